Context: an optimization exercise on an open-source flow, tuned for small area, a short achievable clock period and few clock cycles per item. The choices shown serve that exercise and are no tape-out recipe.
At most, simulation tests tie the RTL to the original design; equivalence was not proved.
Runs are listed by start time; runs that overlapped did not see each other's results, and the first one shown may already differ from the original design.
Some runs may be left out. An edit can pass the tests and still lose a function that they never use.
Only the layout flow was run in runs 3 to 13, 15 and 25 to 28; the RTL was not checked for function there.
Power is estimated from default activity; no workload was simulated.

**flow/design.v**
```verilog
package rsa_pkg;
  localparam int PW_DEF  = 16;
  localparam int NW_DEF  = 2 * PW_DEF;
  localparam int DIV_LAT = NW_DEF;
  typedef enum logic [2:0] {
    IDLE,
    CHECK,
    DIV,
    WAIT,
    UPDATE,
    FINAL,
    DONE
  } state_t;
endpackage
import rsa_pkg::*;
module rsa_seq_div
#(
  parameter int W = rsa_pkg::DIV_LAT
) (
  input  logic         clk,
  input  logic         rst,
  input  logic         start,
  input  logic [W-1:0] dividend,
  input  logic [W-1:0] divisor,
  output logic [W-1:0] quot,
  output logic [W-1:0] rem,
  output logic         done
);
  localparam int CW = $clog2(W + 1);
  logic [W-1:0]  rem_q, quo_q, dsr_q;
  logic [CW-1:0] cnt;
  logic          active;
  logic [W-1:0]  src_rem, src_quo, src_dsr, nxt_rem, nxt_quo;
  logic [W:0]    trial;
  logic          qbit;
  always_comb begin
    src_rem = start ? '0       : rem_q;
    src_quo = start ? dividend : quo_q;
    src_dsr = start ? divisor  : dsr_q;
    trial   = {src_rem, src_quo[W-1]};
    if (trial >= {1'b0, src_dsr}) begin
      nxt_rem = W'(trial - {1'b0, src_dsr});
      qbit    = 1'b1;
    end else begin
      nxt_rem = trial[W-1:0];
      qbit    = 1'b0;
    end
    nxt_quo = {src_quo[W-2:0], qbit};
  end
  always_ff @(posedge clk) begin
    if (rst) begin
      active <= 1'b0;
      done   <= 1'b0;
      cnt    <= '0;
    end else begin
      done <= 1'b0;
      if (start) begin
        active <= 1'b1;
        cnt    <= CW'(1);
      end else if (active) begin
        cnt <= cnt + CW'(1);
        if (cnt == CW'(W - 1)) begin
          active <= 1'b0;
          done   <= 1'b1;
        end
      end
    end
  end
  always_ff @(posedge clk) begin
    if (start || active) begin
      rem_q <= nxt_rem;
      quo_q <= nxt_quo;
    end
    if (start) dsr_q <= divisor;
  end
  assign quot = quo_q;
  assign rem  = rem_q;
endmodule
import rsa_pkg::*;
module rsa_key_setup
#(
  parameter int PW = rsa_pkg::PW_DEF
) (
  input  logic            clk,
  input  logic            rst,
  input  logic            start,
  input  logic [PW-1:0]   p,
  input  logic [PW-1:0]   q,
  input  logic [2*PW-1:0] ext_e,
  output logic            busy,
  output logic            done,
  output logic [2*PW-1:0] n,
  output logic [2*PW-1:0] e_o,
  output logic [2*PW-1:0] d,
  output logic            invalid
);
  localparam int NW = 2 * PW;
  localparam int TW = NW + 2;
  function automatic logic [NW-1:0] wrap_mod(input logic signed [TW-1:0] tv,
                                              input logic [NW-1:0] m);
    wrap_mod = tv[TW-1] ? NW'(tv + $signed({2'b00, m})) : NW'(tv);
  endfunction
  rsa_pkg::state_t state;
  logic [PW-1:0]          p_r, q_r;
  logic [NW-1:0]          n_c, phi, r_prev, r_cur, d_c;
  logic signed [TW-1:0]   t_prev, t_cur, prod;
  logic                   inv_c;
  logic [PW-1:0]          pm1, qm1;
  logic [NW-1:0]          n_calc, phi_calc;
  logic                   bad;
  logic                   div_start, div_done;
  logic [NW-1:0]          div_quot, div_rem;
  always_comb begin
    pm1      = p_r - PW'(1);
    qm1      = q_r - PW'(1);
    n_calc   = NW'(p_r) * NW'(q_r);
    phi_calc = NW'(pm1) * NW'(qm1);
    bad      = (p_r < PW'(2)) || (q_r < PW'(2)) || (p_r == q_r) ||
               (e_o < NW'(2)) || (e_o >= phi_calc);
  end
  assign prod      = $signed({2'b00, div_quot}) * t_cur;
  assign div_start = (state == DIV);
  rsa_seq_div #(
    .W (NW)
  ) u_div (
    .clk      (clk),
    .rst      (rst),
    .start    (div_start),
    .dividend (r_prev),
    .divisor  (r_cur),
    .quot     (div_quot),
    .rem      (div_rem),
    .done     (div_done)
  );
  always_ff @(posedge clk) begin
    if (rst) begin
      state   <= IDLE;
      busy    <= 1'b0;
      done    <= 1'b0;
      invalid <= 1'b0;
      n       <= '0;
      e_o     <= '0;
      d       <= '0;
    end else begin
      done <= 1'b0;
      case (state)
        IDLE: begin
          busy <= 1'b0;
          if (start && !busy) begin
            p_r     <= p;
            q_r     <= q;
            e_o     <= ext_e;
            n       <= '0;
            d       <= '0;
            invalid <= 1'b0;
            busy    <= 1'b1;
            state   <= CHECK;
          end
        end
        CHECK: begin
          n_c    <= n_calc;
          phi    <= phi_calc;
          inv_c  <= bad;
          r_prev <= phi_calc;
          r_cur  <= e_o;
          t_prev <= '0;
          t_cur  <= TW'(1);
          state  <= bad ? DONE : DIV;
        end
        DIV: state <= WAIT;
        WAIT: if (div_done) state <= UPDATE;
        UPDATE: begin
          r_prev <= r_cur;
          r_cur  <= div_rem;
          t_prev <= t_cur;
          t_cur  <= t_prev - prod;
          state  <= (div_rem == '0) ? FINAL : DIV;
        end
        FINAL: begin
          d_c <= wrap_mod(t_prev, phi);
          if (r_prev != NW'(1)) begin
            inv_c <= 1'b1;
            state <= DONE;
          end else begin
            state   <= DONE;
          end
        end
        DONE: begin
          done    <= 1'b1;
          n       <= n_c;
          invalid <= inv_c;
          d       <= inv_c ? '0 : d_c;
          state   <= IDLE;
        end
        default: state <= IDLE;
      endcase
    end
  end
endmodule
```
**flow/run.sh**
```bash
#!/bin/bash
# synth_recipe.tcl (not shown) runs the flow's synth.tcl, then flattens the netlist and writes it again
# the make line also repeats each setting of config.mk as NAME=value (left out here)
make -C /OpenROAD-flow-scripts/flow DESIGN_CONFIG=/design/flow/config.mk WORK_HOME=/design/flow/orfs CLKGATE_MAP_FILE= SYNTH_SCRIPT=/design/flow/synth_recipe.tcl finish
```
**flow/config.mk**
```make
export PLATFORM = sky130hd
export DESIGN_NAME = rsa_key_setup
export DESIGN_NICKNAME = rsa_key_setup
export VERILOG_FILES = /design/flow/design.v
export SDC_FILE = /design/flow/constraint.sdc
export NUM_CORES = 4
export LEC_CHECK = 0
export CAP_MARGIN = 20
export CORE_MARGIN = 2
export CORE_UTILIZATION = 40
export SLEW_MARGIN = 20
```
**flow/constraint.sdc**
```tcl
create_clock -name core_clock -period 10.0 [get_ports {clk}]
set_input_delay 2.0000 -clock core_clock [delete_from_list [all_inputs] [get_ports {clk}]]
set_output_delay 2.0000 -clock core_clock [all_outputs]
set_load 0.01 [all_outputs]
```
==> results of run 1 <==
-- cells in the mapped netlist, drive strengths merged (49+ instances only) --
master	n
inv	949
fa	891
nand2	856
and2	569
ha	487
edfxtp	325
nor2	253
clkbuf	230
a21oi	183
xnor2	156
dfxtp	142
o21ai	104
xor2	74
a21o	56
nor3	49
-- cells in the final DEF (no fill, tap or decap), types with 142 or more instances in the layout --
master           synthesis  final
inv_1                  947    947
ha_1                   487    487
edfxtp_1               325    325
nand2_1                855    854
dfxtp_1                142    142
fa_1                   891    891
nor2_1                 252    246
clkdlybuf4s50_1          0    164
and2_1                 568    568
xnor2_1                150    149
a21oi_1                179    179
-- sequential cells by signal, summed over array words and instances, names as in the netlist --
register and count:
t_cur 34, t_prev 34, d 32, d_c 32, e_o 32, n 32
n_c 32, phi 32, r_cur 32, r_prev 32, u_div.dsr_q 32, u_div.quo_q 32
u_div.rem_q 32, p_r 16, q_r 16, u_div.cnt 6, state 3, busy 1
done 1, inv_c 1, invalid 1, u_div.active 1, u_div.done 1
-- cell families (layout without fill, tap and decap cells) --
kind of cell	count (synthesis)	after routing	share of synthesized area, %
compound gates	573	573	6.72
xor+xnor	230	230	3.60
fa+ha+maj	1378	1378	41.7
buf+inv	1211	1344	7.94
flops	467	467	22.0
mux	64	64	1.18
other cells	0	1	0
simple gates	1984	1984	16.9
-- final cells by class --
type                    instances  area, sq um  share of cell area (%)
multi-input cells            4229        40300                    63.6
flip-flops and latches        467        12600                    19.9
inverters                     951         3570                    5.63
repair buffers                283         2550                    4.03
well taps                    1890         2360                    3.73
clock buffers                  73         1580                    2.49
clock inverters                37          430                   0.679
diodes                          1         2.50                 0.00395
-- per-stage QoR --
step / utilization (%) / instances / setup WS [ns]
after floorplan: - / 5907 / 0.393
after global placement: 43.2 / 7819 / 1.02
after detailed placement: 43.3 / 7820 / 0.851
after CTS: 44.7 / 7930 / 0.816
after global routing: 44.7 / 7930 / 0.136
final: 44.7 / 7931 / 0.705
-- how the worst min path moves through the flow --
stage | startpoint | end | slack (ns) | cells after the start
2_1_floorplan | u_div.dsr_q[0] | u_div.dsr_q[0] | 0.42 | 2
3_3_place_gp | u_div.dsr_q[30] | u_div.dsr_q[30] | 0.45 | 2
3_5_place_dp | n_c[21] | n[21] | 0.45 | 1
4_1_cts | n_c[7] | n[7] | 0.46 | 1
5_1_grt | n_c[8] | n[8] | 0.48 | 1
6_report | n_c[19] | n[19] | 0.46 | 1
-- worst register-to-register path: cells and delay by family (launching register included) --
kind	cells	cell delay, ns
adders and majority gates	8	3.61
buffers and inverters	6	0.51
xor gates and xnor gates	2	0.84
and+or+nand+nor	10	1.98
DFF	1	0.40
AOI/OAI and AO/OA	9	1.86
-- layer usage --
layer,up-vias,GRT usage (%),wire length (microns)
li1,18800,-,-
met1,21200,32.1,73300
met2,1264,37.0,75900
met3,205,3.21,10200
met4,2,5.53,4010
met5,-,0,13
==> run_results.csv, run 1 <==
group,metric,value,unit
status,status,"no timing/DRC/antenna violations",
clock_network,cts.sinks,467,
global_route,overflow,0,
sta,setup_tns,0,ns
synth,synth-seq-cells,467,
synth,async_flop_share,0,%
synth,ys_warn_count,2,
clock_network,htreeDepth,2,
floorplanning,die_h,383,microns
sta,worst_pin_slew,1.24,ns
clock_network,ctsResizeCount,0,
critical_path,critical_path_buf_inv_count,6,
critical_path,r2r-start,"q_r[4]",
critical_path,crit_slowest_cell,"xor2_1",
floorplanning,dieArea,147000,sq um
synth,synth.top_cell.area_share,31.1,%
critical_path,slowest_delay,0.65,ns
sta,slew_viol_final,0,
synth,synth_edf_count,325,
critical_path,crit_path_end_kind,"register",
route,vias,41600,
route,antenna_left,0,
placement,io_buffers,165,
critical_path,timing.reg2reg.setup_slack,0.70,ns
clock_network,clk_pin_slew,0.06,ns
global_route,grtUsageTotal,22.8,%
final_layout,fillCellCount,13600,
placement,place.gp.congestion,0.922,
final_layout,area_growth,10.5,%
route,wl_per_cell,20.6,microns
critical_path,required,10.58,ns
final_layout,nets,7435,
global_route,grt_pass1_vias,43300,
sta,clock.fmax,108,MHz
critical_path,critical-path-top-delay-family,"adder cells",
critical_path,cp_max_fo,8,
floorplanning,rows,138,
critical_path,cp.depth,35,
clock_network,numCtsBuffers,58,
global_route,antenna_found_initial,4,
sta,min_period_over_period,93.0,%
synth,synthTopCellsByArea,"fa_1, edfxtp_1, ha_1",
sta,rsz0062_at_grt,"no",
clock_network,cts_buffer_depth,3,
clock_network,cts_root_buf,"clkbuf_16",
route,drt_first_pass_iters,6,
global_route,grt_pass1_wl,258,mm
final_layout,fin_area,63400,sq um
clock_network,postCtsHoldBufs,0,
sta,final-setup-viol-count,0,
floorplanning,ios,166,
critical_path,start_kind,"register",
route,drt-total-wl,163,mm
synth,ys_types,96,
floorplanning,core,142000,sq um
synth,ys.flop_type,"edfxtp_1",
critical_path,arrival,9.88,ns
global_route,grt_start_max_net_pins,90,
synth,avgSynthCellArea,9.71,sq um
sta,holdWs,0.459,ns
critical_path,worst_r2r_endpoint,"state[2]",
sta,maxSlewHeadroom,16.9,%
placement,placed_area,61400,sq um
floorplanning,start_util,40.4,%
hold_path,hp-class,"register to register",
route,routed_via_density,5.24,
route,drc,0,
route,drtIter0Drc,2781,
synth,syn-num-nets,7352,
synth,yosysSeqAreaShare,22.0,%
clock_network,cts_tree,"done",
critical_path,worstSetupPathType,"register to register",
final_layout,layout-drive-gt1-share,5.20,%
sta,hold_viol_final,0,
critical_path,critPathMostFrequentCell,"fa_1",
placement,dp_hpwl,129,mm
sta,fin_crit,9.30,ns
floorplanning,dieWidth,383,microns
critical_path,r2r_cells,35,
clock_network,cts_setup_buffers,0,
synth,synthesis.area,57400,sq um
synth,syn_inst,5907,
run,maxCapViolations,0,
synth,synth.largest_area_cell,"fa_1",
critical_path,endpoint,"state[2]",
clock_network,worstSkewPairLatency,0.71,ns
critical_path,crit_start,"q_r[4]",
sta,skew,0.111,ns
Testbench counts, summed over its fixed seeds: cycles 517,250, keys 1,200.
Power of run 1 is left out: the tool's default activity adds up to more than one toggle a clock period on the data nets, which glitch-free logic cannot reach.
==> inputs of run 2 (changes only) <==
==> flow/design.v (replaced) <==
package rsa_pkg;
  localparam int PW_DEF  = 16;
  localparam int NW_DEF  = 2 * PW_DEF;
  localparam int DIV_LAT = NW_DEF;
endpackage
import rsa_pkg::*;
module rsa_seq_div
#(
  parameter int W = rsa_pkg::DIV_LAT
) (
  input  logic         clk,
  input  logic         rst,
  input  logic         start,
  input  logic [W-1:0] dividend,
  input  logic [W-1:0] divisor,
  output logic [W-1:0] quot,
  output logic [W-1:0] rem,
  output logic         done
);
  localparam int CW = $clog2(W + 1);
  logic [W-1:0]  rem_q, quo_q, dsr_q;
  logic [CW-1:0] cnt;
  logic          active;
  logic [W-1:0]  src_rem, src_quo, src_dsr, nxt_rem, nxt_quo;
  logic [W:0]    trial;
  logic          qbit;
  always_comb begin
    src_rem = start ? '0       : rem_q;
    src_quo = start ? dividend : quo_q;
    src_dsr = start ? divisor  : dsr_q;
    trial   = {src_rem, src_quo[W-1]};
    if (trial >= {1'b0, src_dsr}) begin
      nxt_rem = W'(trial - {1'b0, src_dsr});
      qbit    = 1'b1;
    end else begin
      nxt_rem = trial[W-1:0];
      qbit    = 1'b0;
    end
    nxt_quo = {src_quo[W-2:0], qbit};
  end
  always_ff @(posedge clk) begin
    if (rst) begin
      active <= 1'b0;
      done   <= 1'b0;
      cnt    <= '0;
    end else begin
      done <= 1'b0;
      if (start) begin
        active <= 1'b1;
        cnt    <= CW'(1);
      end else if (active) begin
        cnt <= cnt + CW'(1);
        if (cnt == CW'(W - 1)) begin
          active <= 1'b0;
          done   <= 1'b1;
        end
      end
    end
  end
  always_ff @(posedge clk) begin
    if (start || active) begin
      rem_q <= nxt_rem;
      quo_q <= nxt_quo;
    end
    if (start) dsr_q <= divisor;
  end
  assign quot = quo_q;
  assign rem  = rem_q;
endmodule
module rsa_key_setup
#(
  parameter int PW = rsa_pkg::PW_DEF
) (
  input  logic            clk,
  input  logic            rst,
  input  logic            start,
  input  logic [PW-1:0]   p,
  input  logic [PW-1:0]   q,
  input  logic [2*PW-1:0] ext_e,
  output logic            busy,
  output logic            done,
  output logic [2*PW-1:0] n,
  output logic [2*PW-1:0] e_o,
  output logic [2*PW-1:0] d,
  output logic            invalid
);
  localparam logic [2:0] S_IDLE = 3'd0, S_MUL = 3'd1, S_CHK = 3'd2,
                         S_GCD  = 3'd3, S_FIX = 3'd4, S_MV  = 3'd5,
                         S_HEN  = 3'd6;
  logic [2:0]  st;
  logic [4:0]  cnt;
  logic        borrow, case2, pqbad, cus, lb;
  logic [31:0] phr;         
  logic [31:0] u;           
  logic [31:0] vn;          
  logic [32:0] t;
  logic [33:0] ct;
  logic [32:0] cvn;
  logic in_mul, in_chk, in_gcd, in_fix, in_hen;
  assign in_mul = (st == S_MUL);
  assign in_chk = (st == S_CHK);
  assign in_gcd = (st == S_GCD);
  assign in_fix = (st == S_FIX);
  assign in_hen = (st == S_HEN);
  logic        t_neg, va_b, va_su;
  logic [33:0] va_oth, va_sum;
  always_comb begin
    t_neg  = t[32];
    va_su  = (in_gcd | in_chk) & t_neg;
    va_b   = in_chk | (t[0] ^ (in_mul & borrow));
    va_oth = va_b ? (va_su ? {2'b00, u} : {2'b11, vn}) : 34'd0;
    va_sum = {t[32], t} + va_oth;
  end
  logic        ysel_cu, yen, par, zen, zneg, ct_neg;
  logic [34:0] yop, mop, ca_y, ca_z, ca_sum;
  always_comb begin
    ct_neg  = ct[33];
    ysel_cu = in_fix | (in_gcd & t_neg);
    if (in_hen)       yop = {3'b111, phr};
    else if (ysel_cu) yop = {{2{cus}}, cus, d};
    else              yop = {{2{cvn[32]}}, cvn};
    yen = (in_mul & ct[0]) | (in_gcd & t[0]) | in_fix | (in_hen & lb);
    ca_y = yen ? yop : 35'd0;
    mop  = case2 ? {3'b111, phr} : {3'b000, e_o};
    par  = ct[0] ^ (yen & yop[0]);
    if (in_fix) begin
      zen  = case2 ? cus : ~cus;
      zneg = 1'b1;
    end else if (in_hen) begin
      zen  = par;
      zneg = 1'b1;
    end else begin
      zen  = in_gcd & par;
      zneg = ~ct_neg ^ case2;
    end
    ca_z   = zen ? (zneg ? ~mop : mop) : 35'd0;
    ca_sum = {ct[33], ct} + ca_y + ca_z + {34'd0, zen & zneg};
  end
  always_ff @(posedge clk) begin
    if (rst) begin
      st      <= S_IDLE;
      busy    <= 1'b0;
      done    <= 1'b0;
      invalid <= 1'b0;
      n       <= '0;
      e_o     <= '0;
      d       <= '0;
    end else begin
      done <= 1'b0;
      case (st)
        S_IDLE: begin
          busy <= 1'b0;
          if (start && !busy) begin
            busy   <= 1'b1;
            e_o    <= ext_e;
            u      <= ext_e;
            ct     <= {18'd0, q};
            cvn    <= {1'b0, p, 16'd0};
            t      <= {17'd0, q};
            vn     <= {~(p - 16'd2), 16'd0};
            borrow <= 1'b1;
            pqbad  <= (p < 16'd2) || (q < 16'd2) || (p == q);
            cnt    <= '0;
            st     <= S_MUL;
          end
        end
        S_MUL: begin
          ct     <= ca_sum[34:1];
          t      <= va_sum[33:1];
          borrow <= borrow & ~t[0];
          cnt    <= cnt + 5'd1;
          if (cnt == 5'd15) st <= S_CHK;
        end
        S_CHK: begin
          n   <= ct[31:0];
          phr <= t[31:0];
          if (pqbad || (e_o < 32'd2) || !va_sum[33] || (!e_o[0] && !t[0])) begin
            done    <= 1'b1;
            invalid <= 1'b1;
            d       <= '0;
            st      <= S_IDLE;
          end else begin
            case2 <= ~e_o[0];
            d     <= '0;
            cus   <= 1'b0;
            cvn   <= '0;
            ct    <= e_o[0] ? {34{1'b1}} : 34'd1;
            if (!e_o[0]) begin
              vn <= t[31:0];
              t  <= {1'b0, u};
            end
            st <= S_GCD;
          end
        end
        S_GCD: begin
          if (t == 33'd0) begin
            if (u == 32'd1) st <= S_FIX;
            else begin
              done    <= 1'b1;
              invalid <= 1'b1;
              d       <= '0;
              st      <= S_IDLE;
            end
          end else begin
            t  <= va_sum[33:1];
            ct <= ca_sum[34:1];
            if (t[0]) begin
              if (t_neg) begin
                vn  <= t[31:0];
                cvn <= ct[32:0];
              end else begin
                u   <= t[31:0];
                cus <= ct[32];
                d   <= ct[31:0];
              end
            end
          end
        end
        S_FIX: begin
          ct <= ca_sum[34:1];
          lb <= ca_sum[0];
          st <= S_MV;
        end
        S_MV: begin
          d   <= ct[31:0];
          ct  <= 34'd1;
          cnt <= '0;
          st  <= S_HEN;
        end
        S_HEN: begin
          lb  <= d[0];
          d   <= {case2 ? lb : par, d[31:1]};
          ct  <= ca_sum[34:1];
          cnt <= cnt + 5'd1;
          if (cnt == 5'd31) begin
            done    <= 1'b1;
            invalid <= 1'b0;
            st      <= S_IDLE;
          end
        end
        default: st <= S_IDLE;
      endcase
    end
  end
endmodule
==> run 2 against run 1 <==
Net effect:
- register-to-register slack better by 1.5 ns
- count of clock-buffer cells in the layout decreased by 17
- routed wire length down 60%
- still clean on timing, DRC and antenna
- highest routed layer is now met4
- non-clock buffer count decreased by 91
- design area shrank 65%
- global-route usage increased by 4.0 points
- fmax rose by 19%
- via count is 61% lower
==> run_results.csv, run 2 <==
group,metric,value,unit
clock_network,numCtsBuffers,37,
clock_network,worstSkewPairLatency,0.56,ns
floorplanning,dieWidth,220,microns
clock_network,htreeDepth,2,
synth,yosysSeqAreaShare,44.0,%
sta,worst_pin_slew,0.999,ns
floorplanning,rows,79,
floorplanning,ios,166,
power,p_per_area,289,nW/um^2
final_layout,mostFrequentLayoutCells,"nand2_1, edfxtp_1, a21oi_1, nor2_1, clkdlybuf4s50_1",
placement,dp_hpwl,46.6,mm
final_layout,fillCellCount,4367,
critical_path,required,10.31,ns
sta,skew,0.0198,ns
route,drc,0,
clock_network,postCtsHoldBufs,0,
route,drt_first_pass_iters,7,
sta,final-setup-viol-count,0,
run,maxCapViolations,0,
synth,synth_commonest_cells,"nand2_1, edfxtp_1, a21oi_1",
route,vias,16100,
global_route,grtUsageTotal,26.8,%
final_layout,ff_latch_area,8230,sq um
clock_network,cts_buffer_depth,3,
hold_path,hp-start,"n[20]",
critical_path,cp_max_fo,33,
final_layout,n_antenna_cell,0,
synth,synthesis.area,18700,sq um
sta,maxSlewHeadroom,33.2,%
sta,fin_crit,7.83,ns
power,vdd_drop_max,0.143,mV
critical_path,timing.reg2reg.setup_slack,2.17,ns
final_layout,top_register,"ct",
floorplanning,start_util,40.3,%
critical_path,worstSetupPathType,"register to register",
placement,place.gp.congestion,0.903,
global_route,antenna_found_initial,0,
final_layout,layout-drive-gt1-share,5.31,%
global_route,overflow,0,
floorplanning,core,46400,sq um
sta,min_period_over_period,78.3,%
sta,setup_tns,0,ns
sta,rsz0062_at_grt,"no",
status,status,"no timing/DRC/antenna violations",
floorplanning,die_h,220,microns
synth,syn_inst,2006,
clock_network,ctsResizeCount,0,
clock_network,cts_setup_buffers,0,
synth,synth.largest_area_cell,"edfxtp_1",
sta,clock.fmax,128,MHz
hold_path,hp-class,"register to register",
synth,ys_warn_count,1,
route,antenna_left,0,
critical_path,r2r-start,"st[2]",
synth,synth-seq-cells,308,
final_layout,largest_register_ffs,34,
power,p_total,6.39,mW
synth,async_flop_share,0,%
hold_path,whs_endpoint,"n[20]",
synth,synthTopCellsByArea,"edfxtp_1, dfxtp_1, nand2_1",
global_route,grt_pass1_vias,15700,
clock_network,cts_tree,"done",
power,p_leak,8.60,nW
final_layout,multi_input_area,10000,sq um
sta,setup_slack,2.17,ns
route,drtIter0Drc,1670,
global_route,grt_start_max_net_pins,70,
synth,avgSynthCellArea,9.32,sq um
synth,synth_edf_count,206,
clock_network,clk_pin_slew,0.06,ns
critical_path,start_kind,"register",
route,wl_per_cell,23.5,microns
final_layout,final_common_cell,"nand2_1",
synth,synth.most_common_cell,"nand2_1",
route,routed_via_density,5.86,
final_layout,area_growth,18.5,%
critical_path,worst_r2r_endpoint,"ct[33]",
clock_network,cts_root_buf,"clkbuf_16",
clock_network,cts.sinks,308,
placement,dp_slack,2.36,ns
sta,hold_viol_final,0,
hold_path,min_delay_path_depth,2,
sta,slew_viol_final,0,
floorplanning,dieArea,48500,sq um
sta,holdWs,0.449,ns
critical_path,arrival,8.14,ns
critical_path,crit_path_end_kind,"register",
global_route,grt_pass1_wl,97.3,mm
critical_path,r2r_cells,24,
synth,ys.flop_type,"edfxtp_1",
synth,synth.top_cell.area_share,33.1,%
route,drt-total-wl,64.8,mm
final_layout,nets,2296,
synth,syn-num-nets,2183,
placement,io_buffers,165,
synth,ys_types,65,
final_layout,top_regs,"ct x34, cvn x33, t x33",
[run 2: cell types whose count changed in the layout (fill, tap and decap cells not counted), sizes merged, moves of 33 or more]
cell / previous run / this run
inv: 952 / 30
fa: 891 / 36
and2: 569 / 39
nand2: 856 / 376
ha: 487 / 74
edfxtp: 325 / 206
buf: 119 / 28
nor2: 253 / 171
xnor2: 156 / 75
dfxtp: 142 / 102
mux2i: 34 / 69
nor3: 49 / 14
nand2b: 43 / 10
[run 2: kinds of logic after synthesis]
| family | after synthesis | synth area share, % |
|---|---|---|
| simple gates | 716 | 16.7 |
| fa+ha+maj | 110 | 8.80 |
| flops | 308 | 44.0 |
| mux | 69 | 3.69 |
| buf+inv | 147 | 2.98 |
| xor+xnor | 126 | 5.90 |
| compound gates | 530 | 18.0 |
[run 2: worst max-delay path by stage]
stage                      from      to  slack [ns]  cells after the start
after global routing      st[2]  ct[33]        1.53                     24
after floorplan           st[0]  ct[33]        3.43                     24
after detailed placement  st[2]  ct[33]        2.36                     24
after CTS                 st[2]  ct[33]        2.35                     24
after global placement    st[1]  ct[33]        2.63                     23
final                     st[2]  ct[33]        2.17                     24
[run 2: area by class of cell]
type / instances / share of cell area, %
Clock buffer: 56 / 4.92
Clock inverter: 12 / 0.294
Inverter: 29 / 0.491
Multi-Input combinational cell: 1551 / 45.2
Sequential cell: 308 / 37.1
Tap cell: 607 / 3.43
Timing Repair Buffer: 192 / 8.50
[run 2: routing by layer]
metal  routed length (microns)  GRT usage, %
met5                         0             0
met4                      2760          11.4
met3                      5690          4.85
met2                     28600          40.8
met1                     27800          37.3
[run 2: critical path, stage by stage, from the launching register on]
cell	delay [ns]
dfxtp_1	0.71
inv_2	0.21
nor2_1	0.55
a22oi_2	0.09
buf_4	0.37
mux2i_1	0.19
a211oi_1	0.45
ha_1	0.36
nand2_1	0.08
o21ai_0	0.11
a22oi_2	0.47
nor2_1	0.13
fa_1	0.45
ha_1	0.24
fa_1	0.44
a211oi_1	0.36
o211ai_1	0.17
a31oi_1	0.44
o31a_1	0.28
a41oi_1	0.19
o41a_1	0.39
a21o_1	0.21
a31oi_1	0.29
nor4b_1	0.10
a211o_1	0.28
[run 2: stage by stage]
step                      utilization, %  std cells  instance area (sq um)
after global routing                47.8       2755                  22200
after CTS                           47.8       2754                  22100
after floorplan                        -       2006                  18700
after global placement              45.2       2685                  21000
after detailed placement            45.3       2686                  21000
final                               47.8       2755                  22200
[run 2: power breakdown]
part / internal (mW) / switching (mW) / total (mW)
logic: 1.10 / 1.76 / 2.86
registers: 1.82 / 0.397 / 2.22
clock network: 0.755 / 0.561 / 1.32
total: 3.68 / 2.72 / 6.39
Testbench counts for the RTL of run 2, summed over its fixed seeds: cycles 105,068, keys 1,200.
==> inputs of run 3 (changes only) <==
==> flow/design.v (replaced) <==
package rsa_pkg;
  localparam int PW_DEF  = 16;
  localparam int NW_DEF  = 2 * PW_DEF;
  localparam int DIV_LAT = NW_DEF;
endpackage
import rsa_pkg::*;
module rsa_seq_div
#(
  parameter int W = rsa_pkg::DIV_LAT
) (
  input  logic         clk,
  input  logic         rst,
  input  logic         start,
  input  logic [W-1:0] dividend,
  input  logic [W-1:0] divisor,
  output logic [W-1:0] quot,
  output logic [W-1:0] rem,
  output logic         done
);
  localparam int CW = $clog2(W + 1);
  logic [W-1:0]  rem_q, quo_q, dsr_q;
  logic [CW-1:0] cnt;
  logic          active;
  logic [W-1:0]  src_rem, src_quo, src_dsr, nxt_rem, nxt_quo;
  logic [W:0]    trial;
  logic          qbit;
  always_comb begin
    src_rem = start ? '0       : rem_q;
    src_quo = start ? dividend : quo_q;
    src_dsr = start ? divisor  : dsr_q;
    trial   = {src_rem, src_quo[W-1]};
    if (trial >= {1'b0, src_dsr}) begin
      nxt_rem = W'(trial - {1'b0, src_dsr});
      qbit    = 1'b1;
    end else begin
      nxt_rem = trial[W-1:0];
      qbit    = 1'b0;
    end
    nxt_quo = {src_quo[W-2:0], qbit};
  end
  always_ff @(posedge clk) begin
    if (rst) begin
      active <= 1'b0;
      done   <= 1'b0;
      cnt    <= '0;
    end else begin
      done <= 1'b0;
      if (start) begin
        active <= 1'b1;
        cnt    <= CW'(1);
      end else if (active) begin
        cnt <= cnt + CW'(1);
        if (cnt == CW'(W - 1)) begin
          active <= 1'b0;
          done   <= 1'b1;
        end
      end
    end
  end
  always_ff @(posedge clk) begin
    if (start || active) begin
      rem_q <= nxt_rem;
      quo_q <= nxt_quo;
    end
    if (start) dsr_q <= divisor;
  end
  assign quot = quo_q;
  assign rem  = rem_q;
endmodule
module rsa_key_setup
#(
  parameter int PW = rsa_pkg::PW_DEF
) (
  input  logic            clk,
  input  logic            rst,
  input  logic            start,
  input  logic [PW-1:0]   p,
  input  logic [PW-1:0]   q,
  input  logic [2*PW-1:0] ext_e,
  output logic            busy,
  output logic            done,
  output logic [2*PW-1:0] n,
  output logic [2*PW-1:0] e_o,
  output logic [2*PW-1:0] d,
  output logic            invalid
);
  localparam logic [1:0] S_IDLE = 2'd0, S_MUL = 2'd1, S_CHK = 2'd2,
                         S_GCD  = 2'd3;
  logic [1:0]  st;
  logic [3:0]  cnt;
  logic        borrow, case2, pqbad, first, ltf;
  logic [31:0] phr;           
  logic [32:0] a, t;
  logic [32:0] ca1, ct1, ct2;
  logic        ca2s;          
  logic [32:0] ca2;
  assign ca2 = {ca2s, d};
  logic in_mul, in_gcd;
  assign in_mul = (st == S_MUL);
  assign in_gcd = (st == S_GCD);
  logic        a_neg, t_neg, op_sub, vb, swap;
  logic [33:0] va_sum;
  logic [34:0] va_r;
  logic [32:0] t_next;
  always_comb begin
    a_neg  = a[32];
    t_neg  = t[32];
    op_sub = in_gcd & (a_neg == t_neg);
    vb     = in_mul ? (t[0] ^ borrow) : t[0];
    va_r   = {t[32], t, 1'b1} + {(op_sub ? ~{a[32], a} : {a[32], a}), op_sub};
    va_sum = va_r[34:1];
    t_next = vb ? va_sum[33:1] : {t[32], t[32:1]};
    swap   = vb & (va_sum[33] != t_neg);
  end
  function automatic logic [34:0] add3(input logic [34:0] x,
                                       input logic [34:0] y, input logic en_y, input logic neg_y,
                                       input logic [34:0] z, input logic en_z, input logic neg_z);
    logic [34:0] yy, zz, sv, cv;
    logic [35:0] r;
    yy = en_y ? (neg_y ? ~y : y) : 35'd0;
    zz = en_z ? (neg_z ? ~z : z) : 35'd0;
    sv = x ^ yy ^ zz;
    cv = {(x[33:0] & yy[33:0]) | (x[33:0] & zz[33:0]) | (yy[33:0] & zz[33:0]), en_y & neg_y};
    r  = {sv, 1'b1} + {cv, en_z & neg_z};
    add3 = r[35:1];
  endfunction
  logic        t_zero, odd, par, sigma, y1en, fix_neg;
  logic        y2en, y2neg, z2en, z2neg;
  logic [34:0] m1, m2, s1, s2;
  always_comb begin
    t_zero = (t == 33'd0);
    odd    = t[0];
    m1     = {3'b000, e_o};
    m2     = {3'b111, phr};
    par    = case2 ? (ct2[0] ^ (odd & ca2[0])) : (ct1[0] ^ (odd & ca1[0]));
    sigma  = case2 ? ct2[32] : ~ct1[32];
    y1en = in_mul ? ct1[0] : (in_gcd & odd);
    s1   = add3({{2{ct1[32]}}, ct1}, {{2{ca1[32]}}, ca1}, y1en, op_sub,
                m1, in_gcd & par, sigma);
    fix_neg = ca2s ^ a_neg;
    if (t_zero) begin
      y2en = 1'b1;    y2neg = a_neg;
      z2en = fix_neg; z2neg = 1'b1;
    end else begin
      y2en = odd;     y2neg = op_sub;
      z2en = par;     z2neg = sigma;
    end
    s2 = add3({{2{ct2[32]}}, ct2}, {{2{ca2[32]}}, ca2}, y2en, y2neg,
              m2, z2en, z2neg);
  end
  logic a_unit;
  assign a_unit = (a == 33'd1) || (a == {33{1'b1}});
  always_ff @(posedge clk) begin
    if (rst) begin
      st      <= S_IDLE;
      busy    <= 1'b0;
      done    <= 1'b0;
      invalid <= 1'b0;
      n       <= '0;
      e_o     <= '0;
      d       <= '0;
    end else begin
      done <= 1'b0;
      case (st)
        S_IDLE: begin
          busy <= 1'b0;
          if (start && !busy) begin
            busy   <= 1'b1;
            e_o    <= ext_e;
            a      <= {1'b1, ~(p - 16'd2), 16'd0};
            t      <= {17'd0, q};
            ct1    <= {17'd0, q};
            ca1    <= {1'b0, p, 16'd0};
            borrow <= 1'b1;
            pqbad  <= (p < 16'd2) || (q < 16'd2) || (p == q);
            cnt    <= '0;
            st     <= S_MUL;
          end
        end
        S_MUL: begin
          ct1    <= s1[34:1];
          t      <= t_next;
          borrow <= borrow & ~t[0];
          cnt    <= cnt + 4'd1;
          if (cnt == 4'd15) st <= S_CHK;
        end
        S_CHK: begin
          n   <= ct1[31:0];
          phr <= t[31:0];
          if (pqbad || (e_o < 32'd2) || (!e_o[0] && !t[0])) begin
            done    <= 1'b1;
            invalid <= 1'b1;
            d       <= '0;
            st      <= S_IDLE;
          end else begin
            case2 <= ~e_o[0];
            first <= 1'b1;
            if (e_o[0]) begin
              a    <= {1'b0, e_o};
              ca1  <= '0;
              ct1  <= {33{1'b1}};
              ca2s <= 1'b0;
              d    <= 32'd1;
              ct2  <= '0;
            end else begin
              a    <= t;
              t    <= {1'b0, e_o};
              ca1  <= {33{1'b1}};
              ct1  <= '0;
              ca2s <= 1'b0;
              d    <= 32'd0;
              ct2  <= 33'd1;
            end
            st <= S_GCD;
          end
        end
        S_GCD: begin
          first <= 1'b0;
          if (first) ltf <= va_sum[33];
          if (t_zero) begin
            done <= 1'b1;
            st   <= S_IDLE;
            if (ltf && a_unit) begin
              invalid <= 1'b0;
              d       <= s2[31:0];
            end else begin
              invalid <= 1'b1;
              d       <= '0;
            end
          end else begin
            t   <= t_next;
            ct1 <= s1[34:1];
            ct2 <= s2[34:1];
            if (swap) begin
              a    <= t;
              ca1  <= ct1;
              ca2s <= ct2[32];
              d    <= ct2[31:0];
            end
          end
        end
        default: st <= S_IDLE;
      endcase
    end
  end
endmodule
==> run 3 against run 2 <==
Net effect:
- clock power up 11%
- area after synthesis grew 17%
- final cell count grew 19%
- register-to-register slack gained 0.84 ns
- fmax rose by 12%
==> run_results.csv, run 3 <==
group,metric,value,unit
critical_path,arrival,7.46,ns
route,drt_first_pass_iters,6,
synth,ys_warn_count,1,
clock_network,worstSkewPairLatency,0.57,ns
final_layout,final_common_cell,"nand2_1",
global_route,grtUsageTotal,25.3,%
power,vdd_drop_max,0.0995,mV
placement,place.gp.congestion,0.979,
route,drtIter0Drc,1752,
synth,avgSynthCellArea,8.94,sq um
global_route,grt_start_max_net_pins,83,
clock_network,htreeDepth,2,
sta,clock.fmax,143,MHz
sta,final-setup-viol-count,0,
synth,ys_types,72,
clock_network,clk_pin_slew,0.06,ns
critical_path,slowest_delay,0.79,ns
critical_path,worst_r2r_endpoint,"d[23]",
hold_path,hp-start,"n[12]",
final_layout,mostFrequentLayoutCells,"nand2_1, a21oi_1, nor2_1, edfxtp_1, inv_1",
global_route,overflow,0,
floorplanning,die_h,237,microns
sta,setup_tns,0,ns
global_route,grt_pass1_vias,18600,
global_route,grt_pass1_wl,110,mm
floorplanning,start_util,40.5,%
synth,synth-seq-cells,308,
route,drc,0,
floorplanning,rows,85,
sta,min_period_over_period,69.9,%
critical_path,crit_path_end_kind,"register",
clock_network,cts.sinks,308,
critical_path,start_kind,"register",
route,vias,18600,
floorplanning,dieArea,56400,sq um
sta,fin_crit,6.99,ns
final_layout,layout-drive-gt1-share,5.54,%
floorplanning,dieWidth,237,microns
critical_path,r2r_cells,24,
critical_path,required,10.47,ns
synth,synth_edf_count,207,
critical_path,crit_slowest_cell,"nor2_4",
floorplanning,ios,166,
synth,async_flop_share,0,%
route,antenna_left,0,
clock_network,ctsResizeCount,0,
clock_network,cts_tree,"done",
global_route,grt-busiest-layer,"met2",
synth,synth.largest_area_cell,"edfxtp_1",
placement,io_buffers,165,
clock_network,postCtsHoldBufs,0,
power,p_total,4.19,mW
clock_network,cts_root_buf,"clkbuf_16",
synth,synth.most_common_cell,"nand2_1",
hold_path,hp-class,"register to register",
hold_path,min_delay_path_depth,2,
global_route,met3_usage,4.12,%
critical_path,cp_max_fo,66,
sta,rsz0062_at_grt,"no",
power,p_leak,10.2,nW
synth,yosysSeqAreaShare,37.8,%
sta,maxSlewHeadroom,28.7,%
run,maxCapViolations,0,
route,routed_via_density,5.68,
placement,dp_cells,3207,
synth,syn-num-nets,2676,
synth,synthesis.area,21800,sq um
sta,slew_viol_final,0,
clock_network,cts_setup_buffers,0,
synth,synth.top_cell.area_share,28.5,%
sta,hold_viol_final,0,
critical_path,timing.reg2reg.setup_slack,3.01,ns
synth,synth_commonest_cells,"nand2_1, a21oi_1, nor2_1",
status,status,"no timing/DRC/antenna violations",
route,drt-total-wl,71.6,mm
critical_path,crit_chain,"inv_2 > nor2_4 > inv_2 > buf_4 > nor2_4 > buf_12 > mux2i_4 > buf_4 > xor2_1 > nor2_1 > fa_1 > inv_1 > fa_1 > nand2b_1 > a21oi_1 > o211ai_1 > a211oi_1 > nor2_1 > o21ai_0 > o21a_1 > nor2_1 > xnor2_1 > a22oi_1 > a211oi_1",
critical_path,r2r-start,"st[1]",
synth,ys.flop_type,"edfxtp_1",
final_layout,area_growth,17.0,%
final_layout,n_antenna_cell,0,
global_route,antenna_found_initial,0,
critical_path,critPathMostFrequentCell,"nor2_1",
synth,synthTopCellsByArea,"edfxtp_1, dfxtp_1, fa_1",
floorplanning,core,53800,sq um
hold_path,whs_endpoint,"n[12]",
power,p_per_area,164,nW/um^2
clock_network,cts_buffer_depth,3,
critical_path,worstSetupPathType,"register to register",
final_layout,fillCellCount,5142,
final_layout,fin_cells,3279,
final_layout,nets,2789,
sta,skew,0.0269,ns
global_route,grtUsageMet2,40.2,%
placement,dp_hpwl,51.6,mm
route,wl_per_cell,21.8,microns
sta,worst_pin_slew,1.07,ns
clock_network,numCtsBuffers,39,
global_route,met1_usage,34.4,%
synth,syn_inst,2440,
[run 3: changes by cell type after synthesis, sizes merged, moves of 48 or more]
cell	change
xor2	+77
xnor2	+48
inv	+166
a21oi	+65
nand2	-77
mux2i	-50
[run 3: how the worst max path moves through the flow]
stage | from | endpoint | slack (ns) | depth (start not counted)
finish | st[1] | d[23] | 3.01 | 24
detailed placement | st[1] | d[23] | 3.06 | 24
CTS | st[1] | d[23] | 3.02 | 24
floorplan | rst | t[32] | 3.64 | 4
global route | st[1] | d[23] | 2.49 | 24
global placement | st[1] | d[23] | 3.14 | 24
[run 3: cells by family after synthesis]
kind of cell,Yosys count,synth area share (%)
buffers and inverters,324,5.71
flip-flops,308,37.8
AO/OA/AOI/OAI,615,17.9
multiplexers,22,1.03
XOR/XNOR,251,10.1
adder cells (fa/ha/maj),169,12.0
AND/OR/NAND/NOR,751,15.5
[run 3: layout make-up]
| cell class | instances | area [sq um] | area share, % |
|---|---|---|---|
| multi-input cells | 1808 | 12400 | 48.6 |
| flip-flops and latches | 308 | 8250 | 32.3 |
| repair buffers | 200 | 1930 | 7.58 |
| clock buffers | 52 | 1150 | 4.51 |
| well taps | 696 | 871 | 3.41 |
| inverters | 196 | 736 | 2.88 |
| clock inverters | 19 | 166 | 0.653 |
[run 3: per-layer routing]
metal	routed length, microns	vias to the layer above
met5	0	-
met4	2890	0
met3	5330	170
met2	32300	738
met1	31100	8980
li1	-	8731
[run 3: stage by stage]
stage	setup WS (ns)	hold slack, ns	area (sq um)	utilization, %
after global routing	2.49	0.476	25500	47.4
after CTS	3.02	0.456	25500	47.4
after floorplan	3.64	0.481	21800	-
after detailed placement	3.06	0.448	24200	44.9
after global placement	3.14	0.447	24200	44.9
final	3.01	0.452	25500	47.4
[run 3: power breakdown]
group / internal (mW) / total (mW) / leakage [nW] / switching (mW)
logic: 0.435 / 1.10 / 6.82 / 0.662
clock network: 0.864 / 1.46 / 0.648 / 0.599
registers: 1.48 / 1.63 / 2.76 / 0.147
[run 3: critical path: cells and delay by family (launching register included)]
kind / cells / cell delay, ns
AO/OA/AOI/OAI: 7 / 1.91
multiplexers: 1 / 0.12
AND/OR/NAND/NOR: 6 / 1.46
buffers and inverters: 6 / 1.34
flip-flops: 1 / 0.52
XOR/XNOR: 2 / 0.41
adder cells (fa/ha/maj): 2 / 1.01
==> inputs of run 4 (changes only) <==
--- a/flow/config.mk
+++ b/flow/config.mk
@@ -6,6 +6,8 @@
 export NUM_CORES = 4
 export LEC_CHECK = 0
+export ABC_CLOCK_PERIOD_IN_PS = 2500
 export CAP_MARGIN = 20
 export CORE_MARGIN = 2
 export CORE_UTILIZATION = 40
+export SETUP_SLACK_MARGIN = 5
 export SLEW_MARGIN = 20
==> run 4 against run 3 <==
Net effect:
- still clean
- flip-flop and latch count unchanged
- worst setup slack better by 1.9 ns
- area after synthesis unchanged
- die area unchanged
- design area up 7.6%
- utilization up 3.6 points
- routed wire length up 7.2%
- global-route usage up 1.5 points
- worst hold slack better by 0.0036 ns
- register-to-register slack better by 1.9 ns
- via count up 5.2%
==> run_results.csv, run 4 <==
group,metric,value,unit
status,status,"no timing/DRC/antenna violations",
placement,dp_hpwl,51.5,mm
critical_path,cp_max_fo,14,
synth,ys_types,72,
critical_path,crit_path_end_kind,"register",
synth,synth.largest_area_cell,"edfxtp_1",
final_layout,area_growth,25.9,%
critical_path,slowest_delay,0.51,ns
synth,syn-num-nets,2676,
critical_path,start_kind,"register",
sta,clock.fmax,195,MHz
clock_network,worstSkewPairLatency,0.56,ns
sta,setup_slack,4.87,ns
global_route,grt_start_max_net_pins,83,
synth,ys_warn_count,1,
critical_path,r2r_cells,21,
sta,slew_viol_final,0,
placement,dp_cells,3205,
global_route,met1_usage,35.7,%
sta,hold_viol_final,0,
synth,ys.flop_type,"edfxtp_1",
critical_path,critPathMostFrequentCell,"buf_4",
synth,synth.top_cell.area_share,28.5,%
critical_path,arrival,5.55,ns
route,antenna_left,0,
clock_network,cts_tree,"done",
power,p_total,4.27,mW
critical_path,worstSetupPathType,"register to register",
run,maxCapViolations,0,
sta,holdWs,0.455,ns
power,pwr-share-clk,32.3,%
final_layout,fin_cells,3395,
floorplanning,dieWidth,237,microns
placement,io_buffers,165,
synth,synth-seq-cells,308,
final_layout,layout-drive-gt1-share,13.6,%
synth,avgSynthCellArea,8.94,sq um
critical_path,endpoint,"d[27]",
global_route,grt-busiest-layer,"met2",
synth,syn_inst,2440,
critical_path,critical-path-top-delay-family,"compound AO/OA/AOI/OAI gates",
sta,setup_tns,0,ns
route,drt-total-wl,76.8,mm
route,wl_per_cell,22.6,microns
clock_network,cts_root_buf,"clkbuf_16",
clock_network,numCtsBuffers,38,
final_layout,mostFrequentLayoutCells,"nand2_1, a21oi_1, edfxtp_1, nor2_1, inv_1",
global_route,grtUsageTotal,26.8,%
global_route,grt_pass1_vias,19300,
power,p_switching,1.46,mW
placement,place.gp.congestion,0.958,
floorplanning,rows,85,
sta,min_period_over_period,51.3,%
critical_path,crit_slowest_cell,"edfxtp_1",
critical_path,crit_start,"t[19]",
final_layout,final_common_cell,"nand2_1",
route,routed_via_density,5.77,
synth,synth_commonest_cells,"nand2_1, a21oi_1, nor2_1",
global_route,overflow,0,
final_layout,nets,2904,
floorplanning,ios,166,
power,p_per_area,156,nW/um^2
synth,synth_edf_count,207,
synth,synthesis.area,21800,sq um
synth,async_flop_share,0,%
route,drtIter0Drc,1809,
clock_network,htreeDepth,2,
power,p_leak,11.0,nW
critical_path,critical_path_buf_inv_count,4,
critical_path,crit_chain,"nor4_4 > nand4_1 > or3_4 > buf_4 > buf_4 > a21o_4 > o21ai_1 > fa_1 > ha_1 > o211ai_1 > a21oi_4 > o211ai_1 > buf_4 > a211oi_2 > buf_4 > o211ai_1 > a211o_1 > xor2_2 > nor2_1 > a21oi_1 > a211oi_1",
critical_path,cp.depth,21,
final_layout,fin_area,27400,sq um
route,vias,19600,
critical_path,timing.reg2reg.setup_slack,4.87,ns
final_layout,post-route-util,51.0,%
global_route,grt_pass1_wl,116,mm
floorplanning,die_h,237,microns
clock_network,cts.sinks,308,
sta,worst_pin_slew,0.976,ns
power,p_comb_share,30.0,%
power,p_int,2.81,mW
floorplanning,start_util,40.5,%
global_route,antenna_found_initial,5,
floorplanning,dieArea,56400,sq um
power,vdd_drop_max,0.110,mV
synth,synth.most_common_cell,"nand2_1",
sta,maxSlewHeadroom,34.8,%
critical_path,required,10.42,ns
sta,skew,0.0275,ns
sta,rsz0062_at_grt,"yes",
sta,fin_crit,5.13,ns
route,drc,0,
global_route,met3_usage,4.40,%
global_route,grtUsageMet2,44.4,%
clock_network,cts_buffer_depth,3,
hold_path,hp-start,"n[10]",
sta,final-setup-viol-count,0,
placement,dp_slack,3.16,ns
floorplanning,core,53800,sq um
power,switching_share,34.3,%
hold_path,hp-class,"register to register",
critical_path,r2r-start,"t[19]",
synth,synthTopCellsByArea,"edfxtp_1, dfxtp_1, fa_1",
clock_network,clk_pin_slew,0.06,ns
route,drt_first_pass_iters,6,
critical_path,worst_r2r_endpoint,"d[27]",
power,seq_power_share,37.7,%
clock_network,postCtsHoldBufs,0,
placement,placed_area,24200,sq um
synth,yosysSeqAreaShare,37.8,%
[run 4: routing by layer]
layer	wire length, microns	vias up
met3	6330	186
li1	-	8967
met5	13	-
met2	35600	889
met1	32100	9540
met4	2810	2
[run 4: layout make-up]
type / instances / area [sq um]
flip-flops and latches: 308 / 8250
inverters: 196 / 753
diodes: 2 / 5.00
fillers: 4992 / 26400
clock inverters: 17 / 154
repair buffers: 311 / 3090
multi-input cells: 1813 / 13300
clock buffers: 52 / 1070
well taps: 696 / 871
[run 4: repair_timing]
item                                    4_1_cts  5_1_grt
resized for setup                           118       68
setup buffers                                64       45
pin swaps                                    52       62
endpoints found under the setup margin      190      142
gates cloned                                 10        0
[run 4: cells by family after synthesis]
group / synth area share, %
XOR/XNOR: 10.1
multiplexers: 1.03
adder cells (fa/ha/maj): 12.0
AND/OR/NAND/NOR: 15.5
AO/OA/AOI/OAI: 17.9
flip-flops: 37.8
buffers and inverters: 5.71
[run 4: power groups by stage]
stage | Clock, mW | Combinational, mW | Sequential, mW
floorplan | 0 | 0.751 | 1.58
global placement | 0 | 1.06 | 1.65
detailed placement | 0 | 1.08 | 1.65
CTS | 1.40 | 1.20 | 1.61
global route | 1.45 | 1.39 | 1.62
finish | 1.38 | 1.28 | 1.61
[run 4: worst min path at each step]
stage / depth (start not counted) / to
5_1_grt: 2 / n[0]
3_3_place_gp: 2 / n[0]
6_report: 2 / n[10]
3_5_place_dp: 2 / n[17]
4_1_cts: 2 / n[17]
2_1_floorplan: 2 / n[0]
[run 4: worst reg2reg max path, stage by stage, from the launching register on]
cell and delay [ns]:
edfxtp_1 0.51, nor4_4 0.31, nand4_1 0.18, or3_4 0.44, buf_4 0.16, buf_4 0.13, a21o_4 0.26, o21ai_1 0.27
fa_1 0.48, ha_1 0.37, o211ai_1 0.16, a21oi_4 0.15, o211ai_1 0.11, buf_4 0.15, a211oi_2 0.16, buf_4 0.18
o211ai_1 0.12, a211o_1 0.35, xor2_2 0.17, nor2_1 0.06, a21oi_1 0.18, a211oi_1 0.09
==> inputs of run 5 (changes only) <==
--- a/flow/design.v
+++ b/flow/design.v
@@ -88,5 +88,5 @@
                          S_GCD  = 2'd3;
   logic [1:0]  st;
-  logic [3:0]  cnt;
+  logic [2:0]  cnt;
   logic        borrow, case2, pqbad, first, ltf;
   logic [31:0] phr;           
@@ -99,53 +99,85 @@
   assign in_mul = (st == S_MUL);
   assign in_gcd = (st == S_GCD);
-  logic        a_neg, t_neg, op_sub, vb, swap;
+  logic        a_neg, t_neg, op_sub, swap;
+  logic [34:0] va_r;
   logic [33:0] va_sum;
-  logic [34:0] va_r;
   logic [32:0] t_next;
   always_comb begin
     a_neg  = a[32];
     t_neg  = t[32];
-    op_sub = in_gcd & (a_neg == t_neg);
-    vb     = in_mul ? (t[0] ^ borrow) : t[0];
+    op_sub = (a_neg == t_neg);
     va_r   = {t[32], t, 1'b1} + {(op_sub ? ~{a[32], a} : {a[32], a}), op_sub};
     va_sum = va_r[34:1];
-    t_next = vb ? va_sum[33:1] : {t[32], t[32:1]};
-    swap   = vb & (va_sum[33] != t_neg);
-  end
-  function automatic logic [34:0] add3(input logic [34:0] x,
-                                       input logic [34:0] y, input logic en_y, input logic neg_y,
-                                       input logic [34:0] z, input logic en_z, input logic neg_z);
-    logic [34:0] yy, zz, sv, cv;
-    logic [35:0] r;
-    yy = en_y ? (neg_y ? ~y : y) : 35'd0;
-    zz = en_z ? (neg_z ? ~z : z) : 35'd0;
-    sv = x ^ yy ^ zz;
-    cv = {(x[33:0] & yy[33:0]) | (x[33:0] & zz[33:0]) | (yy[33:0] & zz[33:0]), en_y & neg_y};
-    r  = {sv, 1'b1} + {cv, en_z & neg_z};
-    add3 = r[35:1];
+    if (t[0]) t_next = va_sum[1] ? va_sum[33:1] : {va_sum[33], va_sum[33:2]};
+    else      t_next = t[1] ? {t[32], t[32:1]} : {{2{t[32]}}, t[32:2]};
+    swap   = t[0] & (va_sum[33] != t_neg);
+  end
+  function automatic logic [35:0] add4(input logic [35:0] x,
+                                       input logic [35:0] y, input logic en_y, input logic neg_y,
+                                       input logic [35:0] z, input logic en_z, input logic neg_z,
+                                       input logic en_w, input logic neg_w);
+    logic [35:0] yy, zz, ww, s1v, c1v, s2v, c2v;
+    logic [36:0] r;
+    yy  = en_y ? (neg_y ? ~y : y) : 36'd0;
+    zz  = en_z ? (neg_z ? ~z : z) : 36'd0;
+    ww  = en_w ? (neg_w ? {~z[34:0], 1'b1} : {z[34:0], 1'b0}) : 36'd0;
+    s1v = x ^ yy ^ zz;
+    c1v = {(x[34:0] & yy[34:0]) | (x[34:0] & zz[34:0]) | (yy[34:0] & zz[34:0]), en_y & neg_y};
+    s2v = s1v ^ c1v ^ ww;
+    c2v = {(s1v[34:0] & c1v[34:0]) | (s1v[34:0] & ww[34:0]) | (c1v[34:0] & ww[34:0]), en_z & neg_z};
+    r   = {s2v, 1'b1} + {c2v, en_w & neg_w};
+    add4 = r[36:1];
   endfunction
-  logic        t_zero, odd, par, sigma, y1en, fix_neg;
-  logic        y2en, y2neg, z2en, z2neg;
-  logic [34:0] m1, m2, s1, s2;
+  logic        t_zero, odd, par, par2, sigma, dbl, sh2, fix_neg, c0, c1;
+  logic        y1en, y1neg, z1en, z1neg, w1en, w1neg;
+  logic        y2en, y2neg, z2en, z2neg, w2en, w2neg;
+  logic [35:0] m1, m2, s1, s2;
+  logic [2:0]  lo;
   always_comb begin
     t_zero = (t == 33'd0);
     odd    = t[0];
-    m1     = {3'b000, e_o};
-    m2     = {3'b111, phr};
+    m1     = {4'b0000, e_o};
+    m2     = {4'b1111, phr};
     par    = case2 ? (ct2[0] ^ (odd & ca2[0])) : (ct1[0] ^ (odd & ca1[0]));
     sigma  = case2 ? ct2[32] : ~ct1[32];
-    y1en = in_mul ? ct1[0] : (in_gcd & odd);
-    s1   = add3({{2{ct1[32]}}, ct1}, {{2{ca1[32]}}, ca1}, y1en, op_sub,
-                m1, in_gcd & par, sigma);
+    dbl    = in_gcd & (odd ? ~va_sum[1] : ~t[1]);
+    sh2    = in_mul | dbl;
+    if (case2)
+      lo = {1'b0, ct2[1:0]} + {1'b0, (odd ? (op_sub ? ~ca2[1:0] : ca2[1:0]) : 2'b00)}
+         + {1'b0, (par ? (sigma ? ~phr[1:0] : phr[1:0]) : 2'b00)}
+         + {2'b00, odd & op_sub} + {2'b00, par & sigma};
+    else
+      lo = {1'b0, ct1[1:0]} + {1'b0, (odd ? (op_sub ? ~ca1[1:0] : ca1[1:0]) : 2'b00)}
+         + {1'b0, (par ? (sigma ? ~e_o[1:0] : e_o[1:0]) : 2'b00)}
+         + {2'b00, odd & op_sub} + {2'b00, par & sigma};
+    par2 = lo[1];
+    c0 = ct2[0] ^ borrow;
+    c1 = ct2[1] ^ (borrow & ~ct2[0]);
     fix_neg = ca2s ^ a_neg;
-    if (t_zero) begin
-      y2en = 1'b1;    y2neg = a_neg;
-      z2en = fix_neg; z2neg = 1'b1;
-    end else begin
-      y2en = odd;     y2neg = op_sub;
-      z2en = par;     z2neg = sigma;
-    end
-    s2 = add3({{2{ct2[32]}}, ct2}, {{2{ca2[32]}}, ca2}, y2en, y2neg,
-              m2, z2en, z2neg);
+    if (in_mul) begin
+      y1en = ct1[0];  y1neg = 1'b0;
+      z1en = 1'b0;    z1neg = 1'b0;
+      w1en = ct1[1];  w1neg = 1'b0;
+      y2en = c0;      y2neg = 1'b0;
+      z2en = 1'b0;    z2neg = 1'b0;
+      w2en = c1;      w2neg = 1'b0;
+    end else begin
+      y1en = odd;        y1neg = op_sub;
+      z1en = par;        z1neg = sigma;
+      w1en = dbl & par2; w1neg = sigma;
+      if (t_zero) begin
+        y2en = 1'b1;    y2neg = a_neg;
+        z2en = fix_neg; z2neg = 1'b1;
+        w2en = 1'b0;    w2neg = 1'b0;
+      end else begin
+        y2en = odd;        y2neg = op_sub;
+        z2en = par;        z2neg = sigma;
+        w2en = dbl & par2; w2neg = sigma;
+      end
+    end
+    s1 = add4({{3{ct1[32]}}, ct1}, {{3{ca1[32]}}, ca1}, y1en, y1neg,
+              m1, z1en, z1neg, w1en, w1neg);
+    s2 = add4({{3{ct2[32]}}, ct2}, {{3{ca2[32]}}, ca2}, y2en, y2neg,
+              m2, z2en, z2neg, w2en, w2neg);
   end
   logic a_unit;
@@ -167,9 +199,12 @@
           if (start && !busy) begin
             busy   <= 1'b1;
-            e_o    <= ext_e;
-            a      <= {1'b1, ~(p - 16'd2), 16'd0};
-            t      <= {17'd0, q};
+            a      <= {1'b0, ext_e};
+            e_o    <= {p, 16'd0};
             ct1    <= {17'd0, q};
             ca1    <= {1'b0, p, 16'd0};
+            ct2    <= {17'd0, q};
+            ca2s   <= 1'b1;
+            d      <= {~(p - 16'd2), 16'd0};
+            phr    <= {~(p - 16'd2), 16'd0};
             borrow <= 1'b1;
             pqbad  <= (p < 16'd2) || (q < 16'd2) || (p == q);
@@ -179,14 +214,15 @@
         end
         S_MUL: begin
-          ct1    <= s1[34:1];
-          t      <= t_next;
-          borrow <= borrow & ~t[0];
-          cnt    <= cnt + 4'd1;
-          if (cnt == 4'd15) st <= S_CHK;
+          ct1    <= s1[34:2];
+          ct2    <= s2[34:2];
+          borrow <= borrow & ~ct2[0] & ~ct2[1];
+          cnt    <= cnt + 3'd1;
+          if (cnt == 3'd7) st <= S_CHK;
         end
         S_CHK: begin
           n   <= ct1[31:0];
-          phr <= t[31:0];
-          if (pqbad || (e_o < 32'd2) || (!e_o[0] && !t[0])) begin
+          phr <= ct2[31:0];
+          e_o <= a[31:0];
+          if (pqbad || (a[31:1] == 31'd0) || (!a[0] && !ct2[0])) begin
             done    <= 1'b1;
             invalid <= 1'b1;
@@ -194,8 +230,8 @@
             st      <= S_IDLE;
           end else begin
-            case2 <= ~e_o[0];
+            case2 <= ~a[0];
             first <= 1'b1;
-            if (e_o[0]) begin
-              a    <= {1'b0, e_o};
+            if (a[0]) begin
+              t    <= ct2;
               ca1  <= '0;
               ct1  <= {33{1'b1}};
@@ -204,6 +240,6 @@
               ct2  <= '0;
             end else begin
-              a    <= t;
-              t    <= {1'b0, e_o};
+              a    <= ct2;
+              t    <= a;
               ca1  <= {33{1'b1}};
               ct1  <= '0;
@@ -230,6 +266,6 @@
           end else begin
             t   <= t_next;
-            ct1 <= s1[34:1];
-            ct2 <= s2[34:1];
+            ct1 <= sh2 ? s1[34:2] : s1[33:1];
+            ct2 <= sh2 ? s2[34:2] : s2[33:1];
             if (swap) begin
               a    <= t;
==> run 5 against run 4 <==
Net effect:
- global-route usage up 5.2 points
- still clean
- design area is 25% higher
- first-iteration DRC count grew 45%
- register-to-register slack got worse by 1.8 ns
- final cell count rose by 23%
- synthesized cell count increased by 24%
- area after synthesis is 20% higher
- flip-flop and latch count shrank 1
- clock power up 11%
- routed wire length increased by 46%
==> run_results.csv, run 5 <==
group,metric,value,unit
status,status,"no timing/DRC/antenna violations",
critical_path,worst_r2r_endpoint,"ct2[4]",
placement,place.gp.congestion,0.998,
critical_path,slowest_delay,0.51,ns
critical_path,r2r-start,"t[32]",
run,maxCapViolations,0,
global_route,grtUsageTotal,32.0,%
final_layout,post-route-util,53.1,%
global_route,overflow,0,
floorplanning,die_h,260,microns
final_layout,nets,3585,
placement,dp_slack,2.22,ns
route,wl_per_cell,27.0,microns
clock_network,cts_buffer_depth,3,
synth,synthTopCellsByArea,"edfxtp_1, fa_1, dfxtp_1",
global_route,grt_start_max_net_pins,85,
floorplanning,rows,93,
power,p_per_area,253,nW/um^2
floorplanning,dieArea,67700,sq um
route,antenna_left,0,
synth,synth.largest_area_cell,"edfxtp_1",
global_route,antenna_found_initial,3,
critical_path,arrival,7.29,ns
floorplanning,core,64700,sq um
synth,synthesis.area,26300,sq um
route,vias,25900,
route,drc,0,
placement,dp_hpwl,76.3,mm
clock_network,cts_root_buf,"clkbuf_16",
synth,ys.flop_type,"edfxtp_1",
final_layout,fin_cells,4160,
sta,setup_tns,0,ns
final_layout,mostFrequentLayoutCells,"nand2_1, nor2_1, edfxtp_1, a21oi_1, buf_4",
final_layout,layout-drive-gt1-share,20.7,%
final_layout,area_growth,30.9,%
synth,synth-seq-cells,307,
sta,setup_slack,3.05,ns
clock_network,htreeDepth,2,
floorplanning,ios,166,
synth,synth.top_cell.area_share,23.6,%
critical_path,critPathMostFrequentCell,"buf_4",
critical_path,crit_slowest_cell,"fa_1",
synth,syn-num-nets,3338,
floorplanning,dieWidth,260,microns
hold_path,min_delay_path_depth,2,
sta,final-setup-viol-count,0,
global_route,grt_pass1_wl,163,mm
sta,hold_viol_final,0,
placement,io_buffers,165,
critical_path,cp_max_fo,7,
synth,synth_edf_count,206,
power,vdd_drop_max,0.166,mV
power,p_total,8.68,mW
critical_path,start_kind,"register",
synth,synth.most_common_cell,"nand2_1",
synth,avgSynthCellArea,8.68,sq um
clock_network,worstSkewPairLatency,0.60,ns
clock_network,clk_pin_slew,0.06,ns
clock_network,cts.sinks,307,
clock_network,cts_tree,"done",
sta,min_period_over_period,69.5,%
clock_network,numCtsBuffers,40,
synth,syn_inst,3025,
synth,ys_warn_count,1,
critical_path,crit_path_end_kind,"register",
hold_path,hp-class,"register to register",
route,drt-total-wl,112,mm
sta,skew,0.0290,ns
synth,synth_commonest_cells,"nand2_1, nor2_1, a21oi_1",
route,drtIter0Drc,2630,
power,p_leak,13.5,nW
critical_path,required,10.34,ns
sta,rsz0062_at_grt,"yes",
hold_path,hp-start,"n[5]",
sta,slew_viol_final,0,
sta,worst_pin_slew,1.24,ns
sta,fin_crit,6.95,ns
placement,dp_cells,3895,
floorplanning,start_util,40.6,%
critical_path,worstSetupPathType,"register to register",
synth,yosysSeqAreaShare,31.3,%
hold_path,whs_endpoint,"n[5]",
sta,maxSlewHeadroom,17.1,%
sta,clock.fmax,144,MHz
critical_path,r2r_cells,33,
route,drt_first_pass_iters,8,
final_layout,final_common_cell,"nand2_1",
synth,async_flop_share,0,%
global_route,grt_pass1_vias,25100,
synth,ys_types,88,
route,routed_via_density,6.21,
critical_path,timing.reg2reg.setup_slack,3.05,ns
-- run 5: cell types whose count changed after synthesis, sizes merged, moves of 33 or more --
cell and delta:
a221oi +42, nand2 +117, nor2 +57, mux2i +46, o21ai +92, xor2 -33
clkbuf +54, xnor2 +55, fa +69
-- run 5: final cells by class --
type,instances,area [sq um]
diodes,1,2.50
clock buffers,54,1130
clock inverters,20,229
fillers,5842,30300
inverters,179,673
multi-input cells,2352,19300
flip-flops and latches,307,8210
well taps,855,1070
repair buffers,392,3760
-- run 5: worst max-delay path by stage --
stage / cells after the start / startpoint / endpoint / slack [ns]
floorplan: 34 / t[32] / ct2[32] / 3.42
global placement: 31 / t[32] / ct2[32] / 2.36
detailed placement: 30 / a[32] / ct2[32] / 2.22
CTS: 30 / a[32] / ct2[32] / 3.20
global route: 30 / t[32] / ct2[21] / 2.87
finish: 33 / t[32] / ct2[4] / 3.05
-- run 5: repair_timing --
item,in CTS,in global routing
gates resized for setup,290,199
setup buffers,133,50
pin swaps,145,152
hold buffers,0,0
setup endpoints to repair,169,169
cloned,5,1
-- run 5: metal layers --
| metal | global-route usage (%) | share of wire (%) |
|---|---|---|
| met1 | 40.8 | 39 |
| met2 | 50.1 | 45 |
| met3 | 7.26 | 10 |
| met4 | 17.4 | 6.4 |
| met5 | 0 | 0.012 |
-- run 5: through the flow --
stage                     hold slack [ns]  instance area, sq um
final                               0.450                 34400
after global routing                0.476                 34400
after CTS                           0.455                 32900
after detailed placement            0.447                 29000
after global placement              0.443                 29000
after floorplan                     0.481                 26700
-- run 5: cell families (layout without fill, tap and decap cells) --
| family | count (synthesis) | count (layout) | synth area share, % |
|---|---|---|---|
| fa+ha+maj | 246 | 246 | 15.6 |
| other cells | 0 | 1 | 0 |
| flops | 307 | 307 | 31.3 |
| mux | 67 | 67 | 2.56 |
| compound gates | 826 | 827 | 20.5 |
| xor+xnor | 273 | 273 | 9.18 |
| buf+inv | 370 | 645 | 5.36 |
| simple gates | 936 | 939 | 15.6 |
-- run 5: critical path, delay by kind of cell, from the launching register on --
kind,cells,cell delay [ns]
AOI/OAI and AO/OA,8,1.45
adders and majority gates,4,1.47
buffers and inverters,13,1.66
and+or+nand+nor,6,1.24
DFF,1,0.41
xor gates and xnor gates,2,0.41
-- run 5: power breakdown --
part	internal, mW	switching (mW)	total, mW
clock	0.901	0.632	1.53
sequential	1.51	0.214	1.73
combinational	2.44	2.98	5.43
total	4.86	3.83	8.68
==> inputs of run 6 (changes only) <==
--- a/flow/design.v
+++ b/flow/design.v
@@ -85,7 +85,5 @@
   output logic            invalid
 );
-  localparam logic [1:0] S_IDLE = 2'd0, S_MUL = 2'd1, S_CHK = 2'd2,
-                         S_GCD  = 2'd3;
-  logic [1:0]  st;
+  logic        in_idle, in_mul, in_chk, in_gcd;
   logic [2:0]  cnt;
   logic        borrow, case2, pqbad, first, ltf;
@@ -96,7 +94,5 @@
   logic [32:0] ca2;
   assign ca2 = {ca2s, d};
-  logic in_mul, in_gcd;
-  assign in_mul = (st == S_MUL);
-  assign in_gcd = (st == S_GCD);
+  logic        tz;            
   logic        a_neg, t_neg, op_sub, swap;
   logic [34:0] va_r;
@@ -135,5 +131,5 @@
   logic [2:0]  lo;
   always_comb begin
-    t_zero = (t == 33'd0);
+    t_zero = tz;
     odd    = t[0];
     m1     = {4'b0000, e_o};
@@ -185,5 +181,8 @@
   always_ff @(posedge clk) begin
     if (rst) begin
-      st      <= S_IDLE;
+      in_idle <= 1'b1;
+      in_mul  <= 1'b0;
+      in_chk  <= 1'b0;
+      in_gcd  <= 1'b0;
       busy    <= 1'b0;
       done    <= 1'b0;
@@ -194,6 +193,5 @@
     end else begin
       done <= 1'b0;
-      case (st)
-        S_IDLE: begin
+      if (in_idle) begin
           busy <= 1'b0;
           if (start && !busy) begin
@@ -210,15 +208,20 @@
             pqbad  <= (p < 16'd2) || (q < 16'd2) || (p == q);
             cnt    <= '0;
-            st     <= S_MUL;
-          end
-        end
-        S_MUL: begin
+            in_idle <= 1'b0;
+            in_mul  <= 1'b1;
+          end
+      end
+      else if (in_mul) begin
           ct1    <= s1[34:2];
           ct2    <= s2[34:2];
           borrow <= borrow & ~ct2[0] & ~ct2[1];
           cnt    <= cnt + 3'd1;
-          if (cnt == 3'd7) st <= S_CHK;
-        end
-        S_CHK: begin
+          if (cnt == 3'd7) begin
+            in_mul <= 1'b0;
+            in_chk <= 1'b1;
+          end
+      end
+      else if (in_chk) begin
+          in_chk <= 1'b0;
           n   <= ct1[31:0];
           phr <= ct2[31:0];
@@ -228,7 +231,8 @@
             invalid <= 1'b1;
             d       <= '0;
-            st      <= S_IDLE;
+            in_idle <= 1'b1;
           end else begin
             case2 <= ~a[0];
+            tz    <= 1'b0;
             first <= 1'b1;
             if (a[0]) begin
@@ -248,13 +252,14 @@
               ct2  <= 33'd1;
             end
-            st <= S_GCD;
-          end
-        end
-        S_GCD: begin
+            in_gcd <= 1'b1;
+          end
+      end
+      else if (in_gcd) begin
           first <= 1'b0;
           if (first) ltf <= va_sum[33];
           if (t_zero) begin
-            done <= 1'b1;
-            st   <= S_IDLE;
+            done    <= 1'b1;
+            in_gcd  <= 1'b0;
+            in_idle <= 1'b1;
             if (ltf && a_unit) begin
               invalid <= 1'b0;
@@ -266,4 +271,5 @@
           end else begin
             t   <= t_next;
+            tz  <= (t_next == 33'd0);
             ct1 <= sh2 ? s1[34:2] : s1[33:1];
             ct2 <= sh2 ? s2[34:2] : s2[33:1];
@@ -275,7 +281,5 @@
             end
           end
-        end
-        default: st <= S_IDLE;
-      endcase
+      end
     end
   end
==> run 6 against run 5 <==
Net effect:
- still clean
- power is 18% lower
- global-route usage is 1.5 points lower
- synthesized cell count is 3.7% higher
- design area is 2.1% higher
- non-clock buffer count is 18 lower
- fmax hardly changed
- flip-flop and latch count is 3 higher
- worst setup slack better by 0.0058 ns
- sequential share of layout area is 0.28 points lower
- highest routed layer unchanged
==> run_results.csv, run 6 <==
group,metric,value,unit
floorplanning,ios,166,
floorplanning,die_h,265,microns
placement,io_buffers,165,
synth,synthTopCellsByArea,"edfxtp_1, fa_1, dfxtp_1",
global_route,grt_pass1_vias,25100,
floorplanning,rows,95,
clock_network,cts.sinks,310,
synth,ys_types,94,
sta,min_period_over_period,69.5,%
route,drtIter0Drc,2463,
final_layout,mostFrequentLayoutCells,"nand2_1, nor2_1, inv_1, edfxtp_1, a21oi_1",
synth,synth_compound_area_share,20.4,%
placement,dp_slack,1.60,ns
critical_path,worstSetupPathType,"register to register",
final_layout,nets,3690,
clock_network,postCtsHoldBufs,0,
synth,yosysSeqAreaShare,30.5,%
final_layout,area_growth,29.2,%
power,p_per_area,204,nW/um^2
final_layout,final_common_cell,"nand2_1",
synth,ys.flop_type,"edfxtp_1",
clock_network,cts_root_buf,"clkbuf_16",
sta,worst_pin_slew,1.20,ns
sta,fin_crit,6.95,ns
sta,setup_tns,0,ns
route,drc,0,
final_layout,layout-drive-gt1-share,19.3,%
final_layout,n_antenna_cell,0,
placement,dp_hpwl,77.6,mm
route,drt-total-wl,111,mm
sta,maxSlewHeadroom,19.9,%
synth,synth-seq-cells,310,
route,vias,25800,
global_route,grt_start_max_net_pins,79,
synth,ys_warn_count,1,
sta,setup_slack,3.05,ns
final_layout,fillCellCount,6116,
route,antenna_left,0,
critical_path,slowest_delay,0.53,ns
critical_path,critPathMostFrequentCell,"buf_12",
clock_network,htreeDepth,2,
critical_path,start_kind,"register",
global_route,grt_pass1_wl,162,mm
sta,rsz0062_at_grt,"yes",
synth,synth.most_common_cell,"nand2_1",
synth,async_flop_share,0,%
synth,synth_adder_area_share,15.0,%
clock_network,clk_pin_slew,0.06,ns
global_route,grtUsageTotal,30.4,%
hold_path,hp-class,"register to register",
sta,skew,0.0366,ns
route,drt_first_pass_iters,6,
synth,avgSynthCellArea,8.66,sq um
clock_network,worstSkewPairLatency,0.59,ns
power,vdd_drop_max,0.172,mV
floorplanning,dieWidth,265,microns
critical_path,cp_max_fo,8,
synth,syn-num-nets,3450,
global_route,antenna_found_initial,1,
sta,final-setup-viol-count,0,
critical_path,crit_path_end_kind,"register",
clock_network,cts_tree,"done",
clock_network,numCtsBuffers,40,
synth,synth-xor-area-share,9.76,%
synth,yosys.area_share.simple,15.8,%
sta,clock.fmax,144,MHz
synth,synthMuxAreaShare,2.81,%
sta,slew_viol_final,0,
clock_network,cts_buffer_depth,3,
synth,synth_commonest_cells,"nand2_1, a21oi_1, nor2_1",
synth,syn_inst,3138,
synth,synth_comb_area_leader,"compound AO/OA/AOI/OAI gates",
global_route,overflow,0,
run,maxCapViolations,0,
synth,synth.top_cell.area_share,22.9,%
synth,synth.largest_area_cell,"edfxtp_1",
synth,synth_edf_count,207,
floorplanning,core,67200,sq um
route,wl_per_cell,25.8,microns
synth,synthesis.area,27200,sq um
placement,place.gp.congestion,1.00,
floorplanning,start_util,40.5,%
status,status,"no timing/DRC/antenna violations",
critical_path,arrival,7.29,ns
floorplanning,dieArea,70000,sq um
critical_path,crit_slowest_cell,"fa_1",
route,routed_via_density,6.03,
sta,hold_viol_final,0,
power,p_leak,14.3,nW
critical_path,required,10.34,ns
==> run 6: cell types whose count changed in the layout (fill, tap and decap cells not counted), sizes merged, moves of 20 or more <==
cell | before | now
xor2 | 95 | 155
inv | 182 | 233
a221oi | 45 | 8
xnor2 | 178 | 147
a22oi | 26 | 56
and3 | 42 | 16
o22ai | 36 | 11
nand2b | 22 | 46
nor2 | 272 | 248
a21oi | 232 | 253
buf | 227 | 206
o21ai | 189 | 168
a22o | 9 | 29
==> run 6: worst paths after layout <==
| path | slack (ns) | endpoint | startpoint | cells after the start |
|---|---|---|---|---|
| setup / recovery | 3.05 | ct2[27] | a[32] | 31 |
| hold / removal | 0.45 | n[10] | n[10] | 2 |
| setup reg to reg | 3.05 | ct2[27] | a[32] | 31 |
| hold reg to reg | 0.45 | n[10] | n[10] | 2 |
==> run 6: cell families (layout without fill, tap and decap cells) <==
logic type / count (synthesis) / count (layout)
adder cells (fa/ha/maj): 245 / 245
AND/OR/NAND/NOR: 962 / 962
buffers and inverters: 411 / 681
multiplexers: 75 / 75
XOR/XNOR: 302 / 302
AO/OA/AOI/OAI: 833 / 835
flip-flops: 310 / 310
==> run 6: stage by stage <==
step	util [%]	cell area, sq um	instances	power (mW)	hold slack [ns]
after floorplan	-	27900	3138	3.78	0.481
after CTS	50.1	33700	4213	6.62	0.457
after global placement	45.0	30200	4040	4.54	0.442
final	52.2	35100	4283	7.16	0.454
after global routing	52.2	35100	4283	7.53	0.474
after detailed placement	45.0	30200	4040	4.57	0.449
==> run 6: metal layers <==
layer | GRT usage [%] | up-vias | share of wire [%]
met5 | 0 | - | 0.012
met4 | 15.2 | 2 | 6.3
met3 | 4.53 | 296 | 7.3
met2 | 49.8 | 1162 | 46
met1 | 39.3 | 12800 | 40
li1 | - | 11500 | -
==> run 6: what timing repair did <==
action                                  CTS  global route
pin swaps                               157           160
setup buffers                            94            67
resized for setup                       246           153
gates cloned                              5             3
endpoints found under the setup margin  173           170
==> run 6: critical path, delay by kind of cell (launching register included) <==
kind / cells / cell delay (ns)
DFF: 1 / 0.38
buffers and inverters: 7 / 0.82
xor gates and xnor gates: 1 / 0.21
and+or+nand+nor: 8 / 1.56
adders and majority gates: 4 / 1.61
AOI/OAI and AO/OA: 11 / 2.09
==> run 6: final cells by class <==
cell class                      count  area (sq um)  share of cell area (%)
Clock inverter                     18           146                   0.417
Clock buffer                       56          1180                    3.38
Timing Repair Buffer              374          3660                    10.4
Inverter                          233           882                    2.51
Sequential cell                   310          8290                    23.6
Multi-Input combinational cell   2419         19800                    56.5
Tap cell                          873          1090                    3.11
==> run 6: where the power goes <==
part	internal [mW]	switching, mW
sequential	1.48	0.128
clock	0.879	0.615
combinational	1.79	2.27
total	4.15	3.01
==> inputs of run 7 (changes only) <==
--- a/flow/design.v
+++ b/flow/design.v
@@ -95,5 +95,5 @@
   assign ca2 = {ca2s, d};
   logic        tz;            
-  logic        a_neg, t_neg, op_sub, swap;
+  logic        a_neg, t_neg, op_sub, swap, h2;
   logic [34:0] va_r;
   logic [33:0] va_sum;
@@ -105,6 +105,7 @@
     va_r   = {t[32], t, 1'b1} + {(op_sub ? ~{a[32], a} : {a[32], a}), op_sub};
     va_sum = va_r[34:1];
-    if (t[0]) t_next = va_sum[1] ? va_sum[33:1] : {va_sum[33], va_sum[33:2]};
-    else      t_next = t[1] ? {t[32], t[32:1]} : {{2{t[32]}}, t[32:2]};
+    h2     = t[0] ? (t[1] ^ a[1] ^ op_sub) : ~t[1];
+    if (t[0]) t_next = h2 ? {va_sum[33], va_sum[33:2]} : va_sum[33:1];
+    else      t_next = h2 ? {{2{t[32]}}, t[32:2]} : {t[32], t[32:1]};
     swap   = t[0] & (va_sum[33] != t_neg);
   end
@@ -137,5 +138,5 @@
     par    = case2 ? (ct2[0] ^ (odd & ca2[0])) : (ct1[0] ^ (odd & ca1[0]));
     sigma  = case2 ? ct2[32] : ~ct1[32];
-    dbl    = in_gcd & (odd ? ~va_sum[1] : ~t[1]);
+    dbl    = in_gcd & h2;
     sh2    = in_mul | dbl;
     if (case2)
==> run 7 against run 6 <==
Net effect:
- flip-flop and latch count unchanged
- fmax decreased by 7.0%
- utilization decreased by 1.5 points
- highest routed layer unchanged
- die area increased by 0.47%
- still clean on timing, DRC and antenna
==> run_results.csv, run 7 <==
group,metric,value,unit
synth,synthesis.area,27300,sq um
clock_network,cts.sinks,310,
synth,synth.top_cell.area_share,22.8,%
floorplanning,die_h,265,microns
synth,avgSynthCellArea,8.51,sq um
hold_path,min_delay_path_depth,2,
route,drt_first_pass_iters,7,
final_layout,n_antenna_cell,0,
synth,synth_comb_area_leader,"compound AO/OA/AOI/OAI gates",
synth,synth_edf_count,207,
route,routed_via_density,5.98,
final_layout,fillCellCount,6314,
placement,place.gp.congestion,1.01,
floorplanning,start_util,40.5,%
critical_path,critPathMostFrequentCell,"or4_4",
hold_path,hp-class,"register to register",
final_layout,final_common_cell,"nand2_1",
synth,synthTopCellsByArea,"edfxtp_1, fa_1, dfxtp_1",
route,drc,0,
clock_network,clk_pin_slew,0.06,ns
placement,io_buffers,165,
synth,ys_types,81,
critical_path,crit_slowest_cell,"or4_4",
critical_path,worst_r2r_endpoint,"ct2[23]",
synth,syn_inst,3206,
final_layout,multi_input_area,19200,sq um
sta,rsz0062_at_grt,"yes",
placement,dp_hpwl,76.6,mm
critical_path,r2r-start,"a[32]",
final_layout,mostFrequentLayoutCells,"nand2_1, nor2_1, inv_1, edfxtp_1, a21oi_1",
synth,synth_compound_area_share,20.1,%
synth,async_flop_share,0,%
synth,ys.flop_type,"edfxtp_1",
critical_path,cp_max_fo,6,
sta,skew,0.0203,ns
final_layout,nets,3714,
status,status,"no timing/DRC/antenna violations",
sta,hold_viol_final,0,
critical_path,required,10.29,ns
critical_path,slowest_delay,0.58,ns
floorplanning,dieArea,70300,sq um
synth,yosys.area_share.simple,16.6,%
sta,worst_pin_slew,1.25,ns
clock_network,numCtsBuffers,42,
critical_path,timing.reg2reg.setup_slack,2.53,ns
final_layout,ff_latch_area,8290,sq um
critical_path,r2r_cells,27,
run,maxCapViolations,0,
synth,synth-seq-cells,310,
power,p_leak,13.8,nW
critical_path,start_kind,"register",
critical_path,worstSetupPathType,"register to register",
critical_path,arrival,7.76,ns
synth,synth-xor-area-share,9.79,%
sta,clock.fmax,134,MHz
final_layout,layout-drive-gt1-share,15.9,%
route,drtIter0Drc,2608,
floorplanning,dieWidth,265,microns
clock_network,cts_tree,"done",
power,vdd_drop_max,0.133,mV
global_route,grtUsageTotal,29.6,%
sta,final-setup-viol-count,0,
sta,min_period_over_period,74.7,%
clock_network,cts_buffer_depth,3,
synth,yosysSeqAreaShare,30.3,%
hold_path,whs_endpoint,"n[21]",
synth,syn-num-nets,3518,
clock_network,worstSkewPairLatency,0.59,ns
power,p_per_area,201,nW/um^2
synth,synth.most_common_cell,"nand2_1",
route,vias,25800,
sta,fin_crit,7.47,ns
clock_network,cts_root_buf,"clkbuf_16",
synth,synth_commonest_cells,"nand2_1, nor2_1, inv_1",
clock_network,htreeDepth,2,
floorplanning,ios,166,
critical_path,critical-path-top-delay-family,"simple AND/OR/NAND/NOR gates",
sta,maxSlewHeadroom,16.8,%
critical_path,crit_path_end_kind,"register",
route,wl_per_cell,24.8,microns
sta,holdWs,0.451,ns
final_layout,area_growth,25.2,%
sta,setup_tns,0,ns
floorplanning,core,67400,sq um
route,drt-total-wl,107,mm
global_route,grt_pass1_wl,158,mm
synth,synthMuxAreaShare,2.52,%
hold_path,hp-start,"n[21]",
sta,slew_viol_final,0,
critical_path,critical_path_buf_inv_count,5,
global_route,grt_pass1_vias,24400,
floorplanning,rows,95,
route,antenna_left,0,
global_route,antenna_found_initial,1,
synth,ys_warn_count,1,
synth,synth.largest_area_cell,"edfxtp_1",
global_route,grt_start_max_net_pins,87,
synth,synth_adder_area_share,14.9,%
global_route,overflow,0,
## run 7: cell types whose count changed after synthesis, sizes merged, moves of 20 or more
cell | before | now
nand2b | 46 | 18
xnor2 | 147 | 167
a22o | 29 | 9
xor2 | 155 | 132
a21oi | 253 | 222
mux2i | 64 | 44
nand2 | 425 | 497
## run 7: kinds of logic after synthesis
logic type               count (synthesis)
AO/OA/AOI/OAI                          840
XOR/XNOR                               299
adder cells (fa/ha/maj)                245
buffers and inverters                  415
flip-flops                             310
multiplexers                            66
AND/OR/NAND/NOR                       1031
## run 7: repair_timing
| item | CTS | global route |
|---|---|---|
| gates cloned | 4 | 2 |
| setup buffers | 70 | 52 |
| pin swaps | 113 | 108 |
| endpoints found under the setup margin | 167 | 166 |
| resized for setup | 162 | 141 |
| hold buffers | 0 | 0 |
## run 7: worst max-delay path by stage
stage | start | endpoint | slack (ns) | cells past startpoint
2_1_floorplan | t[0] | ct2[32] | 2.60 | 32
3_3_place_gp | t[0] | ct2[30] | 1.72 | 26
3_5_place_dp | t[0] | ct2[30] | 1.62 | 26
4_1_cts | a[32] | ct2[21] | 2.75 | 30
5_1_grt | a[32] | ct2[23] | 2.36 | 29
6_report | a[32] | ct2[23] | 2.53 | 27
## run 7: per-layer routing
| metal | vias up | wire length [microns] | global-route usage, % | share of wire, % |
|---|---|---|---|---|
| li1 | 11600 | - | - | - |
| met1 | 12600 | 43900 | 39.9 | 41 |
| met2 | 1274 | 47100 | 45.8 | 44 |
| met3 | 281 | 9580 | 5.25 | 9.0 |
| met4 | 2 | 6160 | 14.4 | 5.8 |
| met5 | - | 10 | 0 | 0.0094 |
## run 7: final cells by class
type	instances	share of cell area, %
Multi-Input combinational cell	2484	56.3
Sequential cell	310	24.2
Timing Repair Buffer	336	9.57
Clock buffer	69	3.79
Tap cell	873	3.20
Inverter	228	2.50
Clock inverter	9	0.414
## run 7: power breakdown
group	switching (mW)	internal (mW)
combinational	2.11	1.56
sequential	0.127	1.48
clock	0.622	0.963
## run 7: worst reg2reg max path, delay by kind of cell, from the launching register on
| kind | cells | cell delay (ns) |
|---|---|---|
| mux | 1 | 0.21 |
| compound gates | 8 | 1.55 |
| simple gates | 8 | 2.69 |
| fa+ha+maj | 4 | 1.43 |
| buf+inv | 5 | 0.67 |
| flops | 1 | 0.46 |
| xor+xnor | 1 | 0.18 |
## run 7: through the flow
stage | setup slack (ns) | std cells | instance area (sq um) | total power, mW | utilization, %
after floorplan | 2.60 | 3206 | 27800 | 3.71 | -
after global placement | 1.72 | 4103 | 30100 | 4.47 | 44.7
after detailed placement | 1.62 | 4103 | 30100 | 4.47 | 44.7
after CTS | 2.75 | 4255 | 33000 | 6.44 | 48.9
after global routing | 2.36 | 4309 | 34200 | 7.23 | 50.7
final | 2.53 | 4309 | 34200 | 6.86 | 50.7
==> inputs of run 8 (changes only) <==
--- a/flow/config.mk
+++ b/flow/config.mk
@@ -6,8 +6,7 @@
 export NUM_CORES = 4
 export LEC_CHECK = 0
-export ABC_CLOCK_PERIOD_IN_PS = 2500
+export ABC_CLOCK_PERIOD_IN_PS = 3500
 export CAP_MARGIN = 20
 export CORE_MARGIN = 2
 export CORE_UTILIZATION = 40
-export SETUP_SLACK_MARGIN = 5
 export SLEW_MARGIN = 20
==> run 8 against run 7 <==
Net effect:
- register-to-register slack got worse by 1.2 ns
- final cell count decreased by 3.0%
- routed wire length shrank 3.0%
- sequential power is essentially flat
- flip-flop and latch count unchanged
- utilization shrank 4.6 points
- count of clock-buffer cells in the layout shrank 11
- via count down 3.6%
- synthesized cell count unchanged
==> run_results.csv, run 8 <==
group,metric,value,unit
run,maxCapViolations,0,
synth,async_flop_share,0,%
final_layout,mostFrequentLayoutCells,"nand2_1, nor2_1, inv_1, a21oi_1, edfxtp_1",
critical_path,start_kind,"register",
route,antenna_left,0,
clock_network,cts_root_buf,"clkbuf_16",
power,vdd_drop_max,0.126,mV
synth,yosys.area_share.simple,16.6,%
synth,synth-seq-cells,310,
floorplanning,ios,166,
synth,yosysSeqAreaShare,30.3,%
route,wl_per_cell,24.8,microns
hold_path,min_delay_path_depth,2,
power,p_per_area,190,nW/um^2
clock_network,postCtsHoldBufs,0,
clock_network,cts.sinks,310,
synth,synth-xor-area-share,9.79,%
global_route,grtUsageTotal,29.1,%
clock_network,cts_buffer_depth,3,
global_route,grt_start_max_net_pins,83,
final_layout,fillCellCount,6639,
clock_network,numCtsBuffers,41,
clock_network,worstSkewPairLatency,0.60,ns
critical_path,arrival,8.98,ns
final_layout,multi_input_area,17500,sq um
placement,io_buffers,165,
global_route,antenna_found_initial,0,
route,drc,0,
floorplanning,start_util,40.5,%
floorplanning,die_h,265,microns
power,p_leak,12.6,nW
critical_path,crit_slowest_cell,"edfxtp_1",
synth,syn_inst,3206,
sta,slew_viol_final,0,
sta,hold_viol_final,0,
sta,setup_tns,0,ns
floorplanning,core,67400,sq um
route,drtIter0Drc,2430,
clock_network,htreeDepth,2,
route,routed_via_density,5.94,
clock_network,cts_setup_buffers,0,
sta,worst_pin_slew,1.14,ns
synth,synth.most_common_cell,"nand2_1",
synth,synth.largest_area_cell,"edfxtp_1",
clock_network,ctsResizeCount,0,
synth,ys_types,81,
synth,synthMuxAreaShare,2.52,%
final_layout,nets,3586,
route,drt-total-wl,104,mm
synth,ys.flop_type,"edfxtp_1",
critical_path,worstSetupPathType,"register to register",
placement,dp_hpwl,77.2,mm
global_route,grt_pass1_vias,23800,
final_layout,area_growth,13.9,%
global_route,overflow,0,
synth,synth.top_cell.area_share,22.8,%
floorplanning,dieArea,70300,sq um
synth,synthesis.area,27300,sq um
final_layout,n_antenna_cell,0,
synth,synth_commonest_cells,"nand2_1, nor2_1, inv_1",
floorplanning,rows,95,
route,vias,24800,
final_layout,final_common_cell,"nand2_1",
sta,maxSlewHeadroom,23.7,%
hold_path,hp-class,"register to register",
final_layout,layout-drive-gt1-share,5.57,%
final_layout,post-route-util,46.2,%
status,status,"no timing/DRC/antenna violations",
synth,synth_compound_area_share,20.1,%
placement,place.gp.congestion,0.977,
sta,fin_crit,8.66,ns
critical_path,r2r_cells,30,
sta,rsz0062_at_grt,"no",
route,drt_first_pass_iters,5,
critical_path,slowest_delay,0.64,ns
critical_path,required,10.31,ns
global_route,grt_pass1_wl,154,mm
critical_path,cp_max_fo,19,
sta,min_period_over_period,86.6,%
synth,ys_warn_count,1,
synth,avgSynthCellArea,8.51,sq um
synth,synth_adder_area_share,14.9,%
critical_path,crit_path_end_kind,"register",
clock_network,cts_tree,"done",
floorplanning,dieWidth,265,microns
sta,skew,0.0228,ns
clock_network,clk_pin_slew,0.06,ns
final_layout,ff_latch_area,8290,sq um
synth,synthTopCellsByArea,"edfxtp_1, fa_1, dfxtp_1",
sta,final-setup-viol-count,0,
synth,syn-num-nets,3518,
synth,synth_comb_area_leader,"compound AO/OA/AOI/OAI gates",
sta,clock.fmax,115,MHz
synth,synth_edf_count,207,
[run 8: cell count changes in the layout (fill, tap and decap cells not counted), moves of 27 or more]
cell | previous run | this run
a21oi_1 | 179 | 218
o21ai_0 | 126 | 179
a21oi_2 | 34 | 3
buf_6 | 27 | 0
buf_4 | 128 | 48
o21ai_1 | 38 | 3
[run 8: power by group]
| part | switching (mW) | internal [mW] | total [mW] |
|---|---|---|---|
| Clock | 0.649 | 0.845 | 1.49 |
| Combinational | 1.76 | 1.05 | 2.81 |
| Sequential | 0.125 | 1.48 | 1.60 |
| Total | 2.53 | 3.37 | 5.91 |
[run 8: layer usage]
layer / wire [microns] / GRT usage, % / vias up
met1: 44100 / 39.2 / 12100
met5: 0 / 0 / -
met2: 46100 / 46.0 / 1089
met3: 7830 / 4.43 / 223
li1: - / - / 11400
met4: 5420 / 13.6 / 0
[run 8: worst paths after layout]
check	startpoint	endpoint	slack [ns]
worst max-delay path	t[0]	ct2[30]	1.34
worst min register to register	n[24]	n[24]	0.45
worst max register to register	t[0]	ct2[30]	1.34
worst min-delay path	n[24]	n[24]	0.45
[run 8: worst max-delay path: cells and delay by family, from the launching register on]
kind | cells | cell delay [ns]
AOI/OAI and AO/OA | 14 | 2.97
xor gates and xnor gates | 1 | 0.22
adders and majority gates | 3 | 1.20
buffers and inverters | 2 | 0.45
DFF | 1 | 0.64
and+or+nand+nor | 10 | 2.88
[run 8: layout make-up]
cell class / count / area share [%]
Tap cell: 873 / 3.51
Inverter: 228 / 2.75
Multi-Input combinational cell: 2481 / 56.4
Clock inverter: 17 / 0.370
Clock buffer: 58 / 3.87
Timing Repair Buffer: 212 / 6.44
Sequential cell: 310 / 26.6
[run 8: cells by family (layout without fill, tap and decap cells)]
group | Yosys count | in the layout
AOI/OAI and AO/OA | 840 | 840
and+or+nand+nor | 1031 | 1031
DFF | 310 | 310
xor gates and xnor gates | 299 | 299
muxes | 66 | 66
adders and majority gates | 245 | 245
buffers and inverters | 415 | 515
[run 8: stage by stage]
stage / area [sq um] / hold WS [ns] / power, mW / std cells / setup slack [ns]
6_report: 31100 / 0.450 / 5.91 / 4179 / 1.34
5_1_grt: 31100 / 0.469 / 6.25 / 4179 / 0.853
4_1_cts: 31100 / 0.454 / 5.88 / 4179 / 1.50
3_5_place_dp: 29800 / 0.446 / 4.37 / 4104 / 1.50
3_3_place_gp: 29800 / 0.443 / 4.38 / 4104 / 1.65
2_1_floorplan: 27300 / 0.406 / 3.58 / 3206 / 1.05
==> inputs of run 9 (changes only) <==
--- a/flow/design.v
+++ b/flow/design.v
@@ -85,7 +85,7 @@
   output logic            invalid
 );
-  logic        in_idle, in_mul, in_chk, in_gcd;
+  logic        in_idle, in_mul, in_gcd;
   logic [2:0]  cnt;
-  logic        borrow, case2, pqbad, first, ltf;
+  logic        borrow, case2, pqbad, phiodd, first, ltf;
   logic [31:0] phr;           
   logic [32:0] a, t;
@@ -130,5 +130,4 @@
   logic        y2en, y2neg, z2en, z2neg, w2en, w2neg;
   logic [35:0] m1, m2, s1, s2;
-  logic [2:0]  lo;
   always_comb begin
     t_zero = tz;
@@ -141,12 +140,9 @@
     sh2    = in_mul | dbl;
     if (case2)
-      lo = {1'b0, ct2[1:0]} + {1'b0, (odd ? (op_sub ? ~ca2[1:0] : ca2[1:0]) : 2'b00)}
-         + {1'b0, (par ? (sigma ? ~phr[1:0] : phr[1:0]) : 2'b00)}
-         + {2'b00, odd & op_sub} + {2'b00, par & sigma};
+      par2 = ct2[1] ^ (odd & (ca2[1] ^ (op_sub & ca2[0]))) ^ (par & (phr[1] ^ sigma))
+           ^ (ct2[0] | (odd & ca2[0]));
     else
-      lo = {1'b0, ct1[1:0]} + {1'b0, (odd ? (op_sub ? ~ca1[1:0] : ca1[1:0]) : 2'b00)}
-         + {1'b0, (par ? (sigma ? ~e_o[1:0] : e_o[1:0]) : 2'b00)}
-         + {2'b00, odd & op_sub} + {2'b00, par & sigma};
-    par2 = lo[1];
+      par2 = ct1[1] ^ (odd & (ca1[1] ^ (op_sub & ca1[0]))) ^ (par & (e_o[1] ^ sigma))
+           ^ (ct1[0] | (odd & ca1[0]));
     c0 = ct2[0] ^ borrow;
     c1 = ct2[1] ^ (borrow & ~ct2[0]);
@@ -184,5 +180,4 @@
       in_idle <= 1'b1;
       in_mul  <= 1'b0;
-      in_chk  <= 1'b0;
       in_gcd  <= 1'b0;
       busy    <= 1'b0;
@@ -208,4 +203,5 @@
             borrow <= 1'b1;
             pqbad  <= (p < 16'd2) || (q < 16'd2) || (p == q);
+            phiodd <= ~p[0] & ~q[0];
             cnt    <= '0;
             in_idle <= 1'b0;
@@ -220,38 +216,34 @@
           if (cnt == 3'd7) begin
             in_mul <= 1'b0;
-            in_chk <= 1'b1;
-          end
-      end
-      else if (in_chk) begin
-          in_chk <= 1'b0;
-          n   <= ct1[31:0];
-          phr <= ct2[31:0];
-          e_o <= a[31:0];
-          if (pqbad || (a[31:1] == 31'd0) || (!a[0] && !ct2[0])) begin
-            done    <= 1'b1;
-            invalid <= 1'b1;
-            d       <= '0;
-            in_idle <= 1'b1;
-          end else begin
-            case2 <= ~a[0];
-            tz    <= 1'b0;
-            first <= 1'b1;
-            if (a[0]) begin
-              t    <= ct2;
-              ca1  <= '0;
-              ct1  <= {33{1'b1}};
-              ca2s <= 1'b0;
-              d    <= 32'd1;
-              ct2  <= '0;
+            n      <= s1[33:2];
+            phr    <= s2[33:2];
+            e_o    <= a[31:0];
+            if (pqbad || (a[31:1] == 31'd0) || (!a[0] && !phiodd)) begin
+              done    <= 1'b1;
+              invalid <= 1'b1;
+              d       <= '0;
+              in_idle <= 1'b1;
             end else begin
-              a    <= ct2;
-              t    <= a;
-              ca1  <= {33{1'b1}};
-              ct1  <= '0;
-              ca2s <= 1'b0;
-              d    <= 32'd0;
-              ct2  <= 33'd1;
+              case2 <= ~a[0];
+              tz    <= 1'b0;
+              first <= 1'b1;
+              if (a[0]) begin
+                t    <= s2[34:2];
+                ca1  <= '0;
+                ct1  <= {33{1'b1}};
+                ca2s <= 1'b0;
+                d    <= 32'd1;
+                ct2  <= '0;
+              end else begin
+                a    <= s2[34:2];
+                t    <= a;
+                ca1  <= {33{1'b1}};
+                ct1  <= '0;
+                ca2s <= 1'b0;
+                d    <= 32'd0;
+                ct2  <= 33'd1;
+              end
+              in_gcd <= 1'b1;
             end
-            in_gcd <= 1'b1;
           end
       end
--- a/flow/config.mk
+++ b/flow/config.mk
@@ -6,7 +6,8 @@
 export NUM_CORES = 4
 export LEC_CHECK = 0
-export ABC_CLOCK_PERIOD_IN_PS = 3500
+export ABC_CLOCK_PERIOD_IN_PS = 2500
 export CAP_MARGIN = 20
 export CORE_MARGIN = 2
 export CORE_UTILIZATION = 40
+export SETUP_SLACK_MARGIN = 5
 export SLEW_MARGIN = 20
==> run 9 against run 8 <==
Net effect:
- still clean on timing, DRC and antenna
- design area increased by 17%
- worst hold slack improved by 0.0053 ns
- fmax increased by 37%
- clock power increased by 7%
==> run_results.csv, run 9 <==
group,metric,value,unit
floorplanning,ios,166,
critical_path,crit_slowest_cell,"mux4_2",
placement,dp_hpwl,77.1,mm
synth,ys_types,100,
sta,clock.fmax,158,MHz
sta,worst_pin_slew,1.10,ns
placement,place.gp.congestion,0.963,
synth,synthesis.area,27200,sq um
synth,avgSynthCellArea,8.54,sq um
final_layout,final_common_cell,"nand2_1",
global_route,grt_pass1_vias,25800,
synth,synth_edf_count,208,
power,p_per_area,261,nW/um^2
critical_path,crit_path_end_kind,"register",
final_layout,ff_latch_area,8300,sq um
hold_path,min_delay_path_depth,2,
route,drtIter0Drc,2944,
placement,placed_area,30000,sq um
placement,io_buffers,165,
sta,min_period_over_period,63.4,%
synth,synth_commonest_cells,"nand2_1, a21oi_1, nor2_1",
final_layout,post-route-util,54.0,%
clock_network,worstSkewPairLatency,0.59,ns
route,vias,26800,
critical_path,worstSetupPathType,"register to register",
global_route,overflow,0,
route,wl_per_cell,25.7,microns
sta,hold_viol_final,0,
sta,holdWs,0.456,ns
power,p_leak,15.0,nW
floorplanning,rows,95,
clock_network,cts_buffer_depth,3,
critical_path,arrival,6.66,ns
final_layout,n_antenna_cell,0,
clock_network,cts.sinks,310,
sta,setup_tns,0,ns
critical_path,slowest_delay,0.49,ns
route,drc,0,
synth,yosysSeqAreaShare,30.5,%
clock_network,cts_tree,"done",
final_layout,area_growth,33.6,%
floorplanning,core,67200,sq um
route,antenna_left,0,
final_layout,nets,3799,
sta,skew,0.0266,ns
final_layout,fin_area,36300,sq um
final_layout,fillCellCount,5842,
run,maxCapViolations,0,
synth,synth.most_common_cell,"nand2_1",
floorplanning,dieArea,70000,sq um
final_layout,layout-drive-gt1-share,22.6,%
clock_network,numCtsBuffers,39,
synth,synth-seq-cells,310,
critical_path,r2r_cells,30,
synth,ys.flop_type,"edfxtp_1",
synth,syn_inst,3179,
floorplanning,die_h,265,microns
global_route,grt_pass1_wl,165,mm
route,drt_first_pass_iters,5,
route,drt-total-wl,113,mm
sta,fin_crit,6.34,ns
critical_path,start_kind,"register",
critical_path,cp_max_fo,7,
status,status,"no timing/DRC/antenna violations",
power,vdd_drop_max,0.187,mV
synth,async_flop_share,0,%
synth,synthTopCellsByArea,"edfxtp_1, fa_1, dfxtp_1",
floorplanning,start_util,40.4,%
final_layout,mostFrequentLayoutCells,"nand2_1, nor2_1, inv_1, a21oi_1, edfxtp_1",
final_layout,multi_input_area,20000,sq um
global_route,antenna_found_initial,1,
synth,synth.top_cell.area_share,23.0,%
synth,ys_warn_count,1,
sta,maxSlewHeadroom,26.6,%
synth,syn-num-nets,3490,
critical_path,timing.reg2reg.setup_slack,3.66,ns
critical_path,required,10.32,ns
synth,synth.largest_area_cell,"edfxtp_1",
hold_path,hp-class,"register to register",
global_route,grtUsageTotal,31.3,%
sta,rsz0062_at_grt,"yes",
clock_network,htreeDepth,2,
floorplanning,dieWidth,265,microns
clock_network,clk_pin_slew,0.06,ns
clock_network,cts_root_buf,"clkbuf_16",
sta,slew_viol_final,0,
route,routed_via_density,6.09,
sta,final-setup-viol-count,0,
global_route,grt_start_max_net_pins,73,
## run 9: changes by cell type in the layout (fill, tap and decap cells not counted), moves of 21 or more
| cell | previous run | this run |
|---|---|---|
| buf_4 | 48 | 190 |
| xnor2_1 | 164 | 78 |
| nand2_1 | 495 | 414 |
| o21ai_1 | 3 | 79 |
| o21ai_0 | 179 | 111 |
| buf_6 | 0 | 67 |
| a21oi_2 | 3 | 57 |
| ha_1 | 110 | 66 |
| a22oi_1 | 66 | 26 |
| ha_4 | 0 | 36 |
| xnor2_2 | 2 | 29 |
| buf_12 | 0 | 21 |
| o21ai_2 | 2 | 23 |
## run 9: final timing paths
kind / startpoint / endpoint
max reg2reg: t[0] / ct2[12]
min: n[2] / n[2]
min reg2reg: n[2] / n[2]
max: t[0] / ct2[12]
## run 9: stage by stage
stage / setup WS (ns) / std cells / power [mW]
floorplan: 3.79 / 3179 / 4.34
global route: 3.47 / 4392 / 9.87
CTS: 3.87 / 4324 / 8.75
global placement: 2.75 / 4080 / 5.49
detailed placement: 2.76 / 4080 / 5.50
finish: 3.66 / 4392 / 9.45
## run 9: where the power goes
part           switching [mW]  internal [mW]
logic                    3.42           2.79
registers               0.109           1.53
clock network           0.643          0.960
total                    4.17           5.28
## run 9: cell type report
type | count | share of cell area, %
multi-input combinational | 2442 | 55.2
sequential | 310 | 22.9
timing repair buffer | 451 | 12.4
clock buffer | 51 | 3.21
tap | 873 | 3.01
inverter | 244 | 2.54
clock inverter | 21 | 0.748
## run 9: routing by layer
layer | up-vias | track usage (%) | wire length (microns)
met2 | 1537 | 47.1 | 48600
li1 | 11800 | - | -
met1 | 13100 | 41.5 | 45000
met5 | - | 0 | 0
met4 | 0 | 15.5 | 6710
met3 | 330 | 8.17 | 12700
## run 9: critical path: cells and delay by family, from the launching register on
kind            cells  cell delay, ns
compound gates     10            1.65
xor+xnor            2            0.41
fa+ha+maj           3            1.01
buf+inv             7            0.96
flops               1            0.42
mux                 3            1.13
simple gates        5            0.46
## run 9: logic make-up (layout without fill, tap and decap cells)
logic type      count (synthesis)  count (layout)  share of synthesized area (%)
buf+inv                       428             767                           6.02
fa+ha+maj                     244             244                           14.9
flops                         310             310                           30.5
compound gates                903             903                           21.4
xor+xnor                      270             270                           8.92
simple gates                  956             957                           15.7
mux                            68              68                           2.62
## run 9: timing repair
item,CTS,global route
setup buffers,165,66
hold buffers,0,0
gates cloned,7,1
pin swaps,197,103
endpoints found under the setup margin,296,294
gates resized for setup,427,146
==> inputs of run 10 (changes only) <==
--- a/flow/config.mk
+++ b/flow/config.mk
@@ -6,8 +6,6 @@
 export NUM_CORES = 4
 export LEC_CHECK = 0
-export ABC_CLOCK_PERIOD_IN_PS = 2500
 export CAP_MARGIN = 20
 export CORE_MARGIN = 2
 export CORE_UTILIZATION = 40
-export SETUP_SLACK_MARGIN = 5
 export SLEW_MARGIN = 20
==> run 10 against run 9 <==
Net effect:
- register-to-register slack got worse by 1.4 ns
- combinational power down 38%
- worst hold slack lost 0.0023 ns
- design area decreased by 14%
- clock power fell by 7%
- clock skew is 0.0088 ns higher
- die area is the same
- largest cell class unchanged
==> run_results.csv, run 10 <==
group,metric,value,unit
status,status,"no timing/DRC/antenna violations",
final_layout,fin_area,31000,sq um
sta,final-setup-viol-count,0,
critical_path,r2r_cells,24,
synth,avgSynthCellArea,8.54,sq um
clock_network,cts_tree,"done",
critical_path,worstSetupPathType,"register to register",
power,pwr-share-clk,21.3,%
final_layout,fin_cells,4156,
floorplanning,dieWidth,265,microns
power,p_leak,12.9,nW
synth,synthTopCellsByArea,"edfxtp_1, fa_1, dfxtp_1",
global_route,antenna_found_initial,4,
clock_network,worstSkewPairLatency,0.61,ns
route,wl_per_cell,25.4,microns
clock_network,ctsResizeCount,0,
sta,min_period_over_period,77.0,%
final_layout,nets,3561,
hold_path,whs_endpoint,"n[16]",
route,routed_via_density,5.98,
floorplanning,dieArea,70000,sq um
sta,clock.fmax,130,MHz
critical_path,timing.reg2reg.setup_slack,2.30,ns
clock_network,cts_setup_buffers,0,
clock_network,numCtsBuffers,40,
synth,ys_warn_count,1,
final_layout,mostFrequentLayoutCells,"nand2_1, a21oi_1, nor2_1, inv_1, edfxtp_1",
power,p_int,3.69,mW
hold_path,hp-start,"n[16]",
clock_network,postCtsHoldBufs,0,
placement,dp_slack,2.47,ns
final_layout,area_growth,14.2,%
hold_path,hp-class,"register to register",
placement,dp_cells,4081,
placement,placed_area,29700,sq um
critical_path,cp_max_fo,36,
global_route,grtUsageTotal,29.8,%
run,maxCapViolations,0,
hold_path,min_delay_path_depth,2,
sta,worst_pin_slew,1.18,ns
placement,place.gp.congestion,0.961,
final_layout,final_common_cell,"nand2_1",
sta,maxSlewHeadroom,20.7,%
route,drtIter0Drc,2648,
critical_path,required,10.44,ns
route,drt-total-wl,106,mm
synth,synth-seq-cells,310,
critical_path,r2r-start,"t[0]",
floorplanning,core,67200,sq um
placement,io_buffers,165,
floorplanning,start_util,40.4,%
critical_path,start_kind,"register",
power,switching_share,47.2,%
power,p_per_area,226,nW/um^2
sta,hold_viol_final,0,
power,seq_power_share,23.5,%
critical_path,crit_slowest_cell,"xor2_1",
route,antenna_left,0,
route,vias,24800,
critical_path,crit_path_end_kind,"register",
sta,holdWs,0.453,ns
critical_path,slowest_delay,0.70,ns
synth,synth_commonest_cells,"nand2_1, a21oi_1, nor2_1",
synth,syn-num-nets,3490,
clock_network,clk_pin_slew,0.07,ns
critical_path,crit_chain,"buf_4 > inv_2 > nor4b_1 > nor3_1 > mux2_2 > nor3_4 > nand3_2 > buf_4 > nor2_1 > a21oi_1 > fa_1 > inv_1 > ha_1 > a21o_1 > a21o_1 > a21oi_1 > o211ai_1 > a41o_1 > a41o_1 > a21oi_1 > xor2_1 > nor2_1 > a2111oi_0 > nor3_1",
synth,yosysSeqAreaShare,30.5,%
power,p_switching,3.30,mW
synth,ys.flop_type,"edfxtp_1",
route,drc,0,
power,vdd_drop_max,0.151,mV
critical_path,critPathMostFrequentCell,"a21oi_1",
synth,async_flop_share,0,%
route,drt_first_pass_iters,6,
synth,synth.top_cell.area_share,23.0,%
sta,slew_viol_final,0,
sta,setup_tns,0,ns
placement,dp_hpwl,77.9,mm
global_route,grt_pass1_wl,157,mm
sta,setup_slack,2.30,ns
critical_path,crit_start,"t[0]",
global_route,grt_pass1_vias,23900,
synth,synth_edf_count,208,
final_layout,layout-drive-gt1-share,6.19,%
clock_network,cts_root_buf,"clkbuf_16",
synth,syn_inst,3179,
floorplanning,rows,95,
synth,synth.largest_area_cell,"edfxtp_1",
power,p_comb_share,55.2,%
sta,rsz0062_at_grt,"no",
floorplanning,ios,166,
global_route,overflow,0,
clock_network,htreeDepth,2,
critical_path,arrival,8.14,ns
clock_network,cts_buffer_depth,3,
synth,synthesis.area,27200,sq um
synth,ys_types,100,
synth,synth.most_common_cell,"nand2_1",
global_route,grt_start_max_net_pins,72,
critical_path,worst_r2r_endpoint,"d[16]",
sta,skew,0.0355,ns
sta,fin_crit,7.70,ns
floorplanning,die_h,265,microns
clock_network,cts.sinks,310,
-- run 10: cell type report --
cell class / count / area, sq um
clock inverters: 16 / 115
well taps: 873 / 1090
fillers: 6551 / 36100
multi-input cells: 2441 / 17400
clock buffers: 58 / 1210
inverters: 244 / 916
repair buffers: 213 / 2010
diodes: 1 / 2.50
flip-flops and latches: 310 / 8290
-- run 10: per-layer routing --
metal / track usage [%] / up-vias / share of wire (%)
met1: 40.5 / 12100 / 42
met5: 0 / - / 0.028
met3: 7.82 / 210 / 11
met4: 11.7 / 4 / 4.2
li1: - / 11300 / -
met2: 45.2 / 1218 / 43
-- run 10: worst max-delay path: cells and delay by family (launching register included) --
kind	cells	cell delay, ns
simple gates	7	1.93
compound gates	9	1.90
buf+inv	4	1.21
fa+ha+maj	2	0.89
xor+xnor	1	0.70
flops	1	0.47
mux	1	0.40
-- run 10: worst max path at each step --
| stage | endpoint | slack, ns | cells after the start |
|---|---|---|---|
| floorplan | a[10] | 0.26 | 6 |
| global placement | t[19] | 2.54 | 25 |
| detailed placement | t[19] | 2.47 | 25 |
| CTS | a[19] | 2.41 | 24 |
| global route | d[16] | 1.74 | 24 |
| finish | d[16] | 2.30 | 24 |
-- run 10: metrics by stage --
stage	power, mW	utilization [%]
finish	7.00	46.2
global placement	5.41	44.2
detailed placement	5.41	44.2
CTS	6.92	46.2
floorplan	4.20	-
global route	7.41	46.2
-- run 10: logic make-up (layout without fill, tap and decap cells) --
family,count (synthesis),count (layout),share of synthesized area [%]
mux,68,68,2.62
other cells,0,1,0
compound gates,903,903,21.4
buf+inv,428,531,6.02
flops,310,310,30.5
xor+xnor,270,270,8.92
simple gates,956,956,15.7
fa+ha+maj,244,244,14.9
-- run 10: power groups by stage --
stage | logic (mW) | clock network [mW] | registers (mW)
floorplan | 2.58 | 0 | 1.62
global placement | 3.75 | 0 | 1.66
detailed placement | 3.75 | 0 | 1.66
CTS | 3.78 | 1.51 | 1.64
global route | 4.21 | 1.54 | 1.65
finish | 3.86 | 1.49 | 1.64
==> inputs of run 11 (changes only) <==
--- a/flow/design.v
+++ b/flow/design.v
@@ -95,6 +95,10 @@
   assign ca2 = {ca2s, d};
   logic        tz;            
+  logic [1:0]  dct, dca;      
+  logic        dm1;           
   logic        a_neg, t_neg, op_sub, swap, h2;
   logic [34:0] va_r;
+  logic [33:0] va_y, va_or;
+  logic        va_zero;
   logic [33:0] va_sum;
   logic [32:0] t_next;
@@ -103,5 +107,8 @@
     t_neg  = t[32];
     op_sub = (a_neg == t_neg);
-    va_r   = {t[32], t, 1'b1} + {(op_sub ? ~{a[32], a} : {a[32], a}), op_sub};
+    va_y   = op_sub ? ~{a[32], a} : {a[32], a};
+    va_r   = {t[32], t, 1'b1} + {va_y, op_sub};
+    va_or   = {t[32], t} | va_y;
+    va_zero = (({t[32], t} ^ va_y) == {va_or[32:0], op_sub});
     va_sum = va_r[34:1];
     h2     = t[0] ? (t[1] ^ a[1] ^ op_sub) : ~t[1];
@@ -135,14 +142,10 @@
     m1     = {4'b0000, e_o};
     m2     = {4'b1111, phr};
-    par    = case2 ? (ct2[0] ^ (odd & ca2[0])) : (ct1[0] ^ (odd & ca1[0]));
+    par    = dct[0] ^ (odd & dca[0]);
     sigma  = case2 ? ct2[32] : ~ct1[32];
     dbl    = in_gcd & h2;
     sh2    = in_mul | dbl;
-    if (case2)
-      par2 = ct2[1] ^ (odd & (ca2[1] ^ (op_sub & ca2[0]))) ^ (par & (phr[1] ^ sigma))
-           ^ (ct2[0] | (odd & ca2[0]));
-    else
-      par2 = ct1[1] ^ (odd & (ca1[1] ^ (op_sub & ca1[0]))) ^ (par & (e_o[1] ^ sigma))
-           ^ (ct1[0] | (odd & ca1[0]));
+    par2   = dct[1] ^ (odd & (dca[1] ^ (op_sub & dca[0]))) ^ (par & (dm1 ^ sigma))
+           ^ (dct[0] | (odd & dca[0]));
     c0 = ct2[0] ^ borrow;
     c1 = ct2[1] ^ (borrow & ~ct2[0]);
@@ -228,4 +231,7 @@
               tz    <= 1'b0;
               first <= 1'b1;
+              dca  <= 2'b00;
+              dct  <= a[0] ? 2'b11 : 2'b01;
+              dm1  <= a[0] ? a[1] : s2[3];
               if (a[0]) begin
                 t    <= s2[34:2];
@@ -264,8 +270,11 @@
           end else begin
             t   <= t_next;
-            tz  <= (t_next == 33'd0);
+            tz  <= t[0] & va_zero;
             ct1 <= sh2 ? s1[34:2] : s1[33:1];
             ct2 <= sh2 ? s2[34:2] : s2[33:1];
+            if (case2) dct <= sh2 ? s2[3:2] : s2[2:1];
+            else       dct <= sh2 ? s1[3:2] : s1[2:1];
             if (swap) begin
+              dca  <= dct;
               a    <= t;
               ca1  <= ct1;
--- a/flow/config.mk
+++ b/flow/config.mk
@@ -9,3 +9,4 @@
 export CORE_MARGIN = 2
 export CORE_UTILIZATION = 40
+export SETUP_SLACK_MARGIN = 4
 export SLEW_MARGIN = 20
==> run 11 against run 10 <==
Net effect:
- critical path depth up 2
- sequential share of layout area shrank 2.4 points
- critical endpoint is now a[32]
- utilization grew 4.3 points
- power rose by 25%
- register-to-register slack improved by 1.7 ns
- largest cell class unchanged
- synthesized cell count grew 3.3%
- worst setup slack better by 1.7 ns
- die area is 2.8% higher
- fmax up 29%
==> run_results.csv, run 11 <==
group,metric,value,unit
route,drc,0,
synth,syn-num-nets,3627,
sta,hold_viol_final,0,
clock_network,cts.sinks,315,
synth,synth_commonest_cells,"nand2_1, inv_1, a21oi_1",
power,p_leak,14.3,nW
clock_network,clk_pin_slew,0.06,ns
placement,dp_cells,4242,
synth,avgSynthCellArea,8.51,sq um
synth,yosysSeqAreaShare,30.2,%
synth,synth_adder_area_share,16.0,%
global_route,grt_pass1_vias,25000,
synth,syn_inst,3283,
hold_path,hp-class,"register to register",
sta,clock.fmax,167,MHz
placement,io_buffers,165,
critical_path,critical_path_buf_inv_count,6,
critical_path,crit_path_end_kind,"register",
power,vdd_drop_max,0.174,mV
global_route,antenna_found_initial,5,
floorplanning,start_util,40.6,%
final_layout,fin_area,34700,sq um
critical_path,start_kind,"register",
final_layout,post-route-util,50.5,%
run,maxCapViolations,0,
synth,synthTopCellsByArea,"edfxtp_1, fa_1, dfxtp_1",
clock_network,numCtsBuffers,42,
power,p_per_area,251,nW/um^2
route,antenna_left,0,
clock_network,postCtsHoldBufs,0,
clock_network,cts_tree,"done",
synth,ys_types,86,
sta,min_period_over_period,59.9,%
floorplanning,die_h,268,microns
critical_path,arrival,6.31,ns
synth,async_flop_share,0,%
global_route,grtUsageTotal,31.0,%
route,wl_per_cell,26.0,microns
route,drt-total-wl,115,mm
sta,rsz0062_at_grt,"yes",
floorplanning,rows,96,
floorplanning,ios,166,
synth,synthMuxAreaShare,2.18,%
synth,ys_warn_count,1,
synth,synth.most_common_cell,"nand2_1",
final_layout,area_growth,24.3,%
clock_network,cts_root_buf,"clkbuf_16",
global_route,grt_pass1_wl,165,mm
synth,synth_compound_area_share,20.3,%
final_layout,fin_cells,4438,
critical_path,cp_max_fo,4,
clock_network,htreeDepth,2,
critical_path,critical-path-top-delay-family,"compound AO/OA/AOI/OAI gates",
placement,placed_area,30600,sq um
sta,maxSlewHeadroom,24.0,%
route,routed_via_density,6.01,
placement,dp_hpwl,83.4,mm
synth,synth_edf_count,213,
sta,skew,0.0195,ns
critical_path,crit_slowest_cell,"fa_1",
floorplanning,core,68800,sq um
final_layout,mostFrequentLayoutCells,"nand2_1, inv_1, nor2_1, a21oi_1, edfxtp_1",
synth,ys.flop_type,"edfxtp_1",
final_layout,final_common_cell,"nand2_1",
clock_network,worstSkewPairLatency,0.61,ns
status,status,"no timing/DRC/antenna violations",
final_layout,nets,3815,
global_route,grt_start_max_net_pins,81,
critical_path,slowest_delay,0.55,ns
sta,fin_crit,5.99,ns
synth,synthesis.area,27900,sq um
synth,synth.top_cell.area_share,22.9,%
critical_path,worstSetupPathType,"register to register",
placement,place.gp.congestion,0.991,
synth,yosys.area_share.simple,14.9,%
critical_path,required,10.32,ns
sta,worst_pin_slew,1.14,ns
sta,setup_tns,0,ns
floorplanning,dieWidth,268,microns
final_layout,layout-drive-gt1-share,13.4,%
sta,final-setup-viol-count,0,
route,vias,26700,
synth,synth.largest_area_cell,"edfxtp_1",
synth,synth_comb_area_leader,"compound AO/OA/AOI/OAI gates",
clock_network,cts_buffer_depth,3,
floorplanning,dieArea,72000,sq um
route,drt_first_pass_iters,6,
global_route,overflow,0,
power,p_total,8.71,mW
sta,slew_viol_final,0,
route,drtIter0Drc,3492,
synth,synth-seq-cells,315,
synth,synth-xor-area-share,9.51,%
run 11: cell count changes after synthesis, sizes merged, moves of 23 or more:
cell	before	now
clkbuf	141	177
ha	111	143
xnor2	121	179
xor2	148	118
a21oi	282	240
inv	244	305
nand2	437	460
run 11: cell families after synthesis:
logic type,count (synthesis)
muxes,60
xor gates and xnor gates,299
adders and majority gates,277
and+or+nand+nor,949
DFF,315
AOI/OAI and AO/OA,876
buffers and inverters,507
run 11: per-layer routing:
layer / track usage, % / share of wire, %
met1: 41.5 / 39
met2: 47.7 / 44
met3: 7.21 / 11
met4: 14.0 / 5.2
met5: 0 / 0.049
run 11: worst paths after layout:
kind / end / startpoint / cells after the start / slack (ns)
min: n[27] / n[27] / 2 / 0.45
max: a[32] / t[32] / 26 / 4.01
min reg2reg: n[27] / n[27] / 2 / 0.45
max reg2reg: a[32] / t[32] / 26 / 4.01
run 11: timing repair:
item	in CTS	in global routing
pin swaps	23	86
gates cloned	3	4
setup endpoints to repair	271	150
setup buffers	45	64
gates resized for setup	107	193
run 11: per-stage QoR:
step,worst slack [ns],hold slack (ns)
after floorplan,3.99,0.481
after global placement,2.61,0.445
after detailed placement,2.57,0.447
after CTS,3.97,0.456
after global routing,3.83,0.470
final,4.01,0.453
run 11: layout make-up:
type | instances | area (sq um)
flip-flops and latches | 315 | 8440
clock buffers | 51 | 1120
inverters | 305 | 1140
diodes | 2 | 5.00
multi-input cells | 2461 | 19100
well taps | 931 | 1160
fillers | 6501 | 34100
repair buffers | 346 | 3460
clock inverters | 27 | 300
run 11: worst register-to-register path, delay by kind of cell, from the launching register on:
| family | cells | cell delay, ns |
|---|---|---|
| AND/OR/NAND/NOR | 3 | 0.55 |
| AO/OA/AOI/OAI | 12 | 2.26 |
| XOR/XNOR | 3 | 0.88 |
| adder cells (fa/ha/maj) | 2 | 0.77 |
| buffers and inverters | 6 | 0.80 |
| flip-flops | 1 | 0.45 |
run 11: where the power goes:
part	switching [mW]	total, mW	internal (mW)
registers	0.111	1.67	1.56
logic	3.30	5.44	2.14
clock network	0.687	1.61	0.918
total	4.10	8.71	4.61
==> inputs of run 12 (changes only) <==
==> flow/design.v (replaced) <==
package rsa_pkg;
  localparam int PW_DEF  = 16;
  localparam int NW_DEF  = 2 * PW_DEF;
  localparam int DIV_LAT = NW_DEF;
endpackage
import rsa_pkg::*;
module rsa_seq_div
#(
  parameter int W = rsa_pkg::DIV_LAT
) (
  input  logic         clk,
  input  logic         rst,
  input  logic         start,
  input  logic [W-1:0] dividend,
  input  logic [W-1:0] divisor,
  output logic [W-1:0] quot,
  output logic [W-1:0] rem,
  output logic         done
);
  localparam int CW = $clog2(W + 1);
  logic [W-1:0]  rem_q, quo_q, dsr_q;
  logic [CW-1:0] cnt;
  logic          active;
  logic [W-1:0]  src_rem, src_quo, src_dsr, nxt_rem, nxt_quo;
  logic [W:0]    trial;
  logic          qbit;
  always_comb begin
    src_rem = start ? '0       : rem_q;
    src_quo = start ? dividend : quo_q;
    src_dsr = start ? divisor  : dsr_q;
    trial   = {src_rem, src_quo[W-1]};
    if (trial >= {1'b0, src_dsr}) begin
      nxt_rem = W'(trial - {1'b0, src_dsr});
      qbit    = 1'b1;
    end else begin
      nxt_rem = trial[W-1:0];
      qbit    = 1'b0;
    end
    nxt_quo = {src_quo[W-2:0], qbit};
  end
  always_ff @(posedge clk) begin
    if (rst) begin
      active <= 1'b0;
      done   <= 1'b0;
      cnt    <= '0;
    end else begin
      done <= 1'b0;
      if (start) begin
        active <= 1'b1;
        cnt    <= CW'(1);
      end else if (active) begin
        cnt <= cnt + CW'(1);
        if (cnt == CW'(W - 1)) begin
          active <= 1'b0;
          done   <= 1'b1;
        end
      end
    end
  end
  always_ff @(posedge clk) begin
    if (start || active) begin
      rem_q <= nxt_rem;
      quo_q <= nxt_quo;
    end
    if (start) dsr_q <= divisor;
  end
  assign quot = quo_q;
  assign rem  = rem_q;
endmodule
module rsa_key_setup
#(
  parameter int PW = rsa_pkg::PW_DEF
) (
  input  logic            clk,
  input  logic            rst,
  input  logic            start,
  input  logic [PW-1:0]   p,
  input  logic [PW-1:0]   q,
  input  logic [2*PW-1:0] ext_e,
  output logic            busy,
  output logic            done,
  output logic [2*PW-1:0] n,
  output logic [2*PW-1:0] e_o,
  output logic [2*PW-1:0] d,
  output logic            invalid
);
  logic        in_idle, in_mul, in_gcd;
  logic [2:0]  cnt;
  logic        borrow, case2, pqbad, phiodd, first, ltf;
  logic [31:0] phr;           
  logic [32:0] a, t;
  logic [32:0] ca1, ct1, ct2;
  logic        ca2s;          
  logic [32:0] ca2;
  assign ca2 = {ca2s, d};
  logic        tz;            
  logic [1:0]  dct, dca;      
  logic        dmx;           
  logic        parr;          
  function automatic logic [36:0] ks37(input logic [36:0] x, input logic [36:0] y,
                                       input logic ci);
    logic [36:0] g, p, gg, pp, g2, p2;
    g = x & y;
    p = x ^ y;
    gg = g;
    pp = p;
    gg[0] = g[0] | (p[0] & ci);
    for (int k = 1; k < 37; k = k * 2) begin
      g2 = gg;
      p2 = pp;
      for (int i = k; i < 37; i++) begin
        g2[i] = gg[i] | (pp[i] & gg[i-k]);
        p2[i] = pp[i] & pp[i-k];
      end
      gg = g2;
      pp = p2;
    end
    ks37 = p ^ {gg[35:0], ci};
  endfunction
  logic        swap, h2;
  logic [33:0] va_x, va_y, va_sum;
  logic [36:0] va_ks;
  logic        va_zero;
  logic [32:0] t_next;
  always_comb begin
    va_x   = {t[32], t};
    va_y   = {a[32], a};
    va_ks  = ks37({{3{va_x[33]}}, va_x}, {{3{va_y[33]}}, va_y}, 1'b0);
    va_sum = va_ks[33:0];
    va_zero = ((va_x ^ va_y) == {(va_x[32:0] | va_y[32:0]), 1'b0});
    h2     = t[0] ? (t[1] ^ a[1]) : ~t[1];
    if (t[0]) t_next = h2 ? {va_sum[33], va_sum[33:2]} : va_sum[33:1];
    else      t_next = h2 ? {{2{t[32]}}, t[32:2]} : {t[32], t[32:1]};
    swap   = t[0] & (va_sum[33] != t[32]);
  end
  function automatic logic [35:0] add4(input logic [35:0] x,
                                       input logic [35:0] y, input logic en_y,
                                       input logic [35:0] z, input logic en_z, input logic en_w,
                                       input logic neg_z);
    logic [35:0] yy, zx, zz, ww, s1v, c1v, s2v, c2v;
    logic [36:0] r;
    yy  = en_y ? y : 36'd0;
    zx  = neg_z ? ~z : z;
    zz  = en_z ? zx : 36'd0;
    ww  = en_w ? {zx[34:0], neg_z} : 36'd0;
    s1v = x ^ yy ^ zz;
    c1v = {(x[34:0] & yy[34:0]) | (x[34:0] & zz[34:0]) | (yy[34:0] & zz[34:0]), 1'b0};
    s2v = s1v ^ c1v ^ ww;
    c2v = {(s1v[34:0] & c1v[34:0]) | (s1v[34:0] & ww[34:0]) | (c1v[34:0] & ww[34:0]), en_z & neg_z};
    r   = ks37({s2v, 1'b1}, {c2v, en_w & neg_z}, 1'b0);
    add4 = r[36:1];
  endfunction
  logic        run, odd, par, par2, sigma, dbl, sh2, c0, c1;
  logic        y1en, z1en, z1neg, w1en;
  logic        y2en, z2en, z2neg, w2en;
  logic [35:0] m1, m2, s1, s2;
  logic [1:0]  dct_n;
  always_comb begin
    run    = in_gcd & ~tz;
    odd    = t[0];
    m1     = {4'b0000, e_o};
    m2     = {4'b1111, phr};
    par    = parr;
    sigma  = ~(case2 ? ct2[32] : ct1[32]);
    dbl    = in_gcd & h2;
    sh2    = in_mul | dbl;
    par2   = dct[1] ^ (odd & dca[1]) ^ (par & (dmx ^ sigma))
           ^ (dct[0] | (odd & dca[0]));
    c0 = ct2[0] ^ borrow;
    c1 = ct2[1] ^ (borrow & ~ct2[0]);
    if (in_mul) begin
      y1en = 1'b0;  z1en = ct1[0];  w1en = ct1[1];  z1neg = 1'b0;
      y2en = 1'b0;  z2en = c0;      w2en = c1;      z2neg = 1'b0;
    end else if (run) begin
      y1en = odd;   z1en = par;     w1en = dbl & par2;  z1neg = sigma;
      y2en = odd;   z2en = par;     w2en = dbl & par2;  z2neg = ~sigma;
    end else begin
      y1en = 1'b0;  z1en = 1'b0;    w1en = 1'b0;    z1neg = 1'b0;
      y2en = 1'b1;  z2en = ca2s;    w2en = 1'b0;    z2neg = 1'b1;
    end
    s1 = add4({{3{ct1[32]}}, ct1}, {{3{ca1[32]}}, ca1}, y1en, m1, z1en, w1en, z1neg);
    s2 = add4({{3{ct2[32]}}, ct2}, {{3{ca2[32]}}, ca2}, y2en, m2, z2en, w2en, z2neg);
    dct_n = case2 ? (sh2 ? s2[3:2] : s2[2:1]) : (sh2 ? s1[3:2] : s1[2:1]);
  end
  always_ff @(posedge clk) begin
    if (rst) begin
      in_idle <= 1'b1;
      in_mul  <= 1'b0;
      in_gcd  <= 1'b0;
      busy    <= 1'b0;
      done    <= 1'b0;
      invalid <= 1'b0;
      n       <= '0;
      e_o     <= '0;
      d       <= '0;
    end else begin
      done <= 1'b0;
      if (in_idle) begin
        busy <= 1'b0;
        if (start && !busy) begin
          busy    <= 1'b1;
          a       <= {1'b0, ext_e};
          e_o     <= {p, 16'd0};
          phr     <= {~(p - 16'd2), 16'd0};
          ct1     <= {17'd0, q};
          ct2     <= {17'd0, q};
          borrow  <= 1'b1;
          pqbad   <= (p < 16'd2) || (q < 16'd2) || (p == q);
          phiodd  <= ~p[0] & ~q[0];
          cnt     <= '0;
          in_idle <= 1'b0;
          in_mul  <= 1'b1;
        end
      end
      else if (in_mul) begin
        ct1    <= s1[34:2];
        ct2    <= s2[34:2];
        borrow <= borrow & ~ct2[0] & ~ct2[1];
        cnt    <= cnt + 3'd1;
        if (cnt == 3'd7) begin
          in_mul <= 1'b0;
          n      <= s1[33:2];
          phr    <= s2[33:2];
          e_o    <= a[31:0];
          if (pqbad || (a[31:1] == 31'd0) || (!a[0] && !phiodd)) begin
            done    <= 1'b1;
            invalid <= 1'b1;
            d       <= '0;
            in_idle <= 1'b1;
          end else begin
            case2 <= ~a[0];
            tz    <= 1'b0;
            first <= 1'b1;
            dca   <= 2'b00;
            dct   <= 2'b11;
            dmx   <= a[0] ? a[1] : ~s2[3];
            parr  <= 1'b1;
            if (a[0]) begin
              t    <= s2[34:2];
              ca1  <= '0;
              ct1  <= {33{1'b1}};
              ca2s <= 1'b1;
              d    <= {32{1'b1}};
              ct2  <= '0;
            end else begin
              a    <= s2[34:2];
              t    <= a;
              ca1  <= {33{1'b1}};
              ct1  <= '0;
              ca2s <= 1'b0;
              d    <= 32'd0;
              ct2  <= {33{1'b1}};
            end
            in_gcd <= 1'b1;
          end
        end
      end
      else if (in_gcd) begin
        first <= 1'b0;
        if (first) ltf <= va_sum[33];
        if (tz) begin
          done    <= 1'b1;
          in_gcd  <= 1'b0;
          in_idle <= 1'b1;
          if (ltf && (a == {33{1'b1}})) begin
            invalid <= 1'b0;
            d       <= s2[31:0];
          end else begin
            invalid <= 1'b1;
            d       <= '0;
          end
        end else begin
          t   <= t_next;
          tz  <= t[0] & va_zero;
          ct1 <= sh2 ? s1[34:2] : s1[33:1];
          ct2 <= sh2 ? s2[34:2] : s2[33:1];
          dct <= dct_n;
          parr <= dct_n[0] ^ (t_next[0] & (swap ? dct[0] : dca[0]));
          if (swap) begin
            a    <= t;
            ca1  <= ct1;
            ca2s <= ct2[32];
            d    <= ct2[31:0];
            dca  <= dct;
          end
        end
      end
    end
  end
endmodule
==> run 12 against run 11 <==
Net effect:
- final cell count is 8.2% lower
- routed wire length is 9.1% lower
- die area is 4.0% lower
- combinational power is 54% lower
- flip-flop and latch count is 1 higher
==> run_results.csv, run 12 <==
group,metric,value,unit
status,status,"no timing/DRC/antenna violations",
power,pwr-share-clk,27.9,%
floorplanning,rows,94,
floorplanning,core,66100,sq um
sta,slew_viol_final,0,
sta,hold_viol_final,0,
sta,final-setup-viol-count,0,
synth,synth_compound_area_share,19.7,%
sta,min_period_over_period,59.7,%
clock_network,numCtsBuffers,40,
critical_path,critical_path_buf_inv_count,6,
synth,synth.most_common_cell,"nand2_1",
synth,synthesis.area,26800,sq um
synth,synth_commonest_cells,"nand2_1, inv_1, edfxtp_1",
power,switching_share,41.8,%
route,drt_first_pass_iters,6,
critical_path,crit_path_end_kind,"register",
run,maxCapViolations,0,
clock_network,htreeDepth,2,
synth,ys_types,83,
route,drtIter0Drc,2794,
final_layout,nets,3521,
critical_path,crit_chain,"buf_12 > clkinvlp_4 > ha_4 > and2_4 > o21ai_2 > or4_4 > o211ai_1 > buf_4 > buf_8 > buf_4 > nand2_1 > fa_1 > inv_1 > ha_4 > nand4_1 > o31a_1 > and3_1 > a21oi_4 > a31oi_4 > o211ai_4 > a31oi_2 > xnor2_2 > a221o_1 > a221o_1",
sta,holdWs,0.462,ns
final_layout,mostFrequentLayoutCells,"nand2_1, inv_1, edfxtp_1, nor2_1, a21oi_1",
synth,synth_adder_area_share,16.6,%
clock_network,cts_root_buf,"clkbuf_16",
critical_path,required,10.34,ns
synth,avgSynthCellArea,8.80,sq um
synth,syn_inst,3045,
floorplanning,dieWidth,263,microns
clock_network,cts.sinks,316,
sta,rsz0062_at_grt,"yes",
final_layout,fin_area,31800,sq um
sta,maxSlewHeadroom,25.0,%
route,wl_per_cell,25.7,microns
power,p_leak,13.3,nW
global_route,grtUsageTotal,29.4,%
synth,ys.flop_type,"edfxtp_1",
synth,syn-num-nets,3387,
hold_path,hp-class,"register to register",
synth,synth.top_cell.area_share,24.0,%
route,drt-total-wl,105,mm
floorplanning,dieArea,69100,sq um
synth,synth_comb_area_leader,"compound AO/OA/AOI/OAI gates",
final_layout,final_common_cell,"nand2_1",
sta,fin_crit,5.97,ns
global_route,overflow,0,
critical_path,critical-path-top-delay-family,"compound AO/OA/AOI/OAI gates",
global_route,antenna_found_initial,1,
power,p_comb_share,43.9,%
final_layout,area_growth,18.9,%
final_layout,n_antenna_cell,0,
power,p_per_area,178,nW/um^2
synth,synth_edf_count,214,
floorplanning,start_util,40.5,%
sta,clock.fmax,167,MHz
global_route,grt_pass1_vias,23200,
sta,worst_pin_slew,1.12,ns
synth,yosysSeqAreaShare,31.6,%
clock_network,cts_tree,"done",
power,seq_power_share,28.2,%
synth,async_flop_share,0,%
final_layout,layout-drive-gt1-share,9.72,%
critical_path,worstSetupPathType,"register to register",
global_route,grt_pass1_wl,154,mm
synth,ys_warn_count,1,
clock_network,clk_pin_slew,0.06,ns
synth,synthTopCellsByArea,"edfxtp_1, fa_1, dfxtp_1",
clock_network,postCtsHoldBufs,0,
placement,placed_area,29400,sq um
clock_network,worstSkewPairLatency,0.60,ns
global_route,grt_start_max_net_pins,101,
placement,dp_hpwl,76.5,mm
power,p_switching,2.37,mW
critical_path,arrival,6.31,ns
sta,skew,0.0250,ns
power,vdd_drop_max,0.131,mV
route,antenna_left,0,
critical_path,cp_max_fo,7,
critical_path,slowest_delay,0.59,ns
route,routed_via_density,6.00,
floorplanning,die_h,263,microns
placement,io_buffers,165,
floorplanning,ios,166,
sta,setup_tns,0,ns
route,drc,0,
synth,synth.largest_area_cell,"edfxtp_1",
power,p_int,3.30,mW
clock_network,cts_buffer_depth,3,
synth,synth-seq-cells,316,
route,vias,24500,
synth,yosys.area_share.simple,14.7,%
synth,synthMuxAreaShare,3.21,%
critical_path,start_kind,"register",
final_layout,post-route-util,48.2,%
synth,synth-xor-area-share,7.33,%
placement,place.gp.congestion,0.981,
critical_path,crit_slowest_cell,"or4_4",
run 12: cell types whose count changed after synthesis, sizes merged, moves of 22 or more:
cell,before,now
nand2,460,354
a221oi,11,38
a211oi,21,44
clkbuf,177,143
xnor2,179,127
o21ai,216,181
a21oi,240,199
inv,305,327
nor2,234,208
xor2,118,93
and2,24,61
run 12: what timing repair did:
item                       CTS  global route
resized for setup           42            67
gates cloned                 5             0
setup endpoints to repair  164           108
setup buffers               21            12
pin swaps                   10            26
run 12: worst paths after layout:
kind,startpoint,end,slack [ns],depth (start not counted)
min,invalid,invalid,0.46,2
min reg2reg,invalid,invalid,0.46,2
max,t[1],t[28],4.03,24
max reg2reg,t[1],t[28],4.03,24
run 12: final cells by class:
type                    count  area (sq um)
clock buffers              59          1240
clock inverters            15           166
fillers                  6211         34200
inverters                 327          1230
multi-input cells        2242         17300
flip-flops and latches    316          8480
well taps                 864          1080
repair buffers            252          2400
run 12: stage by stage:
stage	worst slack (ns)	std cells	total power, mW
CTS	4.01	4063	5.46
finish	4.03	4075	5.67
detailed placement	2.95	3963	3.82
floorplan	4.01	3045	2.98
global route	3.87	4075	5.90
global placement	3.14	3963	3.80
run 12: kinds of logic after synthesis:
family          after synthesis
simple gates                864
compound gates              798
buf+inv                     489
flops                       316
fa+ha+maj                   275
xor+xnor                    220
mux                          83
run 12: tightest hold or removal path, cell delays in order, from the launching register on:
cell and delay (ns):
dfxtp_1 0.31, inv_1 0.05, a211oi_1 0.05
run 12: layer usage:
| metal | wire length [microns] | vias up | track usage, % |
|---|---|---|---|
| met4 | 3580 | 0 | 9.85 |
| met5 | 0 | - | 0 |
| met2 | 45200 | 1363 | 44.7 |
| met1 | 44900 | 12000 | 42.0 |
| li1 | - | 10900 | - |
| met3 | 11100 | 203 | 5.71 |
run 12: power by group through the flow:
stage | clock network, mW | registers (mW) | logic [mW]
global placement | 0 | 1.62 | 2.17
CTS | 1.59 | 1.60 | 2.27
detailed placement | 0 | 1.62 | 2.20
global route | 1.64 | 1.61 | 2.66
floorplan | 0 | 1.59 | 1.39
finish | 1.58 | 1.60 | 2.49
==> inputs of run 13 (changes only) <==
--- a/flow/design.v
+++ b/flow/design.v
@@ -98,4 +98,6 @@
   logic        dmx;           
   logic        parr;          
+  logic        h2r;           
+  logic        p2q;           
   function automatic logic [36:0] ks37(input logic [36:0] x, input logic [36:0] y,
                                        input logic ci);
@@ -129,5 +131,5 @@
     va_sum = va_ks[33:0];
     va_zero = ((va_x ^ va_y) == {(va_x[32:0] | va_y[32:0]), 1'b0});
-    h2     = t[0] ? (t[1] ^ a[1]) : ~t[1];
+    h2     = h2r;
     if (t[0]) t_next = h2 ? {va_sum[33], va_sum[33:2]} : va_sum[33:1];
     else      t_next = h2 ? {{2{t[32]}}, t[32:2]} : {t[32], t[32:1]};
@@ -155,5 +157,6 @@
   logic        y2en, z2en, z2neg, w2en;
   logic [35:0] m1, m2, s1, s2;
-  logic [1:0]  dct_n;
+  logic [1:0]  dct_n, dca_n;
+  logic        par_n;
   always_comb begin
     run    = in_gcd & ~tz;
@@ -165,6 +168,5 @@
     dbl    = in_gcd & h2;
     sh2    = in_mul | dbl;
-    par2   = dct[1] ^ (odd & dca[1]) ^ (par & (dmx ^ sigma))
-           ^ (dct[0] | (odd & dca[0]));
+    par2   = p2q ^ (par & sigma);
     c0 = ct2[0] ^ borrow;
     c1 = ct2[1] ^ (borrow & ~ct2[0]);
@@ -182,4 +184,6 @@
     s2 = add4({{3{ct2[32]}}, ct2}, {{3{ca2[32]}}, ca2}, y2en, m2, z2en, w2en, z2neg);
     dct_n = case2 ? (sh2 ? s2[3:2] : s2[2:1]) : (sh2 ? s1[3:2] : s1[2:1]);
+    dca_n = swap ? dct : dca;
+    par_n = dct_n[0] ^ (t_next[0] & dca_n[0]);
   end
   always_ff @(posedge clk) begin
@@ -236,4 +240,6 @@
             dmx   <= a[0] ? a[1] : ~s2[3];
             parr  <= 1'b1;
+            p2q   <= a[0] ? a[1] : ~s2[3];
+            h2r   <= a[0] ? (s2[2] ? (s2[3] ^ a[1]) : ~s2[3]) : ~a[1];
             if (a[0]) begin
               t    <= s2[34:2];
@@ -276,5 +282,8 @@
           ct2 <= sh2 ? s2[34:2] : s2[33:1];
           dct <= dct_n;
-          parr <= dct_n[0] ^ (t_next[0] & (swap ? dct[0] : dca[0]));
+          parr <= par_n;
+          p2q  <= dct_n[1] ^ (t_next[0] & dca_n[1]) ^ (par_n & dmx)
+                ^ (dct_n[0] | (t_next[0] & dca_n[0]));
+          h2r  <= t_next[0] ? (t_next[1] ^ (swap ? t[1] : a[1])) : ~t_next[1];
           if (swap) begin
             a    <= t;
==> run 13 against run 12 <==
Net effect:
- combinational power down about 10%
- routed wire length is 0.63% higher
- via count increased by 0.62%
- power shrank 3.1%
- clock skew up 0.0086 ns
- first-iteration DRC count down 5.7%
- synthesized cell count is 0.72% higher
- register-to-register slack is essentially flat
- count of clock-buffer cells in the layout is 3 lower
- critical endpoint is now t[14]
- largest power group unchanged
==> run_results.csv, run 13 <==
group,metric,value,unit
route,routed_via_density,6.04,
global_route,grt_pass1_wl,154,mm
critical_path,r2r_cells,15,
critical_path,arrival,6.39,ns
global_route,grt_start_max_net_pins,86,
run,maxCapViolations,0,
critical_path,slowest_delay,1.04,ns
synth,synth.largest_area_cell,"edfxtp_1",
sta,skew,0.0336,ns
final_layout,nets,3506,
sta,min_period_over_period,59.8,%
critical_path,worstSetupPathType,"register to register",
critical_path,cp_max_fo,51,
clock_network,clk_pin_slew,0.06,ns
route,wl_per_cell,25.9,microns
floorplanning,die_h,264,microns
synth,synth.top_cell.area_share,24.0,%
placement,io_buffers,165,
critical_path,critical_path_buf_inv_count,2,
power,p_total,5.50,mW
clock_network,cts_root_buf,"clkbuf_16",
floorplanning,start_util,40.3,%
floorplanning,dieWidth,264,microns
final_layout,fillCellCount,6459,
route,drt-total-wl,105,mm
critical_path,required,10.40,ns
hold_path,hp-class,"register to register",
synth,yosysSeqAreaShare,31.6,%
synth,ys.flop_type,"edfxtp_1",
floorplanning,dieArea,69600,sq um
sta,hold_viol_final,0,
sta,setup_tns,0,ns
critical_path,crit_path_end_kind,"register",
final_layout,area_growth,17.0,%
critical_path,critical-path-top-delay-family,"compound AO/OA/AOI/OAI gates",
synth,async_flop_share,0,%
synth,syn_inst,3067,
global_route,overflow,0,
clock_network,worstSkewPairLatency,0.59,ns
power,p_per_area,174,nW/um^2
route,drtIter0Drc,2634,
status,status,"no timing/DRC/antenna violations",
sta,fin_crit,5.98,ns
global_route,grt_pass1_vias,23800,
placement,place.gp.congestion,0.980,
route,vias,24600,
floorplanning,rows,95,
final_layout,mostFrequentLayoutCells,"nand2_1, inv_1, edfxtp_1, nor2_1, a21oi_1",
placement,dp_slack,3.14,ns
synth,synth-seq-cells,318,
synth,synth.most_common_cell,"nand2_1",
synth,ys_warn_count,1,
floorplanning,ios,166,
synth,synthTopCellsByArea,"edfxtp_1, fa_1, dfxtp_1",
clock_network,numCtsBuffers,42,
route,antenna_left,0,
sta,maxSlewHeadroom,12.7,%
global_route,met1_usage,40.9,%
critical_path,start_kind,"register",
synth,synth_commonest_cells,"nand2_1, inv_1, edfxtp_1",
critical_path,crit_slowest_cell,"xor2_1",
sta,setup_slack,4.02,ns
global_route,antenna_found_initial,6,
synth,synth_edf_count,216,
synth,ys_types,83,
floorplanning,core,67000,sq um
global_route,met3_usage,6.06,%
sta,rsz0062_at_grt,"no",
critical_path,cp.depth,15,
global_route,grt-busiest-layer,"met2",
final_layout,final_common_cell,"nand2_1",
critical_path,crit_chain,"buf_6 > a21oi_2 > buf_6 > and2_1 > fa_1 > fa_1 > ha_1 > o211ai_1 > a211oi_2 > o211ai_1 > and2_1 > o41ai_2 > xor2_1 > mux2i_1 > o221ai_1",
clock_network,cts_tree,"done",
placement,dp_hpwl,75.5,mm
hold_path,min_delay_path_depth,2,
clock_network,htreeDepth,2,
global_route,grtUsageTotal,29.3,%
sta,worst_pin_slew,1.31,ns
final_layout,layout-drive-gt1-share,8.01,%
global_route,grtUsageMet2,43.9,%
clock_network,cts_buffer_depth,3,
route,drc,0,
sta,clock.fmax,167,MHz
sta,slew_viol_final,0,
clock_network,cts.sinks,318,
power,p_leak,12.9,nW
route,drt_first_pass_iters,9,
sta,final-setup-viol-count,0,
power,vdd_drop_max,0.109,mV
synth,syn-num-nets,3410,
synth,avgSynthCellArea,8.80,sq um
synth,synthesis.area,27000,sq um
run 13: changes by cell type in the layout (fill, tap and decap cells not counted), sizes merged, moves of 22 or more:
| cell | before | now |
|---|---|---|
| and2 | 61 | 32 |
| xnor2 | 127 | 150 |
| nand2 | 354 | 420 |
| a21o | 102 | 76 |
| a221oi | 38 | 16 |
| inv | 330 | 306 |
| a22oi | 35 | 57 |
| nor3 | 52 | 27 |
run 13: final cells by class:
class	instances	area (sq um)	area share, %
Inverter	302	1130	3.59
Tap cell	873	1090	3.46
Clock buffer	56	1220	3.86
Multi-Input combinational cell	2267	17100	54.0
Antenna cell	4	10.0	0.0317
Timing Repair Buffer	232	2270	7.18
Clock inverter	20	254	0.804
Sequential cell	318	8540	27.0
run 13: logic make-up after synthesis:
logic type | Yosys count | share of synthesized area (%)
AND/OR/NAND/NOR | 894 | 14.9
flip-flops | 318 | 31.6
AO/OA/AOI/OAI | 793 | 19.6
XOR/XNOR | 222 | 7.26
adder cells (fa/ha/maj) | 276 | 16.5
multiplexers | 82 | 3.45
buffers and inverters | 482 | 6.74
run 13: layer usage:
metal | routed length [microns] | share of wire (%)
met5 | 0 | 0
met4 | 4820 | 4.6
met3 | 10600 | 10
met2 | 45200 | 43
met1 | 44800 | 43
run 13: worst min-delay path, stage by stage (launching register included):
cell and delay [ns]:
dfxtp_1 0.31, nand2_1 0.05, a21oi_1 0.05
run 13: path summary, 6_finish.rpt:
path	from	to	slack (ns)
hold / removal	n[2]	n[2]	0.46
setup / recovery	in_mul	t[14]	4.02
hold reg to reg	n[2]	n[2]	0.46
setup reg to reg	in_mul	t[14]	4.02
run 13: power by group:
part | internal [mW] | total (mW) | switching, mW
Clock | 0.992 | 1.66 | 0.664
Combinational | 0.748 | 2.24 | 1.49
Sequential | 1.52 | 1.60 | 0.0860
Total | 3.26 | 5.50 | 2.24
run 13: metrics by stage:
stage	instance area [sq um]	hold slack, ns	utilization [%]	std cells
after floorplan	27000	0.481	-	3067
after CTS	31200	0.457	46.6	4054
after global routing	31600	0.467	47.1	4068
after global placement	29500	0.447	44.0	3971
final	31600	0.458	47.1	4072
after detailed placement	29500	0.449	44.0	3971
run 13: what timing repair did:
item | 4_1_cts | 5_1_grt
setup buffers | 7 | 10
hold buffers | 0 | 0
setup endpoints to repair | 179 | 86
gates cloned | 0 | 4
gates resized for setup | 33 | 34
pin swaps | 0 | 5
==> inputs of run 14 (changes only) <==
--- a/flow/design.v
+++ b/flow/design.v
@@ -97,30 +97,6 @@
   logic [1:0]  dct, dca;      
   logic        dmx;           
-  logic        parr;          
-  logic        h2r;           
-  logic        p2q;           
-  function automatic logic [36:0] ks37(input logic [36:0] x, input logic [36:0] y,
-                                       input logic ci);
-    logic [36:0] g, p, gg, pp, g2, p2;
-    g = x & y;
-    p = x ^ y;
-    gg = g;
-    pp = p;
-    gg[0] = g[0] | (p[0] & ci);
-    for (int k = 1; k < 37; k = k * 2) begin
-      g2 = gg;
-      p2 = pp;
-      for (int i = k; i < 37; i++) begin
-        g2[i] = gg[i] | (pp[i] & gg[i-k]);
-        p2[i] = pp[i] & pp[i-k];
-      end
-      gg = g2;
-      pp = p2;
-    end
-    ks37 = p ^ {gg[35:0], ci};
-  endfunction
   logic        swap, h2;
   logic [33:0] va_x, va_y, va_sum;
-  logic [36:0] va_ks;
   logic        va_zero;
   logic [32:0] t_next;
@@ -128,8 +104,7 @@
     va_x   = {t[32], t};
     va_y   = {a[32], a};
-    va_ks  = ks37({{3{va_x[33]}}, va_x}, {{3{va_y[33]}}, va_y}, 1'b0);
-    va_sum = va_ks[33:0];
+    va_sum = va_x + va_y;
     va_zero = ((va_x ^ va_y) == {(va_x[32:0] | va_y[32:0]), 1'b0});
-    h2     = h2r;
+    h2     = t[0] ? (t[1] ^ a[1]) : ~t[1];
     if (t[0]) t_next = h2 ? {va_sum[33], va_sum[33:2]} : va_sum[33:1];
     else      t_next = h2 ? {{2{t[32]}}, t[32:2]} : {t[32], t[32:1]};
@@ -150,5 +125,5 @@
     s2v = s1v ^ c1v ^ ww;
     c2v = {(s1v[34:0] & c1v[34:0]) | (s1v[34:0] & ww[34:0]) | (c1v[34:0] & ww[34:0]), en_z & neg_z};
-    r   = ks37({s2v, 1'b1}, {c2v, en_w & neg_z}, 1'b0);
+    r   = {s2v, 1'b1} + {c2v, en_w & neg_z};
     add4 = r[36:1];
   endfunction
@@ -157,6 +132,4 @@
   logic        y2en, z2en, z2neg, w2en;
   logic [35:0] m1, m2, s1, s2;
-  logic [1:0]  dct_n, dca_n;
-  logic        par_n;
   always_comb begin
     run    = in_gcd & ~tz;
@@ -164,9 +137,10 @@
     m1     = {4'b0000, e_o};
     m2     = {4'b1111, phr};
-    par    = parr;
+    par    = dct[0] ^ (odd & dca[0]);
     sigma  = ~(case2 ? ct2[32] : ct1[32]);
     dbl    = in_gcd & h2;
     sh2    = in_mul | dbl;
-    par2   = p2q ^ (par & sigma);
+    par2   = dct[1] ^ (odd & dca[1]) ^ (par & (dmx ^ sigma))
+           ^ (dct[0] | (odd & dca[0]));
     c0 = ct2[0] ^ borrow;
     c1 = ct2[1] ^ (borrow & ~ct2[0]);
@@ -183,7 +157,4 @@
     s1 = add4({{3{ct1[32]}}, ct1}, {{3{ca1[32]}}, ca1}, y1en, m1, z1en, w1en, z1neg);
     s2 = add4({{3{ct2[32]}}, ct2}, {{3{ca2[32]}}, ca2}, y2en, m2, z2en, w2en, z2neg);
-    dct_n = case2 ? (sh2 ? s2[3:2] : s2[2:1]) : (sh2 ? s1[3:2] : s1[2:1]);
-    dca_n = swap ? dct : dca;
-    par_n = dct_n[0] ^ (t_next[0] & dca_n[0]);
   end
   always_ff @(posedge clk) begin
@@ -239,7 +210,4 @@
             dct   <= 2'b11;
             dmx   <= a[0] ? a[1] : ~s2[3];
-            parr  <= 1'b1;
-            p2q   <= a[0] ? a[1] : ~s2[3];
-            h2r   <= a[0] ? (s2[2] ? (s2[3] ^ a[1]) : ~s2[3]) : ~a[1];
             if (a[0]) begin
               t    <= s2[34:2];
@@ -281,9 +249,6 @@
           ct1 <= sh2 ? s1[34:2] : s1[33:1];
           ct2 <= sh2 ? s2[34:2] : s2[33:1];
-          dct <= dct_n;
-          parr <= par_n;
-          p2q  <= dct_n[1] ^ (t_next[0] & dca_n[1]) ^ (par_n & dmx)
-                ^ (dct_n[0] | (t_next[0] & dca_n[0]));
-          h2r  <= t_next[0] ? (t_next[1] ^ (swap ? t[1] : a[1])) : ~t_next[1];
+          if (case2) dct <= sh2 ? s2[3:2] : s2[2:1];
+          else       dct <= sh2 ? s1[3:2] : s1[2:1];
           if (swap) begin
             a    <= t;
==> run 14 against run 13 <==
Net effect:
- critical path depth rose by 7
- combinational power fell by 8%
- synthesized cell count rose by 1.3%
- still clean
- largest power group unchanged
==> run_results.csv, run 14 <==
group,metric,value,unit
status,status,"no timing/DRC/antenna violations",
global_route,antenna_found_initial,1,
global_route,met1_usage,41.0,%
global_route,grt-busiest-layer,"met2",
sta,slew_viol_final,0,
placement,place.gp.congestion,0.996,
final_layout,multi_input_area,17100,sq um
final_layout,nets,3543,
sta,fin_crit,5.85,ns
floorplanning,dieArea,69300,sq um
sta,final-setup-viol-count,0,
final_layout,layout-drive-gt1-share,8.42,%
route,wl_per_cell,26.0,microns
critical_path,arrival,6.18,ns
clock_network,cts.sinks,315,
synth,synth.most_common_cell,"nand2_1",
synth,ys_warn_count,1,
route,drt_first_pass_iters,9,
critical_path,timing.reg2reg.setup_slack,4.15,ns
clock_network,worstSkewPairLatency,0.59,ns
route,vias,24600,
final_layout,n_antenna_cell,0,
sta,clock.fmax,171,MHz
synth,synthesis.area,26900,sq um
synth,synth_edf_count,213,
power,p_per_area,165,nW/um^2
sta,worst_pin_slew,1.17,ns
synth,ys.flop_type,"edfxtp_1",
final_layout,final_common_cell,"nand2_1",
global_route,grt_pass1_wl,157,mm
critical_path,cp_max_fo,7,
critical_path,slowest_delay,0.50,ns
floorplanning,die_h,263,microns
synth,ys_types,76,
global_route,grtUsageTotal,30.0,%
critical_path,critPathMostFrequentCell,"a21o_1",
synth,avgSynthCellArea,8.65,sq um
global_route,grt_start_max_net_pins,67,
critical_path,worst_r2r_endpoint,"ct2[29]",
floorplanning,dieWidth,263,microns
synth,synth.top_cell.area_share,23.8,%
synth,synth-seq-cells,315,
run,maxCapViolations,0,
sta,setup_tns,0,ns
critical_path,r2r_cells,22,
synth,synth.largest_area_cell,"edfxtp_1",
global_route,overflow,0,
clock_network,cts_buffer_depth,3,
synth,async_flop_share,0,%
clock_network,numCtsBuffers,41,
sta,skew,0.0278,ns
synth,syn-num-nets,3450,
floorplanning,rows,95,
synth,syn_inst,3107,
critical_path,start_kind,"register",
hold_path,whs_endpoint,"n[25]",
clock_network,htreeDepth,2,
hold_path,min_delay_path_depth,2,
power,p_leak,13.0,nW
clock_network,cts_tree,"done",
power,vdd_drop_max,0.113,mV
sta,maxSlewHeadroom,22.1,%
synth,synth_commonest_cells,"nand2_1, inv_1, a21oi_1",
clock_network,clk_pin_slew,0.06,ns
route,drtIter0Drc,2740,
floorplanning,core,66800,sq um
critical_path,r2r-start,"t[0]",
synth,synthTopCellsByArea,"edfxtp_1, fa_1, dfxtp_1",
route,drt-total-wl,107,mm
power,p_total,5.24,mW
sta,min_period_over_period,58.5,%
critical_path,crit_path_end_kind,"register",
route,antenna_left,0,
placement,io_buffers,165,
floorplanning,start_util,40.2,%
synth,yosysSeqAreaShare,31.4,%
final_layout,fillCellCount,6464,
hold_path,hp-start,"n[25]",
critical_path,required,10.33,ns
hold_path,hp-class,"register to register",
final_layout,ff_latch_area,8450,sq um
global_route,met3_usage,5.65,%
clock_network,cts_root_buf,"clkbuf_16",
placement,dp_hpwl,78.1,mm
global_route,grt_pass1_vias,24200,
final_layout,area_growth,17.9,%
critical_path,crit_slowest_cell,"fa_1",
sta,hold_viol_final,0,
critical_path,crit_chain,"nand2_1 > ha_1 > and3b_2 > a211oi_4 > a21o_4 > buf_12 > nor2_1 > fa_1 > inv_1 > fa_1 > inv_1 > ha_1 > a21oi_1 > o21bai_1 > a21o_1 > a21o_1 > a21o_1 > a21o_1 > a21oi_1 > o21ai_0 > or3_4 > a221o_1",
sta,rsz0062_at_grt,"yes",
floorplanning,ios,166,
final_layout,mostFrequentLayoutCells,"nand2_1, inv_1, edfxtp_1, a21oi_1, nor2_1",
critical_path,worstSetupPathType,"register to register",
route,drc,0,
route,routed_via_density,6.00,
global_route,grtUsageMet2,47.2,%
## run 14: repair_timing
action / in CTS / in global routing
setup buffers: 15 / 16
pin swaps: 5 / 15
setup endpoints to repair: 191 / 137
resized for setup: 45 / 57
gates cloned: 1 / 2
hold buffers: 0 / 0
## run 14: worst max-delay path by stage
| stage | cells after the start | end | slack [ns] | startpoint |
|---|---|---|---|---|
| 2_1_floorplan | 25 | ct2[29] | 4.01 | t[0] |
| 5_1_grt | 20 | ct1[32] | 3.91 | t[0] |
| 6_report | 22 | ct2[29] | 4.15 | t[0] |
| 3_3_place_gp | 21 | a[31] | 3.02 | a[1] |
| 4_1_cts | 22 | ct1[28] | 3.99 | a[1] |
| 3_5_place_dp | 21 | a[31] | 2.83 | a[1] |
## run 14: critical path, delay by kind of cell, from the launching register on
| family | cells | cell delay (ns) |
|---|---|---|
| AOI/OAI and AO/OA | 11 | 2.38 |
| buffers and inverters | 3 | 0.23 |
| adders and majority gates | 4 | 1.71 |
| and+or+nand+nor | 4 | 0.83 |
| DFF | 1 | 0.44 |
## run 14: layout make-up
cell class	instances	share of cell area (%)
inverters	328	3.91
clock inverters	15	0.596
clock buffers	60	3.91
multi-input cells	2272	54.1
well taps	873	3.45
flip-flops and latches	315	26.7
repair buffers	242	7.44
## run 14: layer usage
layer | up-vias | wire length (microns)
li1 | 11000 | -
met2 | 1188 | 47000
met5 | - | 0
met3 | 235 | 10000
met1 | 12200 | 45200
met4 | 0 | 4620
## run 14: logic make-up (layout without fill, tap and decap cells)
logic type	count (synthesis)	count (layout)	synth area share (%)
AO/OA/AOI/OAI	841	842	20.4
XOR/XNOR	226	226	7.39
AND/OR/NAND/NOR	861	862	14.4
flip-flops	315	315	31.4
buffers and inverters	522	645	7.31
multiplexers	66	66	2.51
adder cells (fa/ha/maj)	276	276	16.6
## run 14: power breakdown
group / switching, mW / internal, mW
logic: 1.35 / 0.713
registers: 0.0757 / 1.49
clock network: 0.647 / 0.964
total: 2.07 / 3.17
## run 14: per-stage QoR
stage                     utilization, %  worst slack, ns  hold WS (ns)  std cells  cell area, sq um
after global routing                47.4             3.91         0.476       4105             31700
after CTS                           46.7             3.99         0.455       4086             31200
after floorplan                        -             4.01         0.442       3107             26900
after detailed placement            44.0             2.83         0.448       3995             29400
after global placement              44.0             3.02         0.444       3995             29400
final                               47.4             4.15         0.452       4105             31700
Testbench counts for the RTL of run 14, summed over its fixed seeds: cycles 44,928, keys 1,200.
==> inputs of run 15 (changes only) <==
==> flow/design.v: back to that of run 13 <==
--- a/flow/config.mk
+++ b/flow/config.mk
@@ -9,4 +9,4 @@
 export CORE_MARGIN = 2
 export CORE_UTILIZATION = 40
-export SETUP_SLACK_MARGIN = 4
+export SETUP_SLACK_MARGIN = 5
 export SLEW_MARGIN = 20
==> run 15 against run 14 <==
Net effect:
- still clean on timing, DRC and antenna
- register-to-register slack improved by 0.43 ns
- global-route usage rose by 1.6 points
- power rose by 25%
- fmax rose by 8.0%
- critical path type unchanged
- critical endpoint is now t[17]
- largest cell class unchanged
- highest routed layer is now met5
==> run_results.csv, run 15 <==
group,metric,value,unit
status,status,"no timing/DRC/antenna violations",
power,p_comb_share,51.9,%
critical_path,r2r-start,"ct1[32]",
sta,holdWs,0.451,ns
final_layout,fin_cells,4337,
hold_path,min_delay_path_depth,2,
global_route,overflow,0,
sta,maxSlewHeadroom,15.6,%
sta,rsz0062_at_grt,"yes",
power,p_switching,2.70,mW
clock_network,cts_buffer_depth,3,
floorplanning,start_util,40.3,%
route,antenna_left,0,
synth,ys.flop_type,"edfxtp_1",
final_layout,layout-drive-gt1-share,26.0,%
final_layout,fin_area,37400,sq um
route,drtIter0Drc,3514,
synth,synthTopCellsByArea,"edfxtp_1, fa_1, dfxtp_1",
sta,final-setup-viol-count,0,
floorplanning,dieArea,69600,sq um
synth,synth_edf_count,216,
placement,place.gp.congestion,0.969,
synth,synthesis.area,27000,sq um
synth,syn-num-nets,3410,
power,pwr-share-clk,23.7,%
route,drt_first_pass_iters,9,
final_layout,n_antenna_cell,0,
synth,ys_warn_count,1,
critical_path,worstSetupPathType,"register to register",
final_layout,area_growth,38.4,%
placement,dp_hpwl,76.7,mm
hold_path,whs_endpoint,"n[16]",
synth,synth.top_cell.area_share,24.0,%
sta,clock.fmax,185,MHz
critical_path,required,10.33,ns
clock_network,cts_tree,"done",
route,routed_via_density,6.16,
critical_path,r2r_cells,20,
synth,synth_commonest_cells,"nand2_1, inv_1, edfxtp_1",
clock_network,cts_root_buf,"clkbuf_16",
power,switching_share,41.2,%
synth,ys_types,83,
final_layout,mostFrequentLayoutCells,"nand2_1, inv_1, buf_4, edfxtp_1, nor2_1",
power,seq_power_share,24.4,%
global_route,grt_start_max_net_pins,82,
route,drc,0,
power,p_int,3.86,mW
clock_network,htreeDepth,2,
synth,synth-seq-cells,318,
sta,setup_tns,0,ns
power,p_total,6.56,mW
clock_network,numCtsBuffers,42,
placement,dp_slack,2.94,ns
final_layout,fillCellCount,5723,
placement,placed_area,29600,sq um
global_route,grt_pass1_vias,25600,
sta,worst_pin_slew,1.26,ns
clock_network,postCtsHoldBufs,0,
sta,fin_crit,5.41,ns
critical_path,arrival,5.75,ns
critical_path,timing.reg2reg.setup_slack,4.59,ns
hold_path,hp-start,"n[16]",
floorplanning,core,67000,sq um
final_layout,nets,3773,
clock_network,clk_pin_slew,0.06,ns
sta,setup_slack,4.59,ns
power,p_per_area,175,nW/um^2
hold_path,hp-class,"register to register",
floorplanning,ios,166,
sta,min_period_over_period,54.1,%
final_layout,post-route-util,55.8,%
clock_network,worstSkewPairLatency,0.59,ns
synth,async_flop_share,0,%
sta,hold_viol_final,0,
power,vdd_drop_max,0.129,mV
synth,synth.most_common_cell,"nand2_1",
synth,avgSynthCellArea,8.80,sq um
critical_path,worst_r2r_endpoint,"t[17]",
placement,dp_cells,3968,
final_layout,final_common_cell,"nand2_1",
route,wl_per_cell,26.9,microns
critical_path,cp_max_fo,7,
critical_path,start_kind,"register",
synth,synth.largest_area_cell,"edfxtp_1",
run,maxCapViolations,0,
clock_network,cts.sinks,318,
power,p_leak,15.1,nW
synth,yosysSeqAreaShare,31.6,%
route,vias,26700,
global_route,antenna_found_initial,1,
floorplanning,dieWidth,264,microns
floorplanning,die_h,264,microns
placement,io_buffers,165,
sta,skew,0.0204,ns
critical_path,crit_path_end_kind,"register",
global_route,grt_pass1_wl,166,mm
sta,slew_viol_final,0,
synth,syn_inst,3067,
global_route,grtUsageTotal,31.6,%
floorplanning,rows,95,
route,drt-total-wl,116,mm
-- run 15: cell count changes after synthesis, moves of 19 or more --
cell      delta
nand2_1     +53
a21oi_1     -33
inv_1       -27
a221oi_1    -25
nor2_1      -19
-- run 15: per-layer routing --
metal | wire, microns | part of all wire, % | GRT usage, % | vias up
met5 | 70 | 0.060 | 0 | -
met4 | 6600 | 5.7 | 14.1 | 6
met3 | 12700 | 11 | 6.83 | 421
met2 | 50800 | 44 | 47.4 | 1677
met1 | 46400 | 40 | 43.8 | 13100
li1 | - | - | - | 11500
-- run 15: timing repair --
item | in CTS | in global routing
cloned | 11 | 2
resized for setup | 447 | 283
endpoints found under the setup margin | 232 | 186
pin swaps | 173 | 182
setup buffers | 177 | 101
-- run 15: kinds of logic (layout without fill, tap and decap cells) --
family / after synthesis / after routing / share of synthesized area [%]
AOI/OAI and AO/OA: 793 / 793 / 19.6
DFF: 318 / 318 / 31.6
muxes: 82 / 82 / 3.45
buffers and inverters: 482 / 876 / 6.74
xor gates and xnor gates: 222 / 222 / 7.26
and+or+nand+nor: 894 / 897 / 14.9
adders and majority gates: 276 / 276 / 16.5
-- run 15: area by class of cell --
cell class / instances / area, sq um / share of cell area (%)
Timing Repair Buffer: 495 / 4950 / 13.2
Timing Repair inverter: 1 / 8.76 / 0.0234
Clock inverter: 23 / 233 / 0.623
Multi-Input combinational cell: 2270 / 20300 / 54.2
Sequential cell: 318 / 8540 / 22.8
Tap cell: 873 / 1090 / 2.92
Inverter: 302 / 1160 / 3.09
Clock buffer: 55 / 1150 / 3.08
-- run 15: power by group through the flow --
stage / sequential (mW) / clock [mW] / combinational [mW]
after floorplan: 1.59 / 0 / 1.34
after global placement: 1.62 / 0 / 2.05
after detailed placement: 1.62 / 0 / 2.08
after CTS: 1.59 / 1.56 / 2.78
after global routing: 1.60 / 1.61 / 3.55
final: 1.60 / 1.55 / 3.41
-- run 15: worst max path at each step --
stage	startpoint	to	slack, ns	cells past startpoint
final	ct1[32]	t[17]	4.59	20
after floorplan	case2	t[17]	4.93	20
after global placement	t[0]	d[22]	3.01	17
after CTS	in_mul	p2q	4.74	25
after detailed placement	t[0]	a[20]	2.94	17
after global routing	ct1[32]	ct1[29]	4.38	20
-- run 15: critical path: stages, from the launching register on --
cell,delay [ns]
edfxtp_1,0.51
mux2_4,0.36
o21ai_4,0.16
buf_12,0.16
buf_12,0.16
buf_4,0.12
xnor2_1,0.13
nand2_1,0.13
fa_2,0.57
fa_1,0.42
inv_1,0.11
ha_4,0.26
a21oi_4,0.23
o21bai_1,0.11
a21oi_1,0.23
o21ai_2,0.10
a221oi_2,0.35
o21ai_2,0.11
xor2_2,0.24
a221o_1,0.41
a221o_1,0.27
==> inputs of run 16 (changes only) <==
==> flow/design.v: back to that of run 14 <==
==> run 16 against run 15 <==
Net effect:
- synthesized cell count rose by 1.3%
- worst hold slack improved by 0.0020 ns
- routed wire length fell by 1.7%
- final cell count fell by 0.62%
- count of clock-buffer cells in the layout rose by 6
- power fell by 6.9%
- utilization fell by 0.78 points
- combinational power fell by 14%
- worst setup slack got worse by 0.14 ns
- critical endpoint is now t[29]
==> run_results.csv, run 16 <==
group,metric,value,unit
status,status,"no timing/DRC/antenna violations",
floorplanning,dieArea,69300,sq um
synth,ys.flop_type,"edfxtp_1",
power,switching_share,39.5,%
power,p_int,3.69,mW
sta,setup_tns,0,ns
sta,setup_slack,4.44,ns
clock_network,worstSkewPairLatency,0.59,ns
final_layout,post-route-util,55.0,%
synth,synth.most_common_cell,"nand2_1",
clock_network,cts_buffer_depth,3,
sta,min_period_over_period,55.6,%
power,p_switching,2.41,mW
floorplanning,core,66800,sq um
hold_path,hp-start,"n[13]",
critical_path,worstSetupPathType,"register to register",
sta,worst_pin_slew,1.19,ns
power,vdd_drop_max,0.136,mV
sta,hold_viol_final,0,
global_route,grt_pass1_vias,25600,
synth,synthesis.area,26900,sq um
synth,syn_inst,3107,
power,seq_power_share,25.9,%
critical_path,start_kind,"register",
hold_path,min_delay_path_depth,2,
floorplanning,ios,166,
critical_path,r2r-start,"t[0]",
route,drt-total-wl,114,mm
final_layout,layout-drive-gt1-share,25.0,%
floorplanning,start_util,40.2,%
sta,final-setup-viol-count,0,
critical_path,r2r_cells,24,
critical_path,required,10.31,ns
final_layout,fillCellCount,5840,
sta,rsz0062_at_grt,"yes",
final_layout,mostFrequentLayoutCells,"nand2_1, inv_1, edfxtp_1, nor2_1, buf_4",
clock_network,htreeDepth,2,
synth,synth_edf_count,213,
power,pwr-share-clk,26.2,%
critical_path,crit_path_end_kind,"register",
sta,fin_crit,5.56,ns
power,p_leak,14.9,nW
floorplanning,die_h,263,microns
final_layout,final_common_cell,"nand2_1",
synth,synth.top_cell.area_share,23.8,%
power,p_comb_share,47.9,%
synth,synthTopCellsByArea,"edfxtp_1, fa_1, dfxtp_1",
clock_network,numCtsBuffers,40,
floorplanning,rows,95,
global_route,grt_start_max_net_pins,68,
sta,skew,0.0351,ns
critical_path,arrival,5.87,ns
route,drc,0,
final_layout,ff_latch_area,8450,sq um
hold_path,whs_endpoint,"n[13]",
clock_network,cts_tree,"done",
final_layout,nets,3748,
synth,async_flop_share,0,%
clock_network,postCtsHoldBufs,0,
route,routed_via_density,6.04,
route,vias,26000,
power,p_per_area,166,nW/um^2
placement,dp_hpwl,77.2,mm
synth,synth.largest_area_cell,"edfxtp_1",
global_route,antenna_found_initial,1,
sta,maxSlewHeadroom,20.4,%
critical_path,worst_r2r_endpoint,"t[29]",
placement,dp_slack,2.11,ns
clock_network,cts_root_buf,"clkbuf_16",
synth,synth-seq-cells,315,
floorplanning,dieWidth,263,microns
clock_network,cts.sinks,315,
global_route,grt_pass1_wl,166,mm
sta,clock.fmax,180,MHz
synth,avgSynthCellArea,8.65,sq um
synth,ys_warn_count,1,
route,wl_per_cell,26.6,microns
global_route,overflow,0,
critical_path,timing.reg2reg.setup_slack,4.44,ns
final_layout,multi_input_area,20000,sq um
hold_path,hp-class,"register to register",
placement,io_buffers,165,
synth,yosysSeqAreaShare,31.4,%
placement,place.gp.congestion,0.945,
clock_network,clk_pin_slew,0.06,ns
final_layout,area_growth,36.6,%
global_route,grtUsageTotal,31.9,%
route,antenna_left,0,
route,drtIter0Drc,2716,
synth,syn-num-nets,3450,
synth,ys_types,76,
synth,synth_commonest_cells,"nand2_1, inv_1, a21oi_1",
route,drt_first_pass_iters,6,
critical_path,cp_max_fo,7,
sta,slew_viol_final,0,
run,maxCapViolations,0,
==> run 16: kinds of logic after synthesis <==
logic type | Yosys count | synth area share, %
AO/OA/AOI/OAI | 841 | 20.4
XOR/XNOR | 226 | 7.39
flip-flops | 315 | 31.4
buffers and inverters | 522 | 7.31
adder cells (fa/ha/maj) | 276 | 16.6
AND/OR/NAND/NOR | 861 | 14.4
multiplexers | 66 | 2.51
==> run 16: final cells by class <==
| type | count | share of cell area [%] |
|---|---|---|
| clock buffers | 61 | 3.36 |
| multi-input cells | 2273 | 54.5 |
| repair buffers | 447 | 12.3 |
| flip-flops and latches | 315 | 23.0 |
| well taps | 873 | 2.97 |
| clock inverters | 12 | 0.474 |
| inverters | 328 | 3.36 |
| diodes | 1 | 0.00681 |
==> run 16: metrics by stage <==
step	power [mW]	area, sq um	hold slack (ns)	cells
floorplan	2.82	27300	0.442	3107
global placement	3.47	29600	0.446	3989
detailed placement	3.47	29600	0.445	3989
CTS	5.76	35300	0.454	4255
global route	6.32	36700	0.471	4309
finish	6.10	36700	0.453	4310
==> run 16: power by group through the flow <==
| stage | logic (mW) | clock network, mW | registers (mW) |
|---|---|---|---|
| floorplan | 1.26 | 0 | 1.56 |
| global placement | 1.87 | 0 | 1.60 |
| detailed placement | 1.87 | 0 | 1.60 |
| CTS | 2.58 | 1.60 | 1.58 |
| global route | 3.09 | 1.65 | 1.58 |
| finish | 2.93 | 1.60 | 1.58 |
==> run 16: worst max-delay path by stage <==
| stage | startpoint | endpoint | slack, ns | depth (start not counted) |
|---|---|---|---|---|
| 4_1_cts | ct2[32] | a[31] | 4.57 | 22 |
| 2_1_floorplan | t[0] | ct2[30] | 4.56 | 26 |
| 6_report | t[0] | t[29] | 4.44 | 24 |
| 3_3_place_gp | t[1] | t[14] | 2.26 | 23 |
| 3_5_place_dp | t[1] | ct2[31] | 2.11 | 23 |
| 5_1_grt | t[0] | t[29] | 4.34 | 24 |
==> run 16: metal layers <==
| layer | wire (microns) | vias up | track usage (%) |
|---|---|---|---|
| met1 | 47900 | 13000 | 43.7 |
| li1 | - | 11400 | - |
| met5 | 0 | - | 0 |
| met3 | 10100 | 267 | 5.97 |
| met4 | 5490 | 0 | 13.7 |
| met2 | 50800 | 1339 | 49.4 |
==> run 16: repair_timing <==
action	4_1_cts	5_1_grt
setup endpoints to repair	301	232
resized for setup	516	222
setup buffers	185	51
cloned	8	0
pin swaps	192	176
==> run 16: critical path, stage by stage, from the launching register on <==
cell and delay [ns]:
edfxtp_1 0.50, nand2_4 0.12, ha_4 0.20, and3b_2 0.25, a211oi_4 0.24, a21oi_2 0.08
buf_6 0.16, buf_12 0.14, and2_4 0.13, fa_1 0.47, inv_1 0.05, fa_1 0.49
inv_2 0.05, ha_4 0.22, buf_4 0.14, buf_4 0.13, a21o_1 0.17, a21oi_2 0.19
o21ai_1 0.10, nand2b_1 0.13, o311a_4 0.23, o21ai_4 0.09, nor4b_4 0.15, or3_4 0.48
a221o_1 0.37
Testbench counts for the RTL of run 16, summed over its fixed seeds: cycles 44,928, keys 1,200.
==> inputs of run 17 (changes only) <==
--- a/flow/design.v
+++ b/flow/design.v
@@ -97,6 +97,26 @@
   logic [1:0]  dct, dca;      
   logic        dmx;           
+  logic        h2r;           
+  function automatic logic [35:0] ks36(input logic [35:0] x, input logic [35:0] y);
+    logic [35:0] g, p, gg, pp, g2, p2;
+    g = x & y;
+    p = x ^ y;
+    gg = g;
+    pp = p;
+    for (int k = 1; k < 36; k = k * 2) begin
+      g2 = gg;
+      p2 = pp;
+      for (int i = k; i < 36; i++) begin
+        g2[i] = gg[i] | (pp[i] & gg[i-k]);
+        p2[i] = pp[i] & pp[i-k];
+      end
+      gg = g2;
+      pp = p2;
+    end
+    ks36 = p ^ {gg[34:0], 1'b0};
+  endfunction
   logic        swap, h2;
   logic [33:0] va_x, va_y, va_sum;
+  logic [35:0] va_ks;
   logic        va_zero;
   logic [32:0] t_next;
@@ -104,57 +124,50 @@
     va_x   = {t[32], t};
     va_y   = {a[32], a};
-    va_sum = va_x + va_y;
+    va_ks  = ks36({{2{va_x[33]}}, va_x}, {{2{va_y[33]}}, va_y});
+    va_sum = va_ks[33:0];
     va_zero = ((va_x ^ va_y) == {(va_x[32:0] | va_y[32:0]), 1'b0});
-    h2     = t[0] ? (t[1] ^ a[1]) : ~t[1];
+    h2     = h2r;
     if (t[0]) t_next = h2 ? {va_sum[33], va_sum[33:2]} : va_sum[33:1];
     else      t_next = h2 ? {{2{t[32]}}, t[32:2]} : {t[32], t[32:1]};
     swap   = t[0] & (va_sum[33] != t[32]);
   end
-  function automatic logic [35:0] add4(input logic [35:0] x,
-                                       input logic [35:0] y, input logic en_y,
-                                       input logic [35:0] z, input logic en_z, input logic en_w,
+  function automatic logic [34:0] add4(input logic [34:0] x,
+                                       input logic [34:0] y, input logic en_y,
+                                       input logic [34:0] z, input logic en_z, input logic en_w,
                                        input logic neg_z);
-    logic [35:0] yy, zx, zz, ww, s1v, c1v, s2v, c2v;
-    logic [36:0] r;
-    yy  = en_y ? y : 36'd0;
+    logic [34:0] yy, zx, zz, ww, s1v, c1v, s2v, c2v;
+    logic [35:0] r;
+    yy  = en_y ? y : 35'd0;
     zx  = neg_z ? ~z : z;
-    zz  = en_z ? zx : 36'd0;
-    ww  = en_w ? {zx[34:0], neg_z} : 36'd0;
+    zz  = en_z ? zx : 35'd0;
+    ww  = en_w ? {zx[33:0], neg_z} : 35'd0;
     s1v = x ^ yy ^ zz;
-    c1v = {(x[34:0] & yy[34:0]) | (x[34:0] & zz[34:0]) | (yy[34:0] & zz[34:0]), 1'b0};
+    c1v = {(x[33:0] & yy[33:0]) | (x[33:0] & zz[33:0]) | (yy[33:0] & zz[33:0]), 1'b0};
     s2v = s1v ^ c1v ^ ww;
-    c2v = {(s1v[34:0] & c1v[34:0]) | (s1v[34:0] & ww[34:0]) | (c1v[34:0] & ww[34:0]), en_z & neg_z};
-    r   = {s2v, 1'b1} + {c2v, en_w & neg_z};
-    add4 = r[36:1];
+    c2v = {(s1v[33:0] & c1v[33:0]) | (s1v[33:0] & ww[33:0]) | (c1v[33:0] & ww[33:0]), en_z & neg_z};
+    r   = ks36({s2v, 1'b1}, {c2v, en_w & neg_z});
+    add4 = r[35:1];
   endfunction
-  logic        run, odd, par, par2, sigma, dbl, sh2, c0, c1;
-  logic        y1en, z1en, z1neg, w1en;
-  logic        y2en, z2en, z2neg, w2en;
-  logic [35:0] m1, m2, s1, s2;
+  logic        yen1, zen1, zng1, wa1, yen2, zen2, zng2, wa2, wb;
+  logic        sh2;
+  logic [34:0] m1, m2, s1, s2;
+  logic [1:0]  dct_n, dca_n;
+  logic        par_n, sig_n, h2_n, p2q_n, odd_i, h2_i, bor_n;
   always_comb begin
-    run    = in_gcd & ~tz;
-    odd    = t[0];
-    m1     = {4'b0000, e_o};
-    m2     = {4'b1111, phr};
-    par    = dct[0] ^ (odd & dca[0]);
-    sigma  = ~(case2 ? ct2[32] : ct1[32]);
-    dbl    = in_gcd & h2;
-    sh2    = in_mul | dbl;
-    par2   = dct[1] ^ (odd & dca[1]) ^ (par & (dmx ^ sigma))
-           ^ (dct[0] | (odd & dca[0]));
-    c0 = ct2[0] ^ borrow;
-    c1 = ct2[1] ^ (borrow & ~ct2[0]);
-    if (in_mul) begin
-      y1en = 1'b0;  z1en = ct1[0];  w1en = ct1[1];  z1neg = 1'b0;
-      y2en = 1'b0;  z2en = c0;      w2en = c1;      z2neg = 1'b0;
-    end else if (run) begin
-      y1en = odd;   z1en = par;     w1en = dbl & par2;  z1neg = sigma;
-      y2en = odd;   z2en = par;     w2en = dbl & par2;  z2neg = ~sigma;
-    end else begin
-      y1en = 1'b0;  z1en = 1'b0;    w1en = 1'b0;    z1neg = 1'b0;
-      y2en = 1'b1;  z2en = ca2s;    w2en = 1'b0;    z2neg = 1'b1;
-    end
-    s1 = add4({{3{ct1[32]}}, ct1}, {{3{ca1[32]}}, ca1}, y1en, m1, z1en, w1en, z1neg);
-    s2 = add4({{3{ct2[32]}}, ct2}, {{3{ca2[32]}}, ca2}, y2en, m2, z2en, w2en, z2neg);
+    m1  = {3'b000, e_o};
+    m2  = {3'b111, phr};
+    sh2 = in_mul | (in_gcd & h2r);
+    s1 = add4({{2{ct1[32]}}, ct1}, {{2{ca1[32]}}, ca1}, yen1, m1, zen1, wa1 ^ (wb & zng1), zng1);
+    s2 = add4({{2{ct2[32]}}, ct2}, {{2{ca2[32]}}, ca2}, yen2, m2, zen2, wa2 ^ (wb & zng1), zng2);
+    dct_n = case2 ? (sh2 ? s2[3:2] : s2[2:1]) : (sh2 ? s1[3:2] : s1[2:1]);
+    dca_n = swap ? dct : dca;
+    par_n = dct_n[0] ^ (t_next[0] & dca_n[0]);
+    sig_n = ~(case2 ? (sh2 ? s2[34] : s2[33]) : (sh2 ? s1[34] : s1[33]));
+    h2_n  = t_next[0] ? (t_next[1] ^ (swap ? t[1] : a[1])) : ~t_next[1];
+    p2q_n = dct_n[1] ^ (t_next[0] & dca_n[1]) ^ (par_n & dmx)
+          ^ (dct_n[0] | (t_next[0] & dca_n[0]));
+    bor_n = borrow & ~ct2[0] & ~ct2[1];
+    odd_i = a[0] & s2[2];
+    h2_i  = a[0] ? (s2[2] ? (s2[3] ^ a[1]) : ~s2[3]) : ~a[1];
   end
   always_ff @(posedge clk) begin
@@ -183,4 +196,7 @@
           pqbad   <= (p < 16'd2) || (q < 16'd2) || (p == q);
           phiodd  <= ~p[0] & ~q[0];
+          yen1    <= 1'b0;  zen1 <= q[0];   wa1 <= q[1];              zng1 <= 1'b0;
+          yen2    <= 1'b0;  zen2 <= ~q[0];  wa2 <= q[1] ^ ~q[0];      zng2 <= 1'b0;
+          wb      <= 1'b0;
           cnt     <= '0;
           in_idle <= 1'b0;
@@ -191,6 +207,10 @@
         ct1    <= s1[34:2];
         ct2    <= s2[34:2];
-        borrow <= borrow & ~ct2[0] & ~ct2[1];
+        borrow <= bor_n;
         cnt    <= cnt + 3'd1;
+        zen1   <= s1[2];
+        wa1    <= s1[3];
+        zen2   <= s2[2] ^ bor_n;
+        wa2    <= s2[3] ^ (bor_n & ~s2[2]);
         if (cnt == 3'd7) begin
           in_mul <= 1'b0;
@@ -210,4 +230,10 @@
             dct   <= 2'b11;
             dmx   <= a[0] ? a[1] : ~s2[3];
+            h2r   <= h2_i;
+            yen1  <= odd_i;  zen1 <= 1'b1;  zng1 <= 1'b0;
+            yen2  <= odd_i;  zen2 <= 1'b1;  zng2 <= 1'b1;
+            wa1   <= h2_i & (a[0] ? a[1] : ~s2[3]);
+            wa2   <= h2_i & (a[0] ? a[1] : ~s2[3]);
+            wb    <= h2_i;
             if (a[0]) begin
               t    <= s2[34:2];
@@ -249,6 +275,15 @@
           ct1 <= sh2 ? s1[34:2] : s1[33:1];
           ct2 <= sh2 ? s2[34:2] : s2[33:1];
-          if (case2) dct <= sh2 ? s2[3:2] : s2[2:1];
-          else       dct <= sh2 ? s1[3:2] : s1[2:1];
+          dct <= dct_n;
+          h2r  <= h2_n;
+          if (t[0] & va_zero) begin
+            yen1 <= 1'b0;  zen1 <= 1'b0;  zng1 <= 1'b0;  wa1 <= 1'b0;
+            yen2 <= 1'b1;  zen2 <= swap ? ct2[32] : ca2s;  zng2 <= 1'b1;  wa2 <= 1'b0;
+            wb   <= 1'b0;
+          end else begin
+            yen1 <= t_next[0];  zen1 <= par_n;  zng1 <= sig_n;   wa1 <= h2_n & p2q_n;
+            yen2 <= t_next[0];  zen2 <= par_n;  zng2 <= ~sig_n;  wa2 <= h2_n & p2q_n;
+            wb   <= h2_n & par_n;
+          end
           if (swap) begin
             a    <= t;
--- a/flow/config.mk
+++ b/flow/config.mk
@@ -9,4 +9,4 @@
 export CORE_MARGIN = 2
 export CORE_UTILIZATION = 40
-export SETUP_SLACK_MARGIN = 5
+export SETUP_SLACK_MARGIN = 4
 export SLEW_MARGIN = 20
==> run 17 against run 16 <==
Net effect:
- fmax decreased by 0.91%
- clock skew decreased by 0.016 ns
- routed wire length decreased by 15%
- design area decreased by 15%
- synthesized cell count about the same
- worst setup slack got worse by 0.051 ns
- critical path depth decreased by 5
- die area increased by 1.6%
- sequential share of layout area increased by 4.9 points
- still clean
- count of clock-buffer cells in the layout decreased by 2
- clock power decreased by 4%
==> run_results.csv, run 17 <==
group,metric,value,unit
status,status,"no timing/DRC/antenna violations",
final_layout,mostFrequentLayoutCells,"nand2_1, inv_1, edfxtp_1, nor2_1, o21ai_0",
final_layout,fillCellCount,6462,
global_route,overflow,0,
power,vdd_drop_max,0.148,mV
critical_path,crit_start,"zng2",
sta,maxSlewHeadroom,23.4,%
clock_network,htreeDepth,2,
synth,async_flop_share,0,%
synth,syn-num-nets,3447,
floorplanning,dieWidth,265,microns
final_layout,layout-drive-gt1-share,6.18,%
global_route,grt_pass1_vias,23100,
power,p_comb_share,56.9,%
sta,slew_viol_final,0,
final_layout,nets,3530,
synth,synth-seq-cells,325,
critical_path,timing.reg2reg.setup_slack,4.39,ns
route,antenna_left,0,
synth,synth_edf_count,223,
power,p_leak,13.0,nW
placement,dp_hpwl,71.5,mm
final_layout,n_antenna_cell,0,
final_layout,final_common_cell,"nand2_1",
sta,fin_crit,5.61,ns
hold_path,hp-class,"register to register",
critical_path,arrival,6.01,ns
synth,ys_warn_count,1,
route,drc,0,
synth,synth.largest_area_cell,"edfxtp_1",
floorplanning,start_util,40.5,%
global_route,grtUsageTotal,27.3,%
route,drt_first_pass_iters,6,
critical_path,r2r_cells,19,
clock_network,cts.sinks,325,
clock_network,worstSkewPairLatency,0.59,ns
route,drtIter0Drc,2403,
synth,synth.most_common_cell,"nand2_1",
critical_path,worstSetupPathType,"register to register",
global_route,antenna_found_initial,1,
sta,worst_pin_slew,1.14,ns
placement,place.gp.congestion,0.926,
critical_path,start_kind,"register",
clock_network,cts_buffer_depth,3,
critical_path,required,10.41,ns
synth,synthTopCellsByArea,"edfxtp_1, fa_1, dfxtp_1",
run,maxCapViolations,0,
synth,synthesis.area,27300,sq um
floorplanning,dieArea,70400,sq um
critical_path,worst_r2r_endpoint,"wa2",
power,p_switching,3.56,mW
clock_network,postCtsHoldBufs,0,
hold_path,hp-start,"n[15]",
synth,ys.flop_type,"edfxtp_1",
synth,ys_types,88,
power,p_int,3.93,mW
power,seq_power_share,22.5,%
clock_network,clk_pin_slew,0.06,ns
floorplanning,core,67400,sq um
power,p_per_area,239,nW/um^2
floorplanning,rows,95,
hold_path,min_delay_path_depth,2,
sta,holdWs,0.452,ns
global_route,grt_pass1_wl,146,mm
power,p_total,7.48,mW
final_layout,post-route-util,46.4,%
sta,hold_viol_final,0,
synth,syn_inst,3105,
route,routed_via_density,5.84,
placement,io_buffers,165,
route,vias,23900,
hold_path,whs_endpoint,"n[15]",
clock_network,cts_tree,"done",
sta,rsz0062_at_grt,"no",
critical_path,crit_path_end_kind,"register",
sta,setup_tns,0,ns
floorplanning,ios,166,
synth,synth_commonest_cells,"nand2_1, inv_1, edfxtp_1",
final_layout,area_growth,14.6,%
critical_path,cp_max_fo,39,
sta,clock.fmax,178,MHz
synth,yosysSeqAreaShare,32.0,%
route,drt-total-wl,97.2,mm
floorplanning,die_h,265,microns
clock_network,cts_root_buf,"clkbuf_16",
synth,avgSynthCellArea,8.80,sq um
critical_path,r2r-start,"zng2",
power,switching_share,47.5,%
sta,final-setup-viol-count,0,
power,pwr-share-clk,20.6,%
sta,skew,0.0188,ns
synth,synth.top_cell.area_share,24.5,%
clock_network,numCtsBuffers,40,
route,wl_per_cell,23.7,microns
global_route,grt_start_max_net_pins,74,
sta,min_period_over_period,56.1,%
[run 17: cell count changes after synthesis, moves of 13 or more]
cell      before  now
a211oi_1      57   41
a21o_1        93   52
a21oi_1      219  196
and3_1        21    8
clkbuf_1     176  149
mux2i_1       56   72
nand2_1      367  413
nor3_1        28   60
xnor2_1      165   76
xor2_1        60  150
[run 17: routing by layer]
metal,wire length [microns],vias to the layer above,track usage [%]
met3,9540,174,6.76
met2,41900,1075,41.3
met5,20,-,0
li1,-,11000,-
met1,41800,11700,37.7
met4,3890,2,10.2
[run 17: repair_timing]
| item | in CTS | in global routing |
|---|---|---|
| setup buffers | 0 | 0 |
| gates resized for setup | 1 | 3 |
| setup endpoints to repair | 2 | 6 |
| endpoints found under the hold margin | 0 | 0 |
[run 17: how the worst max path moves through the flow]
| stage | depth (start not counted) | endpoint |
|---|---|---|
| 4_1_cts | 18 | zng2 |
| 3_5_place_dp | 18 | zng2 |
| 5_1_grt | 17 | zng2 |
| 2_1_floorplan | 5 | a[10] |
| 3_3_place_gp | 18 | zng1 |
| 6_report | 19 | wa2 |
[run 17: cell type report]
| class | count | area, sq um | share of cell area (%) |
|---|---|---|---|
| clock buffers | 59 | 1230 | 3.93 |
| flip-flops and latches | 325 | 8740 | 27.9 |
| repair buffers | 216 | 2060 | 6.58 |
| clock inverters | 15 | 145 | 0.464 |
| multi-input cells | 2288 | 16800 | 53.8 |
| well taps | 873 | 1090 | 3.49 |
| inverters | 317 | 1190 | 3.80 |
[run 17: metrics by stage]
stage / cells / setup WS [ns] / area, sq um
after floorplan: 3105 / 4.26 / 27300
after global placement: 4016 / 4.08 / 29800
after detailed placement: 4018 / 3.96 / 29900
after CTS: 4092 / 4.10 / 31200
after global routing: 4093 / 4.09 / 31300
final: 4093 / 4.39 / 31300
[run 17: logic make-up (layout without fill, tap and decap cells)]
kind of cell	count (synthesis)	count (layout)	synth area share, %
AOI/OAI and AO/OA	781	781	19.0
xor gates and xnor gates	229	229	7.43
adders and majority gates	275	275	16.3
buffers and inverters	492	607	6.86
DFF	325	325	32.0
muxes	89	89	3.55
and+or+nand+nor	914	914	15.0
[run 17: worst max-delay path, stage by stage, from the launching register on]
cell	delay, ns
edfxtp_1	0.34
buf_6	0.41
xor2_1	0.23
nand2_1	0.10
fa_1	0.62
inv_1	0.06
ha_1	0.27
ha_1	0.35
a31o_2	0.16
a21oi_1	0.07
xnor2_1	0.84
inv_1	0.38
o21ai_0	0.25
a21oi_1	0.13
ha_1	0.37
nand2_1	0.08
xor2_1	0.15
xnor2_1	0.14
xnor2_1	0.17
o31ai_1	0.26
[run 17: power by group through the flow]
| stage | combinational (mW) | sequential [mW] | clock (mW) |
|---|---|---|---|
| detailed placement | 4.11 | 1.71 | 0 |
| global route | 4.66 | 1.69 | 1.61 |
| CTS | 4.15 | 1.68 | 1.56 |
| floorplan | 2.78 | 1.68 | 0 |
| global placement | 4.12 | 1.71 | 0 |
| finish | 4.25 | 1.68 | 1.54 |
Testbench counts for the RTL of run 17, summed over its fixed seeds: cycles 44,928, keys 1,200.
==> inputs of run 18 (changes only) <==
--- a/flow/config.mk
+++ b/flow/config.mk
@@ -9,4 +9,4 @@
 export CORE_MARGIN = 2
 export CORE_UTILIZATION = 40
-export SETUP_SLACK_MARGIN = 4
+export SETUP_SLACK_MARGIN = 5
 export SLEW_MARGIN = 20
==> run 18 against run 17 <==
Net effect:
- worst setup slack improved by 0.56 ns
- combinational power rose by 22%
- synthesized cell count stayed put
- power up 14%
- largest cell class unchanged
==> run_results.csv, run 18 <==
group,metric,value,unit
sta,clock.fmax,198,MHz
hold_path,hp-class,"register to register",
sta,fin_crit,5.05,ns
global_route,overflow,0,
synth,synth_edf_count,223,
hold_path,whs_endpoint,"n[4]",
placement,dp_hpwl,75.1,mm
clock_network,numCtsBuffers,42,
clock_network,cts.sinks,325,
sta,min_period_over_period,50.5,%
synth,synth.top_cell.area_share,24.5,%
sta,setup_tns,0,ns
placement,io_buffers,165,
critical_path,crit_chain,"buf_6 > buf_8 > xor2_2 > nand2_1 > fa_1 > inv_1 > fa_1 > ha_4 > o21ai_0 > a21oi_1 > o211ai_1 > or3_4 > a21boi_4 > a41oi_4 > buf_6 > o31ai_4 > xor2_4 > a221o_1",
sta,worst_pin_slew,1.25,ns
floorplanning,rows,95,
critical_path,timing.reg2reg.setup_slack,4.95,ns
synth,yosysSeqAreaShare,32.0,%
critical_path,required,10.33,ns
sta,slew_viol_final,0,
synth,synth_commonest_cells,"nand2_1, inv_1, edfxtp_1",
hold_path,hp-start,"n[4]",
power,vdd_drop_max,0.172,mV
hold_path,min_delay_path_depth,2,
clock_network,cts_buffer_depth,3,
final_layout,layout-drive-gt1-share,13.0,%
sta,maxSlewHeadroom,16.0,%
sta,hold_viol_final,0,
synth,async_flop_share,0,%
global_route,grt_pass1_wl,155,mm
critical_path,r2r_cells,18,
placement,place.gp.congestion,0.973,
route,vias,24800,
critical_path,crit_slowest_cell,"fa_1",
synth,avgSynthCellArea,8.80,sq um
critical_path,critical-path-top-delay-family,"compound AO/OA/AOI/OAI gates",
floorplanning,die_h,265,microns
synth,synth.largest_area_cell,"edfxtp_1",
synth,synthTopCellsByArea,"edfxtp_1, fa_1, dfxtp_1",
final_layout,area_growth,21.9,%
clock_network,postCtsHoldBufs,0,
route,wl_per_cell,25.4,microns
critical_path,start_kind,"register",
clock_network,worstSkewPairLatency,0.59,ns
status,status,"no timing/DRC/antenna violations",
power,p_leak,13.6,nW
global_route,grtUsageTotal,29.2,%
floorplanning,core,67400,sq um
power,p_per_area,255,nW/um^2
synth,ys_types,88,
global_route,grt_start_max_net_pins,78,
sta,skew,0.0159,ns
sta,rsz0062_at_grt,"yes",
route,drt_first_pass_iters,6,
clock_network,cts_root_buf,"clkbuf_16",
route,routed_via_density,5.98,
synth,syn_inst,3105,
critical_path,cp_max_fo,13,
synth,synthesis.area,27300,sq um
clock_network,htreeDepth,2,
sta,final-setup-viol-count,0,
critical_path,r2r-start,"zng2",
critical_path,slowest_delay,0.52,ns
floorplanning,ios,166,
clock_network,cts_tree,"done",
floorplanning,start_util,40.5,%
floorplanning,dieArea,70400,sq um
clock_network,clk_pin_slew,0.06,ns
synth,ys_warn_count,1,
final_layout,nets,3588,
critical_path,crit_path_end_kind,"register",
route,drtIter0Drc,2715,
critical_path,critical_path_buf_inv_count,4,
route,antenna_left,0,
synth,ys.flop_type,"edfxtp_1",
critical_path,arrival,5.37,ns
route,drt-total-wl,105,mm
power,p_total,8.50,mW
synth,syn-num-nets,3447,
global_route,antenna_found_initial,2,
critical_path,worst_r2r_endpoint,"t[25]",
final_layout,final_common_cell,"nand2_1",
floorplanning,dieWidth,265,microns
synth,synth.most_common_cell,"nand2_1",
global_route,grt_pass1_vias,24300,
run,maxCapViolations,0,
synth,synth-seq-cells,325,
sta,holdWs,0.455,ns
critical_path,worstSetupPathType,"register to register",
route,drc,0,
final_layout,mostFrequentLayoutCells,"nand2_1, inv_1, edfxtp_1, nor2_1, a21oi_1",
run 18: cell counts after synthesis:
Identical to the previous run, type by type.
run 18: cells by family after synthesis:
group,after synthesis,share of synthesized area (%)
DFF,325,32.0
adders and majority gates,275,16.3
muxes,89,3.55
xor gates and xnor gates,229,7.43
buffers and inverters,492,6.86
AOI/OAI and AO/OA,781,19.0
and+or+nand+nor,914,15.0
run 18: cell type report:
type | count | area [sq um]
well taps | 873 | 1090
inverters | 317 | 1190
fillers | 6304 | 34100
clock inverters | 16 | 185
multi-input cells | 2288 | 18200
diodes | 2 | 5.00
flip-flops and latches | 325 | 8740
clock buffers | 61 | 1260
repair buffers | 272 | 2670
run 18: where the power goes:
group / switching, mW / internal [mW] / total [mW]
Sequential: 0.0880 / 1.60 / 1.69
Clock: 0.642 / 0.976 / 1.62
Combinational: 3.22 / 1.97 / 5.19
Total: 3.95 / 4.55 / 8.50
run 18: timing repair:
action	4_1_cts	5_1_grt
endpoints found under the hold margin	0	0
pin swaps	16	83
gates resized for setup	70	192
setup buffers	19	36
endpoints found under the setup margin	138	134
gates cloned	2	2
run 18: how the worst max path moves through the flow:
stage	startpoint	to	slack, ns	cells after the start
5_1_grt	zng2	t[25]	4.81	18
3_3_place_gp	zng2	zng1	3.94	17
2_1_floorplan	zng1	zng2	5.00	19
3_5_place_dp	zng1	zng1	4.30	17
6_report	zng2	t[25]	4.95	18
4_1_cts	zng2	zng1	4.82	18
run 18: tightest hold or removal path: stages, from the launching register on:
cell     delay [ns]
dfxtp_1        0.31
nand2_1        0.05
a21oi_1        0.05
run 18: metal layers:
layer  global-route usage [%]  up-vias  part of all wire (%)
met4                     11.7        2                   4.2
met3                     6.90      236                    10
li1                         -    11100                     -
met2                     44.6     1239                    44
met1                     39.9    12200                    42
met5                        0        -                 0.012
run 18: stage by stage:
| step | cell area [sq um] | worst slack (ns) | util [%] | instances |
|---|---|---|---|---|
| after detailed placement | 29900 | 4.30 | 44.3 | 4013 |
| after global routing | 33300 | 4.81 | 49.4 | 4152 |
| after global placement | 29800 | 3.94 | 44.3 | 4012 |
| after CTS | 31900 | 4.82 | 47.4 | 4111 |
| final | 33300 | 4.95 | 49.4 | 4154 |
| after floorplan | 27300 | 5.00 | - | 3105 |
==> inputs of run 19 (changes only) <==
--- a/flow/design.v
+++ b/flow/design.v
@@ -172,4 +172,13 @@
   end
   always_ff @(posedge clk) begin
+    t    <= t_next;
+    tz   <= t[0] & va_zero;
+    ct1  <= sh2 ? s1[34:2] : s1[33:1];
+    ct2  <= sh2 ? s2[34:2] : s2[33:1];
+    dct  <= dct_n;
+    h2r  <= h2_n;
+    yen1 <= t_next[0];  zen1 <= par_n;  zng1 <= sig_n;   wa1 <= h2_n & p2q_n;
+    yen2 <= t_next[0];  zen2 <= par_n;  zng2 <= ~sig_n;  wa2 <= h2_n & p2q_n;
+    wb   <= h2_n & par_n;
     if (rst) begin
       in_idle <= 1'b1;
@@ -205,12 +214,9 @@
       end
       else if (in_mul) begin
-        ct1    <= s1[34:2];
-        ct2    <= s2[34:2];
         borrow <= bor_n;
         cnt    <= cnt + 3'd1;
-        zen1   <= s1[2];
-        wa1    <= s1[3];
-        zen2   <= s2[2] ^ bor_n;
-        wa2    <= s2[3] ^ (bor_n & ~s2[2]);
+        yen1   <= 1'b0;  zen1 <= s1[2];          wa1 <= s1[3];                      zng1 <= 1'b0;
+        yen2   <= 1'b0;  zen2 <= s2[2] ^ bor_n;  wa2 <= s2[3] ^ (bor_n & ~s2[2]);   zng2 <= 1'b0;
+        wb     <= 1'b0;
         if (cnt == 3'd7) begin
           in_mul <= 1'b0;
@@ -271,18 +277,8 @@
           end
         end else begin
-          t   <= t_next;
-          tz  <= t[0] & va_zero;
-          ct1 <= sh2 ? s1[34:2] : s1[33:1];
-          ct2 <= sh2 ? s2[34:2] : s2[33:1];
-          dct <= dct_n;
-          h2r  <= h2_n;
           if (t[0] & va_zero) begin
             yen1 <= 1'b0;  zen1 <= 1'b0;  zng1 <= 1'b0;  wa1 <= 1'b0;
             yen2 <= 1'b1;  zen2 <= swap ? ct2[32] : ca2s;  zng2 <= 1'b1;  wa2 <= 1'b0;
             wb   <= 1'b0;
-          end else begin
-            yen1 <= t_next[0];  zen1 <= par_n;  zng1 <= sig_n;   wa1 <= h2_n & p2q_n;
-            yen2 <= t_next[0];  zen2 <= par_n;  zng2 <= ~sig_n;  wa2 <= h2_n & p2q_n;
-            wb   <= h2_n & par_n;
           end
           if (swap) begin
--- a/flow/config.mk
+++ b/flow/config.mk
@@ -8,5 +8,5 @@
 export CAP_MARGIN = 20
 export CORE_MARGIN = 2
-export CORE_UTILIZATION = 40
+export CORE_UTILIZATION = 55
 export SETUP_SLACK_MARGIN = 5
 export SLEW_MARGIN = 20
==> run 19 against run 18 <==
Net effect:
- still clean on timing, DRC and antenna
- flip-flop and latch count unchanged
- routed wire length down 12%
- count of clock-buffer cells in the layout up 2
- largest cell class unchanged
==> run_results.csv, run 19 <==
group,metric,value,unit
clock_network,postCtsHoldBufs,0,
sta,slew_viol_final,0,
placement,placed_area,28100,sq um
synth,ys.flop_type,"dfxtp_1",
sta,hold_viol_final,0,
sta,final-setup-viol-count,0,
sta,fin_crit,5.00,ns
hold_path,min_delay_path_depth,2,
synth,synthTopCellsByArea,"dfxtp_1, edfxtp_1, fa_1",
global_route,overflow,0,
clock_network,worstSkewPairLatency,0.58,ns
sta,worst_pin_slew,1.09,ns
sta,maxSlewHeadroom,26.9,%
global_route,grt_pass1_wl,139,mm
floorplanning,core,46700,sq um
final_layout,ff_latch_area,7630,sq um
hold_path,hp-start,"n[24]",
critical_path,cp_max_fo,8,
critical_path,timing.reg2reg.setup_slack,5.00,ns
global_route,grtUsageMet2,60.4,%
synth,synthesis.area,26100,sq um
clock_network,htreeDepth,2,
route,vias,23700,
global_route,antenna_found_initial,4,
sta,skew,0.0131,ns
global_route,met3_usage,5.80,%
synth,ys_warn_count,1,
synth,synth_commonest_cells,"nand2_1, inv_1, dfxtp_1",
sta,min_period_over_period,50.0,%
run,maxCapViolations,0,
critical_path,r2r-start,"zng1",
synth,synth-seq-cells,325,
final_layout,multi_input_area,17000,sq um
final_layout,fin_area,30200,sq um
critical_path,r2r_cells,18,
critical_path,start_kind,"register",
placement,dp_cells,3646,
route,antenna_left,0,
sta,rsz0062_at_grt,"yes",
synth,synth.top_cell.area_share,16.4,%
global_route,grt_pass1_vias,23100,
sta,clock.fmax,200,MHz
route,drt-total-wl,92.8,mm
hold_path,hp-class,"register to register",
final_layout,layout-drive-gt1-share,8.61,%
critical_path,crit_path_end_kind,"register",
route,wl_per_cell,24.8,microns
route,drtIter0Drc,2857,
hold_path,whs_endpoint,"n[24]",
placement,dp_hpwl,67.1,mm
critical_path,worstSetupPathType,"register to register",
synth,ys_types,91,
final_layout,post-route-util,64.7,%
synth,synth.largest_area_cell,"dfxtp_1",
route,drc,0,
synth,avgSynthCellArea,8.65,sq um
clock_network,numCtsBuffers,40,
clock_network,cts_root_buf,"clkbuf_16",
status,status,"no timing/DRC/antenna violations",
route,routed_via_density,6.32,
clock_network,cts_buffer_depth,3,
route,drt_first_pass_iters,19,
synth,syn_inst,3015,
clock_network,clk_pin_slew,0.06,ns
global_route,met1_usage,47.7,%
synth,async_flop_share,0,%
critical_path,required,10.47,ns
global_route,grt-busiest-layer,"met2",
final_layout,area_growth,15.8,%
final_layout,mostFrequentLayoutCells,"nand2_1, inv_1, dfxtp_1, clkdlybuf4s50_1, nor2_1",
floorplanning,die_h,222,microns
floorplanning,rows,79,
floorplanning,dieWidth,222,microns
clock_network,cts.sinks,325,
critical_path,arrival,5.47,ns
synth,synth.most_common_cell,"nand2_1",
global_route,grtUsageTotal,37.0,%
placement,place.gp.congestion,0.988,
floorplanning,start_util,55.9,%
placement,io_buffers,165,
clock_network,cts_tree,"done",
floorplanning,ios,166,
sta,setup_tns,0,ns
synth,yosysSeqAreaShare,29.2,%
final_layout,nets,3448,
synth,syn-num-nets,3357,
final_layout,final_common_cell,"nand2_1",
floorplanning,dieArea,49200,sq um
final_layout,fillCellCount,3955,
final_layout,fin_cells,3745,
global_route,grt_start_max_net_pins,69,
synth,synth_edf_count,111,
critical_path,worst_r2r_endpoint,"zng2",
run 19: cell count changes after synthesis, moves of 17 or more:
cell / change
nor3_1: -24
o211ai_1: +18
xor2_1: -17
mux2i_1: -17
xnor2_1: +21
a21oi_1: -38
dfxtp_1: +112
o21ai_0: -78
edfxtp_1: -112
a21o_1: +28
o21ai_1: +42
nor3_2: +22
nor2_1: -54
run 19: logic make-up (layout without fill, tap and decap cells):
logic type                 count (synthesis)  count (layout)  share of synthesized area, %
AOI/OAI and AO/OA                        723             723                          18.9
xor gates and xnor gates                 232             232                          7.85
adders and majority gates                275             275                          17.0
buffers and inverters                    507             628                          7.42
DFF                                      325             325                          29.2
muxes                                     84              84                          4.10
other                                      0               2                             0
and+or+nand+nor                          869             869                          15.5
run 19: repair_timing:
action / in CTS / in global routing
pin swaps: 4 / 13
cloned: 1 / 3
gates resized for setup: 30 / 44
endpoints found under the setup margin: 143 / 106
hold endpoints to repair: 0 / 0
setup buffers: 4 / 16
run 19: layer usage:
metal  share of wire, %  vias to the layer above
met5              0.033                        -
met4                5.6                        4
met3                9.2                      270
met2                 46                     1295
met1                 40                    11500
li1                   -                    10600
run 19: worst max-delay path by stage:
stage / startpoint / endpoint
6_report: zng1 / zng2
2_1_floorplan: zng2 / zng2
3_5_place_dp: zng1 / wa1
4_1_cts: zng2 / zng2
3_3_place_gp: zng1 / wa1
5_1_grt: zng1 / zng2
run 19: layout make-up:
class	instances	area share, %
diodes	2	0.0166
clock buffers	63	4.18
clock inverters	9	0.207
inverters	330	4.10
multi-input cells	2183	56.2
flip-flops and latches	325	25.3
well taps	607	2.52
repair buffers	226	7.51
run 19: stage by stage:
stage	setup WS [ns]	hold WS (ns)
4_1_cts	5.00	0.454
6_report	5.00	0.453
3_3_place_gp	4.09	0.442
2_1_floorplan	5.02	0.406
5_1_grt	4.88	0.473
3_5_place_dp	4.34	0.445
run 19: worst max-delay path, stage by stage, from the launching register on:
cell and delay, ns:
dfxtp_4 0.43, buf_12 0.15, buf_4 0.12, xor2_1 0.18
nand2_1 0.10, fa_1 0.49, fa_1 0.49, inv_1 0.04
ha_1 0.35, and3_1 0.24, a221oi_2 0.33, o211ai_1 0.19
and3_1 0.24, a21oi_4 0.21, a31oi_4 0.16, a221oi_4 0.33
xnor2_2 0.13, mux4_2 0.49, a21o_1 0.19
Testbench counts for the RTL of run 19, summed over its fixed seeds: cycles 44,928, keys 1,200.
Power of run 19 is not shown: default switching activity piles up to over one toggle a cycle in this logic, so the estimate is an artifact.
==> inputs of run 20 (changes only) <==
--- a/flow/config.mk
+++ b/flow/config.mk
@@ -8,5 +8,5 @@
 export CAP_MARGIN = 20
 export CORE_MARGIN = 2
-export CORE_UTILIZATION = 55
+export CORE_UTILIZATION = 40
 export SETUP_SLACK_MARGIN = 5
 export SLEW_MARGIN = 20
==> run 20 against run 19 <==
Net effect:
- largest cell class unchanged
- non-clock buffer count is 18 higher
- register-to-register slack improved by 0.03 ns
- highest routed layer is now met4
- global-route usage shrank 8.4 points
- clock skew rose by 0.011 ns
- synthesized cell count stayed put
- worst setup slack improved by 0.035 ns
- critical path depth rose by 1
- fmax is 0.70% higher
- die area rose by 37%
- routed wire length grew 5.9%
==> run_results.csv, run 20 <==
group,metric,value,unit
status,status,"no timing/DRC/antenna violations",
floorplanning,die_h,259,microns
global_route,overflow,0,
synth,synthMuxAreaShare,4.10,%
synth,yosysSeqAreaShare,29.2,%
global_route,grtUsageTotal,28.6,%
critical_path,crit_chain,"buf_12 > xor2_2 > and2_4 > fa_1 > inv_2 > fa_1 > inv_2 > ha_4 > o211ai_1 > a31oi_1 > o21bai_1 > a2111o_1 > a21oi_4 > buf_6 > a211oi_4 > o21ai_2 > xor2_4 > mux4_2 > a21o_1",
synth,synth.largest_area_cell,"dfxtp_1",
synth,synth_adder_area_share,17.0,%
placement,place.gp.congestion,0.961,
route,antenna_left,0,
global_route,grt_pass1_wl,146,mm
synth,syn-num-nets,3357,
synth,synth_comb_area_leader,"compound AO/OA/AOI/OAI gates",
route,drc,0,
route,drt-total-wl,98.2,mm
placement,dp_hpwl,70.8,mm
route,routed_via_density,5.84,
placement,placed_area,28500,sq um
final_layout,nets,3468,
clock_network,numCtsBuffers,41,
critical_path,arrival,5.43,ns
synth,synth_compound_area_share,18.9,%
synth,synth_edf_count,111,
global_route,grt_start_max_net_pins,83,
clock_network,cts.sinks,325,
final_layout,final_common_cell,"nand2_1",
global_route,antenna_found_initial,0,
sta,min_period_over_period,49.6,%
synth,ys.flop_type,"dfxtp_1",
final_layout,area_growth,19.3,%
sta,rsz0062_at_grt,"yes",
floorplanning,dieArea,67200,sq um
critical_path,required,10.47,ns
final_layout,fin_cells,4014,
critical_path,crit_path_end_kind,"register",
run,maxCapViolations,0,
synth,ys_types,91,
sta,fin_crit,4.96,ns
sta,maxSlewHeadroom,19.3,%
synth,synth-xor-area-share,7.85,%
synth,synth_commonest_cells,"nand2_1, inv_1, dfxtp_1",
synth,avgSynthCellArea,8.65,sq um
floorplanning,rows,93,
final_layout,layout-drive-gt1-share,10.4,%
route,wl_per_cell,24.5,microns
floorplanning,core,64500,sq um
critical_path,slowest_delay,0.55,ns
final_layout,n_antenna_cell,0,
sta,clock.fmax,202,MHz
clock_network,cts_tree,"done",
critical_path,start_kind,"register",
clock_network,clk_pin_slew,0.06,ns
clock_network,htreeDepth,2,
sta,worst_pin_slew,1.20,ns
hold_path,hp-class,"register to register",
final_layout,post-route-util,48.2,%
critical_path,cp_max_fo,5,
synth,async_flop_share,0,%
synth,synth.most_common_cell,"nand2_1",
critical_path,crit_slowest_cell,"mux4_2",
critical_path,worstSetupPathType,"register to register",
route,vias,23500,
sta,final-setup-viol-count,0,
clock_network,cts_root_buf,"clkbuf_16",
floorplanning,ios,166,
synth,yosys.area_share.simple,15.5,%
synth,synthTopCellsByArea,"dfxtp_1, edfxtp_1, fa_1",
sta,skew,0.0242,ns
clock_network,worstSkewPairLatency,0.59,ns
synth,syn_inst,3015,
route,drt_first_pass_iters,6,
synth,synth.top_cell.area_share,16.4,%
global_route,grt_pass1_vias,23500,
critical_path,timing.reg2reg.setup_slack,5.04,ns
sta,hold_viol_final,0,
floorplanning,dieWidth,259,microns
clock_network,cts_buffer_depth,3,
sta,slew_viol_final,0,
floorplanning,start_util,40.4,%
placement,dp_cells,3896,
route,drtIter0Drc,1916,
clock_network,postCtsHoldBufs,0,
synth,ys_warn_count,1,
synth,synth-seq-cells,325,
sta,setup_tns,0,ns
final_layout,mostFrequentLayoutCells,"nand2_1, inv_1, dfxtp_1, clkdlybuf4s50_1, nor2_1",
placement,io_buffers,165,
final_layout,fin_area,31100,sq um
synth,synthesis.area,26100,sq um
-- run 20: metal layers --
layer  part of all wire (%)  vias up  global-route usage [%]
met3                    7.2      218                    4.20
li1                       -    10600                       -
met2                     47     1008                    47.4
met1                     41    11600                    36.7
met4                    5.2        0                    13.4
met5                      0        -                       0
-- run 20: area by class of cell --
| cell class | count | area (sq um) |
|---|---|---|
| clock inverter | 19 | 190 |
| sequential | 325 | 7630 |
| timing repair buffer | 244 | 2480 |
| multi-input combinational | 2184 | 17300 |
| clock buffer | 57 | 1150 |
| inverter | 330 | 1240 |
| fill | 6201 | 33400 |
| tap | 855 | 1070 |
-- run 20: logic make-up after synthesis --
group,after synthesis
AO/OA/AOI/OAI,723
XOR/XNOR,232
adder cells (fa/ha/maj),275
buffers and inverters,507
flip-flops,325
multiplexers,84
AND/OR/NAND/NOR,869
-- run 20: per-stage QoR --
stage / setup WS [ns] / hold WS (ns)
2_1_floorplan: 5.02 / 0.406
3_3_place_gp: 4.24 / 0.443
3_5_place_dp: 4.21 / 0.449
4_1_cts: 4.96 / 0.457
5_1_grt: 4.94 / 0.477
6_report: 5.04 / 0.452
-- run 20: path summary, 6_finish.rpt --
kind / start / to / cells past startpoint
worst max-delay path: zng2 / zng2 / 19
worst min-delay path: n[19] / n[19] / 2
worst min register to register: n[19] / n[19] / 2
worst max register to register: zng2 / zng2 / 19
-- run 20: repair_timing --
item                       4_1_cts  5_1_grt
setup buffers                    4       31
gates cloned                     3        2
resized for setup               47       85
pin swaps                        9       33
setup endpoints to repair      158      107
-- run 20: critical path: cells and delay by family, from the launching register on --
kind	cells	cell delay, ns
buffers and inverters	4	0.41
muxes	1	0.55
AOI/OAI and AO/OA	8	1.68
and+or+nand+nor	1	0.16
adders and majority gates	3	1.31
DFF	1	0.40
xor gates and xnor gates	2	0.33
Power of run 20 is left out for the same reason.
==> inputs of run 21 (changes only) <==
==> flow/flow/run.sh (new file) <==
#!/bin/bash
set -euo pipefail
bash standard.sh SETUP_SLACK_MARGIN=6 finish > standard_flow.log 2>&1
==> flow/standard.sh (new file) <==
#!/bin/bash
# synth_recipe.tcl (not shown) runs the flow's synth.tcl, then flattens the netlist and writes it again
# the make line also repeats each setting of config.mk as NAME=value (left out here)
make -C /OpenROAD-flow-scripts/flow DESIGN_CONFIG=/design/flow/config.mk WORK_HOME=/design/flow/orfs CLKGATE_MAP_FILE= SYNTH_SCRIPT=/design/flow/synth_recipe.tcl "${@:-finish}"
--- a/flow/config.mk
+++ b/flow/config.mk
@@ -9,4 +9,3 @@
 export CORE_MARGIN = 2
 export CORE_UTILIZATION = 40
-export SETUP_SLACK_MARGIN = 5
 export SLEW_MARGIN = 20
removed: flow/run.sh
==> run 21 against run 20 <==
Net effect:
- fmax increased by 1.7%
- sequential share of layout area down 3.5 points
- worst setup slack gained 0.085 ns
- die area is the same
- flip-flop and latch count unchanged
- final cell count grew 5.6%
- critical path depth increased by 2
- via count grew 6.6%
- routed wire length increased by 8.3%
- non-clock buffer count increased by 228
- global-route usage rose by 1.6 points
- critical endpoint is now t[17]
- largest cell class unchanged
==> run_results.csv, run 21 <==
group,metric,value,unit
global_route,antenna_found_initial,3,
synth,synth-seq-cells,325,
synth,synthesis.area,26100,sq um
clock_network,worstSkewPairLatency,0.59,ns
synth,synth_compound_area_share,18.9,%
route,vias,25000,
placement,place.gp.congestion,0.971,
clock_network,htreeDepth,2,
route,antenna_left,0,
sta,fin_crit,4.88,ns
sta,final-setup-viol-count,0,
synth,synthTopCellsByArea,"dfxtp_1, edfxtp_1, fa_1",
synth,synth-xor-area-share,7.85,%
placement,dp_hpwl,71.0,mm
synth,avgSynthCellArea,8.65,sq um
clock_network,postCtsHoldBufs,0,
sta,min_period_over_period,48.8,%
floorplanning,die_h,259,microns
sta,clock.fmax,205,MHz
synth,synth.most_common_cell,"nand2_1",
route,wl_per_cell,25.1,microns
synth,syn_inst,3015,
critical_path,worst_r2r_endpoint,"t[17]",
route,drt-total-wl,106,mm
floorplanning,core,64500,sq um
critical_path,cp_max_fo,5,
synth,synth.largest_area_cell,"dfxtp_1",
global_route,grtUsageTotal,30.2,%
clock_network,cts.sinks,325,
run,maxCapViolations,0,
synth,ys_warn_count,1,
critical_path,r2r-start,"zng2",
synth,synth_edf_count,111,
final_layout,mostFrequentLayoutCells,"nand2_1, inv_1, dfxtp_1, buf_4, clkdlybuf4s50_1",
sta,setup_tns,0,ns
global_route,met3_usage,5.14,%
critical_path,arrival,5.34,ns
global_route,overflow,0,
hold_path,min_delay_path_depth,2,
sta,slew_viol_final,0,
route,drt_first_pass_iters,5,
clock_network,numCtsBuffers,40,
clock_network,cts_tree,"done",
placement,io_buffers,165,
route,drtIter0Drc,2243,
clock_network,cts_buffer_depth,3,
critical_path,worstSetupPathType,"register to register",
floorplanning,ios,166,
route,routed_via_density,5.89,
synth,yosys.area_share.simple,15.5,%
sta,skew,0.0172,ns
floorplanning,rows,93,
critical_path,crit_path_end_kind,"register",
hold_path,hp-class,"register to register",
sta,worst_pin_slew,1.06,ns
floorplanning,dieWidth,259,microns
global_route,grt_pass1_wl,154,mm
critical_path,r2r_cells,21,
global_route,grt-busiest-layer,"met2",
floorplanning,start_util,40.4,%
sta,hold_viol_final,0,
global_route,met1_usage,39.1,%
synth,ys_types,91,
synth,synth_comb_area_leader,"compound AO/OA/AOI/OAI gates",
global_route,grt_start_max_net_pins,71,
critical_path,start_kind,"register",
route,drc,0,
final_layout,final_common_cell,"nand2_1",
critical_path,timing.reg2reg.setup_slack,5.12,ns
synth,syn-num-nets,3357,
synth,synth.top_cell.area_share,16.4,%
critical_path,required,10.47,ns
final_layout,area_growth,39.2,%
hold_path,hp-start,"n[5]",
synth,yosysSeqAreaShare,29.2,%
global_route,grtUsageMet2,48.8,%
hold_path,whs_endpoint,"n[5]",
synth,async_flop_share,0,%
synth,synthMuxAreaShare,4.10,%
sta,rsz0062_at_grt,"yes",
status,status,"no timing/DRC/antenna violations",
synth,ys.flop_type,"dfxtp_1",
sta,maxSlewHeadroom,29.1,%
clock_network,cts_root_buf,"clkbuf_16",
clock_network,clk_pin_slew,0.06,ns
final_layout,layout-drive-gt1-share,26.9,%
global_route,grt_pass1_vias,24600,
synth,synth_commonest_cells,"nand2_1, inv_1, dfxtp_1",
synth,synth_adder_area_share,17.0,%
final_layout,nets,3696,
floorplanning,dieArea,67200,sq um
run 21: cell counts after synthesis:
Identical to the previous run, type by type.
run 21: cell families (layout without fill, tap and decap cells):
logic type      count (synthesis)  in the layout
xor+xnor                      232            232
flops                         325            325
simple gates                  869            869
other cells                     0              2
fa+ha+maj                     275            275
mux                            84             84
compound gates                723            725
buf+inv                       507            873
run 21: worst max-delay path, stage by stage (launching register included):
cell and delay [ns]:
dfxtp_4 0.36, buf_12 0.15, buf_16 0.15, xor2_2 0.19
nand2_1 0.11, fa_1 0.51, fa_1 0.57, inv_1 0.09
ha_4 0.34, nand2_1 0.11, o21bai_1 0.20, a2111o_1 0.47
a21oi_4 0.18, buf_12 0.14, o41ai_4 0.06, buf_6 0.15
buf_4 0.13, buf_6 0.11, buf_6 0.11, xor2_4 0.24
nor2_1 0.07, a221o_1 0.27
run 21: worst max-delay path by stage:
stage,from,to,slack (ns)
2_1_floorplan,zng2,phr[25],5.63
3_3_place_gp,zng1,zng1,4.29
3_5_place_dp,zng1,zng1,4.27
4_1_cts,zng2,t[29],5.27
5_1_grt,zng1,n[25],5.03
6_report,zng2,t[17],5.12
run 21: per-layer routing:
| metal | routed length [microns] | share of wire (%) | vias to the layer above |
|---|---|---|---|
| met5 | 12 | 0.011 | - |
| met4 | 6430 | 6.0 | 2 |
| met3 | 8270 | 7.8 | 311 |
| met2 | 48900 | 46 | 1222 |
| met1 | 42800 | 40 | 12400 |
| li1 | - | - | 11100 |
run 21: through the flow:
| stage | instance area (sq um) | worst slack, ns | hold WS [ns] | utilization [%] | cells |
|---|---|---|---|---|---|
| 3_3_place_gp | 28800 | 4.29 | 0.444 | 44.7 | 3893 |
| 5_1_grt | 36300 | 5.03 | 0.472 | 56.3 | 4238 |
| 4_1_cts | 34000 | 5.27 | 0.456 | 52.8 | 4127 |
| 2_1_floorplan | 26600 | 5.63 | 0.406 | - | 3015 |
| 6_report | 36300 | 5.12 | 0.450 | 56.3 | 4240 |
| 3_5_place_dp | 28800 | 4.27 | 0.449 | 44.7 | 3893 |
run 21: cell type report:
type | instances | area (sq um)
fill | 5560 | 28200
multi-input combinational | 2185 | 20200
sequential | 325 | 7630
timing repair buffer | 472 | 4870
inverter | 330 | 1240
clock buffer | 52 | 1110
tap | 855 | 1070
clock inverter | 19 | 134
antenna | 2 | 5.00
run 21: repair_timing:
action                                  CTS  global route
resized for setup                       453           259
gates cloned                              9             1
endpoints found under the setup margin  318           294
setup buffers                           154           108
pin swaps                               179           226
Power of run 21 is left out for the same reason.
==> inputs of run 22 (changes only) <==
==> flow/run.sh (new file) <==
#!/bin/bash
# synth_recipe.tcl (not shown) runs the flow's synth.tcl, then flattens the netlist and writes it again
# the make line also repeats each setting of config.mk as NAME=value (left out here)
make -C /OpenROAD-flow-scripts/flow DESIGN_CONFIG=/design/flow/config.mk WORK_HOME=/design/flow/orfs CLKGATE_MAP_FILE= SYNTH_SCRIPT=/design/flow/synth_recipe.tcl finish
--- a/flow/config.mk
+++ b/flow/config.mk
@@ -9,3 +9,5 @@
 export CORE_MARGIN = 2
 export CORE_UTILIZATION = 40
+export CTS_BUF_LIST = sky130_fd_sc_hd__clkbuf_8
+export SETUP_SLACK_MARGIN = 5
 export SLEW_MARGIN = 20
removed: flow/flow/run.sh
removed: flow/standard.sh
==> run 22 against run 21 <==
Net effect:
- first-iteration DRC count decreased by 18%
- synthesized cell count stayed put
- worst setup slack worse by 0.075 ns
- critical path depth fell by 4
- fmax decreased by 1.5%
- die area stayed put
==> run_results.csv, run 22 <==
group,metric,value,unit
status,status,"no timing/DRC/antenna violations",
final_layout,final_common_cell,"nand2_1",
clock_network,clk_pin_slew,0.06,ns
sta,clock.fmax,202,MHz
final_layout,layout-drive-gt1-share,10.9,%
route,vias,23400,
critical_path,crit_chain,"clkbuf_16 > xor2_1 > nand2_1 > fa_1 > fa_1 > inv_1 > ha_1 > and4_4 > nand4_1 > nand2b_4 > a21oi_4 > nor3_4 > a21oi_4 > a311oi_4 > xnor2_4 > mux4_2 > a21o_1",
synth,syn_inst,3015,
synth,yosysSeqAreaShare,29.2,%
route,drtIter0Drc,1837,
critical_path,slowest_delay,0.55,ns
clock_network,cts_root_buf,"clkbuf_8",
synth,synthesis.area,26100,sq um
synth,ys.flop_type,"dfxtp_1",
floorplanning,dieWidth,259,microns
route,drc,0,
critical_path,crit_path_end_kind,"register",
route,antenna_left,0,
synth,syn-num-nets,3357,
synth,synthTopCellsByArea,"dfxtp_1, edfxtp_1, fa_1",
clock_network,postCtsHoldBufs,0,
run,maxCapViolations,0,
critical_path,r2r_cells,17,
critical_path,cp_max_fo,6,
sta,setup_tns,0,ns
clock_network,cts.sinks,325,
critical_path,arrival,5.53,ns
critical_path,required,10.58,ns
hold_path,hp-start,"n[19]",
synth,synth.top_cell.area_share,16.4,%
final_layout,nets,3487,
clock_network,cts_tree,"done",
hold_path,hp-class,"register to register",
global_route,grt_pass1_wl,147,mm
global_route,antenna_found_initial,2,
route,routed_via_density,5.78,
floorplanning,rows,93,
hold_path,whs_endpoint,"n[19]",
global_route,grtUsageTotal,28.8,%
synth,async_flop_share,0,%
route,drt-total-wl,98.0,mm
sta,hold_viol_final,0,
synth,synth-seq-cells,325,
sta,skew,0.0521,ns
critical_path,critical-path-top-delay-family,"adder cells",
synth,synth.most_common_cell,"nand2_1",
hold_path,min_delay_path_depth,2,
critical_path,worstSetupPathType,"register to register",
final_layout,mostFrequentLayoutCells,"nand2_1, inv_1, dfxtp_1, clkdlybuf4s50_1, nor2_1",
synth,ys_types,91,
placement,place.gp.congestion,0.961,
floorplanning,die_h,259,microns
sta,fin_crit,4.95,ns
critical_path,timing.reg2reg.setup_slack,5.05,ns
sta,maxSlewHeadroom,20.8,%
placement,io_buffers,165,
floorplanning,core,64500,sq um
placement,dp_hpwl,70.8,mm
global_route,overflow,0,
route,wl_per_cell,24.2,microns
clock_network,htreeDepth,2,
critical_path,r2r-start,"zng2",
synth,ys_warn_count,1,
clock_network,numCtsBuffers,61,
critical_path,worst_r2r_endpoint,"zng2",
global_route,grt_start_max_net_pins,83,
global_route,grt_pass1_vias,23700,
floorplanning,ios,166,
final_layout,area_growth,18.5,%
synth,synth_commonest_cells,"nand2_1, inv_1, dfxtp_1",
floorplanning,dieArea,67200,sq um
synth,avgSynthCellArea,8.65,sq um
sta,final-setup-viol-count,0,
critical_path,critical_path_buf_inv_count,2,
synth,synth.largest_area_cell,"dfxtp_1",
clock_network,worstSkewPairLatency,0.72,ns
synth,synth_edf_count,111,
sta,slew_viol_final,0,
sta,worst_pin_slew,1.18,ns
clock_network,cts_buffer_depth,3,
route,drt_first_pass_iters,8,
critical_path,crit_slowest_cell,"mux4_2",
floorplanning,start_util,40.4,%
sta,min_period_over_period,49.5,%
critical_path,start_kind,"register",
sta,rsz0062_at_grt,"yes",
run 22: worst reg2reg max path, stage by stage, from the launching register on:
cell       delay, ns
dfxtp_4         0.46
clkbuf_16       0.22
xor2_1          0.19
nand2_1         0.10
fa_1            0.50
fa_1            0.50
inv_1           0.04
ha_1            0.40
and4_4          0.32
nand4_1         0.22
nand2b_4        0.22
a21oi_4         0.23
nor3_4          0.10
a21oi_4         0.24
a311oi_4        0.16
xnor2_4         0.21
mux4_2          0.56
a21o_1          0.18
run 22: cells by family after synthesis:
| kind of cell | share of synthesized area [%] |
|---|---|
| xor+xnor | 7.85 |
| flops | 29.2 |
| compound gates | 18.9 |
| buf+inv | 7.42 |
| fa+ha+maj | 17.0 |
| simple gates | 15.5 |
| mux | 4.10 |
run 22: what timing repair did:
item / in CTS / in global routing
setup endpoints to repair: 157 / 96
setup buffers: 4 / 30
pin swaps: 9 / 28
gates resized for setup: 45 / 81
gates cloned: 4 / 1
run 22: worst max-delay path by stage:
stage / startpoint / slack [ns] / cells after the start / to
4_1_cts: zng2 / 4.98 / 18 / a[28]
3_3_place_gp: wb / 4.24 / 17 / a[30]
3_5_place_dp: wb / 4.21 / 17 / a[30]
5_1_grt: zng2 / 4.90 / 20 / a[27]
2_1_floorplan: zng2 / 5.02 / 19 / zng2
6_report: zng2 / 5.05 / 17 / zng2
run 22: final cells by class:
cell class	count	area (sq um)
Multi-Input combinational cell	2184	17300
Sequential cell	325	7630
Clock buffer	72	991
Antenna cell	4	10.0
Timing Repair Buffer	243	2440
Fill cell	6268	33600
Inverter	330	1240
Tap cell	855	1070
Clock inverter	39	211
run 22: metrics by stage:
step,instance area (sq um),utilization [%],setup slack [ns],hold slack (ns),cells
floorplan,26100,-,5.02,0.406,3015
global placement,28500,44.2,4.24,0.443,3896
detailed placement,28500,44.2,4.21,0.449,3896
CTS,30100,46.7,4.98,0.457,4015
global route,30900,47.9,4.90,0.479,4050
finish,30900,47.9,5.05,0.453,4052
run 22: per-layer routing:
layer / routed length [microns] / share of wire [%] / vias up / global-route usage [%]
met2: 45700 / 47 / 1047 / 47.6
met3: 7570 / 7.7 / 214 / 4.56
met4: 4940 / 5.0 / 2 / 13.6
met1: 39800 / 41 / 11500 / 36.8
met5: 11 / 0.011 / - / 0
li1: - / - / 10600 / -
Power of run 22 is left out for the same reason.
==> inputs of run 23 (changes only) <==
--- a/flow/config.mk
+++ b/flow/config.mk
@@ -9,5 +9,6 @@
 export CORE_MARGIN = 2
 export CORE_UTILIZATION = 40
-export CTS_BUF_LIST = sky130_fd_sc_hd__clkbuf_8
+export CTS_BUF_LIST = sky130_fd_sc_hd__clkbuf_4
+export CTS_CLUSTER_SIZE = 20
 export SETUP_SLACK_MARGIN = 5
 export SLEW_MARGIN = 20
==> run 23 against run 22 <==
Net effect:
- fmax shrank 0.44%
- design area grew 0.75%
- count of clock-buffer cells in the layout grew 68
- routed wire length grew 0.85%
- via count grew 1.9%
- non-clock buffer count grew 7
- global-route usage grew 0.091 points
- final cell count grew 1.8%
- first-iteration DRC count grew 15%
- worst setup slack lost 0.022 ns
- area after synthesis is the same
- register-to-register slack lost 0.02 ns
- critical endpoint is now t[29]
==> run_results.csv, run 23 <==
group,metric,value,unit
clock_network,postCtsHoldBufs,0,
final_layout,area_growth,19.4,%
sta,final-setup-viol-count,0,
sta,hold_viol_final,0,
critical_path,required,10.70,ns
sta,worst_pin_slew,1.16,ns
clock_network,cts.sinks,325,
synth,synth.largest_area_cell,"dfxtp_1",
sta,rsz0062_at_grt,"yes",
sta,fin_crit,4.97,ns
synth,yosysSeqAreaShare,29.2,%
final_layout,layout-drive-gt1-share,13.2,%
synth,async_flop_share,0,%
placement,dp_hpwl,70.8,mm
hold_path,hp-class,"register to register",
floorplanning,rows,93,
critical_path,start_kind,"register",
route,antenna_left,0,
synth,synth.top_cell.area_share,16.4,%
final_layout,nets,3528,
floorplanning,die_h,259,microns
floorplanning,dieWidth,259,microns
clock_network,numCtsBuffers,95,
run,maxCapViolations,0,
clock_network,htreeDepth,3,
placement,place.gp.congestion,0.961,
route,drtIter0Drc,2112,
critical_path,worstSetupPathType,"register to register",
route,routed_via_density,5.79,
critical_path,crit_slowest_cell,"fa_1",
final_layout,mostFrequentLayoutCells,"nand2_1, inv_1, dfxtp_1, clkdlybuf4s50_1, nor2_1",
clock_network,cts_root_buf,"clkbuf_4",
route,drc,0,
synth,synth_commonest_cells,"nand2_1, inv_1, dfxtp_1",
synth,syn-num-nets,3357,
clock_network,cts_tree,"done",
sta,slew_viol_final,0,
synth,synth_edf_count,111,
synth,synth-seq-cells,325,
sta,skew,0.0662,ns
sta,min_period_over_period,49.7,%
synth,synthTopCellsByArea,"dfxtp_1, edfxtp_1, fa_1",
route,drt-total-wl,98.9,mm
route,vias,23900,
synth,synthesis.area,26100,sq um
global_route,antenna_found_initial,2,
synth,syn_inst,3015,
critical_path,crit_chain,"buf_12 > xor2_2 > and2_4 > fa_1 > inv_2 > fa_1 > inv_2 > ha_4 > o211ai_1 > a31oi_1 > o21bai_1 > a2111o_1 > a21oi_4 > buf_6 > o41ai_4 > buf_4 > o31ai_4 > xor2_4 > a222oi_1 > o211ai_1",
global_route,overflow,0,
synth,avgSynthCellArea,8.65,sq um
sta,clock.fmax,201,MHz
floorplanning,start_util,40.4,%
route,drt_first_pass_iters,5,
global_route,grt_start_max_net_pins,83,
status,status,"no timing/DRC/antenna violations",
sta,setup_tns,0,ns
critical_path,crit_path_end_kind,"register",
global_route,grtUsageTotal,28.9,%
sta,holdWs,0.453,ns
global_route,grt_pass1_vias,23900,
synth,synth.most_common_cell,"nand2_1",
synth,ys_warn_count,1,
clock_network,clk_pin_slew,0.07,ns
floorplanning,core,64500,sq um
clock_network,cts_buffer_depth,3,
final_layout,final_common_cell,"nand2_1",
floorplanning,dieArea,67200,sq um
synth,ys_types,91,
critical_path,arrival,5.67,ns
clock_network,worstSkewPairLatency,0.90,ns
placement,io_buffers,165,
global_route,grt_pass1_wl,147,mm
route,wl_per_cell,24.0,microns
sta,maxSlewHeadroom,21.9,%
floorplanning,ios,166,
synth,ys.flop_type,"dfxtp_1",
critical_path,cp_max_fo,6,
critical_path,slowest_delay,0.53,ns
==> run 23: cell count changes in the layout (fill, tap and decap cells not counted), moves of 3 or more <==
cell	delta
clkbuf_4	+140
inv_1	-27
inv_2	+4
buf_6	+3
xor2_1	-3
clkinv_1	+20
o21ai_1	-4
a21oi_1	+3
xor2_4	+3
a221oi_1	-3
clkbuf_8	-72
a221oi_2	+3
==> run 23: area by class of cell <==
cell class | count | area [sq um]
antenna | 2 | 5.00
inverter | 330 | 1240
clock buffer | 140 | 1050
clock inverter | 38 | 223
fill | 6215 | 33300
timing repair buffer | 250 | 2540
tap | 855 | 1070
sequential | 325 | 7630
multi-input combinational | 2184 | 17400
==> run 23: cells by family after synthesis <==
kind of cell | synth area share, %
flops | 29.2
mux | 4.10
compound gates | 18.9
simple gates | 15.5
fa+ha+maj | 17.0
xor+xnor | 7.85
buf+inv | 7.42
==> run 23: final timing paths <==
path                            slack [ns]  start    end  cells after the start
worst max-delay path                  5.03   zng2  t[29]                     20
worst min register to register        0.45  n[19]  n[19]                      2
worst min-delay path                  0.45  n[19]  n[19]                      2
worst max register to register        5.03   zng2  t[29]                     20
==> run 23: per-layer routing <==
layer / vias up / wire, microns / track usage, %
li1: 10800 / - / -
met1: 11700 / 40100 / 36.5
met2: 1099 / 45700 / 47.5
met3: 262 / 7890 / 5.02
met4: 2 / 5220 / 14.4
met5: - / 13 / 0
==> run 23: worst max-delay path: cells and delay by family, from the launching register on <==
family,cells,cell delay (ns)
simple gates,1,0.16
xor+xnor,2,0.35
compound gates,9,1.99
fa+ha+maj,3,1.30
buf+inv,5,0.57
flops,1,0.41
==> run 23: what timing repair did <==
item,4_1_cts,5_1_grt
gates resized for setup,48,89
setup buffers,7,34
pin swaps,9,34
cloned,3,2
setup endpoints to repair,154,105
==> run 23: through the flow <==
step	worst slack, ns	cell area [sq um]	cells	util, %
floorplan	5.02	26100	3015	-
global placement	4.24	28500	3896	44.2
detailed placement	4.21	28500	3896	44.2
CTS	4.95	30200	4084	46.8
global route	4.90	31100	4123	48.3
finish	5.03	31100	4124	48.3
Power of run 23 is left out for the same reason.
==> inputs of run 24 (changes only) <==
--- a/flow/design.v
+++ b/flow/design.v
@@ -163,5 +163,5 @@
     dca_n = swap ? dct : dca;
     par_n = dct_n[0] ^ (t_next[0] & dca_n[0]);
-    sig_n = ~(case2 ? (sh2 ? s2[34] : s2[33]) : (sh2 ? s1[34] : s1[33]));
+    sig_n = ~(case2 ? s2[34] : s1[34]);
     h2_n  = t_next[0] ? (t_next[1] ^ (swap ? t[1] : a[1])) : ~t_next[1];
     p2q_n = dct_n[1] ^ (t_next[0] & dca_n[1]) ^ (par_n & dmx)
@@ -174,6 +174,6 @@
     t    <= t_next;
     tz   <= t[0] & va_zero;
-    ct1  <= sh2 ? s1[34:2] : s1[33:1];
-    ct2  <= sh2 ? s2[34:2] : s2[33:1];
+    ct1  <= {s1[34], sh2 ? s1[33:2] : s1[32:1]};
+    ct2  <= {s2[34], sh2 ? s2[33:2] : s2[32:1]};
     dct  <= dct_n;
     h2r  <= h2_n;
--- a/flow/config.mk
+++ b/flow/config.mk
@@ -9,6 +9,4 @@
 export CORE_MARGIN = 2
 export CORE_UTILIZATION = 40
-export CTS_BUF_LIST = sky130_fd_sc_hd__clkbuf_4
-export CTS_CLUSTER_SIZE = 20
 export SETUP_SLACK_MARGIN = 5
 export SLEW_MARGIN = 20
==> run 24 against run 23 <==
Net effect:
- clock skew fell by 0.046 ns
- highest routed layer is now met4
- fmax increased by 1.1%
- routed wire length is 2.6% lower
- worst setup slack better by 0.056 ns
- synthesized cell count up 0.13%
- first-iteration DRC count shrank 5.7%
- non-clock buffer count is 20 lower
- still clean on timing, DRC and antenna
==> run_results.csv, run 24 <==
group,metric,value,unit
clock_network,htreeDepth,2,
synth,synth.largest_area_cell,"dfxtp_1",
synth,syn_inst,3019,
global_route,grt_start_max_net_pins,91,
global_route,antenna_found_initial,2,
critical_path,r2r_cells,18,
critical_path,slowest_delay,0.51,ns
synth,synth.most_common_cell,"nand2_1",
clock_network,numCtsBuffers,40,
sta,maxSlewHeadroom,23.9,%
synth,ys_types,93,
floorplanning,die_h,258,microns
synth,ys.flop_type,"dfxtp_1",
critical_path,r2r-start,"zng2",
sta,min_period_over_period,49.2,%
global_route,grt_pass1_vias,23300,
critical_path,start_kind,"register",
clock_network,clk_pin_slew,0.06,ns
placement,dp_hpwl,70.2,mm
sta,slew_viol_final,0,
sta,rsz0062_at_grt,"yes",
synth,synth_compound_area_share,18.9,%
floorplanning,ios,166,
critical_path,crit_chain,"buf_12 > buf_4 > xor2_1 > nand2_1 > fa_1 > inv_1 > fa_1 > ha_2 > nand4_1 > a211o_1 > a211o_1 > and2_1 > a21oi_4 > nand2_1 > a221oi_4 > xnor2_2 > a2bb2oi_1 > nor2_1",
final_layout,final_common_cell,"nand2_1",
final_layout,fillCellCount,6249,
synth,synth_comb_area_leader,"compound AO/OA/AOI/OAI gates",
placement,place.gp.congestion,0.985,
critical_path,required,10.30,ns
critical_path,arrival,5.22,ns
run,maxCapViolations,0,
floorplanning,rows,93,
synth,synth-seq-cells,325,
sta,worst_pin_slew,1.13,ns
synth,async_flop_share,0,%
route,drtIter0Drc,1992,
floorplanning,start_util,40.3,%
synth,yosysSeqAreaShare,29.4,%
clock_network,cts_buffer_depth,3,
clock_network,worstSkewPairLatency,0.59,ns
hold_path,whs_endpoint,"n[6]",
hold_path,hp-start,"n[6]",
clock_network,cts_tree,"done",
sta,setup_tns,0,ns
final_layout,area_growth,18.6,%
status,status,"no timing/DRC/antenna violations",
synth,synthesis.area,25900,sq um
critical_path,crit_path_end_kind,"register",
route,wl_per_cell,24.0,microns
synth,synth-xor-area-share,7.61,%
hold_path,min_delay_path_depth,2,
route,vias,23400,
sta,clock.fmax,203,MHz
placement,io_buffers,165,
route,drt-total-wl,96.3,mm
sta,hold_viol_final,0,
synth,synthMuxAreaShare,4.18,%
global_route,met1_usage,36.5,%
synth,yosys.area_share.simple,15.6,%
route,drt_first_pass_iters,7,
route,drc,0,
synth,synth_adder_area_share,17.1,%
synth,synth_edf_count,111,
critical_path,crit_slowest_cell,"fa_1",
floorplanning,core,64200,sq um
synth,synth.top_cell.area_share,16.5,%
route,routed_via_density,5.85,
sta,skew,0.0202,ns
synth,ys_warn_count,1,
clock_network,cts_root_buf,"clkbuf_16",
critical_path,worstSetupPathType,"register to register",
route,antenna_left,0,
synth,syn-num-nets,3361,
critical_path,timing.reg2reg.setup_slack,5.08,ns
global_route,grt-busiest-layer,"met2",
synth,synthTopCellsByArea,"dfxtp_1, edfxtp_1, fa_1",
hold_path,hp-class,"register to register",
final_layout,multi_input_area,17000,sq um
global_route,grt_pass1_wl,144,mm
final_layout,ff_latch_area,7640,sq um
critical_path,cp_max_fo,13,
final_layout,mostFrequentLayoutCells,"nand2_1, inv_1, dfxtp_1, nor2_1, o21ai_0",
final_layout,n_antenna_cell,0,
global_route,grtUsageMet2,45.3,%
global_route,overflow,0,
synth,synth_commonest_cells,"nand2_1, inv_1, dfxtp_1",
floorplanning,dieWidth,258,microns
global_route,grtUsageTotal,28.3,%
synth,avgSynthCellArea,8.58,sq um
final_layout,nets,3462,
clock_network,cts.sinks,325,
final_layout,layout-drive-gt1-share,9.42,%
sta,fin_crit,4.92,ns
floorplanning,dieArea,66800,sq um
global_route,met3_usage,5.36,%
critical_path,worst_r2r_endpoint,"a[32]",
sta,final-setup-viol-count,0,
[run 24: area by class of cell]
class	instances	area share [%]
sequential	325	24.9
multi-input combinational	2212	55.5
timing repair buffer	230	7.48
tap	855	3.48
inverter	311	3.80
clock buffer	54	3.97
clock inverter	20	0.905
[run 24: metal layers]
| layer | vias up | part of all wire (%) |
|---|---|---|
| met5 | - | 0 |
| met4 | 0 | 6.0 |
| met3 | 228 | 7.5 |
| met2 | 1012 | 45 |
| met1 | 11600 | 41 |
| li1 | 10600 | - |
[run 24: kinds of logic (layout without fill, tap and decap cells)]
kind of cell | Yosys count | after routing
xor+xnor | 225 | 225
compound gates | 732 | 732
simple gates | 896 | 896
buf+inv | 482 | 615
flops | 325 | 325
mux | 84 | 84
fa+ha+maj | 275 | 275
[run 24: worst max path at each step]
| stage | start | end | depth (start not counted) |
|---|---|---|---|
| floorplan | zng1 | ct1[31] | 18 |
| global placement | zng1 | wa1 | 16 |
| global route | zng2 | a[32] | 18 |
| detailed placement | zng1 | wa1 | 16 |
| finish | zng2 | a[32] | 18 |
| CTS | zng2 | a[13] | 15 |
[run 24: critical path, delay by kind of cell, from the launching register on]
family / cells / cell delay [ns]
and+or+nand+nor: 5 / 0.61
xor gates and xnor gates: 2 / 0.42
buffers and inverters: 3 / 0.36
AOI/OAI and AO/OA: 5 / 1.42
DFF: 1 / 0.43
adders and majority gates: 3 / 1.37
[run 24: timing repair]
action | 4_1_cts | 5_1_grt
pin swaps | 5 | 13
hold buffers | 0 | 0
resized for setup | 31 | 72
setup buffers | 6 | 21
gates cloned | 1 | 3
endpoints found under the setup margin | 211 | 110
hold endpoints to repair | 0 | 0
[run 24: through the flow]
step | hold slack, ns | util (%) | instances | instance area (sq um) | worst slack, ns
finish | 0.452 | 47.8 | 4007 | 30700 | 5.08
CTS | 0.454 | 46.7 | 3982 | 30000 | 5.01
global placement | 0.441 | 44.0 | 3901 | 28300 | 4.22
floorplan | 0.428 | - | 3019 | 25900 | 5.16
detailed placement | 0.446 | 44.0 | 3901 | 28300 | 4.20
global route | 0.479 | 47.8 | 4007 | 30700 | 4.90
Testbench counts for the RTL of run 24, summed over its fixed seeds: cycles 44,928, keys 1,200.
Power of run 24 is left out for the same reason.
==> inputs of run 25 (changes only) <==
--- a/flow/design.v
+++ b/flow/design.v
@@ -85,5 +85,5 @@
   output logic            invalid
 );
-  logic        in_idle, in_mul, in_gcd;
+  logic        in_idle, in_mul, in_swp, in_gcd;
   logic [2:0]  cnt;
   logic        borrow, case2, pqbad, phiodd, first, ltf;
@@ -168,6 +168,6 @@
           ^ (dct_n[0] | (t_next[0] & dca_n[0]));
     bor_n = borrow & ~ct2[0] & ~ct2[1];
-    odd_i = a[0] & s2[2];
-    h2_i  = a[0] ? (s2[2] ? (s2[3] ^ a[1]) : ~s2[3]) : ~a[1];
+    odd_i = s2[2];
+    h2_i  = s2[2] ? (s2[3] ^ a[1]) : ~s2[3];
   end
   always_ff @(posedge clk) begin
@@ -184,4 +184,5 @@
       in_idle <= 1'b1;
       in_mul  <= 1'b0;
+      in_swp  <= 1'b0;
       in_gcd  <= 1'b0;
       busy    <= 1'b0;
@@ -232,34 +233,50 @@
             case2 <= ~a[0];
             tz    <= 1'b0;
-            first <= 1'b1;
+            t     <= s2[34:2];
             dca   <= 2'b00;
             dct   <= 2'b11;
-            dmx   <= a[0] ? a[1] : ~s2[3];
-            h2r   <= h2_i;
-            yen1  <= odd_i;  zen1 <= 1'b1;  zng1 <= 1'b0;
-            yen2  <= odd_i;  zen2 <= 1'b1;  zng2 <= 1'b1;
-            wa1   <= h2_i & (a[0] ? a[1] : ~s2[3]);
-            wa2   <= h2_i & (a[0] ? a[1] : ~s2[3]);
-            wb    <= h2_i;
             if (a[0]) begin
-              t    <= s2[34:2];
-              ca1  <= '0;
-              ct1  <= {33{1'b1}};
-              ca2s <= 1'b1;
-              d    <= {32{1'b1}};
-              ct2  <= '0;
+              first <= 1'b1;
+              dmx   <= a[1];
+              h2r   <= h2_i;
+              yen1  <= odd_i;  zen1 <= 1'b1;  zng1 <= 1'b0;
+              yen2  <= odd_i;  zen2 <= 1'b1;  zng2 <= 1'b1;
+              wa1   <= h2_i & a[1];
+              wa2   <= h2_i & a[1];
+              wb    <= h2_i;
+              ca1   <= '0;
+              ct1   <= {33{1'b1}};
+              ca2s  <= 1'b1;
+              d     <= {32{1'b1}};
+              ct2   <= '0;
+              in_gcd <= 1'b1;
             end else begin
-              a    <= s2[34:2];
-              t    <= a;
-              ca1  <= {33{1'b1}};
-              ct1  <= '0;
-              ca2s <= 1'b0;
-              d    <= 32'd0;
-              ct2  <= {33{1'b1}};
+              in_swp <= 1'b1;
             end
-            in_gcd <= 1'b1;
           end
         end
       end
+      else if (in_swp) begin
+        in_swp <= 1'b0;
+        in_gcd <= 1'b1;
+        first  <= 1'b1;
+        a      <= t;
+        t      <= a;
+        dmx    <= ~t[1];
+        h2r    <= ~a[1];
+        yen1   <= 1'b0;  zen1 <= 1'b1;  zng1 <= 1'b0;
+        yen2   <= 1'b0;  zen2 <= 1'b1;  zng2 <= 1'b1;
+        wa1    <= ~a[1] & ~t[1];
+        wa2    <= ~a[1] & ~t[1];
+        wb     <= ~a[1];
+        ca1    <= {33{1'b1}};
+        ct1    <= '0;
+        ca2s   <= 1'b0;
+        d      <= 32'd0;
+        ct2    <= {33{1'b1}};
+        dca    <= 2'b00;
+        dct    <= 2'b11;
+        tz     <= 1'b0;
+      end
       else if (in_gcd) begin
         first <= 1'b0;
==> run 25 against run 24 <==
Net effect:
- sequential share of layout area grew 0.22 points
- register-to-register slack lost 0.06 ns
- final cell count shrank 0.30%
- synthesized cell count shrank 0.83%
- area after synthesis shrank 0.50%
- worst setup slack lost 0.056 ns
- count of clock-buffer cells in the layout shrank 1
- worst hold slack gained 0.0030 ns
- utilization shrank 0.27 points
- critical path depth is the same
==> run_results.csv, run 25 <==
group,metric,value,unit
status,status,"no timing/DRC/antenna violations",
route,drt_first_pass_iters,6,
final_layout,fillCellCount,6148,
clock_network,cts_root_buf,"clkbuf_16",
clock_network,worstSkewPairLatency,0.59,ns
sta,min_period_over_period,49.7,%
synth,ys_warn_count,1,
sta,worst_pin_slew,1.13,ns
critical_path,start_kind,"register",
sta,final-setup-viol-count,0,
critical_path,worstSetupPathType,"register to register",
hold_path,whs_endpoint,"n[11]",
synth,synthesis.area,25800,sq um
synth,synth-seq-cells,326,
hold_path,hp-start,"n[11]",
floorplanning,dieArea,66500,sq um
placement,dp_hpwl,68.8,mm
global_route,overflow,0,
floorplanning,ios,166,
synth,synth_commonest_cells,"nand2_1, inv_1, dfxtp_1",
critical_path,timing.reg2reg.setup_slack,5.03,ns
critical_path,worst_r2r_endpoint,"zng2",
synth,synth.largest_area_cell,"dfxtp_1",
route,wl_per_cell,23.7,microns
route,drtIter0Drc,2377,
critical_path,slowest_delay,0.51,ns
global_route,grt_pass1_vias,22400,
critical_path,r2r-start,"zng2",
hold_path,min_delay_path_depth,2,
critical_path,crit_chain,"buf_12 > xor2_1 > nand2_1 > fa_1 > inv_1 > fa_1 > ha_1 > o211ai_1 > nand2_1 > o31ai_4 > o32ai_4 > o2111ai_2 > a211oi_2 > o31ai_2 > mux2i_2 > buf_4 > a211o_1 > a32oi_1",
sta,hold_viol_final,0,
sta,clock.fmax,201,MHz
placement,place.gp.congestion,0.948,
floorplanning,core,64100,sq um
global_route,grtUsageTotal,27.9,%
clock_network,cts_tree,"done",
clock_network,clk_pin_slew,0.06,ns
global_route,grt_start_max_net_pins,76,
synth,synth.most_common_cell,"nand2_1",
route,antenna_left,0,
synth,ys.flop_type,"dfxtp_1",
synth,ys_types,86,
clock_network,cts.sinks,326,
synth,avgSynthCellArea,8.60,sq um
route,routed_via_density,5.75,
final_layout,layout-drive-gt1-share,8.92,%
final_layout,multi_input_area,17000,sq um
synth,synthTopCellsByArea,"dfxtp_1, edfxtp_1, fa_1",
global_route,grt_pass1_wl,141,mm
synth,syn_inst,2994,
final_layout,nets,3449,
sta,setup_tns,0,ns
floorplanning,rows,93,
critical_path,r2r_cells,18,
run,maxCapViolations,0,
route,vias,23000,
critical_path,crit_slowest_cell,"fa_1",
route,drc,0,
sta,slew_viol_final,0,
final_layout,mostFrequentLayoutCells,"nand2_1, inv_1, dfxtp_1, a21oi_1, nor2_1",
route,drt-total-wl,94.7,mm
critical_path,cp_max_fo,8,
clock_network,cts_buffer_depth,3,
floorplanning,die_h,258,microns
sta,fin_crit,4.97,ns
clock_network,postCtsHoldBufs,0,
floorplanning,start_util,40.2,%
critical_path,crit_path_end_kind,"register",
sta,maxSlewHeadroom,24.1,%
critical_path,required,10.50,ns
placement,io_buffers,165,
final_layout,final_common_cell,"nand2_1",
critical_path,arrival,5.47,ns
hold_path,hp-class,"register to register",
synth,syn-num-nets,3337,
clock_network,htreeDepth,2,
synth,synth_edf_count,111,
final_layout,area_growth,18.3,%
synth,yosysSeqAreaShare,29.6,%
synth,synth.top_cell.area_share,16.7,%
sta,rsz0062_at_grt,"yes",
synth,async_flop_share,0,%
final_layout,ff_latch_area,7650,sq um
global_route,antenna_found_initial,2,
floorplanning,dieWidth,258,microns
clock_network,numCtsBuffers,42,
sta,skew,0.0224,ns
## run 25: cell count changes after synthesis, sizes merged, moves of 20 or more
cell	before	now
nor2b	20	52
o21ai	181	150
nor3	26	51
a22oi	55	17
a21oi	162	213
nand2	414	394
## run 25: repair_timing
| item | in CTS | in global routing |
|---|---|---|
| resized for setup | 36 | 62 |
| gates cloned | 3 | 1 |
| setup endpoints to repair | 133 | 86 |
| hold endpoints to repair | 0 | 0 |
| setup buffers | 1 | 14 |
| pin swaps | 2 | 15 |
## run 25: cell families after synthesis
family                   count (synthesis)  synth area share [%]
AO/OA/AOI/OAI                          690                  17.5
XOR/XNOR                               230                  7.82
adder cells (fa/ha/maj)                276                  17.3
buffers and inverters                  467                  6.90
flip-flops                             326                  29.6
multiplexers                            95                  4.81
AND/OR/NAND/NOR                        910                  16.1
## run 25: final cells by class
type	instances	share of cell area (%)
Clock buffer	53	3.92
Clock inverter	24	0.772
Sequential cell	326	25.1
Antenna cell	1	0.00821
Tap cell	855	3.51
Multi-Input combinational cell	2202	55.7
Timing Repair Buffer	222	7.17
Inverter	312	3.84
## run 25: critical path: cells and delay by family (launching register included)
kind            cells  cell delay, ns
buf+inv             3            0.44
compound gates      8            1.94
mux                 1            0.17
simple gates        2            0.29
flops               1            0.43
xor+xnor            1            0.21
fa+ha+maj           3            1.38
## run 25: per-layer routing
metal	share of wire [%]	track usage (%)
met1	43	38.8
met2	44	43.2
met3	8.8	5.23
met4	3.9	10.0
met5	0.013	0
## run 25: worst max path at each step
| stage | startpoint | to | cells past startpoint |
|---|---|---|---|
| floorplan | zng2 | phr[31] | 17 |
| global placement | zng1 | zng2 | 15 |
| detailed placement | zng1 | zng2 | 15 |
| CTS | zng2 | phr[31] | 16 |
| global route | zng2 | wa2 | 19 |
| finish | zng2 | zng2 | 18 |
## run 25: metrics by stage
stage | std cells | util [%] | instance area (sq um) | hold WS, ns | setup WS, ns
after floorplan | 2994 | - | 25800 | 0.481 | 5.11
after global placement | 3898 | 44.0 | 28200 | 0.445 | 4.15
after detailed placement | 3898 | 44.0 | 28200 | 0.448 | 4.08
after CTS | 3979 | 46.7 | 29900 | 0.457 | 5.00
after global routing | 3994 | 47.5 | 30500 | 0.476 | 4.88
final | 3995 | 47.5 | 30500 | 0.455 | 5.03
Power of run 25 is left out for the same reason.
==> inputs of run 26 (changes only) <==
--- a/flow/config.mk
+++ b/flow/config.mk
@@ -6,4 +6,5 @@
 export NUM_CORES = 4
 export LEC_CHECK = 0
+export ABC_AREA = 1
 export CAP_MARGIN = 20
 export CORE_MARGIN = 2
==> run 26 against run 25 <==
Net effect:
- design area up 2.2%
- first-iteration DRC count grew 16%
- clock skew up 0.0071 ns
- highest routed layer is now met4
- global-route usage up 1.8 points
- flip-flop and latch count unchanged
- die area up 4.8%
- utilization shrank 1.1 points
- count of clock-buffer cells in the layout up 4
==> run_results.csv, run 26 <==
group,metric,value,unit
status,status,"no timing/DRC/antenna violations",
synth,synth.top_cell.area_share,15.9,%
sta,final-setup-viol-count,0,
final_layout,nets,4143,
sta,worst_pin_slew,1.18,ns
critical_path,r2r-start,"zng1",
synth,synth-seq-cells,326,
global_route,grt-busiest-layer,"met2",
clock_network,numCtsBuffers,41,
clock_network,cts_buffer_depth,3,
clock_network,worstSkewPairLatency,0.60,ns
final_layout,layout-drive-gt1-share,6.84,%
global_route,antenna_found_initial,2,
route,drt_first_pass_iters,6,
global_route,met3_usage,5.68,%
placement,io_buffers,165,
synth,yosysSeqAreaShare,28.3,%
global_route,grtUsageMet2,44.2,%
hold_path,min_delay_path_depth,2,
hold_path,whs_endpoint,"n[14]",
route,drt-total-wl,106,mm
hold_path,hp-start,"n[14]",
sta,slew_viol_final,0,
placement,dp_cells,4618,
global_route,grt_pass1_wl,157,mm
synth,synth_comb_area_leader,"simple AND/OR/NAND/NOR gates",
synth,yosys.area_share.simple,22.2,%
floorplanning,die_h,264,microns
floorplanning,dieArea,69700,sq um
critical_path,worst_r2r_endpoint,"ct1[24]",
clock_network,htreeDepth,2,
synth,ys_warn_count,1,
placement,place.gp.congestion,1.01,
critical_path,r2r_cells,19,
floorplanning,ios,166,
floorplanning,core,67000,sq um
sta,skew,0.0296,ns
route,antenna_left,0,
synth,synth_commonest_cells,"nand2_1, inv_1, nor2_1",
sta,rsz0062_at_grt,"yes",
critical_path,start_kind,"register",
global_route,met1_usage,42.6,%
critical_path,crit_path_end_kind,"register",
sta,fin_crit,4.78,ns
route,drtIter0Drc,2749,
route,routed_via_density,5.57,
final_layout,final_common_cell,"nand2_1",
synth,syn_inst,3699,
sta,clock.fmax,209,MHz
critical_path,worstSetupPathType,"register to register",
final_layout,n_antenna_cell,0,
placement,dp_hpwl,80.4,mm
global_route,overflow,0,
floorplanning,rows,95,
clock_network,clk_pin_slew,0.07,ns
synth,synth_edf_count,111,
final_layout,post-route-util,46.5,%
clock_network,postCtsHoldBufs,0,
route,wl_per_cell,22.4,microns
synth,async_flop_share,0,%
hold_path,hp-class,"register to register",
synth,synth_adder_area_share,16.5,%
final_layout,mostFrequentLayoutCells,"nand2_1, inv_1, nor2_1, o21ai_0, a21oi_1",
run,maxCapViolations,0,
synth,syn-num-nets,4042,
final_layout,area_growth,15.3,%
clock_network,cts_tree,"done",
floorplanning,dieWidth,264,microns
critical_path,arrival,5.31,ns
route,vias,26200,
sta,maxSlewHeadroom,20.9,%
synth,synth.largest_area_cell,"dfxtp_1",
global_route,grt_pass1_vias,24800,
synth,avgSynthCellArea,7.31,sq um
sta,setup_tns,0,ns
critical_path,timing.reg2reg.setup_slack,5.22,ns
synth,synthTopCellsByArea,"dfxtp_1, edfxtp_1, nand2_1",
synth,ys.flop_type,"dfxtp_1",
synth,ys_types,68,
final_layout,fin_cells,4706,
global_route,grt_start_max_net_pins,86,
synth,synthesis.area,27000,sq um
critical_path,required,10.53,ns
critical_path,cp_max_fo,30,
synth,synth_compound_area_share,17.2,%
synth,synthMuxAreaShare,0.0370,%
synth,synth.most_common_cell,"nand2_1",
route,drc,0,
sta,min_period_over_period,47.8,%
global_route,grtUsageTotal,29.7,%
floorplanning,start_util,40.3,%
clock_network,cts_root_buf,"clkbuf_16",
sta,hold_viol_final,0,
sta,holdWs,0.495,ns
synth,synth-xor-area-share,5.50,%
clock_network,cts.sinks,326,
-- run 26: worst max-delay path by stage --
| stage | start | end | slack, ns | depth (start not counted) |
|---|---|---|---|---|
| final | zng1 | ct1[24] | 5.22 | 19 |
| after global placement | zen2 | wa1 | 4.23 | 24 |
| after detailed placement | zen2 | wa2 | 4.13 | 24 |
| after floorplan | start | a[0] | 5.06 | 6 |
| after CTS | zng1 | ct1[23] | 5.00 | 17 |
| after global routing | zen1 | wa2 | 4.98 | 26 |
-- run 26: per-stage QoR --
stage	cell area, sq um	worst slack (ns)
after floorplan	27000	5.06
after global placement	29500	4.23
after detailed placement	29500	4.13
after CTS	30900	5.00
after global routing	31200	4.98
final	31200	5.22
-- run 26: worst max-delay path, stage by stage, from the launching register on --
cell and delay [ns]:
dfxtp_2 0.47, buf_12 0.30, xor2_2 0.36, nand2_1 0.14, fa_1 0.50, fa_1 0.49
inv_1 0.04, ha_1 0.34, a21oi_1 0.18, inv_1 0.07, a21oi_1 0.30, a21boi_0 0.34
nor2_1 0.07, nor2_1 0.14, o21ai_2 0.12, xor2_1 0.35, or2_2 0.18, nand2_1 0.04
o21bai_1 0.16, nand2_1 0.10
-- run 26: cells by family after synthesis --
| logic type | after synthesis |
|---|---|
| buffers and inverters | 731 |
| adder cells (fa/ha/maj) | 276 |
| multiplexers | 1 |
| flip-flops | 326 |
| AND/OR/NAND/NOR | 1415 |
| XOR/XNOR | 168 |
| AO/OA/AOI/OAI | 782 |
-- run 26: layer usage --
metal / vias up / wire (microns)
met3: 153 / 9670
met5: - / 0
met1: 12700 / 47100
met4: 0 / 4200
li1: 12300 / -
met2: 1118 / 44700
-- run 26: timing repair --
| item | in CTS | in global routing |
|---|---|---|
| setup buffers | 3 | 8 |
| setup endpoints to repair | 204 | 98 |
| gates cloned | 0 | 1 |
| pin swaps | 0 | 3 |
| gates resized for setup | 17 | 35 |
-- run 26: area by class of cell --
| cell class | count | area (sq um) |
|---|---|---|
| clock inverters | 19 | 130 |
| multi-input cells | 2642 | 16800 |
| inverters | 579 | 2190 |
| well taps | 873 | 1090 |
| clock buffers | 57 | 1200 |
| repair buffers | 210 | 2070 |
| fillers | 6913 | 35900 |
| flip-flops and latches | 326 | 7650 |
Power of run 26 is left out for the same reason.
==> inputs of run 27 (changes only) <==
--- a/flow/design.v
+++ b/flow/design.v
@@ -87,5 +87,5 @@
   logic        in_idle, in_mul, in_swp, in_gcd;
   logic [2:0]  cnt;
-  logic        borrow, case2, pqbad, phiodd, first, ltf;
+  logic        ex, phx, case2, pqbad, phiodd, first, ltf;
   logic [31:0] phr;           
   logic [32:0] a, t;
@@ -116,4 +116,22 @@
     ks36 = p ^ {gg[34:0], 1'b0};
   endfunction
+  function automatic logic [36:0] ks37(input logic [36:0] x, input logic [36:0] y);
+    logic [36:0] g, p, gg, pp, g2, p2;
+    g = x & y;
+    p = x ^ y;
+    gg = g;
+    pp = p;
+    for (int k = 1; k < 37; k = k * 2) begin
+      g2 = gg;
+      p2 = pp;
+      for (int i = k; i < 37; i++) begin
+        g2[i] = gg[i] | (pp[i] & gg[i-k]);
+        p2[i] = pp[i] & pp[i-k];
+      end
+      gg = g2;
+      pp = p2;
+    end
+    ks37 = p ^ {gg[35:0], 1'b0};
+  endfunction
   logic        swap, h2;
   logic [33:0] va_x, va_y, va_sum;
@@ -132,48 +150,49 @@
     swap   = t[0] & (va_sum[33] != t[32]);
   end
-  function automatic logic [34:0] add4(input logic [34:0] x,
-                                       input logic [34:0] y, input logic en_y,
-                                       input logic [34:0] z, input logic en_z, input logic en_w,
+  function automatic logic [35:0] add4(input logic [35:0] x,
+                                       input logic [35:0] y, input logic en_y,
+                                       input logic [35:0] z, input logic en_z, input logic en_w,
                                        input logic neg_z);
-    logic [34:0] yy, zx, zz, ww, s1v, c1v, s2v, c2v;
-    logic [35:0] r;
-    yy  = en_y ? y : 35'd0;
+    logic [35:0] yy, zx, zz, ww, s1v, c1v, s2v, c2v;
+    logic [36:0] r;
+    yy  = en_y ? y : 36'd0;
     zx  = neg_z ? ~z : z;
-    zz  = en_z ? zx : 35'd0;
-    ww  = en_w ? {zx[33:0], neg_z} : 35'd0;
+    zz  = en_z ? zx : 36'd0;
+    ww  = en_w ? {zx[34:0], neg_z} : 36'd0;
     s1v = x ^ yy ^ zz;
-    c1v = {(x[33:0] & yy[33:0]) | (x[33:0] & zz[33:0]) | (yy[33:0] & zz[33:0]), 1'b0};
+    c1v = {(x[34:0] & yy[34:0]) | (x[34:0] & zz[34:0]) | (yy[34:0] & zz[34:0]), 1'b0};
     s2v = s1v ^ c1v ^ ww;
-    c2v = {(s1v[33:0] & c1v[33:0]) | (s1v[33:0] & ww[33:0]) | (c1v[33:0] & ww[33:0]), en_z & neg_z};
-    r   = ks36({s2v, 1'b1}, {c2v, en_w & neg_z});
-    add4 = r[35:1];
+    c2v = {(s1v[34:0] & c1v[34:0]) | (s1v[34:0] & ww[34:0]) | (c1v[34:0] & ww[34:0]), en_z & neg_z};
+    r   = ks37({s2v, 1'b1}, {c2v, en_w & neg_z});
+    add4 = r[36:1];
   endfunction
   logic        yen1, zen1, zng1, wa1, yen2, zen2, zng2, wa2, wb;
   logic        sh2;
-  logic [34:0] m1, m2, s1, s2;
+  logic [35:0] m1, m2, s1, s2;
   logic [1:0]  dct_n, dca_n;
-  logic        par_n, sig_n, h2_n, p2q_n, odd_i, h2_i, bor_n;
+  logic        par_n, sig_n, h2_n, p2q_n, odd_i, h2_i;
+  logic [15:0] pm2;
   always_comb begin
-    m1  = {3'b000, e_o};
-    m2  = {3'b111, phr};
-    sh2 = in_mul | (in_gcd & h2r);
-    s1 = add4({{2{ct1[32]}}, ct1}, {{2{ca1[32]}}, ca1}, yen1, m1, zen1, wa1 ^ (wb & zng1), zng1);
-    s2 = add4({{2{ct2[32]}}, ct2}, {{2{ca2[32]}}, ca2}, yen2, m2, zen2, wa2 ^ (wb & zng1), zng2);
+    pm2 = ~(p - 16'd2);
+    m1  = {3'b000, ex, e_o};
+    m2  = {3'b111, phx, phr};
+    sh2 = in_gcd & h2r;
+    s1 = add4({{3{ct1[32]}}, ct1}, {{3{ca1[32]}}, ca1}, yen1, m1, zen1, wa1 ^ (wb & zng1), zng1);
+    s2 = add4({{3{ct2[32]}}, ct2}, {{3{ca2[32]}}, ca2}, yen2, m2, zen2, wa2 ^ (wb & zng1), zng2);
     dct_n = case2 ? (sh2 ? s2[3:2] : s2[2:1]) : (sh2 ? s1[3:2] : s1[2:1]);
     dca_n = swap ? dct : dca;
     par_n = dct_n[0] ^ (t_next[0] & dca_n[0]);
-    sig_n = ~(case2 ? s2[34] : s1[34]);
+    sig_n = ~(case2 ? s2[35] : s1[35]);
     h2_n  = t_next[0] ? (t_next[1] ^ (swap ? t[1] : a[1])) : ~t_next[1];
     p2q_n = dct_n[1] ^ (t_next[0] & dca_n[1]) ^ (par_n & dmx)
           ^ (dct_n[0] | (t_next[0] & dca_n[0]));
-    bor_n = borrow & ~ct2[0] & ~ct2[1];
-    odd_i = s2[2];
-    h2_i  = s2[2] ? (s2[3] ^ a[1]) : ~s2[3];
+    odd_i = s2[3];
+    h2_i  = s2[3] ? (s2[4] ^ a[1]) : ~s2[4];
   end
   always_ff @(posedge clk) begin
     t    <= t_next;
     tz   <= t[0] & va_zero;
-    ct1  <= {s1[34], sh2 ? s1[33:2] : s1[32:1]};
-    ct2  <= {s2[34], sh2 ? s2[33:2] : s2[32:1]};
+    ct1  <= {s1[35], in_mul ? s1[34:3] : sh2 ? s1[33:2] : s1[32:1]};
+    ct2  <= {s2[35], in_mul ? s2[34:3] : sh2 ? s2[33:2] : s2[32:1]};
     dct  <= dct_n;
     h2r  <= h2_n;
@@ -199,13 +218,17 @@
           busy    <= 1'b1;
           a       <= {1'b0, ext_e};
-          e_o     <= {p, 16'd0};
-          phr     <= {~(p - 16'd2), 16'd0};
-          ct1     <= {17'd0, q};
-          ct2     <= {17'd0, q};
-          borrow  <= 1'b1;
+          e_o     <= {p[14:0], 17'd0};
+          ex      <= p[15];
+          ca1     <= {1'b0, p, 16'd0};
+          phr     <= {pm2[14:0], 17'd0};
+          phx     <= pm2[15];
+          ca2s    <= 1'b1;
+          d       <= {pm2, 16'd0};
+          ct1     <= {15'd0, q, 2'd0};
+          ct2     <= {15'd0, q - 16'd1, 2'd0};
           pqbad   <= (p < 16'd2) || (q < 16'd2) || (p == q);
           phiodd  <= ~p[0] & ~q[0];
-          yen1    <= 1'b0;  zen1 <= q[0];   wa1 <= q[1];              zng1 <= 1'b0;
-          yen2    <= 1'b0;  zen2 <= ~q[0];  wa2 <= q[1] ^ ~q[0];      zng2 <= 1'b0;
+          yen1    <= 1'b0;  zen1 <= 1'b0;  wa1 <= q[0];   zng1 <= 1'b0;
+          yen2    <= 1'b0;  zen2 <= 1'b0;  wa2 <= ~q[0];  zng2 <= 1'b0;
           wb      <= 1'b0;
           cnt     <= '0;
@@ -215,13 +238,14 @@
       end
       else if (in_mul) begin
-        borrow <= bor_n;
         cnt    <= cnt + 3'd1;
-        yen1   <= 1'b0;  zen1 <= s1[2];          wa1 <= s1[3];                      zng1 <= 1'b0;
-        yen2   <= 1'b0;  zen2 <= s2[2] ^ bor_n;  wa2 <= s2[3] ^ (bor_n & ~s2[2]);   zng2 <= 1'b0;
+        yen1   <= s1[3];  zen1 <= s1[4];  wa1 <= s1[5];  zng1 <= 1'b0;
+        yen2   <= s2[3];  zen2 <= s2[4];  wa2 <= s2[5];  zng2 <= 1'b0;
         wb     <= 1'b0;
-        if (cnt == 3'd7) begin
+        if (cnt == 3'd5) begin
           in_mul <= 1'b0;
-          n      <= s1[33:2];
-          phr    <= s2[33:2];
+          n      <= s1[34:3];
+          phr    <= s2[34:3];
+          phx    <= 1'b1;
+          ex     <= 1'b0;
           e_o    <= a[31:0];
           if (pqbad || (a[31:1] == 31'd0) || (!a[0] && !phiodd)) begin
@@ -233,5 +257,5 @@
             case2 <= ~a[0];
             tz    <= 1'b0;
-            t     <= s2[34:2];
+            t     <= s2[35:3];
             dca   <= 2'b00;
             dct   <= 2'b11;
--- a/flow/config.mk
+++ b/flow/config.mk
@@ -6,5 +6,4 @@
 export NUM_CORES = 4
 export LEC_CHECK = 0
-export ABC_AREA = 1
 export CAP_MARGIN = 20
 export CORE_MARGIN = 2
==> run 27 against run 26 <==
Net effect:
- synthesized cell count is 9.7% lower
- die area is 1.4% higher
- worst hold slack worse by 0.043 ns
- global-route usage is 0.20 points lower
- clock skew is 0.0048 ns lower
- design area is 4.2% higher
- critical endpoint is now ct2[30]
==> run_results.csv, run 27 <==
group,metric,value,unit
synth,synth.top_cell.area_share,15.7,%
route,antenna_left,0,
floorplanning,core,67500,sq um
sta,worst_pin_slew,1.21,ns
synth,synth_commonest_cells,"nand2_1, inv_1, o21ai_0",
sta,setup_tns,0,ns
synth,yosysSeqAreaShare,28.0,%
synth,ys_warn_count,1,
route,drt_first_pass_iters,6,
synth,synth.most_common_cell,"nand2_1",
global_route,overflow,0,
route,wl_per_cell,24.5,microns
floorplanning,dieArea,70600,sq um
clock_network,cts.sinks,327,
floorplanning,die_h,266,microns
hold_path,hp-class,"register to register",
route,drtIter0Drc,2928,
synth,syn-num-nets,3691,
synth,synthTopCellsByArea,"dfxtp_1, edfxtp_1, fa_1",
clock_network,numCtsBuffers,43,
clock_network,cts_root_buf,"clkbuf_16",
placement,dp_slack,4.22,ns
critical_path,arrival,5.49,ns
critical_path,cp_max_fo,10,
synth,avgSynthCellArea,8.20,sq um
floorplanning,ios,166,
clock_network,worstSkewPairLatency,0.60,ns
final_layout,fin_area,32500,sq um
global_route,grt_pass1_vias,24700,
sta,clock.fmax,200,MHz
clock_network,htreeDepth,2,
placement,place.gp.congestion,0.993,
synth,synth_edf_count,112,
clock_network,cts_tree,"done",
critical_path,crit_path_end_kind,"register",
synth,syn_inst,3342,
route,routed_via_density,5.97,
floorplanning,start_util,40.6,%
global_route,grt_pass1_wl,158,mm
clock_network,cts_buffer_depth,3,
route,drc,0,
sta,setup_slack,4.99,ns
route,vias,26000,
global_route,grt_start_max_net_pins,84,
final_layout,layout-drive-gt1-share,9.67,%
run,maxCapViolations,0,
sta,slew_viol_final,0,
final_layout,area_growth,18.4,%
synth,async_flop_share,0,%
clock_network,postCtsHoldBufs,0,
critical_path,worstSetupPathType,"register to register",
floorplanning,dieWidth,266,microns
synth,ys_types,94,
synth,synthesis.area,27400,sq um
sta,maxSlewHeadroom,19.5,%
placement,io_buffers,165,
floorplanning,rows,95,
critical_path,start_kind,"register",
final_layout,post-route-util,48.1,%
final_layout,final_common_cell,"nand2_1",
status,status,"no timing/DRC/antenna violations",
placement,placed_area,29800,sq um
critical_path,required,10.48,ns
sta,hold_viol_final,0,
route,drt-total-wl,107,mm
sta,min_period_over_period,50.1,%
sta,skew,0.0248,ns
sta,final-setup-viol-count,0,
clock_network,clk_pin_slew,0.06,ns
sta,fin_crit,5.01,ns
synth,synth-seq-cells,327,
sta,rsz0062_at_grt,"yes",
synth,synth.largest_area_cell,"dfxtp_1",
global_route,grtUsageTotal,29.5,%
placement,dp_hpwl,77.6,mm
final_layout,nets,3798,
final_layout,mostFrequentLayoutCells,"nand2_1, inv_1, o21ai_0, a21oi_1, dfxtp_1",
global_route,antenna_found_initial,3,
synth,ys.flop_type,"dfxtp_1",
[run 27: final cells by class]
| cell class | count | area, sq um |
|---|---|---|
| diodes | 1 | 2.50 |
| clock inverters | 22 | 263 |
| fillers | 6587 | 35100 |
| well taps | 873 | 1090 |
| flip-flops and latches | 327 | 7690 |
| multi-input cells | 2521 | 18500 |
| clock buffers | 58 | 1280 |
| inverters | 301 | 1130 |
| repair buffers | 255 | 2450 |
[run 27: path summary, 6_finish.rpt]
| check | start | endpoint | slack (ns) | cells after the start |
|---|---|---|---|---|
| hold reg to reg | n[20] | n[20] | 0.45 | 2 |
| setup / recovery | zng2 | ct2[30] | 4.99 | 17 |
| hold / removal | n[20] | n[20] | 0.45 | 2 |
| setup reg to reg | zng2 | ct2[30] | 4.99 | 17 |
[run 27: logic make-up (layout without fill, tap and decap cells)]
kind of cell,after synthesis,count (layout),synth area share (%)
buffers and inverters,496,636,6.91
XOR/XNOR,246,246,7.94
AND/OR/NAND/NOR,1002,1004,16.2
AO/OA/AOI/OAI,933,933,21.7
multiplexers,56,56,2.70
other,0,1,0
adder cells (fa/ha/maj),282,282,16.6
flip-flops,327,327,28.0
[run 27: routing by layer]
| layer | vias to the layer above | global-route usage (%) | routed length, microns |
|---|---|---|---|
| li1 | 11800 | - | - |
| met1 | 12600 | 39.3 | 43700 |
| met2 | 1343 | 45.1 | 46700 |
| met3 | 251 | 7.56 | 11300 |
| met4 | 6 | 12.8 | 4960 |
| met5 | - | 0 | 38 |
[run 27: what timing repair did]
| action | 4_1_cts | 5_1_grt |
|---|---|---|
| setup endpoints to repair | 134 | 118 |
| resized for setup | 29 | 101 |
| setup buffers | 5 | 34 |
| endpoints found under the hold margin | 0 | 0 |
| gates cloned | 3 | 3 |
| pin swaps | 2 | 30 |
[run 27: stage by stage]
step / hold slack (ns) / instances
after floorplan: 0.481 / 3342
after global placement: 0.443 / 4231
after detailed placement: 0.447 / 4231
after CTS: 0.455 / 4319
after global routing: 0.473 / 4357
final: 0.452 / 4358
[run 27: worst max-delay path, cell delays in order (launching register included)]
cell       delay (ns)
dfxtp_4          0.38
bufbuf_16        0.31
xor2_2           0.19
and2_1           0.18
fa_1             0.47
fa_1             0.52
ha_2             0.31
a21o_1           0.19
a211oi_2         0.29
a21oi_2          0.13
a2111o_1         0.58
buf_4            0.20
a21oi_2          0.15
o21ai_2          0.13
o311ai_4         0.28
xnor2_2          0.21
a21oi_1          0.12
a211oi_1         0.25
Power of run 27 is left out for the same reason.
==> inputs of run 28 (changes only) <==
--- a/flow/config.mk
+++ b/flow/config.mk
@@ -6,4 +6,5 @@
 export NUM_CORES = 4
 export LEC_CHECK = 0
+export ABC_AREA = 1
 export CAP_MARGIN = 20
 export CORE_MARGIN = 2
==> run 28 against run 27 <==
Net effect:
- still clean on timing, DRC and antenna
- flip-flop and latch count unchanged
- worst setup slack improved by 0.19 ns
- utilization decreased by 1.8 points
- critical path depth increased by 10
- final cell count increased by 20%
- sequential share of layout area decreased by 0.57 points
- count of clock-buffer cells in the layout decreased by 9
- non-clock buffer count decreased by 38
- routed wire length increased by 10%
- via count increased by 13%
- critical path type unchanged
==> run_results.csv, run 28 <==
group,metric,value,unit
status,status,"no timing/DRC/antenna violations",
sta,slew_viol_final,0,
placement,io_buffers,165,
critical_path,worstSetupPathType,"register to register",
global_route,grtUsageTotal,30.8,%
sta,rsz0062_at_grt,"yes",
run,maxCapViolations,0,
global_route,antenna_found_initial,3,
final_layout,nets,4591,
clock_network,postCtsHoldBufs,0,
route,drt-total-wl,118,mm
global_route,overflow,0,
placement,dp_cells,5138,
critical_path,start_kind,"register",
critical_path,worst_r2r_endpoint,"wa2",
route,vias,29300,
critical_path,slowest_delay,0.50,ns
sta,clock.fmax,207,MHz
synth,synthesis.area,29100,sq um
synth,async_flop_share,0,%
synth,avgSynthCellArea,6.99,sq um
hold_path,hp-class,"register to register",
clock_network,numCtsBuffers,41,
clock_network,cts.sinks,327,
clock_network,clk_pin_slew,0.06,ns
critical_path,r2r_cells,27,
final_layout,mostFrequentLayoutCells,"nand2_1, inv_1, nor2_1, o21ai_0, a21oi_1",
synth,synth_commonest_cells,"nand2_1, inv_1, nor2_1",
clock_network,worstSkewPairLatency,0.59,ns
floorplanning,ios,166,
synth,synth-seq-cells,327,
global_route,grt_pass1_vias,28300,
sta,worst_pin_slew,1.10,ns
synth,synth.most_common_cell,"nand2_1",
sta,hold_viol_final,0,
final_layout,layout-drive-gt1-share,6.15,%
synth,syn-num-nets,4516,
critical_path,timing.reg2reg.setup_slack,5.18,ns
sta,fin_crit,4.82,ns
sta,setup_tns,0,ns
final_layout,final_common_cell,"nand2_1",
route,drtIter0Drc,3321,
sta,min_period_over_period,48.2,%
hold_path,whs_endpoint,"e_o[8]",
route,antenna_left,0,
critical_path,cp_max_fo,23,
final_layout,area_growth,14.1,%
critical_path,required,10.52,ns
hold_path,min_delay_path_depth,2,
sta,final-setup-viol-count,0,
synth,yosysSeqAreaShare,26.3,%
critical_path,r2r-start,"zng1",
floorplanning,rows,98,
synth,ys_warn_count,1,
synth,synth.largest_area_cell,"dfxtp_1",
placement,placed_area,31500,sq um
sta,maxSlewHeadroom,25.6,%
synth,synth.top_cell.area_share,14.8,%
final_layout,fin_area,33200,sq um
critical_path,arrival,5.34,ns
clock_network,cts_tree,"done",
global_route,grt_pass1_wl,174,mm
synth,synthTopCellsByArea,"dfxtp_1, nand2_1, edfxtp_1",
synth,ys.flop_type,"dfxtp_1",
synth,syn_inst,4167,
critical_path,crit_path_end_kind,"register",
hold_path,hp-start,"e_o[8]",
global_route,grt_start_max_net_pins,84,
clock_network,htreeDepth,2,
floorplanning,dieArea,74900,sq um
critical_path,critPathMostFrequentCell,"nand2_1",
sta,skew,0.0239,ns
route,drt_first_pass_iters,6,
critical_path,crit_slowest_cell,"clkinv_2",
floorplanning,core,71700,sq um
placement,place.gp.congestion,1.01,
route,drc,0,
floorplanning,die_h,274,microns
clock_network,cts_buffer_depth,3,
floorplanning,dieWidth,274,microns
floorplanning,start_util,40.6,%
placement,dp_hpwl,90.9,mm
route,wl_per_cell,22.5,microns
route,routed_via_density,5.61,
synth,synth_edf_count,112,
final_layout,n_antenna_cell,0,
clock_network,cts_root_buf,"clkbuf_16",
final_layout,fin_cells,5225,
synth,ys_types,71,
==> run 28: cell types whose count changed after synthesis, moves of 24 or more <==
| cell | before | now |
|---|---|---|
| clkbuf_1 | 168 | 129 |
| or3_1 | 25 | 1 |
| a22oi_1 | 36 | 5 |
| xnor2_1 | 107 | 57 |
| o211ai_1 | 35 | 91 |
| nand2_1 | 497 | 1057 |
| nand3_1 | 40 | 203 |
| a21o_1 | 48 | 13 |
| nor2_1 | 212 | 321 |
| and2_1 | 47 | 3 |
| mux2i_1 | 39 | 1 |
| xor2_1 | 136 | 95 |
| inv_1 | 298 | 575 |
==> run 28: worst max-delay path: cells and delay by family, from the launching register on <==
kind,cells,cell delay (ns)
simple gates,14,1.85
compound gates,4,0.67
fa+ha+maj,3,0.89
buf+inv,4,0.66
flops,1,0.35
xor+xnor,2,0.30
==> run 28: per-stage QoR <==
step / hold slack [ns] / util (%) / worst slack, ns
floorplan: 0.490 / - / 5.23
global placement: 0.479 / 43.9 / 4.58
detailed placement: 0.479 / 43.9 / 4.66
CTS: 0.495 / 46.0 / 5.00
global route: 0.514 / 46.3 / 4.86
finish: 0.496 / 46.3 / 5.18
==> run 28: worst max-delay path by stage <==
| stage | slack, ns | to | from | cells after the start |
|---|---|---|---|---|
| floorplan | 5.23 | a[0] | start | 7 |
| global placement | 4.58 | ct1[17] | zen1 | 20 |
| detailed placement | 4.66 | ct2[13] | rst | 12 |
| CTS | 5.00 | wa2 | zen2 | 26 |
| global route | 4.86 | wa2 | zng1 | 27 |
| finish | 5.18 | wa2 | zng1 | 27 |
==> run 28: routing by layer <==
metal	track usage, %	vias to the layer above	part of all wire, %
li1	-	13800	-
met1	38.8	13900	40
met2	51.4	1312	46
met3	4.32	301	7.4
met4	15.5	4	5.8
met5	0	-	0.025
==> run 28: layout make-up <==
cell class	count	area, sq um
clock buffer	49	1090
clock inverter	27	337
fill	7465	38500
inverter	591	2230
multi-input combinational	3064	18600
sequential	327	7680
tap	950	1190
timing repair buffer	217	2120
==> run 28: cell families (layout without fill, tap and decap cells) <==
group | Yosys count | after routing | synth area share [%]
XOR/XNOR | 155 | 155 | 4.78
flip-flops | 327 | 327 | 26.3
AND/OR/NAND/NOR | 1776 | 1776 | 25.6
multiplexers | 1 | 1 | 0.0344
AO/OA/AOI/OAI | 850 | 850 | 17.3
buffers and inverters | 776 | 884 | 10.3
adder cells (fa/ha/maj) | 282 | 282 | 15.7
==> run 28: repair_timing <==
| action | 4_1_cts | 5_1_grt |
|---|---|---|
| gates cloned | 0 | 1 |
| resized for setup | 9 | 28 |
| setup endpoints to repair | 13 | 44 |
| setup buffers | 2 | 8 |
| pin swaps | 0 | 3 |
Power of run 28 is left out for the same reason.
==> inputs of run 29 (changes only) <==
==> flow/design.v: back to that of run 24 <==
==> run 29 against run 28 <==
Net effect:
- still clean
- sequential share of layout area grew 1.6 points
- count of clock-buffer cells in the layout rose by 8
- critical path depth shrank 8
- clock skew fell by 0.0024 ns
- synthesized cell count decreased by 13%
- fmax is 0.69% higher
- routed wire length decreased by 10%
==> run_results.csv, run 29 <==
group,metric,value,unit
critical_path,timing.reg2reg.setup_slack,5.21,ns
sta,min_period_over_period,47.9,%
final_layout,ff_latch_area,7640,sq um
global_route,grt_pass1_vias,25000,
route,drt-total-wl,105,mm
placement,dp_hpwl,80.6,mm
run,maxCapViolations,0,
synth,syn_inst,3627,
route,drt_first_pass_iters,6,
synth,ys_warn_count,1,
clock_network,worstSkewPairLatency,0.59,ns
synth,synth.most_common_cell,"nand2_1",
final_layout,nets,4073,
critical_path,start_kind,"register",
synth,ys_types,69,
placement,io_buffers,165,
critical_path,worstSetupPathType,"register to register",
critical_path,r2r_cells,19,
final_layout,multi_input_area,16600,sq um
sta,slew_viol_final,0,
synth,synth_edf_count,111,
route,wl_per_cell,22.8,microns
global_route,overflow,0,
route,vias,25900,
floorplanning,dieWidth,263,microns
sta,clock.fmax,209,MHz
clock_network,cts_tree,"done",
hold_path,whs_endpoint,"n[16]",
critical_path,crit_slowest_cell,"fa_1",
final_layout,fillCellCount,6655,
global_route,grtUsageTotal,30.0,%
clock_network,cts.sinks,325,
clock_network,numCtsBuffers,40,
synth,synth.largest_area_cell,"dfxtp_1",
floorplanning,ios,166,
hold_path,min_delay_path_depth,2,
route,antenna_left,0,
clock_network,clk_pin_slew,0.06,ns
synth,synth.top_cell.area_share,16.0,%
critical_path,crit_chain,"buf_4 > xor2_1 > nand2_1 > fa_1 > fa_1 > inv_1 > ha_1 > a21oi_1 > inv_1 > nor2_1 > o21ai_0 > or2_2 > a21oi_1 > o21bai_1 > nand2_1 > nand3_1 > nand3_1 > o21ai_0 > o21ai_0",
sta,setup_tns,0,ns
critical_path,required,10.46,ns
critical_path,cp_max_fo,8,
global_route,grt_start_max_net_pins,85,
floorplanning,die_h,263,microns
clock_network,postCtsHoldBufs,0,
clock_network,cts_buffer_depth,3,
floorplanning,rows,94,
sta,maxSlewHeadroom,14.3,%
sta,hold_viol_final,0,
final_layout,area_growth,15.3,%
sta,rsz0062_at_grt,"yes",
synth,yosysSeqAreaShare,28.5,%
synth,synth_commonest_cells,"nand2_1, inv_1, nor2_1",
sta,final-setup-viol-count,0,
synth,async_flop_share,0,%
clock_network,htreeDepth,2,
hold_path,hp-class,"register to register",
synth,ys.flop_type,"dfxtp_1",
sta,worst_pin_slew,1.28,ns
critical_path,worst_r2r_endpoint,"ct1[26]",
global_route,antenna_found_initial,2,
floorplanning,core,66000,sq um
hold_path,hp-start,"n[16]",
route,drtIter0Drc,2702,
critical_path,r2r-start,"zng1",
sta,fin_crit,4.79,ns
final_layout,mostFrequentLayoutCells,"nand2_1, inv_1, nor2_1, o21ai_0, dfxtp_1",
global_route,grt_pass1_wl,157,mm
clock_network,cts_root_buf,"clkbuf_16",
synth,syn-num-nets,3969,
critical_path,crit_path_end_kind,"register",
synth,synthTopCellsByArea,"dfxtp_1, edfxtp_1, nand2_1",
synth,avgSynthCellArea,7.38,sq um
sta,skew,0.0215,ns
critical_path,critPathMostFrequentCell,"o21ai_0",
critical_path,slowest_delay,0.53,ns
route,drc,0,
final_layout,layout-drive-gt1-share,6.41,%
floorplanning,start_util,40.6,%
critical_path,arrival,5.24,ns
synth,synthesis.area,26800,sq um
synth,synth-seq-cells,325,
route,routed_via_density,5.60,
final_layout,final_common_cell,"nand2_1",
placement,place.gp.congestion,1.04,
status,status,"no timing/DRC/antenna violations",
floorplanning,dieArea,69000,sq um
-- run 29: cell count changes after synthesis, moves of 16 or more --
cell,delta
a21oi_1,-57
clkbuf_1,-19
inv_1,-38
nand2_1,-318
nand3b_1,-16
nor2_1,-35
nor3_1,-18
o211ai_1,-32
o21ai_0,-22
xnor2_1,+20
-- run 29: repair_timing --
action,4_1_cts,5_1_grt
endpoints found under the setup margin,167,39
hold endpoints to repair,0,0
pin swaps,1,2
gates cloned,1,0
gates resized for setup,12,18
setup buffers,6,10
-- run 29: kinds of logic (layout without fill, tap and decap cells) --
kind of cell | after synthesis | in the layout | synth area share, %
DFF | 325 | 325 | 28.5
adders and majority gates | 275 | 275 | 16.6
other | 0 | 1 | 0
AOI/OAI and AO/OA | 760 | 760 | 16.9
and+or+nand+nor | 1380 | 1380 | 21.9
buffers and inverters | 708 | 842 | 10.1
xor gates and xnor gates | 177 | 178 | 5.93
muxes | 2 | 2 | 0.0795
-- run 29: final cells by class --
cell class / instances / share of cell area [%]
clock buffer: 57 / 3.86
sequential: 325 / 24.7
inverter: 556 / 6.81
multi-input combinational: 2595 / 53.8
timing repair buffer: 213 / 6.70
clock inverter: 16 / 0.616
tap: 864 / 3.50
antenna: 1 / 0.00811
-- run 29: worst max-delay path by stage --
stage	slack, ns	from	endpoint	depth (start not counted)
2_1_floorplan	5.46	zng1	wa1	28
3_3_place_gp	4.26	zen2	a[25]	17
3_5_place_dp	4.13	zen2	a[25]	17
4_1_cts	5.00	zen2	wa1	26
5_1_grt	4.93	zen1	wa1	26
6_report	5.21	zng1	ct1[26]	19
-- run 29: stage by stage --
| stage | setup WS (ns) | instances | cell area, sq um | hold WS [ns] | util [%] |
|---|---|---|---|---|---|
| 6_report | 5.21 | 4627 | 30900 | 0.495 | 46.8 |
| 5_1_grt | 4.93 | 4626 | 30900 | 0.519 | 46.8 |
| 4_1_cts | 5.00 | 4616 | 30700 | 0.500 | 46.5 |
| 3_5_place_dp | 4.13 | 4536 | 29200 | 0.479 | 44.2 |
| 3_3_place_gp | 4.26 | 4536 | 29200 | 0.486 | 44.2 |
| 2_1_floorplan | 5.46 | 3627 | 26800 | 0.459 | - |
-- run 29: critical path, delay by kind of cell (launching register included) --
family / cells / cell delay, ns
adder cells (fa/ha/maj): 3 / 1.35
AO/OA/AOI/OAI: 6 / 1.25
AND/OR/NAND/NOR: 6 / 0.93
XOR/XNOR: 1 / 0.46
flip-flops: 1 / 0.40
buffers and inverters: 3 / 0.28
-- run 29: layer usage --
metal  up-vias  routed length (microns)  global-route usage [%]
met3       262                    10200                    6.19
met2      1173                    45900                    46.8
met5         -                        0                       0
met1     12400                    44200                    40.1
met4         0                     5280                    13.4
li1      12100                        -                       -
Testbench counts for the RTL of run 29, summed over its fixed seeds: cycles 44,928, keys 1,200.
Power of run 29 is left out for the same reason.
==> inputs of run 30 (changes only) <==
--- a/flow/config.mk
+++ b/flow/config.mk
@@ -10,4 +10,5 @@
 export CORE_MARGIN = 2
 export CORE_UTILIZATION = 40
+export CTS_BUF_LIST = sky130_fd_sc_hd__clkbuf_8
 export SETUP_SLACK_MARGIN = 5
 export SLEW_MARGIN = 20
==> run 30 against run 29 <==
Net effect:
- still clean
- first-iteration DRC count down 5.0%
- non-clock buffer count is 1 higher
- fmax shrank 2.5%
- worst hold slack improved by 0.0035 ns
- die area is the same
- critical path depth fell by 2
- global-route usage fell by 0.064 points
- utilization down 0.17 points
- synthesized cell count unchanged
- critical path type unchanged
- critical endpoint is now t[26]
==> run_results.csv, run 30 <==
group,metric,value,unit
sta,rsz0062_at_grt,"yes",
sta,clock.fmax,204,MHz
clock_network,cts.sinks,325,
final_layout,fillCellCount,6672,
floorplanning,start_util,40.6,%
hold_path,whs_endpoint,"n[16]",
route,drt_first_pass_iters,5,
placement,io_buffers,165,
sta,hold_viol_final,0,
clock_network,cts_buffer_depth,3,
critical_path,r2r-start,"zng2",
route,drt-total-wl,106,mm
global_route,grt_pass1_vias,25200,
floorplanning,dieWidth,263,microns
route,routed_via_density,5.60,
sta,slew_viol_final,0,
hold_path,hp-class,"register to register",
floorplanning,rows,94,
final_layout,layout-drive-gt1-share,7.10,%
sta,setup_tns,0,ns
floorplanning,ios,166,
synth,yosysSeqAreaShare,28.5,%
floorplanning,core,66000,sq um
final_layout,final_common_cell,"nand2_1",
critical_path,timing.reg2reg.setup_slack,5.09,ns
synth,ys_types,69,
synth,avgSynthCellArea,7.38,sq um
route,drc,0,
sta,min_period_over_period,49.1,%
synth,syn-num-nets,3969,
global_route,antenna_found_initial,5,
final_layout,area_growth,14.9,%
route,antenna_left,0,
global_route,overflow,0,
sta,worst_pin_slew,1.27,ns
synth,synth_edf_count,111,
critical_path,r2r_cells,17,
synth,synth.largest_area_cell,"dfxtp_1",
clock_network,clk_pin_slew,0.07,ns
critical_path,arrival,5.45,ns
placement,place.gp.congestion,1.04,
clock_network,numCtsBuffers,61,
run,maxCapViolations,0,
placement,dp_hpwl,80.6,mm
critical_path,worstSetupPathType,"register to register",
synth,async_flop_share,0,%
critical_path,cp_max_fo,9,
synth,synth-seq-cells,325,
final_layout,nets,4095,
global_route,grtUsageTotal,30.0,%
final_layout,mostFrequentLayoutCells,"nand2_1, inv_1, nor2_1, o21ai_0, dfxtp_1",
clock_network,cts_tree,"done",
clock_network,worstSkewPairLatency,0.68,ns
route,wl_per_cell,22.6,microns
synth,syn_inst,3627,
critical_path,required,10.54,ns
floorplanning,die_h,263,microns
global_route,grt_start_max_net_pins,85,
clock_network,htreeDepth,2,
sta,skew,0.0289,ns
final_layout,post-route-util,46.6,%
route,vias,26200,
synth,synth.most_common_cell,"nand2_1",
critical_path,start_kind,"register",
synth,ys.flop_type,"dfxtp_1",
clock_network,cts_root_buf,"clkbuf_8",
synth,ys_warn_count,1,
floorplanning,dieArea,69000,sq um
hold_path,min_delay_path_depth,2,
sta,fin_crit,4.91,ns
synth,synth_commonest_cells,"nand2_1, inv_1, nor2_1",
synth,synthesis.area,26800,sq um
global_route,grt_pass1_wl,157,mm
critical_path,worst_r2r_endpoint,"t[26]",
route,drtIter0Drc,2568,
synth,synthTopCellsByArea,"dfxtp_1, edfxtp_1, nand2_1",
synth,synth.top_cell.area_share,16.0,%
sta,final-setup-viol-count,0,
clock_network,postCtsHoldBufs,0,
sta,maxSlewHeadroom,14.7,%
status,status,"no timing/DRC/antenna violations",
critical_path,crit_path_end_kind,"register",
hold_path,hp-start,"n[16]",
-- run 30: how the worst max path moves through the flow --
stage	cells past startpoint	endpoint	start	slack [ns]
after floorplan	28	wa1	zng1	5.46
after global placement	17	a[25]	zen2	4.26
after detailed placement	17	a[25]	zen2	4.13
after CTS	26	wa2	zen2	5.03
after global routing	26	wa1	zng2	4.98
final	17	t[26]	zng2	5.09
-- run 30: critical path: stages (launching register included) --
cell	delay, ns
dfxtp_4	0.39
buf_4	0.23
xor2_1	0.39
nand2_1	0.13
fa_1	0.49
fa_1	0.49
inv_1	0.05
ha_1	0.37
nand2_1	0.14
nor2_1	0.15
inv_1	0.09
nor2_1	0.10
nand2_1	0.05
o21ai_0	0.64
nand2_1	0.23
nand2_1	0.39
o22ai_1	0.11
or2_2	0.32
-- run 30: per-stage QoR --
| stage | worst slack [ns] | instance area, sq um | instances | hold WS [ns] |
|---|---|---|---|---|
| after floorplan | 5.46 | 26800 | 3627 | 0.459 |
| after global placement | 4.26 | 29200 | 4536 | 0.486 |
| after detailed placement | 4.13 | 29200 | 4536 | 0.479 |
| after CTS | 5.03 | 30600 | 4655 | 0.500 |
| after global routing | 4.98 | 30800 | 4668 | 0.520 |
| final | 5.09 | 30800 | 4669 | 0.499 |
-- run 30: cell families after synthesis --
kind of cell,share of synthesized area [%]
flip-flops,28.5
buffers and inverters,10.1
AND/OR/NAND/NOR,21.9
XOR/XNOR,5.93
adder cells (fa/ha/maj),16.6
AO/OA/AOI/OAI,16.9
multiplexers,0.0795
-- run 30: layer usage --
layer | up-vias | GRT usage [%] | part of all wire (%)
li1 | 12200 | - | -
met5 | - | 0 | 0.024
met3 | 247 | 5.84 | 9.4
met1 | 12500 | 40.3 | 42
met2 | 1249 | 46.9 | 44
met4 | 4 | 12.8 | 4.8
-- run 30: final cells by class --
cell class	instances	area, sq um	share of cell area [%]
Inverter	556	2100	6.83
Clock buffer	75	1030	3.36
Timing Repair Buffer	214	2070	6.74
Tap cell	864	1080	3.51
Clock inverter	38	235	0.765
Sequential cell	325	7640	24.8
Antenna cell	2	5.00	0.0163
Multi-Input combinational cell	2595	16600	54.0
-- run 30: timing repair --
action	CTS	global route
pin swaps	1	2
setup buffers	5	12
endpoints found under the setup margin	164	34
resized for setup	12	15
cloned	1	0
Power of run 30 is left out for the same reason.

separate check: timing with driven ports:
How much do the figures lean on ideal ports? The routed layouts below were timed once more, with nothing changed but the port constraints.
Step 1: set_driving_cell puts a clkbuf_16 on clk and a buf_2 on each other input, an assumption about the parent block.
Step 2 also shifts input and output timing later by t, the mid clock arrival at the registers, as if the neighbouring blocks saw the same clock.
Three values: ideal ports, drivers, drivers and shift; two values: the first two.
run	shift t [ns]	setup slack, ns	worst setup path after step 2	clock arrival spread, ns	cell pins on the clock port's net
run 1	0.725	0.705 / 0.705 / 0.705	register to register	0.111 / 0.111	1
run 2	0.608	2.172 / 2.172 / 2.172	register to register	0.020 / 0.020	1
run 3	0.615	3.013 / 3.013 / 3.013	register to register	0.027 / 0.027	1
run 4	0.611	4.871 / 4.871 / 4.776	input to register	0.027 / 0.027	1
run 5	0.646	3.048 / 3.048 / 3.048	register to register	0.031 / 0.030	1
run 6	0.637	3.054 / 3.054 / 3.054	register to register	0.038 / 0.037	1
run 7	0.641	2.531 / 2.531 / 2.531	register to register	0.020 / 0.021	1
run 8	0.653	1.338 / 1.337 / 1.337	register to register	0.023 / 0.023	1
run 9	0.641	3.657 / 3.657 / 3.657	register to register	0.026 / 0.027	1
run 10	0.653	2.302 / 2.302 / 2.302	register to register	0.036 / 0.037	1
run 11	0.663	4.012 / 4.012 / 4.012	register to register	0.020 / 0.020	1
run 12	0.657	4.027 / 4.027 / 4.027	register to register	0.025 / 0.025	1
run 13	0.637	4.016 / 4.016 / 4.016	register to register	0.033 / 0.033	1
run 14	0.643	4.152 / 4.152 / 4.152	register to register	0.027 / 0.028	1
run 15	0.648	4.586 / 4.586 / 4.586	register to register	0.021 / 0.020	1
run 16	0.639	4.444 / 4.444 / 4.444	register to register	0.035 / 0.035	1
run 17	0.649	4.393 / 4.393 / 4.393	register to register	0.019 / 0.019	1
run 18	0.645	4.954 / 4.954 / 4.954	register to register	0.016 / 0.016	1
run 19	0.629	5.003 / 5.003 / 5.003	register to register	0.013 / 0.013	1
run 20	0.648	5.038 / 5.038 / 4.564	input to register	0.024 / 0.024	1
run 21	0.641	5.123 / 5.123 / 5.064	input to register	0.017 / 0.017	1
run 22	0.748	5.048 / 5.048 / 4.557	input to register	0.052 / 0.052	1
run 23	0.927	5.026 / 5.026 / 4.576	input to register	0.067 / 0.068	1
run 24	0.642	5.082 / 5.082 / 4.573	input to register	0.021 / 0.020	1
run 25	0.641	5.026 / 5.026 / 4.756	input to register	0.024 / 0.023	1
run 26	0.644	5.220 / 5.220 / 4.640	input to register	0.030 / 0.030	1
run 27	0.647	4.988 / 4.988 / 4.504	input to register	0.025 / 0.025	1
run 28	0.648	5.180 / 5.180 / 4.693	input to register	0.024 / 0.024	1
run 29	0.648	5.213 / 5.213 / 4.736	input to register	0.021 / 0.022	1
run 30	0.718	5.089 / 5.089 / 4.469	input to register	0.029 / 0.029	1
After both steps every run listed still meets setup and hold. The setup slack of run 30, which loses most, moves by 0.000 ns with the drivers and by -0.620 ns with both steps.
